From an optimization exercise on the open Yosys and OpenROAD flow, aimed at small area, a short achievable clock period and few clock cycles per item; shortcuts taken in it are not production practice.
RTL that was checked went through simulation tests only; none was proved equivalent to the original.
Order is by start time. A run may have started before the one above it ended, and the first run may already hold edits.
Some runs may be left out. An edit can pass the tests and still lose a function that they never use.
No functional check of the RTL was part of runs 3 to 6, 8, 10, 17, 18, 24, 30, 31 and 40.

[design/flow/run.sh]
#!/bin/bash
# synth_recipe.tcl (not shown) runs the flow's synth.tcl, then flattens the netlist and writes it again
# the make line also repeats each setting of config.mk as NAME=value (left out here)
make -C /OpenROAD-flow-scripts/flow DESIGN_CONFIG=/design/flow/config.mk WORK_HOME=/design/flow/orfs CLKGATE_MAP_FILE= SYNTH_SCRIPT=/design/flow/synth_recipe.tcl finish
[design/flow/constraint.sdc]
create_clock -name core_clock -period 9.5 [get_ports {clk_i}]
set_input_delay 1.9000 -clock core_clock [delete_from_list [all_inputs] [get_ports {clk_i}]]
set_output_delay 1.9000 -clock core_clock [all_outputs]
set_load 0.01 [all_outputs]
[design/flow/design.v]
package hsl2rgb_pkg;
  localparam int unsigned HueW  = 9;
  localparam int unsigned PctW  = 7;
  localparam int unsigned ChanW = 8;
  localparam int unsigned FracW = 14;   
  localparam int unsigned NumW  = 20;   
  localparam int unsigned WgtW  = 6;    
  localparam int unsigned ProdW = 49;
  localparam logic [HueW-1:0] HueTurn = 9'd360;
  localparam logic [HueW-1:0] Hue60   = 9'd60;
  localparam logic [HueW-1:0] Hue120  = 9'd120;
  localparam logic [HueW-1:0] Hue180  = 9'd180;
  localparam logic [HueW-1:0] Hue240  = 9'd240;
  localparam logic [PctW-1:0] PctMax  = 7'd100;
  localparam logic [PctW-1:0] PctHalf = 7'd50;
  localparam logic [WgtW-1:0] SectorDeg = 6'd60;
  localparam logic [28:0]     RecipK     = 29'd467292447;
  localparam int unsigned     RecipShift = 40;
  typedef struct packed {
    logic en_num;   
    logic en_out;   
  } hsl2rgb_stg_t;
endpackage
module hsl2rgb_chan
(
  input  logic                 clk_i,
  input  hsl2rgb_pkg::hsl2rgb_stg_t         stg_i,
  input  logic [hsl2rgb_pkg::HueW-1:0]      hue_i,
  input  logic [hsl2rgb_pkg::FracW-1:0]     p_i,
  input  logic [hsl2rgb_pkg::FracW-1:0]     q_i,
  input  logic [hsl2rgb_pkg::FracW-1:0]     d_i,
  output logic [hsl2rgb_pkg::ChanW-1:0]     chan_o
);
  logic [hsl2rgb_pkg::FracW-1:0] base;
  logic [hsl2rgb_pkg::WgtW-1:0]  wgt;
  logic [hsl2rgb_pkg::NumW-1:0]  num_d, num_q;
  logic [hsl2rgb_pkg::ProdW-1:0] scaled;
  logic [hsl2rgb_pkg::ChanW-1:0] chan_d, chan_q;
  always_comb begin
    priority if (hue_i < hsl2rgb_pkg::Hue60) begin
      base = p_i;
      wgt  = hue_i[hsl2rgb_pkg::WgtW-1:0];
    end else if (hue_i < hsl2rgb_pkg::Hue180) begin
      base = q_i;
      wgt  = '0;
    end else if (hue_i < hsl2rgb_pkg::Hue240) begin
      base = p_i;
      wgt  = hsl2rgb_pkg::WgtW'(hsl2rgb_pkg::Hue240 - hue_i);
    end else begin
      base = p_i;
      wgt  = '0;
    end
  end
  assign num_d = hsl2rgb_pkg::NumW'(base) * hsl2rgb_pkg::NumW'(hsl2rgb_pkg::SectorDeg) + hsl2rgb_pkg::NumW'(d_i) * hsl2rgb_pkg::NumW'(wgt);
  always_ff @(posedge clk_i) begin
    if (stg_i.en_num) begin
      num_q <= num_d;
    end
  end
  assign scaled = hsl2rgb_pkg::ProdW'(num_q) * hsl2rgb_pkg::ProdW'(hsl2rgb_pkg::RecipK);
  assign chan_d = scaled[hsl2rgb_pkg::RecipShift +: hsl2rgb_pkg::ChanW];
  always_ff @(posedge clk_i) begin
    if (stg_i.en_out) begin
      chan_q <= chan_d;
    end
  end
  assign chan_o = chan_q;
endmodule
module hsl_to_rgb_converter_unit
(
  input  logic             clk_i,
  input  logic             rst_ni,
  input  logic             in_valid_i,
  output logic             in_ready_o,
  input  logic [hsl2rgb_pkg::HueW-1:0]  hue_degrees_i,
  input  logic [hsl2rgb_pkg::PctW-1:0]  saturation_pct_i,
  input  logic [hsl2rgb_pkg::PctW-1:0]  lightness_pct_i,
  output logic             out_valid_o,
  input  logic             out_ready_i,
  output logic [hsl2rgb_pkg::ChanW-1:0] red_o,
  output logic [hsl2rgb_pkg::ChanW-1:0] green_o,
  output logic [hsl2rgb_pkg::ChanW-1:0] blue_o
);
  logic v1_q, v2_q, v3_q, v4_q;
  logic en1, en2, en3, en4;
  assign en4 = !v4_q || out_ready_i;
  assign en3 = !v3_q || en4;
  assign en2 = !v2_q || en3;
  assign en1 = !v1_q || en2;
  assign in_ready_o  = en1;
  assign out_valid_o = v4_q;
  always_ff @(posedge clk_i or negedge rst_ni) begin
    if (!rst_ni) begin
      v1_q <= 1'b0;
      v2_q <= 1'b0;
      v3_q <= 1'b0;
      v4_q <= 1'b0;
    end else begin
      if (en1) v1_q <= in_valid_i;
      if (en2) v2_q <= v1_q;
      if (en3) v3_q <= v2_q;
      if (en4) v4_q <= v3_q;
    end
  end
  logic [hsl2rgb_pkg::HueW-1:0] hue_mod;
  logic [hsl2rgb_pkg::HueW-1:0] hr1_d, hg1_d, hb1_d, hr1_q, hg1_q, hb1_q;
  logic [hsl2rgb_pkg::PctW-1:0] s1_d, l1_d, s1_q, l1_q;
  always_comb begin
    hue_mod = (hue_degrees_i >= hsl2rgb_pkg::HueTurn) ? hue_degrees_i - hsl2rgb_pkg::HueTurn : hue_degrees_i;
    hg1_d   = hue_mod;
    hr1_d   = (hue_mod >= hsl2rgb_pkg::Hue240) ? hue_mod - hsl2rgb_pkg::Hue240 : hue_mod + hsl2rgb_pkg::Hue120;
    hb1_d   = (hue_mod >= hsl2rgb_pkg::Hue120) ? hue_mod - hsl2rgb_pkg::Hue120 : hue_mod + hsl2rgb_pkg::Hue240;
    s1_d    = (saturation_pct_i > hsl2rgb_pkg::PctMax) ? hsl2rgb_pkg::PctMax : saturation_pct_i;
    l1_d    = (lightness_pct_i > hsl2rgb_pkg::PctMax) ? hsl2rgb_pkg::PctMax : lightness_pct_i;
  end
  always_ff @(posedge clk_i) begin
    if (en1) begin
      hr1_q <= hr1_d;
      hg1_q <= hg1_d;
      hb1_q <= hb1_d;
      s1_q  <= s1_d;
      l1_q  <= l1_d;
    end
  end
  localparam int unsigned WideW = hsl2rgb_pkg::FracW + 1;
  logic [WideW-1:0] q_lo, q_hi, q_w, p_w, d_w;
  logic [hsl2rgb_pkg::HueW-1:0]  hr2_q, hg2_q, hb2_q;
  logic [hsl2rgb_pkg::FracW-1:0] q2_q, p2_q, d2_q;
  always_comb begin
    q_lo = WideW'(l1_q) * (WideW'(s1_q) + WideW'(hsl2rgb_pkg::PctMax));
    q_hi = WideW'(hsl2rgb_pkg::PctMax) * (WideW'(l1_q) + WideW'(s1_q)) - WideW'(l1_q) * WideW'(s1_q);
    q_w  = (l1_q < hsl2rgb_pkg::PctHalf) ? q_lo : q_hi;
    p_w  = WideW'(200) * WideW'(l1_q) - q_w;
    d_w  = q_w - p_w;
  end
  always_ff @(posedge clk_i) begin
    if (en2) begin
      hr2_q <= hr1_q;
      hg2_q <= hg1_q;
      hb2_q <= hb1_q;
      q2_q  <= q_w[hsl2rgb_pkg::FracW-1:0];
      p2_q  <= p_w[hsl2rgb_pkg::FracW-1:0];
      d2_q  <= d_w[hsl2rgb_pkg::FracW-1:0];
    end
  end
  hsl2rgb_pkg::hsl2rgb_stg_t stg;
  assign stg.en_num = en3;
  assign stg.en_out = en4;
  hsl2rgb_chan u_red (
    .clk_i  (clk_i),
    .stg_i  (stg),
    .hue_i  (hr2_q),
    .p_i    (p2_q),
    .q_i    (q2_q),
    .d_i    (d2_q),
    .chan_o (red_o)
  );
  hsl2rgb_chan u_green (
    .clk_i  (clk_i),
    .stg_i  (stg),
    .hue_i  (hg2_q),
    .p_i    (p2_q),
    .q_i    (q2_q),
    .d_i    (d2_q),
    .chan_o (green_o)
  );
  hsl2rgb_chan u_blue (
    .clk_i  (clk_i),
    .stg_i  (stg),
    .hue_i  (hb2_q),
    .p_i    (p2_q),
    .q_i    (q2_q),
    .d_i    (d2_q),
    .chan_o (blue_o)
  );
endmodule
[design/flow/config.mk]
export PLATFORM = sky130hd
export DESIGN_NAME = hsl_to_rgb_converter_unit
export DESIGN_NICKNAME = hsl_to_rgb_converter_unit
export VERILOG_FILES = /design/flow/design.v
export SDC_FILE = /design/flow/constraint.sdc
export NUM_CORES = 4
export LEC_CHECK = 0
export CAP_MARGIN = 20
export CORE_MARGIN = 2
export CORE_UTILIZATION = 40
export SLEW_MARGIN = 20
==> results of run 1 <==
cell families after synthesis:
family | after synthesis | share of synthesized area
AO/OA/AOI/OAI | 504 | 0.0614
multiplexers | 47 | 0.00940
adder cells (fa/ha/maj) | 1997 | 0.600
flip-flops | 184 | 0.102
buffers and inverters | 1650 | 0.115
AND/OR/NAND/NOR | 875 | 0.0780
other | 2 | 0.000139
XOR/XNOR | 208 | 0.0342
stage by stage:
stage	hold WS [ns]	cells	setup slack, ns	area (um2)
floorplan	0.400	5480	1.97	54000
global placement	0.406	7253	1.05	56600
detailed placement	0.405	7253	0.981	56600
CTS	0.421	7285	0.941	57300
global route	0.428	7285	0.296	57300
finish	0.417	7285	0.954	57300
layout make-up:
class	instances	area (um2)
Fill cell	12800	76400
Clock inverter	15	209
Inverter	1580	5930
Multi-Input combinational cell	3646	42300
Timing Repair Buffer	75	693
Clock buffer	17	425
Tap cell	1768	2210
Sequential cell	184	5510
state kept, by name, summed over array words and instances, names as in the netlist, 9 cells and up:
register / cells
q2_q: 14
d2_q: 13
hr1_q: 9
p2_q: 13
u_blue.num_q: 20
u_green.num_q: 20
hr2_q: 9
u_red.num_q: 20
worst max-delay path: cells and delay by family, from the launching register on:
kind	cells	cell delay, ns
mux	1	0.23
xor+xnor	4	0.81
buf+inv	6	0.61
simple gates	6	0.96
flops	1	0.57
fa+ha+maj	11	4.08
compound gates	5	1.01
cell usage after synthesis, types with 8 or more instances:
| cell type | number |
|---|---|
| a21oi_1 | 152 |
| xor2_1 | 70 |
| buf_1 | 14 |
| o21bai_1 | 11 |
| mux2i_1 | 27 |
| or2_2 | 13 |
| o211ai_1 | 13 |
| and2_1 | 105 |
| inv_1 | 1578 |
| mux2_2 | 19 |
| and3_1 | 23 |
| fa_1 | 980 |
| o21ai_0 | 97 |
| nor2_1 | 144 |
| a211oi_1 | 15 |
| clkbuf_1 | 56 |
| nand3b_1 | 8 |
| nand4_1 | 26 |
| nor2b_1 | 34 |
| nand3_1 | 51 |
| nand2_1 | 336 |
| nor4_1 | 12 |
| xnor2_1 | 135 |
| o21a_1 | 24 |
| a31oi_1 | 16 |
| edfxtp_1 | 180 |
| ha_1 | 1017 |
| a21o_1 | 61 |
| nor3_1 | 52 |
| a211o_1 | 14 |
| nand2b_1 | 32 |
| or3_1 | 22 |
worst max-delay path by stage:
stage	slack (ns)	cells past startpoint	start	end
3_5_place_dp	0.98	33	s1_q[2]$_SDFFCE_PN1P_	d2_q[13]$_DFFE_PP_
3_3_place_gp	1.05	36	s1_q[2]$_SDFFCE_PN1P_	d2_q[13]$_DFFE_PP_
4_1_cts	0.94	33	s1_q[2]$_SDFFCE_PN1P_	d2_q[13]$_DFFE_PP_
2_1_floorplan	1.97	32	s1_q[2]$_SDFFCE_PN1P_	d2_q[13]$_DFFE_PP_
5_1_grt	0.30	30	s1_q[2]$_SDFFCE_PN1P_	d2_q[13]$_DFFE_PP_
6_report	0.95	33	s1_q[2]$_SDFFCE_PN1P_	d2_q[13]$_DFFE_PP_
routing by layer:
layer  up-vias  global-route usage  wire [um]
met5         -                   0          0
met1     17700               0.244      53900
met2       446               0.306      56500
met4         0              0.0403       2090
li1      17100                   -          -
met3        77              0.0178       3250
==> results.cfg, run 1 <==
[yosys]
synthFlopType = edfxtp_1
avgSynthCellArea_um2 = 9.86
async_reset_ff_frac = 0.0217
syn_inst = 5467
yosysTopAreaCell = fa_1
synth_top_area_frac = 0.364
synth_seq_area_share = 0.102
synth_cell_types = 79
ys_warn_count = 2
synth-seq-cells = 184
synth_enable_flop_cells = 180
synth_area_leaders = fa_1 36%, ha_1 24%, inv_1 11%
syn_area_mm2 = 0.0539

[worst_hold_path]
min_to = hb2_q[8]$_DFFE_PP_
worstHoldPathType = reg2reg
whs_path_depth = 0
hp-start = hb1_q[8]$_DFFE_PP_

[setup_path]
path_common_cell = ha_1
start_kind = flip-flop
cp-end-kind = flip-flop
slowest_stage = edfxtp_1
reg2reg_depth = 33
r2r_end = d2_q[13]$_DFFE_PP_
crit_arrival_ns = 8.81
required_ns = 9.76
regToRegSetupSlack_ns = 0.95
critical-path-max-stage-delay_ns = 0.57
critical_path_peak_fanout = 10
r2r-start = s1_q[2]$_SDFFCE_PN1P_
critical_path_class = reg2reg

[cells_and_area]
drive_gt1_frac = 0.0214
antenna_cells = 0
fin_util = 0.429
final_cell_mix = 1,577 x inv_1, 1,017 x ha_1, 980 x fa_1
area_delta_synth_final_pct = 6.22
fin_nets = 7528
final_common_cell = inv_1

[grt]
overflow = 0
grt_pass1_vias = 38000
antenna_found_initial = 0
grt.total_usage = 0.179
grt_pass1_wl_um = 196000
grt_max_degree = 63

[timing]
setup_viol = 0
hold_viol_final = 0
layout_worst_path_cycle_share = 0.900
slew_violations = 0
rsz0062_at_grt = false
setup_tns_ns = 0
fin_crit_ns = 8.55
worstMarginPinSlew_ns = 1.08
slew_headroom = 0.279
clock.fmax_mhz = 117
finClkSkew_ns = 0.0245

[drt]
antenna_left = 0
wire_per_inst_um = 15.9
vias = 35300
routed_via_density = 4.85
drt_iter0_markers = 1597
firstDrtPassIters = 5
drc_errors = 0
wl_um = 116000

[flow_run]
drv_cap = 0

[clock_tree]
cts_resized = 0
clk_path_buf_depth = 2
cts_root_buf = clkbuf_16
cts_sinks = 184
cts_tree = done
ctsHoldBuffers = 0
numCtsBuffers = 17
postCtsSetupRepairBufs = 0
clk_pin_slew_worst_paths_ns = 0.10
clkLatencyLatePin_ns = 0.53
cts.htree.levels = 4

[placed_design]
place_congestion = 0.872
io_buffer_count = 52
dp_hpwl_um = 102000

[floorplan]
fp.dieW_um = 371
design.portCount = 53
floorplan.die_area_mm2 = 0.138
rows = 134
chipHeight_um = 371
core_mm2 = 0.134
start_util = 0.404

[status]
outcome = complete, no violations
Testbench counts, summed over its fixed seeds: cycles 12,032, items 12,000.
Power of run 1 is left out: the tool's default activity adds up to more than one toggle a clock period on the data nets, which glitch-free logic cannot reach.
==> run 2: changes to the inputs <==
==> design/flow/design.v (replaced) <==
package hsl2rgb_pkg;
  localparam int unsigned HueW  = 9;
  localparam int unsigned PctW  = 7;
  localparam int unsigned ChanW = 8;
  localparam logic [PctW-1:0] PctMax  = 7'd100;
  localparam logic [PctW-1:0] PctHalf = 7'd50;
endpackage
module hsl2rgb_chan
(
  input  logic [18:0] r_i,
  output logic [7:0]  lvl_o
);
  logic [26:0] x, acc;
  assign x   = 27'(r_i);
  assign acc = (x >> 14) + (x >> 10) + (x >> 8) + (x >> 5) - (x >> 3) - (x >> 1)
             - (x << 4) + (x << 7) + 27'd5;
  assign lvl_o = acc[24:17];
endmodule
module hsl2rgb_plat
(
  input  logic [13:0] q_i,
  input  logic [6:0]  l_i,
  output logic [7:0]  lq_o,
  output logic [7:0]  lp_o
);
  logic [22:0] x, acc;
  logic [9:0]  frac, thr;
  logic [3:0]  tens, ones;
  logic [8:0]  whole;    
  assign x   = 23'(q_i);
  assign acc = (x << 9) - (x << 7) + (x << 5) + (x << 1) - (x >> 2) + (x >> 4)
             - (x >> 6) - (x >> 8) - (x >> 11);
  assign lq_o = acc[21:14];
  assign frac = acc[13:4];
  always_comb begin
    tens = 4'd0;
    for (int i = 1; i <= 10; i++) begin
      if (l_i >= 7'(10 * i)) tens = 4'(i);
    end
  end
  assign ones  = 4'(l_i - 7'(tens * 4'd10));
  assign whole = 9'(l_i) * 9'd5 + 9'(tens);
  always_comb begin
    case (ones)
      4'd0:    thr = 10'd8;
      4'd1:    thr = 10'd103;
      4'd2:    thr = 10'd206;
      4'd3:    thr = 10'd308;
      4'd4:    thr = 10'd410;
      4'd5:    thr = 10'd513;
      4'd6:    thr = 10'd615;
      4'd7:    thr = 10'd718;
      4'd8:    thr = 10'd820;
      default: thr = 10'd922;
    endcase
  end
  assign lp_o = 8'(whole - 9'(lq_o) - 9'(frac >= thr));
endmodule
module hsl_to_rgb_converter_unit
(
  input  logic             clk_i,
  input  logic             rst_ni,
  input  logic             in_valid_i,
  output logic             in_ready_o,
  input  logic [hsl2rgb_pkg::HueW-1:0]  hue_degrees_i,
  input  logic [hsl2rgb_pkg::PctW-1:0]  saturation_pct_i,
  input  logic [hsl2rgb_pkg::PctW-1:0]  lightness_pct_i,
  output logic             out_valid_o,
  input  logic             out_ready_i,
  output logic [hsl2rgb_pkg::ChanW-1:0] red_o,
  output logic [hsl2rgb_pkg::ChanW-1:0] green_o,
  output logic [hsl2rgb_pkg::ChanW-1:0] blue_o
);
  logic v1_q, v2_q;
  logic en1, en2;
  assign en2 = !v2_q || out_ready_i;
  assign en1 = !v1_q || en2;
  assign in_ready_o  = en1;
  assign out_valid_o = v2_q;
  always_ff @(posedge clk_i or negedge rst_ni) begin
    if (!rst_ni) begin
      v1_q <= 1'b0;
      v2_q <= 1'b0;
    end else begin
      if (en1) v1_q <= in_valid_i;
      if (en2) v2_q <= v1_q;
    end
  end
  logic [2:0]  sec;     
  logic [5:0]  w;       
  logic [6:0]  s, l, m;
  logic [4:0]  a;       
  logic        neg;     
  logic [12:0] c;
  always_comb begin
    logic [8:0] h;
    h = hue_degrees_i;
    if      (h >= 9'd480) begin sec = 3'd2; w = 6'(h - 9'd480); end
    else if (h >= 9'd420) begin sec = 3'd1; w = 6'(h - 9'd420); end
    else if (h >= 9'd360) begin sec = 3'd0; w = 6'(h - 9'd360); end
    else if (h >= 9'd300) begin sec = 3'd5; w = 6'(h - 9'd300); end
    else if (h >= 9'd240) begin sec = 3'd4; w = 6'(h - 9'd240); end
    else if (h >= 9'd180) begin sec = 3'd3; w = 6'(h - 9'd180); end
    else if (h >= 9'd120) begin sec = 3'd2; w = 6'(h - 9'd120); end
    else if (h >= 9'd60)  begin sec = 3'd1; w = 6'(h - 9'd60);  end
    else                  begin sec = 3'd0; w = 6'(h);          end
  end
  assign a   = 5'((w >= 6'd30) ? w - 6'd30 : 6'd30 - w);
  assign neg = (w < 6'd30) ^ sec[0];
  assign s = (saturation_pct_i > hsl2rgb_pkg::PctMax) ? hsl2rgb_pkg::PctMax : saturation_pct_i;
  assign l = (lightness_pct_i  > hsl2rgb_pkg::PctMax) ? hsl2rgb_pkg::PctMax : lightness_pct_i;
  assign m = (l < hsl2rgb_pkg::PctHalf) ? l : hsl2rgb_pkg::PctMax - l;
  assign c = 13'(m[5:0] * s);
  logic [12:0] c1_q;
  logic [6:0]  l1_q;
  logic [4:0]  a1_q;
  logic        neg1_q;
  logic [2:0]  sec1_q;
  always_ff @(posedge clk_i) begin
    if (en1) begin
      c1_q   <= c;
      l1_q   <= l;
      a1_q   <= a;
      neg1_q <= neg;
      sec1_q <= sec;
    end
  end
  logic [17:0] ca;
  logic [18:0] r;
  logic [13:0] q;
  logic [7:0]  lq, lp, lr;
  assign ca = 18'(c1_q * a1_q);
  assign r  = 19'(l1_q * 12'd3000) + (19'(ca) ^ {19{neg1_q}}) + 19'(neg1_q);
  assign q  = 14'(l1_q * 7'd100) + 14'(c1_q);
  hsl2rgb_chan u_ramp (.r_i(r), .lvl_o(lr));
  hsl2rgb_plat u_plat (.q_i(q), .l_i(l1_q), .lq_o(lq), .lp_o(lp));
  logic [7:0] lq2_q, lp2_q, lr2_q;
  logic [2:0] sec2_q;
  always_ff @(posedge clk_i) begin
    if (en2) begin
      lq2_q  <= lq;
      lp2_q  <= lp;
      lr2_q  <= lr;
      sec2_q <= sec1_q;
    end
  end
  always_comb begin
    case (sec2_q)
      3'd0:    begin red_o = lq2_q; green_o = lr2_q; blue_o = lp2_q; end
      3'd1:    begin red_o = lr2_q; green_o = lq2_q; blue_o = lp2_q; end
      3'd2:    begin red_o = lp2_q; green_o = lq2_q; blue_o = lr2_q; end
      3'd3:    begin red_o = lp2_q; green_o = lr2_q; blue_o = lq2_q; end
      3'd4:    begin red_o = lr2_q; green_o = lp2_q; blue_o = lq2_q; end
      default: begin red_o = lq2_q; green_o = lp2_q; blue_o = lr2_q; end
    endcase
  end
endmodule
==> results.cfg, run 2 <==
[setup_path]
crit_arrival_ns = 10.66
critical-path-max-stage-delay_ns = 0.52
slowest_stage = fa_1
critical_path_class = reg2reg
path_common_cell = fa_1
reg2reg_depth = 43
critical_path_peak_fanout = 4
cp-end-kind = flip-flop
start_kind = flip-flop
required_ns = 9.60

[floorplan]
start_util = 0.405
design.portCount = 53
fp.dieW_um = 213
rows = 76
core_mm2 = 0.0430
floorplan.die_area_mm2 = 0.0452
chipHeight_um = 213

[placed_design]
place_inst = 2820
io_buffer_count = 52
place_congestion = 0.906
post-place-ws_ns = -1.60
dp_hpwl_um = 37000

[cells_and_area]
area_delta_synth_final_pct = 30.7
regMostFlops = c1_q
antenna_cells = 0
fin_util = 0.529
drive_gt1_frac = 0.257
fillCellCount = 3895
final_cell_mix = 356 x buf_4, 334 x inv_1, 299 x ha_1
fin_cells = 2908
final_common_cell = buf_4
fin_nets = 2866
largest_register_ffs = 13

[yosys]
async_reset_ff_frac = 0.0345
syn_area_mm2 = 0.0174
avgSynthCellArea_um2 = 9.05
yosysTopAreaCell = ha_1
synth_cell_types = 96
synth_seq_area_share = 0.0995
synth_common_cells = 358 x inv_1, 331 x ha_1, 190 x fa_1
synth_top_area_frac = 0.238
ys_warn_count = 2
synth_area_leaders = ha_1 24%, fa_1 22%, edfxtp_1 9.7%
syn_inst = 1923
synth_enable_flop_cells = 56
synthFlopType = edfxtp_1
synth-seq-cells = 58
yosysMostFrequentCell = inv_1

[clock_tree]
ctsHoldBuffers = 0
cts.htree.levels = 3
numCtsBuffers = 9
cts_root_buf = clkbuf_16
clk_pin_slew_worst_paths_ns = 0.06
clk_path_buf_depth = 2
clkLatencyLatePin_ns = 0.35
cts_sinks = 58
cts_tree = done

[timing]
fin_ws_ns = -1.06
worstMarginPinSlew_ns = 1.15
slew_violations = 0
setup_viol = 13
finClkSkew_ns = 0.0127
hold_viol_final = 0
slew_headroom = 0.229
whs_ns = 0.472
fin_crit_ns = 10.56
clock.fmax_mhz = 94.7
rsz0062_at_grt = true
layout_worst_path_cycle_share = 1.11

[worst_hold_path]
whs_path_depth = 1
worstHoldPathType = reg2reg

[drt]
wl_um = 44500
drc_errors = 0
drt_iter0_markers = 682
routed_via_density = 5.03
wire_per_inst_um = 15.3
vias = 14600
antenna_left = 0
firstDrtPassIters = 6

[grt]
grt_pass1_wl_um = 73700
grt.total_usage = 0.201
antenna_found_initial = 0
grt_max_degree = 68
grt_pass1_vias = 15300
overflow = 0

[status]
outcome = complete, but fails checks
so.violations = negative setup slack

[flow_run]
drv_cap = 0
## run 2: logic make-up after synthesis
kind of cell / synth area share
fa+ha+maj: 0.457
simple gates: 0.123
buf+inv: 0.0870
compound gates: 0.142
xor+xnor: 0.0776
flops: 0.0995
mux: 0.0147
## run 2: path summary, 6_finish.rpt
path	startpoint	end	slack, ns
hold / removal	v1_q$_DFFE_PN0P_	v2_q$_DFFE_PN0P_	0.47
setup / recovery	a1_q[2]$_DFFE_PP_	lr2_q[7]$_DFFE_PP_	-1.06
min in group asynchronous	rst_ni	v1_q$_DFFE_PN0P_	1.70
setup reg to reg	a1_q[2]$_DFFE_PP_	lr2_q[7]$_DFFE_PP_	-1.06
hold reg to reg	v1_q$_DFFE_PN0P_	v2_q$_DFFE_PN0P_	0.47
max in group asynchronous	rst_ni	v2_q$_DFFE_PN0P_	7.68
## run 2: metrics by stage
step	setup TNS [ns]	instance area [um2]
after global placement	-13.30	20900
after detailed placement	-16.05	20900
after floorplan	-8.35	17700
after global routing	-16.02	22700
final	-9.89	22700
after CTS	-9.34	22200
## run 2: per-layer routing
metal,global-route usage,wire length [um],vias up
li1,-,-,7227
met3,0.0267,1560,53
met5,0,0,-
met4,0.0422,780,0
met1,0.265,20300,7123
met2,0.352,21800,237
## run 2: layout make-up
type / count / area (um2) / share of cell area
clock buffer: 10 / 229 / 0.0101
inverter: 358 / 1340 / 0.0591
multi-input combinational: 1470 / 15200 / 0.670
clock inverter: 6 / 115 / 0.00506
sequential: 58 / 1730 / 0.0762
tap: 585 / 732 / 0.0322
timing repair buffer: 421 / 3350 / 0.147
## run 2: timing repair
action | CTS | global route
setup buffers | 57 | 18
pin swaps | 120 | 77
resized for setup | 93 | 73
setup endpoints to repair | 15 | 15
gates cloned | 0 | 0
## run 2: worst max-delay path, delay by kind of cell, from the launching register on
kind | cells | cell delay [ns]
DFF | 1 | 0.47
xor gates and xnor gates | 4 | 0.70
adders and majority gates | 11 | 3.95
AOI/OAI and AO/OA | 15 | 3.42
buffers and inverters | 6 | 0.52
and+or+nand+nor | 7 | 1.23
Testbench counts for the RTL of run 2, summed over its fixed seeds: cycles 12,016, items 12,000.
Power of run 2 is left out for the same reason.
==> run 3: changes to the inputs <==
--- a/design/flow/design.v
+++ b/design/flow/design.v
@@ -21,3 +21,3 @@
   input  logic [13:0] q_i,
-  input  logic [6:0]  l_i,
+  input  logic [18:0] v_i,        
   output logic [7:0]  lq_o,
@@ -26,5 +26,3 @@
   logic [22:0] x, acc;
-  logic [9:0]  frac, thr;
-  logic [3:0]  tens, ones;
-  logic [8:0]  whole;    
+  logic [18:0] diff;
   assign x   = 23'(q_i);
@@ -33,3 +31,13 @@
   assign lq_o = acc[21:14];
-  assign frac = acc[13:4];
+  assign diff = v_i - 19'(acc[21:4]);
+  assign lp_o = diff[17:10];
+endmodule
+module hsl2rgb_frac
+(
+  input  logic [6:0] l_i,
+  output logic [18:0] v_o        
+);
+  logic [3:0] tens, ones;
+  logic [8:0] whole;             
+  logic [9:0] thr;
   always_comb begin
@@ -40,4 +48,4 @@
   end
-  assign ones  = 4'(l_i - 7'(tens * 4'd10));
-  assign whole = 9'(l_i) * 9'd5 + 9'(tens);
+  assign ones    = 4'(l_i - 7'(tens * 4'd10));
+  assign whole   = 9'(l_i) * 9'd5 + 9'(tens);
   always_comb begin
@@ -56,3 +64,3 @@
   end
-  assign lp_o = 8'(whole - 9'(lq_o) - 9'(frac >= thr));
+  assign v_o = {whole, 10'd0} + 19'(thr) - 19'd1;
 endmodule
@@ -73,8 +81,9 @@
 );
-  logic v1_q, v2_q;
-  logic en1, en2;
-  assign en2 = !v2_q || out_ready_i;
+  logic v1_q, v2_q, v3_q;
+  logic en1, en2, en3;
+  assign en3 = !v3_q || out_ready_i;
+  assign en2 = !v2_q || en3;
   assign en1 = !v1_q || en2;
   assign in_ready_o  = en1;
-  assign out_valid_o = v2_q;
+  assign out_valid_o = v3_q;
   always_ff @(posedge clk_i or negedge rst_ni) begin
@@ -83,2 +92,3 @@
       v2_q <= 1'b0;
+      v3_q <= 1'b0;
     end else begin
@@ -86,2 +96,3 @@
       if (en2) v2_q <= v1_q;
+      if (en3) v3_q <= v2_q;
     end
@@ -127,18 +138,19 @@
   end
-  logic [17:0] ca;
-  logic [18:0] r;
+  logic [18:0] cx, r;
   logic [13:0] q;
-  logic [7:0]  lq, lp, lr;
-  assign ca = 18'(c1_q * a1_q);
-  assign r  = 19'(l1_q * 12'd3000) + (19'(ca) ^ {19{neg1_q}}) + 19'(neg1_q);
+  assign cx = 19'(c1_q) ^ {19{neg1_q}};
+  assign r  = (19'(l1_q) << 12) - (19'(l1_q) << 10) - (19'(l1_q) << 6) - (19'(l1_q) << 3)
+            + 19'(cx * a1_q) + (neg1_q ? 19'(a1_q) : 19'd0);
   assign q  = 14'(l1_q * 7'd100) + 14'(c1_q);
-  hsl2rgb_chan u_ramp (.r_i(r), .lvl_o(lr));
-  hsl2rgb_plat u_plat (.q_i(q), .l_i(l1_q), .lq_o(lq), .lp_o(lp));
-  logic [7:0] lq2_q, lp2_q, lr2_q;
-  logic [2:0] sec2_q;
+  logic [18:0] v;
+  hsl2rgb_frac u_frac (.l_i(l1_q), .v_o(v));
+  logic [18:0] r2_q;
+  logic [13:0] q2_q;
+  logic [18:0] lv2_q;
+  logic [2:0]  sec2_q;
   always_ff @(posedge clk_i) begin
     if (en2) begin
-      lq2_q  <= lq;
-      lp2_q  <= lp;
-      lr2_q  <= lr;
+      r2_q   <= r;
+      q2_q   <= q;
+      lv2_q  <= v;
       sec2_q <= sec1_q;
@@ -146,10 +158,23 @@
   end
+  logic [7:0] lq, lp, lr;
+  hsl2rgb_chan u_ramp (.r_i(r2_q), .lvl_o(lr));
+  hsl2rgb_plat u_plat (.q_i(q2_q), .v_i(lv2_q), .lq_o(lq), .lp_o(lp));
+  logic [7:0] lq3_q, lp3_q, lr3_q;
+  logic [2:0] sec3_q;
+  always_ff @(posedge clk_i) begin
+    if (en3) begin
+      lq3_q  <= lq;
+      lp3_q  <= lp;
+      lr3_q  <= lr;
+      sec3_q <= sec2_q;
+    end
+  end
   always_comb begin
-    case (sec2_q)
-      3'd0:    begin red_o = lq2_q; green_o = lr2_q; blue_o = lp2_q; end
-      3'd1:    begin red_o = lr2_q; green_o = lq2_q; blue_o = lp2_q; end
-      3'd2:    begin red_o = lp2_q; green_o = lq2_q; blue_o = lr2_q; end
-      3'd3:    begin red_o = lp2_q; green_o = lr2_q; blue_o = lq2_q; end
-      3'd4:    begin red_o = lr2_q; green_o = lp2_q; blue_o = lq2_q; end
-      default: begin red_o = lq2_q; green_o = lp2_q; blue_o = lr2_q; end
+    case (sec3_q)
+      3'd0:    begin red_o = lq3_q; green_o = lr3_q; blue_o = lp3_q; end
+      3'd1:    begin red_o = lr3_q; green_o = lq3_q; blue_o = lp3_q; end
+      3'd2:    begin red_o = lp3_q; green_o = lq3_q; blue_o = lr3_q; end
+      3'd3:    begin red_o = lp3_q; green_o = lr3_q; blue_o = lq3_q; end
+      3'd4:    begin red_o = lr3_q; green_o = lp3_q; blue_o = lq3_q; end
+      default: begin red_o = lq3_q; green_o = lp3_q; blue_o = lr3_q; end
     endcase
--- a/design/flow/config.mk
+++ b/design/flow/config.mk
@@ -7,2 +7,3 @@
 export LEC_CHECK = 0
+export ABC_CLOCK_PERIOD_IN_PS = 6500
 export CAP_MARGIN = 20
@@ -10,2 +11,3 @@
 export CORE_UTILIZATION = 40
+export SETUP_SLACK_MARGIN = 2.5
 export SLEW_MARGIN = 20
==> results.cfg, run 3 <==
[status]
outcome = complete, no violations

[drt]
firstDrtPassIters = 25
vias = 13700
wire_per_inst_um = 15.8
antenna_left = 0
drc_errors = 0
wl_um = 43000
routed_via_density = 5.04
drt_iter0_markers = 747

[setup_path]
reg2reg_depth = 24
crit_arrival_ns = 7.14
required_ns = 9.67
start_kind = flip-flop
r2r-start = q2_q[7]$_DFFE_PP_
critical_path_peak_fanout = 5
r2r_end = lp3_q[6]$_DFFE_PP_
cp-end-kind = flip-flop
critical_path_class = reg2reg
regToRegSetupSlack_ns = 2.53

[yosys]
avgSynthCellArea_um2 = 9.46
synth-xor-area-share = 0.0602
syn_area_mm2 = 0.0189
synth_compound_area_frac = 0.119
synth_fa_ha_area_frac = 0.422
ys_warn_count = 2
synthMuxAreaShare = 0.0136
yosysMostFrequentCell = inv_1
synth_area_leaders = fa_1 22%, ha_1 20%, edfxtp_1 17%
syn_inst = 1998
async_reset_ff_frac = 0.0265
synth_enable_flop_cells = 110
yosys.area_share.simple = 0.114
synth_seq_area_share = 0.179
synth_comb_area_leader = adder cells
synth_common_cells = 423 x inv_1, 304 x ha_1, 207 x fa_1
synth-seq-cells = 113
yosysTopAreaCell = fa_1
synthFlopType = edfxtp_1
synth_cell_types = 89
synth_top_area_frac = 0.219

[grt]
antenna_found_initial = 1
overflow = 0
grt_pass1_vias = 14000
grt.total_usage = 0.177
grt_max_degree = 68
grt_pass1_wl_um = 70400

[timing]
clock.fmax_mhz = 144
worstMarginPinSlew_ns = 1.12
setup_tns_ns = 0
setup_viol = 0
finClkSkew_ns = 0.0236
rsz0062_at_grt = true
slew_headroom = 0.239
whs_ns = 0.419
fin_crit_ns = 6.97
slew_violations = 0
hold_viol_final = 0
layout_worst_path_cycle_share = 0.733

[cells_and_area]
final_cell_mix = 411 x inv_1, 297 x ha_1, 204 x fa_1
multi_input_comb_area_mm2 = 0.0141
fillCellCount = 4437
final_common_cell = inv_1
regMostFlops = r2_q
register_area_mm2 = 0.00338
largest_register_ffs = 19
drive_gt1_frac = 0.0878
top_regs = r2_q x19, lv2_q x18, q2_q x14
fin_nets = 2632
antenna_cells = 0
area_delta_synth_final_pct = 13.3

[clock_tree]
clkLatencyLatePin_ns = 0.44
cts.htree.levels = 4
numCtsBuffers = 17
cts_sinks = 113
ctsHoldBuffers = 0
cts_tree = done
clk_path_buf_depth = 2
clk_pin_slew_worst_paths_ns = 0.05
cts_root_buf = clkbuf_16

[floorplan]
chipHeight_um = 221
floorplan.die_area_mm2 = 0.0490
rows = 79
fp.dieW_um = 221
core_mm2 = 0.0467
design.portCount = 53
start_util = 0.405

[placed_design]
io_buffer_count = 52
place_congestion = 0.854
dp_hpwl_um = 34800

[flow_run]
drv_cap = 0

[worst_hold_path]
min_to = sec3_q[2]$_DFFE_PP_
whs_path_depth = 0
worstHoldPathType = reg2reg
hp-start = sec2_q[2]$_DFFE_PP_
## run 3: changes by cell type after synthesis, moves of 8 or more
| cell | change |
|---|---|
| nand2_1 | -37 |
| inv_1 | +65 |
| and2_1 | +16 |
| nor2_1 | +14 |
| o21ai_0 | +14 |
| edfxtp_1 | +54 |
| a21boi_0 | +8 |
| fa_1 | +17 |
| xnor2_1 | -23 |
| o21a_1 | -12 |
| ha_1 | -27 |
| clkbuf_1 | +9 |
## run 3: routing by layer
metal / track usage / share of wire / up-vias
met5: 0 / 0 / -
met4: 0.0434 / 0.015 / 0
met3: 0.0208 / 0.030 / 38
met2: 0.305 / 0.48 / 243
met1: 0.237 / 0.47 / 6620
li1: - / - / 6783
## run 3: through the flow
step           std cells  utilization  setup slack (ns)  area, um2
2_1_floorplan       1998            -              2.51      18900
3_3_place_gp        2626        0.431              2.07      20100
3_5_place_dp        2626        0.431              1.88      20100
4_1_cts             2683        0.451              2.47      21000
5_1_grt             2713        0.459              2.24      21400
6_report            2713        0.459              2.53      21400
## run 3: cell families (layout without fill, tap and decap cells)
logic type	Yosys count	in the layout
mux	24	24
buf+inv	461	569
fa+ha+maj	514	514
compound gates	334	334
simple gates	422	422
flops	113	113
xor+xnor	130	130
## run 3: worst max-delay path by stage
stage                             startpoint  cells past startpoint                  to
after global placement    r2_q[11]$_DFFE_PP_                     31  lr3_q[7]$_DFFE_PP_
after floorplan           r2_q[11]$_DFFE_PP_                     31  lr3_q[7]$_DFFE_PP_
after CTS                 q2_q[12]$_DFFE_PP_                     25  lp3_q[6]$_DFFE_PP_
after detailed placement  lightness_pct_i[0]                     22  c1_q[12]$_DFFE_PP_
final                      q2_q[7]$_DFFE_PP_                     24  lp3_q[6]$_DFFE_PP_
after global routing      q2_q[10]$_DFFE_PP_                     26  lp3_q[6]$_DFFE_PP_
## run 3: cell type report
type	instances	area share
inverters	423	0.0753
multi-input cells	1424	0.658
well taps	607	0.0355
flip-flops and latches	113	0.158
clock buffers	18	0.0200
clock inverters	13	0.00678
repair buffers	115	0.0466
## run 3: worst max-delay path, stage by stage (launching register included)
cell and delay (ns):
edfxtp_1 0.51, ha_1 0.36, inv_1 0.08, fa_1 0.55, fa_1 0.45, fa_1 0.49
ha_1 0.36, and4_4 0.21, a2111oi_4 0.38, nand2_2 0.12, a31oi_4 0.24, nor2b_2 0.08
or3_4 0.36, nand2_2 0.09, ha_4 0.20, a21o_1 0.15, a21oi_1 0.12, o21ai_1 0.08
a21o_1 0.18, maj3_2 0.36, a2111oi_4 0.37, nor3_4 0.09, maj3_2 0.34, maj3_1 0.37
xor2_1 0.14
## run 3: what timing repair did
item                       4_1_cts  5_1_grt
setup endpoints to repair       11       16
setup buffers                   26       30
resized for setup               41       39
pin swaps                       11       40
Power of run 3 is left out for the same reason.
==> run 4: changes to the inputs <==
--- a/design/flow/config.mk
+++ b/design/flow/config.mk
@@ -7,3 +7,2 @@
 export LEC_CHECK = 0
-export ABC_CLOCK_PERIOD_IN_PS = 6500
 export CAP_MARGIN = 20
@@ -11,3 +10,2 @@
 export CORE_UTILIZATION = 40
-export SETUP_SLACK_MARGIN = 2.5
 export SLEW_MARGIN = 20
==> results.cfg, run 4 <==
[floorplan]
floorplan.die_area_mm2 = 0.0490
design.portCount = 53
core_mm2 = 0.0467
rows = 79
fp.dieW_um = 221
chipHeight_um = 221
start_util = 0.405

[drt]
antenna_left = 0
firstDrtPassIters = 16
drt_iter0_markers = 689
routed_via_density = 5.03
wl_um = 41100
drc_errors = 0
vias = 13400
wire_per_inst_um = 15.5

[cells_and_area]
final_cell_mix = 423 x inv_1, 304 x ha_1, 207 x fa_1
largest_register_ffs = 19
drive_gt1_frac = 0.0341
area_delta_synth_final_pct = 9.52
register_area_mm2 = 0.00338
multi_input_comb_area_mm2 = 0.0138
final_common_cell = inv_1
regMostFlops = r2_q
antenna_cells = 0
fin_nets = 2576
top_regs = r2_q x19, lv2_q x18, q2_q x14
fillCellCount = 4463

[clock_tree]
cts_root_buf = clkbuf_16
ctsHoldBuffers = 0
cts_tree = done
cts_sinks = 113
clk_pin_slew_worst_paths_ns = 0.05
postCtsSetupRepairBufs = 0
clk_path_buf_depth = 2
clkLatencyLatePin_ns = 0.44
cts_resized = 0
numCtsBuffers = 17
cts.htree.levels = 4

[setup_path]
path_delay_family = adder cells
slowest_stage = edfxtp_1
required_ns = 9.68
regToRegSetupSlack_ns = 1.76
start_kind = flip-flop
crit_arrival_ns = 7.92
r2r_end = lp3_q[6]$_DFFE_PP_
critical_path_peak_fanout = 8
critPathBufInv = 3
reg2reg_depth = 25
critical_path_class = reg2reg
critical-path-max-stage-delay_ns = 0.56
r2r-start = q2_q[12]$_DFFE_PP_
cp-end-kind = flip-flop

[yosys]
yosysMostFrequentCell = inv_1
syn_inst = 1998
synth_common_cells = 423 x inv_1, 304 x ha_1, 207 x fa_1
yosysTopAreaCell = fa_1
synth_area_leaders = fa_1 22%, ha_1 20%, edfxtp_1 17%
synth_seq_area_share = 0.179
synthFlopType = edfxtp_1
syn_area_mm2 = 0.0189
ys_warn_count = 2
synth_top_area_frac = 0.219
async_reset_ff_frac = 0.0265
synth_enable_flop_cells = 110
synth_cell_types = 89
avgSynthCellArea_um2 = 9.46
synth-seq-cells = 113

[grt]
overflow = 0
grt_pass1_vias = 13900
grt_max_degree = 68
grt_pass1_wl_um = 68900
grt.total_usage = 0.173
antenna_found_initial = 1

[timing]
finClkSkew_ns = 0.0124
layout_worst_path_cycle_share = 0.814
fin_crit_ns = 7.74
setup_viol = 0
worstMarginPinSlew_ns = 1.12
setup_tns_ns = 0
hold_viol_final = 0
slew_headroom = 0.243
fin_ws_ns = 1.76
clock.fmax_mhz = 129
slew_violations = 0
rsz0062_at_grt = false

[placed_design]
io_buffer_count = 52
place_congestion = 0.933
post-place-ws_ns = 1.77
dp_hpwl_um = 34300

[worst_hold_path]
min_to = sec3_q[2]$_DFFE_PP_
whs_path_depth = 0
worstHoldPathType = reg2reg
hp-start = sec2_q[2]$_DFFE_PP_

[flow_run]
drv_cap = 0

[status]
outcome = complete, no violations
==> run 4: changes by cell type in the layout (fill, tap and decap cells not counted), sizes merged <==
cell / change
buf: -56
bufinv: +1
clkbuf: +4
clkdlybuf4s50: +2
clkinv: -6
clkinvlp: -2
dlymetal6s2s: -2
inv: +4
==> run 4: worst max path at each step <==
stage | startpoint | endpoint | slack [ns] | depth (start not counted)
2_1_floorplan | q2_q[12]$_DFFE_PP_ | lp3_q[6]$_DFFE_PP_ | 2.35 | 26
3_3_place_gp | q2_q[12]$_DFFE_PP_ | lp3_q[6]$_DFFE_PP_ | 1.94 | 25
3_5_place_dp | q2_q[12]$_DFFE_PP_ | lp3_q[6]$_DFFE_PP_ | 1.77 | 25
4_1_cts | q2_q[12]$_DFFE_PP_ | lp3_q[6]$_DFFE_PP_ | 1.78 | 25
5_1_grt | q2_q[8]$_DFFE_PP_ | lp3_q[6]$_DFFE_PP_ | 1.31 | 26
6_report | q2_q[12]$_DFFE_PP_ | lp3_q[6]$_DFFE_PP_ | 1.76 | 25
==> run 4: area by class of cell <==
type                    instances  area share
multi-input cells            1424       0.666
flip-flops and latches        113       0.163
inverters                     423      0.0767
well taps                     607      0.0367
repair buffers                 59      0.0277
clock buffers                  22      0.0224
clock inverters                10     0.00761
==> run 4: kinds of logic (layout without fill, tap and decap cells) <==
logic type,after synthesis,after routing,synth area share
adder cells (fa/ha/maj),514,514,0.422
buffers and inverters,461,514,0.0921
AND/OR/NAND/NOR,422,422,0.114
AO/OA/AOI/OAI,334,334,0.119
XOR/XNOR,130,130,0.0602
flip-flops,113,113,0.179
multiplexers,24,24,0.0136
==> run 4: per-stage QoR <==
step | std cells | hold WS, ns | utilization | cell area [um2]
3_5_place_dp | 2626 | 0.420 | 0.431 | 20100
2_1_floorplan | 1998 | 0.400 | - | 18900
3_3_place_gp | 2626 | 0.407 | 0.431 | 20100
6_report | 2658 | 0.422 | 0.444 | 20700
5_1_grt | 2658 | 0.439 | 0.444 | 20700
4_1_cts | 2658 | 0.425 | 0.444 | 20700
==> run 4: metal layers <==
metal / track usage / wire, um
met4: 0.0471 / 703
met3: 0.0215 / 1120
met5: 0 / 0
met2: 0.299 / 19800
met1: 0.228 / 19500
Power of run 4 is left out for the same reason.
==> run 5: changes to the inputs <==
--- a/design/flow/config.mk
+++ b/design/flow/config.mk
@@ -7,2 +7,3 @@
 export LEC_CHECK = 0
+export ABC_CLOCK_PERIOD_IN_PS = 5500
 export CAP_MARGIN = 20
@@ -10,2 +11,3 @@
 export CORE_UTILIZATION = 40
+export SETUP_SLACK_MARGIN = 3.5
 export SLEW_MARGIN = 20
==> results.cfg, run 5 <==
[drt]
routed_via_density = 5.06
drt_iter0_markers = 688
vias = 14000
wl_um = 43800
wire_per_inst_um = 15.8
antenna_left = 0
firstDrtPassIters = 17
drc_errors = 0

[timing]
clock.fmax_mhz = 150
slew_violations = 0
finClkSkew_ns = 0.0125
layout_worst_path_cycle_share = 0.703
hold_viol_final = 0
fin_ws_ns = 2.82
setup_viol = 0
worstMarginPinSlew_ns = 1.09
rsz0062_at_grt = true
setup_tns_ns = 0
fin_crit_ns = 6.68
slew_headroom = 0.271

[floorplan]
rows = 79
core_mm2 = 0.0467
chipHeight_um = 221
floorplan.die_area_mm2 = 0.0490
design.portCount = 53
start_util = 0.405
fp.dieW_um = 221

[flow_run]
drv_cap = 0

[clock_tree]
clkLatencyLatePin_ns = 0.43
clk_pin_slew_worst_paths_ns = 0.06
numCtsBuffers = 17
cts_root_buf = clkbuf_16
ctsHoldBuffers = 0
cts_sinks = 113
cts_tree = done
clk_path_buf_depth = 2
cts.htree.levels = 4

[grt]
grt.total_usage = 0.181
grt_use_met3 = 0.0255
grt_max_degree = 68
globalRoute.busiestLayer = met2
antenna_found_initial = 0
grt_pass1_wl_um = 72200
overflow = 0
grt_pass1_vias = 14300
met2_usage = 0.309
grt_use_met1 = 0.242

[worst_hold_path]
hp-start = sec1_q[0]$_DFFE_PP_
whs_path_depth = 0
worstHoldPathType = reg2reg
min_to = sec2_q[0]$_DFFE_PP_

[cells_and_area]
final_common_cell = inv_1
regMostFlops = r2_q
fin_util = 0.478
final_cell_mix = 402 x inv_1, 287 x ha_1, 197 x fa_1
top_regs = r2_q x19, lv2_q x18, q2_q x14
multi_input_comb_area_mm2 = 0.0145
antenna_cells = 0
drive_gt1_frac = 0.150
register_area_mm2 = 0.00338
fillCellCount = 4319
largest_register_ffs = 19
area_delta_synth_final_pct = 18.0
fin_nets = 2689

[setup_path]
critical_path_peak_fanout = 3
r2r_end = lp3_q[6]$_DFFE_PP_
r2r-start = q2_q[10]$_DFFE_PP_
start_kind = flip-flop
cp-end-kind = flip-flop
critical-path-max-stage-delay_ns = 0.54
required_ns = 9.67
slowest_stage = fa_1
critical_path_class = reg2reg
reg2reg_depth = 27
crit_arrival_ns = 6.85
regToRegSetupSlack_ns = 2.82

[yosys]
synth_enable_flop_cells = 110
async_reset_ff_frac = 0.0265
yosysTopAreaCell = fa_1
synth_top_area_frac = 0.219
ys_warn_count = 2
syn_inst = 1998
synth_seq_area_share = 0.179
synth_area_leaders = fa_1 22%, ha_1 20%, edfxtp_1 17%
synthFlopType = edfxtp_1
synth-seq-cells = 113
synth_cell_types = 89
syn_area_mm2 = 0.0189
avgSynthCellArea_um2 = 9.46
synth_common_cells = 423 x inv_1, 304 x ha_1, 207 x fa_1
yosysMostFrequentCell = inv_1

[placed_design]
place_congestion = 0.880
post-place-ws_ns = 2.25
io_buffer_count = 52
dp_hpwl_um = 34500

[status]
outcome = complete, no violations
-- run 5: changes by cell type in the layout (fill, tap and decap cells not counted), sizes merged --
cell and change:
buf +118, inv +3, clkbuf -5, clkinv +3, clkdlybuf4s50 -7, bufinv -2, clkinvlp +1, clkdlybuf4s15 +2
-- run 5: how the worst max path moves through the flow --
stage                                   from                 end  slack, ns  cells after the start
after CTS                 q2_q[10]$_DFFE_PP_  lp3_q[6]$_DFFE_PP_       2.80                     26
after global placement    lightness_pct_i[0]  c1_q[12]$_DFFE_PP_       2.48                     24
after detailed placement  lightness_pct_i[2]  c1_q[12]$_DFFE_PP_       2.25                     23
after global routing      q2_q[10]$_DFFE_PP_  lp3_q[6]$_DFFE_PP_       2.57                     27
final                     q2_q[10]$_DFFE_PP_  lp3_q[6]$_DFFE_PP_       2.82                     27
after floorplan            q2_q[8]$_DFFE_PP_  lp3_q[6]$_DFFE_PP_       2.91                     26
-- run 5: per-stage QoR --
step | area [um2] | instances | hold WS (ns)
finish | 22300 | 2771 | 0.422
detailed placement | 20300 | 2623 | 0.405
global route | 22300 | 2771 | 0.434
global placement | 20300 | 2623 | 0.403
floorplan | 19100 | 1998 | 0.400
CTS | 21900 | 2755 | 0.419
-- run 5: worst max-delay path: cells and delay by family, from the launching register on --
kind | cells | cell delay [ns]
AOI/OAI and AO/OA | 7 | 1.54
xor gates and xnor gates | 1 | 0.14
adders and majority gates | 9 | 3.14
buffers and inverters | 4 | 0.31
DFF | 1 | 0.45
and+or+nand+nor | 6 | 0.83
-- run 5: logic make-up after synthesis --
kind of cell,after synthesis,synth area share
fa+ha+maj,514,0.422
mux,24,0.0136
compound gates,334,0.119
flops,113,0.179
simple gates,422,0.114
xor+xnor,130,0.0602
buf+inv,461,0.0921
-- run 5: repair_timing --
action | 4_1_cts | 5_1_grt
pin swaps | 67 | 54
endpoints found under the setup margin | 34 | 30
gates resized for setup | 104 | 53
setup buffers | 100 | 16
-- run 5: final cells by class --
cell class	count	share of cell area
Clock inverter	15	0.00707
Clock buffer	17	0.0191
Tap cell	607	0.0340
Timing Repair Buffer	172	0.0660
Inverter	423	0.0721
Multi-Input combinational cell	1424	0.650
Sequential cell	113	0.151
-- run 5: layer usage --
layer | wire (um) | part of all wire
met1 | 20200 | 0.46
met2 | 21300 | 0.49
met3 | 1620 | 0.037
met4 | 641 | 0.015
met5 | 0 | 0
Power of run 5 is left out for the same reason.
==> run 6: changes to the inputs <==
--- a/design/flow/config.mk
+++ b/design/flow/config.mk
@@ -7,3 +7,3 @@
 export LEC_CHECK = 0
-export ABC_CLOCK_PERIOD_IN_PS = 5500
+export ABC_CLOCK_PERIOD_IN_PS = 4500
 export CAP_MARGIN = 20
@@ -11,3 +11,3 @@
 export CORE_UTILIZATION = 40
-export SETUP_SLACK_MARGIN = 3.5
+export SETUP_SLACK_MARGIN = 4.5
 export SLEW_MARGIN = 20
==> results.cfg, run 6 <==
[status]
outcome = complete, no violations

[yosys]
yosysTopAreaCell = fa_1
synth_top_area_frac = 0.219
async_reset_ff_frac = 0.0265
syn_inst = 1998
synth_enable_flop_cells = 110
syn_area_mm2 = 0.0189
synth_area_leaders = fa_1 22%, ha_1 20%, edfxtp_1 17%
ys_warn_count = 2
synthFlopType = edfxtp_1
synth-seq-cells = 113
yosysMostFrequentCell = inv_1
synth_common_cells = 423 x inv_1, 304 x ha_1, 207 x fa_1
avgSynthCellArea_um2 = 9.46
synth_seq_area_share = 0.179
synth_cell_types = 89

[drt]
drc_errors = 0
vias = 14300
antenna_left = 0
drt_iter0_markers = 590
wl_um = 45500
routed_via_density = 5.05
wire_per_inst_um = 16.1
firstDrtPassIters = 16

[cells_and_area]
area_delta_synth_final_pct = 23.5
regMostFlops = r2_q
drive_gt1_frac = 0.202
largest_register_ffs = 19
final_common_cell = inv_1
fin_util = 0.500
antenna_cells = 0
fin_nets = 2746
final_cell_mix = 391 x inv_1, 282 x ha_1, 196 x fa_1
top_regs = r2_q x19, lv2_q x18, q2_q x14

[setup_path]
critical-path-max-stage-delay_ns = 0.50
slowest_stage = fa_1
required_ns = 9.69
path_common_cell = a21oi_2
critical_path_peak_fanout = 3
crit_arrival_ns = 6.86
start_kind = flip-flop
cp-end-kind = flip-flop
critical_path_class = reg2reg

[floorplan]
floorplan.die_area_mm2 = 0.0490
fp.dieW_um = 221
chipHeight_um = 221
core_mm2 = 0.0467
rows = 79
start_util = 0.405
design.portCount = 53

[timing]
setup_tns_ns = 0
slew_violations = 0
finClkSkew_ns = 0.00920
setup_viol = 0
worstMarginPinSlew_ns = 0.859
clock.fmax_mhz = 150
whs_ns = 0.411
rsz0062_at_grt = true
fin_ws_ns = 2.83
slew_headroom = 0.421
hold_viol_final = 0
layout_worst_path_cycle_share = 0.702
fin_crit_ns = 6.67

[clock_tree]
clkLatencyLatePin_ns = 0.44
cts_root_buf = clkbuf_16
clk_pin_slew_worst_paths_ns = 0.05
ctsHoldBuffers = 0
clk_path_buf_depth = 2
cts_tree = done
cts.htree.levels = 4
numCtsBuffers = 17
cts_sinks = 113

[placed_design]
dp_hpwl_um = 34400
post-place-ws_ns = 2.30
place_congestion = 0.876
io_buffer_count = 52

[grt]
grt_pass1_wl_um = 74500
antenna_found_initial = 2
grt_pass1_vias = 14900
grt_max_degree = 68
overflow = 0
grt.total_usage = 0.188

[worst_hold_path]
worstHoldPathType = reg2reg

[flow_run]
drv_cap = 0
-- run 6: final timing paths --
kind	startpoint	end	depth (start not counted)	slack, ns
max	r2_q[11]$_DFFE_PP_	lr3_q[7]$_DFFE_PP_	31	2.83
min	sec2_q[1]$_DFFE_PP_	sec3_q[1]$_DFFE_PP_	0	0.41
max reg2reg	r2_q[11]$_DFFE_PP_	lr3_q[7]$_DFFE_PP_	31	2.83
min reg2reg	sec2_q[1]$_DFFE_PP_	sec3_q[1]$_DFFE_PP_	0	0.41
max in group asynchronous	rst_ni	v1_q$_DFFE_PN0P_	1	7.70
min in group asynchronous	rst_ni	v3_q$_DFFE_PN0P_	1	1.65
-- run 6: kinds of logic (layout without fill, tap and decap cells) --
logic type / Yosys count / after routing / synth area share
AO/OA/AOI/OAI: 334 / 334 / 0.119
XOR/XNOR: 130 / 130 / 0.0602
adder cells (fa/ha/maj): 514 / 514 / 0.422
buffers and inverters: 461 / 683 / 0.0921
flip-flops: 113 / 113 / 0.179
multiplexers: 24 / 24 / 0.0136
AND/OR/NAND/NOR: 422 / 422 / 0.114
-- run 6: layer usage --
layer | wire length (um) | track usage
met3 | 1660 | 0.0267
met2 | 22100 | 0.324
met4 | 731 | 0.0510
met5 | 12 | 0
met1 | 21000 | 0.248
-- run 6: worst max-delay path, delay by kind of cell, from the launching register on --
| family | cells | cell delay (ns) |
|---|---|---|
| xor+xnor | 1 | 0.07 |
| compound gates | 15 | 2.45 |
| fa+ha+maj | 6 | 2.37 |
| simple gates | 5 | 0.76 |
| flops | 1 | 0.43 |
| buf+inv | 4 | 0.32 |
-- run 6: per-stage QoR --
step | area (um2) | instances
final | 23300 | 2827
after global routing | 23300 | 2827
after detailed placement | 20500 | 2625
after floorplan | 19300 | 1998
after global placement | 20500 | 2625
after CTS | 22600 | 2785
-- run 6: layout make-up --
type	count	area [um2]
clock buffer	18	429
inverter	423	1620
fill	4282	23300
tap	607	759
multi-input combinational	1424	15000
clock inverter	13	169
timing repair buffer	229	2030
sequential	113	3380
-- run 6: repair_timing --
action | 4_1_cts | 5_1_grt
pin swaps | 88 | 48
setup endpoints to repair | 73 | 59
setup buffers | 128 | 41
cloned | 1 | 1
resized for setup | 160 | 98
Power of run 6 is left out for the same reason.
==> run 7: changes to the inputs <==
==> design/flow/design.v (replaced) <==
package hsl2rgb_pkg;
  localparam int unsigned HueW  = 9;
  localparam int unsigned PctW  = 7;
  localparam int unsigned ChanW = 8;
  localparam logic [PctW-1:0] PctMax  = 7'd100;
  localparam logic [PctW-1:0] PctHalf = 7'd50;
endpackage
module hsl2rgb_csa #(
  parameter int unsigned W = 8
) (
  input  logic [W-1:0] a_i,
  input  logic [W-1:0] b_i,
  input  logic [W-1:0] c_i,
  output logic [W-1:0] s_o,
  output logic [W-1:0] y_o
);
  logic [W-1:0] maj;
  assign s_o = a_i ^ b_i ^ c_i;
  assign maj = (a_i & b_i) | (a_i & c_i) | (b_i & c_i);
  assign y_o = {maj[W-2:0], 1'b0};
endmodule
module hsl2rgb_chan
(
  input  logic [18:0] r_i,
  output logic [7:0]  lvl_o
);
  localparam logic [26:0] Kc = 27'(5 + 1 - (1 << 19) + 1 - (1 << 19) + 16 - (1 << 23));
  logic [18:0] n3, n1, n0;
  logic [26:0] t0, t1, t2, t3, t4, t5, t6, t7;
  logic [26:0] s1, y1, s2, y2, s3, y3, s4, y4, s5, y5, s6, y6, s7, y7, acc;
  assign n3 = ~(r_i >> 3);
  assign n1 = ~(r_i >> 1);
  assign n0 = ~r_i;
  assign t0 = 27'(r_i >> 14);
  assign t1 = 27'(r_i >> 10);
  assign t2 = 27'(r_i >> 8);
  assign t3 = 27'(r_i >> 5);
  assign t4 = 27'(n3);
  assign t5 = 27'(n1);
  assign t6 = 27'(n0) << 4;
  assign t7 = 27'(r_i) << 7;
  hsl2rgb_csa #(.W(27)) u_c1 (.a_i(t0), .b_i(t1), .c_i(t2), .s_o(s1), .y_o(y1));
  hsl2rgb_csa #(.W(27)) u_c2 (.a_i(t3), .b_i(t4), .c_i(t5), .s_o(s2), .y_o(y2));
  hsl2rgb_csa #(.W(27)) u_c3 (.a_i(t6), .b_i(t7), .c_i(Kc), .s_o(s3), .y_o(y3));
  hsl2rgb_csa #(.W(27)) u_c4 (.a_i(s1), .b_i(y1), .c_i(s2), .s_o(s4), .y_o(y4));
  hsl2rgb_csa #(.W(27)) u_c5 (.a_i(y2), .b_i(s3), .c_i(y3), .s_o(s5), .y_o(y5));
  hsl2rgb_csa #(.W(27)) u_c6 (.a_i(s4), .b_i(y4), .c_i(s5), .s_o(s6), .y_o(y6));
  hsl2rgb_csa #(.W(27)) u_c7 (.a_i(s6), .b_i(y6), .c_i(y5), .s_o(s7), .y_o(y7));
  assign acc   = s7 + y7;
  assign lvl_o = acc[24:17];
endmodule
module hsl2rgb_plat
(
  input  logic [13:0] q_i,
  output logic [17:0] yq_o        
);
  localparam logic [22:0] Kc = 23'((1 << 7) - (1 << 21) + 1 - (1 << 12) + 1 - (1 << 8)
                                   + 1 - (1 << 6) + 1 - (1 << 3));
  logic [13:0] n7;
  logic [11:0] n2;
  logic [7:0]  n6;
  logic [5:0]  n8;
  logic [2:0]  n11;
  logic [22:0] t0, t1, t2, t3, t4, t5, t6, t7, t8;
  logic [22:0] s1, y1, s2, y2, s3, y3, s4, y4, s5, y5, s6, y6, s7, y7, s8, y8, acc;
  assign n7  = ~q_i;
  assign n2  = ~q_i[13:2];
  assign n6  = ~q_i[13:6];
  assign n8  = ~q_i[13:8];
  assign n11 = ~q_i[13:11];
  assign t0 = 23'(q_i) << 9;
  assign t1 = 23'(n7) << 7;
  assign t2 = 23'(q_i) << 5;
  assign t3 = 23'(q_i) << 1;
  assign t4 = 23'(n2);
  assign t5 = 23'(q_i >> 4);
  assign t6 = 23'(n6);
  assign t7 = 23'(n8);
  assign t8 = 23'(n11);
  hsl2rgb_csa #(.W(23)) u_c1 (.a_i(t0), .b_i(t1), .c_i(t2), .s_o(s1), .y_o(y1));
  hsl2rgb_csa #(.W(23)) u_c2 (.a_i(t3), .b_i(t4), .c_i(t5), .s_o(s2), .y_o(y2));
  hsl2rgb_csa #(.W(23)) u_c3 (.a_i(t6), .b_i(t7), .c_i(t8), .s_o(s3), .y_o(y3));
  hsl2rgb_csa #(.W(23)) u_c4 (.a_i(s1), .b_i(y1), .c_i(s2), .s_o(s4), .y_o(y4));
  hsl2rgb_csa #(.W(23)) u_c5 (.a_i(y2), .b_i(s3), .c_i(y3), .s_o(s5), .y_o(y5));
  hsl2rgb_csa #(.W(23)) u_c6 (.a_i(s4), .b_i(y4), .c_i(s5), .s_o(s6), .y_o(y6));
  hsl2rgb_csa #(.W(23)) u_c7 (.a_i(s6), .b_i(y6), .c_i(y5), .s_o(s7), .y_o(y7));
  hsl2rgb_csa #(.W(23)) u_c8 (.a_i(s7), .b_i(y7), .c_i(Kc), .s_o(s8), .y_o(y8));
  assign acc  = s8 + y8;
  assign yq_o = acc[21:4];
endmodule
module hsl2rgb_low
(
  input  logic [17:0] yq_i,       
  input  logic [18:0] v_i,        
  output logic [7:0]  lp_o
);
  logic [18:0] diff;
  assign diff = v_i - 19'(yq_i);
  assign lp_o = diff[17:10];
endmodule
module hsl2rgb_frac
(
  input  logic [6:0] l_i,
  output logic [18:0] v_o        
);
  logic [3:0] tens, ones;
  logic [8:0] whole;             
  logic [9:0] thr;               
  always_comb begin
    tens = 4'd0;
    for (int i = 1; i <= 10; i++) begin
      if (l_i >= 7'(10 * i)) tens = 4'(i);
    end
  end
  assign ones    = 4'(l_i - 7'(tens * 4'd10));
  assign whole   = 9'(l_i) * 9'd5 + 9'(tens);
  always_comb begin
    case (ones)
      4'd0:    thr = 10'd7;
      4'd1:    thr = 10'd102;
      4'd2:    thr = 10'd205;
      4'd3:    thr = 10'd307;
      4'd4:    thr = 10'd409;
      4'd5:    thr = 10'd512;
      4'd6:    thr = 10'd614;
      4'd7:    thr = 10'd717;
      4'd8:    thr = 10'd819;
      default: thr = 10'd921;
    endcase
  end
  assign v_o = {whole, thr};
endmodule
module hsl2rgb_pipe #(
  parameter int unsigned W  = 1,
  parameter bit          EN = 1'b1
) (
  input  logic         clk_i,
  input  logic         en_i,
  input  logic [W-1:0] d_i,
  output logic [W-1:0] q_o
);
  if (EN) begin : g_reg
    logic [W-1:0] q;
    always_ff @(posedge clk_i) begin
      if (en_i) q <= d_i;
    end
    assign q_o = q;
  end else begin : g_wire
    assign q_o = d_i;
  end
endmodule
module hsl_to_rgb_converter_unit
(
  input  logic             clk_i,
  input  logic             rst_ni,
  input  logic             in_valid_i,
  output logic             in_ready_o,
  input  logic [hsl2rgb_pkg::HueW-1:0]  hue_degrees_i,
  input  logic [hsl2rgb_pkg::PctW-1:0]  saturation_pct_i,
  input  logic [hsl2rgb_pkg::PctW-1:0]  lightness_pct_i,
  output logic             out_valid_o,
  input  logic             out_ready_i,
  output logic [hsl2rgb_pkg::ChanW-1:0] red_o,
  output logic [hsl2rgb_pkg::ChanW-1:0] green_o,
  output logic [hsl2rgb_pkg::ChanW-1:0] blue_o
);
  localparam bit CutA = 1'b1;
  localparam bit CutB = 1'b1;
  localparam bit CutC = 1'b1;
  localparam bit CutD = 1'b1;
  localparam bit [3:0] Cut = {CutD, CutC, CutB, CutA};
  logic [4:0] vin;    
  logic [4:0] en;     
  assign vin[0] = in_valid_i;
  assign en[4]  = out_ready_i;
  logic [3:0] v;      
  for (genvar i = 0; i < 4; i++) begin : g_valid
    if (Cut[i]) begin : g_reg
      logic v_q;
      always_ff @(posedge clk_i or negedge rst_ni) begin
        if (!rst_ni) begin
          v_q <= 1'b0;
        end else if (en[i]) begin
          v_q <= vin[i];
        end
      end
      assign vin[i+1] = v_q;
      assign v[i]     = v_q;
    end else begin : g_wire
      assign vin[i+1] = vin[i];
      assign v[i]     = 1'b0;
    end
    assign en[i] = out_ready_i || !(&(v[3:i] | ~Cut[3:i]));
  end
  assign in_ready_o  = en[0];
  assign out_valid_o = vin[4];
  logic [2:0] sec;     
  logic [5:0] w;       
  logic [6:0] s, l, m;
  logic [4:0] a;       
  logic       neg;     
  logic [6:0] g;
  logic [3:0] k, gm;
  assign g = hue_degrees_i[8:2];
  always_comb begin
    k = 4'd0;
    for (int i = 1; i <= 8; i++) begin
      if (g >= 7'(15 * i)) k = 4'(i);
    end
  end
  assign gm  = 4'(g - 7'(k * 4'd15));
  assign w   = {gm, hue_degrees_i[1:0]};
  assign sec = (k >= 4'd6) ? 3'(k - 4'd6) : 3'(k);
  assign a   = 5'((w >= 6'd30) ? w - 6'd30 : 6'd30 - w);
  assign neg = (w < 6'd30) ^ sec[0];
  assign s = (saturation_pct_i > hsl2rgb_pkg::PctMax) ? hsl2rgb_pkg::PctMax : saturation_pct_i;
  assign l = (lightness_pct_i  > hsl2rgb_pkg::PctMax) ? hsl2rgb_pkg::PctMax : lightness_pct_i;
  assign m = (l < hsl2rgb_pkg::PctHalf) ? l : hsl2rgb_pkg::PctMax - l;
  logic [5:0] ma;
  logic [6:0] sa, la;
  logic [4:0] aa;
  logic       nega;
  logic [2:0] seca;
  hsl2rgb_pipe #(.W(29), .EN(CutA)) u_cut_a (
    .clk_i, .en_i(en[0]),
    .d_i({m[5:0], s, l, a, neg, sec}),
    .q_o({ma, sa, la, aa, nega, seca})
  );
  logic [12:0] c;
  logic [13:0] q;
  assign c = 13'(ma * sa);
  assign q = 14'(la * 7'd100) + 14'(c);
  logic [12:0] cb;
  logic [13:0] qb;
  logic [6:0]  lb;
  logic [4:0]  ab;
  logic        negb;
  logic [2:0]  secb;
  hsl2rgb_pipe #(.W(43), .EN(CutB)) u_cut_b (
    .clk_i, .en_i(en[1]),
    .d_i({c, q, la, aa, nega, seca}),
    .q_o({cb, qb, lb, ab, negb, secb})
  );
  logic [18:0] cx, r;
  assign cx = 19'(cb) ^ {19{negb}};
  assign r  = (19'(lb) << 12) - (19'(lb) << 10) - (19'(lb) << 6) - (19'(lb) << 3)
            + 19'(cx * ab) + (negb ? 19'(ab) : 19'd0);
  logic [17:0] yq;
  hsl2rgb_plat u_plat (.q_i(qb), .yq_o(yq));
  logic [18:0] rc;
  logic [17:0] yqc;
  logic [6:0]  lc;
  logic [2:0]  secc;
  hsl2rgb_pipe #(.W(47), .EN(CutC)) u_cut_c (
    .clk_i, .en_i(en[2]),
    .d_i({r, yq, lb, secb}),
    .q_o({rc, yqc, lc, secc})
  );
  logic [7:0]  lq, lp, lr;
  logic [18:0] lv;
  assign lq = yqc[17:10];
  hsl2rgb_chan u_ramp (.r_i(rc), .lvl_o(lr));
  hsl2rgb_frac u_frac (.l_i(lc), .v_o(lv));
  hsl2rgb_low  u_low  (.yq_i(yqc), .v_i(lv), .lp_o(lp));
  logic [7:0] lqd, lpd, lrd;
  logic [2:0] secd;
  hsl2rgb_pipe #(.W(27), .EN(CutD)) u_cut_d (
    .clk_i, .en_i(en[3]),
    .d_i({lq, lp, lr, secc}),
    .q_o({lqd, lpd, lrd, secd})
  );
  always_comb begin
    case (secd)
      3'd0:    begin red_o = lqd; green_o = lrd; blue_o = lpd; end
      3'd1:    begin red_o = lrd; green_o = lqd; blue_o = lpd; end
      3'd2:    begin red_o = lpd; green_o = lqd; blue_o = lrd; end
      3'd3:    begin red_o = lpd; green_o = lrd; blue_o = lqd; end
      3'd4:    begin red_o = lrd; green_o = lpd; blue_o = lqd; end
      default: begin red_o = lqd; green_o = lpd; blue_o = lrd; end
    endcase
  end
endmodule
--- a/design/flow/config.mk
+++ b/design/flow/config.mk
@@ -11,3 +11,3 @@
 export CORE_UTILIZATION = 40
-export SETUP_SLACK_MARGIN = 4.5
+export SETUP_SLACK_MARGIN = 4.6
 export SLEW_MARGIN = 20
==> results.cfg, run 7 <==
[flow_run]
drv_cap = 0

[timing]
fin_crit_ns = 5.05
slew_headroom = 0.332
setup_viol = 0
rsz0062_at_grt = true
hold_viol_final = 0
layout_worst_path_cycle_share = 0.532
worstMarginPinSlew_ns = 0.996
clock.fmax_mhz = 198
fin_ws_ns = 4.45
slew_violations = 0
finClkSkew_ns = 0.00917
setup_tns_ns = 0

[yosys]
synth-seq-cells = 147
synth_comb_area_leader = adder cells
synth_top_area_frac = 0.232
synth_area_leaders = fa_1 23%, edfxtp_1 23%, ha_1 20%
synth-xor-area-share = 0.0539
synthFlopType = edfxtp_1
synth_cell_types = 72
synth_seq_area_share = 0.231
synthMuxAreaShare = 0.0156
synth_fa_ha_area_frac = 0.432
yosys.area_share.simple = 0.0817
avgSynthCellArea_um2 = 10.2
syn_area_mm2 = 0.0190
synth_compound_area_frac = 0.0896
synth_common_cells = 448 x inv_1, 301 x ha_1, 220 x fa_1
synth_enable_flop_cells = 143
syn_inst = 1867
async_reset_ff_frac = 0.0272
yosysMostFrequentCell = inv_1
yosysTopAreaCell = fa_1
ys_warn_count = 6

[drt]
routed_via_density = 4.86
wire_per_inst_um = 14.9
drt_iter0_markers = 689
wl_um = 39100
firstDrtPassIters = 5
vias = 12800
antenna_left = 0
drc_errors = 0

[cells_and_area]
top_regs = u_cut_c.g_reg.q x47, u_cut_b.g_reg.q x41, u_cut_a.g_reg.q x28
area_delta_synth_final_pct = 17.3
multi_input_comb_area_mm2 = 0.0134
antenna_cells = 0
drive_gt1_frac = 0.133
largest_register_ffs = 47
register_area_mm2 = 0.00439
final_common_cell = inv_1
fillCellCount = 4254
regMostFlops = u_cut_c.g_reg.q
final_cell_mix = 427 x inv_1, 285 x ha_1, 210 x fa_1
fin_nets = 2559

[setup_path]
critical_path_peak_fanout = 5
critical_path_class = reg2reg
crit_arrival_ns = 5.24
reg2reg_depth = 18
critPathBufInv = 5
start_kind = flip-flop
path_cells = buf_6 > buf_16 > xor2_2 > and2_1 > fa_1 > fa_1 > inv_1 > fa_1 > inv_1 > fa_2 > ha_4 > a31o_2 > a41o_1 > o41ai_4 > buf_4 > o21bai_1 > a21oi_2 > xnor2_1
path_common_cell = fa_1
path_delay_family = adder cells
regToRegSetupSlack_ns = 4.45
critical-path-max-stage-delay_ns = 0.59
r2r_end = u_cut_c.g_reg.q[44]$_DFFE_PP_
required_ns = 9.68
slowest_stage = fa_2
r2r-start = u_cut_b.g_reg.q[3]$_DFFE_PP_
cp-end-kind = flip-flop

[floorplan]
fp.dieW_um = 222
rows = 79
design.portCount = 53
floorplan.die_area_mm2 = 0.0493
chipHeight_um = 222
start_util = 0.406
core_mm2 = 0.0468

[grt]
grt_max_degree = 48
grt_pass1_wl_um = 64300
grt_pass1_vias = 13000
overflow = 0
antenna_found_initial = 1
grt.total_usage = 0.162

[worst_hold_path]
worstHoldPathType = reg2reg
hp-start = u_cut_c.g_reg.q[2]$_DFFE_PP_
min_to = u_cut_d.g_reg.q[2]$_DFFE_PP_
whs_path_depth = 0

[placed_design]
dp_hpwl_um = 31000
post-place-ws_ns = 3.74
io_buffer_count = 52
place_congestion = 0.903

[clock_tree]
numCtsBuffers = 17
clk_path_buf_depth = 2
cts_sinks = 147
cts_tree = done
cts.htree.levels = 4
cts_root_buf = clkbuf_16
clk_pin_slew_worst_paths_ns = 0.07
clkLatencyLatePin_ns = 0.44

[status]
outcome = complete, no violations
[run 7: what timing repair did]
action                     in CTS  in global routing
setup buffers                  61                 39
pin swaps                      24                 45
gates cloned                    3                  0
hold buffers                    0                  0
gates resized for setup        59                 79
setup endpoints to repair      56                 42
[run 7: routing by layer]
| layer | vias to the layer above | global-route usage | wire length [um] |
|---|---|---|---|
| li1 | 6331 | - | - |
| met1 | 6195 | 0.208 | 17700 |
| met2 | 200 | 0.281 | 19200 |
| met3 | 60 | 0.0213 | 1220 |
| met4 | 0 | 0.0565 | 1030 |
| met5 | - | 0 | 0 |
[run 7: worst register-to-register path: stages (launching register included)]
cell,delay (ns)
edfxtp_1,0.46
buf_6,0.17
buf_16,0.13
xor2_2,0.24
and2_1,0.18
fa_1,0.45
fa_1,0.50
inv_1,0.06
fa_1,0.53
inv_1,0.06
fa_2,0.59
ha_4,0.22
a31o_2,0.25
a41o_1,0.25
o41ai_4,0.27
buf_4,0.18
o21bai_1,0.07
a21oi_2,0.13
xnor2_1,0.07
[run 7: how the worst max path moves through the flow]
| stage | startpoint | endpoint | cells past startpoint |
|---|---|---|---|
| 2_1_floorplan | u_cut_b.g_reg.q[3]$_DFFE_PP_ | u_cut_c.g_reg.q[46]$_DFFE_PP_ | 19 |
| 3_3_place_gp | u_cut_b.g_reg.q[3]$_DFFE_PP_ | u_cut_c.g_reg.q[46]$_DFFE_PP_ | 18 |
| 3_5_place_dp | u_cut_b.g_reg.q[3]$_DFFE_PP_ | u_cut_c.g_reg.q[46]$_DFFE_PP_ | 18 |
| 4_1_cts | u_cut_b.g_reg.q[3]$_DFFE_PP_ | u_cut_c.g_reg.q[44]$_DFFE_PP_ | 19 |
| 5_1_grt | u_cut_b.g_reg.q[3]$_DFFE_PP_ | u_cut_c.g_reg.q[44]$_DFFE_PP_ | 18 |
| 6_report | u_cut_b.g_reg.q[3]$_DFFE_PP_ | u_cut_c.g_reg.q[44]$_DFFE_PP_ | 18 |
[run 7: area by class of cell]
class / instances / share of cell area
Timing Repair Buffer: 157 / 0.0629
Sequential cell: 147 / 0.197
Clock buffer: 18 / 0.0193
Tap cell: 607 / 0.0341
Multi-Input combinational cell: 1238 / 0.603
Inverter: 450 / 0.0759
Clock inverter: 14 / 0.00763
[run 7: metrics by stage]
| step | hold slack, ns | instances | util | cell area (um2) |
|---|---|---|---|---|
| after floorplan | 0.400 | 1867 | - | 19100 |
| after global placement | 0.403 | 2496 | 0.433 | 20200 |
| after detailed placement | 0.405 | 2496 | 0.433 | 20200 |
| after CTS | 0.413 | 2592 | 0.463 | 21700 |
| after global routing | 0.426 | 2631 | 0.477 | 22300 |
| final | 0.412 | 2631 | 0.477 | 22300 |
[run 7: kinds of logic after synthesis]
group	count (synthesis)
xor gates and xnor gates	117
DFF	147
AOI/OAI and AO/OA	263
and+or+nand+nor	304
adders and majority gates	524
muxes	29
buffers and inverters	483
Testbench counts for the RTL of run 7, summed over its fixed seeds: cycles 12,032, items 12,000.
Power of run 7 is left out for the same reason.
==> run 8: changes to the inputs <==
--- a/design/flow/design.v
+++ b/design/flow/design.v
@@ -199,4 +199,2 @@
   logic [6:0] s, l, m;
-  logic [4:0] a;       
-  logic       neg;     
   logic [6:0] g;
@@ -213,4 +211,2 @@
   assign sec = (k >= 4'd6) ? 3'(k - 4'd6) : 3'(k);
-  assign a   = 5'((w >= 6'd30) ? w - 6'd30 : 6'd30 - w);
-  assign neg = (w < 6'd30) ^ sec[0];
   assign s = (saturation_pct_i > hsl2rgb_pkg::PctMax) ? hsl2rgb_pkg::PctMax : saturation_pct_i;
@@ -218,6 +214,4 @@
   assign m = (l < hsl2rgb_pkg::PctHalf) ? l : hsl2rgb_pkg::PctMax - l;
-  logic [5:0] ma;
+  logic [5:0] ma, wa;
   logic [6:0] sa, la;
-  logic [4:0] aa;
-  logic       nega;
   logic [2:0] seca;
@@ -225,4 +219,4 @@
     .clk_i, .en_i(en[0]),
-    .d_i({m[5:0], s, l, a, neg, sec}),
-    .q_o({ma, sa, la, aa, nega, seca})
+    .d_i({m[5:0], s, l, w, sec}),
+    .q_o({ma, sa, la, wa, seca})
   );
@@ -230,4 +224,11 @@
   logic [13:0] q;
+  logic [4:0]  a;       
+  logic        neg;     
+  logic [18:0] l3;      
   assign c = 13'(ma * sa);
   assign q = 14'(la * 7'd100) + 14'(c);
+  assign a   = 5'((wa >= 6'd30) ? wa - 6'd30 : 6'd30 - wa);
+  assign neg = (wa < 6'd30) ^ seca[0];
+  assign l3  = (19'(la) << 12) - (19'(la) << 10) - (19'(la) << 6) - (19'(la) << 3)
+             + (neg ? 19'(a) : 19'd0);
   logic [12:0] cb;
@@ -238,6 +239,7 @@
   logic [2:0]  secb;
-  hsl2rgb_pipe #(.W(43), .EN(CutB)) u_cut_b (
+  logic [18:0] l3b;
+  hsl2rgb_pipe #(.W(62), .EN(CutB)) u_cut_b (
     .clk_i, .en_i(en[1]),
-    .d_i({c, q, la, aa, nega, seca}),
-    .q_o({cb, qb, lb, ab, negb, secb})
+    .d_i({c, q, la, a, neg, seca, l3}),
+    .q_o({cb, qb, lb, ab, negb, secb, l3b})
   );
@@ -245,4 +247,3 @@
   assign cx = 19'(cb) ^ {19{negb}};
-  assign r  = (19'(lb) << 12) - (19'(lb) << 10) - (19'(lb) << 6) - (19'(lb) << 3)
-            + 19'(cx * ab) + (negb ? 19'(ab) : 19'd0);
+  assign r  = l3b + 19'(cx * ab);
   logic [17:0] yq;
==> results.cfg, run 8 <==
[grt]
grt.total_usage = 0.165
grt_max_degree = 62
grt_pass1_wl_um = 66400
antenna_found_initial = 0
overflow = 0
grt_pass1_vias = 13300

[floorplan]
core_mm2 = 0.0487
floorplan.die_area_mm2 = 0.0509
chipHeight_um = 226
rows = 81
fp.dieW_um = 226
start_util = 0.403
design.portCount = 53

[drt]
wire_per_inst_um = 15.0
wl_um = 41000
vias = 13200
drt_iter0_markers = 547
routed_via_density = 4.80
firstDrtPassIters = 5
drc_errors = 0
antenna_left = 0

[cells_and_area]
final_common_cell = inv_1
drive_gt1_frac = 0.121
fin_util = 0.471
fin_cells = 2742
antenna_cells = 0
largest_register_ffs = 60
area_delta_synth_final_pct = 16.9
fin_nets = 2611
top_regs = u_cut_b.g_reg.q x60, u_cut_c.g_reg.q x47, u_cut_a.g_reg.q x28
regMostFlops = u_cut_b.g_reg.q
final_cell_mix = 395 x inv_1, 302 x ha_1, 200 x fa_1

[timing]
setup_tns_ns = 0
fin_crit_ns = 4.82
hold_viol_final = 0
slew_violations = 0
slew_headroom = 0.467
worstMarginPinSlew_ns = 0.800
layout_worst_path_cycle_share = 0.507
clock.fmax_mhz = 207
finClkSkew_ns = 0.0112
setup_viol = 0
rsz0062_at_grt = true

[yosys]
syn_area_mm2 = 0.0196
yosysTopAreaCell = edfxtp_1
synth-seq-cells = 166
synth_cell_types = 66
synth_area_leaders = edfxtp_1 25%, fa_1 21%, ha_1 20%
async_reset_ff_frac = 0.0241
synthFlopType = edfxtp_1
avgSynthCellArea_um2 = 10.2
synth_seq_area_share = 0.253
syn_inst = 1923
synth_top_area_frac = 0.248
synth_enable_flop_cells = 162
synth_common_cells = 408 x inv_1, 311 x ha_1, 208 x fa_1
yosysMostFrequentCell = inv_1
ys_warn_count = 6

[clock_tree]
cts_sinks = 166
clk_pin_slew_worst_paths_ns = 0.07
clkLatencyLatePin_ns = 0.46
cts_tree = done
numCtsBuffers = 17
ctsHoldBuffers = 0
clk_path_buf_depth = 2
cts_root_buf = clkbuf_16
cts.htree.levels = 4

[flow_run]
drv_cap = 0

[placed_design]
place_congestion = 0.897
place_inst = 2609
io_buffer_count = 52
dp_hpwl_um = 32200

[setup_path]
cp-end-kind = flip-flop
required_ns = 9.72
start_kind = flip-flop
crit_arrival_ns = 5.04
critical_path_class = reg2reg
critical_path_peak_fanout = 3

[status]
outcome = complete, no violations

[worst_hold_path]
worstHoldPathType = reg2reg
-- run 8: layout make-up --
| class | count | area [um2] |
|---|---|---|
| Clock buffer | 17 | 425 |
| Clock inverter | 15 | 105 |
| Fill cell | 4430 | 25800 |
| Inverter | 408 | 1540 |
| Multi-Input combinational cell | 1316 | 13700 |
| Sequential cell | 166 | 4960 |
| Tap cell | 664 | 831 |
| Timing Repair Buffer | 156 | 1400 |
-- run 8: cells by family after synthesis --
| logic type | count (synthesis) | share of synthesized area |
|---|---|---|
| XOR/XNOR | 134 | 0.0605 |
| adder cells (fa/ha/maj) | 522 | 0.412 |
| AND/OR/NAND/NOR | 361 | 0.0904 |
| flip-flops | 166 | 0.253 |
| AO/OA/AOI/OAI | 283 | 0.0918 |
| buffers and inverters | 442 | 0.0846 |
| multiplexers | 15 | 0.00834 |
-- run 8: worst max-delay path, stage by stage, from the launching register on --
cell and delay, ns:
edfxtp_1 0.44, buf_4 0.18, fa_2 0.48, fa_1 0.52
inv_1 0.04, ha_1 0.19, fa_1 0.51, inv_1 0.07
ha_4 0.27, a21oi_1 0.06, fa_2 0.40, a21o_1 0.20
a21oi_2 0.16, o21bai_2 0.10, a21boi_2 0.16, o21bai_1 0.10
a21oi_2 0.23, buf_4 0.16, o21bai_1 0.06, a21oi_1 0.16
xnor2_1 0.08
-- run 8: timing repair --
item                                   in CTS  in global routing
pin swaps                                   8                 65
endpoints found under the hold margin       0                  0
gates cloned                                1                  1
setup buffers                              51                 48
setup endpoints to repair                  46                 35
resized for setup                          41                 96
-- run 8: final timing paths --
path | cells after the start | slack (ns) | start | endpoint
max in group asynchronous | 1 | 7.69 | rst_ni | g_valid[2].g_reg.v_q$_DFFE_PN0P_
worst min-delay path | 0 | 0.42 | u_cut_b.g_reg.q[30]$_DFFE_PP_ | u_cut_c.g_reg.q[5]$_DFFE_PP_
worst max-delay path | 20 | 4.68 | u_cut_b.g_reg.q[45]$_DFFE_PP_ | u_cut_c.g_reg.q[21]$_DFFE_PP_
min in group asynchronous | 1 | 1.64 | rst_ni | g_valid[1].g_reg.v_q$_DFFE_PN0P_
worst min register to register | 0 | 0.42 | u_cut_b.g_reg.q[30]$_DFFE_PP_ | u_cut_c.g_reg.q[5]$_DFFE_PP_
worst max register to register | 20 | 4.68 | u_cut_b.g_reg.q[45]$_DFFE_PP_ | u_cut_c.g_reg.q[21]$_DFFE_PP_
-- run 8: metrics by stage --
stage	hold WS, ns	setup slack (ns)	instance area (um2)
2_1_floorplan	0.400	4.63	19700
3_3_place_gp	0.407	3.79	20900
3_5_place_dp	0.405	3.77	20900
4_1_cts	0.421	4.53	22000
5_1_grt	0.435	4.51	23000
6_report	0.419	4.68	23000
-- run 8: routing by layer --
metal	part of all wire	up-vias	wire length (um)	GRT usage
li1	-	6584	-	-
met1	0.47	6395	19400	0.215
met2	0.48	152	19900	0.288
met3	0.026	36	1060	0.0262
met4	0.016	0	666	0.0408
met5	0	-	0	0
Power of run 8 is left out for the same reason.
==> run 9: changes to the inputs <==
--- a/design/flow/design.v
+++ b/design/flow/design.v
@@ -199,2 +199,4 @@
   logic [6:0] s, l, m;
+  logic [4:0] a;       
+  logic       neg;     
   logic [6:0] g;
@@ -211,2 +213,4 @@
   assign sec = (k >= 4'd6) ? 3'(k - 4'd6) : 3'(k);
+  assign a   = 5'((w >= 6'd30) ? w - 6'd30 : 6'd30 - w);
+  assign neg = (w < 6'd30) ^ sec[0];
   assign s = (saturation_pct_i > hsl2rgb_pkg::PctMax) ? hsl2rgb_pkg::PctMax : saturation_pct_i;
@@ -214,4 +218,6 @@
   assign m = (l < hsl2rgb_pkg::PctHalf) ? l : hsl2rgb_pkg::PctMax - l;
-  logic [5:0] ma, wa;
+  logic [5:0] ma;
   logic [6:0] sa, la;
+  logic [4:0] aa;
+  logic       nega;
   logic [2:0] seca;
@@ -219,4 +225,4 @@
     .clk_i, .en_i(en[0]),
-    .d_i({m[5:0], s, l, w, sec}),
-    .q_o({ma, sa, la, wa, seca})
+    .d_i({m[5:0], s, l, a, neg, sec}),
+    .q_o({ma, sa, la, aa, nega, seca})
   );
@@ -224,11 +230,4 @@
   logic [13:0] q;
-  logic [4:0]  a;       
-  logic        neg;     
-  logic [18:0] l3;      
   assign c = 13'(ma * sa);
   assign q = 14'(la * 7'd100) + 14'(c);
-  assign a   = 5'((wa >= 6'd30) ? wa - 6'd30 : 6'd30 - wa);
-  assign neg = (wa < 6'd30) ^ seca[0];
-  assign l3  = (19'(la) << 12) - (19'(la) << 10) - (19'(la) << 6) - (19'(la) << 3)
-             + (neg ? 19'(a) : 19'd0);
   logic [12:0] cb;
@@ -239,7 +238,6 @@
   logic [2:0]  secb;
-  logic [18:0] l3b;
-  hsl2rgb_pipe #(.W(62), .EN(CutB)) u_cut_b (
+  hsl2rgb_pipe #(.W(43), .EN(CutB)) u_cut_b (
     .clk_i, .en_i(en[1]),
-    .d_i({c, q, la, a, neg, seca, l3}),
-    .q_o({cb, qb, lb, ab, negb, secb, l3b})
+    .d_i({c, q, la, aa, nega, seca}),
+    .q_o({cb, qb, lb, ab, negb, secb})
   );
@@ -247,3 +245,4 @@
   assign cx = 19'(cb) ^ {19{negb}};
-  assign r  = l3b + 19'(cx * ab);
+  assign r  = (19'(lb) << 12) - (19'(lb) << 10) - (19'(lb) << 6) - (19'(lb) << 3)
+            + 19'(cx * ab) + (negb ? 19'(ab) : 19'd0);
   logic [17:0] yq;
--- a/design/flow/config.mk
+++ b/design/flow/config.mk
@@ -11,3 +11,3 @@
 export CORE_UTILIZATION = 40
-export SETUP_SLACK_MARGIN = 4.6
+export SETUP_SLACK_MARGIN = 4.3
 export SLEW_MARGIN = 20
==> results.cfg, run 9 <==
[drt]
wl_met3_um = 1090
routed_via_density = 4.81
wire_per_inst_um = 14.4
vias = 12500
wl_um = 37600
firstDrtPassIters = 5
drt_iter0_markers = 612
wl_met1_um = 17700
antenna_left = 0
highest_layer = met4
drc_errors = 0
wl_met2_um = 17800

[setup_path]
critical_path_peak_fanout = 30
cp-end-kind = primary output
path_cells = clkdlybuf4s50_1 > nor2b_4 > nand4_1 > buf_12 > dlygate4sd2_1
critical_path_class = in2out
critical-path-max-stage-delay_ns = 0.44
required_ns = 7.60
crit_arrival_ns = 3.24
slowest_stage = clkdlybuf4s50_1
start_kind = input pin

[cells_and_area]
antenna_cells = 0
final_cell_mix = 438 x inv_1, 296 x ha_1, 216 x fa_1
drive_gt1_frac = 0.0863
area_delta_synth_final_pct = 14.1
regMostFlops = u_cut_c.g_reg.q
final_common_cell = inv_1
fin_util = 0.464
largest_register_ffs = 47
final_design_area_no_fill_mm2 = 0.0217
fin_nets = 2527
top_regs = u_cut_c.g_reg.q x47, u_cut_b.g_reg.q x41, u_cut_a.g_reg.q x28
fillCellCount = 4386

[yosys]
yosysTopAreaCell = fa_1
syn_inst = 1867
synth_enable_flop_cells = 143
synth_common_cells = 448 x inv_1, 301 x ha_1, 220 x fa_1
synth_area_leaders = fa_1 23%, edfxtp_1 23%, ha_1 20%
yosysMostFrequentCell = inv_1
syn_area_mm2 = 0.0190
synth_top_area_frac = 0.232
synth_cell_types = 72
synth-seq-cells = 147
avgSynthCellArea_um2 = 10.2
async_reset_ff_frac = 0.0272
synthFlopType = edfxtp_1
ys_warn_count = 6
synth_seq_area_share = 0.231

[clock_tree]
cts_root_buf = clkbuf_16
ctsHoldBuffers = 0
cts.htree.levels = 4
clk_path_buf_depth = 2
clk_pin_slew_worst_paths_ns = 0.06
cts_tree = done
numCtsBuffers = 17
cts_sinks = 147
clkLatencyLatePin_ns = 0.47

[floorplan]
floorplan.die_area_mm2 = 0.0493
start_util = 0.406
core_mm2 = 0.0468
rows = 79
chipHeight_um = 222
fp.dieW_um = 222
design.portCount = 53

[timing]
worstMarginPinSlew_ns = 0.922
layout_worst_path_cycle_share = 0.541
clock.fmax_mhz = 195
slew_headroom = 0.385
hold_viol_final = 0
fin_crit_ns = 5.14
finClkSkew_ns = 0.0103
slew_violations = 0
setup_tns_ns = 0
setup_viol = 0
rsz0062_at_grt = true

[grt]
overflow = 0
grt_pass1_vias = 12700
grt.total_usage = 0.158
grt_pass1_wl_um = 62700
antenna_found_initial = 0
grt_max_degree = 49

[placed_design]
dp_hpwl_um = 30700
place_congestion = 0.899
post_dp_cell_area_mm2 = 0.0202
io_buffer_count = 52

[status]
outcome = complete, no violations

[flow_run]
drv_cap = 0

[worst_hold_path]
worstHoldPathType = reg2reg
run 9: cell count changes after synthesis, moves of 10 or more:
cell and delta:
mux2i_1 +14, nand2_1 -40, xnor2_1 -11, edfxtp_1 -19
a221oi_1 -10, fa_1 +12, inv_1 +40, ha_1 -10
o22ai_1 +21, o211ai_1 -11, o21ai_0 -13
run 9: logic make-up (layout without fill, tap and decap cells):
kind of cell / after synthesis / in the layout / synth area share
muxes: 29 / 29 / 0.0156
buffers and inverters: 483 / 607 / 0.0962
and+or+nand+nor: 304 / 304 / 0.0817
DFF: 147 / 147 / 0.231
AOI/OAI and AO/OA: 263 / 263 / 0.0896
adders and majority gates: 524 / 524 / 0.432
xor gates and xnor gates: 117 / 118 / 0.0539
run 9: routing by layer:
layer / GRT usage / vias to the layer above
met4: 0.0632 / 0
met5: 0 / -
met1: 0.207 / 5990
met3: 0.0248 / 45
li1: - / 6286
met2: 0.262 / 190
run 9: through the flow:
stage / std cells / hold slack, ns / setup WS [ns]
global route: 2599 / 0.425 / 4.17
CTS: 2544 / 0.419 / 4.23
detailed placement: 2495 / 0.405 / 3.64
finish: 2599 / 0.418 / 4.36
floorplan: 1867 / 0.400 / 4.41
global placement: 2495 / 0.403 / 3.81
run 9: layout make-up:
type | count | area (um2) | area share
multi-input cells | 1238 | 13200 | 0.607
flip-flops and latches | 147 | 4390 | 0.203
inverters | 450 | 1700 | 0.0784
repair buffers | 125 | 1130 | 0.0523
well taps | 607 | 759 | 0.0350
clock buffers | 20 | 437 | 0.0201
clock inverters | 12 | 106 | 0.00491
run 9: timing repair:
item	CTS	global route
setup buffers	17	52
endpoints found under the setup margin	29	30
gates resized for setup	26	51
cloned	0	1
pin swaps	8	27
endpoints found under the hold margin	0	0
run 9: path summary, 6_finish.rpt:
path / from / endpoint / slack, ns / cells after the start
worst min register to register: u_cut_a.g_reg.q[0]$_DFFE_PP_ / u_cut_b.g_reg.q[0]$_DFFE_PP_ / 0.42 / 0
worst max register to register: u_cut_b.g_reg.q[3]$_DFFE_PP_ / u_cut_c.g_reg.q[44]$_DFFE_PP_ / 4.38 / 21
max in group asynchronous: rst_ni / g_valid[3].g_reg.v_q$_DFFE_PN0P_ / 7.72 / 1
worst min-delay path: u_cut_a.g_reg.q[0]$_DFFE_PP_ / u_cut_b.g_reg.q[0]$_DFFE_PP_ / 0.42 / 0
worst max-delay path: out_ready_i / in_ready_o / 4.36 / 5
min in group asynchronous: rst_ni / g_valid[0].g_reg.v_q$_DFFE_PN0P_ / 1.62 / 1
run 9: critical path: cells and delay by family:
| family | cells | cell delay, ns |
|---|---|---|
| buf+inv | 3 | 0.96 |
| simple gates | 2 | 0.34 |
Testbench counts for the RTL of run 9, summed over its fixed seeds: cycles 12,032, items 12,000.
Power of run 9 is left out for the same reason.
==> run 10: changes to the inputs <==
--- a/design/flow/design.v
+++ b/design/flow/design.v
@@ -194,2 +194,6 @@
   end
+  logic [3:0] ld;
+  for (genvar i = 0; i < 4; i++) begin : g_load
+    assign ld[i] = en[i] && vin[i];
+  end
   assign in_ready_o  = en[0];
@@ -199,4 +203,2 @@
   logic [6:0] s, l, m;
-  logic [4:0] a;       
-  logic       neg;     
   logic [6:0] g;
@@ -213,4 +215,2 @@
   assign sec = (k >= 4'd6) ? 3'(k - 4'd6) : 3'(k);
-  assign a   = 5'((w >= 6'd30) ? w - 6'd30 : 6'd30 - w);
-  assign neg = (w < 6'd30) ^ sec[0];
   assign s = (saturation_pct_i > hsl2rgb_pkg::PctMax) ? hsl2rgb_pkg::PctMax : saturation_pct_i;
@@ -218,11 +218,9 @@
   assign m = (l < hsl2rgb_pkg::PctHalf) ? l : hsl2rgb_pkg::PctMax - l;
-  logic [5:0] ma;
+  logic [5:0] ma, wa;
   logic [6:0] sa, la;
-  logic [4:0] aa;
-  logic       nega;
   logic [2:0] seca;
   hsl2rgb_pipe #(.W(29), .EN(CutA)) u_cut_a (
-    .clk_i, .en_i(en[0]),
-    .d_i({m[5:0], s, l, a, neg, sec}),
-    .q_o({ma, sa, la, aa, nega, seca})
+    .clk_i, .en_i(ld[0]),
+    .d_i({m[5:0], s, l, w, sec}),
+    .q_o({ma, sa, la, wa, seca})
   );
@@ -230,4 +228,11 @@
   logic [13:0] q;
+  logic [4:0]  a;       
+  logic        neg;     
+  logic [18:0] l3;      
   assign c = 13'(ma * sa);
-  assign q = 14'(la * 7'd100) + 14'(c);
+  assign q = 14'(la * 7'd100) + 14'(ma * sa);
+  assign a   = 5'((wa >= 6'd30) ? wa - 6'd30 : 6'd30 - wa);
+  assign neg = (wa < 6'd30) ^ seca[0];
+  assign l3  = (19'(la) << 12) - (19'(la) << 10) - (19'(la) << 6) - (19'(la) << 3)
+             + (neg ? 19'(a) : 19'd0);
   logic [12:0] cb;
@@ -238,6 +243,7 @@
   logic [2:0]  secb;
-  hsl2rgb_pipe #(.W(43), .EN(CutB)) u_cut_b (
-    .clk_i, .en_i(en[1]),
-    .d_i({c, q, la, aa, nega, seca}),
-    .q_o({cb, qb, lb, ab, negb, secb})
+  logic [18:0] l3b;
+  hsl2rgb_pipe #(.W(62), .EN(CutB)) u_cut_b (
+    .clk_i, .en_i(ld[1]),
+    .d_i({c, q, la, a, neg, seca, l3}),
+    .q_o({cb, qb, lb, ab, negb, secb, l3b})
   );
@@ -245,4 +251,3 @@
   assign cx = 19'(cb) ^ {19{negb}};
-  assign r  = (19'(lb) << 12) - (19'(lb) << 10) - (19'(lb) << 6) - (19'(lb) << 3)
-            + 19'(cx * ab) + (negb ? 19'(ab) : 19'd0);
+  assign r  = l3b + 19'(cx * ab);
   logic [17:0] yq;
@@ -254,3 +259,3 @@
   hsl2rgb_pipe #(.W(47), .EN(CutC)) u_cut_c (
-    .clk_i, .en_i(en[2]),
+    .clk_i, .en_i(ld[2]),
     .d_i({r, yq, lb, secb}),
@@ -264,19 +269,23 @@
   hsl2rgb_low  u_low  (.yq_i(yqc), .v_i(lv), .lp_o(lp));
+  logic [2:0] selr, selg, selb;    
+  always_comb begin
+    case (secc)
+      3'd0:    begin selr = 3'b001; selg = 3'b100; selb = 3'b010; end
+      3'd1:    begin selr = 3'b100; selg = 3'b001; selb = 3'b010; end
+      3'd2:    begin selr = 3'b010; selg = 3'b001; selb = 3'b100; end
+      3'd3:    begin selr = 3'b010; selg = 3'b100; selb = 3'b001; end
+      3'd4:    begin selr = 3'b100; selg = 3'b010; selb = 3'b001; end
+      default: begin selr = 3'b001; selg = 3'b010; selb = 3'b100; end
+    endcase
+  end
   logic [7:0] lqd, lpd, lrd;
-  logic [2:0] secd;
-  hsl2rgb_pipe #(.W(27), .EN(CutD)) u_cut_d (
-    .clk_i, .en_i(en[3]),
-    .d_i({lq, lp, lr, secc}),
-    .q_o({lqd, lpd, lrd, secd})
-  );
-  always_comb begin
-    case (secd)
-      3'd0:    begin red_o = lqd; green_o = lrd; blue_o = lpd; end
-      3'd1:    begin red_o = lrd; green_o = lqd; blue_o = lpd; end
-      3'd2:    begin red_o = lpd; green_o = lqd; blue_o = lrd; end
-      3'd3:    begin red_o = lpd; green_o = lrd; blue_o = lqd; end
-      3'd4:    begin red_o = lrd; green_o = lpd; blue_o = lqd; end
-      default: begin red_o = lqd; green_o = lpd; blue_o = lrd; end
-    endcase
-  end
-endmodule
+  logic [2:0] selrd, selgd, selbd;
+  hsl2rgb_pipe #(.W(33), .EN(CutD)) u_cut_d (
+    .clk_i, .en_i(ld[3]),
+    .d_i({lq, lp, lr, selr, selg, selb}),
+    .q_o({lqd, lpd, lrd, selrd, selgd, selbd})
+  );
+  assign red_o   = ({8{selrd[0]}} & lqd) | ({8{selrd[1]}} & lpd) | ({8{selrd[2]}} & lrd);
+  assign green_o = ({8{selgd[0]}} & lqd) | ({8{selgd[1]}} & lpd) | ({8{selgd[2]}} & lrd);
+  assign blue_o  = ({8{selbd[0]}} & lqd) | ({8{selbd[1]}} & lpd) | ({8{selbd[2]}} & lrd);
+endmodule
--- a/design/flow/config.mk
+++ b/design/flow/config.mk
@@ -11,3 +11,3 @@
 export CORE_UTILIZATION = 40
-export SETUP_SLACK_MARGIN = 4.3
+export SETUP_SLACK_MARGIN = 4.6
 export SLEW_MARGIN = 20
==> results.cfg, run 10 <==
[worst_hold_path]
worstHoldPathType = reg2reg
min_to = u_cut_c.g_reg.q[8]$_DFFE_PP_
whs_path_depth = 0
hp-start = u_cut_b.g_reg.q[33]$_DFFE_PP_

[setup_path]
reg2reg_depth = 21
r2r_end = u_cut_c.g_reg.q[27]$_DFFE_PP_
cp-end-kind = primary output
r2r-start = u_cut_b.g_reg.q[38]$_DFFE_PP_
start_kind = input pin
regToRegSetupSlack_ns = 4.74
critical_path_peak_fanout = 3
crit_arrival_ns = 2.91
required_ns = 7.60
critical_path_class = in2out

[timing]
rsz0062_at_grt = true
hold_viol_final = 0
setup_tns_ns = 0
clock.fmax_mhz = 208
slew_headroom = 0.448
layout_worst_path_cycle_share = 0.506
worstMarginPinSlew_ns = 0.829
slew_violations = 0
fin_crit_ns = 4.81
finClkSkew_ns = 0.0162
setup_viol = 0

[clock_tree]
cts_sinks = 172
numCtsBuffers = 17
cts.htree.levels = 4
cts_root_buf = clkbuf_16
clk_path_buf_depth = 2
clkLatencyLatePin_ns = 0.46
clk_pin_slew_worst_paths_ns = 0.07
cts_tree = done

[drt]
firstDrtPassIters = 7
wl_um = 40300
wire_per_inst_um = 14.7
vias = 13200
drt_iter0_markers = 743
routed_via_density = 4.84
drc_errors = 0
antenna_left = 0

[floorplan]
fp.dieW_um = 227
core_mm2 = 0.0490
start_util = 0.405
floorplan.die_area_mm2 = 0.0514
design.portCount = 53
chipHeight_um = 227
rows = 81

[yosys]
yosysMostFrequentCell = inv_1
synthFlopType = edfxtp_1
syn_area_mm2 = 0.0198
synth-seq-cells = 172
synth_top_area_frac = 0.254
synth_enable_flop_cells = 168
syn_inst = 1912
async_reset_ff_frac = 0.0233
synth_area_leaders = edfxtp_1 25%, fa_1 22%, ha_1 20%
synth_cell_types = 64
avgSynthCellArea_um2 = 10.4
ys_warn_count = 6
yosysTopAreaCell = edfxtp_1
synth_common_cells = 454 x inv_1, 313 x ha_1, 218 x fa_1
synth_seq_area_share = 0.259

[cells_and_area]
drive_gt1_frac = 0.127
largest_register_ffs = 60
area_delta_synth_final_pct = 16.6
fin_nets = 2618
final_common_cell = inv_1
top_regs = u_cut_b.g_reg.q x60, u_cut_c.g_reg.q x47, u_cut_d.g_reg.q x33
antenna_cells = 0
final_cell_mix = 428 x inv_1, 293 x ha_1, 211 x fa_1
regMostFlops = u_cut_b.g_reg.q
fillCellCount = 4487

[placed_design]
dp_hpwl_um = 32100
place_congestion = 0.913
io_buffer_count = 52

[grt]
antenna_found_initial = 3
grt_pass1_vias = 13700
grt_max_degree = 61
grt.total_usage = 0.164
grt_pass1_wl_um = 66800
overflow = 0

[status]
outcome = complete, no violations

[flow_run]
drv_cap = 0
-- run 10: cell types whose count changed in the layout (fill, tap and decap cells not counted), moves of 8 or more --
cell      previous run  this run
nor2b_1              9        17
o22ai_1             26         5
ha_4                 4        15
nand2_1             83       114
and2_1              79        58
a222oi_1             0        24
nor2_1              52        62
buf_4               67       102
a21oi_1             69        56
mux2i_1             27         4
edfxtp_1           143       168
inv_1              438       428
inv_2                7        22
-- run 10: layout make-up --
cell class,instances,area (um2),share of cell area
clock buffers,17,425,0.0184
clock inverters,15,170,0.00736
inverters,454,1710,0.0741
multi-input cells,1254,13500,0.582
flip-flops and latches,172,5140,0.222
well taps,664,831,0.0359
repair buffers,161,1380,0.0595
-- run 10: worst max path at each step --
stage          slack (ns)                           from                             to
4_1_cts              4.56  u_cut_b.g_reg.q[45]$_DFFE_PP_  u_cut_c.g_reg.q[27]$_DFFE_PP_
3_3_place_gp         4.04   u_cut_c.g_reg.q[6]$_DFFE_PP_  u_cut_d.g_reg.q[23]$_DFFE_PP_
5_1_grt              4.50  u_cut_b.g_reg.q[38]$_DFFE_PP_  u_cut_c.g_reg.q[27]$_DFFE_PP_
3_5_place_dp         3.96   u_cut_c.g_reg.q[6]$_DFFE_PP_  u_cut_d.g_reg.q[23]$_DFFE_PP_
6_report             4.69                    out_ready_i                     in_ready_o
2_1_floorplan        4.64  u_cut_b.g_reg.q[42]$_DFFE_PP_  u_cut_c.g_reg.q[24]$_DFFE_PP_
-- run 10: worst max-delay path, stage by stage --
cell and delay [ns]:
clkdlybuf4s50_1 0.44, nor2b_4 0.12, nand4_1 0.13, dlygate4sd2_1 0.32
-- run 10: repair_timing --
action,in CTS,in global routing
pin swaps,17,52
cloned,0,0
setup buffers,53,53
gates resized for setup,54,88
hold buffers,0,0
endpoints found under the setup margin,24,24
-- run 10: cell families after synthesis --
kind of cell | Yosys count | share of synthesized area
buffers and inverters | 486 | 0.0927
and+or+nand+nor | 342 | 0.0841
adders and majority gates | 532 | 0.418
xor gates and xnor gates | 126 | 0.0556
AOI/OAI and AO/OA | 248 | 0.0869
muxes | 6 | 0.00315
DFF | 172 | 0.259
-- run 10: routing by layer --
metal / vias to the layer above / track usage / share of wire
li1: 6530 / - / -
met1: 6419 / 0.219 / 0.47
met2: 250 / 0.277 / 0.48
met3: 41 / 0.0275 / 0.037
met4: 0 / 0.0433 / 0.017
met5: - / 0 / 0
-- run 10: stage by stage --
| stage | setup WS [ns] | cell area (um2) | utilization | hold slack [ns] | instances |
|---|---|---|---|---|---|
| after global placement | 4.04 | 21100 | 0.431 | 0.402 | 2599 |
| after CTS | 4.56 | 22300 | 0.455 | 0.421 | 2684 |
| after global routing | 4.50 | 23100 | 0.473 | 0.430 | 2737 |
| after detailed placement | 3.96 | 21100 | 0.431 | 0.405 | 2599 |
| final | 4.69 | 23100 | 0.473 | 0.421 | 2737 |
| after floorplan | 4.64 | 19800 | - | 0.400 | 1912 |
Power of run 10 is left out for the same reason.
==> run 11: changes to the inputs <==
==> design/flow/design.v: back to that of run 7 <==
--- a/design/flow/config.mk
+++ b/design/flow/config.mk
@@ -10,4 +10,4 @@
 export CORE_MARGIN = 2
-export CORE_UTILIZATION = 40
-export SETUP_SLACK_MARGIN = 4.6
+export CORE_UTILIZATION = 60
+export SETUP_SLACK_MARGIN = 4.3
 export SLEW_MARGIN = 20
==> results.cfg, run 11 <==
[floorplan]
floorplan.die_area_mm2 = 0.0331
start_util = 0.605
rows = 65
fp.dieW_um = 182
chipHeight_um = 182
design.portCount = 53
core_mm2 = 0.0314

[setup_path]
crit_arrival_ns = 5.42
regToRegSetupSlack_ns = 4.27
path_cells = buf_6 > buf_12 > buf_4 > xor2_4 > and2_4 > fa_1 > inv_1 > fa_2 > fa_1 > fa_1 > inv_1 > ha_2 > a31o_2 > a41o_1 > o41ai_4 > buf_4 > o21bai_1 > a21oi_2 > xnor2_1
critical_path_class = reg2reg
path_delay_family = adder cells
reg2reg_depth = 19
critPathBufInv = 6
start_kind = flip-flop
path_common_cell = fa_1
cp-end-kind = flip-flop
r2r_end = u_cut_c.g_reg.q[44]$_DFFE_PP_
crit_end = u_cut_c.g_reg.q[44]$_DFFE_PP_
r2r-start = u_cut_b.g_reg.q[3]$_DFFE_PP_
slowest_stage = fa_1
cp.depth = 19
required_ns = 9.70
startpoint = u_cut_b.g_reg.q[3]$_DFFE_PP_
critical_path_peak_fanout = 8
critical-path-max-stage-delay_ns = 0.54

[clock_tree]
cts_tree = done
clk_pin_slew_worst_paths_ns = 0.07
cts_sinks = 147
numCtsBuffers = 17
clk_path_buf_depth = 2
cts_root_buf = clkbuf_16
cts.htree.levels = 4
ctsHoldBuffers = 0
clkLatencyLatePin_ns = 0.44

[drt]
vias = 12900
wire_per_inst_um = 16.1
wl_um = 39000
drc_errors = 0
antenna_left = 0
drt_iter0_markers = 546
routed_via_density = 5.32
firstDrtPassIters = 6

[timing]
worstMarginPinSlew_ns = 1.04
setup_viol = 0
slew_headroom = 0.307
hold_viol_final = 0
layout_worst_path_cycle_share = 0.550
clock.fmax_mhz = 191
fin_crit_ns = 5.23
rsz0062_at_grt = true
finClkSkew_ns = 0.00914
whs_ns = 0.420
slew_violations = 0
setup_tns_ns = 0

[cells_and_area]
fin_nets = 2556
drive_gt1_frac = 0.109
regMostFlops = u_cut_c.g_reg.q
largest_register_ffs = 47
final_common_cell = inv_1
fin_cells = 2423
antenna_cells = 0
area_delta_synth_final_pct = 14.4
top_regs = u_cut_c.g_reg.q x47, u_cut_b.g_reg.q x41, u_cut_a.g_reg.q x28
final_cell_mix = 441 x inv_1, 292 x ha_1, 215 x fa_1
fillCellCount = 2405

[yosys]
synth_enable_flop_cells = 143
synth_common_cells = 448 x inv_1, 301 x ha_1, 220 x fa_1
ys_warn_count = 6
avgSynthCellArea_um2 = 10.2
async_reset_ff_frac = 0.0272
synth_seq_area_share = 0.231
synth_cell_types = 72
syn_area_mm2 = 0.0190
syn_inst = 1867
synth_area_leaders = fa_1 23%, edfxtp_1 23%, ha_1 20%
yosysTopAreaCell = fa_1
synthFlopType = edfxtp_1
synth_top_area_frac = 0.232
yosysMostFrequentCell = inv_1
synth-seq-cells = 147

[status]
outcome = complete, no violations

[placed_design]
io_buffer_count = 52
dp_hpwl_um = 30700
place_congestion = 0.900
place_inst = 2290

[grt]
grt_max_degree = 49
grt.total_usage = 0.243
grt_pass1_wl_um = 64100
antenna_found_initial = 1
grt_pass1_vias = 12900
overflow = 0

[worst_hold_path]
worstHoldPathType = reg2reg

[flow_run]
drv_cap = 0
## run 11: cell count changes after synthesis, sizes merged, moves of 14 or more
| cell | change |
|---|---|
| a21oi | +14 |
| a222oi | -24 |
| and2 | +22 |
| edfxtp | -25 |
| mux2i | +23 |
| nand2 | -30 |
| o22ai | +20 |
## run 11: worst min path at each step
stage          cells past startpoint                      endpoint                         start
5_1_grt                            0  u_cut_b.g_reg.q[3]$_DFFE_PP_  u_cut_a.g_reg.q[3]$_DFFE_PP_
6_report                           0  u_cut_b.g_reg.q[6]$_DFFE_PP_  u_cut_a.g_reg.q[6]$_DFFE_PP_
4_1_cts                            0  u_cut_d.g_reg.q[2]$_DFFE_PP_  u_cut_c.g_reg.q[2]$_DFFE_PP_
2_1_floorplan                      0  u_cut_b.g_reg.q[0]$_DFFE_PP_  u_cut_a.g_reg.q[0]$_DFFE_PP_
3_3_place_gp                       0  u_cut_b.g_reg.q[3]$_DFFE_PP_  u_cut_a.g_reg.q[3]$_DFFE_PP_
3_5_place_dp                       0  u_cut_d.g_reg.q[2]$_DFFE_PP_  u_cut_c.g_reg.q[2]$_DFFE_PP_
## run 11: area by class of cell
cell class	instances	area [um2]	share of cell area
timing repair buffer	154	1360	0.0625
multi-input combinational	1238	13200	0.609
clock inverter	14	119	0.00547
clock buffer	18	429	0.0197
sequential	147	4390	0.202
tap	402	503	0.0231
inverter	450	1700	0.0782
## run 11: cell families (layout without fill, tap and decap cells)
logic type	after synthesis	after routing	share of synthesized area
fa+ha+maj	524	524	0.432
buf+inv	483	636	0.0962
simple gates	304	304	0.0817
compound gates	263	263	0.0896
flops	147	147	0.231
xor+xnor	117	118	0.0539
mux	29	29	0.0156
## run 11: stage by stage
stage | setup WS [ns] | utilization | instance area [um2]
5_1_grt | 4.08 | 0.693 | 21700
3_3_place_gp | 3.82 | 0.634 | 19900
6_report | 4.27 | 0.693 | 21700
2_1_floorplan | 4.41 | - | 19000
4_1_cts | 4.30 | 0.669 | 21000
3_5_place_dp | 3.62 | 0.634 | 19900
## run 11: worst register-to-register path: cells and delay by family (launching register included)
| family | cells | cell delay (ns) |
|---|---|---|
| compound gates | 5 | 1.05 |
| xor+xnor | 2 | 0.26 |
| fa+ha+maj | 5 | 2.25 |
| buf+inv | 6 | 0.79 |
| flops | 1 | 0.46 |
| simple gates | 1 | 0.17 |
## run 11: metal layers
metal  GRT usage  up-vias  wire length [um]  share of wire
li1            -     6356                 -              -
met5           0        -                13        0.00033
met4      0.0671        2               910          0.023
met3      0.0291       52              1180          0.030
met2       0.415      232             19200           0.49
met1       0.332     6239             17700           0.45
## run 11: what timing repair did
item / 4_1_cts / 5_1_grt
gates cloned: 1 / 1
setup buffers: 37 / 61
resized for setup: 40 / 50
endpoints found under the setup margin: 29 / 48
pin swaps: 20 / 20
Testbench counts for the RTL of run 11, summed over its fixed seeds: cycles 12,032, items 12,000.
Power of run 11 is left out for the same reason.
==> run 12: changes to the inputs <==
--- a/design/flow/config.mk
+++ b/design/flow/config.mk
@@ -10,3 +10,3 @@
 export CORE_MARGIN = 2
-export CORE_UTILIZATION = 60
+export CORE_UTILIZATION = 75
 export SETUP_SLACK_MARGIN = 4.3
==> results.cfg, run 12 <==
[cells_and_area]
fillCellCount = 1359
fin_nets = 2519
final_cell_mix = 442 x inv_1, 296 x ha_1, 216 x fa_1
area_delta_synth_final_pct = 12.4
regMostFlops = u_cut_c.g_reg.q
final_common_cell = inv_1
drive_gt1_frac = 0.0872
top_regs = u_cut_c.g_reg.q x47, u_cut_b.g_reg.q x41, u_cut_a.g_reg.q x28
antenna_cells = 0
fin_util = 0.853
largest_register_ffs = 47

[yosys]
yosysTopAreaCell = fa_1
synth-xor-area-share = 0.0539
yosysMostFrequentCell = inv_1
synth_common_cells = 448 x inv_1, 301 x ha_1, 220 x fa_1
synth_seq_area_share = 0.231
synth-seq-cells = 147
synth_top_area_frac = 0.232
yosys.area_share.simple = 0.0817
ys_warn_count = 6
syn_inst = 1867
async_reset_ff_frac = 0.0272
avgSynthCellArea_um2 = 10.2
synth_enable_flop_cells = 143
synth_fa_ha_area_frac = 0.432
synth_area_leaders = fa_1 23%, edfxtp_1 23%, ha_1 20%
synthFlopType = edfxtp_1
synth_compound_area_frac = 0.0896
synth_comb_area_leader = adder cells
syn_area_mm2 = 0.0190
synth_cell_types = 72
synthMuxAreaShare = 0.0156

[clock_tree]
clk_path_buf_depth = 2
cts_tree = done
cts.htree.levels = 4
numCtsBuffers = 17
ctsHoldBuffers = 0
clkLatencyLatePin_ns = 0.43
clk_pin_slew_worst_paths_ns = 0.06
cts_sinks = 147
cts_root_buf = clkbuf_16

[floorplan]
design.portCount = 53
start_util = 0.759
rows = 58
floorplan.die_area_mm2 = 0.0266
fp.dieW_um = 163
core_mm2 = 0.0250
chipHeight_um = 163

[timing]
hold_viol_final = 0
setup_tns_ns = 0
worstMarginPinSlew_ns = 1.04
fin_crit_ns = 5.30
setup_viol = 0
layout_worst_path_cycle_share = 0.558
slew_violations = 0
rsz0062_at_grt = true
finClkSkew_ns = 0.0111
slew_headroom = 0.306
clock.fmax_mhz = 189

[drt]
vias = 13300
drt_iter0_markers = 1051
firstDrtPassIters = 5
wire_per_inst_um = 17.9
wl_um = 41400
drc_errors = 0
routed_via_density = 5.76
antenna_left = 0

[grt]
overflow = 0
antenna_found_initial = 0
grt_pass1_wl_um = 65800
grt_pass1_vias = 13800
grt_max_degree = 49
grt.total_usage = 0.315

[setup_path]
start_kind = flip-flop
r2r-start = u_cut_b.g_reg.q[3]$_DFFE_PP_
critical_path_peak_fanout = 8
critical_path_class = reg2reg
r2r_end = u_cut_c.g_reg.q[46]$_DFFE_PP_
required_ns = 9.68
cp-end-kind = flip-flop
reg2reg_depth = 18
crit_arrival_ns = 5.48
regToRegSetupSlack_ns = 4.20

[worst_hold_path]
worstHoldPathType = reg2reg
whs_path_depth = 0
min_to = u_cut_d.g_reg.q[2]$_DFFE_PP_
hp-start = u_cut_c.g_reg.q[2]$_DFFE_PP_

[status]
outcome = complete, no violations

[flow_run]
drv_cap = 0

[placed_design]
place_congestion = 0.928
io_buffer_count = 52
dp_hpwl_um = 30200
[run 12: worst max-delay path by stage]
stage / startpoint / end / slack [ns] / depth (start not counted)
floorplan: u_cut_b.g_reg.q[3]$_DFFE_PP_ / u_cut_c.g_reg.q[46]$_DFFE_PP_ / 4.41 / 18
global placement: u_cut_b.g_reg.q[3]$_DFFE_PP_ / u_cut_c.g_reg.q[46]$_DFFE_PP_ / 3.85 / 17
detailed placement: u_cut_b.g_reg.q[3]$_DFFE_PP_ / u_cut_c.g_reg.q[46]$_DFFE_PP_ / 3.72 / 17
CTS: u_cut_b.g_reg.q[3]$_DFFE_PP_ / u_cut_c.g_reg.q[46]$_DFFE_PP_ / 4.29 / 18
global route: u_cut_b.g_reg.q[3]$_DFFE_PP_ / u_cut_c.g_reg.q[46]$_DFFE_PP_ / 4.05 / 18
finish: u_cut_b.g_reg.q[3]$_DFFE_PP_ / u_cut_c.g_reg.q[46]$_DFFE_PP_ / 4.20 / 18
[run 12: what timing repair did]
item / in CTS / in global routing
setup buffers: 25 / 37
pin swaps: 12 / 6
cloned: 1 / 0
resized for setup: 24 / 59
hold endpoints to repair: 0 / 0
setup endpoints to repair: 24 / 38
[run 12: per-layer routing]
metal  wire, um  up-vias  global-route usage
met2      21600      415               0.563
met4       1340        0               0.100
met1      16600     6544               0.398
li1           -     6267                   -
met5          0        -                   0
met3       1830      103              0.0416
[run 12: kinds of logic (layout without fill, tap and decap cells)]
logic type | count (synthesis) | after routing
AND/OR/NAND/NOR | 304 | 304
XOR/XNOR | 117 | 117
buffers and inverters | 483 | 600
adder cells (fa/ha/maj) | 524 | 524
AO/OA/AOI/OAI | 263 | 263
multiplexers | 29 | 29
flip-flops | 147 | 147
[run 12: layout make-up]
type,count,area [um2],share of cell area
Inverter,450,1690,0.0791
Multi-Input combinational cell,1237,13200,0.618
Clock inverter,13,134,0.00627
Tap cell,330,413,0.0193
Timing Repair Buffer,118,1090,0.0510
Sequential cell,147,4390,0.206
Clock buffer,19,433,0.0203
[run 12: worst max-delay path, cell delays in order (launching register included)]
cell and delay (ns):
edfxtp_1 0.47, buf_6 0.18, buf_8 0.16, xor2_2 0.21, and2_4 0.19, fa_1 0.50
fa_1 0.51, inv_1 0.06, fa_1 0.54, inv_1 0.06, fa_1 0.48, ha_4 0.29
and2_1 0.15, a31o_2 0.21, a41o_1 0.25, o41ai_4 0.36, o2111ai_1 0.15, a21oi_1 0.17
xnor2_1 0.08
[run 12: per-stage QoR]
| stage | hold WS (ns) | cell area [um2] | setup WS (ns) | std cells |
|---|---|---|---|---|
| after detailed placement | 0.405 | 19800 | 3.72 | 2218 |
| after global placement | 0.400 | 19800 | 3.85 | 2218 |
| after CTS | 0.418 | 20700 | 4.29 | 2276 |
| after global routing | 0.426 | 21300 | 4.05 | 2314 |
| after floorplan | 0.400 | 19000 | 4.41 | 1867 |
| final | 0.418 | 21300 | 4.20 | 2314 |
Power of run 12 is left out for the same reason.
==> run 13: changes to the inputs <==
--- a/design/flow/config.mk
+++ b/design/flow/config.mk
@@ -10,3 +10,4 @@
 export CORE_MARGIN = 2
-export CORE_UTILIZATION = 75
+export CORE_UTILIZATION = 40
+export PLACE_DENSITY = 0.75
 export SETUP_SLACK_MARGIN = 4.3
==> results.cfg, run 13 <==
[timing]
setup_tns_ns = 0
finClkSkew_ns = 0.0121
hold_viol_final = 0
slew_headroom = 0.345
fin_crit_ns = 5.23
layout_worst_path_cycle_share = 0.551
slew_violations = 0
fin_ws_ns = 4.27
rsz0062_at_grt = true
worstMarginPinSlew_ns = 0.976
clock.fmax_mhz = 191
setup_viol = 0

[setup_path]
r2r_end = u_cut_c.g_reg.q[44]$_DFFE_PP_
startpoint = u_cut_b.g_reg.q[3]$_DFFE_PP_
slowest_stage = fa_1
crit_end = u_cut_c.g_reg.q[44]$_DFFE_PP_
critical_path_class = reg2reg
critical_path_peak_fanout = 6
regToRegSetupSlack_ns = 4.27
reg2reg_depth = 19
crit_arrival_ns = 5.42
path_common_cell = fa_1
required_ns = 9.68
critical-path-max-stage-delay_ns = 0.58
cp-end-kind = flip-flop
r2r-start = u_cut_b.g_reg.q[3]$_DFFE_PP_
path_cells = buf_8 > buf_12 > xor2_4 > and2_4 > fa_1 > fa_1 > inv_2 > fa_1 > inv_2 > fa_1 > ha_4 > and2_4 > a31o_4 > a41o_1 > o41ai_4 > buf_4 > o21bai_1 > a21oi_1 > xnor2_1
start_kind = flip-flop

[cells_and_area]
regMostFlops = u_cut_c.g_reg.q
fillCellCount = 4200
antenna_cells = 0
register_area_mm2 = 0.00439
final_common_cell = inv_1
area_delta_synth_final_pct = 15.0
final_design_area_no_fill_mm2 = 0.0218
largest_register_ffs = 47
fin_nets = 2532
multi_input_comb_area_mm2 = 0.0132
final_cell_mix = 435 x inv_1, 296 x ha_1, 218 x fa_1
top_regs = u_cut_c.g_reg.q x47, u_cut_b.g_reg.q x41, u_cut_a.g_reg.q x28
drive_gt1_frac = 0.0961

[placed_design]
post_dp_cell_area_mm2 = 0.0202
dp_hpwl_um = 30400
io_buffer_count = 52
post-place-ws_ns = 3.64
place_congestion = 0.893

[clock_tree]
cts_tree = done
cts_root_buf = clkbuf_16
numCtsBuffers = 17
ctsHoldBuffers = 0
clk_path_buf_depth = 2
cts.htree.levels = 4
clkLatencyLatePin_ns = 0.44
cts_sinks = 147
clk_pin_slew_worst_paths_ns = 0.06

[drt]
wl_um = 38400
firstDrtPassIters = 5
vias = 12900
wire_per_inst_um = 14.7
routed_via_density = 4.97
antenna_left = 0
drt_iter0_markers = 825
drc_errors = 0

[yosys]
synthFlopType = edfxtp_1
yosysMostFrequentCell = inv_1
synth-xor-area-share = 0.0539
async_reset_ff_frac = 0.0272
synth_cell_types = 72
synth_top_area_frac = 0.232
synth_fa_ha_area_frac = 0.432
synth_area_leaders = fa_1 23%, edfxtp_1 23%, ha_1 20%
yosys.area_share.simple = 0.0817
synth_common_cells = 448 x inv_1, 301 x ha_1, 220 x fa_1
avgSynthCellArea_um2 = 10.2
synth_enable_flop_cells = 143
synth-seq-cells = 147
synth_comb_area_leader = adder cells
ys_warn_count = 6
syn_inst = 1867
yosysTopAreaCell = fa_1
synth_compound_area_frac = 0.0896
synth_seq_area_share = 0.231
syn_area_mm2 = 0.0190
synthMuxAreaShare = 0.0156

[floorplan]
fp.dieW_um = 222
start_util = 0.406
core_mm2 = 0.0468
design.portCount = 53
floorplan.die_area_mm2 = 0.0493
chipHeight_um = 222
rows = 79

[grt]
grt_pass1_vias = 13200
grt_max_degree = 49
overflow = 0
grt_pass1_wl_um = 63500
antenna_found_initial = 0
grt.total_usage = 0.157

[status]
outcome = complete, no violations

[flow_run]
drv_cap = 0

[worst_hold_path]
worstHoldPathType = reg2reg
run 13: how the worst min path moves through the flow:
stage / depth (start not counted) / slack [ns] / start / to
detailed placement: 0 / 0.40 / u_cut_a.g_reg.q[3]$_DFFE_PP_ / u_cut_b.g_reg.q[3]$_DFFE_PP_
CTS: 0 / 0.42 / u_cut_c.g_reg.q[0]$_DFFE_PP_ / u_cut_d.g_reg.q[0]$_DFFE_PP_
floorplan: 0 / 0.40 / u_cut_a.g_reg.q[0]$_DFFE_PP_ / u_cut_b.g_reg.q[0]$_DFFE_PP_
global route: 0 / 0.43 / u_cut_a.g_reg.q[2]$_DFFE_PP_ / u_cut_b.g_reg.q[2]$_DFFE_PP_
finish: 0 / 0.41 / u_cut_a.g_reg.q[3]$_DFFE_PP_ / u_cut_b.g_reg.q[3]$_DFFE_PP_
global placement: 0 / 0.40 / u_cut_a.g_reg.q[7]$_DFFE_PP_ / u_cut_b.g_reg.q[7]$_DFFE_PP_
run 13: through the flow:
| stage | util | instances | hold slack (ns) |
|---|---|---|---|
| finish | 0.467 | 2604 | 0.413 |
| detailed placement | 0.431 | 2495 | 0.405 |
| CTS | 0.450 | 2543 | 0.417 |
| floorplan | - | 1867 | 0.400 |
| global route | 0.467 | 2604 | 0.426 |
| global placement | 0.431 | 2495 | 0.401 |
run 13: per-layer routing:
| layer | vias up | track usage | wire [um] |
|---|---|---|---|
| met5 | - | 0 | 0 |
| met4 | 0 | 0.0405 | 667 |
| met3 | 40 | 0.0256 | 1510 |
| met2 | 284 | 0.277 | 19200 |
| met1 | 6320 | 0.201 | 17000 |
| li1 | 6297 | - | - |
run 13: cells by family after synthesis:
kind of cell / Yosys count
XOR/XNOR: 117
multiplexers: 29
AO/OA/AOI/OAI: 263
flip-flops: 147
buffers and inverters: 483
AND/OR/NAND/NOR: 304
adder cells (fa/ha/maj): 524
run 13: critical path, delay by kind of cell, from the launching register on:
family          cells  cell delay [ns]
compound gates      5             0.99
xor+xnor            2             0.26
fa+ha+maj           5             2.40
buf+inv             5             0.59
flops               1             0.41
simple gates        2             0.31
run 13: area by class of cell:
type	instances	share of cell area
clock inverters	14	0.00916
clock buffers	18	0.0196
inverters	450	0.0778
well taps	607	0.0348
flip-flops and latches	147	0.201
repair buffers	130	0.0533
multi-input cells	1238	0.604
run 13: what timing repair did:
item | 4_1_cts | 5_1_grt
cloned | 0 | 2
setup endpoints to repair | 29 | 33
setup buffers | 16 | 59
gates resized for setup | 26 | 69
pin swaps | 7 | 22
Power of run 13 is left out for the same reason.
==> run 14: changes to the inputs <==
--- a/design/flow/config.mk
+++ b/design/flow/config.mk
@@ -11,3 +11,3 @@
 export CORE_UTILIZATION = 40
-export PLACE_DENSITY = 0.75
+export PLACE_DENSITY = 0.45
 export SETUP_SLACK_MARGIN = 4.3
==> results.cfg, run 14 <==
[floorplan]
chipHeight_um = 222
core_mm2 = 0.0468
rows = 79
fp.dieW_um = 222
start_util = 0.406
floorplan.die_area_mm2 = 0.0493
design.portCount = 53

[drt]
antenna_left = 0
wl_met2_um = 20300
firstDrtPassIters = 5
wl_um = 41800
highest_layer = met4
vias = 12600
routed_via_density = 4.80
drt_iter0_markers = 448
wire_per_inst_um = 15.9
drc_errors = 0
wl_met1_um = 19700
wl_met3_um = 967

[yosys]
syn_inst = 1867
synth-seq-cells = 147
async_reset_ff_frac = 0.0272
synth_cell_types = 72
syn_area_mm2 = 0.0190
avgSynthCellArea_um2 = 10.2
synth_common_cells = 448 x inv_1, 301 x ha_1, 220 x fa_1
synth_enable_flop_cells = 143
yosysTopAreaCell = fa_1
synth_seq_area_share = 0.231
synthFlopType = edfxtp_1
ys_warn_count = 6
synth_top_area_frac = 0.232
synth_area_leaders = fa_1 23%, edfxtp_1 23%, ha_1 20%
yosysMostFrequentCell = inv_1

[grt]
antenna_found_initial = 0
grt_max_degree = 49
grt_pass1_vias = 12900
grt_pass1_wl_um = 67800
overflow = 0
grt.total_usage = 0.177

[cells_and_area]
final_design_area_no_fill_mm2 = 0.0219
drive_gt1_frac = 0.102
fin_util = 0.469
largest_register_ffs = 47
regMostFlops = u_cut_c.g_reg.q
final_cell_mix = 435 x inv_1, 296 x ha_1, 218 x fa_1
fin_nets = 2549
antenna_cells = 0
final_common_cell = inv_1
area_delta_synth_final_pct = 15.5
top_regs = u_cut_c.g_reg.q x47, u_cut_b.g_reg.q x41, u_cut_a.g_reg.q x28

[worst_hold_path]
worstHoldPathType = reg2reg
whs_path_depth = 0

[placed_design]
post_dp_cell_area_mm2 = 0.0202
dp_hpwl_um = 33900
io_buffer_count = 52
place_congestion = 0.830

[clock_tree]
ctsHoldBuffers = 0
cts.htree.levels = 4
numCtsBuffers = 17
cts_tree = done
clk_path_buf_depth = 2
cts_sinks = 147
clkLatencyLatePin_ns = 0.48
clk_pin_slew_worst_paths_ns = 0.06
cts_root_buf = clkbuf_16

[setup_path]
critical_path_class = reg2reg
r2r-start = u_cut_b.g_reg.q[3]$_DFFE_PP_
start_kind = flip-flop
required_ns = 9.72
regToRegSetupSlack_ns = 4.28
critical_path_peak_fanout = 9
startpoint = u_cut_b.g_reg.q[3]$_DFFE_PP_
crit_arrival_ns = 5.44
reg2reg_depth = 19
r2r_end = u_cut_c.g_reg.q[44]$_DFFE_PP_
cp-end-kind = flip-flop
crit_end = u_cut_c.g_reg.q[44]$_DFFE_PP_

[timing]
slew_headroom = 0.412
finClkSkew_ns = 0.0139
setup_tns_ns = 0
slew_violations = 0
worstMarginPinSlew_ns = 0.881
fin_crit_ns = 5.22
whs_ns = 0.418
setup_viol = 0
clock.fmax_mhz = 191
hold_viol_final = 0
layout_worst_path_cycle_share = 0.550
rsz0062_at_grt = true

[flow_run]
drv_cap = 0

[status]
outcome = complete, no violations
-- run 14: critical path, stage by stage (launching register included) --
cell	delay, ns
edfxtp_1	0.37
buf_6	0.17
buf_12	0.16
xor2_4	0.19
and2_4	0.17
fa_1	0.51
fa_1	0.49
inv_1	0.05
fa_1	0.52
inv_1	0.05
fa_1	0.55
ha_4	0.23
and2_1	0.15
a31o_2	0.21
a41o_1	0.25
o41ai_4	0.40
buf_4	0.18
o21bai_1	0.07
a21oi_2	0.15
xnor2_1	0.07
-- run 14: cells by family after synthesis --
kind of cell,share of synthesized area
AOI/OAI and AO/OA,0.0896
adders and majority gates,0.432
buffers and inverters,0.0962
xor gates and xnor gates,0.0539
DFF,0.231
muxes,0.0156
and+or+nand+nor,0.0817
-- run 14: worst min path at each step --
stage                                  from  slack (ns)                            to
3_5_place_dp   u_cut_a.g_reg.q[5]$_DFFE_PP_        0.40  u_cut_b.g_reg.q[5]$_DFFE_PP_
6_report       u_cut_a.g_reg.q[5]$_DFFE_PP_        0.42  u_cut_b.g_reg.q[5]$_DFFE_PP_
3_3_place_gp   u_cut_a.g_reg.q[8]$_DFFE_PP_        0.40  u_cut_b.g_reg.q[8]$_DFFE_PP_
4_1_cts        u_cut_a.g_reg.q[5]$_DFFE_PP_        0.42  u_cut_b.g_reg.q[5]$_DFFE_PP_
2_1_floorplan  u_cut_a.g_reg.q[0]$_DFFE_PP_        0.40  u_cut_b.g_reg.q[0]$_DFFE_PP_
5_1_grt        u_cut_a.g_reg.q[3]$_DFFE_PP_        0.42  u_cut_b.g_reg.q[3]$_DFFE_PP_
-- run 14: cell type report --
cell class                      instances  area (um2)
Multi-Input combinational cell       1237       13200
Inverter                              450        1700
Fill cell                            4527       24800
Tap cell                              607         759
Clock inverter                         13         183
Clock buffer                           19         433
Sequential cell                       147        4390
Timing Repair Buffer                  148        1310
-- run 14: metrics by stage --
step / cells / setup slack [ns]
2_1_floorplan: 1867 / 4.41
3_3_place_gp: 2496 / 3.74
3_5_place_dp: 2496 / 3.65
4_1_cts: 2557 / 4.27
5_1_grt: 2621 / 4.08
6_report: 2621 / 4.28
-- run 14: timing repair --
| action | 4_1_cts | 5_1_grt |
|---|---|---|
| setup buffers | 28 | 64 |
| pin swaps | 9 | 27 |
| resized for setup | 28 | 55 |
| endpoints found under the setup margin | 31 | 30 |
| cloned | 1 | 0 |
-- run 14: routing by layer --
| metal | vias to the layer above | global-route usage |
|---|---|---|
| met2 | 117 | 0.297 |
| met3 | 41 | 0.0286 |
| met1 | 6093 | 0.235 |
| li1 | 6317 | - |
| met4 | 0 | 0.0530 |
| met5 | - | 0 |
Power of run 14 is left out for the same reason.
==> run 15: changes to the inputs <==
--- a/design/flow/config.mk
+++ b/design/flow/config.mk
@@ -11,4 +11,5 @@
 export CORE_UTILIZATION = 40
-export PLACE_DENSITY = 0.45
-export SETUP_SLACK_MARGIN = 4.3
+export SETUP_SLACK_MARGIN = 4.6
 export SLEW_MARGIN = 20
+export SYNTH_HIERARCHICAL = 1
+export SYNTH_MINIMUM_KEEP_SIZE = 2000
==> results.cfg, run 15 <==
[timing]
rsz0062_at_grt = true
finClkSkew_ns = 0.00912
layout_worst_path_cycle_share = 0.516
slew_violations = 0
setup_tns_ns = 0
fin_crit_ns = 4.90
worstMarginPinSlew_ns = 0.994
slew_headroom = 0.333
setup_viol = 0
clock.fmax_mhz = 204
fin_ws_ns = 4.60
hold_viol_final = 0

[setup_path]
r2r-start = u_cut_b.g_reg.q[3]$_DFFE_PP_
start_kind = flip-flop
crit_arrival_ns = 5.10
critical_path_peak_fanout = 8
startpoint = u_cut_b.g_reg.q[3]$_DFFE_PP_
critical_path_class = reg2reg
required_ns = 9.70
cp-end-kind = flip-flop

[clock_tree]
cts_sinks = 147
cts_tree = done
clk_pin_slew_worst_paths_ns = 0.07
clkLatencyLatePin_ns = 0.45
cts_root_buf = clkbuf_16
cts.htree.levels = 4
clk_path_buf_depth = 2
numCtsBuffers = 17

[drt]
drt_iter0_markers = 529
vias = 13400
drc_errors = 0
wl_um = 42000
routed_via_density = 4.93
antenna_left = 0
firstDrtPassIters = 7
wire_per_inst_um = 15.4

[placed_design]
dp_hpwl_um = 32900
place_congestion = 0.873
io_buffer_count = 52
post-place-ws_ns = 3.92
place_inst = 2567

[status]
outcome = complete, no violations

[grt]
grt_pass1_wl_um = 69500
overflow = 0
grt_max_degree = 67
grt_pass1_vias = 14000
antenna_found_initial = 0
grt.total_usage = 0.174

[floorplan]
fp.dieW_um = 224
start_util = 0.406
design.portCount = 53
chipHeight_um = 224
core_mm2 = 0.0477
rows = 80
floorplan.die_area_mm2 = 0.0502

[flow_run]
drv_cap = 0

[yosys]
syn_area_mm2 = 0.0194
syn_inst = 1935
ys_warn_count = 12
avgSynthCellArea_um2 = 10.0

[cells_and_area]
fillCellCount = 4340
top_regs = u_cut_c.g_reg.q x47, u_cut_b.g_reg.q x41, u_cut_a.g_reg.q x28
fin_nets = 2640
regMostFlops = u_cut_c.g_reg.q
fin_util = 0.479
area_delta_synth_final_pct = 18.0
drive_gt1_frac = 0.143
largest_register_ffs = 47
fin_cells = 2718
final_cell_mix = 423 x inv_1, 284 x ha_1, 217 x fa_1
final_common_cell = inv_1
antenna_cells = 0

[worst_hold_path]
hp-start = u_cut_c.g_reg.q[2]$_DFFE_PP_
worstHoldPathType = reg2reg
[run 15: cell type report]
cell class                      instances  area (um2)  area share
Clock buffer                           17         425      0.0186
Timing Repair Buffer                  173        1550      0.0677
Sequential cell                       147        4390       0.192
Clock inverter                         15         173     0.00755
Inverter                              449        1700      0.0744
Tap cell                              615         769      0.0336
Multi-Input combinational cell       1302       13900       0.606
[run 15: worst paths after layout]
check | to | slack, ns | cells past startpoint
setup / recovery | u_cut_c.g_reg.q[44]$_DFFE_PP_ | 4.60 | 17
hold / removal | u_cut_d.g_reg.q[2]$_DFFE_PP_ | 0.43 | 0
setup reg to reg | u_cut_c.g_reg.q[44]$_DFFE_PP_ | 4.60 | 17
hold reg to reg | u_cut_d.g_reg.q[2]$_DFFE_PP_ | 0.43 | 0
max in group asynchronous | g_valid[2].g_reg.v_q$_DFFE_PN0P_ | 7.61 | 1
min in group asynchronous | g_valid[1].g_reg.v_q$_DFFE_PN0P_ | 1.68 | 1
[run 15: what timing repair did]
action,CTS,global route
gates resized for setup,49,122
cloned,1,1
hold buffers,0,0
setup endpoints to repair,41,52
pin swaps,14,78
setup buffers,67,49
[run 15: per-layer routing]
metal,vias up,GRT usage,wire length [um]
li1,6625,-,-
met1,6550,0.223,18900
met2,174,0.305,21100
met3,45,0.0248,1060
met4,0,0.0497,940
met5,-,0,0
[run 15: stage by stage]
step / instance area [um2] / hold slack [ns]
2_1_floorplan: 19400 / 0.400
3_3_place_gp: 20600 / 0.403
3_5_place_dp: 20600 / 0.415
4_1_cts: 21900 / 0.431
5_1_grt: 22900 / 0.440
6_report: 22900 / 0.427
[run 15: critical path: stages, from the launching register on]
cell,delay (ns)
edfxtp_1,0.49
buf_12,0.22
xor2_2,0.20
and2_4,0.17
fa_1,0.51
fa_1,0.49
inv_1,0.05
fa_1,0.53
inv_1,0.05
fa_1,0.48
ha_4,0.29
and3_4,0.17
a221oi_2,0.23
o21bai_1,0.12
a31oi_2,0.24
o21bai_1,0.12
a21oi_1,0.18
xnor2_1,0.09
Power of run 15 is left out for the same reason.
==> run 16: changes to the inputs <==
--- a/design/flow/config.mk
+++ b/design/flow/config.mk
@@ -11,3 +11,3 @@
 export CORE_UTILIZATION = 40
-export SETUP_SLACK_MARGIN = 4.6
+export SETUP_SLACK_MARGIN = 4.3
 export SLEW_MARGIN = 20
==> results.cfg, run 16 <==
[grt]
antenna_found_initial = 1
grt_pass1_vias = 13200
grt_pass1_wl_um = 64700
grt.total_usage = 0.160
overflow = 0
grt_max_degree = 67

[cells_and_area]
drive_gt1_frac = 0.0736
multi_input_comb_area_mm2 = 0.0134
final_common_cell = inv_1
regMostFlops = u_cut_c.g_reg.q
largest_register_ffs = 47
fillCellCount = 4443
fin_util = 0.459
area_delta_synth_final_pct = 12.9
fin_nets = 2575
register_area_mm2 = 0.00439
antenna_cells = 0
final_cell_mix = 443 x inv_1, 302 x ha_1, 220 x fa_1
top_regs = u_cut_c.g_reg.q x47, u_cut_b.g_reg.q x41, u_cut_a.g_reg.q x28

[setup_path]
reg2reg_depth = 15
required_ns = 7.60
start_kind = input pin
startpoint = out_ready_i
slowest_stage = clkdlybuf4s50_1
crit_end = in_ready_o
critical-path-max-stage-delay_ns = 0.46
cp.depth = 5
regToRegSetupSlack_ns = 4.51
r2r-start = u_cut_c.g_reg.q[36]$_DFFE_PP_
r2r_end = u_cut_d.g_reg.q[10]$_DFFE_PP_
critical_path_peak_fanout = 7
path_cells = clkdlybuf4s50_1 > nor2b_4 > nand4_1 > buf_12 > dlymetal6s2s_1
critPathBufInv = 3
critical_path_class = in2out
path_delay_family = buffers and inverters
crit_arrival_ns = 3.20
cp-end-kind = primary output

[timing]
rsz0062_at_grt = true
worstMarginPinSlew_ns = 1.01
slew_violations = 0
setup_viol = 0
finClkSkew_ns = 0.00953
hold_viol_final = 0
clock.fmax_mhz = 196
fin_crit_ns = 5.10
setup_tns_ns = 0
slew_headroom = 0.324
layout_worst_path_cycle_share = 0.536

[drt]
vias = 12900
wl_um = 38700
firstDrtPassIters = 5
antenna_left = 0
drc_errors = 0
wire_per_inst_um = 14.6
drt_iter0_markers = 564
routed_via_density = 4.87

[floorplan]
rows = 80
fp.dieW_um = 224
design.portCount = 53
start_util = 0.406
core_mm2 = 0.0477
floorplan.die_area_mm2 = 0.0502
chipHeight_um = 224

[clock_tree]
numCtsBuffers = 17
clk_path_buf_depth = 2
clkLatencyLatePin_ns = 0.44
cts_sinks = 147
clk_pin_slew_worst_paths_ns = 0.06
cts_root_buf = clkbuf_16
cts_tree = done
cts.htree.levels = 4

[placed_design]
io_buffer_count = 52
dp_hpwl_um = 32000
place_congestion = 0.889

[status]
outcome = complete, no violations

[yosys]
ys_warn_count = 12
syn_inst = 1935
avgSynthCellArea_um2 = 10.0
syn_area_mm2 = 0.0194

[worst_hold_path]
worstHoldPathType = reg2reg

[flow_run]
drv_cap = 0
[run 16: timing repair]
| action | 4_1_cts | 5_1_grt |
|---|---|---|
| resized for setup | 4 | 43 |
| hold buffers | 0 | 0 |
| pin swaps | 0 | 5 |
| setup endpoints to repair | 9 | 22 |
| setup buffers | 4 | 46 |
| cloned | 0 | 1 |
[run 16: layout make-up]
| cell class | instances | share of cell area |
|---|---|---|
| repair buffers | 108 | 0.0464 |
| well taps | 615 | 0.0351 |
| clock buffers | 18 | 0.0196 |
| inverters | 449 | 0.0774 |
| flip-flops and latches | 147 | 0.201 |
| clock inverters | 14 | 0.00920 |
| multi-input cells | 1302 | 0.612 |
[run 16: worst min-delay path by stage]
stage,depth (start not counted),from,end
2_1_floorplan,0,u_cut_a.g_reg.q[0]$_DFFE_PP_,u_cut_b.g_reg.q[0]$_DFFE_PP_
3_3_place_gp,0,u_cut_a.g_reg.q[6]$_DFFE_PP_,u_cut_b.g_reg.q[6]$_DFFE_PP_
3_5_place_dp,0,u_cut_a.g_reg.q[4]$_DFFE_PP_,u_cut_b.g_reg.q[4]$_DFFE_PP_
4_1_cts,0,u_cut_a.g_reg.q[4]$_DFFE_PP_,u_cut_b.g_reg.q[4]$_DFFE_PP_
5_1_grt,0,u_cut_a.g_reg.q[4]$_DFFE_PP_,u_cut_b.g_reg.q[4]$_DFFE_PP_
6_report,0,u_cut_a.g_reg.q[3]$_DFFE_PP_,u_cut_b.g_reg.q[3]$_DFFE_PP_
[run 16: worst reg2reg max path: cells and delay by family, from the launching register on]
| family | cells | cell delay, ns |
|---|---|---|
| and+or+nand+nor | 1 | 0.24 |
| adders and majority gates | 5 | 2.24 |
| AOI/OAI and AO/OA | 5 | 1.36 |
| xor gates and xnor gates | 1 | 0.07 |
| DFF | 1 | 0.57 |
| buffers and inverters | 3 | 0.26 |
[run 16: per-stage QoR]
stage          setup WS, ns  area [um2]  hold slack [ns]  std cells
2_1_floorplan          4.42       19400            0.400       1935
3_3_place_gp           3.76       20600            0.405       2568
3_5_place_dp           3.78       20600            0.405       2568
4_1_cts                4.06       21200            0.419       2604
5_1_grt                4.11       21900            0.424       2653
6_report               4.40       21900            0.417       2653
[run 16: routing by layer]
metal / part of all wire / track usage / up-vias
met5: 0 / 0 / -
met1: 0.47 / 0.209 / 6202
met4: 0.018 / 0.0434 / 0
li1: - / - / 6485
met3: 0.031 / 0.0268 / 49
met2: 0.48 / 0.275 / 176
Power of run 16 is left out for the same reason.
==> run 17: too many edits to list; what changed since run 16 <==
design/flow/design.v: 282 -> 824 lines; modules unchanged: 3
  hsl2rgb_fa: new, 10 lines
  hsl2rgb_ha: new, 9 lines
  hsl2rgb_fa1: new, 9 lines
  hsl2rgb_tree_c: new, 83 lines, not shown
  hsl2rgb_tree_q: new, 41 lines, not shown
  hsl2rgb_tree_r: new, 203 lines, shown in part
  hsl2rgb_tree_qd: new, 121 lines, not shown
  hsl2rgb_tree_rd: new, 136 lines, not shown
  hsl_to_rgb_converter_unit: edited, 131 -> 144 lines
  removed: hsl2rgb_csa, hsl2rgb_chan, hsl2rgb_plat
==> module hsl2rgb_fa as of run 17 <==
module hsl2rgb_fa (
  input  logic a_i,
  input  logic b_i,
  input  logic c_i,
  output logic s_o,
  output logic y_o
);
  assign s_o = a_i ^ b_i ^ c_i;
  assign y_o = (a_i & b_i) | (a_i & c_i) | (b_i & c_i);
endmodule
==> module hsl2rgb_ha as of run 17 <==
module hsl2rgb_ha (
  input  logic a_i,
  input  logic b_i,
  output logic s_o,
  output logic y_o
);
  assign s_o = a_i ^ b_i;
  assign y_o = a_i & b_i;
endmodule
==> module hsl2rgb_fa1 as of run 17 <==
module hsl2rgb_fa1 (
  input  logic a_i,
  input  logic b_i,
  output logic s_o,
  output logic y_o
);
  assign s_o = ~(a_i ^ b_i);
  assign y_o = a_i | b_i;
endmodule
==> module hsl2rgb_tree_r as of run 17, first 33 of 203 lines <==
module hsl2rgb_tree_r (
  input  logic [12:0] c_i,
  input  logic [4:0] a_i,
  input  logic [0:0] neg_i,
  input  logic [6:0] l_i,
  output logic [18:0] s_o,
  output logic [18:0] y_o
);
  logic p0, p1, p2, p3, p4, p5, p6, p7, p8, p9, p10, p11;
  logic p12, p13, p14, p15, p16, p17, p18, p19, p20, p21, p22, p23;
  logic p24, p25, p26, p27, p28, p29, p30, p31, p32, p33, p34, p35;
  logic p36, p37, p38, p39, p40, p41, p42, p43, p44, p45, p46, p47;
  logic p48, p49, p50, p51, p52, p53, p54, p55, p56, p57, p58, p59;
  logic p60, p61, p62, p63, p64, p65, p66, p67, p68, p69, p77, p78;
  logic p79, p80, p81, p82, p83, s1, y1, s2, y2, s3, y3, s4;
  logic y4, s5, y5, s6, y6, s7, y7, s8, y8, s9, y9, s10;
  logic y10, s11, y11, s12, y12, s13, y13, s14, y14, s15, y15, s16;
  logic y16, s17, y17, s18, y18, s19, y19, s20, y20, s21, y21, s22;
  logic y22, s23, y23, s24, y24, s25, y25, s26, y26, s27, y27, s28;
  logic y28, s29, y29, s30, y30, s31, y31, s32, y32, s33, y33, s34;
  logic y34, s35, y35, s36, y36, s37, y37, s38, y38, s39, y39, s40;
  logic y40, s41, y41, s42, y42, s43, y43, s44, y44, s45, y45, s46;
  logic y46, s47, y47, s48, y48, s49, y49, s50, y50, s51, y51, s52;
  logic y52, s53, y53, s54, y54, s55, y55, s56, y56, s57, y57, s58;
  logic y58, s59, y59, s60, y60, s61, y61, s62, y62, s63, y63, s64;
  logic y64, s65, y65, s66, y66, s67, y67, s68, y68, s69, y69, s70;
  logic y70, s71, y71, s72, y72, s73, y73, s74, y74, s75, y75, s76;
  logic y76, s77, y77, s78, y78, s79, y79, s80, y80, s81, y81, s82;
  logic y82, s83, y83, s84, y84, s85, y85, s86, y86, s87, y87, s88;
  logic y88, s89, y89, s90, y90, s91, y91, s92, y92, s93, y93;
  assign p0 = a_i[0] & (c_i[0] ^ neg_i[0]);
  assign p1 = a_i[0] & (c_i[1] ^ neg_i[0]);
  assign p2 = a_i[0] & (c_i[2] ^ neg_i[0]);
==> module hsl_to_rgb_converter_unit, changes in run 17 <==
@@ -43,2 +43,6 @@
   end
+  logic [3:0] ld;
+  for (genvar i = 0; i < 4; i++) begin : g_load
+    assign ld[i] = en[i] && vin[i];
+  end
   assign in_ready_o  = en[0];
@@ -73,3 +77,3 @@
   hsl2rgb_pipe #(.W(29), .EN(CutA)) u_cut_a (
-    .clk_i, .en_i(en[0]),
+    .clk_i, .en_i(ld[0]),
     .d_i({m[5:0], s, l, a, neg, sec}),
@@ -79,4 +83,8 @@
   logic [13:0] q;
-  assign c = 13'(ma * sa);
-  assign q = 14'(la * 7'd100) + 14'(c);
+  logic [13:0] cs, cy, qs, qy, cw;
+  hsl2rgb_tree_c u_tree_c (.m_i(ma), .s_i(sa), .s_o(cs), .y_o(cy));
+  hsl2rgb_tree_q u_tree_q (.cs_i(cs), .cy_i(cy), .l_i(la), .s_o(qs), .y_o(qy));
+  assign cw = cs + cy;
+  assign c  = cw[12:0];
+  assign q  = qs + qy;
   logic [12:0] cb;
@@ -88,3 +96,3 @@
   hsl2rgb_pipe #(.W(43), .EN(CutB)) u_cut_b (
-    .clk_i, .en_i(en[1]),
+    .clk_i, .en_i(ld[1]),
     .d_i({c, q, la, aa, nega, seca}),
@@ -92,8 +100,10 @@
   );
-  logic [18:0] cx, r;
-  assign cx = 19'(cb) ^ {19{negb}};
-  assign r  = (19'(lb) << 12) - (19'(lb) << 10) - (19'(lb) << 6) - (19'(lb) << 3)
-            + 19'(cx * ab) + (negb ? 19'(ab) : 19'd0);
+  logic [18:0] rs, ry, r;
+  hsl2rgb_tree_r u_tree_r (.c_i(cb), .a_i(ab), .neg_i(negb), .l_i(lb), .s_o(rs), .y_o(ry));
+  assign r = rs + ry;
+  logic [22:0] qds, qdy, qacc;
   logic [17:0] yq;
-  hsl2rgb_plat u_plat (.q_i(qb), .yq_o(yq));
+  hsl2rgb_tree_qd u_tree_qd (.q_i(qb), .s_o(qds), .y_o(qdy));
+  assign qacc = qds + qdy;
+  assign yq   = qacc[21:4];
   logic [18:0] rc;
@@ -103,3 +113,3 @@
   hsl2rgb_pipe #(.W(47), .EN(CutC)) u_cut_c (
-    .clk_i, .en_i(en[2]),
+    .clk_i, .en_i(ld[2]),
     .d_i({r, yq, lb, secb}),
@@ -110,3 +120,6 @@
   assign lq = yqc[17:10];
-  hsl2rgb_chan u_ramp (.r_i(rc), .lvl_o(lr));
+  logic [26:0] rds, rdy, racc;
+  hsl2rgb_tree_rd u_tree_rd (.r_i(rc), .s_o(rds), .y_o(rdy));
+  assign racc = rds + rdy;
+  assign lr   = racc[24:17];
   hsl2rgb_frac u_frac (.l_i(lc), .v_o(lv));
@@ -116,3 +129,3 @@
   hsl2rgb_pipe #(.W(27), .EN(CutD)) u_cut_d (
-    .clk_i, .en_i(en[3]),
+    .clk_i, .en_i(ld[3]),
     .d_i({lq, lp, lr, secc}),
--- a/design/flow/config.mk
+++ b/design/flow/config.mk
@@ -11,5 +11,3 @@
 export CORE_UTILIZATION = 40
-export SETUP_SLACK_MARGIN = 4.3
+export SETUP_SLACK_MARGIN = 4.6
 export SLEW_MARGIN = 20
-export SYNTH_HIERARCHICAL = 1
-export SYNTH_MINIMUM_KEEP_SIZE = 2000
==> results.cfg, run 17 <==
[yosys]
synth_cell_types = 60
synth_top_area_frac = 0.254
synth_common_cells = 402 x inv_1, 227 x fa_1, 216 x ha_1
synthFlopType = edfxtp_1
avgSynthCellArea_um2 = 10.1
synth_enable_flop_cells = 143
ys_warn_count = 6
yosysMostFrequentCell = inv_1
yosysTopAreaCell = fa_1
syn_inst = 1766
synth_seq_area_share = 0.245
synth_area_leaders = fa_1 25%, edfxtp_1 24%, ha_1 15%
syn_area_mm2 = 0.0179
synth-seq-cells = 147
async_reset_ff_frac = 0.0272

[drt]
vias = 12300
firstDrtPassIters = 5
drt_iter0_markers = 518
antenna_left = 0
routed_via_density = 4.89
wire_per_inst_um = 15.2
drc_errors = 0
wl_um = 38200

[flow_run]
drv_cap = 0

[timing]
fin_ws_ns = 4.46
slew_headroom = 0.304
fin_crit_ns = 5.04
hold_viol_final = 0
layout_worst_path_cycle_share = 0.530
clock.fmax_mhz = 199
setup_viol = 0
worstMarginPinSlew_ns = 1.04
slew_violations = 0
finClkSkew_ns = 0.00920
setup_tns_ns = 0
rsz0062_at_grt = true

[grt]
grt.total_usage = 0.168
antenna_found_initial = 0
overflow = 0
grt_max_degree = 48
grt_pass1_wl_um = 62900
grt_pass1_vias = 12800

[worst_hold_path]
whs_path_depth = 0
hp-start = u_cut_c.g_reg.q[2]$_DFFE_PP_
min_to = u_cut_d.g_reg.q[2]$_DFFE_PP_
worstHoldPathType = reg2reg

[cells_and_area]
register_area_mm2 = 0.00439
antenna_cells = 0
multi_input_comb_area_mm2 = 0.0126
largest_register_ffs = 47
final_common_cell = inv_1
fin_util = 0.480
fin_nets = 2384
drive_gt1_frac = 0.133
final_cell_mix = 389 x inv_1, 219 x fa_1, 198 x ha_1
regMostFlops = u_cut_c.g_reg.q
fin_cells = 2519
area_delta_synth_final_pct = 18.6
top_regs = u_cut_c.g_reg.q x47, u_cut_b.g_reg.q x41, u_cut_a.g_reg.q x28
fillCellCount = 3976

[floorplan]
floorplan.die_area_mm2 = 0.0465
core_mm2 = 0.0442
start_util = 0.405
fp.dieW_um = 216
chipHeight_um = 216
design.portCount = 53
rows = 77

[placed_design]
place_congestion = 0.899
io_buffer_count = 52
dp_hpwl_um = 30000
place_inst = 2383
post-place-ws_ns = 4.01

[setup_path]
cp-end-kind = flip-flop
r2r_end = u_cut_d.g_reg.q[8]$_DFFE_PP_
regToRegSetupSlack_ns = 4.46
reg2reg_depth = 16
r2r-start = u_cut_c.g_reg.q[40]$_DFFE_PP_
required_ns = 9.69
crit_arrival_ns = 5.23
critical_path_peak_fanout = 4
startpoint = u_cut_c.g_reg.q[40]$_DFFE_PP_
critical_path_class = reg2reg
start_kind = flip-flop

[clock_tree]
cts_sinks = 147
clkLatencyLatePin_ns = 0.44
clk_pin_slew_worst_paths_ns = 0.06
cts_tree = done
numCtsBuffers = 17
clk_path_buf_depth = 2
cts.htree.levels = 4
cts_root_buf = clkbuf_16

[status]
outcome = complete, no violations
[run 17: repair_timing]
item	4_1_cts	5_1_grt
endpoints found under the setup margin	50	38
hold buffers	0	0
pin swaps	21	57
gates resized for setup	40	109
cloned	0	1
setup buffers	56	47
[run 17: kinds of logic after synthesis]
| group | synth area share |
|---|---|
| XOR/XNOR | 0.0484 |
| multiplexers | 0.0168 |
| adder cells (fa/ha/maj) | 0.406 |
| AO/OA/AOI/OAI | 0.0927 |
| buffers and inverters | 0.0910 |
| flip-flops | 0.245 |
| AND/OR/NAND/NOR | 0.0997 |
[run 17: worst max-delay path by stage]
stage	end	slack (ns)	cells past startpoint
after floorplan	u_cut_c.g_reg.q[46]$_DFFE_PP_	4.63	18
after global placement	u_cut_c.g_reg.q[46]$_DFFE_PP_	4.20	17
after detailed placement	u_cut_c.g_reg.q[46]$_DFFE_PP_	4.01	17
after CTS	u_cut_c.g_reg.q[46]$_DFFE_PP_	4.48	16
after global routing	u_cut_d.g_reg.q[7]$_DFFE_PP_	4.27	16
final	u_cut_d.g_reg.q[8]$_DFFE_PP_	4.46	16
[run 17: worst max-delay path, cell delays in order (launching register included)]
cell      delay [ns]
edfxtp_1        0.51
fa_1            0.59
inv_2           0.04
fa_1            0.50
inv_1           0.05
fa_1            0.49
fa_1            0.41
ha_1            0.27
o21a_1          0.17
o21a_1          0.17
a211o_1         0.29
a311o_1         0.37
a221o_1         0.41
buf_4           0.16
and2_4          0.14
o21ai_2         0.13
a221oi_2        0.06
[run 17: per-layer routing]
metal  vias to the layer above  global-route usage  share of wire
met2                       221               0.298           0.51
met5                         -                   0              0
met4                         0              0.0497          0.017
met1                      6001               0.212           0.44
met3                        38              0.0259          0.031
li1                       6050                   -              -
[run 17: metrics by stage]
| step | hold slack (ns) | area, um2 |
|---|---|---|
| 2_1_floorplan | 0.400 | 17900 |
| 3_3_place_gp | 0.406 | 19100 |
| 3_5_place_dp | 0.408 | 19100 |
| 6_report | 0.413 | 21200 |
| 4_1_cts | 0.415 | 20300 |
| 5_1_grt | 0.425 | 21200 |
[run 17: layout make-up]
type	instances	area share
clock buffer	18	0.0202
clock inverter	14	0.00654
inverter	403	0.0715
multi-input combinational	1186	0.595
sequential	147	0.207
tap	592	0.0349
timing repair buffer	159	0.0651
Power of run 17 is left out for the same reason.
==> run 18: changes to the inputs <==
--- a/design/flow/config.mk
+++ b/design/flow/config.mk
@@ -11,3 +11,3 @@
 export CORE_UTILIZATION = 40
-export SETUP_SLACK_MARGIN = 4.6
+export SETUP_SLACK_MARGIN = 4.3
 export SLEW_MARGIN = 20
==> results.cfg, run 18 <==
[clock_tree]
cts.htree.levels = 4
cts_root_buf = clkbuf_16
clk_pin_slew_worst_paths_ns = 0.06
clkLatencyLatePin_ns = 0.44
cts_sinks = 147
numCtsBuffers = 17
clk_path_buf_depth = 2
ctsHoldBuffers = 0
cts_tree = done

[yosys]
synth_area_leaders = fa_1 25%, edfxtp_1 24%, ha_1 15%
yosysMostFrequentCell = inv_1
synth_cell_types = 60
synthFlopType = edfxtp_1
async_reset_ff_frac = 0.0272
synth_enable_flop_cells = 143
ys_warn_count = 6
avgSynthCellArea_um2 = 10.1
syn_area_mm2 = 0.0179
yosysTopAreaCell = fa_1
synth_common_cells = 402 x inv_1, 227 x fa_1, 216 x ha_1
synth-seq-cells = 147
syn_inst = 1766
synth_seq_area_share = 0.245
synth_top_area_frac = 0.254

[timing]
finClkSkew_ns = 0.00874
worstMarginPinSlew_ns = 0.955
slew_headroom = 0.363
layout_worst_path_cycle_share = 0.540
slew_violations = 0
hold_viol_final = 0
fin_crit_ns = 5.13
rsz0062_at_grt = true
setup_tns_ns = 0
setup_viol = 0
clock.fmax_mhz = 195

[cells_and_area]
regMostFlops = u_cut_c.g_reg.q
final_cell_mix = 398 x inv_1, 226 x fa_1, 214 x ha_1
area_delta_synth_final_pct = 13.1
final_design_area_no_fill_mm2 = 0.0202
largest_register_ffs = 47
drive_gt1_frac = 0.0652
fillCellCount = 4032
final_common_cell = inv_1
antenna_cells = 0
fin_cells = 2464
top_regs = u_cut_c.g_reg.q x47, u_cut_b.g_reg.q x41, u_cut_a.g_reg.q x28
fin_nets = 2329

[worst_hold_path]
worstHoldPathType = reg2reg
whs_path_depth = 0
hp-start = u_cut_a.g_reg.q[1]$_DFFE_PP_
min_to = u_cut_b.g_reg.q[1]$_DFFE_PP_

[status]
outcome = complete, no violations

[setup_path]
required_ns = 9.69
critical_path_class = reg2reg
crit_arrival_ns = 5.32
start_kind = flip-flop
reg2reg_depth = 15
critical_path_peak_fanout = 4
cp-end-kind = flip-flop
regToRegSetupSlack_ns = 4.37
r2r_end = u_cut_d.g_reg.q[10]$_DFFE_PP_
r2r-start = u_cut_c.g_reg.q[46]$_DFFE_PP_

[grt]
grt_pass1_wl_um = 61100
overflow = 0
antenna_found_initial = 1
grt.total_usage = 0.162
grt_max_degree = 48
grt_pass1_vias = 12500

[floorplan]
start_util = 0.405
fp.dieW_um = 216
core_mm2 = 0.0442
rows = 77
floorplan.die_area_mm2 = 0.0465
chipHeight_um = 216
design.portCount = 53

[drt]
wire_per_inst_um = 14.8
drc_errors = 0
vias = 12100
routed_via_density = 4.90
firstDrtPassIters = 5
antenna_left = 0
wl_um = 36400
drt_iter0_markers = 522

[placed_design]
post_dp_cell_area_mm2 = 0.0191
place_inst = 2383
io_buffer_count = 52
dp_hpwl_um = 29900
place_congestion = 0.881

[flow_run]
drv_cap = 0
-- run 18: cell counts after synthesis --
Identical to the previous run, type by type.
-- run 18: what timing repair did --
item                                    4_1_cts  5_1_grt
hold endpoints to repair                      0        0
pin swaps                                     0       16
resized for setup                             3       34
endpoints found under the setup margin       19       22
setup buffers                                11       38
-- run 18: per-layer routing --
metal  track usage  routed length [um]
met5             0                   0
met4        0.0421                 559
met3        0.0230                1080
met2         0.285               18000
met1         0.211               16700
-- run 18: worst max path at each step --
stage                                       start                       endpoint  depth (start not counted)
floorplan            u_cut_b.g_reg.q[3]$_DFFE_PP_  u_cut_c.g_reg.q[45]$_DFFE_PP_                         17
global placement                 hue_degrees_i[3]   u_cut_a.g_reg.q[8]$_DFFE_PP_                         14
detailed placement   u_cut_b.g_reg.q[3]$_DFFE_PP_  u_cut_c.g_reg.q[45]$_DFFE_PP_                         15
CTS                 u_cut_c.g_reg.q[40]$_DFFE_PP_   u_cut_d.g_reg.q[4]$_DFFE_PP_                         15
global route         u_cut_c.g_reg.q[6]$_DFFE_PP_  u_cut_d.g_reg.q[18]$_DFFE_PP_                         22
finish              u_cut_c.g_reg.q[46]$_DFFE_PP_  u_cut_d.g_reg.q[10]$_DFFE_PP_                         15
-- run 18: cell families after synthesis --
kind of cell,Yosys count,synth area share
fa+ha+maj,445,0.406
buf+inv,433,0.0910
simple gates,352,0.0997
compound gates,260,0.0927
flops,147,0.245
xor+xnor,99,0.0484
mux,30,0.0168
-- run 18: cell type report --
type	instances	area (um2)	share of cell area
multi-input cells	1186	12100	0.595
flip-flops and latches	147	4390	0.217
inverters	403	1520	0.0748
repair buffers	104	931	0.0460
well taps	592	741	0.0366
clock buffers	18	429	0.0212
clock inverters	14	184	0.00908
-- run 18: worst max-delay path, stage by stage (launching register included) --
cell,delay [ns]
edfxtp_1,0.52
fa_1,0.57
inv_2,0.05
fa_1,0.50
inv_1,0.05
fa_1,0.50
fa_1,0.42
ha_1,0.28
o21a_1,0.17
o21a_1,0.17
a211o_1,0.33
a311o_1,0.38
a221o_1,0.41
a211oi_2,0.29
o21bai_1,0.12
xnor2_1,0.13
-- run 18: stage by stage --
step           worst slack [ns]  utilization  hold slack (ns)
2_1_floorplan              4.38            -            0.400
3_3_place_gp               4.12        0.431            0.406
3_5_place_dp               4.02        0.432            0.405
4_1_cts                    4.30        0.448            0.419
5_1_grt                    4.18        0.458            0.422
6_report                   4.37        0.458            0.418
Power of run 18 is left out for the same reason.
==> run 19: too many edits to list; what changed since run 18 <==
design/flow/design.v: 824 -> 815 lines; modules unchanged: 6
  hsl2rgb_mul_c: new, 83 lines, not shown
  hsl2rgb_add_q: new, 43 lines, not shown
  hsl2rgb_mul_r: new, 196 lines, shown in part
  hsl2rgb_div_q: new, 123 lines, not shown
  hsl2rgb_div_r: new, 138 lines, not shown
  hsl_to_rgb_converter_unit: edited, 144 -> 136 lines
  removed: hsl2rgb_tree_c, hsl2rgb_tree_q, hsl2rgb_tree_r, hsl2rgb_tree_qd, hsl2rgb_tree_rd
==> module hsl2rgb_mul_r as of run 19, first 34 of 196 lines <==
module hsl2rgb_mul_r (
  input  logic [12:0] c_i,
  input  logic [4:0] a_i,
  input  logic [0:0] neg_i,
  input  logic [6:0] l_i,
  output logic [18:0] sum_o
);
  logic p0, p1, p2, p3, p4, p5, p6, p7, p8, p9, p10, p11;
  logic p12, p13, p14, p15, p16, p17, p18, p19, p20, p21, p22, p23;
  logic p24, p25, p26, p27, p28, p29, p30, p31, p32, p33, p34, p35;
  logic p36, p37, p38, p39, p40, p41, p42, p43, p44, p45, p46, p47;
  logic p48, p49, p50, p51, p52, p53, p54, p55, p56, p57, p58, p59;
  logic p60, p61, p62, p63, p64, p65, p66, p67, p68, p69, p70, p71;
  logic p72, p73, p74, p82, p83, p84, p85, p86, p87, p88, s1, y1;
  logic s2, y2, s3, y3, s4, y4, s5, y5, s6, y6, s7, y7;
  logic s8, y8, s9, y9, s10, y10, s11, y11, s12, y12, s13, y13;
  logic s14, y14, s15, y15, s16, y16, s17, y17, s18, y18, s19, y19;
  logic s20, y20, s21, y21, s22, y22, s23, y23, s24, y24, s25, y25;
  logic s26, y26, s27, y27, s28, y28, s29, y29, s30, y30, s31, y31;
  logic s32, y32, s33, y33, s34, y34, s35, y35, s36, y36, s37, y37;
  logic s38, y38, s39, y39, s40, y40, s41, y41, s42, y42, s43, y43;
  logic s44, y44, s45, y45, s46, y46, s47, y47, s48, y48, s49, y49;
  logic s50, y50, s51, y51, s52, y52, s53, y53, s54, y54, s55, y55;
  logic s56, y56, s57, y57, s58, y58, s59, y59, s60, y60, s61, y61;
  logic s62, y62, s63, y63, s64, y64, s65, y65, s66, y66, s67, y67;
  logic s68, y68, s69, y69, s70, y70, s71, y71, s72, y72, s73, y73;
  logic s74, y74, s75, y75, s76, y76, s77, y77, s78, y78, s79, y79;
  logic s80, y80;
  assign p0 = a_i[0] & (c_i[0] ^ neg_i[0]);
  assign p1 = a_i[0] & (c_i[1] ^ neg_i[0]);
  assign p2 = a_i[0] & (c_i[2] ^ neg_i[0]);
  assign p3 = a_i[0] & (c_i[3] ^ neg_i[0]);
  assign p4 = a_i[0] & (c_i[4] ^ neg_i[0]);
  assign p5 = a_i[0] & (c_i[5] ^ neg_i[0]);
==> module hsl_to_rgb_converter_unit, changes in run 19 <==
@@ -83,8 +83,7 @@
   logic [13:0] q;
-  logic [13:0] cs, cy, qs, qy, cw;
-  hsl2rgb_tree_c u_tree_c (.m_i(ma), .s_i(sa), .s_o(cs), .y_o(cy));
-  hsl2rgb_tree_q u_tree_q (.cs_i(cs), .cy_i(cy), .l_i(la), .s_o(qs), .y_o(qy));
+  logic [13:0] cs, cy, cw;
+  hsl2rgb_mul_c u_mul_c (.m_i(ma), .s_i(sa), .s_o(cs), .y_o(cy));
+  hsl2rgb_add_q u_add_q (.cs_i(cs), .cy_i(cy), .l_i(la), .sum_o(q));
   assign cw = cs + cy;
   assign c  = cw[12:0];
-  assign q  = qs + qy;
   logic [12:0] cb;
@@ -100,10 +99,6 @@
   );
-  logic [18:0] rs, ry, r;
-  hsl2rgb_tree_r u_tree_r (.c_i(cb), .a_i(ab), .neg_i(negb), .l_i(lb), .s_o(rs), .y_o(ry));
-  assign r = rs + ry;
-  logic [22:0] qds, qdy, qacc;
+  logic [18:0] r;
+  hsl2rgb_mul_r u_mul_r (.c_i(cb), .a_i(ab), .neg_i(negb), .l_i(lb), .sum_o(r));
   logic [17:0] yq;
-  hsl2rgb_tree_qd u_tree_qd (.q_i(qb), .s_o(qds), .y_o(qdy));
-  assign qacc = qds + qdy;
-  assign yq   = qacc[21:4];
+  hsl2rgb_div_q u_div_q (.q_i(qb), .sum_o(yq));
   logic [18:0] rc;
@@ -120,6 +115,3 @@
   assign lq = yqc[17:10];
-  logic [26:0] rds, rdy, racc;
-  hsl2rgb_tree_rd u_tree_rd (.r_i(rc), .s_o(rds), .y_o(rdy));
-  assign racc = rds + rdy;
-  assign lr   = racc[24:17];
+  hsl2rgb_div_r u_div_r (.r_i(rc), .sum_o(lr));
   hsl2rgb_frac u_frac (.l_i(lc), .v_o(lv));
--- a/design/flow/config.mk
+++ b/design/flow/config.mk
@@ -11,3 +11,3 @@
 export CORE_UTILIZATION = 40
-export SETUP_SLACK_MARGIN = 4.3
+export SETUP_SLACK_MARGIN = 4.7
 export SLEW_MARGIN = 20
==> results.cfg, run 19 <==
[setup_path]
start_kind = flip-flop
startpoint = u_cut_a.g_reg.q[26]$_DFFE_PP_
r2r_end = u_cut_b.g_reg.q[29]$_DFFE_PP_
cp-end-kind = flip-flop
required_ns = 9.68
reg2reg_depth = 16
regToRegSetupSlack_ns = 4.44
critical_path_class = reg2reg
crit_end = u_cut_b.g_reg.q[29]$_DFFE_PP_
r2r-start = u_cut_a.g_reg.q[26]$_DFFE_PP_
critical_path_peak_fanout = 4
crit_arrival_ns = 5.24

[floorplan]
start_util = 0.407
fp.dieW_um = 214
floorplan.die_area_mm2 = 0.0457
design.portCount = 53
chipHeight_um = 214
core_mm2 = 0.0433
rows = 76

[timing]
setup_viol = 0
finClkSkew_ns = 0.0108
slew_violations = 0
fin_ws_ns = 4.44
worstMarginPinSlew_ns = 0.919
clock.fmax_mhz = 198
slew_headroom = 0.388
setup_tns_ns = 0
rsz0062_at_grt = true
hold_viol_final = 0
layout_worst_path_cycle_share = 0.533
fin_crit_ns = 5.06
whs_ns = 0.421

[clock_tree]
cts_tree = done
numCtsBuffers = 17
cts_sinks = 147
ctsHoldBuffers = 0
cts_root_buf = clkbuf_16
cts.htree.levels = 4
clk_pin_slew_worst_paths_ns = 0.07
clkLatencyLatePin_ns = 0.44
clk_path_buf_depth = 2

[cells_and_area]
largest_register_ffs = 47
area_delta_synth_final_pct = 18.9
final_common_cell = inv_1
drive_gt1_frac = 0.138
regMostFlops = u_cut_c.g_reg.q
top_regs = u_cut_c.g_reg.q x47, u_cut_b.g_reg.q x41, u_cut_a.g_reg.q x28
final_cell_mix = 391 x inv_1, 212 x fa_1, 200 x ha_1
antenna_cells = 0
fin_nets = 2327

[yosys]
synthFlopType = edfxtp_1
synth_fa_ha_area_frac = 0.405
synth_top_area_frac = 0.252
yosys.area_share.simple = 0.0890
yosysMostFrequentCell = inv_1
synthMuxAreaShare = 0.0171
synth_seq_area_share = 0.250
synth_comb_area_leader = adder cells
ys_warn_count = 6
synth-xor-area-share = 0.0512
syn_inst = 1719
synth_enable_flop_cells = 143
synth_area_leaders = fa_1 25%, edfxtp_1 24%, ha_1 15%
synth_compound_area_frac = 0.0950
yosysTopAreaCell = fa_1
async_reset_ff_frac = 0.0272
synth-seq-cells = 147
avgSynthCellArea_um2 = 10.2
syn_area_mm2 = 0.0176
synth_common_cells = 402 x inv_1, 222 x fa_1, 213 x ha_1
synth_cell_types = 63

[drt]
wl_um = 36500
firstDrtPassIters = 5
wire_per_inst_um = 14.8
antenna_left = 0
drc_errors = 0
routed_via_density = 4.77
vias = 11800
drt_iter0_markers = 589

[grt]
overflow = 0
grt.total_usage = 0.168
grt_pass1_vias = 12200
antenna_found_initial = 3
grt_max_degree = 48
grt_pass1_wl_um = 60100

[worst_hold_path]
worstHoldPathType = reg2reg
hp-start = u_cut_a.g_reg.q[1]$_DFFE_PP_

[placed_design]
dp_hpwl_um = 28800
io_buffer_count = 52
place_congestion = 0.830
post-place-ws_ns = 3.81

[flow_run]
drv_cap = 0

[status]
outcome = complete, no violations
==> run 19: cell count changes after synthesis, moves of 5 or more <==
cell     change
and3_1       -5
fa_1         -5
nor3_1       -9
nand2_1     -11
o21ai_0      -8
o21a_1       +7
a21o_1       +8
==> run 19: worst min path at each step <==
stage / endpoint / slack, ns / cells past startpoint
2_1_floorplan: u_cut_b.g_reg.q[0]$_DFFE_PP_ / 0.40 / 0
3_3_place_gp: u_cut_d.g_reg.q[2]$_DFFE_PP_ / 0.41 / 0
3_5_place_dp: u_cut_b.g_reg.q[1]$_DFFE_PP_ / 0.41 / 0
4_1_cts: u_cut_b.g_reg.q[1]$_DFFE_PP_ / 0.42 / 0
5_1_grt: u_cut_d.g_reg.q[1]$_DFFE_PP_ / 0.43 / 0
6_report: u_cut_b.g_reg.q[1]$_DFFE_PP_ / 0.42 / 0
==> run 19: cell families after synthesis <==
kind of cell | after synthesis
xor+xnor | 103
mux | 30
flops | 147
buf+inv | 434
simple gates | 309
fa+ha+maj | 437
compound gates | 259
==> run 19: routing by layer <==
layer / share of wire / global-route usage
met2: 0.51 / 0.297
met5: 0.0011 / 0
met4: 0.019 / 0.0455
met3: 0.029 / 0.0312
met1: 0.45 / 0.210
==> run 19: what timing repair did <==
item | in CTS | in global routing
setup endpoints to repair | 43 | 47
setup buffers | 61 | 41
gates cloned | 1 | 0
pin swaps | 36 | 47
gates resized for setup | 69 | 66
==> run 19: through the flow <==
step | cell area [um2] | utilization | std cells
after floorplan | 17700 | - | 1719
after global placement | 18800 | 0.435 | 2328
after detailed placement | 18800 | 0.435 | 2328
after CTS | 20400 | 0.471 | 2422
after global routing | 20900 | 0.484 | 2463
final | 20900 | 0.484 | 2463
==> run 19: worst max-delay path: stages, from the launching register on <==
cell and delay (ns):
edfxtp_1 0.43, nand2_1 0.09, fa_1 0.50, inv_2 0.04, fa_1 0.52, fa_1 0.47
fa_1 0.52, inv_1 0.05, fa_1 0.48, inv_1 0.05, fa_1 0.52, ha_4 0.22
nor2b_4 0.12, o21a_1 0.17, o31a_1 0.27, o41ai_2 0.23, xor2_1 0.12
==> run 19: area by class of cell <==
| class | count | area, um2 |
|---|---|---|
| fillers | 3864 | 22300 |
| multi-input cells | 1138 | 12200 |
| flip-flops and latches | 147 | 4390 |
| inverters | 403 | 1520 |
| repair buffers | 158 | 1360 |
| well taps | 585 | 732 |
| clock buffers | 17 | 425 |
| clock inverters | 15 | 275 |
Testbench counts for the RTL of run 19, summed over its fixed seeds: cycles 12,032, items 12,000.
Power of run 19 is left out for the same reason.
==> run 20: changes to the inputs <==
--- a/design/flow/config.mk
+++ b/design/flow/config.mk
@@ -11,3 +11,3 @@
 export CORE_UTILIZATION = 40
-export SETUP_SLACK_MARGIN = 4.7
+export SETUP_SLACK_MARGIN = 4.4
 export SLEW_MARGIN = 20
==> results.cfg, run 20 <==
[grt]
met2_usage = 0.282
grt.total_usage = 0.162
overflow = 0
globalRoute.busiestLayer = met2
grt_pass1_wl_um = 58400
grt_use_met1 = 0.211
antenna_found_initial = 0
grt_pass1_vias = 11900
grt_use_met3 = 0.0198
grt_max_degree = 48

[yosys]
synth_enable_flop_cells = 143
ys_warn_count = 6
synthFlopType = edfxtp_1
syn_area_mm2 = 0.0176
async_reset_ff_frac = 0.0272
syn_inst = 1719
synth_top_area_frac = 0.252
avgSynthCellArea_um2 = 10.2
yosysMostFrequentCell = inv_1
yosysTopAreaCell = fa_1
synth_cell_types = 63
synth_seq_area_share = 0.250
synth_common_cells = 402 x inv_1, 222 x fa_1, 213 x ha_1
synth-seq-cells = 147
synth_area_leaders = fa_1 25%, edfxtp_1 24%, ha_1 15%

[drt]
wire_per_inst_um = 14.5
firstDrtPassIters = 4
routed_via_density = 4.77
wl_um = 35200
vias = 11500
drc_errors = 0
drt_iter0_markers = 567
antenna_left = 0

[setup_path]
crit_arrival_ns = 5.26
critical_path_class = reg2reg
critical_path_peak_fanout = 4
required_ns = 9.69
start_kind = flip-flop
r2r-start = u_cut_a.g_reg.q[26]$_DFFE_PP_
startpoint = u_cut_a.g_reg.q[26]$_DFFE_PP_
reg2reg_depth = 15
regToRegSetupSlack_ns = 4.43
r2r_end = u_cut_b.g_reg.q[29]$_DFFE_PP_
cp-end-kind = flip-flop

[timing]
worstMarginPinSlew_ns = 0.914
finClkSkew_ns = 0.0112
clock.fmax_mhz = 197
rsz0062_at_grt = true
layout_worst_path_cycle_share = 0.534
setup_tns_ns = 0
fin_crit_ns = 5.07
setup_viol = 0
hold_viol_final = 0
slew_violations = 0
slew_headroom = 0.391

[floorplan]
design.portCount = 53
rows = 76
floorplan.die_area_mm2 = 0.0457
core_mm2 = 0.0433
chipHeight_um = 214
start_util = 0.407
fp.dieW_um = 214

[clock_tree]
numCtsBuffers = 17
clk_path_buf_depth = 2
clk_pin_slew_worst_paths_ns = 0.06
clkLatencyLatePin_ns = 0.45
ctsHoldBuffers = 0
cts_root_buf = clkbuf_16
cts_sinks = 147
cts_tree = done
cts.htree.levels = 4

[cells_and_area]
register_area_mm2 = 0.00439
fin_nets = 2285
final_cell_mix = 398 x inv_1, 220 x fa_1, 206 x ha_1
largest_register_ffs = 47
multi_input_comb_area_mm2 = 0.0119
fillCellCount = 3977
top_regs = u_cut_c.g_reg.q x47, u_cut_b.g_reg.q x41, u_cut_a.g_reg.q x28
final_common_cell = inv_1
regMostFlops = u_cut_c.g_reg.q
antenna_cells = 0
drive_gt1_frac = 0.0839
area_delta_synth_final_pct = 14.3

[flow_run]
drv_cap = 0

[worst_hold_path]
min_to = u_cut_b.g_reg.q[2]$_DFFE_PP_
whs_path_depth = 0
hp-start = u_cut_a.g_reg.q[2]$_DFFE_PP_
worstHoldPathType = reg2reg

[placed_design]
dp_hpwl_um = 28600
io_buffer_count = 52
place_congestion = 0.844

[status]
outcome = complete, no violations
-- run 20: cell count changes in the layout (fill, tap and decap cells not counted), moves of 5 or more --
cell | previous run | this run
buf_4 | 99 | 63
inv_1 | 391 | 398
ha_4 | 10 | 5
a21oi_2 | 18 | 8
ha_1 | 200 | 206
fa_1 | 212 | 220
fa_2 | 10 | 2
o21ai_0 | 35 | 41
a21oi_1 | 58 | 69
xor2_1 | 32 | 38
-- run 20: logic make-up (layout without fill, tap and decap cells) --
kind of cell | count (synthesis) | in the layout | share of synthesized area
XOR/XNOR | 103 | 103 | 0.0512
multiplexers | 30 | 30 | 0.0171
AO/OA/AOI/OAI | 259 | 259 | 0.0950
adder cells (fa/ha/maj) | 437 | 437 | 0.405
flip-flops | 147 | 147 | 0.250
AND/OR/NAND/NOR | 309 | 309 | 0.0890
buffers and inverters | 434 | 551 | 0.0934
-- run 20: worst max-delay path by stage --
| stage | end | slack [ns] |
|---|---|---|
| 2_1_floorplan | u_cut_b.g_reg.q[29]$_DFFE_PP_ | 4.42 |
| 3_3_place_gp | u_cut_d.g_reg.q[18]$_DFFE_PP_ | 3.95 |
| 3_5_place_dp | u_cut_d.g_reg.q[18]$_DFFE_PP_ | 3.68 |
| 4_1_cts | u_cut_d.g_reg.q[18]$_DFFE_PP_ | 4.37 |
| 5_1_grt | u_cut_b.g_reg.q[29]$_DFFE_PP_ | 4.25 |
| 6_report | u_cut_b.g_reg.q[29]$_DFFE_PP_ | 4.43 |
-- run 20: per-stage QoR --
stage                     std cells  hold slack [ns]  worst slack [ns]  cell area [um2]   util
final                          2421            0.414              4.43            20100  0.465
after global routing           2421            0.432              4.25            20100  0.465
after CTS                      2384            0.415              4.37            19600  0.453
after detailed placement       2328            0.405              3.68            18800  0.434
after global placement         2328            0.403              3.95            18800  0.434
after floorplan                1719            0.400              4.42            17600      -
-- run 20: worst max-delay path: stages, from the launching register on --
cell and delay (ns):
edfxtp_1 0.46, buf_4 0.17, buf_4 0.12, nand2_1 0.07, fa_1 0.44, fa_1 0.50, inv_1 0.05, fa_1 0.54
fa_1 0.45, fa_1 0.51, fa_1 0.42, ha_1 0.35, o21a_1 0.14, o31a_1 0.26, o41ai_2 0.23, xor2_1 0.11
-- run 20: cell type report --
class                      instances  share of cell area
multi-input combinational       1138               0.590
sequential                       147               0.218
inverter                         403              0.0751
timing repair buffer             116              0.0504
tap                              585              0.0364
clock buffer                      18              0.0213
clock inverter                    14             0.00864
-- run 20: timing repair --
item                       CTS  global route
gates resized for setup     10            46
setup buffers               24            37
pin swaps                    3            22
setup endpoints to repair   29            33
-- run 20: metal layers --
metal,wire [um],vias to the layer above,part of all wire
li1,-,5764,-
met5,0,-,0
met3,786,39,0.022
met4,724,0,0.021
met1,16400,5599,0.47
met2,17300,147,0.49
Power of run 20 is left out for the same reason.
==> run 21: changes to the inputs <==
==> design/flow/flow/run.sh (new file) <==
#!/bin/bash
# Layout flow: the standard flow, with one netlist step between synthesis and floorplan.
# flow/polfix.py removes inverters around the full adders of the synthesized netlist by
# letting some full adders work on complemented signals (a full adder is self-dual); the
# registers and every other cell stay as synthesis made them.
set -euo pipefail
R=orfs/results/sky130hd/hsl_to_rgb_converter_unit/base
bash standard.sh synth > synth.log 2>&1
cp "$R/1_2_yosys.v" yosys_netlist.v
python3 flow/polfix.py yosys_netlist.v "$R/1_2_yosys.v" > polfix.log 2>&1
bash standard.sh > layout.log 2>&1
==> design/flow/flow/polfix.py (new file) <==
#!/usr/bin/env python3
"""Remove inverters around full adders of a mapped sky130 netlist.

A full adder is self-dual: FA(~a, ~b, ~c) = (~sum, ~carry). Each full adder may therefore
be fed the complements of its inputs and deliver the complements of its outputs. This
script collapses the netlist's inverter chains into (signal, polarity) pairs, picks for
each full adder whether it works on true or complemented signals so that fewer signals
need both polarities, and rewrites the netlist with one inverter per signal that still
needs its complement. The logic function of every net that leaves the inverter trees is
unchanged; registers and ports are untouched.

usage: polfix.py IN.v OUT.v
"""
import re
import sys
import collections

OUTPINS = {'X', 'Y', 'Q', 'Q_N', 'SUM', 'COUT', 'HI', 'LO'}
CELL_RE = re.compile(r'^(\s*)(sky130_fd_sc_hd__\w+)\s+(\\\S+\s|\S+)\s*\((.*?)\);\n', re.M | re.S)
PIN_RE = re.compile(r'\.(\w+)\(\s*(\\\S+\s|[^()\s]*)\s*\)')


def norm(n):
    return n.strip()


def main(src, dst):
    txt = open(src).read()
    head_end = txt.index('endmodule')
    # ports: names declared input/output
    ports = set()
    for m in re.finditer(r'^\s*(input|output)\s+(\[[^\]]*\]\s*)?(\S+);', txt, re.M):
        ports.add(m.group(3))

    def protected(n):
        base = n.lstrip('\\').split('[')[0].strip()
        return base in ports or n in ports

    cells = []
    for m in CELL_RE.finditer(txt):
        pins = {}
        for pm in PIN_RE.finditer(m.group(4)):
            if pm.group(2).strip():
                pins[pm.group(1)] = norm(pm.group(2))
        cells.append({'typ': m.group(2), 'name': m.group(3), 'pins': pins,
                      'span': (m.start(), m.end()), 'indent': m.group(1)})
    assigns = re.findall(r'^\s*assign\s+(.*?)\s*=\s*(.*?);', txt, re.M)
    if assigns:
        raise SystemExit("netlist has assign statements; left unchanged")
    drv = {}
    for ci, c in enumerate(cells):
        for p, n in c['pins'].items():
            if p in OUTPINS:
                drv[n] = (ci, p)

    def is_inv(ci):
        c = cells[ci]
        return (c['typ'].split('__')[1].startswith('inv') and 'A' in c['pins'] and 'Y' in c['pins']
                and not protected(c['pins']['Y']))

    root = {}

    def find(n):
        if n in root:
            return root[n]
        d = drv.get(n)
        if d and is_inv(d[0]):
            r, par = find(cells[d[0]]['pins']['A'])
            root[n] = (r, par ^ 1)
        else:
            root[n] = (n, 0)
        return root[n]

    # loads per signal: (cell index or -1 for assigns, pin, parity of the connected net)
    loads = collections.defaultdict(list)
    for ci, c in enumerate(cells):
        if is_inv(ci):
            continue
        for p, n in c['pins'].items():
            if p in OUTPINS:
                continue
            r, par = find(n)
            loads[r].append((ci, p, par))

    fas = [ci for ci, c in enumerate(cells)
           if re.search(r'__fa_\d$', c['typ'])
           and not any(protected(c['pins'][p]) for p in ('SUM', 'COUT') if p in c['pins'])]
    flip = {}

    def produced(s):
        d = drv.get(s)
        return flip.get(d[0], 0) if d else 0

    def cost(s):
        p = produced(s)
        for ci, pin, par in loads[s]:
            if (par ^ (flip.get(ci, 0) if ci >= 0 else 0)) != p:
                return 1
        return 0

    touch = collections.defaultdict(set)
    for s in list(loads.keys()):
        d = drv.get(s)
        if d:
            touch[d[0]].add(s)
        for ci, pin, par in loads[s]:
            if ci >= 0:
                touch[ci].add(s)
    before_inv = sum(1 for ci in range(len(cells)) if is_inv(ci))
    for _ in range(20):
        changed = False
        for f in fas:
            ss = touch[f]
            b = sum(cost(s) for s in ss)
            flip[f] = flip.get(f, 0) ^ 1
            a = sum(cost(s) for s in ss)
            if a < b:
                changed = True
            else:
                flip[f] ^= 1
        if not changed:
            break

    # nets per (signal, parity)
    newnet = {}
    newcells = []

    flipnet = {}

    def prod_net(s):
        # outputs of a flipped adder carry the complement: give them new names
        if produced(s) == 0:
            return s
        if s not in flipnet:
            flipnet[s] = f"pol_f{len(flipnet)}"
        return flipnet[s]

    def net_for(s, par):
        if par == produced(s):
            return prod_net(s)
        if s not in newnet:
            k = len(newnet)
            newnet[s] = f"pol_n{k}"
            src_net = prod_net(s)
            newcells.append(f"  sky130_fd_sc_hd__inv_1 pol_i{k} (\n    .A({fmt(src_net)}),\n    .Y(pol_n{k})\n  );\n")
        return newnet[s]

    def fmt(n):
        return n + ' ' if n.startswith('\\') else n

    out = []
    pos = 0
    for ci, c in enumerate(cells):
        a, b = c['span']
        out.append(txt[pos:a])
        pos = b
        if is_inv(ci):
            continue
        pins = dict(c['pins'])
        for p, n in c['pins'].items():
            if p in OUTPINS:
                if flip.get(ci, 0):
                    pins[p] = prod_net(n)
                continue
            s, par = find(n)
            req = par ^ flip.get(ci, 0)
            pins[p] = net_for(s, req)
        body = ",\n".join(f"    .{p}({fmt(n)})" for p, n in pins.items())
        out.append(f"{c['indent']}{c['typ']} {c['name'].strip()}{' ' if c['name'].startswith(chr(92)) else ''}(\n{body}\n  );\n")
    rest = txt[pos:]
    i = rest.index('endmodule')
    decl = "".join(f"  wire pol_n{k};\n" for k in range(len(newnet)))
    decl += "".join(f"  wire pol_f{k};\n" for k in range(len(flipnet)))
    rest = rest[:i] + decl + "".join(newcells) + rest[i:]
    open(dst, 'w').write("".join(out) + rest)
    print(f"full adders {len(fas)}, flipped {sum(flip.values())}, inverters {before_inv} -> {len(newnet)}")


if __name__ == '__main__':
    main(sys.argv[1], sys.argv[2])
==> design/flow/standard.sh (new file) <==
#!/bin/bash
# synth_recipe.tcl (not shown) runs the flow's synth.tcl, then flattens the netlist and writes it again
# the make line also repeats each setting of config.mk as NAME=value (left out here)
make -C /OpenROAD-flow-scripts/flow DESIGN_CONFIG=/design/flow/config.mk WORK_HOME=/design/flow/orfs CLKGATE_MAP_FILE= SYNTH_SCRIPT=/design/flow/synth_recipe.tcl "${@:-finish}"
removed: design/flow/run.sh
==> results.cfg, run 21 <==
[floorplan]
rows = 75
core_mm2 = 0.0419
design.portCount = 53
chipHeight_um = 210
start_util = 0.405
fp.dieW_um = 210
floorplan.die_area_mm2 = 0.0440

[cells_and_area]
final_cell_mix = 219 x fa_1, 219 x inv_1, 204 x ha_1
drive_gt1_frac = 0.0976
fin_nets = 2110
top_regs = u_cut_c.g_reg.q x47, u_cut_b.g_reg.q x41, u_cut_a.g_reg.q x28
area_delta_synth_final_pct = 14.9
register_area_mm2 = 0.00439
largest_register_ffs = 47
regMostFlops = u_cut_c.g_reg.q
fillCellCount = 3814
antenna_cells = 0
multi_input_comb_area_mm2 = 0.0120

[drt]
highest_layer = met4
routed_via_density = 5.01
antenna_left = 0
vias = 11000
drt_iter0_markers = 453
wl_met3_um = 906
wire_per_inst_um = 15.8
wl_met2_um = 17500
wl_met1_um = 15800
firstDrtPassIters = 5
wl_um = 34600
drc_errors = 0

[grt]
grt_pass1_wl_um = 56800
overflow = 0
grt.total_usage = 0.162
antenna_found_initial = 0
grt_pass1_vias = 11400
grt_max_degree = 48

[setup_path]
start_kind = flip-flop
crit_arrival_ns = 5.20
critical-path-max-stage-delay_ns = 0.57
path_delay_family = adder cells
critPathBufInv = 1
cp-end-kind = flip-flop
path_cells = nand2_1 > fa_1 > inv_2 > fa_1 > fa_2 > fa_1 > fa_1 > fa_1 > ha_4 > nor2b_4 > o21a_1 > o31a_1 > o41ai_2 > xor2_1
required_ns = 9.67
cp.depth = 14
critical_path_peak_fanout = 4
path_common_cell = fa_1
slowest_stage = fa_1
critical_path_class = reg2reg
reg2reg_depth = 14

[yosys]
ys_warn_count = 6
syn_inst = 1543
avgSynthCellArea_um2 = 11.0
syn_area_mm2 = 0.0170

[placed_design]
dp_hpwl_um = 27900
io_buffer_count = 52
place_congestion = 0.869

[timing]
setup_tns_ns = 0
whs_ns = 0.415
layout_worst_path_cycle_share = 0.529
finClkSkew_ns = 0.0126
rsz0062_at_grt = true
worstMarginPinSlew_ns = 0.889
clock.fmax_mhz = 199
slew_headroom = 0.407
setup_viol = 0
hold_viol_final = 0
fin_crit_ns = 5.03
slew_violations = 0

[worst_hold_path]
whs_path_depth = 0
worstHoldPathType = reg2reg

[flow_run]
drv_cap = 0

[clock_tree]
cts_root_buf = clkbuf_16
cts_sinks = 147
clkLatencyLatePin_ns = 0.44
clk_path_buf_depth = 2
ctsHoldBuffers = 0
clk_pin_slew_worst_paths_ns = 0.06
cts.htree.levels = 4
cts_tree = done
numCtsBuffers = 17

[status]
outcome = complete, no violations
==> run 21: cell type report <==
cell class,instances,share of cell area
multi-input combinational,1138,0.614
sequential,147,0.226
timing repair buffer,117,0.0519
inverter,227,0.0439
tap,539,0.0346
clock buffer,19,0.0222
clock inverter,12,0.00720
==> run 21: final timing paths <==
path,slack [ns],start,endpoint
min reg2reg,0.42,u_cut_a.g_reg.q[8]$_DFFE_PP_,u_cut_b.g_reg.q[8]$_DFFE_PP_
min in group asynchronous,1.67,rst_ni,g_valid[3].g_reg.v_q$_DFFE_PN0N_
min,0.42,u_cut_a.g_reg.q[8]$_DFFE_PP_,u_cut_b.g_reg.q[8]$_DFFE_PP_
max in group asynchronous,7.64,rst_ni,g_valid[0].g_reg.v_q$_DFFE_PN0N_
max reg2reg,4.47,u_cut_a.g_reg.q[24]$_DFFE_PP_,u_cut_b.g_reg.q[29]$_DFFE_PP_
max,4.47,u_cut_a.g_reg.q[24]$_DFFE_PP_,u_cut_b.g_reg.q[29]$_DFFE_PP_
==> run 21: timing repair <==
item | in CTS | in global routing
setup buffers | 23 | 37
pin swaps | 3 | 20
resized for setup | 8 | 63
endpoints found under the setup margin | 31 | 25
==> run 21: stage by stage <==
stage	setup slack, ns	utilization	area, um2	std cells
finish	4.47	0.465	19500	2199
global route	4.32	0.465	19500	2199
global placement	3.91	0.431	18000	2107
detailed placement	3.62	0.431	18100	2108
CTS	4.40	0.450	18800	2162
floorplan	4.41	-	17000	1543
==> run 21: worst reg2reg max path: cells and delay by family, from the launching register on <==
family	cells	cell delay (ns)
xor+xnor	1	0.11
flops	1	0.42
buf+inv	1	0.04
compound gates	3	0.71
simple gates	2	0.23
fa+ha+maj	7	3.26
==> run 21: metal layers <==
layer  vias to the layer above  GRT usage
met4                         0     0.0401
li1                       5385          -
met3                        24     0.0242
met1                      5457      0.208
met2                       154      0.287
met5                         -          0
Power of run 21 is left out for the same reason.
==> run 22: changes to the inputs <==
--- a/design/flow/flow/polfix.py
+++ b/design/flow/flow/polfix.py
@@ -17,2 +17,14 @@
 
+INV_AREA = 3.7536
+# half adder implementations: (input parity, SUM parity, COUT parity, area, cells)
+HA_OPTS = [
+    (0, 0, 0, 12.512, 'ha_1', 'ha_1'),
+    (0, 0, 1, 12.512, 'xor2_1', 'nand2_1'),
+    (0, 1, 0, 15.014, 'xnor2_1', 'and2_1'),
+    (0, 1, 1, 12.512, 'xnor2_1', 'nand2_1'),
+    (1, 0, 0, 12.512, 'xor2_1', 'nor2_1'),
+    (1, 0, 1, 15.014, 'xor2_1', 'or2_1'),
+    (1, 1, 0, 12.512, 'xnor2_1', 'nor2_1'),
+    (1, 1, 1, 15.014, 'xnor2_1', 'or2_1'),
+]
 OUTPINS = {'X', 'Y', 'Q', 'Q_N', 'SUM', 'COUT', 'HI', 'LO'}
@@ -84,6 +96,10 @@
 
-    fas = [ci for ci, c in enumerate(cells)
-           if re.search(r'__fa_\d$', c['typ'])
-           and not any(protected(c['pins'][p]) for p in ('SUM', 'COUT') if p in c['pins'])]
-    flip = {}
+    def free(ci):
+        return not any(protected(n) for p, n in cells[ci]['pins'].items() if p in OUTPINS)
+
+    fas = [ci for ci, c in enumerate(cells) if re.search(r'__fa_1$', c['typ']) and free(ci)]
+    has = [ci for ci, c in enumerate(cells) if re.search(r'__ha_1$', c['typ']) and free(ci)
+           and 'A' in c['pins'] and 'B' in c['pins']]
+    flip = {}      # full adder: works on complements
+    hopt = {}      # half adder: index into HA_OPTS
 
@@ -91,3 +107,14 @@
         d = drv.get(s)
-        return flip.get(d[0], 0) if d else 0
+        if not d:
+            return 0
+        ci, pin = d
+        if ci in hopt:
+            o = HA_OPTS[hopt[ci]]
+            return o[1] if pin == 'SUM' else o[2]
+        return flip.get(ci, 0)
+
+    def inpar(ci):
+        if ci in hopt:
+            return HA_OPTS[hopt[ci]][0]
+        return flip.get(ci, 0)
 
@@ -96,5 +123,11 @@
         for ci, pin, par in loads[s]:
-            if (par ^ (flip.get(ci, 0) if ci >= 0 else 0)) != p:
-                return 1
-        return 0
+            if (par ^ inpar(ci)) != p:
+                return INV_AREA
+        return 0.0
+
+    def local(ci):
+        a = sum(cost(x) for x in touch[ci])
+        if ci in hopt:
+            a += HA_OPTS[hopt[ci]][3]
+        return a
 
@@ -109,10 +142,10 @@
     before_inv = sum(1 for ci in range(len(cells)) if is_inv(ci))
-    for _ in range(20):
+    for h in has:
+        hopt[h] = 0
+    for _ in range(30):
         changed = False
         for f in fas:
-            ss = touch[f]
-            b = sum(cost(s) for s in ss)
+            b = local(f)
             flip[f] = flip.get(f, 0) ^ 1
-            a = sum(cost(s) for s in ss)
-            if a < b:
+            if local(f) < b - 1e-9:
                 changed = True
@@ -120,2 +153,11 @@
                 flip[f] ^= 1
+        for h in has:
+            best, bo = local(h), hopt[h]
+            for o in range(len(HA_OPTS)):
+                hopt[h] = o
+                v = local(h)
+                if v < best - 1e-9:
+                    best, bo = v, o
+                    changed = True
+            hopt[h] = bo
         if not changed:
@@ -151,2 +193,3 @@
     out = []
+    hasplit = []
     pos = 0
@@ -161,3 +204,3 @@
             if p in OUTPINS:
-                if flip.get(ci, 0):
+                if produced(n):
                     pins[p] = prod_net(n)
@@ -165,4 +208,15 @@
             s, par = find(n)
-            req = par ^ flip.get(ci, 0)
+            req = par ^ inpar(ci)
             pins[p] = net_for(s, req)
+        if hopt.get(ci, 0):
+            m, ps, pc, _, scell, ccell = HA_OPTS[hopt[ci]]
+            k = len(hasplit)
+            hasplit.append(ci)
+            for cell, opin, key in ((scell, 'X' if scell in ('xor2_1',) else 'Y', 'SUM'),
+                                    (ccell, 'X' if ccell in ('and2_1', 'or2_1') else 'Y', 'COUT')):
+                if key not in pins:
+                    continue
+                out.append(f"{c['indent']}sky130_fd_sc_hd__{cell} pol_h{k}{key[0].lower()} (\n"
+                           f"    .A({fmt(pins['A'])}),\n    .B({fmt(pins['B'])}),\n    .{opin}({fmt(pins[key])})\n  );\n")
+            continue
         body = ",\n".join(f"    .{p}({fmt(n)})" for p, n in pins.items())
@@ -175,3 +229,4 @@
     open(dst, 'w').write("".join(out) + rest)
-    print(f"full adders {len(fas)}, flipped {sum(flip.values())}, inverters {before_inv} -> {len(newnet)}")
+    print(f"full adders {len(fas)}, flipped {sum(flip.values())}; half adders {len(has)}, "
+          f"remapped {len(hasplit)}; inverters {before_inv} -> {len(newnet)}")
 
==> results.cfg, run 22 <==
[floorplan]
fp.dieW_um = 208
floorplan.die_area_mm2 = 0.0434
core_mm2 = 0.0410
rows = 74
start_util = 0.407
design.portCount = 53
chipHeight_um = 208

[timing]
fin_crit_ns = 5.08
finClkSkew_ns = 0.00832
rsz0062_at_grt = true
setup_viol = 0
slew_violations = 0
layout_worst_path_cycle_share = 0.534
clock.fmax_mhz = 197
worstMarginPinSlew_ns = 0.900
slew_headroom = 0.400
hold_viol_final = 0
setup_tns_ns = 0

[worst_hold_path]
worstHoldPathType = reg2reg

[setup_path]
critical-path-max-stage-delay_ns = 0.55
critical_path_class = reg2reg
start_kind = flip-flop
path_delay_family = adder cells
crit_arrival_ns = 5.25
critical_path_peak_fanout = 4
path_common_cell = fa_1
path_cells = nand2_2 > fa_1 > inv_1 > fa_1 > fa_1 > fa_1 > fa_1 > fa_1 > ha_4 > nor2b_1 > o21a_1 > o31a_1 > o41ai_2 > xor2_1
slowest_stage = fa_1
cp-end-kind = flip-flop
critPathBufInv = 1
required_ns = 9.68

[placed_design]
place_congestion = 0.872
dp_hpwl_um = 27600
io_buffer_count = 52

[grt]
grt.total_usage = 0.160
overflow = 0
antenna_found_initial = 2
grt_pass1_wl_um = 55500
grt_max_degree = 48
grt_pass1_vias = 11200

[status]
outcome = complete, no violations

[clock_tree]
cts.htree.levels = 4
ctsHoldBuffers = 0
numCtsBuffers = 17
clk_path_buf_depth = 2
cts_root_buf = clkbuf_16
clkLatencyLatePin_ns = 0.44
cts_sinks = 147
cts_tree = done
clk_pin_slew_worst_paths_ns = 0.06

[yosys]
syn_area_mm2 = 0.0167
syn_inst = 1507
ys_warn_count = 6
avgSynthCellArea_um2 = 11.1

[drt]
vias = 10800
routed_via_density = 5.05
antenna_left = 0
firstDrtPassIters = 5
drc_errors = 0
drt_iter0_markers = 387
wl_um = 34200
wire_per_inst_um = 15.9

[cells_and_area]
fillCellCount = 3787
area_delta_synth_final_pct = 14.5
final_common_cell = fa_1
largest_register_ffs = 47
top_regs = u_cut_c.g_reg.q x47, u_cut_b.g_reg.q x41, u_cut_a.g_reg.q x28
antenna_cells = 0
multi_input_comb_area_mm2 = 0.0119
drive_gt1_frac = 0.0916
fin_nets = 2024
final_cell_mix = 218 x fa_1, 165 x ha_1, 150 x inv_1
register_area_mm2 = 0.00439
regMostFlops = u_cut_c.g_reg.q

[flow_run]
drv_cap = 0
==> run 22: layout make-up <==
class | instances | area share
inverter | 153 | 0.0305
tap | 532 | 0.0348
sequential | 147 | 0.230
timing repair buffer | 108 | 0.0502
multi-input combinational | 1176 | 0.622
clock buffer | 18 | 0.0225
clock inverter | 14 | 0.00976
==> run 22: through the flow <==
step | area, um2 | hold slack [ns] | setup WS [ns] | util | instances
2_1_floorplan | 16700 | 0.400 | 4.41 | - | 1507
3_3_place_gp | 17800 | 0.405 | 3.87 | 0.433 | 2063
3_5_place_dp | 17800 | 0.407 | 3.67 | 0.433 | 2063
4_1_cts | 18600 | 0.422 | 4.33 | 0.455 | 2115
5_1_grt | 19100 | 0.424 | 4.25 | 0.466 | 2148
6_report | 19100 | 0.418 | 4.42 | 0.466 | 2148
==> run 22: worst paths after layout <==
| path | from | end | cells after the start | slack, ns |
|---|---|---|---|---|
| worst max-delay path | u_cut_a.g_reg.q[22]$_SDFFCE_PN1P_ | u_cut_b.g_reg.q[29]$_DFFE_PP_ | 14 | 4.42 |
| worst min-delay path | u_cut_c.g_reg.q[0]$_DFFE_PP_ | u_cut_d.g_reg.q[0]$_DFFE_PP_ | 0 | 0.42 |
| worst max register to register | u_cut_a.g_reg.q[22]$_SDFFCE_PN1P_ | u_cut_b.g_reg.q[29]$_DFFE_PP_ | 14 | 4.42 |
| worst min register to register | u_cut_c.g_reg.q[0]$_DFFE_PP_ | u_cut_d.g_reg.q[0]$_DFFE_PP_ | 0 | 0.42 |
| max in group asynchronous | rst_ni | g_valid[2].g_reg.v_q$_DFFE_PN0N_ | 1 | 7.64 |
| min in group asynchronous | rst_ni | g_valid[3].g_reg.v_q$_DFFE_PN0N_ | 1 | 1.67 |
==> run 22: what timing repair did <==
action	CTS	global route
setup buffers	20	33
endpoints found under the setup margin	33	34
resized for setup	15	42
pin swaps	5	13
==> run 22: layer usage <==
| metal | share of wire | GRT usage |
|---|---|---|
| met4 | 0.023 | 0.0588 |
| met1 | 0.46 | 0.207 |
| met2 | 0.49 | 0.275 |
| met3 | 0.027 | 0.0228 |
| met5 | 0.00038 | 0 |
Power of run 22 is left out for the same reason.
==> run 23: changes to the inputs <==
--- a/design/flow/config.mk
+++ b/design/flow/config.mk
@@ -11,3 +11,3 @@
 export CORE_UTILIZATION = 40
-export SETUP_SLACK_MARGIN = 4.4
+export SETUP_SLACK_MARGIN = 4.6
 export SLEW_MARGIN = 20
==> results.cfg, run 23 <==
[floorplan]
rows = 74
floorplan.die_area_mm2 = 0.0434
design.portCount = 53
fp.dieW_um = 208
core_mm2 = 0.0410
start_util = 0.407
chipHeight_um = 208

[timing]
clock.fmax_mhz = 202
setup_viol = 0
setup_tns_ns = 0
worstMarginPinSlew_ns = 0.973
finClkSkew_ns = 0.00898
rsz0062_at_grt = true
hold_viol_final = 0
slew_violations = 0
layout_worst_path_cycle_share = 0.522
slew_headroom = 0.352
fin_crit_ns = 4.96

[setup_path]
path_cells = nand2_2 > fa_1 > inv_1 > fa_1 > fa_1 > fa_1 > fa_1 > fa_1 > ha_4 > nor2b_1 > o21a_1 > o31a_1 > o41ai_2 > xor2_1
cp-end-kind = flip-flop
start_kind = flip-flop
cp.depth = 14
startpoint = u_cut_a.g_reg.q[22]$_SDFFCE_PN1P_
required_ns = 9.68
r2r_end = u_cut_b.g_reg.q[29]$_DFFE_PP_
r2r-start = u_cut_a.g_reg.q[22]$_SDFFCE_PN1P_
crit_arrival_ns = 5.13
critical_path_peak_fanout = 4
crit_end = u_cut_b.g_reg.q[29]$_DFFE_PP_
regToRegSetupSlack_ns = 4.54
critPathBufInv = 1
slowest_stage = fa_1
critical-path-max-stage-delay_ns = 0.54
path_common_cell = fa_1
reg2reg_depth = 14
path_delay_family = adder cells
critical_path_class = reg2reg

[yosys]
ys_warn_count = 6
syn_area_mm2 = 0.0167
avgSynthCellArea_um2 = 11.1
syn_inst = 1507

[grt]
grt_pass1_wl_um = 56400
grt_pass1_vias = 11400
overflow = 0
antenna_found_initial = 2
grt_max_degree = 48
grt.total_usage = 0.163

[cells_and_area]
largest_register_ffs = 47
drive_gt1_frac = 0.139
final_common_cell = fa_1
top_regs = u_cut_c.g_reg.q x47, u_cut_b.g_reg.q x41, u_cut_a.g_reg.q x28
regMostFlops = u_cut_c.g_reg.q
fin_nets = 2053
fillCellCount = 3704
final_cell_mix = 209 x fa_1, 162 x ha_1, 143 x edfxtp_1
fin_cells = 2177
antenna_cells = 0
area_delta_synth_final_pct = 17.8
multi_input_comb_area_mm2 = 0.0122
register_area_mm2 = 0.00439

[drt]
drc_errors = 0
routed_via_density = 5.03
drt_iter0_markers = 443
wl_met3_um = 925
vias = 10900
antenna_left = 0
wl_um = 34700
wire_per_inst_um = 15.9
firstDrtPassIters = 5
wl_met1_um = 15500
highest_layer = met4
wl_met2_um = 17500

[clock_tree]
clk_path_buf_depth = 2
ctsHoldBuffers = 0
cts_sinks = 147
cts_root_buf = clkbuf_16
numCtsBuffers = 17
clkLatencyLatePin_ns = 0.44
clk_pin_slew_worst_paths_ns = 0.06
cts.htree.levels = 4
cts_tree = done

[flow_run]
drv_cap = 0

[placed_design]
place_inst = 2063
place_congestion = 0.887
dp_hpwl_um = 27600
io_buffer_count = 52

[worst_hold_path]
whs_path_depth = 0
worstHoldPathType = reg2reg

[status]
outcome = complete, no violations
run 23: metal layers:
metal,vias to the layer above,track usage
li1,5358,-
met1,5387,0.210
met2,159,0.283
met3,42,0.0202
met4,0,0.0571
met5,-,0
run 23: worst min path at each step:
stage	end	start
final	u_cut_d.g_reg.q[0]$_DFFE_PP_	u_cut_c.g_reg.q[0]$_DFFE_PP_
after global routing	u_cut_d.g_reg.q[2]$_DFFE_PP_	u_cut_c.g_reg.q[2]$_DFFE_PP_
after CTS	u_cut_d.g_reg.q[0]$_DFFE_PP_	u_cut_c.g_reg.q[0]$_DFFE_PP_
after detailed placement	u_cut_d.g_reg.q[2]$_DFFE_PP_	u_cut_c.g_reg.q[2]$_DFFE_PP_
after global placement	u_cut_b.g_reg.q[4]$_DFFE_PP_	u_cut_a.g_reg.q[4]$_DFFE_PP_
after floorplan	u_cut_b.g_reg.q[0]$_DFFE_PP_	u_cut_a.g_reg.q[0]$_DFFE_PP_
run 23: worst reg2reg max path: cells and delay by family (launching register included):
family | cells | cell delay, ns
AO/OA/AOI/OAI | 3 | 0.68
XOR/XNOR | 1 | 0.12
adder cells (fa/ha/maj) | 7 | 3.22
buffers and inverters | 1 | 0.05
flip-flops | 1 | 0.42
AND/OR/NAND/NOR | 2 | 0.22
run 23: timing repair:
item | 4_1_cts | 5_1_grt
hold endpoints to repair | 0 | 0
resized for setup | 45 | 82
pin swaps | 9 | 42
setup buffers | 31 | 50
gates cloned | 0 | 1
endpoints found under the setup margin | 50 | 32
run 23: stage by stage:
| step | area, um2 | hold WS [ns] | setup WS, ns | util |
|---|---|---|---|---|
| final | 19700 | 0.416 | 4.54 | 0.479 |
| after global routing | 19700 | 0.424 | 4.37 | 0.479 |
| after CTS | 18900 | 0.418 | 4.47 | 0.461 |
| after detailed placement | 17800 | 0.408 | 3.78 | 0.434 |
| after global placement | 17800 | 0.406 | 3.85 | 0.434 |
| after floorplan | 16700 | 0.400 | 4.56 | - |
run 23: cell type report:
type | count | share of cell area
clock buffers | 17 | 0.0216
clock inverters | 15 | 0.00968
inverters | 153 | 0.0296
multi-input cells | 1176 | 0.620
flip-flops and latches | 147 | 0.224
well taps | 532 | 0.0339
repair buffers | 137 | 0.0620
Power of run 23 is left out for the same reason.
==> run 24: changes to the inputs <==
--- a/design/flow/design.v
+++ b/design/flow/design.v
@@ -38,4 +38,3 @@
   input  logic [6:0] s_i,
-  output logic [13:0] s_o,
-  output logic [13:0] y_o
+  output logic [12:0] sum_o
 );
@@ -115,8 +114,11 @@
   hsl2rgb_fa u_s24 (.a_i(y15), .b_i(p34), .c_i(p40), .s_o(s24), .y_o(y24));
-  assign s_o = {1'b0, 1'b0, y24, y23, y22, y21, y20, y19, y18, y17, y16, s16, p1, p0};
-  assign y_o = {1'b0, 1'b0, p41, s24, s23, s22, s21, s20, s19, s18, s17, p14, p7, 1'b0};
+  logic [12:0] r0, r1, sum;
+  assign r0 = {1'b0, y24, y23, y22, y21, y20, y19, y18, y17, y16, s16, p1, p0};
+  assign r1 = {1'b0, p41, s24, s23, s22, s21, s20, s19, s18, s17, p14, p7, 1'b0};
+  assign sum = r0 + r1;
+  assign sum_o = sum[12:0];
 endmodule
 module hsl2rgb_add_q (
-  input  logic [13:0] cs_i,
-  input  logic [13:0] cy_i,
+  input  logic [5:0] m_i,
+  input  logic [6:0] s_i,
   input  logic [6:0] l_i,
@@ -124,36 +126,103 @@
 );
-  logic s1, y1, s2, y2, s3, y3, s4, y4, s5, y5, s6, y6;
-  logic s7, y7, s8, y8, s9, y9, s10, y10, s11, y11, s12, y12;
-  logic s13, y13, s14, y14, s15, y15, s16, y16, s17, y17, s18, y18;
-  logic s19, y19, s20, y20, s21, y21, s22, y22, s23, y23, s24, y24;
-  logic s25, y25, s26, y26;
-  hsl2rgb_ha u_s1 (.a_i(cs_i[6]), .b_i(cy_i[6]), .s_o(s1), .y_o(y1));
-  hsl2rgb_fa u_s2 (.a_i(cs_i[7]), .b_i(cy_i[7]), .c_i(l_i[1]), .s_o(s2), .y_o(y2));
-  hsl2rgb_fa u_s3 (.a_i(cs_i[8]), .b_i(cy_i[8]), .c_i(l_i[2]), .s_o(s3), .y_o(y3));
-  hsl2rgb_ha u_s4 (.a_i(cs_i[9]), .b_i(cy_i[9]), .s_o(s4), .y_o(y4));
-  hsl2rgb_ha u_s5 (.a_i(cs_i[10]), .b_i(cy_i[10]), .s_o(s5), .y_o(y5));
-  hsl2rgb_ha u_s6 (.a_i(cs_i[11]), .b_i(cy_i[11]), .s_o(s6), .y_o(y6));
-  hsl2rgb_ha u_s7 (.a_i(cs_i[5]), .b_i(cy_i[5]), .s_o(s7), .y_o(y7));
-  hsl2rgb_fa u_s8 (.a_i(s1), .b_i(l_i[0]), .c_i(l_i[1]), .s_o(s8), .y_o(y8));
-  hsl2rgb_fa u_s9 (.a_i(y1), .b_i(s2), .c_i(l_i[2]), .s_o(s9), .y_o(y9));
-  hsl2rgb_fa u_s10 (.a_i(y2), .b_i(s3), .c_i(l_i[3]), .s_o(s10), .y_o(y10));
-  hsl2rgb_fa u_s11 (.a_i(y3), .b_i(s4), .c_i(l_i[3]), .s_o(s11), .y_o(y11));
-  hsl2rgb_fa u_s12 (.a_i(y4), .b_i(s5), .c_i(l_i[4]), .s_o(s12), .y_o(y12));
-  hsl2rgb_fa u_s13 (.a_i(y5), .b_i(s6), .c_i(l_i[5]), .s_o(s13), .y_o(y13));
-  hsl2rgb_fa u_s14 (.a_i(y6), .b_i(cs_i[12]), .c_i(cy_i[12]), .s_o(s14), .y_o(y14));
-  hsl2rgb_ha u_s15 (.a_i(cs_i[2]), .b_i(cy_i[2]), .s_o(s15), .y_o(y15));
-  hsl2rgb_fa u_s16 (.a_i(cs_i[3]), .b_i(cy_i[3]), .c_i(l_i[1]), .s_o(s16), .y_o(y16));
-  hsl2rgb_fa u_s17 (.a_i(cs_i[4]), .b_i(cy_i[4]), .c_i(l_i[2]), .s_o(s17), .y_o(y17));
-  hsl2rgb_fa u_s18 (.a_i(s7), .b_i(l_i[0]), .c_i(l_i[3]), .s_o(s18), .y_o(y18));
-  hsl2rgb_fa u_s19 (.a_i(y7), .b_i(s8), .c_i(l_i[4]), .s_o(s19), .y_o(y19));
-  hsl2rgb_fa u_s20 (.a_i(y8), .b_i(s9), .c_i(l_i[5]), .s_o(s20), .y_o(y20));
-  hsl2rgb_fa u_s21 (.a_i(y9), .b_i(s10), .c_i(l_i[6]), .s_o(s21), .y_o(y21));
-  hsl2rgb_fa u_s22 (.a_i(y10), .b_i(s11), .c_i(l_i[4]), .s_o(s22), .y_o(y22));
-  hsl2rgb_fa u_s23 (.a_i(y11), .b_i(s12), .c_i(l_i[5]), .s_o(s23), .y_o(y23));
-  hsl2rgb_fa u_s24 (.a_i(y12), .b_i(s13), .c_i(l_i[6]), .s_o(s24), .y_o(y24));
-  hsl2rgb_fa u_s25 (.a_i(y13), .b_i(s14), .c_i(l_i[6]), .s_o(s25), .y_o(y25));
-  hsl2rgb_fa u_s26 (.a_i(y14), .b_i(cs_i[13]), .c_i(cy_i[13]), .s_o(s26), .y_o(y26));
+  logic p0, p1, p2, p3, p4, p5, p6, p7, p8, p9, p10, p11;
+  logic p12, p13, p14, p15, p16, p17, p18, p19, p20, p21, p22, p23;
+  logic p24, p25, p26, p27, p28, p29, p30, p31, p32, p33, p34, p35;
+  logic p36, p37, p38, p39, p40, p41, s1, y1, s2, y2, s3, y3;
+  logic s4, y4, s5, y5, s6, y6, s7, y7, s8, y8, s9, y9;
+  logic s10, y10, s11, y11, s12, y12, s13, y13, s14, y14, s15, y15;
+  logic s16, y16, s17, y17, s18, y18, s19, y19, s20, y20, s21, y21;
+  logic s22, y22, s23, y23, s24, y24, s25, y25, s26, y26, s27, y27;
+  logic s28, y28, s29, y29, s30, y30, s31, y31, s32, y32, s33, y33;
+  logic s34, y34, s35, y35, s36, y36, s37, y37, s38, y38, s39, y39;
+  logic s40, y40, s41, y41, s42, y42, s43, y43, s44, y44, s45, y45;
+  assign p0 = m_i[0] & s_i[0];
+  assign p1 = m_i[0] & s_i[1];
+  assign p2 = m_i[0] & s_i[2];
+  assign p3 = m_i[0] & s_i[3];
+  assign p4 = m_i[0] & s_i[4];
+  assign p5 = m_i[0] & s_i[5];
+  assign p6 = m_i[0] & s_i[6];
+  assign p7 = m_i[1] & s_i[0];
+  assign p8 = m_i[1] & s_i[1];
+  assign p9 = m_i[1] & s_i[2];
+  assign p10 = m_i[1] & s_i[3];
+  assign p11 = m_i[1] & s_i[4];
+  assign p12 = m_i[1] & s_i[5];
+  assign p13 = m_i[1] & s_i[6];
+  assign p14 = m_i[2] & s_i[0];
+  assign p15 = m_i[2] & s_i[1];
+  assign p16 = m_i[2] & s_i[2];
+  assign p17 = m_i[2] & s_i[3];
+  assign p18 = m_i[2] & s_i[4];
+  assign p19 = m_i[2] & s_i[5];
+  assign p20 = m_i[2] & s_i[6];
+  assign p21 = m_i[3] & s_i[0];
+  assign p22 = m_i[3] & s_i[1];
+  assign p23 = m_i[3] & s_i[2];
+  assign p24 = m_i[3] & s_i[3];
+  assign p25 = m_i[3] & s_i[4];
+  assign p26 = m_i[3] & s_i[5];
+  assign p27 = m_i[3] & s_i[6];
+  assign p28 = m_i[4] & s_i[0];
+  assign p29 = m_i[4] & s_i[1];
+  assign p30 = m_i[4] & s_i[2];
+  assign p31 = m_i[4] & s_i[3];
+  assign p32 = m_i[4] & s_i[4];
+  assign p33 = m_i[4] & s_i[5];
+  assign p34 = m_i[4] & s_i[6];
+  assign p35 = m_i[5] & s_i[0];
+  assign p36 = m_i[5] & s_i[1];
+  assign p37 = m_i[5] & s_i[2];
+  assign p38 = m_i[5] & s_i[3];
+  assign p39 = m_i[5] & s_i[4];
+  assign p40 = m_i[5] & s_i[5];
+  assign p41 = m_i[5] & s_i[6];
+  hsl2rgb_fa u_s1 (.a_i(p5), .b_i(p11), .c_i(p17), .s_o(s1), .y_o(y1));
+  hsl2rgb_fa u_s2 (.a_i(p6), .b_i(p12), .c_i(p18), .s_o(s2), .y_o(y2));
+  hsl2rgb_fa u_s3 (.a_i(p24), .b_i(p30), .c_i(p36), .s_o(s3), .y_o(y3));
+  hsl2rgb_fa u_s4 (.a_i(p13), .b_i(p19), .c_i(p25), .s_o(s4), .y_o(y4));
+  hsl2rgb_fa u_s5 (.a_i(p31), .b_i(p37), .c_i(l_i[1]), .s_o(s5), .y_o(y5));
+  hsl2rgb_fa u_s6 (.a_i(p20), .b_i(p26), .c_i(p32), .s_o(s6), .y_o(y6));
+  hsl2rgb_ha u_s7 (.a_i(p38), .b_i(l_i[2]), .s_o(s7), .y_o(y7));
+  hsl2rgb_ha u_s8 (.a_i(p27), .b_i(p33), .s_o(s8), .y_o(y8));
+  hsl2rgb_ha u_s9 (.a_i(p3), .b_i(p9), .s_o(s9), .y_o(y9));
+  hsl2rgb_fa u_s10 (.a_i(p4), .b_i(p10), .c_i(p16), .s_o(s10), .y_o(y10));
+  hsl2rgb_ha u_s11 (.a_i(p22), .b_i(p28), .s_o(s11), .y_o(y11));
+  hsl2rgb_fa u_s12 (.a_i(s1), .b_i(p23), .c_i(p29), .s_o(s12), .y_o(y12));
+  hsl2rgb_fa u_s13 (.a_i(p35), .b_i(l_i[0]), .c_i(l_i[3]), .s_o(s13), .y_o(y13));
+  hsl2rgb_fa u_s14 (.a_i(y1), .b_i(s2), .c_i(s3), .s_o(s14), .y_o(y14));
+  hsl2rgb_fa u_s15 (.a_i(l_i[0]), .b_i(l_i[1]), .c_i(l_i[4]), .s_o(s15), .y_o(y15));
+  hsl2rgb_fa u_s16 (.a_i(y2), .b_i(y3), .c_i(s4), .s_o(s16), .y_o(y16));
+  hsl2rgb_fa u_s17 (.a_i(s5), .b_i(l_i[2]), .c_i(l_i[5]), .s_o(s17), .y_o(y17));
+  hsl2rgb_fa u_s18 (.a_i(y4), .b_i(y5), .c_i(s6), .s_o(s18), .y_o(y18));
+  hsl2rgb_fa u_s19 (.a_i(s7), .b_i(l_i[3]), .c_i(l_i[6]), .s_o(s19), .y_o(y19));
+  hsl2rgb_fa u_s20 (.a_i(y6), .b_i(y7), .c_i(s8), .s_o(s20), .y_o(y20));
+  hsl2rgb_fa u_s21 (.a_i(p39), .b_i(l_i[3]), .c_i(l_i[4]), .s_o(s21), .y_o(y21));
+  hsl2rgb_fa u_s22 (.a_i(y8), .b_i(p34), .c_i(p40), .s_o(s22), .y_o(y22));
+  hsl2rgb_ha u_s23 (.a_i(l_i[4]), .b_i(l_i[5]), .s_o(s23), .y_o(y23));
+  hsl2rgb_ha u_s24 (.a_i(p41), .b_i(l_i[5]), .s_o(s24), .y_o(y24));
+  hsl2rgb_ha u_s25 (.a_i(p2), .b_i(p8), .s_o(s25), .y_o(y25));
+  hsl2rgb_fa u_s26 (.a_i(s9), .b_i(p15), .c_i(p21), .s_o(s26), .y_o(y26));
+  hsl2rgb_fa u_s27 (.a_i(y9), .b_i(s10), .c_i(s11), .s_o(s27), .y_o(y27));
+  hsl2rgb_fa u_s28 (.a_i(y10), .b_i(y11), .c_i(s12), .s_o(s28), .y_o(y28));
+  hsl2rgb_fa u_s29 (.a_i(y12), .b_i(y13), .c_i(s14), .s_o(s29), .y_o(y29));
+  hsl2rgb_fa u_s30 (.a_i(y14), .b_i(y15), .c_i(s16), .s_o(s30), .y_o(y30));
+  hsl2rgb_fa u_s31 (.a_i(y16), .b_i(y17), .c_i(s18), .s_o(s31), .y_o(y31));
+  hsl2rgb_fa u_s32 (.a_i(y18), .b_i(y19), .c_i(s20), .s_o(s32), .y_o(y32));
+  hsl2rgb_fa u_s33 (.a_i(y20), .b_i(y21), .c_i(s22), .s_o(s33), .y_o(y33));
+  hsl2rgb_fa u_s34 (.a_i(y22), .b_i(y23), .c_i(s24), .s_o(s34), .y_o(y34));
+  hsl2rgb_ha u_s35 (.a_i(s25), .b_i(p14), .s_o(s35), .y_o(y35));
+  hsl2rgb_fa u_s36 (.a_i(y25), .b_i(s26), .c_i(l_i[1]), .s_o(s36), .y_o(y36));
+  hsl2rgb_fa u_s37 (.a_i(y26), .b_i(s27), .c_i(l_i[2]), .s_o(s37), .y_o(y37));
+  hsl2rgb_fa u_s38 (.a_i(y27), .b_i(s28), .c_i(s13), .s_o(s38), .y_o(y38));
+  hsl2rgb_fa u_s39 (.a_i(y28), .b_i(s29), .c_i(s15), .s_o(s39), .y_o(y39));
+  hsl2rgb_fa u_s40 (.a_i(y29), .b_i(s30), .c_i(s17), .s_o(s40), .y_o(y40));
+  hsl2rgb_fa u_s41 (.a_i(y30), .b_i(s31), .c_i(s19), .s_o(s41), .y_o(y41));
+  hsl2rgb_fa u_s42 (.a_i(y31), .b_i(s32), .c_i(s21), .s_o(s42), .y_o(y42));
+  hsl2rgb_fa u_s43 (.a_i(y32), .b_i(s33), .c_i(s23), .s_o(s43), .y_o(y43));
+  hsl2rgb_fa u_s44 (.a_i(y33), .b_i(s34), .c_i(l_i[6]), .s_o(s44), .y_o(y44));
+  hsl2rgb_fa u_s45 (.a_i(y34), .b_i(y24), .c_i(l_i[6]), .s_o(s45), .y_o(y45));
   logic [13:0] r0, r1, sum;
-  assign r0 = {y25, y24, y23, y22, y21, y20, y19, y18, y17, y16, y15, s15, cs_i[1], cs_i[0]};
-  assign r1 = {s26, s25, s24, s23, s22, s21, s20, s19, s18, s17, s16, l_i[0], cy_i[1], cy_i[0]};
+  assign r0 = {y45, y44, y43, y42, y41, y40, y39, y38, y37, y36, y35, s35, p1, p0};
+  assign r1 = {1'b0, s45, s44, s43, s42, s41, s40, s39, s38, s37, s36, l_i[0], p7, 1'b0};
   assign sum = r0 + r1;
@@ -618,2 +687,51 @@
 endmodule
+module hsl2rgb_low (
+  input  logic [6:0] l_i,
+  input  logic [3:0] tens_i,
+  input  logic [9:0] thr_i,
+  input  logic [17:0] yq_i,
+  output logic [7:0] sum_o
+);
+  logic p21, p22, p23, p24, p25, p26, p27, p28, p29, p30, p31, p32;
+  logic p33, p34, p35, p36, p37, p38, s1, y1, s2, y2, s3, y3;
+  logic s4, y4, s5, y5, s6, y6, s7, y7, s8, y8, s9, y9;
+  logic s10, y10, s11, y11, s12, y12, s13, y13, i13;
+  assign p21 = ~yq_i[0];
+  assign p22 = ~yq_i[1];
+  assign p23 = ~yq_i[2];
+  assign p24 = ~yq_i[3];
+  assign p25 = ~yq_i[4];
+  assign p26 = ~yq_i[5];
+  assign p27 = ~yq_i[6];
+  assign p28 = ~yq_i[7];
+  assign p29 = ~yq_i[8];
+  assign p30 = ~yq_i[9];
+  assign p31 = ~yq_i[10];
+  assign p32 = ~yq_i[11];
+  assign p33 = ~yq_i[12];
+  assign p34 = ~yq_i[13];
+  assign p35 = ~yq_i[14];
+  assign p36 = ~yq_i[15];
+  assign p37 = ~yq_i[16];
+  assign p38 = ~yq_i[17];
+  hsl2rgb_ha u_s1 (.a_i(l_i[2]), .b_i(l_i[0]), .s_o(s1), .y_o(y1));
+  hsl2rgb_fa u_s2 (.a_i(l_i[3]), .b_i(l_i[1]), .c_i(tens_i[3]), .s_o(s2), .y_o(y2));
+  hsl2rgb_ha u_s3 (.a_i(l_i[4]), .b_i(l_i[2]), .s_o(s3), .y_o(y3));
+  hsl2rgb_ha u_s4 (.a_i(l_i[5]), .b_i(l_i[3]), .s_o(s4), .y_o(y4));
+  hsl2rgb_ha u_s5 (.a_i(l_i[6]), .b_i(l_i[4]), .s_o(s5), .y_o(y5));
+  hsl2rgb_ha u_s6 (.a_i(l_i[0]), .b_i(tens_i[0]), .s_o(s6), .y_o(y6));
+  hsl2rgb_fa u_s7 (.a_i(l_i[1]), .b_i(tens_i[1]), .c_i(p32), .s_o(s7), .y_o(y7));
+  hsl2rgb_fa u_s8 (.a_i(s1), .b_i(tens_i[2]), .c_i(p33), .s_o(s8), .y_o(y8));
+  hsl2rgb_fa u_s9 (.a_i(y1), .b_i(s2), .c_i(p34), .s_o(s9), .y_o(y9));
+  hsl2rgb_fa u_s10 (.a_i(y2), .b_i(s3), .c_i(p35), .s_o(s10), .y_o(y10));
+  hsl2rgb_fa u_s11 (.a_i(y3), .b_i(s4), .c_i(p36), .s_o(s11), .y_o(y11));
+  hsl2rgb_fa u_s12 (.a_i(y4), .b_i(s5), .c_i(p37), .s_o(s12), .y_o(y12));
+  hsl2rgb_fa u_s13 (.a_i(y5), .b_i(l_i[5]), .c_i(p38), .s_o(s13), .y_o(y13));
+  assign i13 = ~l_i[6];
+  logic [18:0] r0, r1, sum;
+  assign r0 = {y13, y12, y11, y10, y9, y8, y7, y6, s6, thr_i[9], thr_i[8], thr_i[7], thr_i[6], thr_i[5], thr_i[4], thr_i[3], thr_i[2], thr_i[1], thr_i[0]};
+  assign r1 = {i13, s13, s12, s11, s10, s9, s8, s7, p31, p30, p29, p28, p27, p26, p25, p24, p23, p22, p21};
+  assign sum = r0 + r1;
+  assign sum_o = sum[17:10];
+endmodule
 module hsl_to_rgb_converter_unit
@@ -701,7 +819,4 @@
   logic [13:0] q;
-  logic [13:0] cs, cy, cw;
-  hsl2rgb_mul_c u_mul_c (.m_i(ma), .s_i(sa), .s_o(cs), .y_o(cy));
-  hsl2rgb_add_q u_add_q (.cs_i(cs), .cy_i(cy), .l_i(la), .sum_o(q));
-  assign cw = cs + cy;
-  assign c  = cw[12:0];
+  hsl2rgb_mul_c u_mul_c (.m_i(ma), .s_i(sa), .sum_o(c));
+  hsl2rgb_add_q u_add_q (.m_i(ma), .s_i(sa), .l_i(la), .sum_o(q));
   logic [12:0] cb;
@@ -731,7 +846,8 @@
   logic [7:0]  lq, lp, lr;
-  logic [18:0] lv;
+  logic [3:0]  tens;
+  logic [9:0]  thr;
   assign lq = yqc[17:10];
   hsl2rgb_div_r u_div_r (.r_i(rc), .sum_o(lr));
-  hsl2rgb_frac u_frac (.l_i(lc), .v_o(lv));
-  hsl2rgb_low  u_low  (.yq_i(yqc), .v_i(lv), .lp_o(lp));
+  hsl2rgb_frac u_frac (.l_i(lc), .tens_o(tens), .thr_o(thr));
+  hsl2rgb_low  u_low  (.l_i(lc), .tens_i(tens), .thr_i(thr), .yq_i(yqc), .sum_o(lp));
   logic [7:0] lqd, lpd, lrd;
@@ -754,12 +870,2 @@
 endmodule
-module hsl2rgb_low
-(
-  input  logic [17:0] yq_i,       
-  input  logic [18:0] v_i,        
-  output logic [7:0]  lp_o
-);
-  logic [18:0] diff;
-  assign diff = v_i - 19'(yq_i);
-  assign lp_o = diff[17:10];
-endmodule
 module hsl2rgb_frac
@@ -767,30 +873,27 @@
   input  logic [6:0] l_i,
-  output logic [18:0] v_o        
+  output logic [3:0] tens_o,
+  output logic [9:0] thr_o
 );
-  logic [3:0] tens, ones;
-  logic [8:0] whole;             
-  logic [9:0] thr;               
+  logic [3:0] ones;
   always_comb begin
-    tens = 4'd0;
+    tens_o = 4'd0;
     for (int i = 1; i <= 10; i++) begin
-      if (l_i >= 7'(10 * i)) tens = 4'(i);
+      if (l_i >= 7'(10 * i)) tens_o = 4'(i);
     end
   end
-  assign ones    = 4'(l_i - 7'(tens * 4'd10));
-  assign whole   = 9'(l_i) * 9'd5 + 9'(tens);
+  assign ones = 4'(l_i - 7'(tens_o * 4'd10));
   always_comb begin
     case (ones)
-      4'd0:    thr = 10'd7;
-      4'd1:    thr = 10'd102;
-      4'd2:    thr = 10'd205;
-      4'd3:    thr = 10'd307;
-      4'd4:    thr = 10'd409;
-      4'd5:    thr = 10'd512;
-      4'd6:    thr = 10'd614;
-      4'd7:    thr = 10'd717;
-      4'd8:    thr = 10'd819;
-      default: thr = 10'd921;
+      4'd0:    thr_o = 10'd8;
+      4'd1:    thr_o = 10'd103;
+      4'd2:    thr_o = 10'd206;
+      4'd3:    thr_o = 10'd308;
+      4'd4:    thr_o = 10'd410;
+      4'd5:    thr_o = 10'd513;
+      4'd6:    thr_o = 10'd615;
+      4'd7:    thr_o = 10'd718;
+      4'd8:    thr_o = 10'd820;
+      default: thr_o = 10'd922;
     endcase
   end
-  assign v_o = {whole, thr};
 endmodule
--- a/design/flow/config.mk
+++ b/design/flow/config.mk
@@ -11,3 +11,3 @@
 export CORE_UTILIZATION = 40
-export SETUP_SLACK_MARGIN = 4.6
+export SETUP_SLACK_MARGIN = 4.4
 export SLEW_MARGIN = 20
==> results.cfg, run 24 <==
[status]
outcome = complete, no violations

[cells_and_area]
final_cell_mix = 234 x fa_1, 154 x ha_1, 143 x edfxtp_1
final_common_cell = fa_1
drive_gt1_frac = 0.0983
regMostFlops = u_cut_c.g_reg.q
fin_nets = 2038
antenna_cells = 0
area_delta_synth_final_pct = 14.5
largest_register_ffs = 47
top_regs = u_cut_c.g_reg.q x47, u_cut_b.g_reg.q x41, u_cut_a.g_reg.q x28

[yosys]
avgSynthCellArea_um2 = 11.2
syn_area_mm2 = 0.0168
syn_inst = 1509
ys_warn_count = 6

[floorplan]
floorplan.die_area_mm2 = 0.0438
design.portCount = 53
fp.dieW_um = 209
chipHeight_um = 209
start_util = 0.404
rows = 75
core_mm2 = 0.0418

[clock_tree]
cts_sinks = 147
cts_root_buf = clkbuf_16
cts_tree = done
numCtsBuffers = 17
ctsHoldBuffers = 0
clk_pin_slew_worst_paths_ns = 0.06
clkLatencyLatePin_ns = 0.43
clk_path_buf_depth = 2
cts.htree.levels = 4

[grt]
met2_usage = 0.284
globalRoute.busiestLayer = met2
grt_max_degree = 48
grt_use_met1 = 0.210
overflow = 0
grt_pass1_wl_um = 57200
antenna_found_initial = 0
grt.total_usage = 0.163
grt_pass1_vias = 11600
grt_use_met3 = 0.0206

[worst_hold_path]
worstHoldPathType = reg2reg
min_to = u_cut_d.g_reg.q[0]$_DFFE_PP_
whs_path_depth = 0
hp-start = u_cut_c.g_reg.q[0]$_DFFE_PP_

[setup_path]
reg2reg_depth = 18
regToRegSetupSlack_ns = 4.32
path_cells = buf_4 > buf_6 > xor2_4 > nand2_2 > fa_2 > inv_2 > fa_2 > fa_1 > fa_2 > ha_4 > a21o_1 > a2111o_1 > o21ai_2 > o21ai_2 > or4_1 > a31o_1 > a21oi_2 > xnor2_1
cp-end-kind = flip-flop
r2r-start = u_cut_b.g_reg.q[3]$_DFFE_PP_
r2r_end = u_cut_c.g_reg.q[45]$_DFFE_PP_
critPathBufInv = 3
crit_arrival_ns = 5.36
start_kind = flip-flop
path_common_cell = fa_2
slowest_stage = fa_2
critical_path_peak_fanout = 5
path_delay_family = adder cells
critical_path_class = reg2reg
required_ns = 9.69
critical-path-max-stage-delay_ns = 0.55
startpoint = u_cut_b.g_reg.q[3]$_DFFE_PP_

[placed_design]
place_congestion = 0.908
dp_hpwl_um = 27900
io_buffer_count = 52

[timing]
rsz0062_at_grt = true
setup_viol = 0
layout_worst_path_cycle_share = 0.545
fin_crit_ns = 5.18
worstMarginPinSlew_ns = 0.937
finClkSkew_ns = 0.00710
slew_headroom = 0.375
clock.fmax_mhz = 193
hold_viol_final = 0
setup_tns_ns = 0
slew_violations = 0

[drt]
drt_iter0_markers = 567
drc_errors = 0
routed_via_density = 5.07
antenna_left = 0
wire_per_inst_um = 15.8
firstDrtPassIters = 5
vias = 11000
wl_um = 34300

[flow_run]
drv_cap = 0
run 24: cell types whose count changed in the layout (fill, tap and decap cells not counted), moves of 8 or more:
| cell | delta |
|---|---|
| fa_1 | +25 |
| buf_4 | -15 |
| a21oi_1 | +11 |
| and2_1 | +11 |
| fa_2 | -10 |
| inv_1 | -9 |
| a21oi_2 | -8 |
| ha_1 | -8 |
run 24: worst max path at each step:
stage,end,cells past startpoint
floorplan,u_cut_c.g_reg.q[45]$_DFFE_PP_,18
global placement,u_cut_c.g_reg.q[45]$_DFFE_PP_,16
detailed placement,u_cut_c.g_reg.q[45]$_DFFE_PP_,16
CTS,u_cut_c.g_reg.q[45]$_DFFE_PP_,17
global route,u_cut_c.g_reg.q[45]$_DFFE_PP_,18
finish,u_cut_c.g_reg.q[45]$_DFFE_PP_,18
run 24: worst reg2reg max path, stage by stage, from the launching register on:
cell and delay [ns]:
edfxtp_1 0.48, buf_4 0.18, buf_6 0.11, xor2_4 0.16, nand2_2 0.08, fa_2 0.55, inv_2 0.04, fa_2 0.52
fa_1 0.44, fa_2 0.43, ha_4 0.27, a21o_1 0.18, a2111o_1 0.38, o21ai_2 0.19, o21ai_2 0.10, or4_1 0.40
a31o_1 0.23, a21oi_2 0.13, xnor2_1 0.08
run 24: cell type report:
cell class / count / area (um2)
Clock buffer: 17 / 425
Clock inverter: 15 / 108
Fill cell: 3799 / 22500
Inverter: 138 / 526
Multi-Input combinational cell: 1192 / 12100
Sequential cell: 147 / 4390
Tap cell: 539 / 674
Timing Repair Buffer: 119 / 1050
run 24: through the flow:
| stage | utilization | hold WS, ns | instances | area, um2 | worst slack (ns) |
|---|---|---|---|---|---|
| 3_3_place_gp | 0.431 | 0.402 | 2072 | 18000 | 3.82 |
| 5_1_grt | 0.462 | 0.432 | 2167 | 19300 | 4.15 |
| 4_1_cts | 0.449 | 0.427 | 2119 | 18700 | 4.29 |
| 6_report | 0.462 | 0.422 | 2167 | 19300 | 4.32 |
| 3_5_place_dp | 0.431 | 0.407 | 2072 | 18000 | 3.76 |
| 2_1_floorplan | - | 0.400 | 1509 | 16900 | 4.41 |
run 24: layer usage:
layer / part of all wire / vias to the layer above
met5: 0 / -
met4: 0.020 / 0
met3: 0.026 / 36
met2: 0.51 / 174
met1: 0.45 / 5410
li1: - / 5363
run 24: repair_timing:
action                     4_1_cts  5_1_grt
hold endpoints to repair         0        0
setup buffers                   15       48
pin swaps                        2       35
resized for setup               17       40
setup endpoints to repair       30       27
Power of run 24 is left out for the same reason.
==> run 25: changes to the inputs <==
==> design/flow/design.v: back to that of run 19 <==
--- a/design/flow/flow/polfix.py
+++ b/design/flow/flow/polfix.py
@@ -18,2 +18,3 @@
 INV_AREA = 3.7536
+RESTARTS = 800
 # half adder implementations: (input parity, SUM parity, COUT parity, area, cells)
@@ -142,5 +143,50 @@
     before_inv = sum(1 for ci in range(len(cells)) if is_inv(ci))
+    import random
+    rng = random.Random(1)
+
+    def total():
+        return sum(cost(x) for x in loads) + sum(HA_OPTS[hopt[h]][3] for h in has)
+
+    def greedy():
+        for _ in range(30):
+            changed = False
+            for f in fas:
+                b = local(f)
+                flip[f] = flip.get(f, 0) ^ 1
+                if local(f) < b - 1e-9:
+                    changed = True
+                else:
+                    flip[f] ^= 1
+            for h in has:
+                best, bo = local(h), hopt[h]
+                for o in range(len(HA_OPTS)):
+                    hopt[h] = o
+                    v = local(h)
+                    if v < best - 1e-9:
+                        best, bo = v, o
+                        changed = True
+                hopt[h] = bo
+            if not changed:
+                break
+
     for h in has:
         hopt[h] = 0
-    for _ in range(30):
+    greedy()
+    best_t, best_state = total(), (dict(flip), dict(hopt))
+    for trial in range(RESTARTS):
+        # perturb: flip a random tenth of the adders, then descend again
+        for f in fas:
+            if rng.random() < 0.1:
+                flip[f] = flip.get(f, 0) ^ 1
+        for h in has:
+            if rng.random() < 0.1:
+                hopt[h] = rng.randrange(len(HA_OPTS))
+        greedy()
+        t = total()
+        if t < best_t - 1e-9:
+            best_t, best_state = t, (dict(flip), dict(hopt))
+        else:
+            flip.clear(); flip.update(best_state[0]); hopt.clear(); hopt.update(best_state[1])
+    flip.clear(); flip.update(best_state[0]); hopt.clear(); hopt.update(best_state[1])
+    for _ in range(0):
         changed = False
==> results.cfg, run 25 <==
[timing]
layout_worst_path_cycle_share = 0.528
clock.fmax_mhz = 199
slew_violations = 0
hold_viol_final = 0
worstMarginPinSlew_ns = 0.908
slew_headroom = 0.395
setup_tns_ns = 0
fin_crit_ns = 5.01
fin_ws_ns = 4.49
setup_viol = 0
finClkSkew_ns = 0.0238
rsz0062_at_grt = true

[setup_path]
r2r_end = u_cut_b.g_reg.q[29]$_DFFE_PP_
startpoint = u_cut_a.g_reg.q[26]$_DFFE_PP_
reg2reg_depth = 13
critical_path_class = reg2reg
crit_arrival_ns = 5.18
start_kind = flip-flop
cp-end-kind = flip-flop
required_ns = 9.66
regToRegSetupSlack_ns = 4.49
r2r-start = u_cut_a.g_reg.q[26]$_DFFE_PP_
critical_path_peak_fanout = 4

[drt]
wl_um = 33600
wire_per_inst_um = 15.6
routed_via_density = 5.02
firstDrtPassIters = 5
drc_errors = 0
antenna_left = 0
vias = 10800
drt_iter0_markers = 496

[cells_and_area]
final_design_area_no_fill_mm2 = 0.0190
final_cell_mix = 221 x fa_1, 143 x edfxtp_1, 121 x inv_1
drive_gt1_frac = 0.0916
antenna_cells = 0
regMostFlops = u_cut_c.g_reg.q
area_delta_synth_final_pct = 15.1
top_regs = u_cut_c.g_reg.q x47, u_cut_b.g_reg.q x41, u_cut_a.g_reg.q x28
final_common_cell = fa_1
fillCellCount = 3745
fin_nets = 1988
largest_register_ffs = 47

[worst_hold_path]
min_to = u_cut_b.g_reg.q[2]$_DFFE_PP_
worstHoldPathType = reg2reg
whs_path_depth = 0
hp-start = u_cut_a.g_reg.q[2]$_DFFE_PP_

[floorplan]
floorplan.die_area_mm2 = 0.0429
start_util = 0.405
fp.dieW_um = 207
rows = 74
chipHeight_um = 207
core_mm2 = 0.0407
design.portCount = 53

[flow_run]
drv_cap = 0

[grt]
grt_max_degree = 48
grt_pass1_wl_um = 55700
grt_pass1_vias = 11200
overflow = 0
grt_use_met1 = 0.210
met2_usage = 0.270
grt.total_usage = 0.159
globalRoute.busiestLayer = met2
antenna_found_initial = 0
grt_use_met3 = 0.0240

[placed_design]
post_dp_cell_area_mm2 = 0.0176
place_congestion = 0.911
io_buffer_count = 52
post-place-ws_ns = 3.77
dp_hpwl_um = 27200

[clock_tree]
cts_tree = done
cts_sinks = 147
cts_root_buf = clkbuf_16
cts.htree.levels = 4
clk_pin_slew_worst_paths_ns = 0.06
numCtsBuffers = 17
clk_path_buf_depth = 2
clkLatencyLatePin_ns = 0.44

[status]
outcome = complete, no violations

[yosys]
avgSynthCellArea_um2 = 10.9
ys_warn_count = 6
syn_area_mm2 = 0.0165
syn_inst = 1515
==> run 25: per-layer routing <==
layer	share of wire	wire length (um)
met1	0.46	15400
met2	0.49	16600
met3	0.026	866
met4	0.021	719
met5	0	0
==> run 25: how the worst max path moves through the flow <==
stage	cells past startpoint	end
floorplan	14	u_cut_b.g_reg.q[29]$_DFFE_PP_
detailed placement	21	u_cut_d.g_reg.q[18]$_DFFE_PP_
global route	13	u_cut_b.g_reg.q[29]$_DFFE_PP_
finish	13	u_cut_b.g_reg.q[29]$_DFFE_PP_
global placement	21	u_cut_d.g_reg.q[18]$_DFFE_PP_
CTS	21	u_cut_d.g_reg.q[18]$_DFFE_PP_
==> run 25: final cells by class <==
class | instances | area [um2] | share of cell area
Clock inverter | 15 | 183 | 0.00963
Multi-Input combinational cell | 1214 | 11900 | 0.626
Inverter | 123 | 462 | 0.0243
Tap cell | 532 | 666 | 0.0351
Sequential cell | 147 | 4390 | 0.232
Clock buffer | 17 | 425 | 0.0224
Timing Repair Buffer | 111 | 977 | 0.0515
==> run 25: critical path: stages, from the launching register on <==
cell and delay [ns]:
edfxtp_1 0.45, and2_1 0.21, fa_1 0.46, fa_1 0.47, fa_1 0.58, fa_1 0.45, fa_1 0.46, fa_1 0.54
ha_4 0.22, nor2b_1 0.12, o21a_1 0.18, o31a_1 0.26, o41ai_2 0.23, xor2_1 0.12
==> run 25: per-stage QoR <==
stage          cells  utilization  hold WS [ns]
4_1_cts         2121        0.451         0.422
2_1_floorplan   1515            -         0.400
3_5_place_dp    2071        0.432         0.406
5_1_grt         2159        0.466         0.431
3_3_place_gp    2071        0.431         0.403
6_report        2159        0.466         0.419
==> run 25: repair_timing <==
item,4_1_cts,5_1_grt
pin swaps,5,20
setup buffers,18,38
setup endpoints to repair,29,28
gates resized for setup,7,48
hold buffers,0,0
Testbench counts for the RTL of run 25, summed over its fixed seeds: cycles 12,032, items 12,000.
Power of run 25 is left out for the same reason.
## Run 26: large edit since run 25, in outline
design/flow/design.v: 815 -> 918 lines; modules unchanged: 6
  hsl2rgb_mul_c: edited, 83 -> 85 lines
  hsl2rgb_add_q: edited, 43 -> 110 lines, shown in part
  hsl2rgb_mul_r: edited, 196 -> 196 lines, not shown
  hsl2rgb_low: edited, 10 -> 49 lines, not shown
  hsl_to_rgb_converter_unit: edited, 136 -> 134 lines
  hsl2rgb_frac: edited, 32 -> 29 lines
==> module hsl2rgb_mul_c, changes in run 26 <==
@@ -3,4 +3,3 @@
   input  logic [6:0] s_i,
-  output logic [13:0] s_o,
-  output logic [13:0] y_o
+  output logic [12:0] sum_o
 );
@@ -80,4 +79,7 @@
   hsl2rgb_fa u_s24 (.a_i(y15), .b_i(p34), .c_i(p40), .s_o(s24), .y_o(y24));
-  assign s_o = {1'b0, 1'b0, y24, y23, y22, y21, y20, y19, y18, y17, y16, s16, p1, p0};
-  assign y_o = {1'b0, 1'b0, p41, s24, s23, s22, s21, s20, s19, s18, s17, p14, p7, 1'b0};
+  logic [12:0] r0, r1, sum;
+  assign r0 = {1'b0, y24, y23, y22, y21, y20, y19, y18, y17, y16, s16, p1, p0};
+  assign r1 = {1'b0, p41, s24, s23, s22, s21, s20, s19, s18, s17, p14, p7, 1'b0};
+  assign sum = r0 + r1;
+  assign sum_o = sum[12:0];
 endmodule
==> module hsl2rgb_add_q as of run 26, first 46 of 110 lines <==
module hsl2rgb_add_q (
  input  logic [5:0] m_i,
  input  logic [6:0] s_i,
  input  logic [6:0] l_i,
  output logic [13:0] sum_o
);
  logic p0, p1, p2, p3, p4, p5, p6, p7, p8, p9, p10, p11;
  logic p12, p13, p14, p15, p16, p17, p18, p19, p20, p21, p22, p23;
  logic p24, p25, p26, p27, p28, p29, p30, p31, p32, p33, p34, p35;
  logic p36, p37, p38, p39, p40, p41, s1, y1, s2, y2, s3, y3;
  logic s4, y4, s5, y5, s6, y6, s7, y7, s8, y8, s9, y9;
  logic s10, y10, s11, y11, s12, y12, s13, y13, s14, y14, s15, y15;
  logic s16, y16, s17, y17, s18, y18, s19, y19, s20, y20, s21, y21;
  logic s22, y22, s23, y23, s24, y24, s25, y25, s26, y26, s27, y27;
  logic s28, y28, s29, y29, s30, y30, s31, y31, s32, y32, s33, y33;
  logic s34, y34, s35, y35, s36, y36, s37, y37, s38, y38, s39, y39;
  logic s40, y40, s41, y41, s42, y42, s43, y43, s44, y44, s45, y45;
  assign p0 = m_i[0] & s_i[0];
  assign p1 = m_i[0] & s_i[1];
  assign p2 = m_i[0] & s_i[2];
  assign p3 = m_i[0] & s_i[3];
  assign p4 = m_i[0] & s_i[4];
  assign p5 = m_i[0] & s_i[5];
  assign p6 = m_i[0] & s_i[6];
  assign p7 = m_i[1] & s_i[0];
  assign p8 = m_i[1] & s_i[1];
  assign p9 = m_i[1] & s_i[2];
  assign p10 = m_i[1] & s_i[3];
  assign p11 = m_i[1] & s_i[4];
  assign p12 = m_i[1] & s_i[5];
  assign p13 = m_i[1] & s_i[6];
  assign p14 = m_i[2] & s_i[0];
  assign p15 = m_i[2] & s_i[1];
  assign p16 = m_i[2] & s_i[2];
  assign p17 = m_i[2] & s_i[3];
  assign p18 = m_i[2] & s_i[4];
  assign p19 = m_i[2] & s_i[5];
  assign p20 = m_i[2] & s_i[6];
  assign p21 = m_i[3] & s_i[0];
  assign p22 = m_i[3] & s_i[1];
  assign p23 = m_i[3] & s_i[2];
  assign p24 = m_i[3] & s_i[3];
  assign p25 = m_i[3] & s_i[4];
  assign p26 = m_i[3] & s_i[5];
  assign p27 = m_i[3] & s_i[6];
  assign p28 = m_i[4] & s_i[0];
==> module hsl_to_rgb_converter_unit, changes in run 26 <==
@@ -83,8 +83,5 @@
   logic [13:0] q;
-  logic [13:0] cs, cy, cw;
-  hsl2rgb_mul_c u_mul_c (.m_i(ma), .s_i(sa), .s_o(cs), .y_o(cy));
-  hsl2rgb_add_q u_add_q (.cs_i(cs), .cy_i(cy), .l_i(la), .sum_o(q));
-  assign cw = cs + cy;
-  assign c  = cw[12:0];
-  logic [12:0] cb;
+  hsl2rgb_mul_c u_mul_c (.m_i(ma), .s_i(sa), .sum_o(c));
+  hsl2rgb_add_q u_add_q (.m_i(ma), .s_i(sa), .l_i(la), .sum_o(q));
+  logic [12:0] cxb;     
   logic [13:0] qb;
@@ -96,7 +93,7 @@
     .clk_i, .en_i(ld[1]),
-    .d_i({c, q, la, aa, nega, seca}),
-    .q_o({cb, qb, lb, ab, negb, secb})
+    .d_i({c ^ {13{nega}}, q, la, aa, nega, seca}),
+    .q_o({cxb, qb, lb, ab, negb, secb})
   );
   logic [18:0] r;
-  hsl2rgb_mul_r u_mul_r (.c_i(cb), .a_i(ab), .neg_i(negb), .l_i(lb), .sum_o(r));
+  hsl2rgb_mul_r u_mul_r (.cx_i(cxb), .a_i(ab), .neg_i(negb), .l_i(lb), .sum_o(r));
   logic [17:0] yq;
@@ -113,7 +110,8 @@
   logic [7:0]  lq, lp, lr;
-  logic [18:0] lv;
+  logic [3:0]  tens;
+  logic [9:0]  thr;
   assign lq = yqc[17:10];
   hsl2rgb_div_r u_div_r (.r_i(rc), .sum_o(lr));
-  hsl2rgb_frac u_frac (.l_i(lc), .v_o(lv));
-  hsl2rgb_low  u_low  (.yq_i(yqc), .v_i(lv), .lp_o(lp));
+  hsl2rgb_frac u_frac (.l_i(lc), .tens_o(tens), .thr_o(thr));
+  hsl2rgb_low  u_low  (.l_i(lc), .tens_i(tens), .thr_i(thr), .yq_i(yqc), .sum_o(lp));
   logic [7:0] lqd, lpd, lrd;
==> module hsl2rgb_frac as of run 26 <==
module hsl2rgb_frac
(
  input  logic [6:0] l_i,
  output logic [3:0] tens_o,
  output logic [9:0] thr_o
);
  logic [3:0] ones;
  always_comb begin
    tens_o = 4'd0;
    for (int i = 1; i <= 10; i++) begin
      if (l_i >= 7'(10 * i)) tens_o = 4'(i);
    end
  end
  assign ones = 4'(l_i - 7'(tens_o * 4'd10));
  always_comb begin
    case (ones)
      4'd0:    thr_o = 10'd8;
      4'd1:    thr_o = 10'd103;
      4'd2:    thr_o = 10'd206;
      4'd3:    thr_o = 10'd308;
      4'd4:    thr_o = 10'd410;
      4'd5:    thr_o = 10'd513;
      4'd6:    thr_o = 10'd615;
      4'd7:    thr_o = 10'd718;
      4'd8:    thr_o = 10'd820;
      default: thr_o = 10'd922;
    endcase
  end
endmodule
==> results.cfg, run 26 <==
[grt]
overflow = 0
grt.total_usage = 0.158
grt_use_met3 = 0.0267
grt_pass1_wl_um = 55100
antenna_found_initial = 0
grt_use_met1 = 0.207
met2_usage = 0.265
grt_max_degree = 48
globalRoute.busiestLayer = met2
grt_pass1_vias = 11300

[placed_design]
dp_hpwl_um = 27000
place_congestion = 0.872
io_buffer_count = 52

[setup_path]
path_cells = nand2_1 > fa_1 > fa_1 > inv_1 > fa_1 > fa_1 > ha_1 > o21a_1 > o41a_1 > or4_1 > a31o_1 > a211oi_2 > a21oi_1 > xor2_1
regToRegSetupSlack_ns = 4.54
r2r_end = u_cut_c.g_reg.q[45]$_DFFE_PP_
cp-end-kind = flip-flop
r2r-start = u_cut_b.g_reg.q[34]$_DFFE_PP_
slowest_stage = fa_1
reg2reg_depth = 14
critical_path_peak_fanout = 5
path_delay_family = adder cells
critical_path_class = reg2reg
critical-path-max-stage-delay_ns = 0.53
startpoint = u_cut_b.g_reg.q[34]$_DFFE_PP_
start_kind = flip-flop
critPathBufInv = 1
required_ns = 9.68
crit_arrival_ns = 5.14
path_common_cell = fa_1

[floorplan]
fp.dieW_um = 208
start_util = 0.407
floorplan.die_area_mm2 = 0.0434
rows = 74
core_mm2 = 0.0410
chipHeight_um = 208
design.portCount = 53

[cells_and_area]
register_area_mm2 = 0.00445
area_delta_synth_final_pct = 12.9
top_regs = u_cut_c.g_reg.q x47, u_cut_b.g_reg.q x43, u_cut_a.g_reg.q x28
final_cell_mix = 236 x fa_1, 145 x edfxtp_1, 126 x ha_1
largest_register_ffs = 47
final_common_cell = fa_1
multi_input_comb_area_mm2 = 0.0118
antenna_cells = 0
fin_nets = 1986
fillCellCount = 3755
drive_gt1_frac = 0.0778
regMostFlops = u_cut_c.g_reg.q

[clock_tree]
cts.htree.levels = 4
cts_root_buf = clkbuf_16
clk_pin_slew_worst_paths_ns = 0.06
clkLatencyLatePin_ns = 0.44
numCtsBuffers = 17
cts_tree = done
cts_sinks = 149
clk_path_buf_depth = 2

[drt]
antenna_left = 0
firstDrtPassIters = 5
drc_errors = 0
wl_um = 33200
routed_via_density = 5.07
wire_per_inst_um = 15.5
vias = 10800
drt_iter0_markers = 467

[worst_hold_path]
whs_path_depth = 0
worstHoldPathType = reg2reg
hp-start = u_cut_c.g_reg.q[2]$_DFFE_PP_
min_to = u_cut_d.g_reg.q[2]$_DFFE_PP_

[timing]
clock.fmax_mhz = 201
setup_tns_ns = 0
worstMarginPinSlew_ns = 0.971
finClkSkew_ns = 0.0103
rsz0062_at_grt = true
setup_viol = 0
layout_worst_path_cycle_share = 0.522
hold_viol_final = 0
fin_crit_ns = 4.96
slew_violations = 0
slew_headroom = 0.352

[yosys]
ys_warn_count = 6
avgSynthCellArea_um2 = 11.1
syn_area_mm2 = 0.0167
syn_inst = 1503

[flow_run]
drv_cap = 0

[status]
outcome = complete, no violations
## run 26: worst register-to-register path, delay by kind of cell (launching register included)
family | cells | cell delay [ns]
AND/OR/NAND/NOR | 2 | 0.57
flip-flops | 1 | 0.44
XOR/XNOR | 1 | 0.16
adder cells (fa/ha/maj) | 5 | 2.34
AO/OA/AOI/OAI | 5 | 1.15
buffers and inverters | 1 | 0.06
## run 26: area by class of cell
class                           count  share of cell area
Timing Repair Buffer              102              0.0478
Clock buffer                       17              0.0226
Multi-Input combinational cell   1209               0.627
Sequential cell                   149               0.236
Clock inverter                     14             0.00757
Tap cell                          532              0.0353
Inverter                          116              0.0231
## run 26: how the worst max path moves through the flow
stage	cells past startpoint	end	slack (ns)
CTS	20	u_cut_d.g_reg.q[18]$_DFFE_PP_	4.37
floorplan	23	u_cut_d.g_reg.q[18]$_DFFE_PP_	4.64
finish	14	u_cut_c.g_reg.q[45]$_DFFE_PP_	4.54
global placement	17	u_cut_a.g_reg.q[8]$_DFFE_PP_	4.15
global route	21	u_cut_d.g_reg.q[18]$_DFFE_PP_	4.33
detailed placement	21	u_cut_d.g_reg.q[18]$_DFFE_PP_	3.98
## run 26: routing by layer
metal  vias up  part of all wire
met5         -                 0
met4         0             0.023
met3        55             0.031
met2       180              0.48
met1      5300              0.47
li1       5300                 -
## run 26: per-stage QoR
stage | hold WS, ns | util | cells | setup slack (ns) | cell area [um2]
3_5_place_dp | 0.406 | 0.434 | 2060 | 3.98 | 17800
3_3_place_gp | 0.405 | 0.434 | 2060 | 4.15 | 17800
5_1_grt | 0.426 | 0.460 | 2139 | 4.33 | 18800
2_1_floorplan | 0.400 | - | 1503 | 4.64 | 16700
4_1_cts | 0.421 | 0.452 | 2110 | 4.37 | 18500
6_report | 0.419 | 0.460 | 2139 | 4.54 | 18800
## run 26: timing repair
item / CTS / global route
setup buffers: 19 / 28
endpoints found under the setup margin: 29 / 27
resized for setup: 6 / 16
hold buffers: 0 / 0
pin swaps: 1 / 5
cloned: 0 / 1
Testbench counts for the RTL of run 26, summed over its fixed seeds: cycles 12,032, items 12,000.
Power of run 26 is left out for the same reason.
==> run 27: changes to the inputs <==
==> design/flow/flow/run.sh (replaced) <==
#!/bin/bash
# Layout flow: the standard flow, with one netlist step between synthesis and floorplan.
# flow/polfix.py removes inverters around the full and half adders of the synthesized
# netlist (full adders are self-dual, so some may work on complemented signals); the
# registers and every other cell stay as synthesis made them. Each tool's output goes to
# a log of its own: synth.log, polfix.log, layout.log.
set -euo pipefail
R=orfs/results/sky130hd/hsl_to_rgb_converter_unit/base
bash standard.sh synth > synth.log 2>&1
cp "$R/1_2_yosys.v" yosys_netlist.v
python3 flow/polfix.py yosys_netlist.v "$R/1_2_yosys.v" > polfix.log 2>&1
bash standard.sh > layout.log 2>&1
--- a/design/flow/flow/polfix.py
+++ b/design/flow/flow/polfix.py
@@ -1,11 +1,13 @@
 #!/usr/bin/env python3
-"""Remove inverters around full adders of a mapped sky130 netlist.
+"""Remove inverters around the full and half adders of a mapped sky130 netlist.
 
 A full adder is self-dual: FA(~a, ~b, ~c) = (~sum, ~carry). Each full adder may therefore
-be fed the complements of its inputs and deliver the complements of its outputs. This
-script collapses the netlist's inverter chains into (signal, polarity) pairs, picks for
-each full adder whether it works on true or complemented signals so that fewer signals
-need both polarities, and rewrites the netlist with one inverter per signal that still
-needs its complement. The logic function of every net that leaves the inverter trees is
-unchanged; registers and ports are untouched.
+be fed the complements of its inputs and deliver the complements of its outputs. A half
+adder may likewise be rebuilt from an xor2/xnor2 and a nand2/nor2/and2/or2 so that it takes
+complemented inputs or delivers either output complemented. This script collapses the
+netlist's inverter chains into (signal, polarity) pairs, chooses these options to reduce
+the area of the inverters and half adders (a greedy descent with seeded random restarts,
+so the result is reproducible), and rewrites the netlist with one inverter per signal that
+still needs its complement. Every net that leaves the adders keeps its logic function;
+registers, ports and all other cells are untouched.
 
==> results.cfg, run 27 <==
[timing]
worstMarginPinSlew_ns = 0.971
setup_tns_ns = 0
fin_crit_ns = 4.96
slew_violations = 0
rsz0062_at_grt = true
clock.fmax_mhz = 201
setup_viol = 0
slew_headroom = 0.352
layout_worst_path_cycle_share = 0.522
finClkSkew_ns = 0.0103
hold_viol_final = 0

[drt]
routed_via_density = 5.07
wl_um = 33200
drt_iter0_markers = 467
drc_errors = 0
wire_per_inst_um = 15.5
firstDrtPassIters = 5
vias = 10800
antenna_left = 0

[grt]
grt.total_usage = 0.158
grt_pass1_vias = 11300
grt_max_degree = 48
overflow = 0
grt_pass1_wl_um = 55100
antenna_found_initial = 0

[clock_tree]
cts_sinks = 149
clk_pin_slew_worst_paths_ns = 0.06
clkLatencyLatePin_ns = 0.44
numCtsBuffers = 17
cts_tree = done
cts_root_buf = clkbuf_16
clk_path_buf_depth = 2
cts.htree.levels = 4

[placed_design]
place_congestion = 0.872
io_buffer_count = 52
dp_hpwl_um = 27000
post_dp_cell_area_mm2 = 0.0178

[setup_path]
path_common_cell = fa_1
r2r_end = u_cut_c.g_reg.q[45]$_DFFE_PP_
reg2reg_depth = 14
r2r-start = u_cut_b.g_reg.q[34]$_DFFE_PP_
critical-path-max-stage-delay_ns = 0.53
start_kind = flip-flop
slowest_stage = fa_1
regToRegSetupSlack_ns = 4.54
critPathBufInv = 1
cp-end-kind = flip-flop
path_cells = nand2_1 > fa_1 > fa_1 > inv_1 > fa_1 > fa_1 > ha_1 > o21a_1 > o41a_1 > or4_1 > a31o_1 > a211oi_2 > a21oi_1 > xor2_1
required_ns = 9.68
critical_path_peak_fanout = 5
crit_arrival_ns = 5.14
critical_path_class = reg2reg
path_delay_family = adder cells

[cells_and_area]
final_design_area_no_fill_mm2 = 0.0188
final_cell_mix = 236 x fa_1, 145 x edfxtp_1, 126 x ha_1
area_delta_synth_final_pct = 12.9
top_regs = u_cut_c.g_reg.q x47, u_cut_b.g_reg.q x43, u_cut_a.g_reg.q x28
fin_nets = 1986
largest_register_ffs = 47
final_common_cell = fa_1
fillCellCount = 3755
drive_gt1_frac = 0.0778
antenna_cells = 0
regMostFlops = u_cut_c.g_reg.q

[floorplan]
fp.dieW_um = 208
core_mm2 = 0.0410
floorplan.die_area_mm2 = 0.0434
rows = 74
chipHeight_um = 208
design.portCount = 53
start_util = 0.407

[flow_run]
drv_cap = 0

[worst_hold_path]
worstHoldPathType = reg2reg
hp-start = u_cut_c.g_reg.q[2]$_DFFE_PP_
min_to = u_cut_d.g_reg.q[2]$_DFFE_PP_
whs_path_depth = 0

[yosys]
syn_area_mm2 = 0.0167
avgSynthCellArea_um2 = 11.1
syn_inst = 1503
ys_warn_count = 6

[status]
outcome = complete, no violations
[run 27: worst register-to-register path, delay by kind of cell (launching register included)]
family | cells | cell delay, ns
xor+xnor | 1 | 0.16
buf+inv | 1 | 0.06
compound gates | 5 | 1.15
fa+ha+maj | 5 | 2.34
simple gates | 2 | 0.57
flops | 1 | 0.44
[run 27: worst max path at each step]
stage,cells past startpoint,end,startpoint
5_1_grt,21,u_cut_d.g_reg.q[18]$_DFFE_PP_,u_cut_c.g_reg.q[8]$_DFFE_PP_
3_5_place_dp,21,u_cut_d.g_reg.q[18]$_DFFE_PP_,u_cut_c.g_reg.q[7]$_DFFE_PP_
6_report,14,u_cut_c.g_reg.q[45]$_DFFE_PP_,u_cut_b.g_reg.q[34]$_DFFE_PP_
2_1_floorplan,23,u_cut_d.g_reg.q[18]$_DFFE_PP_,u_cut_c.g_reg.q[9]$_DFFE_PP_
3_3_place_gp,17,u_cut_a.g_reg.q[8]$_DFFE_PP_,hue_degrees_i[3]
4_1_cts,20,u_cut_d.g_reg.q[18]$_DFFE_PP_,u_cut_c.g_reg.q[8]$_DFFE_PP_
[run 27: what timing repair did]
action,4_1_cts,5_1_grt
setup buffers,19,28
gates cloned,0,1
pin swaps,1,5
setup endpoints to repair,29,27
hold buffers,0,0
endpoints found under the hold margin,0,0
resized for setup,6,16
[run 27: per-layer routing]
metal | track usage | share of wire | vias up
li1 | - | - | 5300
met1 | 0.207 | 0.47 | 5300
met2 | 0.265 | 0.48 | 180
met3 | 0.0267 | 0.031 | 55
met4 | 0.0538 | 0.023 | 0
met5 | 0 | 0 | -
[run 27: layout make-up]
type                            instances  area [um2]  area share
Sequential cell                       149        4450       0.236
Clock buffer                           17         425      0.0226
Multi-Input combinational cell       1209       11800       0.627
Clock inverter                         14         143     0.00757
Timing Repair Buffer                  102         901      0.0478
Tap cell                              532         666      0.0353
Inverter                              116         435      0.0231
[run 27: stage by stage]
step	util	std cells	hold slack, ns	setup slack [ns]
6_report	0.460	2139	0.419	4.54
5_1_grt	0.460	2139	0.426	4.33
3_3_place_gp	0.434	2060	0.405	4.15
4_1_cts	0.452	2110	0.421	4.37
2_1_floorplan	-	1503	0.400	4.64
3_5_place_dp	0.434	2060	0.406	3.98
Power of run 27 is left out for the same reason.
==> run 28: changes to the inputs <==
--- a/design/flow/config.mk
+++ b/design/flow/config.mk
@@ -11,2 +11,3 @@
 export CORE_UTILIZATION = 40
+export CTS_BUF_LIST = sky130_fd_sc_hd__clkbuf_4 sky130_fd_sc_hd__clkbuf_8
 export SETUP_SLACK_MARGIN = 4.4
==> results.cfg, run 28 <==
[setup_path]
start_kind = flip-flop
regToRegSetupSlack_ns = 4.53
r2r-start = u_cut_b.g_reg.q[5]$_DFFE_PP_
crit_end = u_cut_c.g_reg.q[45]$_DFFE_PP_
required_ns = 9.71
critical_path_class = reg2reg
reg2reg_depth = 14
startpoint = u_cut_b.g_reg.q[5]$_DFFE_PP_
critical_path_peak_fanout = 7
crit_arrival_ns = 5.19
r2r_end = u_cut_c.g_reg.q[45]$_DFFE_PP_
cp-end-kind = flip-flop

[timing]
rsz0062_at_grt = true
finClkSkew_ns = 0.0173
worstMarginPinSlew_ns = 0.970
hold_viol_final = 0
setup_viol = 0
fin_crit_ns = 4.97
clock.fmax_mhz = 201
setup_tns_ns = 0
slew_violations = 0
layout_worst_path_cycle_share = 0.524
slew_headroom = 0.353

[cells_and_area]
antenna_cells = 0
top_regs = u_cut_c.g_reg.q x47, u_cut_b.g_reg.q x43, u_cut_a.g_reg.q x28
regMostFlops = u_cut_c.g_reg.q
area_delta_synth_final_pct = 11.6
fin_cells = 2135
largest_register_ffs = 47
fin_nets = 1982
fillCellCount = 3781
final_common_cell = fa_1
fin_util = 0.454
drive_gt1_frac = 0.0761
final_cell_mix = 236 x fa_1, 145 x edfxtp_1, 126 x ha_1

[drt]
drt_iter0_markers = 496
drc_errors = 0
wl_um = 33100
vias = 10800
routed_via_density = 5.07
firstDrtPassIters = 5
antenna_left = 0
wire_per_inst_um = 15.5

[yosys]
syn_area_mm2 = 0.0167
syn_inst = 1503
ys_warn_count = 6
avgSynthCellArea_um2 = 11.1

[clock_tree]
cts_sinks = 149
cts_tree = done
clkLatencyLatePin_ns = 0.46
cts_root_buf = clkbuf_8
cts.htree.levels = 4
clk_path_buf_depth = 2
numCtsBuffers = 17
clk_pin_slew_worst_paths_ns = 0.09
ctsHoldBuffers = 0

[floorplan]
core_mm2 = 0.0410
start_util = 0.407
chipHeight_um = 208
fp.dieW_um = 208
design.portCount = 53
floorplan.die_area_mm2 = 0.0434
rows = 74

[grt]
antenna_found_initial = 0
grt_pass1_wl_um = 54900
overflow = 0
grt.total_usage = 0.157
grt_max_degree = 48
grt_pass1_vias = 11200

[placed_design]
dp_hpwl_um = 27000
io_buffer_count = 52
place_congestion = 0.872
place_inst = 2060

[worst_hold_path]
worstHoldPathType = reg2reg

[status]
outcome = complete, no violations

[flow_run]
drv_cap = 0
## run 28: final cells by class
type                       instances  area, um2  share of cell area
multi-input combinational       1209      11800               0.635
timing repair buffer              98        871              0.0467
clock inverter                    14        143             0.00766
clock buffer                      17        234              0.0126
inverter                         116        435              0.0234
sequential                       149       4450               0.239
tap                              532        666              0.0357
## run 28: repair_timing
action,CTS,global route
pin swaps,1,5
gates resized for setup,6,17
gates cloned,0,1
setup endpoints to repair,31,27
setup buffers,18,25
## run 28: how the worst min path moves through the flow
stage	from	endpoint	slack, ns	cells after the start
2_1_floorplan	u_cut_a.g_reg.q[0]$_DFFE_PP_	u_cut_b.g_reg.q[0]$_DFFE_PP_	0.40	0
3_3_place_gp	u_cut_a.g_reg.q[1]$_DFFE_PP_	u_cut_b.g_reg.q[1]$_DFFE_PP_	0.40	0
3_5_place_dp	u_cut_a.g_reg.q[7]$_DFFE_PP_	u_cut_b.g_reg.q[7]$_DFFE_PP_	0.41	0
4_1_cts	u_cut_a.g_reg.q[7]$_DFFE_PP_	u_cut_b.g_reg.q[7]$_DFFE_PP_	0.43	0
5_1_grt	u_cut_c.g_reg.q[1]$_DFFE_PP_	u_cut_d.g_reg.q[1]$_DFFE_PP_	0.43	0
6_report	u_cut_c.g_reg.q[2]$_DFFE_PP_	u_cut_d.g_reg.q[2]$_DFFE_PP_	0.42	0
## run 28: critical path: stages, from the launching register on
cell and delay (ns):
edfxtp_1 0.50, nand2_1 0.14, fa_1 0.45, fa_1 0.53, inv_1 0.06, fa_1 0.52, fa_1 0.42, ha_1 0.35
o21a_1 0.14, o41a_1 0.38, or4_4 0.44, a31o_1 0.25, a211oi_2 0.28, a21oi_1 0.11, xor2_1 0.16
## run 28: per-layer routing
metal  vias up  part of all wire  global-route usage
met5         -                 0                   0
met3        45             0.031              0.0260
met2       186              0.48               0.264
li1       5291                 -                   -
met4         0             0.021              0.0528
met1      5302              0.47               0.207
## run 28: per-stage QoR
stage                     setup WS [ns]  area [um2]  hold slack (ns)
after floorplan                    4.64       16700            0.400
after global placement             4.15       17800            0.405
after detailed placement           3.98       17800            0.406
after CTS                          4.37       18300            0.427
after global routing               4.36       18600            0.433
final                              4.53       18600            0.421
Power of run 28 is left out for the same reason.
==> run 29: changes to the inputs <==
--- a/design/flow/config.mk
+++ b/design/flow/config.mk
@@ -11,4 +11,3 @@
 export CORE_UTILIZATION = 40
-export CTS_BUF_LIST = sky130_fd_sc_hd__clkbuf_4 sky130_fd_sc_hd__clkbuf_8
-export SETUP_SLACK_MARGIN = 4.4
+export SETUP_SLACK_MARGIN = 4.6
 export SLEW_MARGIN = 20
==> results.cfg, run 29 <==
[clock_tree]
cts.htree.levels = 4
numCtsBuffers = 17
clkLatencyLatePin_ns = 0.44
clk_pin_slew_worst_paths_ns = 0.07
clk_path_buf_depth = 2
cts_root_buf = clkbuf_16
cts_sinks = 149
ctsHoldBuffers = 0
cts_tree = done

[yosys]
syn_area_mm2 = 0.0167
ys_warn_count = 6
avgSynthCellArea_um2 = 11.1
syn_inst = 1503

[grt]
overflow = 0
antenna_found_initial = 0
grt_max_degree = 48
grt_pass1_wl_um = 55900
grt.total_usage = 0.160
grt_pass1_vias = 11400

[cells_and_area]
final_design_area_no_fill_mm2 = 0.0192
antenna_cells = 0
regMostFlops = u_cut_c.g_reg.q
top_regs = u_cut_c.g_reg.q x47, u_cut_b.g_reg.q x43, u_cut_a.g_reg.q x28
area_delta_synth_final_pct = 15.2
fin_nets = 2020
final_cell_mix = 233 x fa_1, 145 x edfxtp_1, 122 x ha_1
largest_register_ffs = 47
final_common_cell = fa_1
drive_gt1_frac = 0.110

[setup_path]
critical_path_class = reg2reg
slowest_stage = fa_1
regToRegSetupSlack_ns = 4.64
start_kind = flip-flop
cp-end-kind = flip-flop
path_common_cell = fa_1
required_ns = 9.68
crit_arrival_ns = 5.04
critical-path-max-stage-delay_ns = 0.54
critical_path_peak_fanout = 3
path_cells = buf_4 > nand2_2 > fa_1 > fa_1 > inv_1 > fa_1 > fa_1 > ha_4 > o21a_1 > o41a_1 > or4_4 > a31o_1 > a211oi_2 > a21oi_1 > xor2_1

[timing]
hold_viol_final = 0
fin_crit_ns = 4.86
rsz0062_at_grt = true
setup_tns_ns = 0
clock.fmax_mhz = 206
setup_viol = 0
finClkSkew_ns = 0.0104
worstMarginPinSlew_ns = 0.995
layout_worst_path_cycle_share = 0.512
slew_violations = 0
slew_headroom = 0.337

[floorplan]
rows = 74
fp.dieW_um = 208
design.portCount = 53
floorplan.die_area_mm2 = 0.0434
chipHeight_um = 208
core_mm2 = 0.0410
start_util = 0.407

[placed_design]
post_dp_cell_area_mm2 = 0.0178
dp_hpwl_um = 27000
io_buffer_count = 52
place_congestion = 0.872

[drt]
routed_via_density = 5.03
vias = 10900
wire_per_inst_um = 15.6
drt_iter0_markers = 530
antenna_left = 0
wl_um = 34000
drc_errors = 0
firstDrtPassIters = 4

[worst_hold_path]
worstHoldPathType = reg2reg

[flow_run]
drv_cap = 0

[status]
outcome = complete, no violations
run 29: changes by cell type in the layout (fill, tap and decap cells not counted), sizes merged:
cell | previous run | this run
clkdlybuf4s50 | 50 | 49
inv | 123 | 122
clkinvlp | 2 | 3
xnor2 | 107 | 106
dlygate4sd2 | 0 | 1
buf | 46 | 85
run 29: metal layers:
| layer | vias up | routed length, um | global-route usage |
|---|---|---|---|
| li1 | 5364 | - | - |
| met1 | 5340 | 15900 | 0.209 |
| met2 | 183 | 16400 | 0.271 |
| met3 | 49 | 1020 | 0.0266 |
| met4 | 0 | 724 | 0.0531 |
| met5 | - | 0 | 0 |
run 29: stage by stage:
stage	worst slack, ns	hold WS (ns)	std cells	util
after floorplan	4.64	0.400	1503	-
after global placement	4.15	0.405	2060	0.434
after detailed placement	3.98	0.406	2060	0.434
after CTS	4.46	0.421	2125	0.456
after global routing	4.45	0.426	2173	0.469
final	4.64	0.418	2173	0.469
run 29: layout make-up:
cell class / count / area [um2]
Clock buffer: 17 / 425
Clock inverter: 14 / 143
Fill cell: 3721 / 21800
Inverter: 116 / 439
Multi-Input combinational cell: 1208 / 12000
Sequential cell: 149 / 4450
Tap cell: 532 / 666
Timing Repair Buffer: 137 / 1160
run 29: what timing repair did:
| item | 4_1_cts | 5_1_grt |
|---|---|---|
| cloned | 0 | 0 |
| pin swaps | 10 | 39 |
| resized for setup | 16 | 35 |
| endpoints found under the setup margin | 40 | 34 |
| setup buffers | 34 | 48 |
run 29: path summary, 6_finish.rpt:
path / endpoint / depth (start not counted) / start
max reg2reg: u_cut_c.g_reg.q[45]$_DFFE_PP_ / 15 / u_cut_b.g_reg.q[5]$_DFFE_PP_
max: u_cut_c.g_reg.q[45]$_DFFE_PP_ / 15 / u_cut_b.g_reg.q[5]$_DFFE_PP_
max in group asynchronous: g_valid[2].g_reg.v_q$_DFFE_PN0N_ / 1 / rst_ni
min reg2reg: u_cut_d.g_reg.q[2]$_DFFE_PP_ / 0 / u_cut_c.g_reg.q[2]$_DFFE_PP_
min in group asynchronous: g_valid[0].g_reg.v_q$_DFFE_PN0N_ / 1 / rst_ni
min: u_cut_d.g_reg.q[2]$_DFFE_PP_ / 0 / u_cut_c.g_reg.q[2]$_DFFE_PP_
run 29: worst max-delay path, delay by kind of cell, from the launching register on:
family                     cells  cell delay (ns)
and+or+nand+nor                2             0.51
AOI/OAI and AO/OA              5             1.13
buffers and inverters          2             0.21
xor gates and xnor gates       1             0.15
DFF                            1             0.41
adders and majority gates      5             2.20
Power of run 29 is left out for the same reason.
==> run 30: changes to the inputs <==
--- a/design/flow/design.v
+++ b/design/flow/design.v
@@ -35,2 +35,27 @@
 endmodule
+module hsl2rgb_ks #(
+  parameter int W = 8
+) (
+  input  logic [W-1:0] a_i,
+  input  logic [W-1:0] b_i,
+  output logic [W-1:0] s_o
+);
+  localparam int L = $clog2(W);
+  logic [W-1:0] g [0:L];
+  logic [W-1:0] p [0:L];
+  assign g[0] = a_i & b_i;
+  assign p[0] = a_i ^ b_i;
+  for (genvar k = 0; k < L; k++) begin : g_lvl
+    for (genvar i = 0; i < W; i++) begin : g_bit
+      if (i >= (1 << k)) begin : g_node
+        assign g[k+1][i] = g[k][i] | (p[k][i] & g[k][i - (1 << k)]);
+        assign p[k+1][i] = p[k][i] & p[k][i - (1 << k)];
+      end else begin : g_pass
+        assign g[k+1][i] = g[k][i];
+        assign p[k+1][i] = p[k][i];
+      end
+    end
+  end
+  assign s_o = p[0] ^ {g[L][W-2:0], 1'b0};
+endmodule
 module hsl2rgb_mul_c (
@@ -117,3 +142,3 @@
   assign r1 = {1'b0, p41, s24, s23, s22, s21, s20, s19, s18, s17, p14, p7, 1'b0};
-  assign sum = r0 + r1;
+  hsl2rgb_ks #(.W(13)) u_add (.a_i(r0), .b_i(r1), .s_o(sum));
   assign sum_o = sum[12:0];
@@ -227,3 +252,3 @@
   assign r1 = {1'b0, s45, s44, s43, s42, s41, s40, s39, s38, s37, s36, l_i[0], p7, 1'b0};
-  assign sum = r0 + r1;
+  hsl2rgb_ks #(.W(14)) u_add (.a_i(r0), .b_i(r1), .s_o(sum));
   assign sum_o = sum[13:0];
@@ -423,3 +448,3 @@
   assign r1 = {s80, s79, s78, s77, s76, s75, s74, s73, s72, s71, s70, s69, s68, s67, s66, s65, s64, p29, p14};
-  assign sum = r0 + r1;
+  hsl2rgb_ks #(.W(19)) u_add (.a_i(r0), .b_i(r1), .s_o(sum));
   assign sum_o = sum[18:0];
@@ -546,3 +571,3 @@
   assign r1 = {i83, s83, s82, s81, s80, s79, s78, s77, s76, s75, s74, s73, s72, s71, s70, s69, s68, s67, s66, s65, s64, s63, p25};
-  assign sum = r0 + r1;
+  hsl2rgb_ks #(.W(23)) u_add (.a_i(r0), .b_i(r1), .s_o(sum));
   assign sum_o = sum[21:4];
@@ -684,3 +709,3 @@
   assign r1 = {1'b1, i91, i90, s90, s89, s88, s87, s86, s85, s84, s83, s82, s81, s80, s79, s78, s77, s76, s75, s74, s73, s72, s71, s70, s69, s68, 1'b1};
-  assign sum = r0 + r1;
+  hsl2rgb_ks #(.W(27)) u_add (.a_i(r0), .b_i(r1), .s_o(sum));
   assign sum_o = sum[24:17];
@@ -733,3 +758,3 @@
   assign r1 = {i13, s13, s12, s11, s10, s9, s8, s7, p31, p30, p29, p28, p27, p26, p25, p24, p23, p22, p21};
-  assign sum = r0 + r1;
+  hsl2rgb_ks #(.W(19)) u_add (.a_i(r0), .b_i(r1), .s_o(sum));
   assign sum_o = sum[17:10];
--- a/design/flow/config.mk
+++ b/design/flow/config.mk
@@ -11,3 +11,4 @@
 export CORE_UTILIZATION = 40
-export SETUP_SLACK_MARGIN = 4.6
+export CTS_BUF_LIST = sky130_fd_sc_hd__clkbuf_4 sky130_fd_sc_hd__clkbuf_8
+export SETUP_SLACK_MARGIN = 4.5
 export SLEW_MARGIN = 20
==> results.cfg, run 30 <==
[timing]
setup_viol = 0
slew_violations = 0
slew_headroom = 0.362
hold_viol_final = 0
rsz0062_at_grt = false
clock.fmax_mhz = 204
layout_worst_path_cycle_share = 0.515
setup_tns_ns = 0
fin_crit_ns = 4.89
worstMarginPinSlew_ns = 0.958
finClkSkew_ns = 0.0184

[clock_tree]
clkLatencyLatePin_ns = 0.49
cts_tree = done
ctsHoldBuffers = 0
clk_path_buf_depth = 2
clk_pin_slew_worst_paths_ns = 0.10
cts_root_buf = clkbuf_8
numCtsBuffers = 17
cts_sinks = 149
cts.htree.levels = 4

[cells_and_area]
fillCellCount = 3825
final_common_cell = fa_1
top_regs = u_cut_c.g_reg.q x47, u_cut_b.g_reg.q x43, u_cut_a.g_reg.q x28
antenna_cells = 0
final_cell_mix = 232 x fa_1, 145 x edfxtp_1, 118 x nor2_1
drive_gt1_frac = 0.0884
fin_nets = 1997
regMostFlops = u_cut_c.g_reg.q
largest_register_ffs = 47
area_delta_synth_final_pct = 11.9

[drt]
wire_per_inst_um = 15.8
wl_um = 34200
firstDrtPassIters = 5
drc_errors = 0
antenna_left = 0
routed_via_density = 5.10
drt_iter0_markers = 518
vias = 11000

[floorplan]
design.portCount = 53
start_util = 0.408
chipHeight_um = 209
core_mm2 = 0.0410
rows = 74
floorplan.die_area_mm2 = 0.0435
fp.dieW_um = 209

[grt]
grt_pass1_wl_um = 56800
overflow = 0
grt.total_usage = 0.162
antenna_found_initial = 0
grt_max_degree = 48
grt_pass1_vias = 11300

[placed_design]
place_congestion = 0.885
io_buffer_count = 52
dp_hpwl_um = 27700

[setup_path]
regToRegSetupSlack_ns = 4.66
crit_arrival_ns = 2.99
start_kind = input pin
cp-end-kind = primary output
reg2reg_depth = 13
critical_path_peak_fanout = 5
critical_path_class = in2out
required_ns = 7.60

[worst_hold_path]
worstHoldPathType = reg2reg
whs_path_depth = 0

[yosys]
syn_inst = 1521
ys_warn_count = 21
syn_area_mm2 = 0.0167
avgSynthCellArea_um2 = 11.0

[flow_run]
drv_cap = 0

[status]
outcome = complete, no violations
## run 30: worst paths after layout
| check | endpoint | startpoint |
|---|---|---|
| max | in_ready_o | out_ready_i |
| min | u_cut_b.g_reg.q[1]$_DFFE_PP_ | u_cut_a.g_reg.q[1]$_DFFE_PP_ |
| max reg2reg | u_cut_c.g_reg.q[46]$_DFFE_PP_ | u_cut_b.g_reg.q[4]$_DFFE_PP_ |
| min reg2reg | u_cut_b.g_reg.q[1]$_DFFE_PP_ | u_cut_a.g_reg.q[1]$_DFFE_PP_ |
| max in group asynchronous | g_valid[2].g_reg.v_q$_DFFE_PN0N_ | rst_ni |
| min in group asynchronous | g_valid[0].g_reg.v_q$_DFFE_PN0N_ | rst_ni |
## run 30: area by class of cell
type	count	area, um2	share of cell area
tap	532	666	0.0355
multi-input combinational	1229	11900	0.633
timing repair inverter	1	5.00	0.000267
inverter	115	439	0.0234
timing repair buffer	103	910	0.0486
clock buffer	17	234	0.0125
sequential	149	4450	0.238
clock inverter	15	169	0.00902
## run 30: per-stage QoR
stage               instance area, um2  worst slack [ns]  std cells  utilization  hold slack, ns
floorplan                        16700              4.81       1521            -           0.400
detailed placement               17800              3.77       2079        0.434           0.405
global route                     18700              4.35       2161        0.457           0.425
CTS                              18300              4.51       2119        0.447           0.407
global placement                 17800              4.03       2079        0.434           0.401
finish                           18700              4.61       2161        0.457           0.411
## run 30: layer usage
layer	track usage	routed length, um	up-vias
li1	-	-	5341
met1	0.216	15900	5425
met2	0.282	16900	216
met3	0.0214	984	36
met4	0.0362	414	0
met5	0	0	-
## run 30: repair_timing
action                                  CTS  global route
resized for setup                        11            29
pin swaps                                 0             7
cloned                                    0             1
hold endpoints to repair                  0             0
setup buffers                             8            41
endpoints found under the setup margin   12            30
## run 30: critical path, cell delays in order
cell,delay [ns]
clkdlybuf4s50_1,0.44
nor2b_4,0.17
nand4_1,0.16
dlygate4sd2_1,0.32
Power of run 30 is left out for the same reason.
==> run 31: changes to the inputs <==
--- a/design/flow/design.v
+++ b/design/flow/design.v
@@ -813,4 +813,2 @@
   logic [6:0] s, l, m;
-  logic [4:0] a;       
-  logic       neg;     
   logic [6:0] g;
@@ -827,4 +825,2 @@
   assign sec = (k >= 4'd6) ? 3'(k - 4'd6) : 3'(k);
-  assign a   = 5'((w >= 6'd30) ? w - 6'd30 : 6'd30 - w);
-  assign neg = (w < 6'd30) ^ sec[0];
   assign s = (saturation_pct_i > hsl2rgb_pkg::PctMax) ? hsl2rgb_pkg::PctMax : saturation_pct_i;
@@ -834,4 +830,3 @@
   logic [6:0] sa, la;
-  logic [4:0] aa;
-  logic       nega;
+  logic [5:0] wa;
   logic [2:0] seca;
@@ -839,4 +834,4 @@
     .clk_i, .en_i(ld[0]),
-    .d_i({m[5:0], s, l, a, neg, sec}),
-    .q_o({ma, sa, la, aa, nega, seca})
+    .d_i({m[5:0], s, l, w, sec}),
+    .q_o({ma, sa, la, wa, seca})
   );
@@ -846,2 +841,6 @@
   hsl2rgb_add_q u_add_q (.m_i(ma), .s_i(sa), .l_i(la), .sum_o(q));
+  logic [4:0] a;       
+  logic       neg;     
+  assign a   = 5'((wa >= 6'd30) ? wa - 6'd30 : 6'd30 - wa);
+  assign neg = (wa < 6'd30) ^ seca[0];
   logic [12:0] cxb;     
@@ -854,3 +853,3 @@
     .clk_i, .en_i(ld[1]),
-    .d_i({c ^ {13{nega}}, q, la, aa, nega, seca}),
+    .d_i({c ^ {13{neg}}, q, la, a, neg, seca}),
     .q_o({cxb, qb, lb, ab, negb, secb})
@@ -877,19 +876,23 @@
   hsl2rgb_low  u_low  (.l_i(lc), .tens_i(tens), .thr_i(thr), .yq_i(yqc), .sum_o(lp));
-  logic [7:0] lqd, lpd, lrd;
-  logic [2:0] secd;
-  hsl2rgb_pipe #(.W(27), .EN(CutD)) u_cut_d (
-    .clk_i, .en_i(ld[3]),
-    .d_i({lq, lp, lr, secc}),
-    .q_o({lqd, lpd, lrd, secd})
-  );
+  logic [2:0] selr, selg, selb;    
   always_comb begin
-    case (secd)
-      3'd0:    begin red_o = lqd; green_o = lrd; blue_o = lpd; end
-      3'd1:    begin red_o = lrd; green_o = lqd; blue_o = lpd; end
-      3'd2:    begin red_o = lpd; green_o = lqd; blue_o = lrd; end
-      3'd3:    begin red_o = lpd; green_o = lrd; blue_o = lqd; end
-      3'd4:    begin red_o = lrd; green_o = lpd; blue_o = lqd; end
-      default: begin red_o = lqd; green_o = lpd; blue_o = lrd; end
+    case (secc)
+      3'd0:    begin selr = 3'b001; selg = 3'b100; selb = 3'b010; end
+      3'd1:    begin selr = 3'b100; selg = 3'b001; selb = 3'b010; end
+      3'd2:    begin selr = 3'b010; selg = 3'b001; selb = 3'b100; end
+      3'd3:    begin selr = 3'b010; selg = 3'b100; selb = 3'b001; end
+      3'd4:    begin selr = 3'b100; selg = 3'b010; selb = 3'b001; end
+      default: begin selr = 3'b001; selg = 3'b010; selb = 3'b100; end
     endcase
   end
+  logic [7:0] lqd, lpd, lrd;
+  logic [2:0] selrd, selgd, selbd;
+  hsl2rgb_pipe #(.W(33), .EN(CutD)) u_cut_d (
+    .clk_i, .en_i(ld[3]),
+    .d_i({lq, lp, lr, selr, selg, selb}),
+    .q_o({lqd, lpd, lrd, selrd, selgd, selbd})
+  );
+  assign red_o   = ({8{selrd[0]}} & lqd) | ({8{selrd[1]}} & lpd) | ({8{selrd[2]}} & lrd);
+  assign green_o = ({8{selgd[0]}} & lqd) | ({8{selgd[1]}} & lpd) | ({8{selgd[2]}} & lrd);
+  assign blue_o  = ({8{selbd[0]}} & lqd) | ({8{selbd[1]}} & lpd) | ({8{selbd[2]}} & lrd);
 endmodule
==> results.cfg, run 31 <==
[status]
outcome = complete, no violations

[cells_and_area]
final_cell_mix = 236 x fa_1, 151 x edfxtp_1, 134 x inv_1
top_regs = u_cut_c.g_reg.q x47, u_cut_b.g_reg.q x43, u_cut_d.g_reg.q x33
largest_register_ffs = 47
drive_gt1_frac = 0.0765
area_delta_synth_final_pct = 11.5
fin_nets = 1970
final_common_cell = fa_1
antenna_cells = 0
regMostFlops = u_cut_c.g_reg.q
fillCellCount = 3888

[floorplan]
chipHeight_um = 209
rows = 75
core_mm2 = 0.0418
design.portCount = 53
fp.dieW_um = 209
start_util = 0.403
floorplan.die_area_mm2 = 0.0437

[setup_path]
reg2reg_depth = 14
startpoint = out_ready_i
required_ns = 7.60
crit_arrival_ns = 3.01
regToRegSetupSlack_ns = 4.72
critical_path_class = in2out
critical-path-max-stage-delay_ns = 0.44
start_kind = input pin
slowest_stage = clkdlybuf4s50_1
r2r-start = u_cut_b.g_reg.q[4]$_DFFE_PP_
r2r_end = u_cut_c.g_reg.q[45]$_DFFE_PP_
cp-end-kind = primary output
crit_end = in_ready_o
critical_path_peak_fanout = 5
path_cells = clkdlybuf4s50_1 > nor2b_4 > nand4_1 > dlygate4sd2_1

[timing]
worstMarginPinSlew_ns = 1.01
layout_worst_path_cycle_share = 0.517
clock.fmax_mhz = 204
whs_ns = 0.482
fin_crit_ns = 4.91
finClkSkew_ns = 0.0169
slew_violations = 0
hold_viol_final = 0
setup_viol = 0
setup_tns_ns = 0
slew_headroom = 0.321
rsz0062_at_grt = true

[drt]
drc_errors = 0
firstDrtPassIters = 9
antenna_left = 0
wl_um = 33400
routed_via_density = 5.04
wire_per_inst_um = 15.6
vias = 10800
drt_iter0_markers = 656

[yosys]
syn_area_mm2 = 0.0168
ys_warn_count = 21
avgSynthCellArea_um2 = 11.1
syn_inst = 1515

[clock_tree]
clk_pin_slew_worst_paths_ns = 0.08
clkLatencyLatePin_ns = 0.49
numCtsBuffers = 17
ctsHoldBuffers = 0
clk_path_buf_depth = 2
cts_root_buf = clkbuf_8
cts_tree = done
cts.htree.levels = 4
cts_sinks = 155

[grt]
grt_pass1_wl_um = 56000
grt_max_degree = 48
overflow = 0
antenna_found_initial = 0
grt.total_usage = 0.160
grt_pass1_vias = 11300

[flow_run]
drv_cap = 0

[placed_design]
dp_hpwl_um = 27900
io_buffer_count = 52
place_congestion = 0.874

[worst_hold_path]
worstHoldPathType = reg2reg
whs_path_depth = 1
[run 31: changes by cell type in the layout (fill, tap and decap cells not counted), moves of 9 or more]
cell	previous run	this run
a222oi_1	0	24
nor2_1	118	109
a21o_1	24	11
o21ai_0	54	44
a22oi_1	16	3
buf_4	51	38
a21oi_1	48	59
nand2_1	116	107
inv_1	105	134
[run 31: final cells by class]
class	count	area, um2	share of cell area
multi-input cells	1191	11700	0.624
clock buffers	17	234	0.0125
inverters	139	529	0.0282
flip-flops and latches	155	4630	0.247
clock inverters	14	169	0.00901
well taps	539	674	0.0360
repair buffers	91	816	0.0435
[run 31: timing repair]
action                                  4_1_cts  5_1_grt
pin swaps                                     3       16
endpoints found under the setup margin        9       16
setup buffers                                13       25
gates resized for setup                      11       23
[run 31: how the worst min path moves through the flow]
stage,to,start,slack [ns]
2_1_floorplan,u_cut_b.g_reg.q[1]$_DFFE_PP_,u_cut_a.g_reg.q[1]$_DFFE_PP_,0.40
3_3_place_gp,g_valid[1].g_reg.v_q$_DFFE_PN0N_,g_valid[0].g_reg.v_q$_DFFE_PN0N_,0.47
3_5_place_dp,g_valid[1].g_reg.v_q$_DFFE_PN0N_,g_valid[0].g_reg.v_q$_DFFE_PN0N_,0.47
4_1_cts,g_valid[1].g_reg.v_q$_DFFE_PN0N_,g_valid[0].g_reg.v_q$_DFFE_PN0N_,0.49
5_1_grt,u_cut_c.g_reg.q[2]$_DFFE_PP_,u_cut_b.g_reg.q[2]$_DFFE_PP_,0.51
6_report,g_valid[1].g_reg.v_q$_DFFE_PN0N_,g_valid[0].g_reg.v_q$_DFFE_PN0N_,0.48
[run 31: metrics by stage]
step	instance area (um2)	cells	setup WS, ns	util
2_1_floorplan	16800	1515	4.53	-
3_3_place_gp	17900	2077	3.51	0.429
3_5_place_dp	17900	2077	3.41	0.429
4_1_cts	18500	2121	4.47	0.442
5_1_grt	18800	2146	4.46	0.449
6_report	18800	2146	4.59	0.449
[run 31: worst max-delay path: cells and delay by family]
family                 cells  cell delay (ns)
buffers and inverters      2             0.76
and+or+nand+nor            2             0.35
[run 31: routing by layer]
| metal | vias to the layer above | global-route usage | wire [um] |
|---|---|---|---|
| li1 | 5304 | - | - |
| met1 | 5271 | 0.211 | 15500 |
| met2 | 209 | 0.279 | 16400 |
| met3 | 22 | 0.0213 | 1020 |
| met4 | 0 | 0.0433 | 412 |
| met5 | - | 0 | 0 |
Power of run 31 is left out for the same reason.
==> run 32: changes to the inputs <==
--- a/design/flow/design.v
+++ b/design/flow/design.v
@@ -36,3 +36,4 @@
 module hsl2rgb_ks #(
-  parameter int W = 8
+  parameter int W = 8,
+  parameter int L = 3       
 ) (
@@ -42,3 +43,2 @@
 );
-  localparam int L = $clog2(W);
   logic [W-1:0] g [0:L];
@@ -142,3 +142,3 @@
   assign r1 = {1'b0, p41, s24, s23, s22, s21, s20, s19, s18, s17, p14, p7, 1'b0};
-  hsl2rgb_ks #(.W(13)) u_add (.a_i(r0), .b_i(r1), .s_o(sum));
+  hsl2rgb_ks #(.W(13), .L(4)) u_add (.a_i(r0), .b_i(r1), .s_o(sum));
   assign sum_o = sum[12:0];
@@ -252,3 +252,3 @@
   assign r1 = {1'b0, s45, s44, s43, s42, s41, s40, s39, s38, s37, s36, l_i[0], p7, 1'b0};
-  hsl2rgb_ks #(.W(14)) u_add (.a_i(r0), .b_i(r1), .s_o(sum));
+  hsl2rgb_ks #(.W(14), .L(4)) u_add (.a_i(r0), .b_i(r1), .s_o(sum));
   assign sum_o = sum[13:0];
@@ -448,3 +448,3 @@
   assign r1 = {s80, s79, s78, s77, s76, s75, s74, s73, s72, s71, s70, s69, s68, s67, s66, s65, s64, p29, p14};
-  hsl2rgb_ks #(.W(19)) u_add (.a_i(r0), .b_i(r1), .s_o(sum));
+  hsl2rgb_ks #(.W(19), .L(5)) u_add (.a_i(r0), .b_i(r1), .s_o(sum));
   assign sum_o = sum[18:0];
@@ -571,3 +571,3 @@
   assign r1 = {i83, s83, s82, s81, s80, s79, s78, s77, s76, s75, s74, s73, s72, s71, s70, s69, s68, s67, s66, s65, s64, s63, p25};
-  hsl2rgb_ks #(.W(23)) u_add (.a_i(r0), .b_i(r1), .s_o(sum));
+  hsl2rgb_ks #(.W(23), .L(5)) u_add (.a_i(r0), .b_i(r1), .s_o(sum));
   assign sum_o = sum[21:4];
@@ -709,3 +709,3 @@
   assign r1 = {1'b1, i91, i90, s90, s89, s88, s87, s86, s85, s84, s83, s82, s81, s80, s79, s78, s77, s76, s75, s74, s73, s72, s71, s70, s69, s68, 1'b1};
-  hsl2rgb_ks #(.W(27)) u_add (.a_i(r0), .b_i(r1), .s_o(sum));
+  hsl2rgb_ks #(.W(27), .L(5)) u_add (.a_i(r0), .b_i(r1), .s_o(sum));
   assign sum_o = sum[24:17];
@@ -758,3 +758,3 @@
   assign r1 = {i13, s13, s12, s11, s10, s9, s8, s7, p31, p30, p29, p28, p27, p26, p25, p24, p23, p22, p21};
-  hsl2rgb_ks #(.W(19)) u_add (.a_i(r0), .b_i(r1), .s_o(sum));
+  hsl2rgb_ks #(.W(19), .L(5)) u_add (.a_i(r0), .b_i(r1), .s_o(sum));
   assign sum_o = sum[17:10];
@@ -782,6 +782,4 @@
   logic [4:0] vin;    
-  logic [4:0] en;     
+  logic [3:0] ld;     
   assign vin[0] = in_valid_i;
-  assign en[4]  = out_ready_i;
-  logic [3:0] v;      
   for (genvar i = 0; i < 4; i++) begin : g_valid
@@ -792,3 +790,3 @@
           v_q <= 1'b0;
-        end else if (en[i]) begin
+        end else if (out_ready_i) begin
           v_q <= vin[i];
@@ -797,14 +795,8 @@
       assign vin[i+1] = v_q;
-      assign v[i]     = v_q;
     end else begin : g_wire
       assign vin[i+1] = vin[i];
-      assign v[i]     = 1'b0;
     end
-    assign en[i] = out_ready_i || !(&(v[3:i] | ~Cut[3:i]));
+    assign ld[i] = out_ready_i && vin[i];
   end
-  logic [3:0] ld;
-  for (genvar i = 0; i < 4; i++) begin : g_load
-    assign ld[i] = en[i] && vin[i];
-  end
-  assign in_ready_o  = en[0];
+  assign in_ready_o  = out_ready_i;
   assign out_valid_o = vin[4];
==> results.cfg, run 32 <==
[cells_and_area]
register_area_mm2 = 0.00463
final_common_cell = fa_1
final_cell_mix = 236 x fa_1, 151 x edfxtp_1, 136 x inv_1
regMostFlops = u_cut_c.g_reg.q
area_delta_synth_final_pct = 11.3
final_design_area_no_fill_mm2 = 0.0186
drive_gt1_frac = 0.0691
fin_nets = 1954
fin_util = 0.453
top_regs = u_cut_c.g_reg.q x47, u_cut_b.g_reg.q x43, u_cut_d.g_reg.q x33
multi_input_comb_area_mm2 = 0.0116
antenna_cells = 0
fillCellCount = 3815
largest_register_ffs = 47

[timing]
slew_violations = 0
layout_worst_path_cycle_share = 0.505
finClkSkew_ns = 0.0199
fin_crit_ns = 4.80
setup_tns_ns = 0
rsz0062_at_grt = true
worstMarginPinSlew_ns = 0.990
whs_ns = 0.466
clock.fmax_mhz = 209
slew_headroom = 0.340
setup_viol = 0
hold_viol_final = 0

[placed_design]
io_buffer_count = 52
dp_hpwl_um = 27700
post_dp_cell_area_mm2 = 0.0178
place_congestion = 0.873

[worst_hold_path]
worstHoldPathType = reg2reg
hp-start = u_cut_a.g_reg.q[0]$_DFFE_PP_

[drt]
wire_per_inst_um = 15.8
routed_via_density = 5.05
firstDrtPassIters = 10
drc_errors = 0
wl_um = 33500
drt_iter0_markers = 696
antenna_left = 0
vias = 10700

[clock_tree]
numCtsBuffers = 17
cts_sinks = 155
cts_root_buf = clkbuf_8
clk_pin_slew_worst_paths_ns = 0.10
clkLatencyLatePin_ns = 0.49
ctsHoldBuffers = 0
cts.htree.levels = 4
clk_path_buf_depth = 2
cts_tree = done

[yosys]
avgSynthCellArea_um2 = 11.1
syn_area_mm2 = 0.0167
ys_warn_count = 21
syn_inst = 1503

[grt]
grt_pass1_wl_um = 56800
grt_pass1_vias = 11400
grt.total_usage = 0.163
overflow = 0
antenna_found_initial = 0
grt_max_degree = 48

[floorplan]
rows = 74
floorplan.die_area_mm2 = 0.0434
fp.dieW_um = 208
core_mm2 = 0.0410
design.portCount = 53
chipHeight_um = 208
start_util = 0.407

[setup_path]
crit_arrival_ns = 5.04
path_delay_family = compound AO/OA/AOI/OAI gates
startpoint = u_cut_c.g_reg.q[5]$_DFFE_PP_
reg2reg_depth = 23
required_ns = 9.75
slowest_stage = edfxtp_1
crit_end = u_cut_d.g_reg.q[22]$_DFFE_PP_
path_cells = buf_4 > inv_1 > o21ai_0 > a22oi_1 > nor2_1 > a21oi_1 > a31oi_2 > fa_2 > xor2_4 > buf_12 > xor2_4 > buf_4 > nand2_1 > o21ai_1 > a22o_1 > ha_4 > nand3b_1 > or4_4 > o211ai_4 > o21ai_2 > and4b_4 > o21ba_1 > xnor2_1
critical-path-max-stage-delay_ns = 0.48
start_kind = flip-flop
r2r_end = u_cut_d.g_reg.q[22]$_DFFE_PP_
critical_path_class = reg2reg
critPathBufInv = 4
cp-end-kind = flip-flop
critical_path_peak_fanout = 10
r2r-start = u_cut_c.g_reg.q[5]$_DFFE_PP_
cp.depth = 23
regToRegSetupSlack_ns = 4.70

[status]
outcome = complete, no violations

[flow_run]
drv_cap = 0
-- run 32: worst min-delay path by stage --
stage | endpoint | slack [ns] | depth (start not counted)
final | u_cut_b.g_reg.q[0]$_DFFE_PP_ | 0.47 | 0
after global routing | u_cut_c.g_reg.q[1]$_DFFE_PP_ | 0.47 | 0
after CTS | u_cut_c.g_reg.q[1]$_DFFE_PP_ | 0.47 | 0
after detailed placement | u_cut_c.g_reg.q[1]$_DFFE_PP_ | 0.45 | 0
after global placement | u_cut_c.g_reg.q[2]$_DFFE_PP_ | 0.46 | 0
after floorplan | u_cut_b.g_reg.q[1]$_DFFE_PP_ | 0.40 | 0
-- run 32: timing repair --
action | CTS | global route
pin swaps | 1 | 15
endpoints found under the setup margin | 9 | 15
cloned | 1 | 0
setup buffers | 11 | 20
resized for setup | 2 | 31
-- run 32: layout make-up --
type / count / area share
multi-input combinational: 1176 / 0.622
sequential: 155 / 0.249
timing repair buffer: 86 / 0.0424
tap: 532 / 0.0358
inverter: 142 / 0.0293
clock buffer: 17 / 0.0126
clock inverter: 15 / 0.00875
-- run 32: worst reg2reg max path, delay by kind of cell, from the launching register on --
kind / cells / cell delay (ns)
compound gates: 9 / 1.30
simple gates: 5 / 0.88
fa+ha+maj: 2 / 0.75
buf+inv: 4 / 0.65
xor+xnor: 3 / 0.49
flops: 1 / 0.48
-- run 32: through the flow --
step / setup WS (ns) / cells
detailed placement: 4.13 / 2059
global placement: 4.26 / 2059
finish: 4.70 / 2123
floorplan: 4.75 / 1503
global route: 4.42 / 2123
CTS: 4.56 / 2103
-- run 32: routing by layer --
metal,share of wire,global-route usage
met2,0.49,0.275
met1,0.47,0.219
met4,0.011,0.0382
met5,0,0
met3,0.032,0.0285
Testbench counts for the RTL of run 32, summed over its fixed seeds: cycles 12,032, items 12,000.
Power of run 32 is left out for the same reason.
==> run 33: changes to the inputs <==
--- a/design/flow/config.mk
+++ b/design/flow/config.mk
@@ -12,3 +12,3 @@
 export CTS_BUF_LIST = sky130_fd_sc_hd__clkbuf_4 sky130_fd_sc_hd__clkbuf_8
-export SETUP_SLACK_MARGIN = 4.5
+export SETUP_SLACK_MARGIN = 4.75
 export SLEW_MARGIN = 20
==> results.cfg, run 33 <==
[status]
outcome = complete, no violations

[drt]
wl_um = 34300
firstDrtPassIters = 6
routed_via_density = 5.05
antenna_left = 0
drc_errors = 0
drt_iter0_markers = 658
wire_per_inst_um = 15.9
vias = 10900

[cells_and_area]
antenna_cells = 0
final_cell_mix = 233 x fa_1, 151 x edfxtp_1, 128 x inv_1
top_regs = u_cut_c.g_reg.q x47, u_cut_b.g_reg.q x43, u_cut_d.g_reg.q x33
fillCellCount = 3720
largest_register_ffs = 47
drive_gt1_frac = 0.113
fin_cells = 2155
register_area_mm2 = 0.00463
multi_input_comb_area_mm2 = 0.0117
regMostFlops = u_cut_c.g_reg.q
final_common_cell = fa_1
area_delta_synth_final_pct = 13.8
fin_nets = 1986

[timing]
layout_worst_path_cycle_share = 0.492
setup_tns_ns = 0
setup_viol = 0
slew_headroom = 0.337
slew_violations = 0
whs_ns = 0.460
rsz0062_at_grt = true
fin_crit_ns = 4.67
finClkSkew_ns = 0.0140
clock.fmax_mhz = 214
worstMarginPinSlew_ns = 0.994
hold_viol_final = 0

[setup_path]
cp-end-kind = flip-flop
start_kind = flip-flop
required_ns = 9.74
critical-path-max-stage-delay_ns = 0.50
reg2reg_depth = 22
crit_arrival_ns = 4.91
path_cells = nor2_2 > o21ai_1 > a22oi_1 > nor2_1 > a31oi_1 > o21ai_2 > ha_2 > fa_2 > xor2_2 > buf_6 > xor2_4 > nand2_2 > o31ai_4 > a22oi_1 > ha_1 > nand2_1 > or4_4 > o211ai_4 > o21ai_2 > and4b_4 > o21ba_4 > xnor2_1
slowest_stage = or4_4
critical_path_peak_fanout = 8
critical_path_class = reg2reg

[clock_tree]
ctsHoldBuffers = 0
cts_tree = done
cts_sinks = 155
cts_root_buf = clkbuf_8
cts.htree.levels = 4
numCtsBuffers = 17
clkLatencyLatePin_ns = 0.48
clk_pin_slew_worst_paths_ns = 0.10
clk_path_buf_depth = 2

[floorplan]
fp.dieW_um = 208
floorplan.die_area_mm2 = 0.0434
core_mm2 = 0.0410
rows = 74
start_util = 0.407
design.portCount = 53
chipHeight_um = 208

[grt]
grt.total_usage = 0.163
grt_max_degree = 48
antenna_found_initial = 0
grt_pass1_vias = 11500
overflow = 0
grt_pass1_wl_um = 57000

[yosys]
syn_inst = 1503
avgSynthCellArea_um2 = 11.1
syn_area_mm2 = 0.0167
ys_warn_count = 21

[placed_design]
dp_hpwl_um = 27900
io_buffer_count = 52
place_inst = 2059
place_congestion = 0.877

[worst_hold_path]
worstHoldPathType = reg2reg
whs_path_depth = 0

[flow_run]
drv_cap = 0
## run 33: what timing repair did
item	CTS	global route
pin swaps	5	54
setup buffers	24	40
gates resized for setup	17	75
endpoints found under the setup margin	15	22
hold endpoints to repair	0	0
## run 33: final timing paths
| check | startpoint | endpoint | slack (ns) |
|---|---|---|---|
| min | u_cut_b.g_reg.q[2]$_DFFE_PP_ | u_cut_c.g_reg.q[2]$_DFFE_PP_ | 0.46 |
| min reg2reg | u_cut_b.g_reg.q[2]$_DFFE_PP_ | u_cut_c.g_reg.q[2]$_DFFE_PP_ | 0.46 |
| min in group asynchronous | rst_ni | g_valid[3].g_reg.v_q$_DFFE_PN0P_ | 1.62 |
| max | u_cut_c.g_reg.q[5]$_DFFE_PP_ | u_cut_d.g_reg.q[22]$_DFFE_PP_ | 4.83 |
| max in group asynchronous | rst_ni | g_valid[0].g_reg.v_q$_DFFE_PN0P_ | 7.72 |
| max reg2reg | u_cut_c.g_reg.q[5]$_DFFE_PP_ | u_cut_d.g_reg.q[22]$_DFFE_PP_ | 4.83 |
## run 33: critical path: cells and delay by family (launching register included)
family | cells | cell delay (ns)
buffers and inverters | 1 | 0.13
adders and majority gates | 3 | 0.87
AOI/OAI and AO/OA | 9 | 1.20
DFF | 1 | 0.49
xor gates and xnor gates | 3 | 0.56
and+or+nand+nor | 6 | 1.16
## run 33: final cells by class
| type | instances | share of cell area |
|---|---|---|
| clock inverter | 15 | 0.00725 |
| multi-input combinational | 1175 | 0.618 |
| tap | 532 | 0.0351 |
| inverter | 142 | 0.0290 |
| clock buffer | 17 | 0.0123 |
| sequential | 155 | 0.244 |
| timing repair buffer | 119 | 0.0548 |
## run 33: through the flow
stage	utilization	setup WS, ns	area, um2
floorplan	-	4.79	16700
global placement	0.433	4.33	17800
global route	0.463	4.56	19000
CTS	0.448	4.76	18400
finish	0.463	4.83	19000
detailed placement	0.433	4.17	17800
## run 33: routing by layer
layer,track usage,routed length (um)
met2,0.278,16900
met3,0.0232,902
met5,0,0
met4,0.0409,484
met1,0.219,16000
Power of run 33 is left out for the same reason.
==> run 34: changes to the inputs <==
--- a/design/flow/design.v
+++ b/design/flow/design.v
@@ -713,4 +713,4 @@
 module hsl2rgb_low (
-  input  logic [6:0] l_i,
   input  logic [3:0] tens_i,
+  input  logic [3:0] ones_i,
   input  logic [9:0] thr_i,
@@ -719,41 +719,48 @@
 );
-  logic p21, p22, p23, p24, p25, p26, p27, p28, p29, p30, p31, p32;
-  logic p33, p34, p35, p36, p37, p38, s1, y1, s2, y2, s3, y3;
+  logic p18, p19, p20, p21, p22, p23, p24, p25, p26, p27, p28, p29;
+  logic p30, p31, p32, p33, p34, p35, s1, y1, s2, y2, s3, y3;
   logic s4, y4, s5, y5, s6, y6, s7, y7, s8, y8, s9, y9;
-  logic s10, y10, s11, y11, s12, y12, s13, y13, i13;
-  assign p21 = ~yq_i[0];
-  assign p22 = ~yq_i[1];
-  assign p23 = ~yq_i[2];
-  assign p24 = ~yq_i[3];
-  assign p25 = ~yq_i[4];
-  assign p26 = ~yq_i[5];
-  assign p27 = ~yq_i[6];
-  assign p28 = ~yq_i[7];
-  assign p29 = ~yq_i[8];
-  assign p30 = ~yq_i[9];
-  assign p31 = ~yq_i[10];
-  assign p32 = ~yq_i[11];
-  assign p33 = ~yq_i[12];
-  assign p34 = ~yq_i[13];
-  assign p35 = ~yq_i[14];
-  assign p36 = ~yq_i[15];
-  assign p37 = ~yq_i[16];
-  assign p38 = ~yq_i[17];
-  hsl2rgb_ha u_s1 (.a_i(l_i[2]), .b_i(l_i[0]), .s_o(s1), .y_o(y1));
-  hsl2rgb_fa u_s2 (.a_i(l_i[3]), .b_i(l_i[1]), .c_i(tens_i[3]), .s_o(s2), .y_o(y2));
-  hsl2rgb_ha u_s3 (.a_i(l_i[4]), .b_i(l_i[2]), .s_o(s3), .y_o(y3));
-  hsl2rgb_ha u_s4 (.a_i(l_i[5]), .b_i(l_i[3]), .s_o(s4), .y_o(y4));
-  hsl2rgb_ha u_s5 (.a_i(l_i[6]), .b_i(l_i[4]), .s_o(s5), .y_o(y5));
-  hsl2rgb_ha u_s6 (.a_i(l_i[0]), .b_i(tens_i[0]), .s_o(s6), .y_o(y6));
-  hsl2rgb_fa u_s7 (.a_i(l_i[1]), .b_i(tens_i[1]), .c_i(p32), .s_o(s7), .y_o(y7));
-  hsl2rgb_fa u_s8 (.a_i(s1), .b_i(tens_i[2]), .c_i(p33), .s_o(s8), .y_o(y8));
-  hsl2rgb_fa u_s9 (.a_i(y1), .b_i(s2), .c_i(p34), .s_o(s9), .y_o(y9));
-  hsl2rgb_fa u_s10 (.a_i(y2), .b_i(s3), .c_i(p35), .s_o(s10), .y_o(y10));
-  hsl2rgb_fa u_s11 (.a_i(y3), .b_i(s4), .c_i(p36), .s_o(s11), .y_o(y11));
-  hsl2rgb_fa u_s12 (.a_i(y4), .b_i(s5), .c_i(p37), .s_o(s12), .y_o(y12));
-  hsl2rgb_fa u_s13 (.a_i(y5), .b_i(l_i[5]), .c_i(p38), .s_o(s13), .y_o(y13));
-  assign i13 = ~l_i[6];
+  logic s10, y10, s11, y11, s12, y12, s13, y13, s14, y14, s15, y15;
+  logic s16, y16, s17, y17, s18, y18, s19, y19, s20, y20;
+  assign p18 = ~yq_i[0];
+  assign p19 = ~yq_i[1];
+  assign p20 = ~yq_i[2];
+  assign p21 = ~yq_i[3];
+  assign p22 = ~yq_i[4];
+  assign p23 = ~yq_i[5];
+  assign p24 = ~yq_i[6];
+  assign p25 = ~yq_i[7];
+  assign p26 = ~yq_i[8];
+  assign p27 = ~yq_i[9];
+  assign p28 = ~yq_i[10];
+  assign p29 = ~yq_i[11];
+  assign p30 = ~yq_i[12];
+  assign p31 = ~yq_i[13];
+  assign p32 = ~yq_i[14];
+  assign p33 = ~yq_i[15];
+  assign p34 = ~yq_i[16];
+  assign p35 = ~yq_i[17];
+  hsl2rgb_ha u_s1 (.a_i(tens_i[2]), .b_i(tens_i[1]), .s_o(s1), .y_o(y1));
+  hsl2rgb_fa u_s2 (.a_i(tens_i[3]), .b_i(tens_i[2]), .c_i(ones_i[3]), .s_o(s2), .y_o(y2));
+  hsl2rgb_ha u_s3 (.a_i(tens_i[3]), .b_i(tens_i[0]), .s_o(s3), .y_o(y3));
+  hsl2rgb_ha u_s4 (.a_i(tens_i[1]), .b_i(tens_i[0]), .s_o(s4), .y_o(y4));
+  hsl2rgb_ha u_s5 (.a_i(tens_i[1]), .b_i(tens_i[0]), .s_o(s5), .y_o(y5));
+  hsl2rgb_fa u_s6 (.a_i(s1), .b_i(ones_i[2]), .c_i(ones_i[0]), .s_o(s6), .y_o(y6));
+  hsl2rgb_fa u_s7 (.a_i(y1), .b_i(s2), .c_i(ones_i[1]), .s_o(s7), .y_o(y7));
+  hsl2rgb_fa u_s8 (.a_i(y2), .b_i(s3), .c_i(ones_i[2]), .s_o(s8), .y_o(y8));
+  hsl2rgb_fa u_s9 (.a_i(y3), .b_i(s4), .c_i(ones_i[3]), .s_o(s9), .y_o(y9));
+  hsl2rgb_fa u_s10 (.a_i(y4), .b_i(tens_i[2]), .c_i(tens_i[1]), .s_o(s10), .y_o(y10));
+  hsl2rgb_ha u_s11 (.a_i(tens_i[3]), .b_i(tens_i[2]), .s_o(s11), .y_o(y11));
+  hsl2rgb_ha u_s12 (.a_i(tens_i[0]), .b_i(ones_i[0]), .s_o(s12), .y_o(y12));
+  hsl2rgb_fa u_s13 (.a_i(s5), .b_i(ones_i[1]), .c_i(p29), .s_o(s13), .y_o(y13));
+  hsl2rgb_fa u_s14 (.a_i(y5), .b_i(s6), .c_i(p30), .s_o(s14), .y_o(y14));
+  hsl2rgb_fa u_s15 (.a_i(y6), .b_i(s7), .c_i(p31), .s_o(s15), .y_o(y15));
+  hsl2rgb_fa u_s16 (.a_i(y7), .b_i(s8), .c_i(p32), .s_o(s16), .y_o(y16));
+  hsl2rgb_fa u_s17 (.a_i(y8), .b_i(s9), .c_i(p33), .s_o(s17), .y_o(y17));
+  hsl2rgb_fa u_s18 (.a_i(y9), .b_i(s10), .c_i(p34), .s_o(s18), .y_o(y18));
+  hsl2rgb_fa u_s19 (.a_i(y10), .b_i(s11), .c_i(p35), .s_o(s19), .y_o(y19));
+  hsl2rgb_fa1 u_s20 (.a_i(y11), .b_i(tens_i[3]), .s_o(s20), .y_o(y20));
   logic [18:0] r0, r1, sum;
-  assign r0 = {y13, y12, y11, y10, y9, y8, y7, y6, s6, thr_i[9], thr_i[8], thr_i[7], thr_i[6], thr_i[5], thr_i[4], thr_i[3], thr_i[2], thr_i[1], thr_i[0]};
-  assign r1 = {i13, s13, s12, s11, s10, s9, s8, s7, p31, p30, p29, p28, p27, p26, p25, p24, p23, p22, p21};
+  assign r0 = {y19, y18, y17, y16, y15, y14, y13, y12, s12, thr_i[9], thr_i[8], thr_i[7], thr_i[6], thr_i[5], thr_i[4], thr_i[3], thr_i[2], thr_i[1], thr_i[0]};
+  assign r1 = {s20, s19, s18, s17, s16, s15, s14, s13, p28, p27, p26, p25, p24, p23, p22, p21, p20, p19, p18};
   hsl2rgb_ks #(.W(19), .L(5)) u_add (.a_i(r0), .b_i(r1), .s_o(sum));
@@ -852,13 +859,14 @@
   hsl2rgb_div_q u_div_q (.q_i(qb), .sum_o(yq));
+  logic [3:0]  tens, ones;
+  hsl2rgb_dec u_dec (.l_i(lb), .tens_o(tens), .ones_o(ones));
   logic [18:0] rc;
   logic [17:0] yqc;
-  logic [6:0]  lc;
+  logic [3:0]  tensc, onesc;
   logic [2:0]  secc;
-  hsl2rgb_pipe #(.W(47), .EN(CutC)) u_cut_c (
+  hsl2rgb_pipe #(.W(48), .EN(CutC)) u_cut_c (
     .clk_i, .en_i(ld[2]),
-    .d_i({r, yq, lb, secb}),
-    .q_o({rc, yqc, lc, secc})
+    .d_i({r, yq, tens, ones, secb}),
+    .q_o({rc, yqc, tensc, onesc, secc})
   );
   logic [7:0]  lq, lp, lr;
-  logic [3:0]  tens;
   logic [9:0]  thr;
@@ -866,4 +874,4 @@
   hsl2rgb_div_r u_div_r (.r_i(rc), .sum_o(lr));
-  hsl2rgb_frac u_frac (.l_i(lc), .tens_o(tens), .thr_o(thr));
-  hsl2rgb_low  u_low  (.l_i(lc), .tens_i(tens), .thr_i(thr), .yq_i(yqc), .sum_o(lp));
+  hsl2rgb_frac u_frac (.ones_i(onesc), .thr_o(thr));
+  hsl2rgb_low  u_low  (.tens_i(tensc), .ones_i(onesc), .thr_i(thr), .yq_i(yqc), .sum_o(lp));
   logic [2:0] selr, selg, selb;    
@@ -890,3 +898,3 @@
 endmodule
-module hsl2rgb_frac
+module hsl2rgb_dec
 (
@@ -894,5 +902,4 @@
   output logic [3:0] tens_o,
-  output logic [9:0] thr_o
+  output logic [3:0] ones_o
 );
-  logic [3:0] ones;
   always_comb begin
@@ -903,17 +910,18 @@
   end
-  assign ones = 4'(l_i - 7'(tens_o * 4'd10));
-  always_comb begin
-    case (ones)
-      4'd0:    thr_o = 10'd8;
-      4'd1:    thr_o = 10'd103;
-      4'd2:    thr_o = 10'd206;
-      4'd3:    thr_o = 10'd308;
-      4'd4:    thr_o = 10'd410;
-      4'd5:    thr_o = 10'd513;
-      4'd6:    thr_o = 10'd615;
-      4'd7:    thr_o = 10'd718;
-      4'd8:    thr_o = 10'd820;
-      default: thr_o = 10'd922;
-    endcase
-  end
+  assign ones_o = 4'(l_i - 7'(tens_o * 4'd10));
+endmodule
+module hsl2rgb_frac
+(
+  input  logic [3:0] ones_i,
+  output logic [9:0] thr_o
+);
+  assign thr_o = (ones_i == 4'd0) ? 10'd8   :
+                 (ones_i == 4'd1) ? 10'd103 :
+                 (ones_i == 4'd2) ? 10'd206 :
+                 (ones_i == 4'd3) ? 10'd308 :
+                 (ones_i == 4'd4) ? 10'd410 :
+                 (ones_i == 4'd5) ? 10'd513 :
+                 (ones_i == 4'd6) ? 10'd615 :
+                 (ones_i == 4'd7) ? 10'd718 :
+                 (ones_i == 4'd8) ? 10'd820 : 10'd922;
 endmodule
==> results.cfg, run 34 <==
[drt]
wl_um = 33800
vias = 11000
firstDrtPassIters = 8
wl_met2_um = 16400
highest_layer = met4
wl_met3_um = 1350
drc_errors = 0
wl_met1_um = 15500
wire_per_inst_um = 15.9
drt_iter0_markers = 683
routed_via_density = 5.17
antenna_left = 0

[setup_path]
critical_path_peak_fanout = 7
r2r-start = u_cut_b.g_reg.q[5]$_DFFE_PP_
required_ns = 9.72
start_kind = flip-flop
reg2reg_depth = 14
r2r_end = u_cut_c.g_reg.q[47]$_DFFE_PP_
cp-end-kind = flip-flop
crit_arrival_ns = 4.85
regToRegSetupSlack_ns = 4.87
critical_path_class = reg2reg

[cells_and_area]
regMostFlops = u_cut_c.g_reg.q
final_cell_mix = 238 x fa_1, 152 x edfxtp_1, 143 x inv_1
largest_register_ffs = 48
area_delta_synth_final_pct = 10.6
register_area_mm2 = 0.00466
fin_nets = 1978
drive_gt1_frac = 0.0669
final_common_cell = fa_1
multi_input_comb_area_mm2 = 0.0117
antenna_cells = 0
top_regs = u_cut_c.g_reg.q x48, u_cut_b.g_reg.q x43, u_cut_d.g_reg.q x33
fillCellCount = 3919

[timing]
layout_worst_path_cycle_share = 0.487
slew_headroom = 0.343
clock.fmax_mhz = 216
rsz0062_at_grt = true
fin_crit_ns = 4.63
slew_violations = 0
finClkSkew_ns = 0.0164
hold_viol_final = 0
setup_tns_ns = 0
worstMarginPinSlew_ns = 0.985
setup_viol = 0

[worst_hold_path]
min_to = u_cut_b.g_reg.q[2]$_DFFE_PP_
worstHoldPathType = reg2reg
whs_path_depth = 0
hp-start = u_cut_a.g_reg.q[2]$_DFFE_PP_

[floorplan]
start_util = 0.404
floorplan.die_area_mm2 = 0.0440
rows = 75
design.portCount = 53
fp.dieW_um = 210
chipHeight_um = 210
core_mm2 = 0.0419

[placed_design]
place_congestion = 0.887
io_buffer_count = 52
dp_hpwl_um = 28100

[clock_tree]
cts_tree = done
cts.htree.levels = 4
numCtsBuffers = 17
clk_pin_slew_worst_paths_ns = 0.08
clk_path_buf_depth = 2
cts_root_buf = clkbuf_8
cts_sinks = 156
clkLatencyLatePin_ns = 0.48
ctsHoldBuffers = 0

[grt]
grt_pass1_vias = 11500
overflow = 0
antenna_found_initial = 0
grt_max_degree = 49
grt.total_usage = 0.163
grt_pass1_wl_um = 57400

[yosys]
ys_warn_count = 21
avgSynthCellArea_um2 = 11.3
syn_inst = 1503
syn_area_mm2 = 0.0169

[status]
outcome = complete, no violations

[flow_run]
drv_cap = 0
==> run 34: how the worst max path moves through the flow <==
stage | start | end | slack [ns] | cells after the start
floorplan | u_cut_b.g_reg.q[4]$_DFFE_PP_ | u_cut_c.g_reg.q[47]$_DFFE_PP_ | 4.89 | 15
global placement | out_ready_i | in_ready_o | 4.50 | 2
detailed placement | out_ready_i | in_ready_o | 4.45 | 2
CTS | out_ready_i | in_ready_o | 4.76 | 2
global route | u_cut_b.g_reg.q[6]$_DFFE_PP_ | u_cut_c.g_reg.q[47]$_DFFE_PP_ | 4.71 | 14
finish | u_cut_b.g_reg.q[5]$_DFFE_PP_ | u_cut_c.g_reg.q[47]$_DFFE_PP_ | 4.87 | 14
==> run 34: cell type report <==
type                    count  area share
clock inverters            11     0.00642
multi-input cells        1168       0.625
flip-flops and latches    156       0.249
repair buffers             84      0.0403
well taps                 539      0.0361
inverters                 145      0.0291
clock buffers              20      0.0137
==> run 34: stage by stage <==
step	utilization	cells	hold slack (ns)	instance area [um2]	worst slack [ns]
2_1_floorplan	-	1503	0.400	16900	4.89
3_3_place_gp	0.430	2063	0.406	18000	4.50
3_5_place_dp	0.430	2063	0.405	18000	4.45
4_1_cts	0.442	2104	0.420	18500	4.76
5_1_grt	0.447	2123	0.448	18700	4.71
6_report	0.447	2123	0.418	18700	4.87
==> run 34: repair_timing <==
item,4_1_cts,5_1_grt
endpoints found under the setup margin,5,16
gates resized for setup,6,22
setup buffers,10,19
pin swaps,0,6
==> run 34: critical path, stage by stage, from the launching register on <==
cell      delay, ns
edfxtp_1       0.50
buf_4          0.19
and2_1         0.14
fa_1           0.52
fa_1           0.43
fa_1           0.56
fa_1           0.44
ha_1           0.36
a21o_1         0.18
a21o_1         0.20
or3_4          0.34
o221ai_2       0.16
o21ai_1        0.11
a21oi_1        0.16
xnor2_1        0.08
==> run 34: layer usage <==
layer / up-vias / track usage
li1: 5291 / -
met1: 5433 / 0.220
met2: 216 / 0.273
met3: 31 / 0.0298
met4: 0 / 0.0430
met5: - / 0
Testbench counts for the RTL of run 34, summed over its fixed seeds: cycles 12,032, items 12,000.
Power of run 34 is left out for the same reason.
==> run 35: changes to the inputs <==
--- a/design/flow/config.mk
+++ b/design/flow/config.mk
@@ -12,3 +12,3 @@
 export CTS_BUF_LIST = sky130_fd_sc_hd__clkbuf_4 sky130_fd_sc_hd__clkbuf_8
-export SETUP_SLACK_MARGIN = 4.75
+export SETUP_SLACK_MARGIN = 4.9
 export SLEW_MARGIN = 20
==> results.cfg, run 35 <==
[yosys]
syn_area_mm2 = 0.0169
syn_inst = 1503
ys_warn_count = 21
avgSynthCellArea_um2 = 11.3

[drt]
antenna_left = 0
wl_um = 33700
routed_via_density = 5.12
drc_errors = 0
firstDrtPassIters = 10
drt_iter0_markers = 688
vias = 10900
wire_per_inst_um = 15.7

[setup_path]
critical-path-max-stage-delay_ns = 0.62
crit_arrival_ns = 4.85
r2r-start = u_cut_b.g_reg.q[5]$_DFFE_PP_
slowest_stage = fa_1
reg2reg_depth = 14
critical_path_class = reg2reg
regToRegSetupSlack_ns = 4.87
cp-end-kind = flip-flop
start_kind = flip-flop
path_cells = and2_4 > fa_1 > fa_1 > fa_1 > fa_1 > ha_4 > a21o_1 > a21o_1 > a21o_1 > or3_4 > o221ai_4 > o21ai_1 > a21oi_1 > xnor2_1
path_common_cell = fa_1
required_ns = 9.72
r2r_end = u_cut_c.g_reg.q[47]$_DFFE_PP_
critical_path_peak_fanout = 6

[grt]
overflow = 0
grt_pass1_vias = 11500
antenna_found_initial = 0
grt_max_degree = 49
grt.total_usage = 0.162
grt_pass1_wl_um = 57200

[timing]
finClkSkew_ns = 0.0186
slew_violations = 0
worstMarginPinSlew_ns = 0.980
layout_worst_path_cycle_share = 0.487
fin_ws_ns = 4.87
clock.fmax_mhz = 216
hold_viol_final = 0
setup_viol = 0
fin_crit_ns = 4.63
slew_headroom = 0.346
setup_tns_ns = 0
rsz0062_at_grt = true

[floorplan]
start_util = 0.404
fp.dieW_um = 210
floorplan.die_area_mm2 = 0.0440
core_mm2 = 0.0419
design.portCount = 53
rows = 75
chipHeight_um = 210

[clock_tree]
clkLatencyLatePin_ns = 0.48
cts.htree.levels = 4
clk_pin_slew_worst_paths_ns = 0.09
clk_path_buf_depth = 2
numCtsBuffers = 17
ctsHoldBuffers = 0
cts_root_buf = clkbuf_8
cts_sinks = 156
cts_tree = done

[worst_hold_path]
whs_path_depth = 0
min_to = u_cut_b.g_reg.q[2]$_DFFE_PP_
worstHoldPathType = reg2reg
hp-start = u_cut_a.g_reg.q[2]$_DFFE_PP_

[cells_and_area]
regMostFlops = u_cut_c.g_reg.q
largest_register_ffs = 48
antenna_cells = 0
area_delta_synth_final_pct = 12.1
drive_gt1_frac = 0.0844
top_regs = u_cut_c.g_reg.q x48, u_cut_b.g_reg.q x43, u_cut_d.g_reg.q x33
final_cell_mix = 235 x fa_1, 152 x edfxtp_1, 142 x inv_1
final_common_cell = fa_1
fin_nets = 1993

[placed_design]
place_congestion = 0.895
io_buffer_count = 52
post-place-ws_ns = 4.47
dp_hpwl_um = 27800

[flow_run]
drv_cap = 0

[status]
outcome = complete, no violations
==> run 35: worst max path at each step <==
stage,start,to,slack (ns),cells after the start
2_1_floorplan,u_cut_b.g_reg.q[4]$_DFFE_PP_,u_cut_c.g_reg.q[47]$_DFFE_PP_,4.92,15
3_3_place_gp,out_ready_i,in_ready_o,4.50,2
3_5_place_dp,out_ready_i,in_ready_o,4.47,2
4_1_cts,out_ready_i,in_ready_o,4.87,2
5_1_grt,u_cut_b.g_reg.q[5]$_DFFE_PP_,u_cut_c.g_reg.q[47]$_DFFE_PP_,4.72,14
6_report,u_cut_b.g_reg.q[5]$_DFFE_PP_,u_cut_c.g_reg.q[47]$_DFFE_PP_,4.87,14
==> run 35: cell type report <==
class                      instances  area [um2]
clock inverter                    15         193
timing repair buffer              99         875
sequential                       156        4660
multi-input combinational       1168       11800
clock buffer                      17         234
fill                            3895       22900
tap                              539         674
inverter                         145         544
==> run 35: worst max-delay path, delay by kind of cell, from the launching register on <==
kind / cells / cell delay [ns]
AO/OA/AOI/OAI: 6 / 0.86
AND/OR/NAND/NOR: 2 / 0.60
adder cells (fa/ha/maj): 5 / 2.34
flip-flops: 1 / 0.49
XOR/XNOR: 1 / 0.10
==> run 35: metal layers <==
layer	vias to the layer above	global-route usage	wire [um]
met5	-	0	0
met4	0	0.0355	350
met3	20	0.0265	1270
met2	210	0.275	16400
met1	5385	0.220	15700
li1	5329	-	-
==> run 35: what timing repair did <==
| item | CTS | global route |
|---|---|---|
| resized for setup | 14 | 33 |
| pin swaps | 1 | 22 |
| setup buffers | 16 | 28 |
| endpoints found under the setup margin | 12 | 20 |
| hold endpoints to repair | 0 | 0 |
==> run 35: per-stage QoR <==
step | util | hold WS [ns] | std cells | instance area [um2]
after floorplan | - | 0.400 | 1503 | 16900
after global placement | 0.430 | 0.407 | 2063 | 18000
after detailed placement | 0.430 | 0.411 | 2063 | 18000
after CTS | 0.445 | 0.423 | 2111 | 18600
after global routing | 0.453 | 0.425 | 2139 | 19000
final | 0.453 | 0.416 | 2139 | 19000
Power of run 35 is left out for the same reason.
## Run 36: large edit since run 35, in outline
design/flow/design.v: 946 -> 905 lines; modules unchanged: 10
  hsl2rgb_mul_r: edited, 196 -> 135 lines, not shown
  hsl2rgb_div_q: edited, 123 -> 128 lines, not shown
  hsl2rgb_div_r: edited, 138 -> 138 lines, shown in part
  hsl_to_rgb_converter_unit: edited, 130 -> 145 lines
==> module hsl2rgb_div_r, changes in run 36, first 27 of 216 lines <==
@@ -5,18 +5,18 @@
   logic p14, p15, p16, p17, p18, p19, p20, p21, p22, p23, p24, p25;
-  logic p26, p27, p28, p29, p30, p31, p32, s1, y1, s2, y2, s3;
-  logic y3, s4, y4, s5, y5, s6, y6, s7, y7, s8, y8, s9;
-  logic y9, s10, y10, s11, y11, s12, y12, s13, y13, s14, y14, s15;
-  logic y15, s16, y16, s17, y17, s18, y18, s19, y19, s20, y20, s21;
-  logic y21, s22, y22, s23, y23, s24, y24, s25, y25, s26, y26, s27;
-  logic y27, s28, y28, s29, y29, s30, y30, s31, y31, s32, y32, s33;
-  logic y33, s34, y34, s35, y35, s36, y36, s37, y37, s38, y38, s39;
-  logic y39, s40, y40, s41, y41, s42, y42, s43, y43, s44, y44, s45;
-  logic y45, s46, y46, s47, y47, s48, y48, s49, y49, s50, y50, s51;
-  logic y51, s52, y52, s53, y53, s54, y54, s55, y55, s56, y56, s57;
-  logic y57, s58, y58, s59, y59, s60, y60, s61, y61, s62, y62, s63;
-  logic y63, s64, y64, s65, y65, s66, y66, s67, y67, s68, y68, s69;
-  logic y69, s70, y70, s71, y71, s72, y72, s73, y73, s74, y74, s75;
-  logic y75, s76, y76, s77, y77, s78, y78, s79, y79, s80, y80, s81;
-  logic y81, s82, y82, s83, y83, s84, y84, s85, y85, s86, y86, s87;
-  logic y87, s88, y88, s89, y89, s90, y90, i90, i91;
+  logic p26, p27, p28, p29, p30, p31, p32, k4, s1, y1, s2, y2;
+  logic s3, y3, s4, y4, s5, y5, s6, y6, s7, y7, s8, y8;
+  logic s9, y9, s10, y10, s11, y11, s12, y12, s13, y13, s14, y14;
+  logic s15, y15, s16, y16, s17, y17, s18, y18, s19, y19, s20, y20;
+  logic s21, y21, s22, y22, s23, y23, s24, y24, s25, y25, s26, y26;
+  logic s27, y27, s28, y28, s29, y29, s30, y30, s31, y31, s32, y32;
+  logic s33, y33, s34, y34, s35, y35, s36, y36, s37, y37, s38, y38;
+  logic s39, y39, s40, y40, s41, y41, s42, y42, s43, y43, s44, y44;
+  logic s45, y45, s46, y46, s47, y47, s48, y48, s49, y49, s50, y50;
==> module hsl_to_rgb_converter_unit, changes in run 36 <==
@@ -76,15 +76,30 @@
   assign neg = (wa < 6'd30) ^ seca[0];
-  logic [12:0] cxb;     
+  logic [5:0] ax;       
+  logic [2:0] one, two, sgn;
+  assign ax = {1'b0, a};
+  for (genvar j = 0; j < 3; j++) begin : g_booth
+    logic hi, mid, lo;
+    assign hi  = ax[2*j+1];
+    assign mid = ax[2*j];
+    if (j == 0) begin : g_first
+      assign lo = 1'b0;
+    end else begin : g_next
+      assign lo = ax[2*j-1];
+    end
+    assign one[j] = mid ^ lo;
+    assign two[j] = (hi & ~mid & ~lo) | (~hi & mid & lo);
+    assign sgn[j] = hi ^ neg;
+  end
+  logic [12:0] cb;
   logic [13:0] qb;
   logic [6:0]  lb;
-  logic [4:0]  ab;
-  logic        negb;
+  logic [2:0]  oneb, twob, sgnb;
   logic [2:0]  secb;
-  hsl2rgb_pipe #(.W(43), .EN(CutB)) u_cut_b (
+  hsl2rgb_pipe #(.W(46), .EN(CutB)) u_cut_b (
     .clk_i, .en_i(ld[1]),
-    .d_i({c ^ {13{neg}}, q, la, a, neg, seca}),
-    .q_o({cxb, qb, lb, ab, negb, secb})
+    .d_i({c, q, la, one, two, sgn, seca}),
+    .q_o({cb, qb, lb, oneb, twob, sgnb, secb})
   );
   logic [18:0] r;
-  hsl2rgb_mul_r u_mul_r (.cx_i(cxb), .a_i(ab), .neg_i(negb), .l_i(lb), .sum_o(r));
+  hsl2rgb_mul_r u_mul_r (.c_i(cb), .one_i(oneb), .two_i(twob), .sgn_i(sgnb), .l_i(lb), .sum_o(r));
   logic [17:0] yq;
--- a/design/flow/config.mk
+++ b/design/flow/config.mk
@@ -12,3 +12,3 @@
 export CTS_BUF_LIST = sky130_fd_sc_hd__clkbuf_4 sky130_fd_sc_hd__clkbuf_8
-export SETUP_SLACK_MARGIN = 4.9
+export SETUP_SLACK_MARGIN = 4.75
 export SLEW_MARGIN = 20
==> results.cfg, run 36 <==
[cells_and_area]
final_common_cell = fa_1
regMostFlops = u_cut_c.g_reg.q
final_cell_mix = 211 x fa_1, 153 x edfxtp_1, 138 x inv_1
fin_nets = 1923
area_delta_synth_final_pct = 10.2
top_regs = u_cut_c.g_reg.q x48, u_cut_b.g_reg.q x44, u_cut_d.g_reg.q x33
antenna_cells = 0
drive_gt1_frac = 0.0661
largest_register_ffs = 48
fillCellCount = 3837

[timing]
setup_tns_ns = 0
whs_ns = 0.435
setup_viol = 0
clock.fmax_mhz = 214
worstMarginPinSlew_ns = 0.980
layout_worst_path_cycle_share = 0.491
hold_viol_final = 0
finClkSkew_ns = 0.0229
slew_headroom = 0.347
slew_violations = 0
fin_crit_ns = 4.67
rsz0062_at_grt = true

[grt]
grt_pass1_vias = 11100
overflow = 0
grt_pass1_wl_um = 54600
grt.total_usage = 0.154
antenna_found_initial = 1
grt_max_degree = 49

[floorplan]
design.portCount = 53
core_mm2 = 0.0409
floorplan.die_area_mm2 = 0.0431
rows = 74
fp.dieW_um = 208
chipHeight_um = 208
start_util = 0.406

[worst_hold_path]
hp-start = u_cut_b.g_reg.q[12]$_DFFE_PP_
worstHoldPathType = reg2reg

[setup_path]
crit_end = u_cut_d.g_reg.q[15]$_DFFE_PP_
r2r_end = u_cut_d.g_reg.q[15]$_DFFE_PP_
crit_arrival_ns = 4.91
start_kind = flip-flop
r2r-start = u_cut_c.g_reg.q[44]$_DFFE_PP_
cp-end-kind = flip-flop
regToRegSetupSlack_ns = 4.83
critical_path_peak_fanout = 5
critical_path_class = reg2reg
required_ns = 9.74
startpoint = u_cut_c.g_reg.q[44]$_DFFE_PP_
reg2reg_depth = 13

[clock_tree]
cts_root_buf = clkbuf_8
numCtsBuffers = 17
cts_tree = done
clk_pin_slew_worst_paths_ns = 0.10
cts_sinks = 157
clk_path_buf_depth = 2
cts.htree.levels = 4
clkLatencyLatePin_ns = 0.50
ctsHoldBuffers = 0

[drt]
routed_via_density = 5.12
vias = 10800
wl_um = 32100
antenna_left = 0
wire_per_inst_um = 15.3
firstDrtPassIters = 8
drt_iter0_markers = 625
drc_errors = 0

[placed_design]
io_buffer_count = 52
dp_hpwl_um = 26600
place_congestion = 0.889

[status]
outcome = complete, no violations

[yosys]
ys_warn_count = 21
syn_area_mm2 = 0.0166
syn_inst = 1495
avgSynthCellArea_um2 = 11.1

[flow_run]
drv_cap = 0
run 36: through the flow:
step	util	std cells	area, um2	setup WS [ns]
2_1_floorplan	-	1495	16600	5.00
3_3_place_gp	0.432	2045	17700	4.50
3_5_place_dp	0.432	2045	17700	4.46
4_1_cts	0.442	2087	18100	4.73
5_1_grt	0.447	2105	18300	4.66
6_report	0.447	2105	18300	4.83
run 36: final cells by class:
cell class	instances	area, um2	area share
sequential	157	4690	0.257
timing repair buffer	82	741	0.0405
clock buffer	17	234	0.0128
inverter	142	537	0.0293
clock inverter	15	129	0.00705
multi-input combinational	1160	11300	0.617
tap	532	666	0.0364
run 36: critical path, stage by stage, from the launching register on:
cell	delay [ns]
edfxtp_1	0.53
fa_1	0.47
fa_1	0.59
fa_1	0.44
fa_1	0.47
ha_1	0.31
a21oi_2	0.17
o211ai_1	0.12
a2111oi_2	0.31
o31a_1	0.31
o31ai_4	0.10
a311o_1	0.37
a21oi_2	0.16
xnor2_1	0.08
run 36: metal layers:
metal  up-vias  part of all wire  global-route usage
met2       217              0.47               0.251
met3        35             0.041              0.0298
met4         2             0.020              0.0501
met1      5229              0.47               0.209
met5         -           0.00028                   0
li1       5297                 -                   -
run 36: what timing repair did:
| action | 4_1_cts | 5_1_grt |
|---|---|---|
| pin swaps | 0 | 4 |
| setup buffers | 10 | 18 |
| gates cloned | 0 | 0 |
| resized for setup | 1 | 15 |
| setup endpoints to repair | 7 | 16 |
run 36: how the worst min path moves through the flow:
stage                                        end  slack (ns)  depth (start not counted)
floorplan           u_cut_b.g_reg.q[1]$_DFFE_PP_        0.40                          0
global placement    u_cut_b.g_reg.q[2]$_DFFE_PP_        0.41                          0
detailed placement  u_cut_b.g_reg.q[2]$_DFFE_PP_        0.41                          0
CTS                 u_cut_c.g_reg.q[3]$_DFFE_PP_        0.44                          0
global route        u_cut_b.g_reg.q[2]$_DFFE_PP_        0.46                          0
finish              u_cut_c.g_reg.q[3]$_DFFE_PP_        0.43                          0
Testbench counts for the RTL of run 36, summed over its fixed seeds: cycles 12,032, items 12,000.
Power of run 36 is left out for the same reason.
==> run 37: changes to the inputs <==
--- a/design/flow/config.mk
+++ b/design/flow/config.mk
@@ -12,3 +12,3 @@
 export CTS_BUF_LIST = sky130_fd_sc_hd__clkbuf_4 sky130_fd_sc_hd__clkbuf_8
-export SETUP_SLACK_MARGIN = 4.75
+export SETUP_SLACK_MARGIN = 4.65
 export SLEW_MARGIN = 20
==> results.cfg, run 37 <==
[timing]
slew_violations = 0
slew_headroom = 0.349
finClkSkew_ns = 0.0238
whs_ns = 0.434
fin_crit_ns = 4.77
worstMarginPinSlew_ns = 0.976
hold_viol_final = 0
layout_worst_path_cycle_share = 0.502
setup_viol = 0
setup_tns_ns = 0
rsz0062_at_grt = true
clock.fmax_mhz = 210

[grt]
grt_pass1_wl_um = 54500
grt_pass1_vias = 11100
overflow = 0
antenna_found_initial = 1
grt_max_degree = 49
grt.total_usage = 0.154

[setup_path]
path_cells = dlygate4sd2_1 > clkdlybuf4s50_1
cp-end-kind = primary output
critical_path_peak_fanout = 9
critPathBufInv = 2
required_ns = 7.60
slowest_stage = clkdlybuf4s50_1
crit_arrival_ns = 2.87
critical_path_class = in2out
path_delay_family = buffers and inverters
start_kind = input pin
critical-path-max-stage-delay_ns = 0.60

[floorplan]
core_mm2 = 0.0409
fp.dieW_um = 208
rows = 74
chipHeight_um = 208
start_util = 0.406
floorplan.die_area_mm2 = 0.0431
design.portCount = 53

[drt]
drc_errors = 0
highest_layer = met5
antenna_left = 0
routed_via_density = 5.13
wl_met3_um = 1220
wl_met2_um = 15200
drt_iter0_markers = 636
wl_met1_um = 15100
vias = 10800
wl_um = 32200
wire_per_inst_um = 15.3
firstDrtPassIters = 6

[yosys]
syn_inst = 1495
syn_area_mm2 = 0.0166
avgSynthCellArea_um2 = 11.1
ys_warn_count = 21

[cells_and_area]
fin_nets = 1924
fin_cells = 2106
final_cell_mix = 214 x fa_1, 153 x edfxtp_1, 138 x inv_1
drive_gt1_frac = 0.0648
final_design_area_no_fill_mm2 = 0.0183
antenna_cells = 0
regMostFlops = u_cut_c.g_reg.q
fillCellCount = 3838
top_regs = u_cut_c.g_reg.q x48, u_cut_b.g_reg.q x44, u_cut_d.g_reg.q x33
final_common_cell = fa_1
area_delta_synth_final_pct = 10.2
largest_register_ffs = 48

[worst_hold_path]
worstHoldPathType = reg2reg

[clock_tree]
cts_sinks = 157
clk_pin_slew_worst_paths_ns = 0.10
ctsHoldBuffers = 0
cts.htree.levels = 4
cts_root_buf = clkbuf_8
cts_tree = done
clk_path_buf_depth = 2
clkLatencyLatePin_ns = 0.50
numCtsBuffers = 17

[placed_design]
io_buffer_count = 52
place_inst = 2045
dp_hpwl_um = 26600
post_dp_cell_area_mm2 = 0.0177
place_congestion = 0.889

[status]
outcome = complete, no violations

[flow_run]
drv_cap = 0
run 37: area by class of cell:
| class | instances | area, um2 | share of cell area |
|---|---|---|---|
| flip-flops and latches | 157 | 4690 | 0.257 |
| multi-input cells | 1160 | 11300 | 0.616 |
| well taps | 532 | 666 | 0.0364 |
| inverters | 142 | 541 | 0.0295 |
| clock buffers | 17 | 234 | 0.0128 |
| repair buffers | 83 | 756 | 0.0413 |
| clock inverters | 15 | 129 | 0.00704 |
run 37: layer usage:
layer  up-vias  GRT usage
li1       5300          -
met1      5251      0.208
met2       210      0.251
met3        39     0.0298
met4         2     0.0501
met5         -          0
run 37: per-stage QoR:
stage | utilization | setup WS (ns)
5_1_grt | 0.447 | 4.57
4_1_cts | 0.441 | 4.65
6_report | 0.447 | 4.73
3_3_place_gp | 0.432 | 4.50
2_1_floorplan | - | 5.00
3_5_place_dp | 0.432 | 4.46
run 37: repair_timing:
item	in CTS	in global routing
setup buffers	5	24
endpoints found under the setup margin	3	11
resized for setup	1	11
pin swaps	0	1
run 37: final timing paths:
path,endpoint,cells after the start,slack [ns],start
max,in_ready_o,2,4.73,out_ready_i
min,u_cut_c.g_reg.q[3]$_DFFE_PP_,0,0.43,u_cut_b.g_reg.q[12]$_DFFE_PP_
max reg2reg,u_cut_d.g_reg.q[15]$_DFFE_PP_,13,4.76,u_cut_c.g_reg.q[46]$_DFFE_PP_
min reg2reg,u_cut_c.g_reg.q[3]$_DFFE_PP_,0,0.43,u_cut_b.g_reg.q[12]$_DFFE_PP_
max in group asynchronous,g_valid[2].g_reg.v_q$_DFFE_PN0P_,1,7.73,rst_ni
min in group asynchronous,g_valid[3].g_reg.v_q$_DFFE_PN0P_,1,1.61,rst_ni
Power of run 37 is left out for the same reason.
==> run 38: changes to the inputs <==
--- a/design/flow/config.mk
+++ b/design/flow/config.mk
@@ -12,3 +12,3 @@
 export CTS_BUF_LIST = sky130_fd_sc_hd__clkbuf_4 sky130_fd_sc_hd__clkbuf_8
-export SETUP_SLACK_MARGIN = 4.65
+export SETUP_SLACK_MARGIN = 4.9
 export SLEW_MARGIN = 20
==> results.cfg, run 38 <==
[status]
outcome = complete, no violations

[clock_tree]
numCtsBuffers = 17
clk_path_buf_depth = 2
cts.htree.levels = 4
cts_tree = done
clkLatencyLatePin_ns = 0.49
cts_sinks = 157
ctsHoldBuffers = 0
clk_pin_slew_worst_paths_ns = 0.10
cts_root_buf = clkbuf_8

[floorplan]
design.portCount = 53
fp.dieW_um = 208
core_mm2 = 0.0409
chipHeight_um = 208
floorplan.die_area_mm2 = 0.0431
start_util = 0.406
rows = 74

[cells_and_area]
area_delta_synth_final_pct = 12.2
multi_input_comb_area_mm2 = 0.0115
top_regs = u_cut_c.g_reg.q x48, u_cut_b.g_reg.q x44, u_cut_d.g_reg.q x33
register_area_mm2 = 0.00469
final_common_cell = fa_1
antenna_cells = 0
drive_gt1_frac = 0.0930
regMostFlops = u_cut_c.g_reg.q
fillCellCount = 3811
final_cell_mix = 208 x fa_1, 153 x edfxtp_1, 137 x inv_1
fin_nets = 1942
largest_register_ffs = 48

[drt]
firstDrtPassIters = 6
antenna_left = 0
drt_iter0_markers = 609
routed_via_density = 5.16
vias = 11000
wl_um = 32700
drc_errors = 0
wire_per_inst_um = 15.4

[timing]
slew_headroom = 0.344
whs_ns = 0.435
rsz0062_at_grt = true
fin_crit_ns = 4.60
hold_viol_final = 0
finClkSkew_ns = 0.0213
layout_worst_path_cycle_share = 0.484
setup_tns_ns = 0
clock.fmax_mhz = 218
setup_viol = 0
slew_violations = 0
worstMarginPinSlew_ns = 0.984

[yosys]
syn_inst = 1495
avgSynthCellArea_um2 = 11.1
ys_warn_count = 21
syn_area_mm2 = 0.0166

[grt]
grt_pass1_wl_um = 55200
grt_pass1_vias = 11200
overflow = 0
antenna_found_initial = 1
grt.total_usage = 0.156
grt_max_degree = 49

[setup_path]
cp-end-kind = flip-flop
start_kind = flip-flop
critical_path_peak_fanout = 3
regToRegSetupSlack_ns = 4.90
critical_path_class = reg2reg
crit_arrival_ns = 4.84
required_ns = 9.74

[placed_design]
dp_hpwl_um = 26600
place_congestion = 0.889
io_buffer_count = 52

[worst_hold_path]
worstHoldPathType = reg2reg

[flow_run]
drv_cap = 0
-- run 38: timing repair --
action                                  in CTS  in global routing
gates cloned                                 0                  0
setup buffers                               24                 23
endpoints found under the setup margin      15                 18
resized for setup                           15                 30
pin swaps                                    9                 11
-- run 38: critical path, stage by stage (launching register included) --
cell and delay, ns:
edfxtp_1 0.50, fa_1 0.53, fa_1 0.56, fa_1 0.44
fa_1 0.54, ha_4 0.22, a21oi_4 0.15, o211ai_1 0.13
a2111oi_2 0.31, o31a_1 0.29, o31ai_4 0.08, a311o_1 0.36
a21oi_2 0.16, xnor2_1 0.08
-- run 38: worst paths after layout --
kind,cells past startpoint,end,start
worst min register to register,0,u_cut_c.g_reg.q[3]$_DFFE_PP_,u_cut_b.g_reg.q[12]$_DFFE_PP_
min in group asynchronous,1,g_valid[3].g_reg.v_q$_DFFE_PN0P_,rst_ni
worst max register to register,13,u_cut_d.g_reg.q[15]$_DFFE_PP_,u_cut_c.g_reg.q[47]$_DFFE_PP_
worst max-delay path,13,u_cut_d.g_reg.q[15]$_DFFE_PP_,u_cut_c.g_reg.q[47]$_DFFE_PP_
worst min-delay path,0,u_cut_c.g_reg.q[3]$_DFFE_PP_,u_cut_b.g_reg.q[12]$_DFFE_PP_
max in group asynchronous,1,g_valid[2].g_reg.v_q$_DFFE_PN0P_,rst_ni
-- run 38: layer usage --
metal | share of wire | GRT usage
met2 | 0.48 | 0.256
met3 | 0.040 | 0.0287
met1 | 0.46 | 0.211
met5 | 0.00028 | 0
met4 | 0.018 | 0.0499
-- run 38: layout make-up --
cell class,instances,share of cell area
inverters,142,0.0290
clock inverters,15,0.00692
well taps,532,0.0357
clock buffers,17,0.0126
repair buffers,101,0.0481
flip-flops and latches,157,0.252
multi-input cells,1160,0.616
-- run 38: through the flow --
stage | instance area, um2 | utilization | worst slack, ns | cells
floorplan | 16600 | - | 5.00 | 1495
global placement | 17700 | 0.432 | 4.50 | 2045
detailed placement | 17700 | 0.432 | 4.46 | 2045
CTS | 18300 | 0.447 | 4.82 | 2101
global route | 18600 | 0.455 | 4.75 | 2124
finish | 18600 | 0.455 | 4.90 | 2124
Power of run 38 is left out for the same reason.
==> run 39: changes to the inputs <==
--- a/design/flow/design.v
+++ b/design/flow/design.v
@@ -142,3 +142,3 @@
   assign r1 = {1'b0, p41, s24, s23, s22, s21, s20, s19, s18, s17, p14, p7, 1'b0};
-  hsl2rgb_ks #(.W(13), .L(4)) u_add (.a_i(r0), .b_i(r1), .s_o(sum));
+  assign sum = r0 + r1;
   assign sum_o = sum[12:0];
@@ -252,3 +252,3 @@
   assign r1 = {1'b0, s45, s44, s43, s42, s41, s40, s39, s38, s37, s36, l_i[0], p7, 1'b0};
-  hsl2rgb_ks #(.W(14), .L(4)) u_add (.a_i(r0), .b_i(r1), .s_o(sum));
+  assign sum = r0 + r1;
   assign sum_o = sum[13:0];
--- a/design/flow/config.mk
+++ b/design/flow/config.mk
@@ -12,3 +12,3 @@
 export CTS_BUF_LIST = sky130_fd_sc_hd__clkbuf_4 sky130_fd_sc_hd__clkbuf_8
-export SETUP_SLACK_MARGIN = 4.9
+export SETUP_SLACK_MARGIN = 4.75
 export SLEW_MARGIN = 20
==> results.cfg, run 39 <==
[grt]
antenna_found_initial = 3
grt_pass1_wl_um = 55100
grt.total_usage = 0.164
grt_pass1_vias = 10900
overflow = 0
grt_max_degree = 49

[clock_tree]
cts_tree = done
clk_pin_slew_worst_paths_ns = 0.10
clkLatencyLatePin_ns = 0.49
cts_sinks = 157
cts_root_buf = clkbuf_8
ctsHoldBuffers = 0
clk_path_buf_depth = 2
numCtsBuffers = 17
cts.htree.levels = 4

[setup_path]
required_ns = 9.75
critical_path_peak_fanout = 5
critical_path_class = reg2reg
start_kind = flip-flop
crit_arrival_ns = 4.83
cp-end-kind = flip-flop

[cells_and_area]
final_cell_mix = 213 x fa_1, 153 x edfxtp_1, 130 x ha_1
register_area_mm2 = 0.00469
antenna_cells = 0
drive_gt1_frac = 0.0608
fin_util = 0.446
area_delta_synth_final_pct = 10.6
fin_nets = 1887
multi_input_comb_area_mm2 = 0.0111
largest_register_ffs = 48
top_regs = u_cut_c.g_reg.q x48, u_cut_b.g_reg.q x44, u_cut_d.g_reg.q x33
fillCellCount = 3810
final_design_area_no_fill_mm2 = 0.0181
regMostFlops = u_cut_c.g_reg.q
final_common_cell = fa_1
fin_cells = 2061

[drt]
antenna_left = 0
drc_errors = 0
firstDrtPassIters = 7
wire_per_inst_um = 15.9
routed_via_density = 5.20
wl_um = 32800
drt_iter0_markers = 795
vias = 10700

[placed_design]
post_dp_cell_area_mm2 = 0.0174
place_congestion = 0.904
dp_hpwl_um = 27100
place_inst = 1999
io_buffer_count = 52

[yosys]
avgSynthCellArea_um2 = 11.3
ys_warn_count = 15
syn_inst = 1450
syn_area_mm2 = 0.0164

[timing]
clock.fmax_mhz = 218
layout_worst_path_cycle_share = 0.483
finClkSkew_ns = 0.0166
rsz0062_at_grt = true
setup_viol = 0
slew_violations = 0
setup_tns_ns = 0
worstMarginPinSlew_ns = 1.01
fin_crit_ns = 4.58
slew_headroom = 0.328
hold_viol_final = 0

[floorplan]
design.portCount = 53
chipHeight_um = 206
rows = 74
fp.dieW_um = 206
core_mm2 = 0.0406
start_util = 0.403
floorplan.die_area_mm2 = 0.0425

[status]
outcome = complete, no violations

[worst_hold_path]
worstHoldPathType = reg2reg

[flow_run]
drv_cap = 0
==> run 39: area by class of cell <==
type / instances / area share
multi-input combinational: 1125 / 0.612
sequential: 157 / 0.259
timing repair buffer: 84 / 0.0418
tap: 532 / 0.0368
inverter: 131 / 0.0274
clock buffer: 17 / 0.0129
clock inverter: 15 / 0.00968
==> run 39: stage by stage <==
step	setup WS, ns	hold slack [ns]
floorplan	5.05	0.400
global placement	4.50	0.404
detailed placement	4.47	0.415
CTS	4.74	0.435
global route	4.71	0.432
finish	4.92	0.424
==> run 39: repair_timing <==
action                                  4_1_cts  5_1_grt
setup buffers                                 6       24
endpoints found under the setup margin        5       13
gates resized for setup                       1       17
hold endpoints to repair                      0        0
pin swaps                                     0        5
==> run 39: path summary, 6_finish.rpt <==
path | cells past startpoint | from | slack, ns | endpoint
max in group asynchronous | 1 | rst_ni | 7.74 | g_valid[1].g_reg.v_q$_DFFE_PN0P_
min in group asynchronous | 1 | rst_ni | 1.59 | g_valid[3].g_reg.v_q$_DFFE_PN0P_
setup / recovery | 14 | u_cut_b.g_reg.q[21]$_DFFE_PP_ | 4.92 | u_cut_c.g_reg.q[25]$_DFFE_PP_
hold reg to reg | 0 | u_cut_a.g_reg.q[1]$_DFFE_PP_ | 0.42 | u_cut_b.g_reg.q[1]$_DFFE_PP_
hold / removal | 0 | u_cut_a.g_reg.q[1]$_DFFE_PP_ | 0.42 | u_cut_b.g_reg.q[1]$_DFFE_PP_
setup reg to reg | 14 | u_cut_b.g_reg.q[21]$_DFFE_PP_ | 4.92 | u_cut_c.g_reg.q[25]$_DFFE_PP_
==> run 39: per-layer routing <==
metal	part of all wire	vias up	global-route usage
met5	0	-	0
li1	-	5147	-
met4	0.025	0	0.0528
met2	0.48	250	0.273
met3	0.046	50	0.0252
met1	0.45	5261	0.221
==> run 39: critical path, stage by stage (launching register included) <==
cell and delay [ns]:
edfxtp_1 0.44, inv_2 0.13, fa_1 0.45, fa_1 0.49, fa_1 0.51, fa_1 0.42
ha_1 0.34, a21o_1 0.18, a21oi_1 0.15, nor2b_1 0.07, a311oi_2 0.32, a21oi_2 0.12
o21a_1 0.24, o31a_1 0.26, o31a_1 0.23
Testbench counts for the RTL of run 39, summed over its fixed seeds: cycles 12,032, items 12,000.
Power of run 39 is left out for the same reason.
==> run 40: changes to the inputs <==
--- a/design/flow/design.v
+++ b/design/flow/design.v
@@ -709,3 +709,3 @@
   assign r1 = {s20, s19, s18, s17, s16, s15, s14, s13, p28, p27, p26, p25, p24, p23, p22, p21, p20, p19, p18};
-  hsl2rgb_ks #(.W(19), .L(5)) u_add (.a_i(r0), .b_i(r1), .s_o(sum));
+  assign sum = r0 + r1;
   assign sum_o = sum[17:10];
==> results.cfg, run 40 <==
[worst_hold_path]
worstHoldPathType = reg2reg
whs_path_depth = 0

[grt]
grt.total_usage = 0.159
overflow = 0
grt_max_degree = 49
grt_pass1_vias = 11400
grt_pass1_wl_um = 56100
antenna_found_initial = 1

[clock_tree]
clk_path_buf_depth = 2
cts_sinks = 157
cts_tree = done
cts.htree.levels = 4
ctsHoldBuffers = 0
numCtsBuffers = 17
clk_pin_slew_worst_paths_ns = 0.10
clkLatencyLatePin_ns = 0.49
cts_root_buf = clkbuf_8

[setup_path]
critical_path_peak_fanout = 4
start_kind = flip-flop
cp-end-kind = flip-flop
reg2reg_depth = 13
critical_path_class = reg2reg
crit_arrival_ns = 4.88
required_ns = 9.75

[floorplan]
design.portCount = 53
fp.dieW_um = 208
rows = 74
start_util = 0.405
chipHeight_um = 208
floorplan.die_area_mm2 = 0.0431
core_mm2 = 0.0409

[yosys]
syn_area_mm2 = 0.0166
ys_warn_count = 15
avgSynthCellArea_um2 = 11.0
syn_inst = 1504

[cells_and_area]
fin_nets = 1947
top_regs = u_cut_c.g_reg.q x48, u_cut_b.g_reg.q x44, u_cut_d.g_reg.q x33
fillCellCount = 3787
area_delta_synth_final_pct = 11.9
largest_register_ffs = 48
final_design_area_no_fill_mm2 = 0.0186
regMostFlops = u_cut_c.g_reg.q
fin_util = 0.453
fin_cells = 2138
final_cell_mix = 214 x fa_1, 153 x edfxtp_1, 125 x inv_1
final_common_cell = fa_1
antenna_cells = 0
drive_gt1_frac = 0.0847

[placed_design]
io_buffer_count = 52
dp_hpwl_um = 27100
post_dp_cell_area_mm2 = 0.0176
place_congestion = 0.904
place_inst = 2055

[drt]
vias = 11000
wire_per_inst_um = 15.5
firstDrtPassIters = 7
wl_um = 33100
drc_errors = 0
antenna_left = 0
drt_iter0_markers = 642
routed_via_density = 5.15

[timing]
setup_tns_ns = 0
fin_crit_ns = 4.63
worstMarginPinSlew_ns = 0.989
slew_violations = 0
layout_worst_path_cycle_share = 0.488
setup_viol = 0
finClkSkew_ns = 0.0114
rsz0062_at_grt = true
slew_headroom = 0.341
clock.fmax_mhz = 216
hold_viol_final = 0

[flow_run]
drv_cap = 0

[status]
outcome = complete, no violations
run 40: metrics by stage:
step | hold slack, ns | setup slack, ns
after global routing | 0.458 | 4.67
after CTS | 0.436 | 4.72
after detailed placement | 0.413 | 4.46
final | 0.430 | 4.87
after floorplan | 0.400 | 5.00
after global placement | 0.402 | 4.48
run 40: path summary, 6_finish.rpt:
check / start / slack (ns) / end
worst max-delay path: u_cut_b.g_reg.q[33]$_DFFE_PP_ / 4.87 / u_cut_c.g_reg.q[28]$_DFFE_PP_
worst min-delay path: u_cut_a.g_reg.q[2]$_DFFE_PP_ / 0.43 / u_cut_b.g_reg.q[2]$_DFFE_PP_
worst max register to register: u_cut_b.g_reg.q[33]$_DFFE_PP_ / 4.87 / u_cut_c.g_reg.q[28]$_DFFE_PP_
worst min register to register: u_cut_a.g_reg.q[2]$_DFFE_PP_ / 0.43 / u_cut_b.g_reg.q[2]$_DFFE_PP_
max in group asynchronous: rst_ni / 7.73 / g_valid[3].g_reg.v_q$_DFFE_PN0P_
min in group asynchronous: rst_ni / 1.60 / g_valid[0].g_reg.v_q$_DFFE_PN0P_
run 40: critical path, stage by stage (launching register included):
cell and delay, ns:
edfxtp_1 0.52, fa_1 0.50, fa_1 0.57, fa_1 0.45, fa_1 0.60, xor2_2 0.23, nand4_1 0.19, a211oi_2 0.27
nor3_4 0.11, a211oi_4 0.31, nor2_2 0.10, o311ai_4 0.32, a21oi_2 0.10, xnor2_1 0.12
run 40: area by class of cell:
cell class	instances	area (um2)	area share
well taps	532	666	0.0359
repair buffers	105	926	0.0499
clock inverters	15	179	0.00964
flip-flops and latches	157	4690	0.253
multi-input cells	1179	11300	0.611
clock buffers	17	234	0.0126
inverters	133	510	0.0275
run 40: what timing repair did:
action / in CTS / in global routing
resized for setup: 5 / 24
endpoints found under the hold margin: 0 / 0
setup buffers: 12 / 39
pin swaps: 0 / 3
endpoints found under the setup margin: 7 / 19
run 40: layer usage:
| metal | track usage | vias up | part of all wire |
|---|---|---|---|
| met5 | 0 | - | 0 |
| met1 | 0.213 | 5360 | 0.46 |
| met2 | 0.269 | 237 | 0.49 |
| met3 | 0.0244 | 43 | 0.036 |
| met4 | 0.0455 | 0 | 0.017 |
| li1 | - | 5367 | - |
Power of run 40 is left out for the same reason.
==> run 41: changes to the inputs <==
--- a/design/flow/design.v
+++ b/design/flow/design.v
@@ -709,3 +709,3 @@
   assign r1 = {s20, s19, s18, s17, s16, s15, s14, s13, p28, p27, p26, p25, p24, p23, p22, p21, p20, p19, p18};
-  assign sum = r0 + r1;
+  hsl2rgb_ks #(.W(19), .L(5)) u_add (.a_i(r0), .b_i(r1), .s_o(sum));
   assign sum_o = sum[17:10];
--- a/design/flow/config.mk
+++ b/design/flow/config.mk
@@ -10,3 +10,3 @@
 export CORE_MARGIN = 2
-export CORE_UTILIZATION = 40
+export CORE_UTILIZATION = 45
 export CTS_BUF_LIST = sky130_fd_sc_hd__clkbuf_4 sky130_fd_sc_hd__clkbuf_8
==> results.cfg, run 41 <==
[status]
outcome = complete, no violations

[timing]
fin_crit_ns = 4.59
setup_viol = 0
slew_headroom = 0.345
slew_violations = 0
setup_tns_ns = 0
finClkSkew_ns = 0.0214
fin_ws_ns = 4.91
layout_worst_path_cycle_share = 0.483
worstMarginPinSlew_ns = 0.983
clock.fmax_mhz = 218
hold_viol_final = 0
rsz0062_at_grt = true

[worst_hold_path]
hp-start = u_cut_a.g_reg.q[2]$_DFFE_PP_
min_to = u_cut_b.g_reg.q[2]$_DFFE_PP_
whs_path_depth = 0
worstHoldPathType = reg2reg

[yosys]
ys_warn_count = 15
syn_area_mm2 = 0.0164
avgSynthCellArea_um2 = 11.3
syn_inst = 1450

[clock_tree]
numCtsBuffers = 17
clk_path_buf_depth = 2
clk_pin_slew_worst_paths_ns = 0.09
cts_sinks = 157
cts_tree = done
ctsHoldBuffers = 0
clkLatencyLatePin_ns = 0.48
cts.htree.levels = 4
cts_root_buf = clkbuf_8

[setup_path]
cp-end-kind = flip-flop
required_ns = 9.72
start_kind = flip-flop
critical_path_peak_fanout = 4
r2r-start = u_cut_c.g_reg.q[45]$_DFFE_PP_
slowest_stage = fa_1
regToRegSetupSlack_ns = 4.91
path_common_cell = fa_1
critical-path-max-stage-delay_ns = 0.55
reg2reg_depth = 14
r2r_end = u_cut_d.g_reg.q[14]$_DFFE_PP_
path_cells = buf_4 > fa_1 > fa_1 > fa_1 > fa_1 > ha_4 > a211oi_2 > o21ai_1 > o21a_1 > o41a_1 > o221ai_2 > nand2b_1 > a21oi_2 > xnor2_1
crit_arrival_ns = 4.81
critical_path_class = reg2reg

[cells_and_area]
fin_nets = 1900
final_common_cell = fa_1
largest_register_ffs = 48
antenna_cells = 0
fillCellCount = 3162
final_cell_mix = 214 x fa_1, 153 x edfxtp_1, 128 x ha_1
multi_input_comb_area_mm2 = 0.0111
fin_util = 0.508
register_area_mm2 = 0.00469
area_delta_synth_final_pct = 10.7
regMostFlops = u_cut_c.g_reg.q
top_regs = u_cut_c.g_reg.q x48, u_cut_b.g_reg.q x44, u_cut_d.g_reg.q x33
drive_gt1_frac = 0.0694

[floorplan]
rows = 69
floorplan.die_area_mm2 = 0.0379
core_mm2 = 0.0357
chipHeight_um = 195
fp.dieW_um = 195
design.portCount = 53
start_util = 0.459

[grt]
grt_pass1_vias = 11200
grt_max_degree = 49
grt.total_usage = 0.183
grt_pass1_wl_um = 55600
antenna_found_initial = 1
overflow = 0

[placed_design]
dp_hpwl_um = 27200
io_buffer_count = 52
place_congestion = 0.930
post-place-ws_ns = 4.46

[flow_run]
drv_cap = 0

[drt]
wire_per_inst_um = 16.6
wl_um = 33300
routed_via_density = 5.42
antenna_left = 0
firstDrtPassIters = 9
drt_iter0_markers = 777
vias = 10800
drc_errors = 0
run 41: stage by stage:
stage	cell area, um2	hold WS [ns]	cells
global route	18100	0.449	2002
CTS	17800	0.431	1972
finish	18100	0.430	2002
floorplan	16400	0.400	1450
detailed placement	17300	0.409	1928
global placement	17300	0.403	1928
run 41: how the worst max path moves through the flow:
| stage | startpoint | end | slack, ns | cells after the start |
|---|---|---|---|---|
| 2_1_floorplan | u_cut_c.g_reg.q[47]$_DFFE_PP_ | u_cut_d.g_reg.q[16]$_DFFE_PP_ | 5.05 | 13 |
| 3_3_place_gp | out_ready_i | in_ready_o | 4.50 | 2 |
| 4_1_cts | out_ready_i | in_ready_o | 4.73 | 2 |
| 6_report | u_cut_c.g_reg.q[45]$_DFFE_PP_ | u_cut_d.g_reg.q[14]$_DFFE_PP_ | 4.91 | 14 |
| 3_5_place_dp | out_ready_i | in_ready_o | 4.46 | 2 |
| 5_1_grt | u_cut_c.g_reg.q[41]$_DFFE_PP_ | u_cut_d.g_reg.q[14]$_DFFE_PP_ | 4.71 | 14 |
run 41: worst max-delay path, delay by kind of cell (launching register included):
| family | cells | cell delay, ns |
|---|---|---|
| simple gates | 1 | 0.14 |
| fa+ha+maj | 5 | 2.20 |
| buf+inv | 1 | 0.19 |
| flops | 1 | 0.49 |
| compound gates | 6 | 1.24 |
| xor+xnor | 1 | 0.07 |
run 41: area by class of cell:
cell class,instances,area share
inverter,131,0.0275
sequential,157,0.259
tap,461,0.0319
clock inverter,14,0.00767
timing repair buffer,97,0.0471
multi-input combinational,1125,0.614
clock buffer,17,0.0129
run 41: per-layer routing:
metal	global-route usage	vias to the layer above	share of wire
met1	0.238	5311	0.45
met2	0.309	300	0.48
met5	0	-	0
met3	0.0337	51	0.049
li1	-	5180	-
met4	0.0638	0	0.026
run 41: what timing repair did:
| action | in CTS | in global routing |
|---|---|---|
| gates resized for setup | 3 | 20 |
| pin swaps | 0 | 8 |
| endpoints found under the setup margin | 8 | 15 |
| setup buffers | 13 | 30 |
| cloned | 0 | 0 |
Testbench counts for the RTL of run 41, summed over its fixed seeds: cycles 12,032, items 12,000.
Power of run 41 is left out for the same reason.
==> run 42: changes to the inputs <==
--- a/design/flow/config.mk
+++ b/design/flow/config.mk
@@ -10,5 +10,5 @@
 export CORE_MARGIN = 2
-export CORE_UTILIZATION = 45
+export CORE_UTILIZATION = 40
 export CTS_BUF_LIST = sky130_fd_sc_hd__clkbuf_4 sky130_fd_sc_hd__clkbuf_8
-export SETUP_SLACK_MARGIN = 4.75
+export SETUP_SLACK_MARGIN = 4.85
 export SLEW_MARGIN = 20
==> results.cfg, run 42 <==
[placed_design]
place_inst = 1999
dp_hpwl_um = 27100
place_congestion = 0.904
post-place-ws_ns = 4.47
io_buffer_count = 52

[timing]
slew_violations = 0
setup_viol = 0
setup_tns_ns = 0
hold_viol_final = 0
layout_worst_path_cycle_share = 0.474
clock.fmax_mhz = 222
fin_crit_ns = 4.51
whs_ns = 0.424
worstMarginPinSlew_ns = 1.01
finClkSkew_ns = 0.0167
rsz0062_at_grt = true
fin_ws_ns = 4.99
slew_headroom = 0.328

[grt]
antenna_found_initial = 3
grt_pass1_vias = 11000
grt_pass1_wl_um = 55200
grt.total_usage = 0.165
grt_max_degree = 49
overflow = 0

[setup_path]
crit_arrival_ns = 4.75
regToRegSetupSlack_ns = 4.99
required_ns = 9.75
start_kind = flip-flop
critical_path_peak_fanout = 5
critical_path_class = reg2reg
cp-end-kind = flip-flop

[drt]
wire_per_inst_um = 16.0
routed_via_density = 5.16
firstDrtPassIters = 7
antenna_left = 0
drt_iter0_markers = 790
vias = 10700
drc_errors = 0
wl_um = 33200

[floorplan]
fp.dieW_um = 206
start_util = 0.403
design.portCount = 53
floorplan.die_area_mm2 = 0.0425
chipHeight_um = 206
rows = 74
core_mm2 = 0.0406

[clock_tree]
cts_root_buf = clkbuf_8
cts_sinks = 157
cts.htree.levels = 4
numCtsBuffers = 17
cts_tree = done
clk_pin_slew_worst_paths_ns = 0.09
clk_path_buf_depth = 2
ctsHoldBuffers = 0
clkLatencyLatePin_ns = 0.49

[yosys]
ys_warn_count = 15
syn_inst = 1450
avgSynthCellArea_um2 = 11.3
syn_area_mm2 = 0.0164

[cells_and_area]
fin_cells = 2076
regMostFlops = u_cut_c.g_reg.q
largest_register_ffs = 48
top_regs = u_cut_c.g_reg.q x48, u_cut_b.g_reg.q x44, u_cut_d.g_reg.q x33
area_delta_synth_final_pct = 11.8
drive_gt1_frac = 0.0797
final_cell_mix = 205 x fa_1, 153 x edfxtp_1, 128 x ha_1
antenna_cells = 0
fin_nets = 1902
final_common_cell = fa_1

[worst_hold_path]
worstHoldPathType = reg2reg

[status]
outcome = complete, no violations

[flow_run]
drv_cap = 0
run 42: stage by stage:
stage	util	cell area [um2]
after CTS	0.441	17900
after detailed placement	0.429	17400
after global routing	0.451	18300
after global placement	0.429	17400
after floorplan	-	16400
final	0.451	18300
run 42: path summary, 6_finish.rpt:
path	from	cells past startpoint	to
setup / recovery	u_cut_c.g_reg.q[41]$_DFFE_PP_	13	u_cut_d.g_reg.q[14]$_DFFE_PP_
max in group asynchronous	rst_ni	1	g_valid[1].g_reg.v_q$_DFFE_PN0P_
hold / removal	u_cut_a.g_reg.q[1]$_DFFE_PP_	0	u_cut_b.g_reg.q[1]$_DFFE_PP_
hold reg to reg	u_cut_a.g_reg.q[1]$_DFFE_PP_	0	u_cut_b.g_reg.q[1]$_DFFE_PP_
min in group asynchronous	rst_ni	1	g_valid[3].g_reg.v_q$_DFFE_PN0P_
setup reg to reg	u_cut_c.g_reg.q[41]$_DFFE_PP_	13	u_cut_d.g_reg.q[14]$_DFFE_PP_
run 42: metal layers:
layer	vias to the layer above	routed length, um	global-route usage
met2	224	16000	0.274
li1	5175	-	-
met4	0	769	0.0528
met5	-	0	0
met3	46	1340	0.0252
met1	5276	15000	0.221
run 42: critical path: stages (launching register included):
cell and delay [ns]:
edfxtp_1 0.54, fa_2 0.63, fa_2 0.44, fa_2 0.40, fa_1 0.50, ha_1 0.34
a211oi_2 0.19, o21ai_1 0.09, o21a_1 0.13, o41a_1 0.44, o221ai_2 0.23, nand2b_1 0.13
a21oi_2 0.15, xnor2_1 0.07
run 42: cell type report:
type | count | area (um2)
Clock buffer | 17 | 234
Sequential cell | 157 | 4690
Multi-Input combinational cell | 1125 | 11100
Timing Repair Buffer | 99 | 893
Clock inverter | 15 | 175
Tap cell | 532 | 666
Inverter | 131 | 499
Fill cell | 3798 | 22300
run 42: timing repair:
item                                    in CTS  in global routing
gates resized for setup                      6                 30
pin swaps                                    0                 22
endpoints found under the setup margin      11                 20
setup buffers                                7                 38
Power of run 42 is left out for the same reason.
==> run 43: changes to the inputs <==
--- a/design/flow/config.mk
+++ b/design/flow/config.mk
@@ -12,3 +12,3 @@
 export CTS_BUF_LIST = sky130_fd_sc_hd__clkbuf_4 sky130_fd_sc_hd__clkbuf_8
-export SETUP_SLACK_MARGIN = 4.85
+export SETUP_SLACK_MARGIN = 5.0
 export SLEW_MARGIN = 20
==> results.cfg, run 43 <==
[status]
outcome = complete, no violations

[setup_path]
cp-end-kind = flip-flop
regToRegSetupSlack_ns = 4.97
path_cells = fa_1 > fa_1 > fa_1 > fa_1 > ha_4 > a21o_1 > a21oi_2 > nor2b_1 > a311oi_2 > a21oi_2 > o21a_1 > o31a_1 > o31a_1
slowest_stage = fa_1
crit_arrival_ns = 4.78
critical-path-max-stage-delay_ns = 0.57
critical_path_class = reg2reg
critPathBufInv = 0
path_common_cell = fa_1
path_delay_family = adder cells
critical_path_peak_fanout = 5
required_ns = 9.75
start_kind = flip-flop

[drt]
routed_via_density = 5.20
firstDrtPassIters = 7
drc_errors = 0
vias = 10800
drt_iter0_markers = 722
wl_um = 33200
antenna_left = 0
wire_per_inst_um = 16.0

[placed_design]
io_buffer_count = 52
place_congestion = 0.904
dp_hpwl_um = 27100
post-place-ws_ns = 4.47

[floorplan]
chipHeight_um = 206
core_mm2 = 0.0406
fp.dieW_um = 206
floorplan.die_area_mm2 = 0.0425
design.portCount = 53
start_util = 0.403
rows = 74

[timing]
whs_ns = 0.424
hold_viol_final = 0
slew_violations = 0
clock.fmax_mhz = 221
setup_viol = 0
finClkSkew_ns = 0.0171
fin_ws_ns = 4.97
slew_headroom = 0.334
worstMarginPinSlew_ns = 0.999
layout_worst_path_cycle_share = 0.477
fin_crit_ns = 4.53
setup_tns_ns = 0
rsz0062_at_grt = true

[clock_tree]
cts_root_buf = clkbuf_8
cts_tree = done
numCtsBuffers = 17
ctsHoldBuffers = 0
clk_pin_slew_worst_paths_ns = 0.10
cts_sinks = 157
cts.htree.levels = 4
clkLatencyLatePin_ns = 0.49
clk_path_buf_depth = 2

[yosys]
ys_warn_count = 15
syn_area_mm2 = 0.0164
syn_inst = 1450
avgSynthCellArea_um2 = 11.3

[worst_hold_path]
worstHoldPathType = reg2reg

[cells_and_area]
area_delta_synth_final_pct = 12.3
regMostFlops = u_cut_c.g_reg.q
top_regs = u_cut_c.g_reg.q x48, u_cut_b.g_reg.q x44, u_cut_d.g_reg.q x33
antenna_cells = 0
final_common_cell = fa_1
drive_gt1_frac = 0.0893
fillCellCount = 3770
final_cell_mix = 203 x fa_1, 153 x edfxtp_1, 125 x inv_1
largest_register_ffs = 48
fin_nets = 1903

[flow_run]
drv_cap = 0

[grt]
antenna_found_initial = 3
grt_pass1_vias = 11100
globalRoute.busiestLayer = met2
grt_use_met3 = 0.0240
overflow = 0
grt_pass1_wl_um = 55600
grt_max_degree = 49
grt_use_met1 = 0.222
grt.total_usage = 0.166
met2_usage = 0.276
-- run 43: metrics by stage --
step,util,cells,area [um2]
2_1_floorplan,-,1450,16400
3_3_place_gp,0.429,1999,17400
3_5_place_dp,0.429,1999,17400
4_1_cts,0.446,2051,18100
5_1_grt,0.453,2077,18400
6_report,0.453,2077,18400
-- run 43: worst paths after layout --
check | start | end | cells after the start
setup / recovery | u_cut_b.g_reg.q[23]$_DFFE_PP_ | u_cut_c.g_reg.q[25]$_DFFE_PP_ | 13
hold / removal | u_cut_a.g_reg.q[1]$_DFFE_PP_ | u_cut_b.g_reg.q[1]$_DFFE_PP_ | 0
setup reg to reg | u_cut_b.g_reg.q[23]$_DFFE_PP_ | u_cut_c.g_reg.q[25]$_DFFE_PP_ | 13
hold reg to reg | u_cut_a.g_reg.q[1]$_DFFE_PP_ | u_cut_b.g_reg.q[1]$_DFFE_PP_ | 0
max in group asynchronous | rst_ni | g_valid[1].g_reg.v_q$_DFFE_PN0P_ | 1
min in group asynchronous | rst_ni | g_valid[3].g_reg.v_q$_DFFE_PN0P_ | 1
-- run 43: worst register-to-register path: stages, from the launching register on --
cell,delay [ns]
edfxtp_1,0.48
fa_1,0.52
fa_1,0.54
fa_1,0.44
fa_1,0.57
ha_4,0.22
a21o_1,0.17
a21oi_2,0.13
nor2b_1,0.06
a311oi_2,0.31
a21oi_2,0.13
o21a_1,0.23
o31a_1,0.26
o31a_1,0.23
-- run 43: metal layers --
layer,wire [um],part of all wire
met1,15100,0.45
met2,15900,0.48
met3,1300,0.039
met4,974,0.029
met5,0,0
-- run 43: cell type report --
cell class	count	area [um2]	area share
multi-input combinational	1125	11200	0.610
sequential	157	4690	0.255
timing repair buffer	100	892	0.0485
tap	532	666	0.0362
inverter	131	502	0.0273
clock buffer	17	234	0.0127
clock inverter	15	175	0.00953
-- run 43: repair_timing --
action / 4_1_cts / 5_1_grt
setup endpoints to repair: 15 / 21
setup buffers: 20 / 26
pin swaps: 13 / 29
resized for setup: 27 / 28
Power of run 43 is left out for the same reason.

[what the ideal ports hide]
In the flow no input, the clock included, has a driving cell. The finished layouts below were timed again as built, in two steps. Step 1 sets driving cells, clkbuf_16 on the clock port and buf_2 on the other inputs (assumed; they add their load-dependent delay and slew). Step 2 also shifts input and output timing later by t, the mid clock arrival at the registers, as if the neighbouring blocks saw the same clock. a / b / c = ideal ports / drivers / drivers and shift; a / b = the first two.
| run | shift t [ns] | setup WS [ns] | clock arrival spread, ns | pins driven straight from the clock port |
|---|---|---|---|---|
| run 1 | 0.597 | 0.954 / 0.954 / 0.954 | 0.029 / 0.029 | 1 |
| run 2 | 0.401 | -1.064 / -1.064 / -1.064 | 0.013 / 0.013 | 1 |
| run 3 | 0.480 | 2.532 / 2.532 / 2.263 | 0.024 / 0.023 | 1 |
| run 4 | 0.485 | 1.763 / 1.763 / 1.763 | 0.014 / 0.014 | 1 |
| run 5 | 0.482 | 2.819 / 2.819 / 2.819 | 0.012 / 0.012 | 1 |
| run 6 | 0.487 | 2.829 / 2.829 / 2.829 | 0.010 / 0.011 | 1 |
| run 7 | 0.490 | 4.447 / 4.447 / 4.447 | 0.011 / 0.012 | 1 |
| run 8 | 0.512 | 4.680 / 4.675 / 4.424 | 0.011 / 0.012 | 1 |
| run 9 | 0.520 | 4.359 / 4.338 / 4.230 | 0.010 / 0.011 | 1 |
| run 10 | 0.506 | 4.689 / 4.660 / 4.561 | 0.016 / 0.016 | 1 |
| run 11 | 0.486 | 4.274 / 4.274 / 3.921 | 0.009 / 0.010 | 1 |
| run 12 | 0.478 | 4.201 / 4.201 / 4.201 | 0.011 / 0.012 | 1 |
| run 13 | 0.485 | 4.266 / 4.266 / 4.099 | 0.012 / 0.012 | 1 |
| run 14 | 0.526 | 4.278 / 4.278 / 4.130 | 0.014 / 0.014 | 1 |
| run 15 | 0.495 | 4.597 / 4.597 / 4.209 | 0.010 / 0.010 | 1 |
| run 16 | 0.488 | 4.403 / 4.377 / 4.197 | 0.009 / 0.009 | 1 |
| run 17 | 0.492 | 4.462 / 4.462 / 4.462 | 0.010 / 0.010 | 1 |
| run 18 | 0.490 | 4.367 / 4.367 / 4.116 | 0.009 / 0.009 | 1 |
| run 19 | 0.490 | 4.440 / 4.440 / 4.405 | 0.010 / 0.011 | 1 |
| run 20 | 0.494 | 4.426 / 4.426 / 4.238 | 0.011 / 0.011 | 1 |
| run 21 | 0.484 | 4.473 / 4.473 / 4.201 | 0.013 / 0.013 | 1 |
| run 22 | 0.489 | 4.425 / 4.425 / 4.304 | 0.008 / 0.009 | 1 |
| run 23 | 0.483 | 4.541 / 4.541 / 4.366 | 0.009 / 0.009 | 1 |
| run 24 | 0.483 | 4.322 / 4.322 / 4.322 | 0.007 / 0.007 | 1 |
| run 25 | 0.478 | 4.487 / 4.487 / 4.285 | 0.030 / 0.029 | 1 |
| run 26 | 0.484 | 4.537 / 4.537 / 4.298 | 0.010 / 0.011 | 1 |
| run 27 | 0.484 | 4.537 / 4.537 / 4.298 | 0.010 / 0.011 | 1 |
| run 28 | 0.503 | 4.526 / 4.526 / 4.275 | 0.020 / 0.020 | 1 |
| run 29 | 0.487 | 4.637 / 4.637 / 4.433 | 0.011 / 0.011 | 1 |
| run 30 | 0.524 | 4.608 / 4.587 / 4.296 | 0.019 / 0.019 | 1 |
| run 31 | 0.524 | 4.588 / 4.563 / 4.563 | 0.017 / 0.017 | 1 |
| run 32 | 0.528 | 4.704 / 4.701 / 4.701 | 0.021 / 0.021 | 1 |
| run 33 | 0.518 | 4.828 / 4.828 / 4.828 | 0.019 / 0.019 | 1 |
| run 34 | 0.518 | 4.870 / 4.870 / 4.780 | 0.016 / 0.017 | 1 |
| run 35 | 0.516 | 4.870 / 4.870 / 4.804 | 0.019 / 0.019 | 1 |
| run 36 | 0.532 | 4.834 / 4.834 / 4.834 | 0.023 / 0.023 | 1 |
| run 37 | 0.533 | 4.731 / 4.711 / 4.711 | 0.024 / 0.024 | 1 |
| run 38 | 0.532 | 4.903 / 4.903 / 4.903 | 0.021 / 0.021 | 1 |
| run 39 | 0.522 | 4.916 / 4.916 / 4.684 | 0.017 / 0.017 | 1 |
| run 40 | 0.532 | 4.866 / 4.866 / 4.866 | 0.012 / 0.011 | 1 |
| run 41 | 0.512 | 4.912 / 4.912 / 4.655 | 0.021 / 0.021 | 1 |
| run 42 | 0.522 | 4.992 / 4.992 / 4.680 | 0.017 / 0.017 | 1 |
| run 43 | 0.521 | 4.970 / 4.970 / 4.681 | 0.018 / 0.018 | 1 |
The setup slack of run 15, which loses most, moves by 0.000 ns with the drivers and by -0.388 ns with both steps.
